This design comes from an exercise in tuning for small area and a short achievable clock period on the open sky130 flow, not from production work.
Where RTL was checked, it was by simulation tests only, not by an equivalence proof against the original.
The runs stand in the order in which they began. Some may have run side by side, so a run need not build on the results above it, and the first need not be the original design.
The series may have gaps, and a smaller design here may also do less where the tests do not look.
Only the layout flow was run in runs 9 and 14; the RTL was not checked for function there. No driver is modelled on the clock port, so clocking that relies on it looks cheaper here than on a real chip.

--- flow/config.mk ---
export PLATFORM = sky130hd
export DESIGN_NAME = microarch_trace_buffer
export DESIGN_NICKNAME = microarch_trace_buffer
export VERILOG_FILES = /design/flow/design.v
export SDC_FILE = /design/flow/constraint.sdc
export NUM_CORES = 4
export LEC_CHECK = 0
export CAP_MARGIN = 20
export CORE_MARGIN = 2
export CORE_UTILIZATION = 40
export SLEW_MARGIN = 20
--- flow/design.v ---
module microarch_trace_buffer #(
    parameter int          NUM_STAGES  = 4,
    parameter int          DE_IDX      = 1,
    parameter int          PC_W        = 32,
    parameter int          DEPTH       = 16,
    parameter int          TS_W        = 16,
    parameter logic [31:0] FINISH_INSN = 32'h00002013,
    localparam int         AW          = $clog2(DEPTH),
    localparam int         LVL_W       = AW + 1
) (
    input  logic                       clk,
    input  logic                       rst_n,
    input  logic                       if_req_i,
    input  logic [NUM_STAGES-1:0]      ev_valid_i,
    input  logic [NUM_STAGES*PC_W-1:0] ev_pc_i,
    input  logic [31:0]                de_insn_i,
    output logic                       rec_valid_o,
    input  logic                       rec_ready_i,
    output logic [NUM_STAGES-1:0]      rec_mask_o,
    output logic [NUM_STAGES*PC_W-1:0] rec_pc_o,
    output logic [31:0]                rec_insn_o,
    output logic [TS_W-1:0]            rec_cycle_o,
    output logic                       rec_lost_o,
    output logic [15:0]                drop_cnt_o,
    output logic [LVL_W-1:0]           level_o,
    output logic                       finish_o
);
    localparam int PC_LSB  = NUM_STAGES;
    localparam int INS_LSB = PC_LSB + NUM_STAGES * PC_W;
    localparam int CYC_LSB = INS_LSB + 32;
    localparam int ENT_W   = CYC_LSB + TS_W + 1;
    typedef enum logic [1:0] {S_RUN, S_ARMED, S_DRAIN, S_DONE} state_t;
    state_t                    state_q;
    logic                      finish_q;
    logic                      prev_req_q;
    logic [PC_W-1:0]           prev_pc_q;
    logic [TS_W-1:0]           cycle_q;
    logic [15:0]               drop_cnt_q, drop_cnt_d;
    logic                      lost_q;
    logic [AW-1:0]             wr_ptr_q, rd_ptr_q;
    logic [LVL_W-1:0]          count_q, count_d;
    logic [ENT_W-1:0]          mem_q [DEPTH];
    logic                      fetch_evt;
    logic [NUM_STAGES-1:0]     evt_mask;
    logic [NUM_STAGES*PC_W-1:0] evt_pc;
    logic [31:0]               evt_insn;
    logic                      any_evt, full, rec_valid, pop, push, drop;
    logic [ENT_W-1:0]          wr_ent, head;
    logic                      unused_ev0;
    assign unused_ev0 = ev_valid_i[0];
    assign fetch_evt = if_req_i && (!prev_req_q || (ev_pc_i[PC_W-1:0] != prev_pc_q));
    genvar gi;
    generate
        for (gi = 0; gi < NUM_STAGES; gi++) begin : g_lane
            if (gi == 0) begin : g_fetch
                assign evt_mask[gi] = fetch_evt;
            end else begin : g_stage
                assign evt_mask[gi] = ev_valid_i[gi];
            end
            assign evt_pc[gi*PC_W +: PC_W] = evt_mask[gi] ? ev_pc_i[gi*PC_W +: PC_W] : '0;
        end
    endgenerate
    assign evt_insn  = evt_mask[DE_IDX] ? de_insn_i : '0;
    assign any_evt   = |evt_mask;
    assign full      = (count_q == LVL_W'(DEPTH));
    assign rec_valid = (count_q != '0);
    assign pop       = rec_valid && rec_ready_i;
    assign push      = any_evt && (!full || pop);
    assign drop      = any_evt && !push;
    assign wr_ent    = {lost_q, cycle_q, evt_insn, evt_pc, evt_mask};
    assign count_d   = count_q + LVL_W'(push) - LVL_W'(pop);
    assign drop_cnt_d = (drop && (drop_cnt_q != 16'hFFFF)) ? drop_cnt_q + 16'd1 : drop_cnt_q;
    always_ff @(posedge clk) begin
        if (push) begin
            mem_q[wr_ptr_q] <= wr_ent;
        end
    end
    assign head = mem_q[rd_ptr_q];
    assign rec_valid_o = rec_valid;
    assign rec_mask_o  = rec_valid ? head[0 +: NUM_STAGES]             : '0;
    assign rec_pc_o    = rec_valid ? head[PC_LSB +: NUM_STAGES*PC_W]   : '0;
    assign rec_insn_o  = rec_valid ? head[INS_LSB +: 32]               : '0;
    assign rec_cycle_o = rec_valid ? head[CYC_LSB +: TS_W]             : '0;
    assign rec_lost_o  = rec_valid ? head[ENT_W-1]                     : 1'b0;
    assign drop_cnt_o         = drop_cnt_q;
    assign level_o            = count_q;
    assign finish_o           = finish_q;
    always_ff @(posedge clk or negedge rst_n) begin
        if (!rst_n) begin
            prev_req_q <= 1'b0;
            prev_pc_q  <= '0;
            cycle_q    <= '0;
            drop_cnt_q <= '0;
            lost_q     <= 1'b0;
            wr_ptr_q   <= '0;
            rd_ptr_q   <= '0;
            count_q    <= '0;
        end else begin
            prev_req_q <= if_req_i;
            prev_pc_q  <= ev_pc_i[PC_W-1:0];
            cycle_q    <= cycle_q + 1'b1;
            drop_cnt_q <= drop_cnt_d;
            count_q    <= count_d;
            if (push) begin
                wr_ptr_q <= wr_ptr_q + 1'b1;
                lost_q   <= 1'b0;
            end else if (drop) begin
                lost_q   <= 1'b1;
            end
            if (pop) begin
                rd_ptr_q <= rd_ptr_q + 1'b1;
            end
        end
    end
    always_ff @(posedge clk or negedge rst_n) begin
        if (!rst_n) begin
            state_q  <= S_RUN;
            finish_q <= 1'b0;
        end else begin
            case (state_q)
                S_RUN: begin
                    if (ev_valid_i[DE_IDX] && (de_insn_i == FINISH_INSN)) begin
                        state_q <= S_ARMED;
                    end
                end
                S_ARMED: begin
                    if (ev_valid_i[NUM_STAGES-1]) begin
                        state_q <= S_DRAIN;
                    end
                end
                S_DRAIN: begin
                    if ((count_q == '0) && !push) begin
                        state_q  <= S_DONE;
                        finish_q <= 1'b1;
                    end
                end
                default: begin
                    state_q  <= S_DONE;
                    finish_q <= 1'b1;
                end
            endcase
        end
    end
endmodule
--- flow/run.sh ---
#!/bin/bash
# synth_recipe.tcl (not shown) runs the flow's synth.tcl, then flattens the netlist and writes it again
# the make line also repeats each setting of config.mk as NAME=value (left out here)
make -C /OpenROAD-flow-scripts/flow DESIGN_CONFIG=/design/flow/config.mk WORK_HOME=/design/flow/orfs CLKGATE_MAP_FILE= SYNTH_SCRIPT=/design/flow/synth_recipe.tcl finish
--- flow/constraint.sdc ---
create_clock -name core_clock -period 5.2 [get_ports {clk}]
set_input_delay 1.0400 -clock core_clock [delete_from_list [all_inputs] [get_ports {clk}]]
set_output_delay 1.0400 -clock core_clock [all_outputs]
set_load 0.01 [all_outputs]
==> flow_metrics.py, run 1 <==
metrics = {
    "clocking": {
        "postCtsSetupRepairBufs": 5,
        "cts_buffers": 320,
        "clkSinkCount": 2978,
        "root_buffer": "clkbuf_16",
        "holdBufCountCts": 0,
        "clkTransAtPathRegs_ns": 0.06,
        "cts_tree": "done",
        "cts.path.max_buffers": 4,
        "cts.repair.resized": 0,
        "insertion_delay_ns": 0.90,
        "htreeDepth": 5,
    },
    "place": {
        "portBuffers": 370,
        "place_ws_ns": 0.558,
        "gp_congestion": 0.746,
        "dp_hpwl_mm": 154,
    },
    "routing": {
        "wirelength_mm": 279,
        "wire_per_inst_um": 29.8,
        "first_iter_violations": 5391,
        "viasPerCell": 5.60,
        "num_vias": 52500,
        "postRouteAntennaNets": 0,
        "drc_errors": 0,
        "drtPass1Iterations": 5,
    },
    "floorplan": {
        "ios": 372,
        "dieArea_sq_mm": 0.290,
        "rows": 196,
        "design.core.area_sq_mm": 0.285,
        "fp.dieH_um": 538,
        "die_w_um": 538,
        "initial_core_util_pct": 40.1,
    },
    "worst_setup_path": {
        "r2r_start": "prev_pc_q[16]$_DFF_PN0_",
        "worstPathRequired_ns": 4.16,
        "slowest_delay_ns": 0.78,
        "startpoint_type": "flip-flop",
        "r2r-end": "count_q[4]$_DFF_PN0_",
        "r2r_setup_slack_ns": 1.77,
        "worstPathCellList": "buf_12 -> buf_4 -> mux4_2 -> mux4_2 -> and2_1 -> clkdlybuf4s50_1",
        "slowest_stage": "dfrtp_4",
        "critPathTopFamily": "buffers and inverters",
        "path_class": "reg -> out",
        "arrival_ns": 3.93,
        "critPathBufInv": 3,
        "crit_path_frequent_cell": "mux4_2",
        "reg2reg_depth": 16,
        "crit_path_end_kind": "output port",
        "worstPathMaxFanout": 28,
    },
    "synth": {
        "syn_area_per_cell_sq_um": 24.3,
        "synthesis.nets": 4879,
        "async_flop_share_pct": 2.75,
        "syn_area_sq_mm": 0.114,
        "netlist_instances": 4697,
        "ys_seq_elements": 2978,
        "ys.flop_type": "edfxtp_1",
        "synth_top_area_cell": "edfxtp_1",
        "synth_warnings": 1,
        "ys_top_cells_by_area": "edfxtp_1, mux4_2, and2_1",
        "synth.distinct_cells": 38,
        "synth-edff-count": 2896,
        "netlist.area_leader.share_pct": 76.1,
        "seq_area_frac_synth_pct": 77.9,
    },
    "grt": {
        "grt-ovfl-total": 0,
        "grt_max_degree": 99,
        "grt_first_pass_wirelength_mm": 401,
        "first_global_vias": 55100,
        "antenna_found_initial": 34,
        "track_usage_pct": 19.1,
    },
    "sta": {
        "worst_slew_pin_slew_ns": 1.05,
        "fin_crit_sh_pct": 95.6,
        "hold_violations": 0,
        "final.setup_skew_ns": 0.0766,
        "max_freq_mhz": 201,
        "maxSlewViolCount": 0,
        "layout_setup_ws_ns": 0.227,
        "relSlewSlack_pct": 29.1,
        "rsz0062_at_grt": "no",
        "setup_viol": 0,
        "period_minus_slack_ns": 4.97,
    },
    "cells_and_area": {
        "syn_to_final_growth_pct": 18.0,
        "drive_above_1_share_pct": 28.5,
        "final_nets": 5542,
    },
    "status": {
        "status": "timing/DRC/antenna clean",
    },
    "worst_hold_path": {
        "hold_path.class": "in -> async",
    },
    "run": {
        "maxCapViolCount": 0,
    },
}
[layout make-up]
type	instances	area, sq um
fill	22900	150000
timing repair buffer	583	6760
inverter	16	60.1
tap	3762	4710
sequential	2978	89000
multi-input combinational	1461	24200
clock buffer	399	8540
clock inverter	168	1510
antenna	4	10.0
[worst max-delay path by stage]
stage | start | end | slack (ns) | depth (start not counted)
after floorplan | ev_pc_i[28] | mem_q[13][0]$_DFFE_PP_ | -1.95 | 7
after global placement | ev_pc_i[8] | count_q[4]$_DFF_PN0_ | 0.44 | 17
after detailed placement | ev_pc_i[18] | count_q[4]$_DFF_PN0_ | 0.56 | 17
after CTS | rd_ptr_q[1]$_DFFE_PN0P_ | rec_pc_o[34] | 0.14 | 6
after global routing | rd_ptr_q[0]$_DFFE_PN0P_ | rec_pc_o[92] | 0.07 | 7
final | rd_ptr_q[1]$_DFFE_PN0P_ | rec_pc_o[122] | 0.23 | 6
[per-stage QoR]
step           cells  hold WS [ns]  area, sq um   TNS, ns  utilization, %
2_1_floorplan   4697         0.446       114000  -3247.09               -
3_3_place_gp    8795         0.457       125000         0            43.8
3_5_place_dp    8795         0.454       125000         0            43.8
4_1_cts         9367         0.112       135000         0            47.4
5_1_grt         9368         0.150       135000         0            47.4
6_report        9371         0.165       135000         0            47.4
[Yosys cell counts, types with 2 or more instances]
cell type / count
nor2_1: 29
buf_1: 25
xor2_1: 24
and3_1: 4
nor3b_1: 2
xnor2_1: 46
nor3_1: 6
buf_2: 65
nor4_1: 10
nand4_1: 16
nand2b_1: 4
buf_6: 18
o21ai_0: 2
a21o_1: 2
ha_1: 13
and2_1: 342
mux4_2: 905
clkbuf_1: 134
edfxtp_1: 2896
mux2_2: 3
nand3_1: 14
dfrtp_1: 82
nand2_1: 24
inv_1: 16
a21oi_1: 2
[routing by layer]
metal | GRT usage (%) | vias up | wire length, um
met1 | 27.8 | 28800 | 119000
met2 | 30.0 | 1960 | 132000
met5 | 0 | - | 105
met4 | 4.60 | 16 | 6690
met3 | 3.64 | 397 | 21300
li1 | - | 21300 | -
[registers in the layout, summed over array words and instances (netlist names)]
register    flops
mem_q        2896
prev_pc_q      32
cycle_q        16
drop_cnt_q     16
count_q         5
rd_ptr_q        4
wr_ptr_q        4
state_q         2
finish_q        1
lost_q          1
prev_req_q      1
[layout by cell type, fill, tap and decap left out, types with 2 or more instances in the layout]
cell type,synthesis,layout
edfxtp_1,2896,2896
mux4_2,905,905
clkdlybuf4s50_1,0,366
and2_1,342,342
clkbuf_16,0,326
buf_12,0,116
buf_4,0,99
dfrtp_1,82,78
clkbuf_1,134,62
clkinv_1,0,61
clkinv_2,0,60
xnor2_1,46,46
xor2_1,24,24
nand2_1,24,23
bufinv_16,0,20
nor2_1,29,17
inv_1,16,16
nand4_1,16,16
nand3_1,14,14
ha_1,13,13
nor2_4,0,12
clkbuf_8,0,11
nor4_1,10,10
inv_6,0,10
clkinvlp_4,0,5
diode_2,0,4
and3_1,4,4
nand2b_1,4,4
nor3_4,0,4
clkinv_8,0,4
clkinv_16,0,4
dfrtp_4,0,4
mux2_2,3,3
inv_16,0,3
nor3_1,6,2
a21oi_1,2,2
a21o_1,2,2
o21ai_0,2,2
[cell families (layout without fill, tap and decap cells)]
logic type	after synthesis	count (layout)	share of synthesized area, %
buf+inv	258	1166	1.04
flops	2978	2978	77.9
simple gates	458	458	2.40
fa+ha+maj	14	14	0.160
mux	909	909	17.9
xor+xnor	70	70	0.537
compound gates	10	10	0.0745
other cells	0	4	0
Power of run 1 is not shown: the default activity estimate is doubtful for this run.
==> run 2, diff against run 1 <==
==> flow/design.v (replaced) <==
module microarch_trace_buffer #(
    parameter int          NUM_STAGES  = 4,
    parameter int          DE_IDX      = 1,
    parameter int          PC_W        = 32,
    parameter int          DEPTH       = 16,
    parameter int          TS_W        = 16,
    parameter logic [31:0] FINISH_INSN = 32'h00002013,
    localparam int         AW          = $clog2(DEPTH),
    localparam int         LVL_W       = AW + 1
) (
    input  logic                       clk,
    input  logic                       rst_n,
    input  logic                       if_req_i,
    input  logic [NUM_STAGES-1:0]      ev_valid_i,
    input  logic [NUM_STAGES*PC_W-1:0] ev_pc_i,
    input  logic [31:0]                de_insn_i,
    output logic                       rec_valid_o,
    input  logic                       rec_ready_i,
    output logic [NUM_STAGES-1:0]      rec_mask_o,
    output logic [NUM_STAGES*PC_W-1:0] rec_pc_o,
    output logic [31:0]                rec_insn_o,
    output logic [TS_W-1:0]            rec_cycle_o,
    output logic                       rec_lost_o,
    output logic [15:0]                drop_cnt_o,
    output logic [LVL_W-1:0]           level_o,
    output logic                       finish_o
);
    localparam int MD = DEPTH - 1;    
    logic [NUM_STAGES*PC_W-1:0] m_pc    [MD];
    logic [31:0]                m_insn  [MD];
    logic [NUM_STAGES-1:0]      m_mask  [MD];
    logic [TS_W-1:0]            m_cyc   [MD];
    logic                       m_lost  [MD];
    logic [NUM_STAGES-1:0]      h_mask_q;
    logic [NUM_STAGES*PC_W-1:0] h_pc_q;
    logic [31:0]                h_insn_q;
    logic [TS_W-1:0]            h_cyc_q;
    logic                       h_lost_q;
    logic                       prev_req_q;
    logic [PC_W-1:0]            prev_pc_q;
    logic [TS_W-1:0]            cycle_q;
    logic [15:0]                drop_cnt_q;
    logic                       lost_q;
    logic [LVL_W-1:0]           count_q;
    logic                       valid_q;    
    logic                       one_q;      
    logic [MD-1:0]              wsel_q, rsel_q;
    logic                       armed_q, drain_q, finish_q;
    logic                       fetch_evt, any_evt;
    logic [NUM_STAGES-1:0]      evt_mask;
    logic [NUM_STAGES*PC_W-1:0] in_pc;      
    logic [31:0]                evt_insn;
    assign fetch_evt = if_req_i && (!prev_req_q || (ev_pc_i[PC_W-1:0] != prev_pc_q));
    assign evt_mask  = {ev_valid_i[NUM_STAGES-1:1], fetch_evt};
    assign any_evt   = |evt_mask;
    assign evt_insn  = ev_valid_i[DE_IDX] ? de_insn_i : '0;
    genvar gi;
    generate
        for (gi = 0; gi < NUM_STAGES; gi++) begin : g_lane
            if (gi == 0) begin : g_fetch
                assign in_pc[gi*PC_W +: PC_W] = ev_pc_i[gi*PC_W +: PC_W];
            end else begin : g_stage
                assign in_pc[gi*PC_W +: PC_W] = ev_valid_i[gi] ? ev_pc_i[gi*PC_W +: PC_W] : '0;
            end
        end
    endgenerate
    logic full, pop, push, drop, h_from_in, h_from_m, m_adv_w, m_adv_r, m_wen_ok;
    logic [LVL_W-1:0] count_d;
    assign full      = count_q[LVL_W-1];           
    assign pop       = valid_q && rec_ready_i;
    assign push      = any_evt && (!full || rec_ready_i);
    assign drop      = any_evt && full && !rec_ready_i;
    assign h_from_in = !valid_q || (one_q && rec_ready_i);
    assign h_from_m  = valid_q && !one_q && rec_ready_i;
    assign m_wen_ok  = !full || rec_ready_i;
    assign m_adv_w   = push && !h_from_in;
    assign m_adv_r   = h_from_m;
    assign count_d   = count_q + LVL_W'(push) - LVL_W'(pop);
    always_ff @(posedge clk) begin
        for (int i = 0; i < MD; i++) begin
            if (wsel_q[i] && m_wen_ok) begin
                m_pc[i]   <= in_pc;
                m_insn[i] <= evt_insn;
                m_mask[i] <= evt_mask;
                m_cyc[i]  <= cycle_q;
                m_lost[i] <= lost_q;
            end
        end
    end
    logic [NUM_STAGES*PC_W-1:0] r_pc, r_pc_raw;
    logic [31:0]                r_insn;
    logic [NUM_STAGES-1:0]      r_mask;
    logic [TS_W-1:0]            r_cyc;
    logic                       r_lost;
    always_comb begin
        r_pc_raw = '0;
        r_insn = '0;
        r_mask = '0;
        r_cyc  = '0;
        r_lost = 1'b0;
        for (int i = 0; i < MD; i++) begin
            r_pc_raw = r_pc_raw | (m_pc[i]   & {(NUM_STAGES*PC_W){rsel_q[i]}});
            r_insn = r_insn | (m_insn[i] & {32{rsel_q[i]}});
            r_mask = r_mask | (m_mask[i] & {NUM_STAGES{rsel_q[i]}});
            r_cyc  = r_cyc  | (m_cyc[i]  & {TS_W{rsel_q[i]}});
            r_lost = r_lost | (m_lost[i] & rsel_q[i]);
        end
    end
    assign r_pc = {r_pc_raw[NUM_STAGES*PC_W-1:PC_W], r_pc_raw[PC_W-1:0] & {PC_W{r_mask[0]}}};
    always_ff @(posedge clk or negedge rst_n) begin
        if (!rst_n) begin
            h_mask_q <= '0;
            h_pc_q   <= '0;
            h_insn_q <= '0;
            h_cyc_q  <= '0;
            h_lost_q <= 1'b0;
        end else if (h_from_in) begin
            h_mask_q <= evt_mask;
            h_pc_q   <= {in_pc[NUM_STAGES*PC_W-1:PC_W], in_pc[PC_W-1:0] & {PC_W{fetch_evt}}};
            h_insn_q <= evt_insn;
            h_cyc_q  <= any_evt ? cycle_q : '0;
            h_lost_q <= any_evt && lost_q;
        end else if (h_from_m) begin
            h_mask_q <= r_mask;
            h_pc_q   <= r_pc;
            h_insn_q <= r_insn;
            h_cyc_q  <= r_cyc;
            h_lost_q <= r_lost;
        end
    end
    assign rec_valid_o = valid_q;
    assign rec_mask_o  = h_mask_q;
    assign rec_pc_o    = h_pc_q;
    assign rec_insn_o  = h_insn_q;
    assign rec_cycle_o = h_cyc_q;
    assign rec_lost_o  = h_lost_q;
    assign drop_cnt_o  = drop_cnt_q;
    assign level_o     = count_q;
    assign finish_o    = finish_q;
    always_ff @(posedge clk or negedge rst_n) begin
        if (!rst_n) begin
            prev_req_q <= 1'b0;
            prev_pc_q  <= '0;
            cycle_q    <= '0;
            drop_cnt_q <= '0;
            lost_q     <= 1'b0;
            count_q    <= '0;
            valid_q    <= 1'b0;
            one_q      <= 1'b0;
            wsel_q     <= MD'(1);
            rsel_q     <= MD'(1);
        end else begin
            prev_req_q <= if_req_i;
            prev_pc_q  <= ev_pc_i[PC_W-1:0];
            cycle_q    <= cycle_q + 1'b1;
            if (drop && (drop_cnt_q != 16'hFFFF)) begin
                drop_cnt_q <= drop_cnt_q + 16'd1;
            end
            if (any_evt) begin
                lost_q <= drop;
            end
            count_q <= count_d;
            valid_q <= (count_d != '0);
            one_q   <= (count_d == LVL_W'(1));
            if (m_adv_w) begin
                wsel_q <= {wsel_q[MD-2:0], wsel_q[MD-1]};
            end
            if (m_adv_r) begin
                rsel_q <= {rsel_q[MD-2:0], rsel_q[MD-1]};
            end
        end
    end
    always_ff @(posedge clk or negedge rst_n) begin
        if (!rst_n) begin
            armed_q  <= 1'b0;
            drain_q  <= 1'b0;
            finish_q <= 1'b0;
        end else begin
            if (!armed_q && !drain_q && !finish_q) begin
                if (ev_valid_i[DE_IDX] && (de_insn_i == FINISH_INSN)) begin
                    armed_q <= 1'b1;
                end
            end
            if (armed_q && ev_valid_i[NUM_STAGES-1]) begin
                armed_q <= 1'b0;
                drain_q <= 1'b1;
            end
            if (drain_q && !valid_q && !any_evt) begin
                drain_q  <= 1'b0;
                finish_q <= 1'b1;
            end
        end
    end
endmodule
==> run 2 against run 1 <==
- largest cell class unchanged
- highest routed layer unchanged
- non-clock buffer count down 15
- clock skew shrank 0.0098 ns
- sequential cell count rose by 24
- maximum frequency up 16%
- critical path depth grew 11
- sequential share of layout area up 3.2 points
- via count up 23%
- first-iteration DRC count increased by 62%
==> flow_metrics.py, run 2 <==
metrics = {
    "clocking": {
        "cts.path.max_buffers": 4,
        "htreeDepth": 5,
        "root_buffer": "clkbuf_16",
        "postCtsSetupRepairBufs": 0,
        "cts.repair.resized": 0,
        "holdBufCountCts": 0,
        "cts_buffers": 323,
        "insertion_delay_ns": 0.95,
        "clkSinkCount": 3002,
        "cts_tree": "done",
        "clkTransAtPathRegs_ns": 0.06,
    },
    "routing": {
        "drc_errors": 0,
        "first_iter_violations": 8716,
        "wirelength_mm": 339,
        "wire_per_inst_um": 32.4,
        "postRouteAntennaNets": 0,
        "num_vias": 64400,
        "viasPerCell": 6.15,
        "drtPass1Iterations": 8,
    },
    "run": {
        "maxCapViolCount": 0,
    },
    "synth": {
        "ys_seq_elements": 3002,
        "netlist_instances": 6156,
        "ys_top_cells_by_area": "edfxtp_1, a22oi_1, dfrtp_1",
        "async_flop_share_pct": 9.56,
        "synth_common_cells": "edfxtp_1, a22oi_1, clkbuf_1, dfrtp_1, nand2_1",
        "synth_warnings": 6,
        "synth-edff-count": 2715,
        "ys.flop_type": "edfxtp_1",
        "synthMostInstantiatedCell": "edfxtp_1",
        "seq_area_frac_synth_pct": 81.7,
        "synth.distinct_cells": 48,
        "netlist.area_leader.share_pct": 75.0,
        "synth_top_area_cell": "edfxtp_1",
        "syn_area_per_cell_sq_um": 17.6,
        "synthesis.nets": 6332,
        "syn_area_sq_mm": 0.109,
    },
    "sta": {
        "period_minus_slack_ns": 4.28,
        "worst_slew_pin_slew_ns": 1.12,
        "maxSlewViolCount": 0,
        "hold_violations": 0,
        "rsz0062_at_grt": "no",
        "max_freq_mhz": 234,
        "setup_viol": 0,
        "relSlewSlack_pct": 24.7,
        "fin_crit_sh_pct": 82.3,
        "final.setup_skew_ns": 0.0669,
    },
    "worst_hold_path": {
        "hold_path.class": "in -> async",
    },
    "cells_and_area": {
        "regArea_sq_mm": 0.0888,
        "final_common_cell": "edfxtp_1",
        "syn_to_final_growth_pct": 18.0,
        "largest-register": "m_pc",
        "final_nets": 6821,
        "drive_above_1_share_pct": 10.4,
        "largest_reg_flops": 1920,
        "filler_cell_count": 22500,
        "fin_util_pct": 47.4,
        "largestRegisters": "m_pc x1920, m_insn x480, m_cyc x240",
        "final_cell_mix": "edfxtp_1, a22oi_1, clkdlybuf4s50_1",
        "multi_input_area_sq_mm": 0.0184,
    },
    "grt": {
        "grt_max_degree": 127,
        "grt_first_pass_wirelength_mm": 478,
        "antenna_found_initial": 16,
        "track_usage_pct": 24.0,
        "first_global_vias": 63700,
        "grt-ovfl-total": 0,
    },
    "worst_setup_path": {
        "slowest_stage": "xor2_1",
        "crit_path_end_kind": "flip-flop",
        "path_class": "in -> reg",
        "arrival_ns": 5.16,
        "worstPathCellList": "clkdlybuf4s50_1 -> buf_4 -> xor2_1 -> or4_1 -> nor4_1 -> a31oi_1 -> or2_4 -> nand2_1 -> ha_1 -> inv_1 -> ha_1 -> fa_1 -> a21o_1 -> a21oi_1 -> xnor2_1 -> nor4_1 -> and2_1",
        "startpoint_type": "input pin",
        "critPathTopFamily": "simple AND/OR/NAND/NOR gates",
        "slowest_delay_ns": 0.65,
        "critPathBufInv": 3,
        "worstPathMaxFanout": 4,
        "worstPathRequired_ns": 6.09,
    },
    "floorplan": {
        "ios": 372,
        "die_w_um": 525,
        "design.core.area_sq_mm": 0.271,
        "dieArea_sq_mm": 0.276,
        "rows": 191,
        "initial_core_util_pct": 40.2,
        "fp.dieH_um": 525,
    },
    "place": {
        "gp_congestion": 0.776,
        "dp_hpwl_mm": 166,
        "portBuffers": 370,
    },
    "status": {
        "status": "timing/DRC/antenna clean",
    },
}
run 2: path summary, 6_finish.rpt:
kind                                           startpoint                         to  slack [ns]  cells after the start
max in group asynchronous                           rst_n      h_pc_q[4]$_DFFE_PN0P_        3.78                      2
worst max-delay path                           ev_pc_i[3]            one_q$_DFF_PN0_        0.92                     17
worst min register to register  drop_cnt_q[9]$_DFFE_PN0P_  drop_cnt_q[9]$_DFFE_PN0P_        0.49                      1
min in group core_clock         drop_cnt_q[9]$_DFFE_PN0P_  drop_cnt_q[9]$_DFFE_PN0P_        0.49                      1
worst min-delay path                                rst_n     h_pc_q[35]$_DFFE_PN0P_        0.19                      1
worst max register to register     prev_pc_q[3]$_DFF_PN0_            one_q$_DFF_PN0_        1.26                     15
run 2: worst reg2reg max path: cells and delay by family, from the launching register on:
| kind | cells | cell delay, ns |
|---|---|---|
| buffers and inverters | 1 | 0.04 |
| DFF | 1 | 0.37 |
| AOI/OAI and AO/OA | 3 | 0.76 |
| and+or+nand+nor | 6 | 1.03 |
| xor gates and xnor gates | 2 | 0.79 |
| adders and majority gates | 3 | 0.92 |
run 2: cells by family (layout without fill, tap and decap cells):
family / count (synthesis) / in the layout / share of synthesized area (%)
compound gates: 1676 / 1676 / 11.4
xor+xnor: 64 / 64 / 0.516
fa+ha+maj: 8 / 8 / 0.0990
buf+inv: 417 / 1153 / 1.46
flops: 3002 / 3002 / 81.7
mux: 18 / 18 / 0.219
other cells: 0 / 7 / 0
simple gates: 971 / 971 / 4.60
run 2: metrics by stage:
step	std cells	setup slack [ns]	TNS, ns	area [sq um]	hold WS, ns
floorplan	6156	-0.787	-997.39	109000	0.455
global placement	9890	-0.105	-0.197	118000	0.483
detailed placement	9890	0.0279	0	118000	0.484
CTS	10500	1.04	0	128000	0.182
global route	10500	0.818	0	128000	0.213
finish	10500	0.921	0	128000	0.188
run 2: per-layer routing:
| layer | part of all wire (%) | wire length, um | track usage, % | vias to the layer above |
|---|---|---|---|---|
| li1 | - | - | - | 26400 |
| met3 | 9.6 | 32600 | 4.04 | 548 |
| met5 | 0.0071 | 24 | 0 | - |
| met1 | 40 | 135000 | 33.4 | 33800 |
| met4 | 3.0 | 10300 | 7.44 | 4 |
| met2 | 48 | 161000 | 38.7 | 3625 |
run 2: final cells by class:
| cell class | instances | share of cell area (%) |
|---|---|---|
| Clock inverter | 135 | 1.08 |
| Tap cell | 3570 | 3.49 |
| Timing Repair Buffer | 568 | 4.77 |
| Clock buffer | 437 | 6.96 |
| Sequential cell | 3002 | 69.3 |
| Inverter | 13 | 0.0381 |
| Multi-Input combinational cell | 2737 | 14.4 |
| Antenna cell | 7 | 0.0137 |
Power of run 2 is not shown: the default activity estimate is doubtful for this run.
==> run 3, diff against run 2 <==
--- a/flow/design.v
+++ b/flow/design.v
@@ -44,42 +44,50 @@
     logic [LVL_W-1:0]           count_q;
     logic                       valid_q;    
     logic                       one_q;      
-    logic [MD-1:0]              wsel_q, rsel_q;
+    logic [MD-1:0]              wsel_q, rptr_q, rsel_q;
+    logic                       in_sel_q;   
     logic                       armed_q, drain_q, finish_q;
     logic                       fetch_evt, any_evt;
     logic [NUM_STAGES-1:0]      evt_mask;
-    logic [NUM_STAGES*PC_W-1:0] in_pc;      
+    logic [NUM_STAGES*PC_W-1:0] evt_pc;
     logic [31:0]                evt_insn;
     assign fetch_evt = if_req_i && (!prev_req_q || (ev_pc_i[PC_W-1:0] != prev_pc_q));
     assign evt_mask  = {ev_valid_i[NUM_STAGES-1:1], fetch_evt};
     assign any_evt   = |evt_mask;
-    assign evt_insn  = ev_valid_i[DE_IDX] ? de_insn_i : '0;
+    assign evt_insn  = evt_mask[DE_IDX] ? de_insn_i : '0;
     genvar gi;
     generate
         for (gi = 0; gi < NUM_STAGES; gi++) begin : g_lane
-            if (gi == 0) begin : g_fetch
-                assign in_pc[gi*PC_W +: PC_W] = ev_pc_i[gi*PC_W +: PC_W];
-            end else begin : g_stage
-                assign in_pc[gi*PC_W +: PC_W] = ev_valid_i[gi] ? ev_pc_i[gi*PC_W +: PC_W] : '0;
-            end
+            assign evt_pc[gi*PC_W +: PC_W] = evt_mask[gi] ? ev_pc_i[gi*PC_W +: PC_W] : '0;
         end
     endgenerate
-    logic full, pop, push, drop, h_from_in, h_from_m, m_adv_w, m_adv_r, m_wen_ok;
+    logic full, pop, push, drop, h_load, m_adv_w, m_adv_r, m_wen_ok;
     logic [LVL_W-1:0] count_d;
     assign full      = count_q[LVL_W-1];           
     assign pop       = valid_q && rec_ready_i;
     assign push      = any_evt && (!full || rec_ready_i);
     assign drop      = any_evt && full && !rec_ready_i;
-    assign h_from_in = !valid_q || (one_q && rec_ready_i);
-    assign h_from_m  = valid_q && !one_q && rec_ready_i;
+    assign h_load    = !valid_q || rec_ready_i;
     assign m_wen_ok  = !full || rec_ready_i;
-    assign m_adv_w   = push && !h_from_in;
-    assign m_adv_r   = h_from_m;
-    assign count_d   = count_q + LVL_W'(push) - LVL_W'(pop);
+    assign m_adv_w   = push && valid_q && !(one_q && rec_ready_i);
+    assign m_adv_r   = rec_ready_i && valid_q && !one_q;
+    logic [LVL_W-1:0] count_inc, count_dec;
+    logic             eq0, eq1, eq2, up, down, valid_d, one_d, ring_d;
+    assign count_inc = count_q + 1'b1;
+    assign count_dec = count_q - 1'b1;
+    assign eq0       = !valid_q;
+    assign eq1       = one_q;
+    assign eq2       = (count_q == LVL_W'(2));
+    assign up        = push && !pop;
+    assign down      = pop && !push;
+    assign count_d   = up ? count_inc : (down ? count_dec : count_q);
+    assign valid_d   = up || (down ? !eq1 : valid_q);
+    assign one_d     = up ? eq0 : (down ? eq2 : eq1);
+    assign ring_d    = valid_d && !one_d;    
     always_ff @(posedge clk) begin
         for (int i = 0; i < MD; i++) begin
             if (wsel_q[i] && m_wen_ok) begin
-                m_pc[i]   <= in_pc;
+                m_pc[i]   <= evt_pc;
                 m_insn[i] <= evt_insn;
                 m_mask[i] <= evt_mask;
                 m_cyc[i]  <= cycle_q;
@@ -87,26 +95,26 @@
             end
         end
     end
-    logic [NUM_STAGES*PC_W-1:0] r_pc, r_pc_raw;
-    logic [31:0]                r_insn;
-    logic [NUM_STAGES-1:0]      r_mask;
-    logic [TS_W-1:0]            r_cyc;
-    logic                       r_lost;
+    logic [NUM_STAGES*PC_W-1:0] n_pc;
+    logic [31:0]                n_insn;
+    logic [NUM_STAGES-1:0]      n_mask;
+    logic [TS_W-1:0]            n_cyc;
+    logic                       n_lost, in_take;
+    assign in_take = in_sel_q && any_evt;
     always_comb begin
-        r_pc_raw = '0;
-        r_insn = '0;
-        r_mask = '0;
-        r_cyc  = '0;
-        r_lost = 1'b0;
+        n_pc   = evt_pc   & {(NUM_STAGES*PC_W){in_sel_q}};
+        n_insn = evt_insn & {32{in_sel_q}};
+        n_mask = evt_mask & {NUM_STAGES{in_sel_q}};
+        n_cyc  = cycle_q  & {TS_W{in_take}};
+        n_lost = lost_q   & in_take;
         for (int i = 0; i < MD; i++) begin
-            r_pc_raw = r_pc_raw | (m_pc[i]   & {(NUM_STAGES*PC_W){rsel_q[i]}});
-            r_insn = r_insn | (m_insn[i] & {32{rsel_q[i]}});
-            r_mask = r_mask | (m_mask[i] & {NUM_STAGES{rsel_q[i]}});
-            r_cyc  = r_cyc  | (m_cyc[i]  & {TS_W{rsel_q[i]}});
-            r_lost = r_lost | (m_lost[i] & rsel_q[i]);
-        end
-    end
-    assign r_pc = {r_pc_raw[NUM_STAGES*PC_W-1:PC_W], r_pc_raw[PC_W-1:0] & {PC_W{r_mask[0]}}};
+            n_pc   = n_pc   | (m_pc[i]   & {(NUM_STAGES*PC_W){rsel_q[i]}});
+            n_insn = n_insn | (m_insn[i] & {32{rsel_q[i]}});
+            n_mask = n_mask | (m_mask[i] & {NUM_STAGES{rsel_q[i]}});
+            n_cyc  = n_cyc  | (m_cyc[i]  & {TS_W{rsel_q[i]}});
+            n_lost = n_lost | (m_lost[i] & rsel_q[i]);
+        end
+    end
     always_ff @(posedge clk or negedge rst_n) begin
         if (!rst_n) begin
             h_mask_q <= '0;
@@ -114,18 +122,12 @@
             h_insn_q <= '0;
             h_cyc_q  <= '0;
             h_lost_q <= 1'b0;
-        end else if (h_from_in) begin
-            h_mask_q <= evt_mask;
-            h_pc_q   <= {in_pc[NUM_STAGES*PC_W-1:PC_W], in_pc[PC_W-1:0] & {PC_W{fetch_evt}}};
-            h_insn_q <= evt_insn;
-            h_cyc_q  <= any_evt ? cycle_q : '0;
-            h_lost_q <= any_evt && lost_q;
-        end else if (h_from_m) begin
-            h_mask_q <= r_mask;
-            h_pc_q   <= r_pc;
-            h_insn_q <= r_insn;
-            h_cyc_q  <= r_cyc;
-            h_lost_q <= r_lost;
+        end else if (h_load) begin
+            h_mask_q <= n_mask;
+            h_pc_q   <= n_pc;
+            h_insn_q <= n_insn;
+            h_cyc_q  <= n_cyc;
+            h_lost_q <= n_lost;
         end
     end
     assign rec_valid_o = valid_q;
@@ -148,7 +150,9 @@
             valid_q    <= 1'b0;
             one_q      <= 1'b0;
             wsel_q     <= MD'(1);
-            rsel_q     <= MD'(1);
+            rptr_q     <= MD'(1);
+            rsel_q     <= '0;
+            in_sel_q   <= 1'b1;
         end else begin
             prev_req_q <= if_req_i;
             prev_pc_q  <= ev_pc_i[PC_W-1:0];
@@ -160,13 +164,21 @@
                 lost_q <= drop;
             end
             count_q <= count_d;
-            valid_q <= (count_d != '0);
-            one_q   <= (count_d == LVL_W'(1));
+            valid_q <= valid_d;
+            one_q   <= one_d;
             if (m_adv_w) begin
                 wsel_q <= {wsel_q[MD-2:0], wsel_q[MD-1]};
             end
             if (m_adv_r) begin
-                rsel_q <= {rsel_q[MD-2:0], rsel_q[MD-1]};
+                rptr_q <= {rptr_q[MD-2:0], rptr_q[MD-1]};
+            end
+            in_sel_q <= !ring_d;
+            if (!ring_d) begin
+                rsel_q <= '0;
+            end else if (m_adv_r) begin
+                rsel_q <= {rptr_q[MD-2:0], rptr_q[MD-1]};
+            end else begin
+                rsel_q <= rptr_q;
             end
         end
     end
==> run 3 against run 2 <==
- cell count is 0.92% lower
- synthesized cell count is 1.9% lower
- wire length is 2.5% lower
- sequential cell count is 16 higher
- area after synthesis is 0.27% higher
- clock-buffer cell count is 17 lower
- sequential share of layout area is 0.14 points higher
- die area is 0.27% higher
- critical path depth is 1 lower
- critical endpoint is now count_q[4]$_DFFE_PN0P_
- largest cell class unchanged
==> flow_metrics.py, run 3 <==
metrics = {
    "worst_setup_path": {
        "slowest_delay_ns": 0.63,
        "arrival_ns": 4.83,
        "slowest_stage": "o21ai_0",
        "worstPathMaxFanout": 5,
        "worstPathRequired_ns": 5.91,
        "critPathTopFamily": "compound AO/OA/AOI/OAI gates",
        "crit_path_end_kind": "flip-flop",
        "worstPathCellList": "clkdlybuf4s50_1 -> xnor2_1 -> nand4_1 -> nor4_2 -> buf_4 -> a31oi_4 -> o21ai_0 -> inv_1 -> ha_1 -> inv_1 -> ha_1 -> a21o_1 -> a21oi_1 -> xnor2_1 -> nor2_1 -> xor2_1",
        "path_class": "in -> reg",
        "critPathBufInv": 4,
        "startpoint_type": "input pin",
    },
    "sta": {
        "fin_crit_sh_pct": 79.1,
        "period_minus_slack_ns": 4.11,
        "layout_setup_ws_ns": 1.09,
        "max_freq_mhz": 243,
        "relSlewSlack_pct": 30.5,
        "worst_slew_pin_slew_ns": 1.04,
        "final.setup_skew_ns": 0.0750,
        "maxSlewViolCount": 0,
        "setup_viol": 0,
        "rsz0062_at_grt": "no",
        "hold_violations": 0,
    },
    "clocking": {
        "clkTransAtPathRegs_ns": 0.05,
        "clkSinkCount": 3018,
        "root_buffer": "clkbuf_16",
        "postCtsSetupRepairBufs": 0,
        "holdBufCountCts": 0,
        "cts_buffers": 318,
        "cts_tree": "done",
        "cts.path.max_buffers": 4,
        "cts.repair.resized": 0,
        "insertion_delay_ns": 0.90,
        "htreeDepth": 5,
    },
    "floorplan": {
        "rows": 191,
        "design.core.area_sq_mm": 0.271,
        "dieArea_sq_mm": 0.277,
        "initial_core_util_pct": 40.2,
        "fp.dieH_um": 526,
        "die_w_um": 526,
        "ios": 372,
    },
    "synth": {
        "synthesis.nets": 6213,
        "synthMostInstantiatedCell": "edfxtp_1",
        "synth_warnings": 6,
        "synth_common_cells": "edfxtp_1, a22oi_1, clkbuf_1, dfrtp_1, a221oi_1",
        "syn_area_sq_mm": 0.109,
        "seq_area_frac_synth_pct": 81.8,
        "async_flop_share_pct": 10.0,
        "syn_area_per_cell_sq_um": 18.0,
        "synth_top_area_cell": "edfxtp_1",
        "ys_seq_elements": 3018,
        "ys_top_cells_by_area": "edfxtp_1, dfrtp_1, a22oi_1",
        "netlist.area_leader.share_pct": 74.8,
        "ys.flop_type": "edfxtp_1",
        "netlist_instances": 6037,
        "synth.distinct_cells": 50,
        "synth-edff-count": 2715,
    },
    "cells_and_area": {
        "final_cell_mix": "edfxtp_1, a22oi_1, clkdlybuf4s50_1",
        "syn_to_final_growth_pct": 17.9,
        "largest_reg_flops": 1920,
        "fin_util_pct": 47.5,
        "drive_above_1_share_pct": 10.7,
        "regArea_sq_mm": 0.0892,
        "final_common_cell": "edfxtp_1",
        "layoutNonFillerInstCount": 10400,
        "largestRegisters": "m_pc x1920, m_insn x480, m_cyc x240",
        "multi_input_area_sq_mm": 0.0184,
        "final_nets": 6715,
        "filler_cell_count": 22500,
        "largest-register": "m_pc",
    },
    "grt": {
        "grt-ovfl-total": 0,
        "grt_max_degree": 129,
        "antenna_found_initial": 17,
        "grt_first_pass_wirelength_mm": 468,
        "track_usage_pct": 23.3,
        "first_global_vias": 62600,
    },
    "routing": {
        "wl_met2_mm": 155,
        "postRouteAntennaNets": 0,
        "drtPass1Iterations": 9,
        "num_vias": 63800,
        "viasPerCell": 6.15,
        "routed.top_layer": "met5",
        "wl_met3_mm": 32.5,
        "drc_errors": 0,
        "first_iter_violations": 7981,
        "wire_per_inst_um": 31.9,
        "wirelength_met1_mm": 136,
        "wirelength_mm": 331,
    },
    "place": {
        "dp_hpwl_mm": 168,
        "numPlacedInstances": 9789,
        "place_ws_ns": 0.237,
        "gp_congestion": 0.780,
        "portBuffers": 370,
    },
    "run": {
        "maxCapViolCount": 0,
    },
    "worst_hold_path": {
        "hold_path.class": "in -> async",
    },
    "status": {
        "status": "timing/DRC/antenna clean",
    },
}
==> run 3: cell count changes after synthesis, moves of 32 or more <==
cell      previous run  this run
a31oi_1             27        97
a21oi_1            105        58
o21ai_0            139        21
nand3_1            106        57
a22o_1              18       200
a221oi_1            18       232
o22a_1               0        32
nor2_1              85       207
a22oi_1           1050       710
a222oi_1           181       127
nor3_1             180         4
clkbuf_1           367       329
a21boi_0            81         0
a211oi_1            47        97
==> run 3: final cells by class <==
type                       count  share of cell area (%)
antenna                        8                  0.0156
tap                         3570                    3.48
timing repair buffer         573                    4.93
sequential                  3018                    69.4
clock inverter               156                    1.17
inverter                       7                  0.0205
multi-input combinational   2621                    14.3
clock buffer                 420                    6.68
==> run 3: cells by family after synthesis <==
family | synth area share (%)
AND/OR/NAND/NOR | 4.21
flip-flops | 81.8
multiplexers | 0.386
XOR/XNOR | 0.523
adder cells (fa/ha/maj) | 0.0988
buffers and inverters | 1.39
AO/OA/AOI/OAI | 11.6
==> run 3: metal layers <==
| metal | up-vias | GRT usage (%) |
|---|---|---|
| li1 | 26100 | - |
| met1 | 33800 | 33.3 |
| met2 | 3471 | 36.9 |
| met3 | 458 | 4.26 |
| met4 | 8 | 5.89 |
| met5 | - | 0 |
==> run 3: path summary, 6_finish.rpt <==
kind,startpoint,endpoint,slack [ns],cells past startpoint
setup reg to reg,prev_pc_q[20]$_DFF_PN0_,count_q[4]$_DFFE_PN0P_,1.43,15
hold / removal,rst_n,valid_q$_DFF_PN0_,0.16,1
max in group asynchronous,rst_n,h_pc_q[52]$_DFFE_PN0P_,3.91,2
setup / recovery,ev_pc_i[20],count_q[4]$_DFFE_PN0P_,1.09,16
hold reg to reg,finish_q$_DFFE_PN0P_,finish_q$_DFFE_PN0P_,0.51,1
min in group core_clock,finish_q$_DFFE_PN0P_,finish_q$_DFFE_PN0P_,0.51,1
==> run 3: stage by stage <==
step	hold WS (ns)	area (sq um)	setup TNS (ns)
4_1_cts	0.129	128000	0
6_report	0.160	128000	0
3_3_place_gp	0.475	118000	0
2_1_floorplan	0.455	109000	-701.20
3_5_place_dp	0.489	118000	0
5_1_grt	0.168	128000	0
Power of run 3 is not shown: the default activity estimate is doubtful for this run.
==> run 4, diff against run 3 <==
--- a/flow/design.v
+++ b/flow/design.v
@@ -25,14 +25,15 @@
     output logic [LVL_W-1:0]           level_o,
     output logic                       finish_o
 );
-    localparam int MD = DEPTH - 1;    
-    logic [NUM_STAGES*PC_W-1:0] m_pc    [MD];
+    localparam int MD   = DEPTH - 1;                
+    localparam int PCS  = NUM_STAGES * PC_W;
+    logic [PCS-1:0]             m_pc    [MD];
     logic [31:0]                m_insn  [MD];
     logic [NUM_STAGES-1:0]      m_mask  [MD];
     logic [TS_W-1:0]            m_cyc   [MD];
     logic                       m_lost  [MD];
     logic [NUM_STAGES-1:0]      h_mask_q;
-    logic [NUM_STAGES*PC_W-1:0] h_pc_q;
+    logic [PCS-1:0]             h_pc_q;
     logic [31:0]                h_insn_q;
     logic [TS_W-1:0]            h_cyc_q;
     logic                       h_lost_q;
@@ -44,50 +45,68 @@
     logic [LVL_W-1:0]           count_q;
     logic                       valid_q;    
     logic                       one_q;      
-    logic [MD-1:0]              wsel_q, rptr_q, rsel_q;
     logic                       in_sel_q;   
+    logic [MD-1:0]              wsel_q;     
+    logic [MD-1:0]              rptr_q;     
+    logic [MD-1:0]              rsel_q;     
     logic                       armed_q, drain_q, finish_q;
     logic                       fetch_evt, any_evt;
     logic [NUM_STAGES-1:0]      evt_mask;
-    logic [NUM_STAGES*PC_W-1:0] evt_pc;
+    logic [PCS-1:0]             in_pc;      
     logic [31:0]                evt_insn;
     assign fetch_evt = if_req_i && (!prev_req_q || (ev_pc_i[PC_W-1:0] != prev_pc_q));
     assign evt_mask  = {ev_valid_i[NUM_STAGES-1:1], fetch_evt};
-    assign any_evt   = |evt_mask;
-    assign evt_insn  = evt_mask[DE_IDX] ? de_insn_i : '0;
+    assign any_evt   = fetch_evt || (|ev_valid_i[NUM_STAGES-1:1]);
+    assign evt_insn  = ev_valid_i[DE_IDX] ? de_insn_i : '0;
     genvar gi;
     generate
         for (gi = 0; gi < NUM_STAGES; gi++) begin : g_lane
-            assign evt_pc[gi*PC_W +: PC_W] = evt_mask[gi] ? ev_pc_i[gi*PC_W +: PC_W] : '0;
+            if (gi == 0) begin : g_fetch
+                assign in_pc[gi*PC_W +: PC_W] = ev_pc_i[gi*PC_W +: PC_W];
+            end else begin : g_stage
+                assign in_pc[gi*PC_W +: PC_W] = ev_valid_i[gi] ? ev_pc_i[gi*PC_W +: PC_W] : '0;
+            end
         end
     endgenerate
-    logic full, pop, push, drop, h_load, m_adv_w, m_adv_r, m_wen_ok;
-    logic [LVL_W-1:0] count_d;
-    assign full      = count_q[LVL_W-1];           
-    assign pop       = valid_q && rec_ready_i;
-    assign push      = any_evt && (!full || rec_ready_i);
-    assign drop      = any_evt && full && !rec_ready_i;
-    assign h_load    = !valid_q || rec_ready_i;
-    assign m_wen_ok  = !full || rec_ready_i;
-    assign m_adv_w   = push && valid_q && !(one_q && rec_ready_i);
-    assign m_adv_r   = rec_ready_i && valid_q && !one_q;
+    logic             rdy, full, ge2, ge3, eq2, sat;
     logic [LVL_W-1:0] count_inc, count_dec;
-    logic             eq0, eq1, eq2, up, down, valid_d, one_d, ring_d;
+    assign rdy       = rec_ready_i;
+    assign full      = count_q[LVL_W-1];            
+    assign ge2       = !in_sel_q;
+    assign ge3       = ge2 && !eq2;
+    assign eq2       = (count_q == LVL_W'(2));
+    assign sat       = &drop_cnt_q;
     assign count_inc = count_q + 1'b1;
     assign count_dec = count_q - 1'b1;
-    assign eq0       = !valid_q;
-    assign eq1       = one_q;
-    assign eq2       = (count_q == LVL_W'(2));
-    assign up        = push && !pop;
-    assign down      = pop && !push;
-    assign count_d   = up ? count_inc : (down ? count_dec : count_q);
-    assign valid_d   = up || (down ? !eq1 : valid_q);
-    assign one_d     = up ? eq0 : (down ? eq2 : eq1);
-    assign ring_d    = valid_d && !one_d;    
+    logic [LVL_W-1:0] count_n, count_e;
+    logic             valid_n, one_n, ring_n, one_e, ring_e, up_e, wadv_e, drop_e;
+    logic             radv;
+    assign count_n = (valid_q && rdy) ? count_dec : count_q;
+    assign up_e    = rdy ? !valid_q : !full;
+    assign count_e = up_e ? count_inc : count_q;
+    assign valid_n = rdy ? ge2 : valid_q;
+    assign one_n   = rdy ? eq2 : one_q;
+    assign one_e   = !valid_q || (rdy && one_q);
+    assign ring_n  = rdy ? ge3 : ge2;
+    assign ring_e  = rdy ? ge2 : valid_q;
+    assign wadv_e  = valid_q && (rdy ? !one_q : !full);
+    assign drop_e  = full && !rdy;
+    assign radv    = rdy && ge2;
+    logic [LVL_W-1:0] count_d;
+    logic             valid_d, one_d, ring_d, wadv, drop;
+    assign count_d = any_evt ? count_e : count_n;
+    assign valid_d = any_evt || valid_n;
+    assign one_d   = any_evt ? one_e : one_n;
+    assign ring_d  = any_evt ? ring_e : ring_n;
+    assign wadv    = any_evt && wadv_e;
+    assign drop    = any_evt && drop_e;
+    logic m_wen_ok, h_load;
+    assign m_wen_ok = !full || rdy;
+    assign h_load   = !valid_q || rdy;
     always_ff @(posedge clk) begin
         for (int i = 0; i < MD; i++) begin
             if (wsel_q[i] && m_wen_ok) begin
-                m_pc[i]   <= evt_pc;
+                m_pc[i]   <= in_pc;
                 m_insn[i] <= evt_insn;
                 m_mask[i] <= evt_mask;
                 m_cyc[i]  <= cycle_q;
@@ -95,26 +114,33 @@
             end
         end
     end
-    logic [NUM_STAGES*PC_W-1:0] n_pc;
-    logic [31:0]                n_insn;
-    logic [NUM_STAGES-1:0]      n_mask;
-    logic [TS_W-1:0]            n_cyc;
-    logic                       n_lost, in_take;
+    logic [PCS-1:0]        r_pc, n_pc;
+    logic [31:0]           n_insn;
+    logic [NUM_STAGES-1:0] n_mask;
+    logic [TS_W-1:0]       n_cyc;
+    logic                  n_lost, in_take;
     assign in_take = in_sel_q && any_evt;
     always_comb begin
-        n_pc   = evt_pc   & {(NUM_STAGES*PC_W){in_sel_q}};
+        r_pc   = '0;
         n_insn = evt_insn & {32{in_sel_q}};
         n_mask = evt_mask & {NUM_STAGES{in_sel_q}};
         n_cyc  = cycle_q  & {TS_W{in_take}};
         n_lost = lost_q   & in_take;
         for (int i = 0; i < MD; i++) begin
-            n_pc   = n_pc   | (m_pc[i]   & {(NUM_STAGES*PC_W){rsel_q[i]}});
+            r_pc   = r_pc   | (m_pc[i]   & {PCS{rsel_q[i]}});
             n_insn = n_insn | (m_insn[i] & {32{rsel_q[i]}});
             n_mask = n_mask | (m_mask[i] & {NUM_STAGES{rsel_q[i]}});
             n_cyc  = n_cyc  | (m_cyc[i]  & {TS_W{rsel_q[i]}});
             n_lost = n_lost | (m_lost[i] & rsel_q[i]);
         end
     end
+    logic [MD-1:0] m_mask0_sel;
+    always_comb begin
+        for (int i = 0; i < MD; i++) m_mask0_sel[i] = m_mask[i][0] && rsel_q[i];
+    end
+    assign n_pc[PCS-1:PC_W] = r_pc[PCS-1:PC_W] | (in_pc[PCS-1:PC_W] & {(PCS-PC_W){in_sel_q}});
+    assign n_pc[PC_W-1:0]   = (r_pc[PC_W-1:0] & {PC_W{|m_mask0_sel}}) |
+                              (in_pc[PC_W-1:0] & {PC_W{in_sel_q && fetch_evt}});
     always_ff @(posedge clk or negedge rst_n) begin
         if (!rst_n) begin
             h_mask_q <= '0;
@@ -149,33 +175,33 @@
             count_q    <= '0;
             valid_q    <= 1'b0;
             one_q      <= 1'b0;
+            in_sel_q   <= 1'b1;
             wsel_q     <= MD'(1);
             rptr_q     <= MD'(1);
             rsel_q     <= '0;
-            in_sel_q   <= 1'b1;
         end else begin
             prev_req_q <= if_req_i;
             prev_pc_q  <= ev_pc_i[PC_W-1:0];
             cycle_q    <= cycle_q + 1'b1;
-            if (drop && (drop_cnt_q != 16'hFFFF)) begin
+            if (drop && !sat) begin
                 drop_cnt_q <= drop_cnt_q + 16'd1;
             end
             if (any_evt) begin
-                lost_q <= drop;
-            end
-            count_q <= count_d;
-            valid_q <= valid_d;
-            one_q   <= one_d;
-            if (m_adv_w) begin
+                lost_q <= drop_e;
+            end
+            count_q  <= count_d;
+            valid_q  <= valid_d;
+            one_q    <= one_d;
+            in_sel_q <= !ring_d;
+            if (wadv) begin
                 wsel_q <= {wsel_q[MD-2:0], wsel_q[MD-1]};
             end
-            if (m_adv_r) begin
+            if (radv) begin
                 rptr_q <= {rptr_q[MD-2:0], rptr_q[MD-1]};
             end
-            in_sel_q <= !ring_d;
             if (!ring_d) begin
                 rsel_q <= '0;
-            end else if (m_adv_r) begin
+            end else if (radv) begin
                 rsel_q <= {rptr_q[MD-2:0], rptr_q[MD-1]};
             end else begin
                 rsel_q <= rptr_q;
==> run 4 against run 3 <==
- still clean on timing, DRC and antenna
- sequential cell count did not move
- non-clock buffer count down 33
- cell count fell by 0.56%
- area after synthesis up 0.14%
- worst setup slack better by 0.22 ns
- design area is 0.17% lower
- wire length grew 1.2%
- hold slack worse by 0.039 ns
- critical path depth is 2 lower
- critical path type unchanged
- critical endpoint unchanged
- highest routed layer unchanged
==> flow_metrics.py, run 4 <==
metrics = {
    "clocking": {
        "root_buffer": "clkbuf_16",
        "clkSinkCount": 3018,
        "cts.repair.resized": 0,
        "cts_tree": "done",
        "clkTransAtPathRegs_ns": 0.06,
        "holdBufCountCts": 0,
        "cts_buffers": 320,
        "htreeDepth": 5,
        "postCtsSetupRepairBufs": 0,
        "cts.path.max_buffers": 4,
        "insertion_delay_ns": 0.87,
    },
    "cells_and_area": {
        "largest-register": "m_pc",
        "drive_above_1_share_pct": 10.7,
        "filler_cell_count": 22600,
        "final_cell_mix": "edfxtp_1, a22oi_1, a221oi_1",
        "fin_util_pct": 47.3,
        "final_common_cell": "edfxtp_1",
        "largestRegisters": "m_pc x1920, m_insn x480, m_cyc x240",
        "final_nets": 6650,
        "syn_to_final_growth_pct": 17.6,
        "largest_reg_flops": 1920,
    },
    "status": {
        "status": "timing/DRC/antenna clean",
    },
    "synth": {
        "syn_area_sq_mm": 0.109,
        "ys_top_cells_by_area": "edfxtp_1, dfrtp_1, a22oi_1",
        "synthMostInstantiatedCell": "edfxtp_1",
        "synth_top_area_cell": "edfxtp_1",
        "synth_common_cells": "edfxtp_1, a22oi_1, a221oi_1, a22o_1, dfrtp_1",
        "async_flop_share_pct": 10.0,
        "ys_seq_elements": 3018,
        "synth-simple-area-share_pct": 3.89,
        "synth-edff-count": 2715,
        "synth.distinct_cells": 53,
        "synthesis.nets": 6176,
        "synth_warnings": 6,
        "synth_xor_area_share_pct": 0.522,
        "netlist.area_leader.share_pct": 74.7,
        "seq_area_frac_synth_pct": 81.7,
        "synthAdderAreaFrac_pct": 0.0757,
        "synth_comb_area_leader": "compound AO/OA/AOI/OAI gates",
        "synth_compound_area_share_pct": 12.0,
        "netlist_instances": 6002,
        "synthMuxAreaShare_pct": 0.469,
        "ys.flop_type": "edfxtp_1",
        "syn_area_per_cell_sq_um": 18.2,
    },
    "sta": {
        "rsz0062_at_grt": "no",
        "max_freq_mhz": 257,
        "period_minus_slack_ns": 3.89,
        "maxSlewViolCount": 0,
        "hold_violations": 0,
        "setup_viol": 0,
        "fin_crit_sh_pct": 74.8,
        "final.setup_skew_ns": 0.0474,
        "worst_slew_pin_slew_ns": 1.12,
        "relSlewSlack_pct": 25.2,
    },
    "floorplan": {
        "fp.dieH_um": 526,
        "rows": 191,
        "dieArea_sq_mm": 0.277,
        "ios": 372,
        "die_w_um": 526,
        "design.core.area_sq_mm": 0.271,
        "initial_core_util_pct": 40.3,
    },
    "worst_setup_path": {
        "reg2reg_depth": 13,
        "path_class": "in -> reg",
        "worstPathMaxFanout": 4,
        "crit_start": "ev_pc_i[29]",
        "r2r_start": "prev_pc_q[29]$_DFF_PN0_",
        "crit_path_end_kind": "flip-flop",
        "r2r-end": "count_q[4]$_DFFE_PN0P_",
        "worstPathRequired_ns": 5.98,
        "critical_path.endpoint": "count_q[4]$_DFFE_PN0P_",
        "arrival_ns": 4.67,
        "startpoint_type": "input pin",
        "r2r_setup_slack_ns": 1.55,
    },
    "routing": {
        "viasPerCell": 6.20,
        "drc_errors": 0,
        "drtPass1Iterations": 6,
        "wire_per_inst_um": 32.5,
        "wirelength_mm": 335,
        "first_iter_violations": 7544,
        "postRouteAntennaNets": 0,
        "num_vias": 63900,
    },
    "grt": {
        "track_usage_pct": 23.6,
        "antenna_found_initial": 15,
        "grt_first_pass_wirelength_mm": 473,
        "grt_max_degree": 106,
        "first_global_vias": 63600,
        "grt-ovfl-total": 0,
    },
    "place": {
        "portBuffers": 370,
        "gp_congestion": 0.765,
        "dp_hpwl_mm": 157,
    },
    "run": {
        "maxCapViolCount": 0,
    },
    "worst_hold_path": {
        "hold_path.class": "in -> async",
    },
}
run 4: cell count changes after synthesis, sizes merged, moves of 84 or more:
cell    previous run  this run
nand3             57       141
a22o             200       358
a22oi            710       495
a222oi           127        41
a211oi            97         0
a221oi           232       375
nor2             207        83
o22a              32       129
a21oi             58       196
run 4: cell type report:
class                   count  area [sq um]  share of cell area [%]
multi-input cells        2587         18600                    14.5
well taps                3570          4470                    3.48
inverters                   9          33.8                  0.0263
flip-flops and latches   3018         89200                    69.5
clock buffers             427          8840                    6.89
diodes                      8          20.0                  0.0156
clock inverters           156          1530                    1.20
repair buffers            540          5610                    4.37
run 4: cells by family (layout without fill, tap and decap cells):
logic type / Yosys count / in the layout
simple gates: 817 / 817
flops: 3018 / 3018
xor+xnor: 65 / 65
buf+inv: 397 / 1132
mux: 42 / 42
other cells: 0 / 8
fa+ha+maj: 6 / 6
compound gates: 1657 / 1657
run 4: worst min path at each step:
stage / endpoint / slack, ns / cells after the start
2_1_floorplan: one_q$_DFFE_PN0P_ / 0.45 / 1
3_3_place_gp: one_q$_DFFE_PN0P_ / 0.46 / 1
3_5_place_dp: one_q$_DFFE_PN0P_ / 0.47 / 1
4_1_cts: prev_pc_q[22]$_DFF_PN0_ / 0.14 / 1
5_1_grt: prev_pc_q[22]$_DFF_PN0_ / 0.15 / 1
6_report: prev_pc_q[22]$_DFF_PN0_ / 0.12 / 1
run 4: routing by layer:
layer  vias to the layer above  wire [um]  global-route usage (%)
met5                         -         34                       0
met4                         6       9650                    6.81
met3                       522      28500                    3.27
met2                      3326     163000                    39.3
met1                     34100     134000                    32.3
li1                      25900          -                       -
run 4: critical path, cell delays in order:
cell and delay (ns):
clkdlybuf4s50_1 0.44, xnor2_1 0.50, nand4_1 0.21, nor4_2 0.35
a31oi_2 0.32, or2_2 0.44, inv_1 0.12, ha_1 0.28
a21o_1 0.18, a21oi_1 0.27, nand2_1 0.12, nor3_1 0.17
a21oi_1 0.07, o22ai_1 0.14
run 4: metrics by stage:
stage	area [sq um]	instances	hold WS (ns)	setup TNS, ns	setup slack (ns)
finish	128000	10300	0.121	0	1.31
global route	128000	10300	0.153	0	1.30
CTS	128000	10300	0.138	0	1.40
detailed placement	118000	9724	0.468	0	0.505
global placement	118000	9724	0.461	0	0.391
floorplan	109000	6002	0.450	-4015.28	-1.60
Power of run 4 is not shown: the default activity estimate is doubtful for this run.
==> run 5, diff against run 4 <==
==> flow/flow/run.sh (new file) <==
#!/bin/bash
# Standard ORFS layout with a smaller port buffer cell and no CTS dummy loads.
export BUFFER_PORTS_ARGS="-buffer_cell sky130_fd_sc_hd__buf_2"
export CTS_ARGS="-sink_clustering_enable -repair_clock_nets -dont_use_dummy_load"
bash standard.sh finish > standard.log 2>&1
==> flow/standard.sh (new file) <==
#!/bin/bash
# synth_recipe.tcl (not shown) runs the flow's synth.tcl, then flattens the netlist and writes it again
# the make line also repeats each setting of config.mk as NAME=value (left out here)
make -C /OpenROAD-flow-scripts/flow DESIGN_CONFIG=/design/flow/config.mk WORK_HOME=/design/flow/orfs CLKGATE_MAP_FILE= SYNTH_SCRIPT=/design/flow/synth_recipe.tcl "${@:-finish}"
removed: flow/run.sh
==> run 5 against run 4 <==
- still clean on timing, DRC and antenna
- clock skew up 0.023 ns
- via count is 0.78% lower
- critical path depth unchanged
- clock-buffer cell count decreased by 108
- design area is 3.4% lower
- sequential share of layout area increased by 2.5 points
- global-route usage decreased by 0.092 points
- worst setup slack improved by 0.050 ns
- register-to-register slack got worse by 0.12 ns
- wire length is 0.12% lower
- cell count fell by 2.7%
- hold slack improved by 0.14 ns
- highest routed layer unchanged
==> flow_metrics.py, run 5 <==
metrics = {
    "floorplan": {
        "design.core.area_sq_mm": 0.271,
        "die_w_um": 526,
        "fp.dieH_um": 526,
        "dieArea_sq_mm": 0.277,
        "rows": 191,
        "initial_core_util_pct": 40.3,
        "ios": 372,
    },
    "place": {
        "gp_congestion": 0.771,
        "place_ws_ns": 0.605,
        "portBuffers": 370,
        "numPlacedInstances": 9712,
        "dp_hpwl_mm": 162,
    },
    "clocking": {
        "root_buffer": "clkbuf_16",
        "insertion_delay_ns": 0.85,
        "clkSinkCount": 3018,
        "htreeDepth": 5,
        "cts_tree": "done",
        "cts.path.max_buffers": 4,
        "holdBufCountCts": 0,
        "clkTransAtPathRegs_ns": 0.06,
        "cts_buffers": 319,
        "cts.repair.resized": 0,
        "postCtsSetupRepairBufs": 0,
    },
    "grt": {
        "grt_first_pass_wirelength_mm": 470,
        "grt-ovfl-total": 0,
        "track_usage_pct": 23.5,
        "grt_max_degree": 110,
        "antenna_found_initial": 25,
        "first_global_vias": 63000,
    },
    "synth": {
        "ys_seq_elements": 3018,
        "synth_common_cells": "edfxtp_1, a22oi_1, a221oi_1, a22o_1, dfrtp_1",
        "ys_top_cells_by_area": "edfxtp_1, dfrtp_1, a22oi_1",
        "synthMostInstantiatedCell": "edfxtp_1",
        "synth-edff-count": 2715,
        "async_flop_share_pct": 10.0,
        "ys.flop_type": "edfxtp_1",
        "synthesis.nets": 6176,
        "netlist.area_leader.share_pct": 74.7,
        "synth.distinct_cells": 53,
        "syn_area_sq_mm": 0.109,
        "netlist_instances": 6002,
        "seq_area_frac_synth_pct": 81.7,
        "syn_area_per_cell_sq_um": 18.2,
        "synth_warnings": 6,
        "synth_top_area_cell": "edfxtp_1",
    },
    "routing": {
        "wire_per_inst_um": 33.3,
        "num_vias": 63400,
        "drc_errors": 0,
        "viasPerCell": 6.32,
        "postRouteAntennaNets": 0,
        "first_iter_violations": 7122,
        "drtPass1Iterations": 6,
        "wirelength_mm": 335,
    },
    "worst_setup_path": {
        "slowest_stage": "xnor2_1",
        "startpoint_type": "input pin",
        "worstPathCellList": "buf_2 -> xnor2_1 -> nand4_1 -> nor4_2 -> a31oi_2 -> or2_2 -> inv_1 -> ha_1 -> a21o_1 -> a21oi_1 -> nand2_1 -> nor3_1 -> a21oi_1 -> o22ai_1",
        "crit_path_end_kind": "flip-flop",
        "worstPathRequired_ns": 5.96,
        "arrival_ns": 4.60,
        "path_class": "in -> reg",
        "crit_path_frequent_cell": "a21oi_1",
        "worstPathMaxFanout": 18,
        "critPathBufInv": 2,
        "slowest_delay_ns": 0.52,
        "r2r_setup_slack_ns": 1.43,
        "critPathTopFamily": "simple AND/OR/NAND/NOR gates",
    },
    "run": {
        "maxCapViolCount": 0,
    },
    "cells_and_area": {
        "final_cell_mix": "edfxtp_1, a22oi_1, a221oi_1",
        "syn_to_final_growth_pct": 13.6,
        "largestRegisters": "m_pc x1920, m_insn x480, m_cyc x240",
        "regArea_sq_mm": 0.0892,
        "final_nets": 6637,
        "filler_cell_count": 23100,
        "drive_above_1_share_pct": 14.3,
        "multi_input_area_sq_mm": 0.0186,
        "final_common_cell": "edfxtp_1",
        "largest_reg_flops": 1920,
        "layoutNonFillerInstCount": 10000,
        "largest-register": "m_pc",
    },
    "sta": {
        "hold_violations": 0,
        "layout_setup_ws_ns": 1.36,
        "max_freq_mhz": 260,
        "worst_slew_pin_slew_ns": 1.18,
        "period_minus_slack_ns": 3.84,
        "final.setup_skew_ns": 0.0701,
        "rsz0062_at_grt": "no",
        "relSlewSlack_pct": 20.8,
        "setup_viol": 0,
        "fin_crit_sh_pct": 73.9,
        "maxSlewViolCount": 0,
    },
    "status": {
        "status": "timing/DRC/antenna clean",
    },
    "worst_hold_path": {
        "hold_path.class": "in -> async",
    },
}
-- run 5: cell count changes in the layout (fill, tap and decap cells not counted), sizes merged, moves of 10 or more --
cell           previous run  this run
buf                     174       528
bufinv                   24         0
clkbuf                  427       319
clkdlybuf4s50           366         0
clkinv                  108         0
clkinvlp                 10         0
inv                      23         9
-- run 5: cells by family (layout without fill, tap and decap cells) --
logic type / after synthesis / count (layout) / synth area share [%]
flip-flops: 3018 / 3018 / 81.7
AO/OA/AOI/OAI: 1657 / 1657 / 12.0
AND/OR/NAND/NOR: 817 / 817 / 3.89
buffers and inverters: 397 / 856 / 1.40
XOR/XNOR: 65 / 65 / 0.522
multiplexers: 42 / 42 / 0.469
adder cells (fa/ha/maj): 6 / 6 / 0.0757
other: 0 / 7 / 0
-- run 5: worst paths after layout --
path / cells after the start / start / end
setup / recovery: 14 / ev_pc_i[10] / count_q[4]$_DFFE_PN0P_
hold / removal: 1 / rst_n / prev_pc_q[5]$_DFF_PN0_
setup reg to reg: 13 / prev_pc_q[10]$_DFF_PN0_ / count_q[4]$_DFFE_PN0P_
hold reg to reg: 1 / one_q$_DFFE_PN0P_ / one_q$_DFFE_PN0P_
max in group asynchronous: 2 / rst_n / h_pc_q[49]$_DFFE_PN0P_
min in group core_clock: 1 / if_req_i / prev_req_q$_DFF_PN0_
-- run 5: worst reg2reg max path, delay by kind of cell (launching register included) --
kind	cells	cell delay, ns
flops	1	0.37
fa+ha+maj	1	0.28
buf+inv	1	0.11
simple gates	5	1.37
compound gates	5	1.07
xor+xnor	1	0.49
-- run 5: area by class of cell --
type                       count  share of cell area [%]
sequential                  3018                    72.0
antenna                        7                  0.0141
timing repair buffer         528                    2.92
inverter                       9                  0.0273
clock buffer                 319                    6.44
tap                         3570                    3.61
multi-input combinational   2587                    15.0
-- run 5: through the flow --
stage	TNS [ns]	utilization, %	hold slack (ns)	area [sq um]
3_5_place_dp	0	42.8	0.478	116000
4_1_cts	0	45.7	0.241	124000
2_1_floorplan	-4015.28	-	0.450	109000
6_report	0	45.7	0.262	124000
3_3_place_gp	0	42.8	0.473	116000
5_1_grt	0	45.7	0.265	124000
-- run 5: layer usage --
layer / up-vias / wire length [um] / global-route usage, % / share of wire [%]
li1: 25600 / - / - / -
met3: 515 / 32000 / 4.32 / 9.6
met5: - / 68 / 0 / 0.020
met2: 3452 / 161000 / 38.7 / 48
met4: 12 / 9250 / 6.36 / 2.8
met1: 33800 / 132000 / 32.0 / 39
Power of run 5 is not shown: the default activity estimate is doubtful for this run.
==> run 6, diff against run 5 <==
--- a/flow/design.v
+++ b/flow/design.v
@@ -76,8 +76,12 @@
     assign ge3       = ge2 && !eq2;
     assign eq2       = (count_q == LVL_W'(2));
     assign sat       = &drop_cnt_q;
-    assign count_inc = count_q + 1'b1;
-    assign count_dec = count_q - 1'b1;
+    always_comb begin
+        for (int b = 0; b < LVL_W; b++) begin
+            count_inc[b] = count_q[b] ^ (&(count_q  | ~((LVL_W'(1) << b) - 1'b1)));
+            count_dec[b] = count_q[b] ^ (&(~count_q | ~((LVL_W'(1) << b) - 1'b1)));
+        end
+    end
     logic [LVL_W-1:0] count_n, count_e;
     logic             valid_n, one_n, ring_n, one_e, ring_e, up_e, wadv_e, drop_e;
     logic             radv;
--- a/flow/config.mk
+++ b/flow/config.mk
@@ -7,5 +7,5 @@
 export LEC_CHECK = 0
 export CAP_MARGIN = 20
 export CORE_MARGIN = 2
-export CORE_UTILIZATION = 40
+export CORE_UTILIZATION = 60
 export SLEW_MARGIN = 20
==> run 6 against run 5 <==
- still clean
- register-to-register slack better by 0.42 ns
- synthesized cell count fell by 0.27%
- area after synthesis down 0.39%
- sequential share of layout area grew 1.1 points
- first-iteration DRC count rose by 2.8%
- via count decreased by 1.5%
- wire length fell by 6.8%
- non-clock buffer count fell by 3
- hold slack got worse by 0.21 ns
- critical path type unchanged
- largest cell class unchanged
==> flow_metrics.py, run 6 <==
metrics = {
    "routing": {
        "first_iter_violations": 7318,
        "wirelength_mm": 312,
        "num_vias": 62500,
        "viasPerCell": 7.09,
        "drc_errors": 0,
        "postRouteAntennaNets": 0,
        "wire_per_inst_um": 35.4,
        "drtPass1Iterations": 7,
    },
    "synth": {
        "synth_warnings": 6,
        "synth_common_cells": "edfxtp_1, a22oi_1, clkbuf_1, dfrtp_1, nand2_1",
        "synth.distinct_cells": 52,
        "async_flop_share_pct": 10.0,
        "ys.flop_type": "edfxtp_1",
        "netlist_instances": 5986,
        "ys_seq_elements": 3018,
        "synthMostInstantiatedCell": "edfxtp_1",
        "synthesis.nets": 6156,
        "synth-edff-count": 2715,
        "seq_area_frac_synth_pct": 82.0,
        "synth_top_area_cell": "edfxtp_1",
        "syn_area_per_cell_sq_um": 18.2,
        "syn_area_sq_mm": 0.109,
        "netlist.area_leader.share_pct": 75.0,
        "ys_top_cells_by_area": "edfxtp_1, dfrtp_1, a22oi_1",
    },
    "cells_and_area": {
        "largest_reg_flops": 1920,
        "filler_cell_count": 12100,
        "final_nets": 6606,
        "final_cell_mix": "edfxtp_1, a22oi_1, buf_2",
        "drive_above_1_share_pct": 14.2,
        "largest-register": "m_pc",
        "fin_util_pct": 67.6,
        "largestRegisters": "m_pc x1920, m_insn x480, m_cyc x240",
        "syn_to_final_growth_pct": 12.3,
        "final_common_cell": "edfxtp_1",
    },
    "sta": {
        "worst_slew_pin_slew_ns": 1.12,
        "rsz0062_at_grt": "no",
        "setup_viol": 0,
        "maxSlewViolCount": 0,
        "fin_crit_sh_pct": 64.5,
        "max_freq_mhz": 298,
        "relSlewSlack_pct": 24.2,
        "final.setup_skew_ns": 0.0554,
        "layout_setup_ws_ns": 1.85,
        "hold_violations": 0,
        "period_minus_slack_ns": 3.35,
    },
    "clocking": {
        "htreeDepth": 5,
        "root_buffer": "clkbuf_16",
        "clkTransAtPathRegs_ns": 0.06,
        "cts.repair.resized": 0,
        "holdBufCountCts": 0,
        "cts_buffers": 309,
        "cts_tree": "done",
        "postCtsSetupRepairBufs": 0,
        "clkSinkCount": 3018,
        "cts.path.max_buffers": 4,
        "insertion_delay_ns": 0.95,
    },
    "worst_setup_path": {
        "critPathBufInv": 1,
        "worstPathMaxFanout": 18,
        "crit_path_end_kind": "flip-flop",
        "startpoint_type": "input pin",
        "r2r_setup_slack_ns": 1.85,
        "worstPathRequired_ns": 5.95,
        "slowest_delay_ns": 0.67,
        "path_class": "in -> reg",
        "arrival_ns": 4.10,
        "critPathTopFamily": "simple AND/OR/NAND/NOR gates",
        "slowest_stage": "nor4_1",
        "worstPathCellList": "buf_2 -> xor2_1 -> nor4_1 -> nand4_1 -> or4_4 -> a21boi_4 -> o21ai_0 -> o21ai_2 -> nor2b_1",
    },
    "grt": {
        "track_usage_pct": 33.7,
        "grt_first_pass_wirelength_mm": 444,
        "grt-ovfl-total": 0,
        "first_global_vias": 61400,
        "grt_max_degree": 129,
        "antenna_found_initial": 18,
    },
    "status": {
        "status": "timing/DRC/antenna clean",
    },
    "run": {
        "maxCapViolCount": 0,
    },
    "place": {
        "gp_congestion": 0.766,
        "place_ws_ns": 0.982,
        "portBuffers": 370,
        "dp_hpwl_mm": 151,
    },
    "floorplan": {
        "initial_core_util_pct": 60.2,
        "fp.dieH_um": 430,
        "design.core.area_sq_mm": 0.180,
        "rows": 156,
        "dieArea_sq_mm": 0.185,
        "ios": 372,
        "die_w_um": 430,
    },
    "worst_hold_path": {
        "hold_path.class": "in -> async",
    },
}
## run 6: cell families after synthesis
kind of cell	Yosys count	share of synthesized area (%)
mux	33	0.342
xor+xnor	62	0.500
flops	3018	82.0
compound gates	1625	11.8
simple gates	853	3.90
fa+ha+maj	2	0.0230
buf+inv	393	1.40
## run 6: final timing paths
kind                       cells past startpoint                         to                 startpoint
max                                            9        rsel_q[2]$_DFF_PN0_                 ev_pc_i[0]
min                                            1   h_insn_q[14]$_DFFE_PN0P_                      rst_n
max reg2reg                                    6     h_pc_q[75]$_DFFE_PN0P_        rsel_q[4]$_DFF_PN0_
min reg2reg                                    1  drop_cnt_q[8]$_DFFE_PN0P_  drop_cnt_q[8]$_DFFE_PN0P_
max in group asynchronous                      2    h_pc_q[111]$_DFFE_PN0P_                      rst_n
min in group core_clock                        1       prev_req_q$_DFF_PN0_                   if_req_i
## run 6: cell type report
type | instances | area, sq um | share of cell area, %
timing repair buffer | 525 | 4000 | 3.28
clock buffer | 309 | 7730 | 6.34
multi-input combinational | 2575 | 18100 | 14.8
inverter | 7 | 26.3 | 0.0215
antenna | 4 | 10.0 | 0.00820
tap | 2370 | 2970 | 2.43
sequential | 3018 | 89200 | 73.1
## run 6: metrics by stage
stage               std cells  hold slack, ns  setup TNS, ns  instance area, sq um
floorplan                5986           0.455        -919.35                109000
global placement         8495           0.471              0                114000
detailed placement       8495           0.480              0                114000
CTS                      8804          0.0158              0                122000
global route             8805          0.0502              0                122000
finish                   8808          0.0549              0                122000
## run 6: layer usage
layer | share of wire, % | global-route usage, %
met5 | 0.041 | 0
met4 | 2.5 | 9.06
met3 | 9.3 | 5.06
met2 | 49 | 54.8
met1 | 39 | 48.4
## run 6: worst reg2reg max path: stages (launching register included)
cell and delay (ns):
dfrtp_4 0.88, buf_12 0.67, buf_4 1.00, a22oi_1 0.26, nand4_1 0.16, a211oi_1 0.08
a31oi_1 0.23
Power of run 6 is not shown: the default activity estimate is doubtful for this run.
==> run 7, diff against run 6 <==
--- a/flow/config.mk
+++ b/flow/config.mk
@@ -8,4 +8,5 @@
 export CAP_MARGIN = 20
 export CORE_MARGIN = 2
 export CORE_UTILIZATION = 60
+export SETUP_SLACK_MARGIN = 2.8
 export SLEW_MARGIN = 20
==> run 7 against run 6 <==
- largest cell class unchanged
- via count increased by 3.8%
- clock-buffer cell count increased by 3
- critical path type is now reg -> reg
- die area unchanged
==> flow_metrics.py, run 7 <==
metrics = {
    "status": {
        "status": "timing/DRC/antenna clean",
    },
    "worst_setup_path": {
        "path_class": "reg -> reg",
        "arrival_ns": 3.71,
        "worstPathRequired_ns": 6.00,
        "slowest_delay_ns": 0.65,
        "worstPathMaxFanout": 7,
        "worstPathCellList": "xor2_1 -> nor4_2 -> nand4_1 -> or4_4 -> a21bo_4 -> buf_12 -> nand3_4 -> mux2_4",
        "critPathTopFamily": "simple AND/OR/NAND/NOR gates",
        "slowest_stage": "or4_4",
        "crit_path_end_kind": "flip-flop",
        "startpoint_type": "flip-flop",
        "critPathBufInv": 1,
    },
    "routing": {
        "postRouteAntennaNets": 0,
        "viasPerCell": 7.21,
        "wirelength_mm": 334,
        "first_iter_violations": 8607,
        "drtPass1Iterations": 8,
        "wire_per_inst_um": 37.2,
        "num_vias": 64800,
        "drc_errors": 0,
    },
    "floorplan": {
        "design.core.area_sq_mm": 0.180,
        "fp.dieH_um": 430,
        "dieArea_sq_mm": 0.185,
        "die_w_um": 430,
        "ios": 372,
        "initial_core_util_pct": 60.2,
        "rows": 156,
    },
    "synth": {
        "syn_area_per_cell_sq_um": 18.2,
        "synthesis.nets": 6156,
        "synth_compound_area_share_pct": 11.8,
        "synth-edff-count": 2715,
        "synth-simple-area-share_pct": 3.90,
        "netlist_instances": 5986,
        "synth_xor_area_share_pct": 0.500,
        "synth_top_area_cell": "edfxtp_1",
        "ys_top_cells_by_area": "edfxtp_1, dfrtp_1, a22oi_1",
        "seq_area_frac_synth_pct": 82.0,
        "synth.distinct_cells": 52,
        "synthMuxAreaShare_pct": 0.342,
        "netlist.area_leader.share_pct": 75.0,
        "syn_area_sq_mm": 0.109,
        "synthMostInstantiatedCell": "edfxtp_1",
        "synthAdderAreaFrac_pct": 0.0230,
        "async_flop_share_pct": 10.0,
        "ys.flop_type": "edfxtp_1",
        "synth_comb_area_leader": "compound AO/OA/AOI/OAI gates",
        "ys_seq_elements": 3018,
        "synth_warnings": 6,
        "synth_common_cells": "edfxtp_1, a22oi_1, clkbuf_1, dfrtp_1, nand2_1",
    },
    "cells_and_area": {
        "largest_reg_flops": 1920,
        "largestRegisters": "m_pc x1920, m_insn x480, m_cyc x240",
        "filler_cell_count": 11800,
        "drive_above_1_share_pct": 18.1,
        "final_cell_mix": "edfxtp_1, a22oi_1, clkbuf_16",
        "syn_to_final_growth_pct": 14.8,
        "regArea_sq_mm": 0.0892,
        "final_nets": 6783,
        "multi_input_area_sq_mm": 0.0186,
        "final_common_cell": "edfxtp_1",
        "largest-register": "m_pc",
    },
    "sta": {
        "max_freq_mhz": 344,
        "relSlewSlack_pct": 27.3,
        "rsz0062_at_grt": "yes",
        "fin_crit_sh_pct": 56.0,
        "setup_viol": 0,
        "hold_violations": 0,
        "period_minus_slack_ns": 2.91,
        "layout_setup_ws_ns": 2.29,
        "hold_ws_ns": 0.116,
        "setup_tns_ns": 0,
        "worst_slew_pin_slew_ns": 1.09,
        "final.setup_skew_ns": 0.0471,
        "maxSlewViolCount": 0,
    },
    "worst_hold_path": {
        "hold_path.class": "in -> async",
    },
    "grt": {
        "first_global_vias": 62600,
        "track_usage_pct": 35.2,
        "grt_first_pass_wirelength_mm": 460,
        "grt-ovfl-total": 0,
        "grt_max_degree": 140,
        "antenna_found_initial": 26,
    },
    "place": {
        "place_ws_ns": 0.963,
        "portBuffers": 370,
        "gp_congestion": 0.760,
        "dp_hpwl_mm": 147,
    },
    "clocking": {
        "cts_tree": "done",
        "clkSinkCount": 3018,
        "insertion_delay_ns": 0.94,
        "htreeDepth": 5,
        "cts.path.max_buffers": 4,
        "clkTransAtPathRegs_ns": 0.06,
        "holdBufCountCts": 0,
        "cts_buffers": 312,
        "root_buffer": "clkbuf_16",
    },
    "run": {
        "maxCapViolCount": 0,
    },
}
-- run 7: cell count changes in the layout (fill, tap and decap cells not counted), moves of 12 or more --
cell,before,now
buf_2,368,295
and2_2,2,14
dfrtp_1,285,246
a21oi_1,49,21
buf_6,0,96
buf_4,78,186
a21oi_2,0,28
dfrtp_2,0,39
-- run 7: logic make-up (layout without fill, tap and decap cells) --
family	Yosys count	in the layout
DFF	3018	3018
adders and majority gates	2	2
buffers and inverters	393	999
AOI/OAI and AO/OA	1625	1626
other	0	7
and+or+nand+nor	853	871
xor gates and xnor gates	62	62
muxes	33	33
-- run 7: cell type report --
type | instances | share of cell area (%)
timing repair buffer | 680 | 4.84
tap | 2370 | 2.38
inverter | 7 | 0.0211
antenna | 7 | 0.0140
sequential | 3018 | 71.5
multi-input combinational | 2594 | 14.9
clock buffer | 312 | 6.26
-- run 7: per-layer routing --
layer	wire length, um	GRT usage (%)
met5	113	0
met4	12900	12.1
met3	33200	4.82
met2	161000	57.4
met1	127000	49.4
-- run 7: per-stage QoR --
| step | instance area, sq um | std cells | util (%) |
|---|---|---|---|
| 3_3_place_gp | 114000 | 8476 | 63.2 |
| 4_1_cts | 124000 | 8901 | 68.5 |
| 6_report | 125000 | 8988 | 69.1 |
| 3_5_place_dp | 114000 | 8476 | 63.2 |
| 2_1_floorplan | 109000 | 5986 | - |
| 5_1_grt | 125000 | 8985 | 69.1 |
-- run 7: final timing paths --
check	start	endpoint	slack, ns	cells after the start
worst min-delay path	rst_n	h_insn_q[26]$_DFFE_PN0P_	0.12	1
worst max-delay path	prev_pc_q[27]$_DFF_PN0_	drop_cnt_q[1]$_DFFE_PN0P_	2.29	8
max in group asynchronous	rst_n	h_pc_q[124]$_DFFE_PN0P_	3.75	2
worst max register to register	prev_pc_q[27]$_DFF_PN0_	drop_cnt_q[1]$_DFFE_PN0P_	2.29	8
worst min register to register	h_insn_q[9]$_DFFE_PN0P_	h_insn_q[9]$_DFFE_PN0P_	0.50	1
min in group core_clock	ev_pc_i[25]	prev_pc_q[25]$_DFF_PN0_	0.39	1
-- run 7: what timing repair did --
action	in CTS	in global routing
cloned	11	13
pin swaps	16	42
setup endpoints to repair	594	1143
setup buffers	102	67
gates resized for setup	190	88
Power of run 7 is not shown: the default activity estimate is doubtful for this run.
==> run 8, diff against run 7 <==
--- a/flow/config.mk
+++ b/flow/config.mk
@@ -7,6 +7,6 @@
 export LEC_CHECK = 0
 export CAP_MARGIN = 20
 export CORE_MARGIN = 2
-export CORE_UTILIZATION = 60
-export SETUP_SLACK_MARGIN = 2.8
+export CORE_UTILIZATION = 70
+export SETUP_SLACK_MARGIN = 3.5
 export SLEW_MARGIN = 20
==> run 8 against run 7 <==
- the run now fails in clock tree synthesis
- area after synthesis unchanged
- synthesized cell count unchanged
==> flow_metrics.py, run 8 <==
metrics = {
    "status": {
        "stop_stage": "clock tree synthesis",
        "status": "aborted with a tool error",
        "error": "[ERROR DPL-0033] detailed placement checks failed during check placement.",
    },
    "synth": {
        "syn_area_per_cell_sq_um": 18.2,
        "seq_area_frac_synth_pct": 82.0,
        "syn_area_sq_mm": 0.109,
        "ys_seq_elements": 3018,
        "async_flop_share_pct": 10.0,
        "synth.distinct_cells": 52,
        "synthMostInstantiatedCell": "edfxtp_1",
        "synth_warnings": 6,
        "ys_top_cells_by_area": "edfxtp_1, dfrtp_1, a22oi_1",
        "netlist_instances": 5986,
        "netlist.area_leader.share_pct": 75.0,
        "ys.flop_type": "edfxtp_1",
        "synth_common_cells": "edfxtp_1, a22oi_1, clkbuf_1, dfrtp_1, nand2_1",
        "synth_top_area_cell": "edfxtp_1",
        "synthesis.nets": 6156,
        "synth-edff-count": 2715,
    },
    "place": {
        "dp_hpwl_mm": 143,
        "gp_congestion": 0.788,
        "portBuffers": 370,
    },
    "floorplan": {
        "fp.dieH_um": 398,
        "rows": 144,
        "die_w_um": 398,
        "ios": 372,
        "initial_core_util_pct": 70.5,
    },
    "clocking": {
        "root_buffer": "clkbuf_16",
        "holdBufCountCts": 0,
        "htreeDepth": 5,
        "cts.repair.resized": 1461,
        "cts_buffers": 303,
        "clkSinkCount": 3018,
        "cts.path.max_buffers": 4,
        "postCtsSetupRepairBufs": 718,
    },
}
-- run 8: cell counts after synthesis --
Identical to the previous run, type by type.
-- run 8: how the worst min path moves through the flow --
stage	slack [ns]	cells past startpoint	start	endpoint
2_1_floorplan	0.45	1	armed_q$_DFFE_PN0P_	armed_q$_DFFE_PN0P_
3_3_place_gp	0.47	1	drop_cnt_q[8]$_DFFE_PN0P_	drop_cnt_q[8]$_DFFE_PN0P_
3_5_place_dp	0.48	1	armed_q$_DFFE_PN0P_	armed_q$_DFFE_PN0P_
-- run 8: logic make-up after synthesis --
family	count (synthesis)	share of synthesized area (%)
AO/OA/AOI/OAI	1625	11.8
adder cells (fa/ha/maj)	2	0.0230
AND/OR/NAND/NOR	853	3.90
flip-flops	3018	82.0
multiplexers	33	0.342
XOR/XNOR	62	0.500
buffers and inverters	393	1.40
-- run 8: per-stage QoR --
step / hold slack [ns] / utilization, % / cell area, sq um / std cells / setup slack [ns]
after floorplan: 0.455 / - / 109000 / 5986 / 1.94
after global placement: 0.470 / 73.7 / 114000 / 8150 / 0.985
after detailed placement: 0.480 / 73.7 / 114000 / 8150 / 0.900
==> run 9, diff against run 8 <==
==> flow/design.v (replaced) <==
module mtb_event #(
    parameter int PC_W = 32,
    parameter int NS   = 4
) (
    input  logic            req_i,
    input  logic            prev_req_i,
    input  logic [PC_W-1:0] pc_i,
    input  logic [PC_W-1:0] prev_pc_i,
    input  logic [NS-1:1]   valid_i,
    output logic            fetch_o,
    output logic            any_o
);
    assign fetch_o = req_i && (!prev_req_i || (pc_i != prev_pc_i));
    assign any_o   = fetch_o || (|valid_i);
endmodule
module mtb_sel #(
    parameter int W = 1
) (
    input  logic         s,
    input  logic [W-1:0] a,
    input  logic [W-1:0] b,
    output logic [W-1:0] y
);
    assign y = s ? a : b;
endmodule
module microarch_trace_buffer #(
    parameter int          NUM_STAGES  = 4,
    parameter int          DE_IDX      = 1,
    parameter int          PC_W        = 32,
    parameter int          DEPTH       = 16,
    parameter int          TS_W        = 16,
    parameter logic [31:0] FINISH_INSN = 32'h00002013,
    localparam int         AW          = $clog2(DEPTH),
    localparam int         LVL_W       = AW + 1
) (
    input  logic                       clk,
    input  logic                       rst_n,
    input  logic                       if_req_i,
    input  logic [NUM_STAGES-1:0]      ev_valid_i,
    input  logic [NUM_STAGES*PC_W-1:0] ev_pc_i,
    input  logic [31:0]                de_insn_i,
    output logic                       rec_valid_o,
    input  logic                       rec_ready_i,
    output logic [NUM_STAGES-1:0]      rec_mask_o,
    output logic [NUM_STAGES*PC_W-1:0] rec_pc_o,
    output logic [31:0]                rec_insn_o,
    output logic [TS_W-1:0]            rec_cycle_o,
    output logic                       rec_lost_o,
    output logic [15:0]                drop_cnt_o,
    output logic [LVL_W-1:0]           level_o,
    output logic                       finish_o
);
    localparam int MD   = DEPTH - 1;                
    localparam int PCS  = NUM_STAGES * PC_W;
    localparam int PC_LSB  = NUM_STAGES;
    localparam int INS_LSB = PC_LSB + PCS;
    localparam int CYC_LSB = INS_LSB + 32;
    localparam int ENT_W   = CYC_LSB + TS_W + 1;
    logic [PCS-1:0]             m_pc    [MD];
    logic [31:0]                m_insn  [MD];
    logic [NUM_STAGES-1:0]      m_mask  [MD];
    logic [TS_W-1:0]            m_cyc   [MD];
    logic                       m_lost  [MD];
    logic [ENT_W-1:0]           head_q;     
    logic                       prev_req_q;
    logic [PC_W-1:0]            prev_pc_q;
    logic [TS_W-1:0]            cycle_q;
    logic [15:0]                drop_cnt_q;
    logic                       lost_q;
    logic [LVL_W-1:0]           count_q;
    logic                       valid_q;    
    logic                       one_q;      
    logic                       in_sel_q;   
    logic [MD-1:0]              wsel_q;     
    logic [MD-1:0]              rptr_q;     
    logic [MD-1:0]              rsel_q;     
    logic                       armed_q, drain_q, finish_q;
    logic                       fetch_evt, any_evt;
    logic [NUM_STAGES-1:0]      evt_mask;
    logic [PCS-1:0]             in_pc;      
    logic [31:0]                evt_insn;
    mtb_event #(.PC_W(PC_W), .NS(NUM_STAGES)) u_event (
        .req_i     (if_req_i),
        .prev_req_i(prev_req_q),
        .pc_i      (ev_pc_i[PC_W-1:0]),
        .prev_pc_i (prev_pc_q),
        .valid_i   (ev_valid_i[NUM_STAGES-1:1]),
        .fetch_o   (fetch_evt),
        .any_o     (any_evt)
    );
    assign evt_mask = {ev_valid_i[NUM_STAGES-1:1], fetch_evt};
    assign evt_insn = ev_valid_i[DE_IDX] ? de_insn_i : '0;
    genvar gi;
    generate
        for (gi = 0; gi < NUM_STAGES; gi++) begin : g_lane
            if (gi == 0) begin : g_fetch
                assign in_pc[gi*PC_W +: PC_W] = ev_pc_i[gi*PC_W +: PC_W];
            end else begin : g_stage
                assign in_pc[gi*PC_W +: PC_W] = ev_valid_i[gi] ? ev_pc_i[gi*PC_W +: PC_W] : '0;
            end
        end
    endgenerate
    logic             rdy, full, ge2, ge3, eq2, sat;
    logic [LVL_W-1:0] count_inc, count_dec;
    logic [15:0]      drop_inc;
    assign rdy  = rec_ready_i;
    assign full = count_q[LVL_W-1];                 
    assign ge2  = !in_sel_q;
    assign eq2  = (count_q == LVL_W'(2));
    assign ge3  = ge2 && !eq2;
    assign sat  = &drop_cnt_q;
    assign count_inc = count_q + 1'b1;
    assign count_dec = count_q - 1'b1;
    assign drop_inc  = drop_cnt_q + 16'd1;
    logic [LVL_W-1:0] count_n, count_e;
    logic             valid_n, one_n, ring_n, one_e, ring_e, up_e, drop_e, radv;
    logic [MD-1:0]    wsel_e, rptr_n, rsel_n, rsel_e;
    logic [15:0]      drop_cnt_e;
    logic             drain_n, finish_n;
    assign count_n  = (valid_q && rdy) ? count_dec : count_q;
    assign up_e     = rdy ? !valid_q : !full;
    assign count_e  = up_e ? count_inc : count_q;
    assign valid_n  = rdy ? ge2 : valid_q;
    assign one_n    = rdy ? eq2 : one_q;
    assign one_e    = !valid_q || (rdy && one_q);
    assign ring_n   = rdy ? ge3 : ge2;
    assign ring_e   = rdy ? ge2 : valid_q;
    assign drop_e   = full && !rdy;
    assign radv     = rdy && ge2;
    assign wsel_e   = (valid_q && (rdy ? !one_q : !full)) ? {wsel_q[MD-2:0], wsel_q[MD-1]} : wsel_q;
    assign rptr_n   = radv ? {rptr_q[MD-2:0], rptr_q[MD-1]} : rptr_q;
    assign rsel_n   = ring_n ? rptr_n : '0;
    assign rsel_e   = ring_e ? rptr_n : '0;
    assign drop_cnt_e = (drop_e && !sat) ? drop_inc : drop_cnt_q;
    assign drain_n  = drain_q && valid_q;
    assign finish_n = finish_q || (drain_q && !valid_q);
    localparam int CW = LVL_W + 1 + 1 + 1 + MD + MD + 1 + 16 + 1 + 1;
    logic [CW-1:0] ctl_e, ctl_n, ctl_d;
    logic [LVL_W-1:0] count_d;
    logic             valid_d, one_d, in_sel_d, lost_d, drain_d, finish_d;
    logic [MD-1:0]    wsel_d, rsel_d;
    logic [15:0]      drop_cnt_d;
    assign ctl_e = {count_e, 1'b1,    one_e, !ring_e, wsel_e, rsel_e, drop_e, drop_cnt_e, drain_q, finish_q};
    assign ctl_n = {count_n, valid_n, one_n, !ring_n, wsel_q, rsel_n, lost_q, drop_cnt_q, drain_n, finish_n};
    mtb_sel #(.W(CW)) u_ctl_sel (.s(any_evt), .a(ctl_e), .b(ctl_n), .y(ctl_d));
    assign {count_d, valid_d, one_d, in_sel_d, wsel_d, rsel_d, lost_d, drop_cnt_d, drain_d, finish_d} = ctl_d;
    logic m_wen_ok, h_load;
    assign m_wen_ok = !full || rdy;
    assign h_load   = !valid_q || rdy;
    always_ff @(posedge clk) begin
        for (int i = 0; i < MD; i++) begin
            if (wsel_q[i] && m_wen_ok) begin
                m_pc[i]   <= in_pc;
                m_insn[i] <= evt_insn;
                m_mask[i] <= evt_mask;
                m_cyc[i]  <= cycle_q;
                m_lost[i] <= lost_q;
            end
        end
    end
    logic [PCS-1:0]        r_pc;
    logic [31:0]           r_insn;
    logic [NUM_STAGES-1:0] r_mask;
    logic [TS_W-1:0]       r_cyc;
    logic                  r_lost, in_take;
    logic [MD-1:0]         r_mask0_sel;
    always_comb begin
        r_pc   = '0;
        r_insn = '0;
        r_mask = '0;
        r_cyc  = '0;
        r_lost = 1'b0;
        for (int i = 0; i < MD; i++) begin
            r_pc   = r_pc   | (m_pc[i]   & {PCS{rsel_q[i]}});
            r_insn = r_insn | (m_insn[i] & {32{rsel_q[i]}});
            r_mask = r_mask | (m_mask[i] & {NUM_STAGES{rsel_q[i]}});
            r_cyc  = r_cyc  | (m_cyc[i]  & {TS_W{rsel_q[i]}});
            r_lost = r_lost | (m_lost[i] & rsel_q[i]);
            r_mask0_sel[i] = m_mask[i][0] && rsel_q[i];
        end
    end
    logic [ENT_W-1:0] r_ent, i_ent, head_d;
    logic [PCS-1:0]   r_pc_g, i_pc;
    assign in_take = in_sel_q && any_evt;
    assign r_pc_g  = {r_pc[PCS-1:PC_W], r_pc[PC_W-1:0] & {PC_W{|r_mask0_sel}}};
    assign i_pc    = {in_pc[PCS-1:PC_W] & {(PCS-PC_W){in_sel_q}},
                      in_pc[PC_W-1:0] & {PC_W{in_sel_q && fetch_evt}}};
    assign r_ent   = {r_lost, r_cyc, r_insn, r_pc_g, r_mask};
    assign i_ent   = {lost_q && in_take, cycle_q & {TS_W{in_take}},
                      evt_insn & {32{in_sel_q}}, i_pc, evt_mask & {NUM_STAGES{in_sel_q}}};
    assign head_d  = h_load ? (r_ent | i_ent) : head_q;
    always_ff @(posedge clk or negedge rst_n) begin
        if (!rst_n) begin
            head_q <= '0;
        end else begin
            head_q <= head_d;
        end
    end
    assign rec_valid_o = valid_q;
    assign rec_mask_o  = head_q[0 +: NUM_STAGES];
    assign rec_pc_o    = head_q[PC_LSB +: PCS];
    assign rec_insn_o  = head_q[INS_LSB +: 32];
    assign rec_cycle_o = head_q[CYC_LSB +: TS_W];
    assign rec_lost_o  = head_q[ENT_W-1];
    assign drop_cnt_o  = drop_cnt_q;
    assign level_o     = count_q;
    assign finish_o    = finish_q;
    always_ff @(posedge clk or negedge rst_n) begin
        if (!rst_n) begin
            prev_req_q <= 1'b0;
            prev_pc_q  <= '0;
            cycle_q    <= '0;
            drop_cnt_q <= '0;
            lost_q     <= 1'b0;
            count_q    <= '0;
            valid_q    <= 1'b0;
            one_q      <= 1'b0;
            in_sel_q   <= 1'b1;
            wsel_q     <= MD'(1);
            rptr_q     <= MD'(1);
            rsel_q     <= '0;
            armed_q    <= 1'b0;
            drain_q    <= 1'b0;
            finish_q   <= 1'b0;
        end else begin
            prev_req_q <= if_req_i;
            prev_pc_q  <= ev_pc_i[PC_W-1:0];
            cycle_q    <= cycle_q + 1'b1;
            drop_cnt_q <= drop_cnt_d;
            lost_q     <= lost_d;
            count_q    <= count_d;
            valid_q    <= valid_d;
            one_q      <= one_d;
            in_sel_q   <= in_sel_d;
            wsel_q     <= wsel_d;
            rptr_q     <= rptr_n;
            rsel_q     <= rsel_d;
            finish_q   <= finish_d;
            if (armed_q && ev_valid_i[NUM_STAGES-1]) begin
                armed_q <= 1'b0;
                drain_q <= 1'b1;
            end else begin
                drain_q <= drain_d;
                if (!armed_q && !drain_q && !finish_q &&
                    ev_valid_i[DE_IDX] && (de_insn_i == FINISH_INSN)) begin
                    armed_q <= 1'b1;
                end
            end
        end
    end
endmodule
--- a/flow/config.mk
+++ b/flow/config.mk
@@ -7,6 +7,8 @@
 export LEC_CHECK = 0
 export CAP_MARGIN = 20
 export CORE_MARGIN = 2
-export CORE_UTILIZATION = 70
-export SETUP_SLACK_MARGIN = 3.5
+export CORE_UTILIZATION = 60
+export SETUP_SLACK_MARGIN = 2.8
 export SLEW_MARGIN = 20
+export SYNTH_HIERARCHICAL = 1
+export SYNTH_MINIMUM_KEEP_SIZE = 0
==> run 9 against run 8 <==
- the run now finishes clean
- area after synthesis increased by 0.88%
- synthesized cell count increased by 1.2%
==> flow_metrics.py, run 9 <==
metrics = {
    "status": {
        "status": "timing/DRC/antenna clean",
    },
    "run": {
        "maxCapViolCount": 0,
    },
    "routing": {
        "viasPerCell": 7.13,
        "num_vias": 64600,
        "wire_per_inst_um": 35.7,
        "drtPass1Iterations": 9,
        "wirelength_mm": 324,
        "drc_errors": 0,
        "first_iter_violations": 8599,
        "postRouteAntennaNets": 0,
    },
    "synth": {
        "synth_comb_area_leader": "compound AO/OA/AOI/OAI gates",
        "synth_xor_area_share_pct": 0.511,
        "syn_area_sq_mm": 0.110,
        "synthMuxAreaShare_pct": 1.01,
        "synth-edff-count": 2715,
        "netlist.area_leader.share_pct": 74.4,
        "synthAdderAreaFrac_pct": 0.0571,
        "syn_area_per_cell_sq_um": 18.1,
        "synth_common_cells": "edfxtp_1, a22oi_1, dfrtp_1, clkbuf_1, nand4_1",
        "ys_seq_elements": 3018,
        "synth.distinct_cells": 55,
        "synth-simple-area-share_pct": 3.82,
        "synth_compound_area_share_pct": 11.6,
        "ys.flop_type": "edfxtp_1",
        "netlist_instances": 6060,
        "synthesis.nets": 6233,
        "synth_warnings": 12,
        "synthMostInstantiatedCell": "edfxtp_1",
        "seq_area_frac_synth_pct": 81.3,
        "async_flop_share_pct": 10.0,
        "synth_top_area_cell": "edfxtp_1",
        "ys_top_cells_by_area": "edfxtp_1, dfrtp_1, a22oi_1",
    },
    "sta": {
        "worst_slew_pin_slew_ns": 1.09,
        "setup_viol": 0,
        "rsz0062_at_grt": "yes",
        "hold_violations": 0,
        "layout_setup_ws_ns": 2.35,
        "final.setup_skew_ns": 0.0480,
        "period_minus_slack_ns": 2.85,
        "maxSlewViolCount": 0,
        "setup_tns_ns": 0,
        "relSlewSlack_pct": 27.7,
        "fin_crit_sh_pct": 54.8,
        "hold_ws_ns": 0.111,
        "max_freq_mhz": 351,
    },
    "floorplan": {
        "ios": 372,
        "die_w_um": 431,
        "fp.dieH_um": 431,
        "rows": 156,
        "design.core.area_sq_mm": 0.181,
        "dieArea_sq_mm": 0.186,
        "initial_core_util_pct": 60.5,
    },
    "clocking": {
        "cts.path.max_buffers": 4,
        "cts_tree": "done",
        "clkTransAtPathRegs_ns": 0.06,
        "root_buffer": "clkbuf_16",
        "cts_buffers": 312,
        "clkSinkCount": 3018,
        "insertion_delay_ns": 0.94,
        "htreeDepth": 5,
    },
    "worst_setup_path": {
        "arrival_ns": 3.67,
        "worstPathMaxFanout": 29,
        "worstPathRequired_ns": 6.02,
        "path_class": "in -> reg",
        "crit_path_end_kind": "flip-flop",
        "startpoint_type": "input pin",
    },
    "cells_and_area": {
        "largest_reg_flops": 1920,
        "drive_above_1_share_pct": 18.4,
        "multi_input_area_sq_mm": 0.0190,
        "regArea_sq_mm": 0.0892,
        "final_cell_mix": "edfxtp_1, a22oi_1, clkbuf_16",
        "filler_cell_count": 11700,
        "final_common_cell": "edfxtp_1",
        "syn_to_final_growth_pct": 14.6,
        "final_nets": 6861,
        "largest-register": "m_pc",
        "largestRegisters": "m_pc x1920, m_insn x480, m_cyc x240",
    },
    "grt": {
        "antenna_found_initial": 11,
        "grt_first_pass_wirelength_mm": 454,
        "grt_max_degree": 117,
        "first_global_vias": 63100,
        "grt-ovfl-total": 0,
        "track_usage_pct": 34.3,
    },
    "worst_hold_path": {
        "hold_path.class": "in -> async",
    },
    "place": {
        "dp_hpwl_mm": 149,
        "portBuffers": 370,
        "place_ws_ns": 0.674,
        "gp_congestion": 0.754,
    },
}
==> run 9: changes by cell type after synthesis, moves of 37 or more <==
cell      delta
buf_2       +81
nand3_1     +42
a22o_1      -99
a22oi_1    +143
a221oi_1    -89
clkbuf_1    -98
nand4_1     +37
a222oi_1    +44
nand2_1     -52
==> run 9: cells by family (layout without fill, tap and decap cells) <==
| group | after synthesis | after routing |
|---|---|---|
| AOI/OAI and AO/OA | 1628 | 1628 |
| xor gates and xnor gates | 64 | 64 |
| adders and majority gates | 5 | 5 |
| buffers and inverters | 436 | 1047 |
| DFF | 3018 | 3018 |
| muxes | 90 | 90 |
| other | 1 | 5 |
| and+or+nand+nor | 818 | 833 |
==> run 9: layer usage <==
metal	track usage, %	up-vias	part of all wire [%]
met3	5.03	546	10
li1	-	26200	-
met5	0	-	0.0071
met4	9.67	4	2.9
met2	54.8	3833	48
met1	49.9	34000	39
==> run 9: worst paths after layout <==
check / depth (start not counted) / endpoint / start / slack (ns)
setup / recovery: 10 / drain_q$_DFF_PN0_ / ev_pc_i[8] / 2.35
hold / removal: 1 / head_q[18]$_DFFE_PN0P_ / rst_n / 0.11
setup reg to reg: 9 / drain_q$_DFF_PN0_ / prev_pc_q[24]$_DFF_PN0_ / 2.37
hold reg to reg: 1 / head_q[17]$_DFFE_PN0P_ / head_q[17]$_DFFE_PN0P_ / 0.48
max in group asynchronous: 2 / head_q[140]$_DFFE_PN0P_ / rst_n / 3.81
min in group core_clock: 1 / prev_req_q$_DFF_PN0_ / if_req_i / 0.32
==> run 9: metrics by stage <==
stage                     cell area [sq um]  instances  util (%)
after floorplan                      110000       6060         -
after global placement               115000       8529      63.4
after detailed placement             115000       8529      63.4
after CTS                            124000       8954      68.6
after global routing                 126000       9058      69.3
final                                126000       9060      69.3
==> run 9: final cells by class <==
type | count | area share, %
Inverter | 26 | 0.0777
Multi-Input combinational cell | 2621 | 15.1
Clock buffer | 312 | 6.22
Antenna cell | 4 | 0.00797
Timing Repair Buffer | 709 | 5.15
Tap cell | 2370 | 2.36
Sequential cell | 3018 | 71.0
==> run 9: critical path, stage by stage <==
cell and delay, ns:
buf_2 0.30, xor2_1 0.18, nor4_4 0.38, and3_4 0.25, a31oi_4 0.13, or4_4 0.50, buf_4 0.18, buf_16 0.16
mux2_2 0.32, a21o_1 0.16
==> run 9: timing repair <==
action / CTS / global route
cloned: 13 / 11
resized for setup: 185 / 61
pin swaps: 30 / 16
hold buffers: 0 / 0
setup buffers: 100 / 90
setup endpoints to repair: 558 / 1527
Power of run 9 is not shown: the default activity estimate is doubtful for this run.
==> run 10, diff against run 9 <==
==> flow/design.v: back to that of run 6 <==
==> flow/flow/run.sh (replaced) <==
#!/bin/bash
# Standard ORFS layout with a smaller port buffer cell and larger CTS sink clusters.
export BUFFER_PORTS_ARGS="-buffer_cell sky130_fd_sc_hd__buf_2"
export CTS_ARGS="-sink_clustering_enable -repair_clock_nets -dont_use_dummy_load -sink_clustering_size 30 -sink_clustering_max_diameter 80"
bash standard.sh finish > standard.log 2>&1
--- a/flow/config.mk
+++ b/flow/config.mk
@@ -10,5 +10,3 @@
 export CORE_UTILIZATION = 60
 export SETUP_SLACK_MARGIN = 2.8
 export SLEW_MARGIN = 20
-export SYNTH_HIERARCHICAL = 1
-export SYNTH_MINIMUM_KEEP_SIZE = 0
==> run 10 against run 9 <==
- still clean on timing, DRC and antenna
- clock skew fell by 0.0066 ns
- via count fell by 1.4%
- core utilization fell by 2.3 points
- register-to-register slack got worse by 0.12 ns
- area after synthesis fell by 0.87%
- design area fell by 3.7%
- cell count fell by 2.3%
- critical path depth rose by 2
- synthesized cell count fell by 1.2%
- sequential cell count did not move
- worst setup slack got worse by 0.12 ns
- non-clock buffer count rose by 7
- highest routed layer unchanged
==> flow_metrics.py, run 10 <==
metrics = {
    "grt": {
        "grt_max_degree": 140,
        "first_global_vias": 61000,
        "grt-ovfl-total": 0,
        "track_usage_pct": 34.7,
        "antenna_found_initial": 20,
        "grt_first_pass_wirelength_mm": 453,
    },
    "synth": {
        "synth_warnings": 6,
        "synth_top_area_cell": "edfxtp_1",
        "ys_top_cells_by_area": "edfxtp_1, dfrtp_1, a22oi_1",
        "netlist_instances": 5986,
        "netlist.area_leader.share_pct": 75.0,
        "synthesis.nets": 6156,
        "syn_area_sq_mm": 0.109,
        "synth_common_cells": "edfxtp_1, a22oi_1, clkbuf_1, dfrtp_1, nand2_1",
        "syn_area_per_cell_sq_um": 18.2,
        "async_flop_share_pct": 10.0,
        "ys.flop_type": "edfxtp_1",
        "synth-edff-count": 2715,
        "synthMostInstantiatedCell": "edfxtp_1",
        "synth.distinct_cells": 52,
        "seq_area_frac_synth_pct": 82.0,
        "ys_seq_elements": 3018,
    },
    "clocking": {
        "cts.path.max_buffers": 3,
        "cts_buffers": 139,
        "cts_tree": "done",
        "root_buffer": "clkbuf_16",
        "clkTransAtPathRegs_ns": 0.10,
        "insertion_delay_ns": 0.84,
        "clkSinkCount": 3018,
        "htreeDepth": 4,
    },
    "routing": {
        "drtPass1Iterations": 7,
        "viasPerCell": 7.19,
        "postRouteAntennaNets": 0,
        "first_iter_violations": 8949,
        "num_vias": 63700,
        "wire_per_inst_um": 37.2,
        "drc_errors": 0,
        "wirelength_mm": 329,
    },
    "cells_and_area": {
        "final_common_cell": "edfxtp_1",
        "final_cell_mix": "edfxtp_1, a22oi_1, buf_2",
        "largestRegisters": "m_pc x1920, m_insn x480, m_cyc x240",
        "largest-register": "m_pc",
        "syn_to_final_growth_pct": 11.3,
        "final_nets": 6651,
        "drive_above_1_share_pct": 16.9,
        "largest_reg_flops": 1920,
    },
    "floorplan": {
        "ios": 372,
        "rows": 156,
        "die_w_um": 430,
        "design.core.area_sq_mm": 0.180,
        "initial_core_util_pct": 60.2,
        "fp.dieH_um": 430,
        "dieArea_sq_mm": 0.185,
    },
    "worst_setup_path": {
        "worstPathMaxFanout": 18,
        "path_class": "in -> reg",
        "startpoint_type": "input pin",
        "crit_path_end_kind": "flip-flop",
        "reg2reg_depth": 11,
        "arrival_ns": 3.68,
        "worstPathRequired_ns": 5.91,
    },
    "sta": {
        "worst_slew_pin_slew_ns": 1.07,
        "final.setup_skew_ns": 0.0414,
        "relSlewSlack_pct": 28.9,
        "hold_violations": 0,
        "max_freq_mhz": 337,
        "maxSlewViolCount": 0,
        "rsz0062_at_grt": "yes",
        "fin_crit_sh_pct": 57.1,
        "setup_viol": 0,
        "period_minus_slack_ns": 2.97,
        "setup_tns_ns": 0,
    },
    "worst_hold_path": {
        "hold_path.class": "in -> async",
    },
    "place": {
        "dp_hpwl_mm": 147,
        "portBuffers": 370,
        "gp_congestion": 0.760,
    },
    "run": {
        "maxCapViolCount": 0,
    },
    "status": {
        "status": "timing/DRC/antenna clean",
    },
}
==> run 10: changes by cell type in the layout (fill, tap and decap cells not counted), moves of 28 or more <==
cell       previous run  this run
a31oi_1              96       128
a22o_1              107       206
a22oi_1             878       735
nand2_1             162       207
nand4_1             192       155
a21oi_2              15        44
a221oi_1            107       196
a222oi_1            177       133
nor2_1              174       202
o21ai_1              32         3
clkbuf_16           316       141
o21a_1               33         0
mux2_2               44        16
nand3_1             102        60
==> run 10: metal layers <==
metal  share of wire, %  vias to the layer above  GRT usage [%]
li1                   -                    25600              -
met1                 38                    33700           49.1
met2                 48                     3803           56.8
met3                9.9                      534           4.81
met4                3.7                       16           10.7
met5              0.029                        -              0
==> run 10: repair_timing <==
item,4_1_cts,5_1_grt
gates cloned,12,16
hold buffers,0,0
gates resized for setup,203,137
pin swaps,19,72
endpoints found under the setup margin,607,1533
setup buffers,117,89
==> run 10: final cells by class <==
class	count	area, sq um
sequential	3018	89200
fill	12200	59400
multi-input combinational	2599	18800
timing repair buffer	716	6440
clock buffer	139	3480
tap	2370	2970
inverter	7	26.3
antenna	7	17.5
==> run 10: logic make-up (layout without fill, tap and decap cells) <==
group	Yosys count	after routing	synth area share, %
AO/OA/AOI/OAI	1625	1626	11.8
XOR/XNOR	62	62	0.500
adder cells (fa/ha/maj)	2	2	0.0230
buffers and inverters	393	862	1.40
flip-flops	3018	3018	82.0
multiplexers	33	33	0.342
other	0	7	0
AND/OR/NAND/NOR	853	876	3.90
==> run 10: path summary, 6_finish.rpt <==
path                                               from                  endpoint  slack (ns)
worst min register to register  h_insn_q[9]$_DFFE_PN0P_   h_insn_q[9]$_DFFE_PN0P_        0.51
worst max-delay path                         ev_pc_i[7]      rsel_q[13]$_DFF_PN0_        2.23
worst max register to register   prev_pc_q[8]$_DFF_PN0_      rsel_q[13]$_DFF_PN0_        2.25
worst min-delay path                              rst_n  h_insn_q[21]$_DFFE_PN0P_        0.25
max in group asynchronous                         rst_n   h_pc_q[124]$_DFFE_PN0P_        3.60
min in group core_clock                      ev_pc_i[8]    prev_pc_q[8]$_DFF_PN0_        0.44
==> run 10: stage by stage <==
stage / worst slack (ns) / hold slack (ns) / instance area, sq um / utilization [%] / cells
global route: 2.20 / 0.276 / 121000 / 67.1 / 8853
finish: 2.23 / 0.253 / 121000 / 67.1 / 8856
CTS: 2.35 / 0.222 / 119000 / 66.2 / 8744
floorplan: 1.94 / 0.455 / 109000 / - / 5986
detailed placement: 0.963 / 0.478 / 114000 / 63.2 / 8476
global placement: 1.00 / 0.470 / 114000 / 63.2 / 8476
==> run 10: critical path: stages <==
cell      delay [ns]
clkbuf_4        0.20
xor2_1          0.17
nor4_2          0.38
nand4_1         0.23
or4_4           0.65
buf_6           0.16
a21boi_4        0.17
buf_6           0.14
o21ai_2         0.07
o21ai_4         0.19
buf_12          0.21
nor2b_2         0.06
Power of run 10 is not shown: the default activity estimate is doubtful for this run.
==> run 11, diff against run 10 <==
==> flow/design.v (replaced) <==
module mtb_neq #(
    parameter int W = 32
) (
    input  logic [W-1:0] a,
    input  logic [W-1:0] b,
    output logic         y
);
    assign y = (a != b);
endmodule
module mtb_sel #(
    parameter int W = 1
) (
    input  logic         s,
    input  logic [W-1:0] a,
    input  logic [W-1:0] b,
    output logic [W-1:0] y
);
    assign y = s ? a : b;
endmodule
module microarch_trace_buffer #(
    parameter int          NUM_STAGES  = 4,
    parameter int          DE_IDX      = 1,
    parameter int          PC_W        = 32,
    parameter int          DEPTH       = 16,
    parameter int          TS_W        = 16,
    parameter logic [31:0] FINISH_INSN = 32'h00002013,
    localparam int         AW          = $clog2(DEPTH),
    localparam int         LVL_W       = AW + 1
) (
    input  logic                       clk,
    input  logic                       rst_n,
    input  logic                       if_req_i,
    input  logic [NUM_STAGES-1:0]      ev_valid_i,
    input  logic [NUM_STAGES*PC_W-1:0] ev_pc_i,
    input  logic [31:0]                de_insn_i,
    output logic                       rec_valid_o,
    input  logic                       rec_ready_i,
    output logic [NUM_STAGES-1:0]      rec_mask_o,
    output logic [NUM_STAGES*PC_W-1:0] rec_pc_o,
    output logic [31:0]                rec_insn_o,
    output logic [TS_W-1:0]            rec_cycle_o,
    output logic                       rec_lost_o,
    output logic [15:0]                drop_cnt_o,
    output logic [LVL_W-1:0]           level_o,
    output logic                       finish_o
);
    localparam int MD   = DEPTH - 1;                
    localparam int PCS  = NUM_STAGES * PC_W;
    localparam int PC_LSB  = NUM_STAGES;
    localparam int INS_LSB = PC_LSB + PCS;
    localparam int CYC_LSB = INS_LSB + 32;
    localparam int ENT_W   = CYC_LSB + TS_W + 1;
    logic [PCS-1:0]             m_pc    [MD];
    logic [31:0]                m_insn  [MD];
    logic [NUM_STAGES-1:0]      m_mask  [MD];
    logic [TS_W-1:0]            m_cyc   [MD];
    logic                       m_lost  [MD];
    logic [ENT_W-1:0]           head_q;     
    logic                       prev_req_q;
    logic [PC_W-1:0]            prev_pc_q;
    logic [TS_W-1:0]            cycle_q;
    logic [15:0]                drop_cnt_q;
    logic                       lost_q;
    logic [LVL_W-1:0]           count_q;
    logic                       valid_q;    
    logic                       one_q;      
    logic                       in_sel_q;   
    logic [MD-1:0]              wsel_q;     
    logic [MD-1:0]              rptr_q;     
    logic [MD-1:0]              rsel_q;     
    logic                       armed_q, drain_q, finish_q;
    logic                       fetch_evt, any_evt;
    logic [NUM_STAGES-1:0]      evt_mask;
    logic [PCS-1:0]             in_pc;      
    logic [31:0]                evt_insn;
    logic pc_neq, fetch_neq, fetch_eq, v_any;
    mtb_neq #(.W(PC_W)) u_neq (.a(ev_pc_i[PC_W-1:0]), .b(prev_pc_q), .y(pc_neq));
    assign fetch_neq = if_req_i;
    assign fetch_eq  = if_req_i && !prev_req_q;
    assign fetch_evt = pc_neq ? fetch_neq : fetch_eq;
    assign v_any     = |ev_valid_i[NUM_STAGES-1:1];
    assign any_evt   = v_any || fetch_evt;
    assign evt_mask = {ev_valid_i[NUM_STAGES-1:1], fetch_evt};
    assign evt_insn = ev_valid_i[DE_IDX] ? de_insn_i : '0;
    genvar gi;
    generate
        for (gi = 0; gi < NUM_STAGES; gi++) begin : g_lane
            if (gi == 0) begin : g_fetch
                assign in_pc[gi*PC_W +: PC_W] = ev_pc_i[gi*PC_W +: PC_W];
            end else begin : g_stage
                assign in_pc[gi*PC_W +: PC_W] = ev_valid_i[gi] ? ev_pc_i[gi*PC_W +: PC_W] : '0;
            end
        end
    endgenerate
    logic             rdy, full, ge2, ge3, eq2, sat;
    logic [LVL_W-1:0] count_inc, count_dec;
    logic [15:0]      drop_inc;
    assign rdy  = rec_ready_i;
    assign full = count_q[LVL_W-1];                 
    assign ge2  = !in_sel_q;
    assign eq2  = (count_q == LVL_W'(2));
    assign ge3  = ge2 && !eq2;
    assign sat  = &drop_cnt_q;
    assign count_inc = count_q + 1'b1;
    assign count_dec = count_q - 1'b1;
    assign drop_inc  = drop_cnt_q + 16'd1;
    logic [LVL_W-1:0] count_n, count_e;
    logic             valid_n, one_n, ring_n, one_e, ring_e, up_e, drop_e, radv;
    logic [MD-1:0]    wsel_e, rptr_n, rsel_n, rsel_e;
    logic [15:0]      drop_cnt_e;
    logic             drain_n, finish_n;
    assign count_n  = (valid_q && rdy) ? count_dec : count_q;
    assign up_e     = rdy ? !valid_q : !full;
    assign count_e  = up_e ? count_inc : count_q;
    assign valid_n  = rdy ? ge2 : valid_q;
    assign one_n    = rdy ? eq2 : one_q;
    assign one_e    = !valid_q || (rdy && one_q);
    assign ring_n   = rdy ? ge3 : ge2;
    assign ring_e   = rdy ? ge2 : valid_q;
    assign drop_e   = full && !rdy;
    assign radv     = rdy && ge2;
    assign wsel_e   = (valid_q && (rdy ? !one_q : !full)) ? {wsel_q[MD-2:0], wsel_q[MD-1]} : wsel_q;
    assign rptr_n   = radv ? {rptr_q[MD-2:0], rptr_q[MD-1]} : rptr_q;
    assign rsel_n   = ring_n ? rptr_n : '0;
    assign rsel_e   = ring_e ? rptr_n : '0;
    assign drop_cnt_e = (drop_e && !sat) ? drop_inc : drop_cnt_q;
    assign drain_n  = drain_q && valid_q;
    assign finish_n = finish_q || (drain_q && !valid_q);
    localparam int CW = LVL_W + 1 + 1 + 1 + MD + MD + 1 + 16 + 1 + 1;
    logic [CW-1:0] ctl_e, ctl_n, ctl_d;
    logic [LVL_W-1:0] count_d;
    logic             valid_d, one_d, in_sel_d, lost_d, drain_d, finish_d;
    logic [MD-1:0]    wsel_d, rsel_d;
    logic [15:0]      drop_cnt_d;
    assign ctl_e = {count_e, 1'b1,    one_e, !ring_e, wsel_e, rsel_e, drop_e, drop_cnt_e, drain_q, finish_q};
    assign ctl_n = {count_n, valid_n, one_n, !ring_n, wsel_q, rsel_n, lost_q, drop_cnt_q, drain_n, finish_n};
    logic [CW-1:0] ctl_v, ctl_a, ctl_b;
    assign ctl_v = v_any     ? ctl_e : ctl_n;
    assign ctl_a = fetch_neq ? ctl_e : ctl_v;
    assign ctl_b = fetch_eq  ? ctl_e : ctl_v;
    mtb_sel #(.W(CW)) u_ctl_sel (.s(pc_neq), .a(ctl_a), .b(ctl_b), .y(ctl_d));
    assign {count_d, valid_d, one_d, in_sel_d, wsel_d, rsel_d, lost_d, drop_cnt_d, drain_d, finish_d} = ctl_d;
    logic m_wen_ok, h_load;
    assign m_wen_ok = !full || rdy;
    assign h_load   = !valid_q || rdy;
    always_ff @(posedge clk) begin
        for (int i = 0; i < MD; i++) begin
            if (wsel_q[i] && m_wen_ok) begin
                m_pc[i]   <= in_pc;
                m_insn[i] <= evt_insn;
                m_mask[i] <= evt_mask;
                m_cyc[i]  <= cycle_q;
                m_lost[i] <= lost_q;
            end
        end
    end
    logic [PCS-1:0]        r_pc;
    logic [31:0]           r_insn;
    logic [NUM_STAGES-1:0] r_mask;
    logic [TS_W-1:0]       r_cyc;
    logic                  r_lost, in_take;
    logic [MD-1:0]         r_mask0_sel;
    always_comb begin
        r_pc   = '0;
        r_insn = '0;
        r_mask = '0;
        r_cyc  = '0;
        r_lost = 1'b0;
        for (int i = 0; i < MD; i++) begin
            r_pc   = r_pc   | (m_pc[i]   & {PCS{rsel_q[i]}});
            r_insn = r_insn | (m_insn[i] & {32{rsel_q[i]}});
            r_mask = r_mask | (m_mask[i] & {NUM_STAGES{rsel_q[i]}});
            r_cyc  = r_cyc  | (m_cyc[i]  & {TS_W{rsel_q[i]}});
            r_lost = r_lost | (m_lost[i] & rsel_q[i]);
            r_mask0_sel[i] = m_mask[i][0] && rsel_q[i];
        end
    end
    logic [ENT_W-1:0] r_ent, i_ent, head_d;
    logic [PCS-1:0]   r_pc_g, i_pc;
    assign in_take = in_sel_q && any_evt;
    assign r_pc_g  = {r_pc[PCS-1:PC_W], r_pc[PC_W-1:0] & {PC_W{|r_mask0_sel}}};
    assign i_pc    = {in_pc[PCS-1:PC_W] & {(PCS-PC_W){in_sel_q}},
                      in_pc[PC_W-1:0] & {PC_W{in_sel_q && fetch_evt}}};
    assign r_ent   = {r_lost, r_cyc, r_insn, r_pc_g, r_mask};
    assign i_ent   = {lost_q && in_take, cycle_q & {TS_W{in_take}},
                      evt_insn & {32{in_sel_q}}, i_pc, evt_mask & {NUM_STAGES{in_sel_q}}};
    assign head_d  = h_load ? (r_ent | i_ent) : head_q;
    always_ff @(posedge clk or negedge rst_n) begin
        if (!rst_n) begin
            head_q <= '0;
        end else begin
            head_q <= head_d;
        end
    end
    assign rec_valid_o = valid_q;
    assign rec_mask_o  = head_q[0 +: NUM_STAGES];
    assign rec_pc_o    = head_q[PC_LSB +: PCS];
    assign rec_insn_o  = head_q[INS_LSB +: 32];
    assign rec_cycle_o = head_q[CYC_LSB +: TS_W];
    assign rec_lost_o  = head_q[ENT_W-1];
    assign drop_cnt_o  = drop_cnt_q;
    assign level_o     = count_q;
    assign finish_o    = finish_q;
    always_ff @(posedge clk or negedge rst_n) begin
        if (!rst_n) begin
            prev_req_q <= 1'b0;
            prev_pc_q  <= '0;
            cycle_q    <= '0;
            drop_cnt_q <= '0;
            lost_q     <= 1'b0;
            count_q    <= '0;
            valid_q    <= 1'b0;
            one_q      <= 1'b0;
            in_sel_q   <= 1'b1;
            wsel_q     <= MD'(1);
            rptr_q     <= MD'(1);
            rsel_q     <= '0;
            armed_q    <= 1'b0;
            drain_q    <= 1'b0;
            finish_q   <= 1'b0;
        end else begin
            prev_req_q <= if_req_i;
            prev_pc_q  <= ev_pc_i[PC_W-1:0];
            cycle_q    <= cycle_q + 1'b1;
            drop_cnt_q <= drop_cnt_d;
            lost_q     <= lost_d;
            count_q    <= count_d;
            valid_q    <= valid_d;
            one_q      <= one_d;
            in_sel_q   <= in_sel_d;
            wsel_q     <= wsel_d;
            rptr_q     <= rptr_n;
            rsel_q     <= rsel_d;
            finish_q   <= finish_d;
            if (armed_q && ev_valid_i[NUM_STAGES-1]) begin
                armed_q <= 1'b0;
                drain_q <= 1'b1;
            end else begin
                drain_q <= drain_d;
                if (!armed_q && !drain_q && !finish_q &&
                    ev_valid_i[DE_IDX] && (de_insn_i == FINISH_INSN)) begin
                    armed_q <= 1'b1;
                end
            end
        end
    end
endmodule
==> flow/flow/run.sh (replaced) <==
#!/bin/bash
# Standard ORFS layout with a smaller port buffer cell and no CTS dummy loads.
export BUFFER_PORTS_ARGS="-buffer_cell sky130_fd_sc_hd__buf_2"
export CTS_ARGS="-sink_clustering_enable -repair_clock_nets -dont_use_dummy_load"
bash standard.sh finish > standard.log 2>&1
--- a/flow/config.mk
+++ b/flow/config.mk
@@ -10,3 +10,5 @@
 export CORE_UTILIZATION = 60
 export SETUP_SLACK_MARGIN = 2.8
 export SLEW_MARGIN = 20
+export SYNTH_HIERARCHICAL = 1
+export SYNTH_MINIMUM_KEEP_SIZE = 0
==> run 11 against run 10 <==
- worst setup slack improved by 0.34 ns
- sequential cell count did not move
- cell count rose by 4.6%
- critical path type is now reg -> out
- non-clock buffer count fell by 18
- still clean on timing, DRC and antenna
==> flow_metrics.py, run 11 <==
metrics = {
    "floorplan": {
        "fp.dieH_um": 433,
        "rows": 157,
        "design.core.area_sq_mm": 0.183,
        "dieArea_sq_mm": 0.187,
        "ios": 372,
        "die_w_um": 433,
        "initial_core_util_pct": 60.3,
    },
    "synth": {
        "seq_area_frac_synth_pct": 80.7,
        "synth_warnings": 12,
        "ys_seq_elements": 3018,
        "async_flop_share_pct": 10.0,
        "synth_top_area_cell": "edfxtp_1",
        "netlist_instances": 6203,
        "syn_area_sq_mm": 0.110,
        "syn_area_per_cell_sq_um": 17.8,
        "ys.flop_type": "edfxtp_1",
        "synthesis.nets": 6376,
        "synth.distinct_cells": 55,
        "synth-edff-count": 2715,
        "synth_common_cells": "edfxtp_1, a22oi_1, clkbuf_1, dfrtp_1, nor2_1",
        "ys_top_cells_by_area": "edfxtp_1, dfrtp_1, a22oi_1",
        "synthMostInstantiatedCell": "edfxtp_1",
        "netlist.area_leader.share_pct": 73.9,
    },
    "sta": {
        "final.setup_skew_ns": 0.0297,
        "setup_tns_ns": 0,
        "relSlewSlack_pct": 28.1,
        "fin_crit_sh_pct": 50.5,
        "period_minus_slack_ns": 2.62,
        "max_freq_mhz": 381,
        "rsz0062_at_grt": "yes",
        "setup_viol": 0,
        "layout_setup_ws_ns": 2.58,
        "maxSlewViolCount": 0,
        "worst_slew_pin_slew_ns": 1.08,
        "hold_violations": 0,
    },
    "routing": {
        "num_vias": 65000,
        "first_iter_violations": 7995,
        "postRouteAntennaNets": 0,
        "drtPass1Iterations": 7,
        "drc_errors": 0,
        "viasPerCell": 7.01,
        "wire_per_inst_um": 35.2,
        "wirelength_mm": 326,
    },
    "worst_setup_path": {
        "crit_path_end_kind": "output port",
        "r2r_setup_slack_ns": 2.60,
        "critPathBufInv": 1,
        "worstPathCellList": "buf_6",
        "slowest_stage": "dfrtp_2",
        "worst-path-stages": 1,
        "worstPathRequired_ns": 4.16,
        "critPathTopFamily": "flip-flops",
        "startpoint_type": "flip-flop",
        "worstPathMaxFanout": 2,
        "reg2reg_depth": 9,
        "crit_start": "head_q[2]$_DFFE_PN0P_",
        "critical_path.endpoint": "rec_mask_o[2]",
        "slowest_delay_ns": 0.49,
        "arrival_ns": 1.58,
        "r2r_start": "prev_pc_q[13]$_DFF_PN0_",
        "path_class": "reg -> out",
        "r2r-end": "head_q[177]$_DFFE_PN0P_",
    },
    "worst_hold_path": {
        "hold_path.class": "in -> async",
    },
    "clocking": {
        "clkTransAtPathRegs_ns": 0.06,
        "cts.path.max_buffers": 4,
        "htreeDepth": 5,
        "clkSinkCount": 3018,
        "insertion_delay_ns": 0.95,
        "root_buffer": "clkbuf_16",
        "cts_buffers": 314,
        "cts_tree": "done",
        "holdBufCountCts": 0,
    },
    "cells_and_area": {
        "stdcell_area_sq_mm": 0.127,
        "drive_above_1_share_pct": 18.9,
        "syn_to_final_growth_pct": 14.8,
        "largest-register": "m_pc",
        "final_common_cell": "edfxtp_1",
        "final_nets": 6975,
        "final_cell_mix": "edfxtp_1, a22oi_1, clkbuf_16",
        "largest_reg_flops": 1920,
        "largestRegisters": "m_pc x1920, m_insn x480, m_cyc x240",
    },
    "grt": {
        "antenna_found_initial": 13,
        "first_global_vias": 63900,
        "track_usage_pct": 34.5,
        "grt_first_pass_wirelength_mm": 460,
        "grt_max_degree": 118,
        "grt-ovfl-total": 0,
    },
    "run": {
        "maxCapViolCount": 0,
    },
    "place": {
        "portBuffers": 370,
        "placed_area_sq_mm": 0.116,
        "place_ws_ns": 1.05,
        "dp_hpwl_mm": 149,
        "gp_congestion": 0.785,
    },
    "status": {
        "status": "timing/DRC/antenna clean",
    },
}
## run 11: worst min-delay path by stage
stage	cells after the start	end	startpoint	slack, ns
final	1	head_q[70]$_DFFE_PN0P_	rst_n	0.08
after global routing	1	head_q[70]$_DFFE_PN0P_	rst_n	0.08
after CTS	1	head_q[74]$_DFFE_PN0P_	rst_n	0.03
after detailed placement	1	head_q[18]$_DFFE_PN0P_	head_q[18]$_DFFE_PN0P_	0.47
after global placement	1	head_q[26]$_DFFE_PN0P_	head_q[26]$_DFFE_PN0P_	0.47
after floorplan	1	armed_q$_DFFE_PN0P_	armed_q$_DFFE_PN0P_	0.45
## run 11: cell type report
cell class / count / area, sq um
Clock buffer: 314 / 7860
Fill cell: 11900 / 56200
Timing Repair Buffer: 698 / 6390
Multi-Input combinational cell: 2749 / 20000
Tap cell: 2464 / 3080
Antenna cell: 1 / 2.50
Sequential cell: 3018 / 89200
Inverter: 21 / 78.8
## run 11: kinds of logic (layout without fill, tap and decap cells)
logic type	after synthesis	after routing	share of synthesized area [%]
buffers and inverters	445	1033	1.66
multiplexers	108	108	1.22
XOR/XNOR	85	85	0.675
other	0	1	0
AND/OR/NAND/NOR	854	861	3.89
AO/OA/AOI/OAI	1688	1690	11.8
flip-flops	3018	3018	80.7
adder cells (fa/ha/maj)	5	5	0.0567
## run 11: what timing repair did
action                                   CTS  global route
endpoints found under the setup margin  2793           468
pin swaps                                 14            59
gates cloned                               5             9
setup buffers                            113            52
gates resized for setup                  192           129
## run 11: per-stage QoR
| stage | hold slack (ns) | std cells | util, % |
|---|---|---|---|
| CTS | 0.0315 | 9203 | 68.7 |
| detailed placement | 0.474 | 8771 | 63.4 |
| global route | 0.0764 | 9264 | 69.3 |
| finish | 0.0826 | 9265 | 69.3 |
| global placement | 0.469 | 8771 | 63.4 |
| floorplan | 0.455 | 6203 | - |
## run 11: metal layers
| layer | vias up | wire [um] | GRT usage, % |
|---|---|---|---|
| li1 | 26600 | - | - |
| met1 | 34000 | 127000 | 48.9 |
| met2 | 3739 | 156000 | 55.2 |
| met3 | 591 | 31800 | 5.92 |
| met4 | 18 | 11100 | 11.6 |
| met5 | - | 99 | 0 |
Power of run 11 is not shown: the default activity estimate is doubtful for this run.
==> run 12, diff against run 11 <==
--- a/flow/design.v
+++ b/flow/design.v
@@ -66,7 +66,6 @@
     logic                       one_q;      
     logic                       in_sel_q;   
     logic [MD-1:0]              wsel_q;     
-    logic [MD-1:0]              rptr_q;     
     logic [MD-1:0]              rsel_q;     
     logic                       armed_q, drain_q, finish_q;
     logic                       fetch_evt, any_evt;
@@ -106,7 +105,7 @@
     assign drop_inc  = drop_cnt_q + 16'd1;
     logic [LVL_W-1:0] count_n, count_e;
     logic             valid_n, one_n, ring_n, one_e, ring_e, up_e, drop_e, radv;
-    logic [MD-1:0]    wsel_e, rptr_n, rsel_n, rsel_e;
+    logic [MD-1:0]    wsel_e, rsel_adv, rsel_n, rsel_e;
     logic [15:0]      drop_cnt_e;
     logic             drain_n, finish_n;
     assign count_n  = (valid_q && rdy) ? count_dec : count_q;
@@ -120,9 +119,9 @@
     assign drop_e   = full && !rdy;
     assign radv     = rdy && ge2;
     assign wsel_e   = (valid_q && (rdy ? !one_q : !full)) ? {wsel_q[MD-2:0], wsel_q[MD-1]} : wsel_q;
-    assign rptr_n   = radv ? {rptr_q[MD-2:0], rptr_q[MD-1]} : rptr_q;
-    assign rsel_n   = ring_n ? rptr_n : '0;
-    assign rsel_e   = ring_e ? rptr_n : '0;
+    assign rsel_adv = radv ? {rsel_q[MD-2:0], rsel_q[MD-1]} : rsel_q;
+    assign rsel_n   = ring_n ? rsel_adv : '0;
+    assign rsel_e   = ring_e ? (ge2 ? rsel_adv : wsel_q) : '0;
     assign drop_cnt_e = (drop_e && !sat) ? drop_inc : drop_cnt_q;
     assign drain_n  = drain_q && valid_q;
     assign finish_n = finish_q || (drain_q && !valid_q);
@@ -158,7 +157,7 @@
     logic [31:0]           r_insn;
     logic [NUM_STAGES-1:0] r_mask;
     logic [TS_W-1:0]       r_cyc;
-    logic                  r_lost, in_take;
+    logic                  r_lost;
     logic [MD-1:0]         r_mask0_sel;
     always_comb begin
         r_pc   = '0;
@@ -175,16 +174,35 @@
             r_mask0_sel[i] = m_mask[i][0] && rsel_q[i];
         end
     end
-    logic [ENT_W-1:0] r_ent, i_ent, head_d;
-    logic [PCS-1:0]   r_pc_g, i_pc;
-    assign in_take = in_sel_q && any_evt;
+    logic [ENT_W-1:0] r_ent, i_ent_a, i_ent_b, head_a, head_b, head_d;
+    logic [PCS-1:0]   r_pc_g;
     assign r_pc_g  = {r_pc[PCS-1:PC_W], r_pc[PC_W-1:0] & {PC_W{|r_mask0_sel}}};
-    assign i_pc    = {in_pc[PCS-1:PC_W] & {(PCS-PC_W){in_sel_q}},
-                      in_pc[PC_W-1:0] & {PC_W{in_sel_q && fetch_evt}}};
     assign r_ent   = {r_lost, r_cyc, r_insn, r_pc_g, r_mask};
-    assign i_ent   = {lost_q && in_take, cycle_q & {TS_W{in_take}},
-                      evt_insn & {32{in_sel_q}}, i_pc, evt_mask & {NUM_STAGES{in_sel_q}}};
-    assign head_d  = h_load ? (r_ent | i_ent) : head_q;
+    logic take_a, take_b;
+    assign take_a  = in_sel_q && (v_any || fetch_neq);
+    assign take_b  = in_sel_q && (v_any || fetch_eq);
+    assign i_ent_a = {lost_q && take_a, cycle_q & {TS_W{take_a}},
+                      evt_insn & {32{in_sel_q}},
+                      in_pc[PCS-1:PC_W] & {(PCS-PC_W){in_sel_q}},
+                      in_pc[PC_W-1:0] & {PC_W{in_sel_q && fetch_neq}},
+                      ev_valid_i[NUM_STAGES-1:1] & {(NUM_STAGES-1){in_sel_q}},
+                      in_sel_q && fetch_neq};
+    assign i_ent_b = {lost_q && take_b, cycle_q & {TS_W{take_b}},
+                      evt_insn & {32{in_sel_q}},
+                      in_pc[PCS-1:PC_W] & {(PCS-PC_W){in_sel_q}},
+                      in_pc[PC_W-1:0] & {PC_W{in_sel_q && fetch_eq}},
+                      ev_valid_i[NUM_STAGES-1:1] & {(NUM_STAGES-1){in_sel_q}},
+                      in_sel_q && fetch_eq};
+    assign head_a  = h_load ? (r_ent | i_ent_a) : head_q;
+    assign head_b  = h_load ? (r_ent | i_ent_b) : head_q;
+    localparam int LATE_W = 1 + PC_W + TS_W + 1;
+    logic [LATE_W-1:0] late_a, late_b, late_d;
+    assign late_a = {head_a[ENT_W-1 -: TS_W+1], head_a[PC_LSB +: PC_W], head_a[0]};
+    assign late_b = {head_b[ENT_W-1 -: TS_W+1], head_b[PC_LSB +: PC_W], head_b[0]};
+    mtb_sel #(.W(LATE_W)) u_head_sel (.s(pc_neq), .a(late_a), .b(late_b), .y(late_d));
+    assign head_d = {late_d[LATE_W-1 -: TS_W+1], head_a[INS_LSB +: 32],
+                     head_a[PC_LSB+PC_W +: PCS-PC_W], late_d[1 +: PC_W],
+                     head_a[1 +: NUM_STAGES-1], late_d[0]};
     always_ff @(posedge clk or negedge rst_n) begin
         if (!rst_n) begin
             head_q <= '0;
@@ -201,10 +219,12 @@
     assign drop_cnt_o  = drop_cnt_q;
     assign level_o     = count_q;
     assign finish_o    = finish_q;
+    always_ff @(posedge clk) begin
+        prev_pc_q <= ev_pc_i[PC_W-1:0];
+    end
     always_ff @(posedge clk or negedge rst_n) begin
         if (!rst_n) begin
             prev_req_q <= 1'b0;
-            prev_pc_q  <= '0;
             cycle_q    <= '0;
             drop_cnt_q <= '0;
             lost_q     <= 1'b0;
@@ -213,14 +233,12 @@
             one_q      <= 1'b0;
             in_sel_q   <= 1'b1;
             wsel_q     <= MD'(1);
-            rptr_q     <= MD'(1);
             rsel_q     <= '0;
             armed_q    <= 1'b0;
             drain_q    <= 1'b0;
             finish_q   <= 1'b0;
         end else begin
             prev_req_q <= if_req_i;
-            prev_pc_q  <= ev_pc_i[PC_W-1:0];
             cycle_q    <= cycle_q + 1'b1;
             drop_cnt_q <= drop_cnt_d;
             lost_q     <= lost_d;
@@ -229,7 +247,6 @@
             one_q      <= one_d;
             in_sel_q   <= in_sel_d;
             wsel_q     <= wsel_d;
-            rptr_q     <= rptr_n;
             rsel_q     <= rsel_d;
             finish_q   <= finish_d;
             if (armed_q && ev_valid_i[NUM_STAGES-1]) begin
==> flow/flow/run.sh (replaced) <==
#!/bin/bash
# Standard ORFS layout with a smaller port buffer cell and larger CTS sink clusters.
export BUFFER_PORTS_ARGS="-buffer_cell sky130_fd_sc_hd__buf_2"
export CTS_ARGS="-sink_clustering_enable -repair_clock_nets -dont_use_dummy_load -sink_clustering_size 30 -sink_clustering_max_diameter 80"
bash standard.sh finish > standard.log 2>&1
==> run 12 against run 11 <==
- still clean
- area after synthesis up 1.2%
- worst setup slack worse by 0.14 ns
- clock skew up 0.026 ns
- first-iteration DRC count up 9.2%
- non-clock buffer count up 22
- design area down 2.5%
- wire length up 4.0%
- hold slack better by 0.17 ns
- sequential cell count down 15
- maximum frequency down 5.2%
- cell count up 0.58%
==> flow_metrics.py, run 12 <==
metrics = {
    "status": {
        "status": "timing/DRC/antenna clean",
    },
    "routing": {
        "drc_errors": 0,
        "wire_per_inst_um": 36.4,
        "viasPerCell": 7.16,
        "wirelength_mm": 339,
        "first_iter_violations": 8727,
        "drtPass1Iterations": 6,
        "postRouteAntennaNets": 0,
        "num_vias": 66700,
    },
    "grt": {
        "busiest_layer": "met2",
        "use_met3_pct": 4.27,
        "grt_max_degree": 111,
        "met1_usage_pct": 50.7,
        "grt_first_pass_wirelength_mm": 471,
        "grt.met2_usage_pct": 55.8,
        "track_usage_pct": 34.8,
        "first_global_vias": 63300,
        "grt-ovfl-total": 0,
        "antenna_found_initial": 26,
    },
    "worst_setup_path": {
        "slowest_delay_ns": 0.88,
        "startpoint_type": "input pin",
        "worstPathCellList": "buf_2 -> nand2b_4 -> and2_4 -> buf_12",
        "reg2reg_depth": 7,
        "r2r_start": "valid_q$_DFF_PN0_",
        "worstPathRequired_ns": 5.68,
        "critical_path.endpoint": "m_pc[9][85]$_DFFE_PP_",
        "worstPathMaxFanout": 38,
        "slowest_stage": "and2_4",
        "r2r_setup_slack_ns": 2.65,
        "crit_start": "rec_ready_i",
        "crit_path_end_kind": "flip-flop",
        "r2r-end": "head_q[171]$_DFF_PN0_",
        "arrival_ns": 3.25,
        "path_class": "in -> reg",
    },
    "sta": {
        "hold_violations": 0,
        "relSlewSlack_pct": 27.3,
        "final.setup_skew_ns": 0.0553,
        "max_freq_mhz": 361,
        "rsz0062_at_grt": "yes",
        "setup_viol": 0,
        "maxSlewViolCount": 0,
        "setup_tns_ns": 0,
        "layout_setup_ws_ns": 2.43,
        "period_minus_slack_ns": 2.77,
        "worst_slew_pin_slew_ns": 1.09,
        "fin_crit_sh_pct": 53.3,
    },
    "place": {
        "place_ws_ns": 1.32,
        "numPlacedInstances": 8971,
        "dp_hpwl_mm": 158,
        "gp_congestion": 0.770,
        "portBuffers": 370,
        "placed_area_sq_mm": 0.117,
    },
    "clocking": {
        "cts_buffers": 141,
        "holdBufCountCts": 0,
        "insertion_delay_ns": 0.84,
        "cts.path.max_buffers": 3,
        "root_buffer": "clkbuf_16",
        "clkSinkCount": 3003,
        "cts_tree": "done",
        "htreeDepth": 4,
        "clkTransAtPathRegs_ns": 0.09,
    },
    "floorplan": {
        "dieArea_sq_mm": 0.190,
        "design.core.area_sq_mm": 0.185,
        "rows": 158,
        "ios": 372,
        "initial_core_util_pct": 60.3,
        "die_w_um": 435,
        "fp.dieH_um": 435,
    },
    "synth": {
        "synth_warnings": 12,
        "ys_seq_elements": 3003,
        "synth.distinct_cells": 63,
        "netlist.area_leader.share_pct": 73.0,
        "synth-edff-count": 2715,
        "synthMostInstantiatedCell": "edfxtp_1",
        "syn_area_sq_mm": 0.112,
        "synthesis.nets": 6580,
        "synth_common_cells": "edfxtp_1, a22oi_1, a221oi_1, a22o_1, clkbuf_1",
        "async_flop_share_pct": 8.52,
        "ys.flop_type": "edfxtp_1",
        "seq_area_frac_synth_pct": 79.3,
        "synth_top_area_cell": "edfxtp_1",
        "syn_area_per_cell_sq_um": 17.4,
        "netlist_instances": 6407,
        "ys_top_cells_by_area": "edfxtp_1, dfrtp_1, a22oi_1",
    },
    "cells_and_area": {
        "final_common_cell": "edfxtp_1",
        "final_nets": 7001,
        "largestRegisters": "m_pc x1920, m_insn x480, m_cyc x240",
        "stdcell_area_sq_mm": 0.123,
        "largest_reg_flops": 1920,
        "largest-register": "m_pc",
        "syn_to_final_growth_pct": 10.5,
        "final_cell_mix": "edfxtp_1, a22oi_1, a22o_1, a221oi_1, a21oi_1",
        "drive_above_1_share_pct": 16.3,
        "layoutNonFillerInstCount": 9319,
        "filler_cell_count": 12700,
    },
    "worst_hold_path": {
        "hold_path.class": "in -> async",
    },
    "run": {
        "maxCapViolCount": 0,
    },
}
==> run 12: changes by cell type in the layout (fill, tap and decap cells not counted), moves of 41 or more <==
cell	previous run	this run
a221oi_1	107	298
clkbuf_16	318	146
a211oi_1	93	0
o22a_1	34	128
a222oi_1	160	64
a21oi_1	59	281
a31oi_1	96	2
nand2_1	154	216
nand3_1	81	196
mux2_4	40	81
nor2_1	233	119
a22oi_1	895	609
a22o_1	107	298
==> run 12: kinds of logic after synthesis <==
group	Yosys count	share of synthesized area, %
buffers and inverters	454	1.76
adder cells (fa/ha/maj)	5	0.0560
XOR/XNOR	83	0.651
flip-flops	3003	79.3
AO/OA/AOI/OAI	1765	12.1
multiplexers	159	1.85
AND/OR/NAND/NOR	938	4.31
==> run 12: final cells by class <==
class	instances	area [sq um]	share of cell area [%]
Sequential cell	3003	88700	71.8
Multi-Input combinational cell	2952	21400	17.3
Timing Repair Buffer	720	6660	5.40
Clock buffer	141	3530	2.86
Tap cell	2480	3100	2.51
Inverter	10	37.5	0.0304
Antenna cell	13	32.5	0.0264
==> run 12: routing by layer <==
layer	wire (um)	vias to the layer above
met3	32700	519
met5	57	-
li1	-	27000
met4	10400	10
met2	163000	3899
met1	133000	35300
==> run 12: timing repair <==
action,in CTS,in global routing
resized for setup,203,62
hold endpoints to repair,0,0
pin swaps,7,1
setup endpoints to repair,1804,1891
setup buffers,109,75
cloned,5,5
==> run 12: worst min path at each step <==
| stage | cells past startpoint | endpoint | start |
|---|---|---|---|
| 3_3_place_gp | 1 | head_q[60]$_DFFE_PN0N_ | head_q[60]$_DFFE_PN0N_ |
| 2_1_floorplan | 1 | armed_q$_DFFE_PN0P_ | armed_q$_DFFE_PN0P_ |
| 4_1_cts | 1 | head_q[58]$_DFFE_PN0N_ | rst_n |
| 3_5_place_dp | 1 | head_q[79]$_DFFE_PN0N_ | head_q[79]$_DFFE_PN0N_ |
| 5_1_grt | 1 | head_q[58]$_DFFE_PN0N_ | rst_n |
| 6_report | 1 | head_q[58]$_DFFE_PN0N_ | rst_n |
==> run 12: worst max-delay path: cells and delay by family <==
kind                   cells  cell delay, ns
AND/OR/NAND/NOR            2            1.31
buffers and inverters      2            0.70
==> run 12: stage by stage <==
| stage | hold slack, ns | utilization (%) |
|---|---|---|
| 3_5_place_dp | 0.492 | 63.2 |
| 3_3_place_gp | 0.486 | 63.2 |
| 5_1_grt | 0.239 | 66.6 |
| 4_1_cts | 0.219 | 66.1 |
| 6_report | 0.252 | 66.6 |
| 2_1_floorplan | 0.455 | - |
Power of run 12 is not shown: the default activity estimate is doubtful for this run.
==> run 13, diff against run 12 <==
==> flow/design.v: back to that of run 11 <==
==> run 13 against run 12 <==
- clock skew shrank 0.0062 ns
- first-iteration DRC count shrank 4.3%
- hold slack worse by 0.082 ns
- critical path type unchanged
- highest routed layer unchanged
- still clean
- critical endpoint is now head_q[178]$_DFFE_PN0P_
- synthesized cell count shrank 3.2%
- largest cell class unchanged
- non-clock buffer count decreased by 8
==> flow_metrics.py, run 13 <==
metrics = {
    "routing": {
        "drtPass1Iterations": 8,
        "wirelength_mm": 325,
        "viasPerCell": 7.07,
        "routed.top_layer": "met5",
        "wirelength_met1_mm": 128,
        "postRouteAntennaNets": 0,
        "first_iter_violations": 8350,
        "wire_per_inst_um": 35.7,
        "drc_errors": 0,
        "wl_met2_mm": 157,
        "num_vias": 64400,
        "wl_met3_mm": 30.6,
    },
    "clocking": {
        "cts_buffers": 139,
        "htreeDepth": 4,
        "root_buffer": "clkbuf_16",
        "cts_tree": "done",
        "clkSinkCount": 3018,
        "holdBufCountCts": 0,
        "cts.path.max_buffers": 3,
        "clkTransAtPathRegs_ns": 0.10,
        "insertion_delay_ns": 0.85,
    },
    "grt": {
        "grt_first_pass_wirelength_mm": 457,
        "grt_max_degree": 118,
        "grt-ovfl-total": 0,
        "antenna_found_initial": 9,
        "track_usage_pct": 34.4,
        "first_global_vias": 62300,
    },
    "worst_setup_path": {
        "reg2reg_depth": 9,
        "slowest_delay_ns": 0.36,
        "worstPathMaxFanout": 18,
        "r2r-end": "head_q[178]$_DFFE_PN0P_",
        "critPathTopFamily": "simple AND/OR/NAND/NOR gates",
        "startpoint_type": "input pin",
        "path_class": "in -> reg",
        "arrival_ns": 3.33,
        "worstPathCellList": "buf_4 -> xnor2_2 -> nand4_1 -> nor4_4 -> nand2_4 -> nand2b_4 -> and3_4 -> a21o_4 -> a211oi_1 -> nor2_1",
        "worstPathRequired_ns": 5.94,
        "crit_path_end_kind": "flip-flop",
        "slowest_stage": "nor4_4",
        "r2r_setup_slack_ns": 2.62,
        "r2r_start": "prev_pc_q[13]$_DFF_PN0_",
        "critPathBufInv": 1,
    },
    "worst_hold_path": {
        "hold_path.class": "in -> async",
    },
    "cells_and_area": {
        "largest-register": "m_pc",
        "regArea_sq_mm": 0.0892,
        "layoutNonFillerInstCount": 9108,
        "multi_input_area_sq_mm": 0.0200,
        "final_cell_mix": "edfxtp_1, a22oi_1, buf_2",
        "final_nets": 6817,
        "final_common_cell": "edfxtp_1",
        "largestRegisters": "m_pc x1920, m_insn x480, m_cyc x240",
        "drive_above_1_share_pct": 16.8,
        "filler_cell_count": 12300,
        "syn_to_final_growth_pct": 11.0,
        "largest_reg_flops": 1920,
        "fin_util_pct": 67.0,
    },
    "sta": {
        "relSlewSlack_pct": 32.9,
        "layout_setup_ws_ns": 2.61,
        "max_freq_mhz": 385,
        "period_minus_slack_ns": 2.59,
        "worst_slew_pin_slew_ns": 1.01,
        "fin_crit_sh_pct": 49.9,
        "rsz0062_at_grt": "yes",
        "setup_viol": 0,
        "setup_tns_ns": 0,
        "final.setup_skew_ns": 0.0491,
        "hold_violations": 0,
        "maxSlewViolCount": 0,
    },
    "synth": {
        "ys.flop_type": "edfxtp_1",
        "synth_warnings": 12,
        "synthesis.nets": 6376,
        "synth.distinct_cells": 55,
        "synthMostInstantiatedCell": "edfxtp_1",
        "synth-edff-count": 2715,
        "syn_area_sq_mm": 0.110,
        "synth_top_area_cell": "edfxtp_1",
        "synth_common_cells": "edfxtp_1, a22oi_1, clkbuf_1, dfrtp_1, nor2_1",
        "netlist_instances": 6203,
        "seq_area_frac_synth_pct": 80.7,
        "async_flop_share_pct": 10.0,
        "netlist.area_leader.share_pct": 73.9,
        "syn_area_per_cell_sq_um": 17.8,
        "ys_seq_elements": 3018,
        "ys_top_cells_by_area": "edfxtp_1, dfrtp_1, a22oi_1",
    },
    "floorplan": {
        "initial_core_util_pct": 60.3,
        "ios": 372,
        "die_w_um": 433,
        "design.core.area_sq_mm": 0.183,
        "fp.dieH_um": 433,
        "rows": 157,
        "dieArea_sq_mm": 0.187,
    },
    "place": {
        "numPlacedInstances": 8771,
        "portBuffers": 370,
        "gp_congestion": 0.785,
        "dp_hpwl_mm": 149,
        "place_ws_ns": 1.05,
    },
    "status": {
        "status": "timing/DRC/antenna clean",
    },
    "run": {
        "maxCapViolCount": 0,
    },
}
[run 13: cell count changes after synthesis, sizes merged, moves of 114 or more]
cell / change
a21oi: -190
a221oi: -191
a22o: -191
a22oi: +286
nand3: -115
nor2: +114
[run 13: worst max path at each step]
stage	startpoint	endpoint	slack, ns	depth (start not counted)
2_1_floorplan	rec_ready_i	m_cyc[0][0]$_DFFE_PP_	1.90	5
3_3_place_gp	ev_pc_i[14]	head_q[176]$_DFFE_PN0P_	1.01	10
3_5_place_dp	ev_pc_i[14]	head_q[166]$_DFFE_PN0P_	1.05	10
4_1_cts	head_q[2]$_DFFE_PN0P_	rec_mask_o[2]	2.59	1
5_1_grt	head_q[2]$_DFFE_PN0P_	rec_mask_o[2]	2.60	1
6_report	ev_pc_i[13]	head_q[178]$_DFFE_PN0P_	2.61	10
[run 13: area by class of cell]
type	count	area share [%]
Antenna cell	2	0.00408
Multi-Input combinational cell	2752	16.3
Tap cell	2464	2.52
Timing Repair Buffer	712	5.45
Inverter	21	0.0643
Clock buffer	139	2.84
Sequential cell	3018	72.8
[run 13: cells by family (layout without fill, tap and decap cells)]
kind of cell             count (synthesis)  after routing  synth area share, %
AO/OA/AOI/OAI                         1688           1690                 11.8
XOR/XNOR                                85             85                0.675
adder cells (fa/ha/maj)                  5              5               0.0567
buffers and inverters                  445            872                 1.66
flip-flops                            3018           3018                 80.7
multiplexers                           108            108                 1.22
other                                    0              2                    0
AND/OR/NAND/NOR                        854            864                 3.89
[run 13: layer usage]
layer,global-route usage (%),vias to the layer above
li1,-,26200
met1,49.6,34100
met2,55.9,3590
met3,4.58,451
met4,9.68,10
met5,0,-
[run 13: stage by stage]
| stage | hold WS (ns) | area [sq um] |
|---|---|---|
| after floorplan | 0.455 | 110000 |
| after global placement | 0.469 | 116000 |
| after detailed placement | 0.474 | 116000 |
| after CTS | 0.130 | 121000 |
| after global routing | 0.166 | 123000 |
| final | 0.170 | 123000 |
[run 13: timing repair]
item / CTS / global route
pin swaps: 25 / 45
hold endpoints to repair: 0 / 0
gates cloned: 12 / 6
resized for setup: 217 / 113
setup endpoints to repair: 2931 / 1067
setup buffers: 116 / 62
Power of run 13 is not shown: the default activity estimate is doubtful for this run.
==> run 14, diff against run 13 <==
--- a/flow/design.v
+++ b/flow/design.v
@@ -16,6 +16,16 @@
     output logic [W-1:0] y
 );
     assign y = s ? a : b;
+endmodule
+module mtb_en #(
+    parameter int W = 1
+) (
+    input  logic         s,
+    input  logic [W-1:0] a,
+    input  logic [W-1:0] b,
+    output logic [W-1:0] y
+);
+    assign y = a | (b & {W{s}});
 endmodule
 module microarch_trace_buffer #(
     parameter int          NUM_STAGES  = 4,
@@ -66,7 +76,6 @@
     logic                       one_q;      
     logic                       in_sel_q;   
     logic [MD-1:0]              wsel_q;     
-    logic [MD-1:0]              rptr_q;     
     logic [MD-1:0]              rsel_q;     
     logic                       armed_q, drain_q, finish_q;
     logic                       fetch_evt, any_evt;
@@ -106,7 +115,7 @@
     assign drop_inc  = drop_cnt_q + 16'd1;
     logic [LVL_W-1:0] count_n, count_e;
     logic             valid_n, one_n, ring_n, one_e, ring_e, up_e, drop_e, radv;
-    logic [MD-1:0]    wsel_e, rptr_n, rsel_n, rsel_e;
+    logic [MD-1:0]    wsel_e, rsel_adv, rsel_n, rsel_e;
     logic [15:0]      drop_cnt_e;
     logic             drain_n, finish_n;
     assign count_n  = (valid_q && rdy) ? count_dec : count_q;
@@ -120,9 +129,9 @@
     assign drop_e   = full && !rdy;
     assign radv     = rdy && ge2;
     assign wsel_e   = (valid_q && (rdy ? !one_q : !full)) ? {wsel_q[MD-2:0], wsel_q[MD-1]} : wsel_q;
-    assign rptr_n   = radv ? {rptr_q[MD-2:0], rptr_q[MD-1]} : rptr_q;
-    assign rsel_n   = ring_n ? rptr_n : '0;
-    assign rsel_e   = ring_e ? rptr_n : '0;
+    assign rsel_adv = radv ? {rsel_q[MD-2:0], rsel_q[MD-1]} : rsel_q;
+    assign rsel_n   = ring_n ? rsel_adv : '0;
+    assign rsel_e   = ring_e ? (ge2 ? rsel_adv : wsel_q) : '0;
     assign drop_cnt_e = (drop_e && !sat) ? drop_inc : drop_cnt_q;
     assign drain_n  = drain_q && valid_q;
     assign finish_n = finish_q || (drain_q && !valid_q);
@@ -140,12 +149,13 @@
     assign ctl_b = fetch_eq  ? ctl_e : ctl_v;
     mtb_sel #(.W(CW)) u_ctl_sel (.s(pc_neq), .a(ctl_a), .b(ctl_b), .y(ctl_d));
     assign {count_d, valid_d, one_d, in_sel_d, wsel_d, rsel_d, lost_d, drop_cnt_d, drain_d, finish_d} = ctl_d;
-    logic m_wen_ok, h_load;
-    assign m_wen_ok = !full || rdy;
+    logic [MD-1:0] m_wen;
+    logic          h_load;
+    mtb_en #(.W(MD)) u_wen (.s(rdy), .a(wsel_q & {MD{!full}}), .b(wsel_q & {MD{full}}), .y(m_wen));
     assign h_load   = !valid_q || rdy;
     always_ff @(posedge clk) begin
         for (int i = 0; i < MD; i++) begin
-            if (wsel_q[i] && m_wen_ok) begin
+            if (m_wen[i]) begin
                 m_pc[i]   <= in_pc;
                 m_insn[i] <= evt_insn;
                 m_mask[i] <= evt_mask;
@@ -158,7 +168,7 @@
     logic [31:0]           r_insn;
     logic [NUM_STAGES-1:0] r_mask;
     logic [TS_W-1:0]       r_cyc;
-    logic                  r_lost, in_take;
+    logic                  r_lost;
     logic [MD-1:0]         r_mask0_sel;
     always_comb begin
         r_pc   = '0;
@@ -175,16 +185,35 @@
             r_mask0_sel[i] = m_mask[i][0] && rsel_q[i];
         end
     end
-    logic [ENT_W-1:0] r_ent, i_ent, head_d;
-    logic [PCS-1:0]   r_pc_g, i_pc;
-    assign in_take = in_sel_q && any_evt;
+    logic [ENT_W-1:0] r_ent, i_ent_a, i_ent_b, head_a, head_b, head_d;
+    logic [PCS-1:0]   r_pc_g;
     assign r_pc_g  = {r_pc[PCS-1:PC_W], r_pc[PC_W-1:0] & {PC_W{|r_mask0_sel}}};
-    assign i_pc    = {in_pc[PCS-1:PC_W] & {(PCS-PC_W){in_sel_q}},
-                      in_pc[PC_W-1:0] & {PC_W{in_sel_q && fetch_evt}}};
     assign r_ent   = {r_lost, r_cyc, r_insn, r_pc_g, r_mask};
-    assign i_ent   = {lost_q && in_take, cycle_q & {TS_W{in_take}},
-                      evt_insn & {32{in_sel_q}}, i_pc, evt_mask & {NUM_STAGES{in_sel_q}}};
-    assign head_d  = h_load ? (r_ent | i_ent) : head_q;
+    logic take_a, take_b;
+    assign take_a  = in_sel_q && (v_any || fetch_neq);
+    assign take_b  = in_sel_q && (v_any || fetch_eq);
+    assign i_ent_a = {lost_q && take_a, cycle_q & {TS_W{take_a}},
+                      evt_insn & {32{in_sel_q}},
+                      in_pc[PCS-1:PC_W] & {(PCS-PC_W){in_sel_q}},
+                      in_pc[PC_W-1:0] & {PC_W{in_sel_q && fetch_neq}},
+                      ev_valid_i[NUM_STAGES-1:1] & {(NUM_STAGES-1){in_sel_q}},
+                      in_sel_q && fetch_neq};
+    assign i_ent_b = {lost_q && take_b, cycle_q & {TS_W{take_b}},
+                      evt_insn & {32{in_sel_q}},
+                      in_pc[PCS-1:PC_W] & {(PCS-PC_W){in_sel_q}},
+                      in_pc[PC_W-1:0] & {PC_W{in_sel_q && fetch_eq}},
+                      ev_valid_i[NUM_STAGES-1:1] & {(NUM_STAGES-1){in_sel_q}},
+                      in_sel_q && fetch_eq};
+    assign head_a  = h_load ? (r_ent | i_ent_a) : head_q;
+    assign head_b  = h_load ? (r_ent | i_ent_b) : head_q;
+    localparam int LATE_W = 1 + PC_W + TS_W + 1;
+    logic [LATE_W-1:0] late_a, late_b, late_d;
+    assign late_a = {head_a[ENT_W-1 -: TS_W+1], head_a[PC_LSB +: PC_W], head_a[0]};
+    assign late_b = {head_b[ENT_W-1 -: TS_W+1], head_b[PC_LSB +: PC_W], head_b[0]};
+    mtb_sel #(.W(LATE_W)) u_head_sel (.s(pc_neq), .a(late_a), .b(late_b), .y(late_d));
+    assign head_d = {late_d[LATE_W-1 -: TS_W+1], head_a[INS_LSB +: 32],
+                     head_a[PC_LSB+PC_W +: PCS-PC_W], late_d[1 +: PC_W],
+                     head_a[1 +: NUM_STAGES-1], late_d[0]};
     always_ff @(posedge clk or negedge rst_n) begin
         if (!rst_n) begin
             head_q <= '0;
@@ -201,10 +230,12 @@
     assign drop_cnt_o  = drop_cnt_q;
     assign level_o     = count_q;
     assign finish_o    = finish_q;
+    always_ff @(posedge clk) begin
+        prev_pc_q <= ev_pc_i[PC_W-1:0];
+    end
     always_ff @(posedge clk or negedge rst_n) begin
         if (!rst_n) begin
             prev_req_q <= 1'b0;
-            prev_pc_q  <= '0;
             cycle_q    <= '0;
             drop_cnt_q <= '0;
             lost_q     <= 1'b0;
@@ -213,14 +244,12 @@
             one_q      <= 1'b0;
             in_sel_q   <= 1'b1;
             wsel_q     <= MD'(1);
-            rptr_q     <= MD'(1);
             rsel_q     <= '0;
             armed_q    <= 1'b0;
             drain_q    <= 1'b0;
             finish_q   <= 1'b0;
         end else begin
             prev_req_q <= if_req_i;
-            prev_pc_q  <= ev_pc_i[PC_W-1:0];
             cycle_q    <= cycle_q + 1'b1;
             drop_cnt_q <= drop_cnt_d;
             lost_q     <= lost_d;
@@ -229,7 +258,6 @@
             one_q      <= one_d;
             in_sel_q   <= in_sel_d;
             wsel_q     <= wsel_d;
-            rptr_q     <= rptr_n;
             rsel_q     <= rsel_d;
             finish_q   <= finish_d;
             if (armed_q && ev_valid_i[NUM_STAGES-1]) begin
==> run 14 against run 13 <==
- wire length increased by 10%
- register-to-register slack improved by 0.09 ns
- sequential cell count decreased by 15
- highest routed layer unchanged
- still clean
==> flow_metrics.py, run 14 <==
metrics = {
    "synth": {
        "synth_comb_area_leader": "compound AO/OA/AOI/OAI gates",
        "netlist.area_leader.share_pct": 72.8,
        "synth_xor_area_share_pct": 0.649,
        "synth.distinct_cells": 64,
        "synthesis.nets": 6609,
        "synthMostInstantiatedCell": "edfxtp_1",
        "netlist_instances": 6436,
        "synth_warnings": 12,
        "syn_area_per_cell_sq_um": 17.4,
        "ys_top_cells_by_area": "edfxtp_1, dfrtp_1, a22oi_1",
        "syn_area_sq_mm": 0.112,
        "synthMuxAreaShare_pct": 1.83,
        "synthAdderAreaFrac_pct": 0.0559,
        "synth_compound_area_share_pct": 12.2,
        "ys_seq_elements": 3003,
        "synth_top_area_cell": "edfxtp_1",
        "ys.flop_type": "edfxtp_1",
        "synth_common_cells": "edfxtp_1, a22oi_1, a221oi_1, a22o_1, a21oi_1",
        "synth-simple-area-share_pct": 4.35,
        "seq_area_frac_synth_pct": 79.1,
        "async_flop_share_pct": 8.52,
        "synth-edff-count": 2715,
    },
    "worst_setup_path": {
        "startpoint_type": "flip-flop",
        "slowest_delay_ns": 0.51,
        "worstPathMaxFanout": 2,
        "r2r_start": "count_q[4]$_DFF_PN0_",
        "critPathBufInv": 1,
        "arrival_ns": 1.52,
        "critPathTopFamily": "flip-flops",
        "worstPathCellList": "buf_6",
        "crit_path_end_kind": "output port",
        "slowest_stage": "dfrtp_2",
        "path_class": "reg -> out",
        "crit_start": "head_q[2]$_DFFE_PN0N_",
        "worstPathRequired_ns": 4.16,
        "r2r_setup_slack_ns": 2.71,
        "r2r-end": "m_pc[8][81]$_DFFE_PP_",
        "reg2reg_depth": 6,
    },
    "routing": {
        "wire_per_inst_um": 37.8,
        "drc_errors": 0,
        "drtPass1Iterations": 6,
        "postRouteAntennaNets": 0,
        "viasPerCell": 7.21,
        "first_iter_violations": 9682,
        "num_vias": 68400,
        "wirelength_mm": 359,
    },
    "place": {
        "dp_hpwl_mm": 157,
        "portBuffers": 370,
        "gp_congestion": 0.760,
    },
    "grt": {
        "first_global_vias": 64800,
        "grt-ovfl-total": 0,
        "track_usage_pct": 37.2,
        "met1_usage_pct": 52.2,
        "grt_max_degree": 98,
        "antenna_found_initial": 29,
        "use_met3_pct": 6.41,
        "busiest_layer": "met2",
        "grt.met2_usage_pct": 58.4,
        "grt_first_pass_wirelength_mm": 497,
    },
    "cells_and_area": {
        "final_nets": 7171,
        "syn_to_final_growth_pct": 12.3,
        "final_cell_mix": "edfxtp_1, a22oi_1, buf_4",
        "largest-register": "m_pc",
        "largest_reg_flops": 1920,
        "drive_above_1_share_pct": 18.2,
        "final_common_cell": "edfxtp_1",
        "largestRegisters": "m_pc x1920, m_insn x480, m_cyc x240",
    },
    "clocking": {
        "root_buffer": "clkbuf_16",
        "htreeDepth": 4,
        "cts_tree": "done",
        "cts_buffers": 141,
        "clkSinkCount": 3003,
        "cts.path.max_buffers": 3,
        "holdBufCountCts": 0,
        "clkTransAtPathRegs_ns": 0.10,
        "insertion_delay_ns": 0.84,
    },
    "floorplan": {
        "rows": 158,
        "ios": 372,
        "dieArea_sq_mm": 0.190,
        "design.core.area_sq_mm": 0.185,
        "die_w_um": 436,
        "fp.dieH_um": 436,
        "initial_core_util_pct": 60.4,
    },
    "sta": {
        "rsz0062_at_grt": "yes",
        "fin_crit_sh_pct": 49.2,
        "setup_tns_ns": 0,
        "max_freq_mhz": 391,
        "setup_viol": 0,
        "period_minus_slack_ns": 2.56,
        "maxSlewViolCount": 0,
        "hold_violations": 0,
        "final.setup_skew_ns": 0.0621,
        "relSlewSlack_pct": 33.5,
        "worst_slew_pin_slew_ns": 0.998,
    },
    "run": {
        "maxCapViolCount": 0,
    },
    "status": {
        "status": "timing/DRC/antenna clean",
    },
    "worst_hold_path": {
        "hold_path.class": "in -> async",
    },
}
run 14: how the worst max path moves through the flow:
stage | to | slack [ns] | cells after the start
after CTS | rec_mask_o[2] | 2.59 | 1
after global placement | head_q[180]$_DFF_PN0_ | 1.49 | 7
final | rec_mask_o[2] | 2.64 | 1
after global routing | rec_mask_o[2] | 2.61 | 1
after floorplan | m_cyc[10][0]$_DFFE_PP_ | 2.40 | 2
after detailed placement | rsel_q[14]$_DFF_PN0_ | 1.48 | 6
run 14: area by class of cell:
type	instances	area, sq um
multi-input combinational	2998	21900
sequential	3003	88700
timing repair buffer	846	8390
antenna	14	35.0
inverter	8	30.0
fill	12600	59700
tap	2480	3100
clock buffer	141	3530
run 14: layer usage:
metal / part of all wire (%) / up-vias
met4: 4.9 / 28
met5: 0.051 / -
li1: - / 27400
met3: 11 / 711
met1: 37 / 36000
met2: 47 / 4249
run 14: cells by family (layout without fill, tap and decap cells):
family,after synthesis,count (layout)
flops,3003,3003
compound gates,1786,1804
simple gates,945,949
buf+inv,457,995
mux,157,157
xor+xnor,83,83
fa+ha+maj,5,5
other cells,0,14
run 14: repair_timing:
| item | CTS | global route |
|---|---|---|
| setup buffers | 200 | 78 |
| cloned | 37 | 7 |
| endpoints found under the setup margin | 1330 | 776 |
| endpoints found under the hold margin | 0 | 0 |
| pin swaps | 5 | 11 |
| gates resized for setup | 249 | 98 |
run 14: stage by stage:
stage | worst slack [ns] | instances | area [sq um] | utilization, % | hold slack, ns
finish | 2.64 | 9490 | 126000 | 67.8 | 0.192
floorplan | 2.40 | 6436 | 112000 | - | 0.455
global placement | 1.49 | 9013 | 117000 | 63.3 | 0.485
detailed placement | 1.48 | 9013 | 117000 | 63.3 | 0.492
global route | 2.61 | 9483 | 126000 | 67.8 | 0.188
CTS | 2.59 | 9391 | 125000 | 67.2 | 0.160
Power of run 14 is not shown: the default activity estimate is doubtful for this run.
==> run 15, diff against run 14 <==
--- a/flow/design.v
+++ b/flow/design.v
@@ -16,16 +16,6 @@
     output logic [W-1:0] y
 );
     assign y = s ? a : b;
-endmodule
-module mtb_en #(
-    parameter int W = 1
-) (
-    input  logic         s,
-    input  logic [W-1:0] a,
-    input  logic [W-1:0] b,
-    output logic [W-1:0] y
-);
-    assign y = a | (b & {W{s}});
 endmodule
 module microarch_trace_buffer #(
     parameter int          NUM_STAGES  = 4,
@@ -149,13 +139,12 @@
     assign ctl_b = fetch_eq  ? ctl_e : ctl_v;
     mtb_sel #(.W(CW)) u_ctl_sel (.s(pc_neq), .a(ctl_a), .b(ctl_b), .y(ctl_d));
     assign {count_d, valid_d, one_d, in_sel_d, wsel_d, rsel_d, lost_d, drop_cnt_d, drain_d, finish_d} = ctl_d;
-    logic [MD-1:0] m_wen;
-    logic          h_load;
-    mtb_en #(.W(MD)) u_wen (.s(rdy), .a(wsel_q & {MD{!full}}), .b(wsel_q & {MD{full}}), .y(m_wen));
+    logic m_wen_ok, h_load;
+    assign m_wen_ok = !full || rdy;
     assign h_load   = !valid_q || rdy;
     always_ff @(posedge clk) begin
         for (int i = 0; i < MD; i++) begin
-            if (m_wen[i]) begin
+            if (wsel_q[i] && m_wen_ok) begin
                 m_pc[i]   <= in_pc;
                 m_insn[i] <= evt_insn;
                 m_mask[i] <= evt_mask;
--- a/flow/config.mk
+++ b/flow/config.mk
@@ -8,7 +8,7 @@
 export CAP_MARGIN = 20
 export CORE_MARGIN = 2
 export CORE_UTILIZATION = 60
-export SETUP_SLACK_MARGIN = 2.8
-export SLEW_MARGIN = 20
+export SETUP_SLACK_MARGIN = 2.75
+export SLEW_MARGIN = 50
 export SYNTH_HIERARCHICAL = 1
 export SYNTH_MINIMUM_KEEP_SIZE = 0
==> run 15 against run 14 <==
- still clean on timing, DRC and antenna
- clock-buffer cell count shrank 2
- synthesized cell count decreased by 0.45%
- maximum frequency is 0.96% higher
- hold slack got worse by 0.091 ns
- design area shrank 1.7%
- critical path depth unchanged
- worst setup slack improved by 0.024 ns
- wire length shrank 6.7%
- global-route usage down 2.5 points
- die area decreased by 0.25%
- core utilization shrank 1.1 points
- clock skew down 0.0048 ns
- largest cell class unchanged
- highest routed layer unchanged
==> flow_metrics.py, run 15 <==
metrics = {
    "status": {
        "status": "timing/DRC/antenna clean",
    },
    "floorplan": {
        "ios": 372,
        "initial_core_util_pct": 60.3,
        "die_w_um": 435,
        "rows": 158,
        "dieArea_sq_mm": 0.190,
        "fp.dieH_um": 435,
        "design.core.area_sq_mm": 0.185,
    },
    "synth": {
        "syn_area_per_cell_sq_um": 17.4,
        "ys_top_cells_by_area": "edfxtp_1, dfrtp_1, a22oi_1",
        "async_flop_share_pct": 8.52,
        "syn_area_sq_mm": 0.112,
        "ys.flop_type": "edfxtp_1",
        "synth_warnings": 12,
        "netlist_instances": 6407,
        "synthesis.nets": 6580,
        "synth_common_cells": "edfxtp_1, a22oi_1, a221oi_1, a22o_1, clkbuf_1",
        "synth_top_area_cell": "edfxtp_1",
        "netlist.area_leader.share_pct": 73.0,
        "synthMostInstantiatedCell": "edfxtp_1",
        "synth.distinct_cells": 63,
        "synth-edff-count": 2715,
        "seq_area_frac_synth_pct": 79.3,
        "ys_seq_elements": 3003,
    },
    "clocking": {
        "cts_tree": "done",
        "cts_buffers": 139,
        "insertion_delay_ns": 0.84,
        "htreeDepth": 4,
        "cts.path.max_buffers": 3,
        "clkSinkCount": 3003,
        "root_buffer": "clkbuf_16",
        "clkTransAtPathRegs_ns": 0.10,
    },
    "worst_setup_path": {
        "worstPathMaxFanout": 2,
        "worstPathCellList": "buf_6",
        "crit_start": "head_q[3]$_DFFE_PN0N_",
        "slowest_delay_ns": 0.49,
        "critPathTopFamily": "flip-flops",
        "worstPathRequired_ns": 4.16,
        "slowest_stage": "dfrtp_2",
        "path_class": "reg -> out",
        "critPathBufInv": 1,
        "crit_path_end_kind": "output port",
        "arrival_ns": 1.49,
        "r2r_start": "rsel_q[6]$_DFF_PN0_",
        "startpoint_type": "flip-flop",
    },
    "sta": {
        "worst_slew_pin_slew_ns": 0.771,
        "hold_violations": 0,
        "setup_viol": 0,
        "maxSlewViolCount": 0,
        "setup_tns_ns": 0,
        "period_minus_slack_ns": 2.53,
        "final.setup_skew_ns": 0.0573,
        "max_freq_mhz": 395,
        "relSlewSlack_pct": 48.6,
        "fin_crit_sh_pct": 48.7,
        "rsz0062_at_grt": "yes",
    },
    "routing": {
        "num_vias": 66400,
        "drtPass1Iterations": 8,
        "postRouteAntennaNets": 0,
        "drc_errors": 0,
        "wire_per_inst_um": 36.0,
        "wirelength_mm": 335,
        "viasPerCell": 7.13,
        "first_iter_violations": 8964,
    },
    "grt": {
        "first_global_vias": 63300,
        "grt_first_pass_wirelength_mm": 470,
        "grt-ovfl-total": 0,
        "antenna_found_initial": 29,
        "track_usage_pct": 34.7,
        "grt_max_degree": 94,
    },
    "place": {
        "portBuffers": 370,
        "dp_hpwl_mm": 165,
        "gp_congestion": 0.770,
    },
    "worst_hold_path": {
        "hold_path.class": "in -> async",
    },
    "cells_and_area": {
        "largestRegisters": "m_pc x1920, m_insn x480, m_cyc x240",
        "final_cell_mix": "edfxtp_1, a22oi_1, a22o_1, a221oi_1, a21oi_1",
        "largest_reg_flops": 1920,
        "final_common_cell": "edfxtp_1",
        "filler_cell_count": 12700,
        "drive_above_1_share_pct": 16.2,
        "final_nets": 6991,
        "largest-register": "m_pc",
        "syn_to_final_growth_pct": 10.7,
    },
    "run": {
        "maxCapViolCount": 0,
    },
}
-- run 15: routing by layer --
metal	part of all wire [%]	GRT usage [%]	up-vias	wire (um)
li1	-	-	26900	-
met1	39	50.4	35200	131000
met2	48	56.0	3708	162000
met3	9.6	4.44	476	32300
met4	2.9	9.66	8	9640
met5	0.014	0	-	48
-- run 15: per-stage QoR --
stage	utilization (%)	area (sq um)	setup WS [ns]	hold slack, ns	cells
finish	66.7	124000	2.67	0.101	9307
global route	66.7	124000	2.64	0.0728	9304
CTS	66.3	123000	2.60	0.0492	9246
detailed placement	63.6	118000	1.33	0.492	9003
global placement	63.2	117000	1.32	0.486	8971
floorplan	-	112000	2.05	0.455	6407
-- run 15: path summary, 6_finish.rpt --
| kind | to | slack, ns | depth (start not counted) |
|---|---|---|---|
| setup reg to reg | head_q[109]$_DFFE_PN0N_ | 2.75 | 6 |
| setup / recovery | rec_mask_o[3] | 2.67 | 1 |
| max in group asynchronous | head_q[21]$_DFF_PN0_ | 4.13 | 2 |
| min in group core_clock | prev_pc_q[17]$_DFF_P_ | 0.46 | 1 |
| hold reg to reg | head_q[58]$_DFFE_PN0N_ | 0.51 | 1 |
| hold / removal | head_q[63]$_DFFE_PN0N_ | 0.10 | 1 |
-- run 15: final cells by class --
type	instances	area, sq um	share of cell area [%]
sequential	3003	88700	71.7
multi-input combinational	2955	21400	17.3
timing repair buffer	709	6850	5.54
clock buffer	139	3480	2.81
tap	2480	3100	2.51
inverter	10	37.5	0.0304
antenna	11	27.5	0.0223
-- run 15: cell families (layout without fill, tap and decap cells) --
logic type      after synthesis  count (layout)  share of synthesized area, %
flops                      3003            3003                          79.3
compound gates             1765            1765                          12.1
simple gates                938             943                          4.31
buf+inv                     454             858                          1.76
mux                         159             159                          1.85
xor+xnor                     83              83                         0.651
fa+ha+maj                     5               5                        0.0560
other cells                   0              11                             0
-- run 15: what timing repair did --
item,in CTS,in global routing
resized for setup,179,62
setup endpoints to repair,543,367
cloned,6,6
setup buffers,98,42
pin swaps,4,7
hold buffers,0,0
Power of run 15 is not shown: the default activity estimate is doubtful for this run.
==> run 16, diff against run 15 <==
--- a/flow/config.mk
+++ b/flow/config.mk
@@ -8,7 +8,7 @@
 export CAP_MARGIN = 20
 export CORE_MARGIN = 2
 export CORE_UTILIZATION = 60
-export SETUP_SLACK_MARGIN = 2.75
-export SLEW_MARGIN = 50
+export SETUP_SLACK_MARGIN = 2.8
+export SLEW_MARGIN = 65
 export SYNTH_HIERARCHICAL = 1
 export SYNTH_MINIMUM_KEEP_SIZE = 0
==> run 16 against run 15 <==
- still clean on timing, DRC and antenna
- global-route usage fell by 0.38 points
- first-iteration DRC count fell by 3.1%
- cell count rose by 0.90%
- maximum frequency fell by 0.15%
- non-clock buffer count rose by 91
- design area rose by 1.6%
- sequential share of layout area fell by 1.1 points
- via count rose by 0.13%
- wire length fell by 1.1%
- critical path depth did not move
==> flow_metrics.py, run 16 <==
metrics = {
    "status": {
        "status": "timing/DRC/antenna clean",
    },
    "grt": {
        "antenna_found_initial": 28,
        "track_usage_pct": 34.3,
        "grt-ovfl-total": 0,
        "first_global_vias": 63500,
        "grt_max_degree": 69,
        "grt_first_pass_wirelength_mm": 467,
    },
    "synth": {
        "ys_top_cells_by_area": "edfxtp_1, dfrtp_1, a22oi_1",
        "async_flop_share_pct": 8.52,
        "netlist_instances": 6407,
        "syn_area_sq_mm": 0.112,
        "synth.distinct_cells": 63,
        "syn_area_per_cell_sq_um": 17.4,
        "ys.flop_type": "edfxtp_1",
        "synth-edff-count": 2715,
        "netlist.area_leader.share_pct": 73.0,
        "seq_area_frac_synth_pct": 79.3,
        "synthesis.nets": 6580,
        "synth_top_area_cell": "edfxtp_1",
        "ys_seq_elements": 3003,
        "synthMostInstantiatedCell": "edfxtp_1",
        "synth_common_cells": "edfxtp_1, a22oi_1, a221oi_1, a22o_1, clkbuf_1",
        "synth_warnings": 12,
    },
    "worst_setup_path": {
        "slowest_delay_ns": 0.51,
        "critPathBufInv": 1,
        "worstPathMaxFanout": 2,
        "path_class": "reg -> out",
        "startpoint_type": "flip-flop",
        "worstPathCellList": "buf_6",
        "crit_path_end_kind": "output port",
        "critPathTopFamily": "flip-flops",
        "slowest_stage": "dfrtp_2",
        "arrival_ns": 1.50,
        "r2r_start": "rsel_q[0]$_DFF_PN0_",
        "crit_start": "head_q[3]$_DFFE_PN0N_",
        "worstPathRequired_ns": 4.16,
    },
    "clocking": {
        "cts_buffers": 139,
        "insertion_delay_ns": 0.83,
        "cts.path.max_buffers": 3,
        "cts_tree": "done",
        "htreeDepth": 4,
        "clkTransAtPathRegs_ns": 0.11,
        "root_buffer": "clkbuf_16",
        "clkSinkCount": 3003,
    },
    "cells_and_area": {
        "syn_to_final_growth_pct": 12.5,
        "largest_reg_flops": 1920,
        "final_nets": 7079,
        "largestRegisters": "m_pc x1920, m_insn x480, m_cyc x240",
        "drive_above_1_share_pct": 19.1,
        "final_cell_mix": "edfxtp_1, a22oi_1, a22o_1",
        "fin_util_pct": 67.8,
        "largest-register": "m_pc",
        "final_common_cell": "edfxtp_1",
    },
    "routing": {
        "wirelength_mm": 331,
        "drc_errors": 0,
        "drtPass1Iterations": 8,
        "viasPerCell": 7.07,
        "wire_per_inst_um": 35.3,
        "postRouteAntennaNets": 0,
        "num_vias": 66400,
        "first_iter_violations": 8690,
    },
    "floorplan": {
        "die_w_um": 435,
        "rows": 158,
        "design.core.area_sq_mm": 0.185,
        "initial_core_util_pct": 60.3,
        "ios": 372,
        "fp.dieH_um": 435,
        "dieArea_sq_mm": 0.190,
    },
    "sta": {
        "worst_slew_pin_slew_ns": 0.596,
        "setup_tns_ns": 0,
        "setup_viol": 0,
        "rsz0062_at_grt": "yes",
        "layout_setup_ws_ns": 2.66,
        "max_freq_mhz": 394,
        "fin_crit_sh_pct": 48.8,
        "hold_violations": 0,
        "period_minus_slack_ns": 2.54,
        "final.setup_skew_ns": 0.0653,
        "maxSlewViolCount": 0,
        "relSlewSlack_pct": 60.3,
    },
    "place": {
        "portBuffers": 370,
        "place_ws_ns": 1.54,
        "gp_congestion": 0.770,
        "dp_hpwl_mm": 178,
    },
    "run": {
        "maxCapViolCount": 0,
    },
    "worst_hold_path": {
        "min-delay-start": "ev_pc_i[4]",
        "hold_path.class": "in -> reg",
    },
}
## run 16: cell counts after synthesis
Identical to the previous run, type by type.
## run 16: final timing paths
| check | slack (ns) | endpoint | depth (start not counted) |
|---|---|---|---|
| worst min-delay path | 0.47 | prev_pc_q[4]$_DFF_P_ | 1 |
| worst max-delay path | 2.66 | rec_mask_o[3] | 1 |
| worst max register to register | 2.83 | head_q[12]$_DFF_PN0_ | 8 |
| max in group asynchronous | 3.53 | head_q[9]$_DFF_PN0_ | 5 |
| min in group asynchronous | 0.64 | head_q[63]$_DFFE_PN0N_ | 2 |
| worst min register to register | 0.51 | head_q[58]$_DFFE_PN0N_ | 1 |
## run 16: repair_timing
action                                 in CTS  in global routing
setup endpoints to repair                 605                478
gates cloned                                2                  5
hold buffers                                1                  0
endpoints found under the hold margin       1                  0
gates resized for setup                   172                 70
setup buffers                             109                 50
pin swaps                                   6                 10
## run 16: area by class of cell
cell class                 instances  area, sq um
sequential                      3003        88700
fill                           12500        59600
multi-input combinational       2952        21600
timing repair buffer             800         8690
clock buffer                     139         3480
tap                             2480         3100
inverter                          10         38.8
antenna                            7         17.5
## run 16: per-layer routing
metal	vias to the layer above	track usage [%]	share of wire, %
li1	27100	-	-
met2	3695	55.2	48
met1	35100	50.0	39
met3	490	4.39	9.3
met5	-	0	0.029
met4	14	9.52	3.0
## run 16: stage by stage
| stage | hold slack, ns | std cells | cell area, sq um |
|---|---|---|---|
| floorplan | 0.455 | 6407 | 112000 |
| global placement | 0.486 | 8971 | 117000 |
| detailed placement | 0.492 | 9072 | 120000 |
| CTS | 0.399 | 9323 | 125000 |
| global route | 0.440 | 9391 | 126000 |
| finish | 0.465 | 9391 | 126000 |
## run 16: cells by family after synthesis
logic type / count (synthesis) / synth area share, %
AOI/OAI and AO/OA: 1765 / 12.1
xor gates and xnor gates: 83 / 0.651
adders and majority gates: 5 / 0.0560
buffers and inverters: 454 / 1.76
DFF: 3003 / 79.3
muxes: 159 / 1.85
and+or+nand+nor: 938 / 4.31
Power of run 16 is not shown: the default activity estimate is doubtful for this run.
==> run 17, diff against run 16 <==
--- a/flow/config.mk
+++ b/flow/config.mk
@@ -8,7 +8,7 @@
 export CAP_MARGIN = 20
 export CORE_MARGIN = 2
 export CORE_UTILIZATION = 60
-export SETUP_SLACK_MARGIN = 2.8
-export SLEW_MARGIN = 65
+export SETUP_SLACK_MARGIN = 2.9
+export SLEW_MARGIN = 75
 export SYNTH_HIERARCHICAL = 1
 export SYNTH_MINIMUM_KEEP_SIZE = 0
==> run 17 against run 16 <==
- clock-buffer cell count grew 1
- largest cell class unchanged
- critical endpoint unchanged
- non-clock buffer count grew 250
- worst setup slack gained 0.012 ns
- core utilization grew 2.8 points
- hold slack lost 0.060 ns
- still clean on timing, DRC and antenna
- synthesized cell count is the same
- sequential share of layout area shrank 2.7 points
- wire length grew 4.0%
- die area is the same
- via count grew 2.6%
- design area grew 4.1%
- clock skew shrank 0.0054 ns
==> flow_metrics.py, run 17 <==
metrics = {
    "worst_setup_path": {
        "slowest_stage": "dfrtp_2",
        "worstPathRequired_ns": 4.16,
        "worstPathMaxFanout": 2,
        "slowest_delay_ns": 0.51,
        "arrival_ns": 1.49,
        "critPathBufInv": 1,
        "startpoint_type": "flip-flop",
        "worstPathCellList": "buf_6",
        "crit_path_end_kind": "output port",
        "critPathTopFamily": "flip-flops",
        "path_class": "reg -> out",
    },
    "floorplan": {
        "die_w_um": 435,
        "dieArea_sq_mm": 0.190,
        "rows": 158,
        "ios": 372,
        "initial_core_util_pct": 60.3,
        "fp.dieH_um": 435,
        "design.core.area_sq_mm": 0.185,
    },
    "sta": {
        "period_minus_slack_ns": 2.53,
        "worst_slew_pin_slew_ns": 0.388,
        "setup_tns_ns": 0,
        "final.setup_skew_ns": 0.0598,
        "fin_crit_sh_pct": 48.6,
        "rsz0062_at_grt": "yes",
        "hold_ws_ns": 0.405,
        "max_freq_mhz": 396,
        "maxSlewViolCount": 0,
        "setup_viol": 0,
        "relSlewSlack_pct": 73.9,
        "hold_violations": 0,
    },
    "clocking": {
        "insertion_delay_ns": 0.84,
        "cts_tree": "done",
        "clkSinkCount": 3003,
        "cts_buffers": 140,
        "clkTransAtPathRegs_ns": 0.11,
        "htreeDepth": 4,
        "root_buffer": "clkbuf_16",
        "cts.path.max_buffers": 3,
    },
    "grt": {
        "antenna_found_initial": 23,
        "grt-ovfl-total": 0,
        "track_usage_pct": 35.4,
        "grt_max_degree": 42,
        "grt_first_pass_wirelength_mm": 481,
        "first_global_vias": 64800,
    },
    "synth": {
        "synth_warnings": 12,
        "async_flop_share_pct": 8.52,
        "synthMostInstantiatedCell": "edfxtp_1",
        "synth_common_cells": "edfxtp_1, a22oi_1, a221oi_1, a22o_1, clkbuf_1",
        "syn_area_sq_mm": 0.112,
        "syn_area_per_cell_sq_um": 17.4,
        "synthesis.nets": 6580,
        "synth-edff-count": 2715,
        "synth.distinct_cells": 63,
        "netlist_instances": 6407,
        "synth_top_area_cell": "edfxtp_1",
        "ys_seq_elements": 3003,
        "netlist.area_leader.share_pct": 73.0,
        "ys_top_cells_by_area": "edfxtp_1, dfrtp_1, a22oi_1",
        "ys.flop_type": "edfxtp_1",
        "seq_area_frac_synth_pct": 79.3,
    },
    "cells_and_area": {
        "final_common_cell": "edfxtp_1",
        "largest-register": "m_pc",
        "drive_above_1_share_pct": 23.9,
        "final_nets": 7328,
        "syn_to_final_growth_pct": 17.1,
        "largestRegisters": "m_pc x1920, m_insn x480, m_cyc x240",
        "fin_util_pct": 70.6,
        "largest_reg_flops": 1920,
        "final_cell_mix": "edfxtp_1, a22oi_1, a22o_1",
    },
    "routing": {
        "first_iter_violations": 9485,
        "num_vias": 68200,
        "postRouteAntennaNets": 0,
        "viasPerCell": 7.07,
        "wirelength_mm": 344,
        "drc_errors": 0,
        "wire_per_inst_um": 35.7,
        "drtPass1Iterations": 8,
    },
    "worst_hold_path": {
        "hold_path.class": "in -> reg",
    },
    "place": {
        "dp_hpwl_mm": 197,
        "gp_congestion": 0.770,
        "portBuffers": 370,
    },
    "status": {
        "status": "timing/DRC/antenna clean",
    },
    "run": {
        "maxCapViolCount": 0,
    },
}
## run 17: cells by family after synthesis
logic type,share of synthesized area [%]
flip-flops,79.3
AO/OA/AOI/OAI,12.1
AND/OR/NAND/NOR,4.31
buffers and inverters,1.76
multiplexers,1.85
XOR/XNOR,0.651
adder cells (fa/ha/maj),0.0560
## run 17: worst paths after layout
kind / start / end / slack (ns) / cells past startpoint
worst max-delay path: head_q[3]$_DFFE_PN0N_ / rec_mask_o[3] / 2.67 / 1
worst max register to register: rsel_q[1]$_DFF_PN0_ / head_q[8]$_DFF_PN0_ / 2.79 / 10
max in group asynchronous: rst_n / head_q[9]$_DFF_PN0_ / 3.28 / 7
worst min register to register: head_q[51]$_DFFE_PN0N_ / head_q[51]$_DFFE_PN0N_ / 0.51 / 1
worst min-delay path: ev_pc_i[4] / prev_pc_q[4]$_DFF_P_ / 0.41 / 1
min in group asynchronous: rst_n / head_q[63]$_DFFE_PN0N_ / 0.62 / 2
## run 17: layout make-up
type                            count  area [sq um]
Clock buffer                      140          3500
Antenna cell                       10          25.0
Timing Repair Buffer             1050         13000
Multi-Input combinational cell   2950         22300
Inverter                           10          40.0
Fill cell                       11900         54500
Sequential cell                  3003         88700
Tap cell                         2480          3100
## run 17: metal layers
layer / wire, um / up-vias / track usage [%] / share of wire (%)
met5: 41 / - / 0 / 0.012
met4: 11500 / 6 / 10.9 / 3.3
met3: 34300 / 570 / 4.83 / 10
met2: 165000 / 4026 / 56.6 / 48
met1: 133000 / 35900 / 51.3 / 39
li1: - / 27700 / - / -
## run 17: per-stage QoR
step	cells	setup slack [ns]	area [sq um]
2_1_floorplan	6407	2.05	112000
3_3_place_gp	8971	1.32	117000
3_5_place_dp	9206	1.58	122000
4_1_cts	9508	2.63	129000
5_1_grt	9642	2.65	131000
6_report	9643	2.67	131000
## run 17: what timing repair did
item,4_1_cts,5_1_grt
hold endpoints to repair,1,0
pin swaps,35,71
endpoints found under the setup margin,598,502
resized for setup,292,171
cloned,21,17
setup buffers,140,104
hold buffers,1,0
Power of run 17 is not shown: the default activity estimate is doubtful for this run.
==> run 18, diff against run 17 <==
==> flow/flow/run.sh (replaced) <==
#!/bin/bash
# Standard ORFS layout with a smaller port buffer cell, larger CTS sink
# clusters and power (size) recovery after global-route timing repair.
export BUFFER_PORTS_ARGS="-buffer_cell sky130_fd_sc_hd__buf_2"
export CTS_ARGS="-sink_clustering_enable -repair_clock_nets -dont_use_dummy_load -sink_clustering_size 30 -sink_clustering_max_diameter 80"
export RECOVER_POWER=100
bash standard.sh finish > standard.log 2>&1
--- a/flow/config.mk
+++ b/flow/config.mk
@@ -8,7 +8,7 @@
 export CAP_MARGIN = 20
 export CORE_MARGIN = 2
 export CORE_UTILIZATION = 60
-export SETUP_SLACK_MARGIN = 2.9
-export SLEW_MARGIN = 75
+export SETUP_SLACK_MARGIN = 2.8
+export SLEW_MARGIN = 65
 export SYNTH_HIERARCHICAL = 1
 export SYNTH_MINIMUM_KEEP_SIZE = 0
==> run 18 against run 17 <==
- now fails the layout checks on max-capacitance violations, max-slew violations
- register-to-register slack worse by 1.4 ns
- sequential share of layout area is 3.7 points higher
- non-clock buffer count is 250 lower
- largest cell class unchanged
==> flow_metrics.py, run 18 <==
metrics = {
    "sta": {
        "final.setup_skew_ns": 0.0630,
        "rsz0062_at_grt": "yes",
        "fin_crit_sh_pct": 75.9,
        "setup_tns_ns": 0,
        "maxSlewViolCount": 288,
        "layout_setup_ws_ns": 1.25,
        "relSlewSlack_pct": -69.9,
        "setup_viol": 0,
        "hold_violations": 0,
        "worst_slew_pin_slew_ns": 2.55,
        "period_minus_slack_ns": 3.95,
        "max_freq_mhz": 253,
    },
    "worst_setup_path": {
        "path_class": "in -> reg",
        "worstPathMaxFanout": 31,
        "worstPathRequired_ns": 5.95,
        "startpoint_type": "input pin",
        "arrival_ns": 4.70,
        "crit_path_end_kind": "flip-flop",
    },
    "synth": {
        "netlist_instances": 6407,
        "synth.distinct_cells": 63,
        "syn_area_per_cell_sq_um": 17.4,
        "synthMostInstantiatedCell": "edfxtp_1",
        "synthesis.nets": 6580,
        "ys_seq_elements": 3003,
        "async_flop_share_pct": 8.52,
        "synth-edff-count": 2715,
        "seq_area_frac_synth_pct": 79.3,
        "syn_area_sq_mm": 0.112,
        "synth_common_cells": "edfxtp_1, a22oi_1, a221oi_1, a22o_1, clkbuf_1",
        "synth_top_area_cell": "edfxtp_1",
        "synth_warnings": 12,
        "ys_top_cells_by_area": "edfxtp_1, dfrtp_1, a22oi_1",
        "ys.flop_type": "edfxtp_1",
        "netlist.area_leader.share_pct": 73.0,
    },
    "routing": {
        "first_iter_violations": 8735,
        "drc_errors": 0,
        "viasPerCell": 7.07,
        "postRouteAntennaNets": 0,
        "num_vias": 66400,
        "wire_per_inst_um": 35.3,
        "wirelength_mm": 331,
        "drtPass1Iterations": 8,
    },
    "cells_and_area": {
        "syn_to_final_growth_pct": 10.9,
        "largest-register": "m_pc",
        "drive_above_1_share_pct": 12.2,
        "final_common_cell": "edfxtp_1",
        "largestRegisters": "m_pc x1920, m_insn x480, m_cyc x240",
        "fin_util_pct": 66.9,
        "final_nets": 7079,
        "final_cell_mix": "edfxtp_1, a22oi_1, a22o_1",
        "largest_reg_flops": 1920,
        "filler_cell_count": 12900,
    },
    "grt": {
        "antenna_found_initial": 26,
        "grt_first_pass_wirelength_mm": 467,
        "grt-ovfl-total": 0,
        "grt_max_degree": 69,
        "track_usage_pct": 34.3,
        "first_global_vias": 63500,
    },
    "floorplan": {
        "fp.dieH_um": 435,
        "design.core.area_sq_mm": 0.185,
        "initial_core_util_pct": 60.3,
        "die_w_um": 435,
        "ios": 372,
        "dieArea_sq_mm": 0.190,
        "rows": 158,
    },
    "place": {
        "place_ws_ns": 1.54,
        "gp_congestion": 0.770,
        "dp_hpwl_mm": 178,
        "portBuffers": 370,
    },
    "clocking": {
        "clkSinkCount": 3003,
        "clkTransAtPathRegs_ns": 0.09,
        "htreeDepth": 4,
        "cts.path.max_buffers": 3,
        "cts_tree": "done",
        "root_buffer": "clkbuf_16",
        "cts_buffers": 139,
        "insertion_delay_ns": 0.83,
    },
    "run": {
        "maxCapViolCount": 10,
    },
    "status": {
        "check-failures": "max-capacitance violations, max-slew violations",
        "status": "finished with violations",
    },
    "worst_hold_path": {
        "hold_path.class": "reg -> reg",
    },
}
run 18: cell counts after synthesis:
No cell type changed its count.
run 18: critical path, stage by stage:
cell	delay [ns]
clkbuf_1	0.59
clkbuf_1	1.85
and2_0	0.78
nand2_1	0.11
nand3_1	0.11
o22a_1	0.13
run 18: stage by stage:
| stage | std cells | hold WS [ns] | area, sq um |
|---|---|---|---|
| global placement | 8971 | 0.486 | 117000 |
| detailed placement | 9072 | 0.492 | 120000 |
| global route | 9392 | 0.538 | 124000 |
| floorplan | 6407 | 0.455 | 112000 |
| finish | 9393 | 0.513 | 124000 |
| CTS | 9323 | 0.399 | 125000 |
run 18: logic make-up after synthesis:
group / count (synthesis) / synth area share (%)
AOI/OAI and AO/OA: 1765 / 12.1
xor gates and xnor gates: 83 / 0.651
adders and majority gates: 5 / 0.0560
buffers and inverters: 454 / 1.76
DFF: 3003 / 79.3
muxes: 159 / 1.85
and+or+nand+nor: 938 / 4.31
run 18: layout make-up:
cell class	instances	area (sq um)	share of cell area, %
Antenna cell	9	22.5	0.0182
Clock buffer	139	3480	2.81
Inverter	10	38.8	0.0313
Multi-Input combinational cell	2952	21100	17.0
Sequential cell	3003	88600	71.5
Tap cell	2480	3100	2.50
Timing Repair Buffer	800	7500	6.06
run 18: final timing paths:
kind | startpoint | end | slack (ns) | cells after the start
worst min register to register | head_q[58]$_DFFE_PN0N_ | head_q[58]$_DFFE_PN0N_ | 0.51 | 1
worst max register to register | valid_q$_DFF_PN0_ | head_q[27]$_DFF_PN0_ | 1.36 | 9
min in group asynchronous | rst_n | head_q[63]$_DFFE_PN0N_ | 0.89 | 2
worst min-delay path | head_q[58]$_DFFE_PN0N_ | head_q[58]$_DFFE_PN0N_ | 0.51 | 1
max in group asynchronous | rst_n | head_q[9]$_DFF_PN0_ | 1.87 | 5
worst max-delay path | ev_valid_i[1] | head_q[66]$_DFFE_PN0N_ | 1.25 | 6
run 18: what timing repair did:
| item | CTS | global route |
|---|---|---|
| endpoints found under the setup margin | 605 | 478 |
| setup buffers | 109 | 50 |
| endpoints found under the hold margin | 1 | 0 |
| hold buffers | 1 | 0 |
| gates cloned | 2 | 5 |
| gates resized for setup | 172 | 70 |
| pin swaps | 6 | 10 |
run 18: routing by layer:
layer | track usage (%) | routed length [um] | vias to the layer above
met1 | 50.0 | 130000 | 35100
li1 | - | - | 27100
met5 | 0 | 79 | -
met4 | 9.52 | 11100 | 12
met2 | 55.2 | 158000 | 3712
met3 | 4.39 | 32000 | 510
Power of run 18 is not shown: the default activity estimate is doubtful for this run.
==> run 19, diff against run 18 <==
==> flow/flow/run.sh (replaced) <==
#!/bin/bash
# Standard ORFS layout with a smaller port buffer cell and larger CTS sink clusters.
export BUFFER_PORTS_ARGS="-buffer_cell sky130_fd_sc_hd__buf_2"
export CTS_ARGS="-sink_clustering_enable -repair_clock_nets -dont_use_dummy_load -sink_clustering_size 30 -sink_clustering_max_diameter 80"
bash standard.sh finish > standard.log 2>&1
--- a/flow/config.mk
+++ b/flow/config.mk
@@ -7,7 +7,7 @@
 export LEC_CHECK = 0
 export CAP_MARGIN = 20
 export CORE_MARGIN = 2
-export CORE_UTILIZATION = 60
+export CORE_UTILIZATION = 65
 export SETUP_SLACK_MARGIN = 2.8
 export SLEW_MARGIN = 65
 export SYNTH_HIERARCHICAL = 1
==> run 19 against run 18 <==
- the run now finishes clean
- global-route usage up 2.2 points
- hold slack worse by 0.42 ns
- non-clock buffer count up 7
- synthesized cell count stayed put
- cell count shrank 2.6%
- largest cell class unchanged
==> flow_metrics.py, run 19 <==
metrics = {
    "status": {
        "status": "timing/DRC/antenna clean",
    },
    "clocking": {
        "root_buffer": "clkbuf_16",
        "htreeDepth": 4,
        "cts_buffers": 137,
        "insertion_delay_ns": 0.83,
        "cts.path.max_buffers": 3,
        "clkTransAtPathRegs_ns": 0.11,
        "holdBufCountCts": 0,
        "cts_tree": "done",
        "clkSinkCount": 3003,
    },
    "sta": {
        "worst_slew_pin_slew_ns": 0.550,
        "max_freq_mhz": 398,
        "setup_tns_ns": 0,
        "period_minus_slack_ns": 2.51,
        "rsz0062_at_grt": "yes",
        "final.setup_skew_ns": 0.0736,
        "relSlewSlack_pct": 63.3,
        "setup_viol": 0,
        "layout_setup_ws_ns": 2.69,
        "maxSlewViolCount": 0,
        "fin_crit_sh_pct": 48.3,
        "hold_violations": 0,
        "hold_ws_ns": 0.0977,
    },
    "cells_and_area": {
        "final_common_cell": "edfxtp_1",
        "fin_util_pct": 73.3,
        "final_nets": 7085,
        "final_cell_mix": "edfxtp_1, a22oi_1, a22o_1",
        "largest-register": "m_pc",
        "drive_above_1_share_pct": 19.4,
        "syn_to_final_growth_pct": 12.3,
        "filler_cell_count": 10300,
        "largestRegisters": "m_pc x1920, m_insn x480, m_cyc x240",
        "largest_reg_flops": 1920,
    },
    "worst_setup_path": {
        "worst-path-stages": 1,
        "critPathBufInv": 1,
        "slowest_delay_ns": 0.47,
        "crit_path_end_kind": "output port",
        "worstPathCellList": "buf_2",
        "slowest_stage": "dfrtp_1",
        "worstPathMaxFanout": 2,
        "r2r_start": "rsel_q[10]$_DFF_PN0_",
        "startpoint_type": "flip-flop",
        "arrival_ns": 1.47,
        "reg2reg_depth": 10,
        "critical_path.endpoint": "rec_pc_o[5]",
        "critPathTopFamily": "flip-flops",
        "r2r_setup_slack_ns": 2.81,
        "worstPathRequired_ns": 4.16,
        "crit_start": "head_q[9]$_DFF_PN0_",
        "path_class": "reg -> out",
        "r2r-end": "head_q[8]$_DFF_PN0_",
    },
    "floorplan": {
        "initial_core_util_pct": 65.3,
        "rows": 152,
        "fp.dieH_um": 419,
        "design.core.area_sq_mm": 0.171,
        "die_w_um": 419,
        "ios": 372,
        "dieArea_sq_mm": 0.175,
    },
    "routing": {
        "drtPass1Iterations": 8,
        "drc_errors": 0,
        "wirelength_mm": 322,
        "num_vias": 66900,
        "postRouteAntennaNets": 0,
        "wire_per_inst_um": 35.2,
        "viasPerCell": 7.31,
        "first_iter_violations": 9096,
    },
    "synth": {
        "syn_area_sq_mm": 0.112,
        "netlist_instances": 6407,
        "synth_top_area_cell": "edfxtp_1",
        "netlist.area_leader.share_pct": 73.0,
        "synthMostInstantiatedCell": "edfxtp_1",
        "seq_area_frac_synth_pct": 79.3,
        "async_flop_share_pct": 8.52,
        "synthesis.nets": 6580,
        "synth_common_cells": "edfxtp_1, a22oi_1, a221oi_1, a22o_1, clkbuf_1",
        "synth.distinct_cells": 63,
        "syn_area_per_cell_sq_um": 17.4,
        "synth-edff-count": 2715,
        "synth_warnings": 12,
        "ys_seq_elements": 3003,
        "ys_top_cells_by_area": "edfxtp_1, dfrtp_1, a22oi_1",
        "ys.flop_type": "edfxtp_1",
    },
    "place": {
        "place_ws_ns": 1.39,
        "portBuffers": 370,
        "dp_hpwl_mm": 174,
        "gp_congestion": 0.782,
    },
    "grt": {
        "grt_first_pass_wirelength_mm": 457,
        "track_usage_pct": 36.5,
        "first_global_vias": 64200,
        "grt_max_degree": 81,
        "antenna_found_initial": 19,
        "grt-ovfl-total": 0,
    },
    "worst_hold_path": {
        "hold_path.class": "in -> async",
    },
    "run": {
        "maxCapViolCount": 0,
    },
}
## run 19: through the flow
stage | area, sq um | std cells
finish | 125000 | 9149
global route | 125000 | 9148
CTS | 124000 | 9080
detailed placement | 119000 | 8836
global placement | 117000 | 8728
floorplan | 112000 | 6407
## run 19: kinds of logic after synthesis
kind of cell               count (synthesis)  share of synthesized area, %
buffers and inverters                    454                          1.76
muxes                                    159                          1.85
DFF                                     3003                          79.3
xor gates and xnor gates                  83                         0.651
and+or+nand+nor                          938                          4.31
AOI/OAI and AO/OA                       1765                          12.1
adders and majority gates                  5                        0.0560
## run 19: worst min-delay path by stage
stage          slack, ns                endpoint           startpoint
2_1_floorplan       0.45     armed_q$_DFFE_PN0P_  armed_q$_DFFE_PN0P_
3_3_place_gp        0.47     armed_q$_DFFE_PN0P_  armed_q$_DFFE_PN0P_
5_1_grt             0.07  head_q[59]$_DFFE_PN0N_                rst_n
4_1_cts             0.05  head_q[67]$_DFFE_PN0N_                rst_n
3_5_place_dp        0.48     armed_q$_DFFE_PN0P_  armed_q$_DFFE_PN0P_
6_report             0.1  head_q[59]$_DFFE_PN0N_                rst_n
## run 19: per-layer routing
metal  vias to the layer above  share of wire [%]  global-route usage, %  wire length [um]
li1                      27200                  -                      -                 -
met2                      4365                 48                   57.9            153000
met1                     34800                 38                   53.3            122000
met5                         -              0.021                      0                67
met3                       549                 11                   5.19             35200
met4                        12                3.5                   11.9             11300
## run 19: final cells by class
type,instances,area [sq um],share of cell area (%)
Inverter,10,42.5,0.0339
Tap cell,2233,2790,2.23
Clock buffer,137,3430,2.73
Sequential cell,3003,88700,70.7
Antenna cell,6,15.0,0.0120
Timing Repair Buffer,807,8810,7.02
Multi-Input combinational cell,2953,21700,17.3
## run 19: repair_timing
action,CTS,global route
cloned,3,3
setup endpoints to repair,573,315
setup buffers,104,53
resized for setup,184,99
pin swaps,7,12
Power of run 19 is not shown: the default activity estimate is doubtful for this run.
==> run 20, diff against run 19 <==
==> flow/flow/run.sh (replaced) <==
#!/bin/bash
# Standard ORFS layout with a smaller port buffer cell, larger CTS sink
# clusters and smaller clock buffers below the root.
export BUFFER_PORTS_ARGS="-buffer_cell sky130_fd_sc_hd__buf_2"
export CTS_ARGS="-sink_clustering_enable -repair_clock_nets -dont_use_dummy_load -sink_clustering_size 20 -sink_clustering_max_diameter 60 -buf_list sky130_fd_sc_hd__clkbuf_8 -root_buf sky130_fd_sc_hd__clkbuf_16"
bash standard.sh finish > standard.log 2>&1
--- a/flow/config.mk
+++ b/flow/config.mk
@@ -7,7 +7,7 @@
 export LEC_CHECK = 0
 export CAP_MARGIN = 20
 export CORE_MARGIN = 2
-export CORE_UTILIZATION = 65
+export CORE_UTILIZATION = 60
 export SETUP_SLACK_MARGIN = 2.8
 export SLEW_MARGIN = 65
 export SYNTH_HIERARCHICAL = 1
==> run 20 against run 19 <==
- highest routed layer unchanged
- critical path type unchanged
- core utilization fell by 5.8 points
- cell count increased by 3.4%
- non-clock buffer count increased by 1
- first-iteration DRC count is 3.2% lower
- still clean
- sequential share of layout area up 0.29 points
- maximum frequency fell by 2.9%
- clock-buffer cell count is 53 higher
==> flow_metrics.py, run 20 <==
metrics = {
    "status": {
        "status": "timing/DRC/antenna clean",
    },
    "worst_hold_path": {
        "hold_path.class": "in -> reg",
    },
    "routing": {
        "postRouteAntennaNets": 0,
        "viasPerCell": 7.02,
        "num_vias": 66400,
        "first_iter_violations": 8802,
        "wirelength_mm": 333,
        "drc_errors": 0,
        "wire_per_inst_um": 35.2,
        "drtPass1Iterations": 8,
    },
    "clocking": {
        "cts_tree": "done",
        "clkSinkCount": 3003,
        "root_buffer": "clkbuf_16",
        "cts_buffers": 190,
        "clkTransAtPathRegs_ns": 0.11,
        "htreeDepth": 4,
        "cts.path.max_buffers": 3,
        "insertion_delay_ns": 0.88,
    },
    "place": {
        "portBuffers": 370,
        "dp_hpwl_mm": 178,
        "place_ws_ns": 1.54,
        "gp_congestion": 0.770,
        "numPlacedInstances": 9072,
    },
    "worst_setup_path": {
        "path_class": "reg -> out",
        "critPathBufInv": 1,
        "startpoint_type": "flip-flop",
        "critPathTopFamily": "flip-flops",
        "arrival_ns": 1.55,
        "slowest_delay_ns": 0.52,
        "crit_path_end_kind": "output port",
        "worstPathMaxFanout": 2,
        "worstPathCellList": "buf_6",
        "worstPathRequired_ns": 4.16,
        "slowest_stage": "dfrtp_2",
    },
    "grt": {
        "track_usage_pct": 34.5,
        "antenna_found_initial": 26,
        "grt_max_degree": 69,
        "grt_first_pass_wirelength_mm": 469,
        "grt-ovfl-total": 0,
        "first_global_vias": 63900,
    },
    "cells_and_area": {
        "layoutNonFillerInstCount": 9457,
        "regArea_sq_mm": 0.0887,
        "drive_above_1_share_pct": 20.0,
        "final_nets": 7139,
        "final_cell_mix": "edfxtp_1, a22oi_1, a22o_1",
        "largestRegisters": "m_pc x1920, m_insn x480, m_cyc x240",
        "largest_reg_flops": 1920,
        "syn_to_final_growth_pct": 11.9,
        "filler_cell_count": 12600,
        "largest-register": "m_pc",
        "multi_input_area_sq_mm": 0.0217,
        "final_common_cell": "edfxtp_1",
    },
    "floorplan": {
        "ios": 372,
        "design.core.area_sq_mm": 0.185,
        "initial_core_util_pct": 60.3,
        "fp.dieH_um": 435,
        "rows": 158,
        "die_w_um": 435,
        "dieArea_sq_mm": 0.190,
    },
    "synth": {
        "synth-simple-area-share_pct": 4.31,
        "synth_compound_area_share_pct": 12.1,
        "synth_warnings": 12,
        "ys_seq_elements": 3003,
        "netlist_instances": 6407,
        "syn_area_sq_mm": 0.112,
        "synth_top_area_cell": "edfxtp_1",
        "synthMuxAreaShare_pct": 1.85,
        "synthMostInstantiatedCell": "edfxtp_1",
        "seq_area_frac_synth_pct": 79.3,
        "syn_area_per_cell_sq_um": 17.4,
        "synthesis.nets": 6580,
        "ys_top_cells_by_area": "edfxtp_1, dfrtp_1, a22oi_1",
        "synthAdderAreaFrac_pct": 0.0560,
        "synth_comb_area_leader": "compound AO/OA/AOI/OAI gates",
        "netlist.area_leader.share_pct": 73.0,
        "synth-edff-count": 2715,
        "async_flop_share_pct": 8.52,
        "synth.distinct_cells": 63,
        "synth_common_cells": "edfxtp_1, a22oi_1, a221oi_1, a22o_1, clkbuf_1",
        "ys.flop_type": "edfxtp_1",
        "synth_xor_area_share_pct": 0.651,
    },
    "sta": {
        "maxSlewViolCount": 0,
        "setup_viol": 0,
        "layout_setup_ws_ns": 2.61,
        "setup_tns_ns": 0,
        "rsz0062_at_grt": "yes",
        "fin_crit_sh_pct": 49.8,
        "worst_slew_pin_slew_ns": 0.590,
        "relSlewSlack_pct": 60.7,
        "final.setup_skew_ns": 0.0771,
        "hold_violations": 0,
        "max_freq_mhz": 386,
        "period_minus_slack_ns": 2.59,
    },
    "run": {
        "maxCapViolCount": 0,
    },
}
## run 20: cell counts after synthesis
No cell type changed its count.
## run 20: cells by family after synthesis
logic type,after synthesis
adder cells (fa/ha/maj),5
AO/OA/AOI/OAI,1765
buffers and inverters,454
flip-flops,3003
XOR/XNOR,83
multiplexers,159
AND/OR/NAND/NOR,938
## run 20: timing repair
action                                 4_1_cts  5_1_grt
gates resized for setup                    174       83
endpoints found under the hold margin        1        0
setup endpoints to repair                  560      414
hold buffers                                 1        0
pin swaps                                    5       12
cloned                                       2        8
setup buffers                              104       61
## run 20: path summary, 6_finish.rpt
kind | start | to | cells past startpoint | slack (ns)
worst max-delay path | head_q[3]$_DFFE_PN0N_ | rec_mask_o[3] | 1 | 2.61
worst min-delay path | if_req_i | prev_req_q$_DFF_PN0_ | 1 | 0.44
worst max register to register | count_q[4]$_DFF_PN0_ | m_pc[8][57]$_DFFE_PP_ | 6 | 2.82
worst min register to register | head_q[58]$_DFFE_PN0N_ | head_q[58]$_DFFE_PN0N_ | 1 | 0.51
max in group asynchronous | rst_n | head_q[9]$_DFF_PN0_ | 5 | 3.54
min in group asynchronous | rst_n | head_q[63]$_DFFE_PN0N_ | 2 | 0.61
## run 20: worst reg2reg max path, cell delays in order (launching register included)
cell,delay [ns]
dfrtp_2,0.44
buf_4,0.18
nand2b_4,0.20
and2_4,0.34
buf_8,0.21
buf_8,0.18
buf_16,0.42
## run 20: layout make-up
type	instances	share of cell area [%]
timing repair buffer	808	7.06
antenna	13	0.0260
multi-input combinational	2953	17.3
sequential	3003	71.0
inverter	10	0.0310
tap	2480	2.48
clock buffer	190	2.10
## run 20: metrics by stage
step | hold slack (ns) | util, % | instance area, sq um
2_1_floorplan | 0.455 | - | 112000
3_3_place_gp | 0.486 | 63.2 | 117000
3_5_place_dp | 0.492 | 64.6 | 120000
4_1_cts | 0.375 | 66.8 | 124000
5_1_grt | 0.405 | 67.5 | 125000
6_report | 0.439 | 67.5 | 125000
## run 20: metal layers
layer	routed length, um	GRT usage [%]	share of wire [%]	up-vias
li1	-	-	-	27200
met2	160000	55.3	48	3692
met4	10000	9.85	3.0	10
met5	46	0	0.014	-
met3	32100	5.16	9.7	507
met1	130000	49.8	39	35000
Power of run 20 is not shown: the default activity estimate is doubtful for this run.
==> run 21, diff against run 20 <==
==> flow/flow/run.sh (replaced) <==
#!/bin/bash
# Standard ORFS layout with a smaller port buffer cell and larger CTS sink clusters.
export BUFFER_PORTS_ARGS="-buffer_cell sky130_fd_sc_hd__buf_2"
export CTS_ARGS="-sink_clustering_enable -repair_clock_nets -dont_use_dummy_load -sink_clustering_size 30 -sink_clustering_max_diameter 80"
bash standard.sh finish > standard.log 2>&1
--- a/flow/config.mk
+++ b/flow/config.mk
@@ -7,7 +7,7 @@
 export LEC_CHECK = 0
 export CAP_MARGIN = 20
 export CORE_MARGIN = 2
-export CORE_UTILIZATION = 60
+export CORE_UTILIZATION = 55
 export SETUP_SLACK_MARGIN = 2.8
 export SLEW_MARGIN = 65
 export SYNTH_HIERARCHICAL = 1
==> run 21 against run 20 <==
- clock-buffer cell count down 52
- maximum frequency up 1.5%
- wire length up 3.9%
- non-clock buffer count up 36
- first-iteration DRC count down 2.0%
- sequential share of layout area down 1.2 points
- clock skew down 0.00074 ns
==> flow_metrics.py, run 21 <==
metrics = {
    "status": {
        "status": "timing/DRC/antenna clean",
    },
    "routing": {
        "postRouteAntennaNets": 0,
        "num_vias": 67000,
        "drc_errors": 0,
        "wirelength_mm": 346,
        "drtPass1Iterations": 9,
        "first_iter_violations": 8630,
        "wire_per_inst_um": 35.9,
        "viasPerCell": 6.96,
    },
    "synth": {
        "synthesis.nets": 6580,
        "async_flop_share_pct": 8.52,
        "netlist_instances": 6407,
        "netlist.area_leader.share_pct": 73.0,
        "synth_warnings": 12,
        "seq_area_frac_synth_pct": 79.3,
        "syn_area_per_cell_sq_um": 17.4,
        "synth_top_area_cell": "edfxtp_1",
        "synth_common_cells": "edfxtp_1, a22oi_1, a221oi_1, a22o_1, clkbuf_1",
        "synthMostInstantiatedCell": "edfxtp_1",
        "ys_top_cells_by_area": "edfxtp_1, dfrtp_1, a22oi_1",
        "ys.flop_type": "edfxtp_1",
        "synth.distinct_cells": 63,
        "syn_area_sq_mm": 0.112,
        "ys_seq_elements": 3003,
        "synth-edff-count": 2715,
    },
    "worst_setup_path": {
        "slowest_stage": "dfrtp_2",
        "crit_start": "head_q[131]$_DFFE_PN0N_",
        "startpoint_type": "flip-flop",
        "arrival_ns": 1.51,
        "r2r_setup_slack_ns": 2.80,
        "worstPathMaxFanout": 2,
        "r2r_start": "rsel_q[4]$_DFF_PN0_",
        "crit_path_end_kind": "output port",
        "critPathTopFamily": "flip-flops",
        "worstPathCellList": "buf_6",
        "slowest_delay_ns": 0.51,
        "worstPathRequired_ns": 4.16,
        "worst-path-stages": 1,
        "critPathBufInv": 1,
        "path_class": "reg -> out",
        "critical_path.endpoint": "rec_pc_o[127]",
        "reg2reg_depth": 11,
        "r2r-end": "head_q[91]$_DFFE_PN0N_",
    },
    "place": {
        "portBuffers": 370,
        "gp_congestion": 0.789,
        "dp_hpwl_mm": 185,
    },
    "grt": {
        "track_usage_pct": 32.9,
        "grt_first_pass_wirelength_mm": 483,
        "first_global_vias": 64300,
        "antenna_found_initial": 16,
        "grt_max_degree": 70,
        "grt-ovfl-total": 0,
    },
    "sta": {
        "relSlewSlack_pct": 62.1,
        "hold_ws_ns": 0.437,
        "worst_slew_pin_slew_ns": 0.568,
        "final.setup_skew_ns": 0.0764,
        "setup_tns_ns": 0,
        "setup_viol": 0,
        "maxSlewViolCount": 0,
        "rsz0062_at_grt": "yes",
        "fin_crit_sh_pct": 49.0,
        "period_minus_slack_ns": 2.55,
        "hold_violations": 0,
        "max_freq_mhz": 392,
    },
    "clocking": {
        "cts_tree": "done",
        "root_buffer": "clkbuf_16",
        "insertion_delay_ns": 0.85,
        "clkTransAtPathRegs_ns": 0.10,
        "cts_buffers": 138,
        "clkSinkCount": 3003,
        "cts.path.max_buffers": 3,
        "htreeDepth": 4,
    },
    "floorplan": {
        "dieArea_sq_mm": 0.207,
        "design.core.area_sq_mm": 0.202,
        "fp.dieH_um": 455,
        "ios": 372,
        "die_w_um": 455,
        "rows": 165,
        "initial_core_util_pct": 55.3,
    },
    "cells_and_area": {
        "largest-register": "m_pc",
        "filler_cell_count": 14500,
        "drive_above_1_share_pct": 20.6,
        "final_cell_mix": "edfxtp_1, a22oi_1, a22o_1",
        "largest_reg_flops": 1920,
        "final_common_cell": "edfxtp_1",
        "largestRegisters": "m_pc x1920, m_insn x480, m_cyc x240",
        "final_nets": 7123,
        "syn_to_final_growth_pct": 13.8,
    },
    "worst_hold_path": {
        "hold_path.class": "in -> reg",
    },
    "run": {
        "maxCapViolCount": 0,
    },
}
run 21: layout make-up:
cell class | instances | area [sq um] | area share, %
sequential | 3003 | 88700 | 69.8
tap | 2672 | 3340 | 2.63
clock buffer | 138 | 3450 | 2.72
multi-input combinational | 2953 | 22000 | 17.3
antenna | 10 | 25.0 | 0.0197
timing repair buffer | 844 | 9530 | 7.50
inverter | 10 | 41.3 | 0.0325
run 21: how the worst min path moves through the flow:
stage                     slack (ns)  cells past startpoint                       to                     from
after global routing            0.41                      1    prev_pc_q[24]$_DFF_P_              ev_pc_i[24]
after global placement          0.49                      1   head_q[49]$_DFFE_PN0N_   head_q[49]$_DFFE_PN0N_
after floorplan                 0.45                      1      armed_q$_DFFE_PN0P_      armed_q$_DFFE_PN0P_
after CTS                       0.38                      1    prev_pc_q[24]$_DFF_P_              ev_pc_i[24]
after detailed placement        0.49                      1  head_q[144]$_DFFE_PN0N_  head_q[144]$_DFFE_PN0N_
final                           0.44                      1    prev_pc_q[24]$_DFF_P_              ev_pc_i[24]
run 21: per-stage QoR:
step	area (sq um)	worst slack, ns	utilization [%]	instances
floorplan	112000	2.05	-	6407
global placement	117000	1.55	58.0	9175
detailed placement	120000	1.46	59.4	9280
CTS	126000	2.60	62.2	9550
global route	127000	2.61	62.9	9627
finish	127000	2.65	62.9	9630
run 21: cells by family (layout without fill, tap and decap cells):
family | Yosys count | after routing | share of synthesized area [%]
flops | 3003 | 3003 | 79.3
compound gates | 1765 | 1765 | 12.1
simple gates | 938 | 941 | 4.31
buf+inv | 454 | 992 | 1.76
mux | 159 | 159 | 1.85
xor+xnor | 83 | 83 | 0.651
fa+ha+maj | 5 | 5 | 0.0560
other cells | 0 | 10 | 0
run 21: metal layers:
metal  share of wire (%)  vias to the layer above  track usage [%]  wire [um]
met5               0.018                        -                0         63
met3                 9.4                      459             4.43      32600
met2                  47                     3739             52.4     162000
li1                    -                    27200                -          -
met1                  41                    35600             48.5     140000
met4                 3.0                       10             8.73      10300
run 21: what timing repair did:
| item | CTS | global route |
|---|---|---|
| setup endpoints to repair | 808 | 434 |
| setup buffers | 124 | 48 |
| resized for setup | 254 | 118 |
| gates cloned | 7 | 10 |
| pin swaps | 17 | 48 |
| endpoints found under the hold margin | 6 | 0 |
| hold buffers | 1 | 0 |
Power of run 21 is not shown: the default activity estimate is doubtful for this run.
==> run 22, diff against run 21 <==
--- a/flow/config.mk
+++ b/flow/config.mk
@@ -7,7 +7,8 @@
 export LEC_CHECK = 0
 export CAP_MARGIN = 20
 export CORE_MARGIN = 2
-export CORE_UTILIZATION = 55
+export CORE_UTILIZATION = 60
+export GPL_TIMING_DRIVEN = 1
 export SETUP_SLACK_MARGIN = 2.8
 export SLEW_MARGIN = 65
 export SYNTH_HIERARCHICAL = 1
==> run 22 against run 21 <==
- still clean
- clock-buffer cell count grew 1
- hold slack improved by 0.028 ns
- critical path depth did not move
- non-clock buffer count is 44 lower
- synthesized cell count did not move
- register-to-register slack better by 0.03 ns
- via count down 0.90%
- worst setup slack improved by 0.013 ns
==> flow_metrics.py, run 22 <==
metrics = {
    "floorplan": {
        "rows": 158,
        "initial_core_util_pct": 60.3,
        "ios": 372,
        "design.core.area_sq_mm": 0.185,
        "die_w_um": 435,
        "dieArea_sq_mm": 0.190,
        "fp.dieH_um": 435,
    },
    "place": {
        "gp_congestion": 0.770,
        "portBuffers": 370,
        "dp_hpwl_mm": 178,
        "placed_area_sq_mm": 0.120,
    },
    "synth": {
        "synthMostInstantiatedCell": "edfxtp_1",
        "synth-edff-count": 2715,
        "synth.distinct_cells": 63,
        "netlist.area_leader.share_pct": 73.0,
        "synth_warnings": 12,
        "syn_area_sq_mm": 0.112,
        "syn_area_per_cell_sq_um": 17.4,
        "synth_top_area_cell": "edfxtp_1",
        "synthMuxAreaShare_pct": 1.85,
        "synth_common_cells": "edfxtp_1, a22oi_1, a221oi_1, a22o_1, clkbuf_1",
        "async_flop_share_pct": 8.52,
        "ys_top_cells_by_area": "edfxtp_1, dfrtp_1, a22oi_1",
        "netlist_instances": 6407,
        "synth_xor_area_share_pct": 0.651,
        "synth-simple-area-share_pct": 4.31,
        "synthesis.nets": 6580,
        "seq_area_frac_synth_pct": 79.3,
        "ys_seq_elements": 3003,
        "synthAdderAreaFrac_pct": 0.0560,
        "synth_comb_area_leader": "compound AO/OA/AOI/OAI gates",
        "synth_compound_area_share_pct": 12.1,
        "ys.flop_type": "edfxtp_1",
    },
    "clocking": {
        "clkTransAtPathRegs_ns": 0.11,
        "htreeDepth": 4,
        "clkSinkCount": 3003,
        "cts_buffers": 139,
        "cts_tree": "done",
        "insertion_delay_ns": 0.83,
        "root_buffer": "clkbuf_16",
        "cts.path.max_buffers": 3,
    },
    "worst_setup_path": {
        "worstPathCellList": "buf_6",
        "critPathBufInv": 1,
        "path_class": "reg -> out",
        "worstPathRequired_ns": 4.16,
        "slowest_delay_ns": 0.51,
        "crit_start": "head_q[3]$_DFFE_PN0N_",
        "slowest_stage": "dfrtp_2",
        "crit_path_end_kind": "output port",
        "critPathTopFamily": "flip-flops",
        "arrival_ns": 1.50,
        "r2r_start": "rsel_q[0]$_DFF_PN0_",
        "startpoint_type": "flip-flop",
        "worstPathMaxFanout": 2,
    },
    "status": {
        "status": "timing/DRC/antenna clean",
    },
    "sta": {
        "maxSlewViolCount": 0,
        "setup_viol": 0,
        "hold_ws_ns": 0.465,
        "period_minus_slack_ns": 2.54,
        "worst_slew_pin_slew_ns": 0.596,
        "rsz0062_at_grt": "yes",
        "relSlewSlack_pct": 60.3,
        "max_freq_mhz": 394,
        "fin_crit_sh_pct": 48.8,
        "final.setup_skew_ns": 0.0653,
        "hold_violations": 0,
        "setup_tns_ns": 0,
    },
    "grt": {
        "track_usage_pct": 34.3,
        "first_global_vias": 63500,
        "grt_first_pass_wirelength_mm": 467,
        "grt_max_degree": 69,
        "antenna_found_initial": 28,
        "grt-ovfl-total": 0,
    },
    "cells_and_area": {
        "final_nets": 7079,
        "final_common_cell": "edfxtp_1",
        "filler_cell_count": 12500,
        "largestRegisters": "m_pc x1920, m_insn x480, m_cyc x240",
        "final_cell_mix": "edfxtp_1, a22oi_1, a22o_1",
        "largest-register": "m_pc",
        "syn_to_final_growth_pct": 12.5,
        "drive_above_1_share_pct": 19.1,
        "largest_reg_flops": 1920,
        "stdcell_area_sq_mm": 0.126,
    },
    "routing": {
        "first_iter_violations": 8690,
        "wire_per_inst_um": 35.3,
        "num_vias": 66400,
        "postRouteAntennaNets": 0,
        "drc_errors": 0,
        "viasPerCell": 7.07,
        "wirelength_mm": 331,
        "drtPass1Iterations": 8,
    },
    "run": {
        "maxCapViolCount": 0,
    },
    "worst_hold_path": {
        "min-delay-start": "ev_pc_i[4]",
        "hold_path.class": "in -> reg",
    },
}
## run 22: cell counts after synthesis
No cell type changed its count.
## run 22: cell type report
cell class | count | area, sq um | share of cell area, %
tap | 2480 | 3100 | 2.47
inverter | 10 | 38.8 | 0.0309
sequential | 3003 | 88700 | 70.6
timing repair buffer | 800 | 8690 | 6.92
clock buffer | 139 | 3480 | 2.77
antenna | 7 | 17.5 | 0.0139
multi-input combinational | 2952 | 21600 | 17.2
## run 22: timing repair
item / in CTS / in global routing
hold buffers: 1 / 0
setup buffers: 109 / 50
endpoints found under the hold margin: 1 / 0
pin swaps: 6 / 10
resized for setup: 172 / 70
endpoints found under the setup margin: 605 / 478
gates cloned: 2 / 5
## run 22: final timing paths
kind / to / slack, ns / cells after the start
worst max-delay path: rec_mask_o[3] / 2.66 / 1
worst min register to register: head_q[58]$_DFFE_PN0N_ / 0.51 / 1
max in group asynchronous: head_q[9]$_DFF_PN0_ / 3.53 / 5
worst min-delay path: prev_pc_q[4]$_DFF_P_ / 0.47 / 1
worst max register to register: head_q[12]$_DFF_PN0_ / 2.83 / 8
min in group asynchronous: head_q[63]$_DFFE_PN0N_ / 0.64 / 2
## run 22: cell families (layout without fill, tap and decap cells)
logic type / Yosys count / after routing
xor+xnor: 83 / 83
mux: 159 / 159
compound gates: 1765 / 1765
simple gates: 938 / 940
other cells: 0 / 7
fa+ha+maj: 5 / 5
flops: 3003 / 3003
buf+inv: 454 / 949
## run 22: metal layers
| metal | track usage (%) | vias to the layer above | routed length [um] |
|---|---|---|---|
| met5 | 0 | - | 95 |
| li1 | - | 27100 | - |
| met4 | 9.52 | 14 | 9910 |
| met3 | 4.39 | 490 | 30800 |
| met2 | 55.2 | 3695 | 160000 |
| met1 | 50.0 | 35100 | 131000 |
## run 22: metrics by stage
stage	setup slack (ns)	std cells	utilization, %
2_1_floorplan	2.05	6407	-
3_3_place_gp	1.32	8971	63.2
3_5_place_dp	1.54	9072	64.6
4_1_cts	2.61	9323	67.3
5_1_grt	2.63	9391	67.8
6_report	2.66	9391	67.8
Power of run 22 is not shown: the default activity estimate is doubtful for this run.
==> run 23, diff against run 22 <==
--- a/flow/config.mk
+++ b/flow/config.mk
@@ -8,8 +8,8 @@
 export CAP_MARGIN = 20
 export CORE_MARGIN = 2
 export CORE_UTILIZATION = 60
-export GPL_TIMING_DRIVEN = 1
 export SETUP_SLACK_MARGIN = 2.8
 export SLEW_MARGIN = 65
 export SYNTH_HIERARCHICAL = 1
 export SYNTH_MINIMUM_KEEP_SIZE = 0
+export TNS_END_PERCENT = 20
==> run 23 against run 22 <==
- via count shrank 0.77%
- sequential share of layout area grew 0.85 points
- core utilization shrank 0.82 points
- hold slack lost 0.0010 ns
- critical path type is now in -> reg
- highest routed layer unchanged
==> flow_metrics.py, run 23 <==
metrics = {
    "cells_and_area": {
        "filler_cell_count": 12600,
        "largest_reg_flops": 1920,
        "final_cell_mix": "edfxtp_1, a22oi_1, buf_2",
        "regArea_sq_mm": 0.0887,
        "multi_input_area_sq_mm": 0.0215,
        "final_common_cell": "edfxtp_1",
        "largestRegisters": "m_pc x1920, m_insn x480, m_cyc x240",
        "largest-register": "m_pc",
        "syn_to_final_growth_pct": 11.1,
        "final_nets": 6957,
        "drive_above_1_share_pct": 17.3,
        "fin_util_pct": 67.0,
    },
    "routing": {
        "num_vias": 65900,
        "wirelength_mm": 328,
        "drc_errors": 0,
        "viasPerCell": 7.11,
        "wire_per_inst_um": 35.4,
        "first_iter_violations": 8285,
        "postRouteAntennaNets": 0,
        "drtPass1Iterations": 6,
    },
    "synth": {
        "synth_warnings": 12,
        "seq_area_frac_synth_pct": 79.3,
        "synthMostInstantiatedCell": "edfxtp_1",
        "synth_common_cells": "edfxtp_1, a22oi_1, a221oi_1, a22o_1, clkbuf_1",
        "syn_area_per_cell_sq_um": 17.4,
        "netlist_instances": 6407,
        "synth.distinct_cells": 63,
        "ys.flop_type": "edfxtp_1",
        "ys_seq_elements": 3003,
        "netlist.area_leader.share_pct": 73.0,
        "ys_top_cells_by_area": "edfxtp_1, dfrtp_1, a22oi_1",
        "synth-edff-count": 2715,
        "synth_top_area_cell": "edfxtp_1",
        "syn_area_sq_mm": 0.112,
        "async_flop_share_pct": 8.52,
        "synthesis.nets": 6580,
    },
    "worst_hold_path": {
        "hold_path.class": "in -> reg",
        "min_path_cells": 1,
        "min-delay-start": "ev_pc_i[4]",
        "holdPathEnd": "prev_pc_q[4]$_DFF_P_",
    },
    "sta": {
        "fin_crit_sh_pct": 49.3,
        "hold_violations": 0,
        "final.setup_skew_ns": 0.0671,
        "max_freq_mhz": 390,
        "worst_slew_pin_slew_ns": 0.585,
        "rsz0062_at_grt": "yes",
        "layout_setup_ws_ns": 2.64,
        "relSlewSlack_pct": 61.0,
        "period_minus_slack_ns": 2.56,
        "maxSlewViolCount": 0,
        "setup_tns_ns": 0,
        "setup_viol": 0,
    },
    "grt": {
        "antenna_found_initial": 30,
        "grt-ovfl-total": 0,
        "grt_max_degree": 69,
        "track_usage_pct": 34.2,
        "grt_first_pass_wirelength_mm": 465,
        "first_global_vias": 63000,
    },
    "clocking": {
        "root_buffer": "clkbuf_16",
        "cts.path.max_buffers": 3,
        "htreeDepth": 4,
        "insertion_delay_ns": 0.83,
        "cts_buffers": 139,
        "clkTransAtPathRegs_ns": 0.10,
        "clkSinkCount": 3003,
        "cts_tree": "done",
    },
    "floorplan": {
        "rows": 158,
        "initial_core_util_pct": 60.3,
        "dieArea_sq_mm": 0.190,
        "ios": 372,
        "fp.dieH_um": 435,
        "design.core.area_sq_mm": 0.185,
        "die_w_um": 435,
    },
    "worst_setup_path": {
        "slowest_stage": "mux2_2",
        "worstPathRequired_ns": 5.85,
        "path_class": "in -> reg",
        "worstPathCellList": "buf_2 -> xnor2_1 -> nand4_1 -> nor4_4 -> buf_4 -> nand2_8 -> buf_12 -> mux2_2",
        "startpoint_type": "input pin",
        "arrival_ns": 3.21,
        "reg2reg_depth": 7,
        "crit_path_end_kind": "flip-flop",
        "slowest_delay_ns": 0.38,
        "worstPathMaxFanout": 52,
        "r2r_start": "prev_pc_q[4]$_DFF_P_",
        "r2r_setup_slack_ns": 2.72,
        "r2r-end": "drop_cnt_q[0]$_DFF_PN0_",
        "critPathTopFamily": "buffers and inverters",
        "critPathBufInv": 3,
    },
    "place": {
        "dp_hpwl_mm": 178,
        "place_ws_ns": 1.54,
        "gp_congestion": 0.770,
        "portBuffers": 370,
    },
    "run": {
        "maxCapViolCount": 0,
    },
    "status": {
        "status": "timing/DRC/antenna clean",
    },
}
-- run 23: cell counts after synthesis --
No cell type changed its count.
-- run 23: worst register-to-register path, cell delays in order, from the launching register on --
cell     delay (ns)
dfxtp_1        0.34
xnor2_2        0.25
nand4_1        0.31
nor4_4         0.28
buf_4          0.18
nand2_8        0.17
buf_12         0.26
mux2_2         0.52
-- run 23: repair_timing --
action,CTS,global route
endpoints found under the setup margin,605,588
hold buffers,1,0
endpoints found under the hold margin,1,0
gates resized for setup,35,41
pin swaps,5,4
gates cloned,1,1
setup buffers,19,21
-- run 23: cell type report --
cell class	count	share of cell area (%)
clock buffers	139	2.80
inverters	10	0.0313
multi-input cells	2952	17.3
repair buffers	678	5.84
diodes	9	0.0181
well taps	2480	2.50
flip-flops and latches	3003	71.5
-- run 23: through the flow --
stage          area (sq um)  instances  hold slack [ns]
4_1_cts              123000       9232            0.399
6_report             124000       9271            0.464
5_1_grt              124000       9270            0.429
2_1_floorplan        112000       6407            0.455
3_5_place_dp         120000       9072            0.492
3_3_place_gp         117000       8971            0.486
-- run 23: per-layer routing --
| metal | share of wire (%) | vias to the layer above | track usage (%) |
|---|---|---|---|
| met5 | 0.027 | - | 0 |
| met3 | 9.2 | 486 | 4.46 |
| li1 | - | 26900 | - |
| met4 | 3.1 | 14 | 9.88 |
| met2 | 48 | 3655 | 54.8 |
| met1 | 40 | 34900 | 49.8 |
-- run 23: how the worst max path moves through the flow --
stage                                          to                   from  cells after the start  slack [ns]
after floorplan             m_cyc[2][0]$_DFFE_PP_            rec_ready_i                      4        2.05
after global placement       rsel_q[13]$_DFF_PN0_             ev_pc_i[4]                      7        1.32
after detailed placement     count_q[3]$_DFF_PN0_             ev_pc_i[4]                      7        1.54
after CTS                           rec_mask_o[3]  head_q[3]$_DFFE_PN0N_                      1        2.61
after global routing                rec_mask_o[3]  head_q[3]$_DFFE_PN0N_                      1        2.63
final                     drop_cnt_q[0]$_DFF_PN0_             ev_pc_i[1]                      8        2.64
-- run 23: cells by family after synthesis --
kind of cell	after synthesis	share of synthesized area (%)
muxes	159	1.85
and+or+nand+nor	938	4.31
AOI/OAI and AO/OA	1765	12.1
DFF	3003	79.3
xor gates and xnor gates	83	0.651
buffers and inverters	454	1.76
adders and majority gates	5	0.0560
Power of run 23 is not shown: the default activity estimate is doubtful for this run.
==> run 24, diff against run 23 <==
--- a/flow/config.mk
+++ b/flow/config.mk
@@ -12,4 +12,4 @@
 export SLEW_MARGIN = 65
 export SYNTH_HIERARCHICAL = 1
 export SYNTH_MINIMUM_KEEP_SIZE = 0
-export TNS_END_PERCENT = 20
+export TNS_END_PERCENT = 5
==> run 24 against run 23 <==
- clock-buffer cell count stayed put
- still clean
- register-to-register slack about the same
- largest cell class unchanged
- wire length shrank 0.17%
- critical endpoint is now drop_cnt_q[10]$_DFF_PN0_
- first-iteration DRC count rose by 5.0%
- maximum frequency increased by 0.46%
- global-route usage hardly changed
- via count shrank 0.17%
- highest routed layer unchanged
- cell count barely moved
- die area unchanged
- non-clock buffer count down 11
==> flow_metrics.py, run 24 <==
metrics = {
    "status": {
        "status": "timing/DRC/antenna clean",
    },
    "cells_and_area": {
        "final_common_cell": "edfxtp_1",
        "filler_cell_count": 12600,
        "drive_above_1_share_pct": 17.0,
        "largestRegisters": "m_pc x1920, m_insn x480, m_cyc x240",
        "stdcell_area_sq_mm": 0.124,
        "final_nets": 6946,
        "fin_util_pct": 66.9,
        "layoutNonFillerInstCount": 9262,
        "largest-register": "m_pc",
        "largest_reg_flops": 1920,
        "syn_to_final_growth_pct": 10.9,
        "final_cell_mix": "edfxtp_1, a22oi_1, buf_2",
    },
    "floorplan": {
        "ios": 372,
        "dieArea_sq_mm": 0.190,
        "rows": 158,
        "initial_core_util_pct": 60.3,
        "design.core.area_sq_mm": 0.185,
        "die_w_um": 435,
        "fp.dieH_um": 435,
    },
    "clocking": {
        "insertion_delay_ns": 0.82,
        "root_buffer": "clkbuf_16",
        "clkSinkCount": 3003,
        "cts.path.max_buffers": 3,
        "cts_buffers": 139,
        "clkTransAtPathRegs_ns": 0.10,
        "cts_tree": "done",
        "htreeDepth": 4,
    },
    "sta": {
        "hold_violations": 0,
        "fin_crit_sh_pct": 49.1,
        "relSlewSlack_pct": 60.9,
        "setup_viol": 0,
        "period_minus_slack_ns": 2.55,
        "rsz0062_at_grt": "yes",
        "setup_tns_ns": 0,
        "maxSlewViolCount": 0,
        "worst_slew_pin_slew_ns": 0.587,
        "max_freq_mhz": 392,
        "final.setup_skew_ns": 0.0636,
    },
    "synth": {
        "ys_seq_elements": 3003,
        "syn_area_per_cell_sq_um": 17.4,
        "synthMostInstantiatedCell": "edfxtp_1",
        "synth-edff-count": 2715,
        "seq_area_frac_synth_pct": 79.3,
        "synth_top_area_cell": "edfxtp_1",
        "ys_top_cells_by_area": "edfxtp_1, dfrtp_1, a22oi_1",
        "netlist_instances": 6407,
        "synth_common_cells": "edfxtp_1, a22oi_1, a221oi_1, a22o_1, clkbuf_1",
        "async_flop_share_pct": 8.52,
        "synth.distinct_cells": 63,
        "netlist.area_leader.share_pct": 73.0,
        "synth_warnings": 12,
        "ys.flop_type": "edfxtp_1",
        "synthesis.nets": 6580,
        "syn_area_sq_mm": 0.112,
    },
    "worst_setup_path": {
        "r2r_setup_slack_ns": 2.72,
        "critical_path.endpoint": "drop_cnt_q[10]$_DFF_PN0_",
        "reg2reg_depth": 7,
        "arrival_ns": 3.20,
        "r2r_start": "prev_pc_q[4]$_DFF_P_",
        "path_class": "in -> reg",
        "worstPathRequired_ns": 5.85,
        "startpoint_type": "input pin",
        "worstPathCellList": "buf_2 -> xnor2_1 -> nand4_1 -> nor4_4 -> buf_4 -> nand2_8 -> buf_12 -> mux2_2",
        "worstPathMaxFanout": 52,
        "crit_path_end_kind": "flip-flop",
        "slowest_delay_ns": 0.38,
        "slowest_stage": "mux2_2",
        "r2r-end": "drop_cnt_q[10]$_DFF_PN0_",
        "crit_start": "ev_pc_i[1]",
    },
    "routing": {
        "num_vias": 65800,
        "postRouteAntennaNets": 0,
        "drc_errors": 0,
        "viasPerCell": 7.11,
        "drtPass1Iterations": 6,
        "wirelength_mm": 327,
        "first_iter_violations": 8703,
        "wire_per_inst_um": 35.3,
    },
    "worst_hold_path": {
        "min_path_cells": 1,
        "hold_path.class": "in -> reg",
    },
    "grt": {
        "track_usage_pct": 34.1,
        "grt_first_pass_wirelength_mm": 465,
        "antenna_found_initial": 29,
        "grt-ovfl-total": 0,
        "first_global_vias": 63000,
        "grt_max_degree": 69,
    },
    "place": {
        "placed_area_sq_mm": 0.120,
        "dp_hpwl_mm": 178,
        "numPlacedInstances": 9072,
        "gp_congestion": 0.770,
        "portBuffers": 370,
    },
    "run": {
        "maxCapViolCount": 0,
    },
}
==> run 24: cell counts after synthesis <==
Identical to the previous run, type by type.
==> run 24: cell families after synthesis <==
| group | share of synthesized area [%] |
|---|---|
| muxes | 1.85 |
| adders and majority gates | 0.0560 |
| DFF | 79.3 |
| AOI/OAI and AO/OA | 12.1 |
| buffers and inverters | 1.76 |
| and+or+nand+nor | 4.31 |
| xor gates and xnor gates | 0.651 |
==> run 24: metal layers <==
metal / global-route usage (%) / share of wire, % / vias to the layer above
met2: 54.9 / 48 / 3548
met3: 4.45 / 9.0 / 477
met4: 9.60 / 2.9 / 12
met5: 0 / 0.022 / -
met1: 49.8 / 40 / 34900
li1: - / - / 26900
==> run 24: metrics by stage <==
stage                     worst slack (ns)  hold WS [ns]
after global routing                  2.64         0.429
final                                 2.65         0.463
after CTS                             2.61         0.399
after global placement                1.32         0.486
after detailed placement              1.54         0.492
after floorplan                       2.05         0.455
==> run 24: worst min-delay path by stage <==
stage | from | to | slack (ns)
floorplan | armed_q$_DFFE_PN0P_ | armed_q$_DFFE_PN0P_ | 0.45
global placement | head_q[60]$_DFFE_PN0N_ | head_q[60]$_DFFE_PN0N_ | 0.49
CTS | ev_pc_i[4] | prev_pc_q[4]$_DFF_P_ | 0.40
finish | ev_pc_i[4] | prev_pc_q[4]$_DFF_P_ | 0.46
detailed placement | head_q[79]$_DFFE_PN0N_ | head_q[79]$_DFFE_PN0N_ | 0.49
global route | ev_pc_i[4] | prev_pc_q[4]$_DFF_P_ | 0.43
==> run 24: cell type report <==
type	instances	area, sq um	area share [%]
antenna	11	27.5	0.0222
clock buffer	139	3480	2.81
inverter	10	38.8	0.0313
multi-input combinational	2952	21500	17.4
sequential	3003	88700	71.6
tap	2480	3100	2.50
timing repair buffer	667	7060	5.69
==> run 24: timing repair <==
item	CTS	global route
hold buffers	1	0
gates resized for setup	31	17
pin swaps	4	4
gates cloned	1	1
setup endpoints to repair	605	596
setup buffers	16	13
hold endpoints to repair	1	0
==> run 24: critical path: cells and delay by family <==
kind                      cells  cell delay [ns]
xor gates and xnor gates      1             0.16
and+or+nand+nor               3             0.71
buffers and inverters         3             0.73
muxes                         1             0.38
Power of run 24 is not shown: the default activity estimate is doubtful for this run.
==> run 25, diff against run 24 <==
--- a/flow/config.mk
+++ b/flow/config.mk
@@ -9,7 +9,6 @@
 export CORE_MARGIN = 2
 export CORE_UTILIZATION = 60
 export SETUP_SLACK_MARGIN = 2.8
-export SLEW_MARGIN = 65
+export SLEW_MARGIN = 60
 export SYNTH_HIERARCHICAL = 1
 export SYNTH_MINIMUM_KEEP_SIZE = 0
-export TNS_END_PERCENT = 5
==> run 25 against run 24 <==
- cell count grew 1.1%
- maximum frequency grew 0.48%
- wire length grew 2.8%
- critical path depth shrank 7
- clock-buffer cell count grew 1
- still clean on timing, DRC and antenna
- sequential cell count is the same
- worst setup slack gained 0.012 ns
- critical endpoint is now rec_mask_o[3]
- first-iteration DRC count shrank 1.2%
- sequential share of layout area shrank 0.56 points
==> flow_metrics.py, run 25 <==
metrics = {
    "status": {
        "status": "timing/DRC/antenna clean",
    },
    "cells_and_area": {
        "final_common_cell": "edfxtp_1",
        "largestRegisters": "m_pc x1920, m_insn x480, m_cyc x240",
        "largest-register": "m_pc",
        "stdcell_area_sq_mm": 0.125,
        "final_cell_mix": "edfxtp_1, a22oi_1, a22o_1",
        "drive_above_1_share_pct": 17.4,
        "final_nets": 7047,
        "syn_to_final_growth_pct": 11.8,
        "largest_reg_flops": 1920,
    },
    "clocking": {
        "cts.path.max_buffers": 3,
        "cts_tree": "done",
        "clkSinkCount": 3003,
        "clkTransAtPathRegs_ns": 0.10,
        "root_buffer": "clkbuf_16",
        "cts_buffers": 140,
        "htreeDepth": 4,
        "insertion_delay_ns": 0.84,
    },
    "grt": {
        "grt_max_degree": 73,
        "grt_first_pass_wirelength_mm": 470,
        "first_global_vias": 63700,
        "grt-ovfl-total": 0,
        "antenna_found_initial": 27,
        "track_usage_pct": 34.6,
    },
    "synth": {
        "synth-edff-count": 2715,
        "synth_common_cells": "edfxtp_1, a22oi_1, a221oi_1, a22o_1, clkbuf_1",
        "syn_area_per_cell_sq_um": 17.4,
        "syn_area_sq_mm": 0.112,
        "ys.flop_type": "edfxtp_1",
        "synth.distinct_cells": 63,
        "async_flop_share_pct": 8.52,
        "synth-simple-area-share_pct": 4.31,
        "ys_seq_elements": 3003,
        "synth_xor_area_share_pct": 0.651,
        "synthAdderAreaFrac_pct": 0.0560,
        "netlist.area_leader.share_pct": 73.0,
        "synth_compound_area_share_pct": 12.1,
        "synth_comb_area_leader": "compound AO/OA/AOI/OAI gates",
        "ys_top_cells_by_area": "edfxtp_1, dfrtp_1, a22oi_1",
        "synth_top_area_cell": "edfxtp_1",
        "synthMostInstantiatedCell": "edfxtp_1",
        "synth_warnings": 12,
        "netlist_instances": 6407,
        "synthMuxAreaShare_pct": 1.85,
        "synthesis.nets": 6580,
        "seq_area_frac_synth_pct": 79.3,
    },
    "run": {
        "maxCapViolCount": 0,
    },
    "worst_setup_path": {
        "worstPathCellList": "buf_6",
        "worstPathMaxFanout": 2,
        "r2r_setup_slack_ns": 2.83,
        "slowest_delay_ns": 0.50,
        "crit_path_end_kind": "output port",
        "worst-path-stages": 1,
        "r2r_start": "rsel_q[7]$_DFF_PN0_",
        "slowest_stage": "dfrtp_2",
        "reg2reg_depth": 7,
        "arrival_ns": 1.50,
        "startpoint_type": "flip-flop",
        "critPathTopFamily": "flip-flops",
        "path_class": "reg -> out",
        "crit_start": "head_q[3]$_DFFE_PN0N_",
        "worstPathRequired_ns": 4.16,
        "critPathBufInv": 1,
    },
    "routing": {
        "drtPass1Iterations": 8,
        "viasPerCell": 7.12,
        "num_vias": 66700,
        "first_iter_violations": 8600,
        "wirelength_mm": 337,
        "postRouteAntennaNets": 0,
        "drc_errors": 0,
        "wire_per_inst_um": 35.9,
    },
    "floorplan": {
        "design.core.area_sq_mm": 0.185,
        "dieArea_sq_mm": 0.190,
        "fp.dieH_um": 435,
        "die_w_um": 435,
        "rows": 158,
        "initial_core_util_pct": 60.3,
        "ios": 372,
    },
    "place": {
        "portBuffers": 370,
        "placed_area_sq_mm": 0.119,
        "dp_hpwl_mm": 172,
        "gp_congestion": 0.770,
    },
    "sta": {
        "hold_ws_ns": 0.469,
        "final.setup_skew_ns": 0.0568,
        "relSlewSlack_pct": 56.9,
        "setup_tns_ns": 0,
        "worst_slew_pin_slew_ns": 0.647,
        "fin_crit_sh_pct": 48.8,
        "maxSlewViolCount": 0,
        "hold_violations": 0,
        "rsz0062_at_grt": "yes",
        "setup_viol": 0,
        "max_freq_mhz": 394,
        "period_minus_slack_ns": 2.54,
    },
    "worst_hold_path": {
        "min_path_cells": 1,
        "hold_path.class": "in -> reg",
        "min-delay-start": "ev_pc_i[12]",
    },
}
[run 25: changes by cell type in the layout (fill, tap and decap cells not counted), sizes merged]
cell,before,now
nand3b,1,2
bufbuf,0,3
clkbuf,143,164
buf,662,737
and2,151,152
diode,11,13
[run 25: cell type report]
cell class / instances / area [sq um]
Clock buffer: 140 / 3500
Sequential cell: 3003 / 88700
Timing Repair Buffer: 765 / 8020
Fill cell: 12600 / 60300
Inverter: 10 / 38.8
Multi-Input combinational cell: 2954 / 21500
Tap cell: 2480 / 3100
Antenna cell: 13 / 32.5
[run 25: timing repair]
action	4_1_cts	5_1_grt
pin swaps	6	13
cloned	6	12
endpoints found under the setup margin	704	377
resized for setup	191	69
setup buffers	98	57
endpoints found under the hold margin	1	0
hold buffers	1	0
[run 25: worst paths after layout]
path	to
max in group asynchronous	head_q[14]$_DFF_PN0_
worst min register to register	head_q[58]$_DFFE_PN0N_
worst min-delay path	prev_pc_q[12]$_DFF_P_
min in group asynchronous	head_q[63]$_DFFE_PN0N_
worst max register to register	head_q[17]$_DFF_PN0_
worst max-delay path	rec_mask_o[3]
[run 25: stage by stage]
step	util, %	setup slack [ns]	cells
finish	67.4	2.66	9365
global route	67.4	2.63	9362
CTS	66.8	2.60	9281
detailed placement	64.1	1.53	9036
global placement	63.2	1.32	8971
floorplan	-	2.05	6407
[run 25: logic make-up after synthesis]
group | after synthesis
muxes | 159
AOI/OAI and AO/OA | 1765
adders and majority gates | 5
xor gates and xnor gates | 83
buffers and inverters | 454
and+or+nand+nor | 938
DFF | 3003
[run 25: metal layers]
layer	share of wire (%)	track usage [%]
met3	9.7	4.72
met2	48	55.5
met5	0.017	0
met1	39	50.4
met4	3.0	10.1
Power of run 25 is not shown: the default activity estimate is doubtful for this run.
==> run 26, diff against run 25 <==
--- a/flow/config.mk
+++ b/flow/config.mk
@@ -9,6 +9,6 @@
 export CORE_MARGIN = 2
 export CORE_UTILIZATION = 60
 export SETUP_SLACK_MARGIN = 2.8
-export SLEW_MARGIN = 60
+export SLEW_MARGIN = 70
 export SYNTH_HIERARCHICAL = 1
 export SYNTH_MINIMUM_KEEP_SIZE = 0
==> run 26 against run 25 <==
- sequential share of layout area decreased by 1.1 points
- wire length decreased by 1.5%
- hold slack got worse by 0.031 ns
- clock-buffer cell count increased by 3
- global-route usage decreased by 0.15 points
- still clean on timing, DRC and antenna
- worst setup slack improved by 0.0043 ns
- non-clock buffer count increased by 79
- first-iteration DRC count increased by 4.3%
- area after synthesis unchanged
- die area unchanged
- register-to-register slack got worse by 0.04 ns
- core utilization increased by 1.1 points
==> flow_metrics.py, run 26 <==
metrics = {
    "routing": {
        "drtPass1Iterations": 8,
        "viasPerCell": 7.07,
        "wirelength_met1_mm": 131,
        "postRouteAntennaNets": 0,
        "wire_per_inst_um": 35.1,
        "drc_errors": 0,
        "wirelength_mm": 332,
        "first_iter_violations": 8969,
        "wl_met2_mm": 161,
        "num_vias": 66700,
        "wl_met3_mm": 29.8,
        "routed.top_layer": "met5",
    },
    "clocking": {
        "insertion_delay_ns": 0.84,
        "root_buffer": "clkbuf_16",
        "htreeDepth": 4,
        "clkSinkCount": 3003,
        "cts.path.max_buffers": 3,
        "clkTransAtPathRegs_ns": 0.10,
        "cts_buffers": 143,
        "cts_tree": "done",
    },
    "floorplan": {
        "rows": 158,
        "initial_core_util_pct": 60.3,
        "design.core.area_sq_mm": 0.185,
        "dieArea_sq_mm": 0.190,
        "ios": 372,
        "fp.dieH_um": 435,
        "die_w_um": 435,
    },
    "synth": {
        "synth_common_cells": "edfxtp_1, a22oi_1, a221oi_1, a22o_1, clkbuf_1",
        "synth-edff-count": 2715,
        "synth.distinct_cells": 63,
        "seq_area_frac_synth_pct": 79.3,
        "ys_seq_elements": 3003,
        "async_flop_share_pct": 8.52,
        "synthesis.nets": 6580,
        "syn_area_per_cell_sq_um": 17.4,
        "synthMostInstantiatedCell": "edfxtp_1",
        "syn_area_sq_mm": 0.112,
        "netlist_instances": 6407,
        "synth_top_area_cell": "edfxtp_1",
        "ys.flop_type": "edfxtp_1",
        "netlist.area_leader.share_pct": 73.0,
        "synth_warnings": 12,
        "ys_top_cells_by_area": "edfxtp_1, dfrtp_1, a22oi_1",
    },
    "sta": {
        "setup_viol": 0,
        "hold_violations": 0,
        "hold_ws_ns": 0.438,
        "final.setup_skew_ns": 0.0559,
        "setup_tns_ns": 0,
        "relSlewSlack_pct": 66.8,
        "layout_setup_ws_ns": 2.66,
        "max_freq_mhz": 394,
        "fin_crit_sh_pct": 48.8,
        "rsz0062_at_grt": "yes",
        "period_minus_slack_ns": 2.54,
        "worst_slew_pin_slew_ns": 0.497,
        "maxSlewViolCount": 0,
    },
    "place": {
        "place_ws_ns": 1.43,
        "numPlacedInstances": 9125,
        "dp_hpwl_mm": 185,
        "gp_congestion": 0.770,
        "portBuffers": 370,
    },
    "grt": {
        "grt_first_pass_wirelength_mm": 469,
        "antenna_found_initial": 29,
        "grt-ovfl-total": 0,
        "grt_max_degree": 50,
        "first_global_vias": 63600,
        "track_usage_pct": 34.5,
    },
    "worst_setup_path": {
        "critPathTopFamily": "flip-flops",
        "worstPathCellList": "buf_6",
        "critPathBufInv": 1,
        "worstPathMaxFanout": 2,
        "slowest_delay_ns": 0.51,
        "slowest_stage": "dfrtp_2",
        "startpoint_type": "flip-flop",
        "worstPathRequired_ns": 4.16,
        "path_class": "reg -> out",
        "arrival_ns": 1.50,
        "crit_path_end_kind": "output port",
    },
    "cells_and_area": {
        "largest-register": "m_pc",
        "largest_reg_flops": 1920,
        "final_common_cell": "edfxtp_1",
        "syn_to_final_growth_pct": 13.6,
        "largestRegisters": "m_pc x1920, m_insn x480, m_cyc x240",
        "final_cell_mix": "edfxtp_1, a22oi_1, a22o_1",
        "layoutNonFillerInstCount": 9446,
        "final_nets": 7128,
        "drive_above_1_share_pct": 20.0,
    },
    "worst_hold_path": {
        "hold_path.class": "in -> reg",
    },
    "run": {
        "maxCapViolCount": 0,
    },
    "status": {
        "status": "timing/DRC/antenna clean",
    },
}
-- run 26: cell counts after synthesis --
No cell type changed its count.
-- run 26: area by class of cell --
cell class / instances / area (sq um)
flip-flops and latches: 3003 / 88700
repair buffers: 844 / 9790
inverters: 10 / 41.3
diodes: 13 / 32.5
multi-input cells: 2953 / 21600
well taps: 2480 / 3100
fillers: 12300 / 58300
clock buffers: 143 / 3580
-- run 26: path summary, 6_finish.rpt --
| path | from | to | slack [ns] | cells after the start |
|---|---|---|---|---|
| hold reg to reg | head_q[58]$_DFFE_PN0N_ | head_q[58]$_DFFE_PN0N_ | 0.51 | 1 |
| hold / removal | ev_pc_i[31] | prev_pc_q[31]$_DFF_P_ | 0.44 | 1 |
| setup reg to reg | count_q[4]$_DFF_PN0_ | m_pc[1][101]$_DFFE_PP_ | 2.79 | 6 |
| setup / recovery | head_q[147]$_DFFE_PN0N_ | rec_insn_o[15] | 2.66 | 1 |
| max in group asynchronous | rst_n | head_q[9]$_DFF_PN0_ | 3.51 | 5 |
| min in group asynchronous | rst_n | head_q[63]$_DFFE_PN0N_ | 0.60 | 2 |
-- run 26: per-stage QoR --
step	utilization [%]	area [sq um]
3_5_place_dp	65.3	121000
4_1_cts	68.0	126000
3_3_place_gp	63.2	117000
2_1_floorplan	-	112000
5_1_grt	68.5	127000
6_report	68.5	127000
-- run 26: metal layers --
layer / global-route usage [%] / vias up
li1: - / 27200
met1: 50.2 / 35400
met2: 55.8 / 3625
met3: 4.19 / 452
met4: 9.72 / 12
met5: 0 / -
-- run 26: cells by family after synthesis --
group	after synthesis	synth area share [%]
and+or+nand+nor	938	4.31
AOI/OAI and AO/OA	1765	12.1
adders and majority gates	5	0.0560
buffers and inverters	454	1.76
xor gates and xnor gates	83	0.651
muxes	159	1.85
DFF	3003	79.3
-- run 26: repair_timing --
item	CTS	global route
pin swaps	9	12
setup buffers	104	51
gates cloned	2	5
gates resized for setup	183	64
endpoints found under the hold margin	1	0
hold buffers	1	0
endpoints found under the setup margin	535	336
Power of run 26 is not shown: the default activity estimate is doubtful for this run.
==> run 27, diff against run 26 <==
--- a/flow/config.mk
+++ b/flow/config.mk
@@ -8,7 +8,8 @@
 export CAP_MARGIN = 20
 export CORE_MARGIN = 2
 export CORE_UTILIZATION = 60
+export PLACE_DENSITY = 0.8
 export SETUP_SLACK_MARGIN = 2.8
-export SLEW_MARGIN = 70
+export SLEW_MARGIN = 65
 export SYNTH_HIERARCHICAL = 1
 export SYNTH_MINIMUM_KEEP_SIZE = 0
==> run 27 against run 26 <==
- still clean
- design area is 1.1% lower
- wire length is 0.75% lower
- sequential cell count did not move
- register-to-register slack worse by 0.14 ns
- maximum frequency decreased by 0.71%
- first-iteration DRC count up 33%
- clock-buffer cell count fell by 25
- hold slack improved by 0.015 ns
- clock skew is 0.041 ns higher
- core utilization fell by 0.77 points
- critical path type is now reg -> reg
- critical endpoint is now head_q[0]$_DFF_PN0_
- largest cell class unchanged
==> flow_metrics.py, run 27 <==
metrics = {
    "floorplan": {
        "initial_core_util_pct": 60.3,
        "ios": 372,
        "rows": 158,
        "die_w_um": 435,
        "dieArea_sq_mm": 0.190,
        "fp.dieH_um": 435,
        "design.core.area_sq_mm": 0.185,
    },
    "routing": {
        "wirelength_met1_mm": 108,
        "wirelength_mm": 329,
        "viasPerCell": 7.30,
        "num_vias": 68400,
        "drtPass1Iterations": 9,
        "postRouteAntennaNets": 0,
        "first_iter_violations": 11900,
        "wl_met3_mm": 47.4,
        "routed.top_layer": "met5",
        "drc_errors": 0,
        "wire_per_inst_um": 35.1,
        "wl_met2_mm": 154,
    },
    "clocking": {
        "cts_tree": "done",
        "clkTransAtPathRegs_ns": 0.11,
        "clkSinkCount": 3003,
        "cts_buffers": 118,
        "cts.path.max_buffers": 3,
        "root_buffer": "clkbuf_16",
        "insertion_delay_ns": 0.86,
        "htreeDepth": 3,
    },
    "worst_setup_path": {
        "slowest_delay_ns": 0.51,
        "worstPathCellList": "buf_16 -> buf_16 -> a221oi_4 -> nand4_1 -> buf_6 -> clkbuf_16 -> nor3_4 -> nor2_1 -> mux2_4",
        "worstPathRequired_ns": 5.88,
        "arrival_ns": 3.23,
        "crit_path_end_kind": "flip-flop",
        "path_class": "reg -> reg",
        "startpoint_type": "flip-flop",
        "crit_path_frequent_cell": "buf_16",
        "slowest_stage": "dfrtp_4",
        "worstPathMaxFanout": 14,
    },
    "place": {
        "numPlacedInstances": 9067,
        "portBuffers": 370,
        "gp_congestion": 0.819,
        "dp_hpwl_mm": 179,
    },
    "cells_and_area": {
        "final_cell_mix": "edfxtp_1, a22oi_1, a22o_1",
        "syn_to_final_growth_pct": 12.3,
        "largest_reg_flops": 1920,
        "largest-register": "m_pc",
        "largestRegisters": "m_pc x1920, m_insn x480, m_cyc x240",
        "final_nets": 7061,
        "regArea_sq_mm": 0.0887,
        "final_common_cell": "edfxtp_1",
        "drive_above_1_share_pct": 19.5,
        "fin_util_pct": 67.7,
        "multi_input_area_sq_mm": 0.0218,
        "layoutNonFillerInstCount": 9379,
        "filler_cell_count": 11200,
    },
    "sta": {
        "final.setup_skew_ns": 0.0966,
        "maxSlewViolCount": 0,
        "rsz0062_at_grt": "yes",
        "hold_violations": 0,
        "worst_slew_pin_slew_ns": 0.574,
        "fin_crit_sh_pct": 49.1,
        "period_minus_slack_ns": 2.55,
        "hold_ws_ns": 0.453,
        "relSlewSlack_pct": 61.6,
        "max_freq_mhz": 392,
        "setup_tns_ns": 0,
        "setup_viol": 0,
    },
    "synth": {
        "synth_common_cells": "edfxtp_1, a22oi_1, a221oi_1, a22o_1, clkbuf_1",
        "syn_area_sq_mm": 0.112,
        "ys.flop_type": "edfxtp_1",
        "netlist_instances": 6407,
        "synth.distinct_cells": 63,
        "syn_area_per_cell_sq_um": 17.4,
        "seq_area_frac_synth_pct": 79.3,
        "synthesis.nets": 6580,
        "synth_warnings": 12,
        "synthMostInstantiatedCell": "edfxtp_1",
        "synth_top_area_cell": "edfxtp_1",
        "ys_top_cells_by_area": "edfxtp_1, dfrtp_1, a22oi_1",
        "netlist.area_leader.share_pct": 73.0,
        "ys_seq_elements": 3003,
        "synth-edff-count": 2715,
        "async_flop_share_pct": 8.52,
    },
    "grt": {
        "grt_first_pass_wirelength_mm": 467,
        "track_usage_pct": 33.9,
        "grt-ovfl-total": 0,
        "grt_max_degree": 64,
        "antenna_found_initial": 21,
        "first_global_vias": 67300,
    },
    "run": {
        "maxCapViolCount": 0,
    },
    "status": {
        "status": "timing/DRC/antenna clean",
    },
    "worst_hold_path": {
        "hold_path.class": "in -> reg",
    },
}
run 27: cell counts after synthesis:
Identical to the previous run, type by type.
run 27: area by class of cell:
cell class / count / share of cell area [%]
Sequential cell: 3003 / 70.7
Clock buffer: 118 / 2.35
Antenna cell: 13 / 0.0259
Timing Repair Buffer: 802 / 7.05
Multi-Input combinational cell: 2953 / 17.3
Inverter: 10 / 0.0329
Tap cell: 2480 / 2.47
run 27: path summary, 6_finish.rpt:
kind / startpoint / cells after the start / slack [ns] / endpoint
min: ev_pc_i[8] / 1 / 0.45 / prev_pc_q[8]$_DFF_P_
max in group asynchronous: rst_n / 6 / 3.15 / head_q[161]$_DFFE_PN0N_
max reg2reg: rsel_q[3]$_DFF_PN0_ / 9 / 2.65 / head_q[0]$_DFF_PN0_
min in group asynchronous: rst_n / 2 / 0.59 / head_q[116]$_DFFE_PN0N_
min reg2reg: head_q[61]$_DFFE_PN0N_ / 1 / 0.52 / head_q[61]$_DFFE_PN0N_
max: rsel_q[3]$_DFF_PN0_ / 9 / 2.65 / head_q[0]$_DFF_PN0_
run 27: metrics by stage:
stage / area (sq um) / worst slack [ns]
2_1_floorplan: 112000 / 2.05
3_3_place_gp: 117000 / 1.43
3_5_place_dp: 120000 / 1.68
4_1_cts: 124000 / 2.63
5_1_grt: 125000 / 2.64
6_report: 125000 / 2.65
run 27: timing repair:
| action | in CTS | in global routing |
|---|---|---|
| pin swaps | 3 | 8 |
| endpoints found under the hold margin | 3 | 0 |
| endpoints found under the setup margin | 562 | 434 |
| setup buffers | 112 | 50 |
| cloned | 4 | 6 |
| hold buffers | 1 | 0 |
| resized for setup | 259 | 105 |
run 27: cell families (layout without fill, tap and decap cells):
| family | after synthesis | count (layout) | share of synthesized area, % |
|---|---|---|---|
| compound gates | 1765 | 1765 | 12.1 |
| fa+ha+maj | 5 | 5 | 0.0560 |
| xor+xnor | 83 | 83 | 0.651 |
| simple gates | 938 | 941 | 4.31 |
| buf+inv | 454 | 930 | 1.76 |
| mux | 159 | 159 | 1.85 |
| flops | 3003 | 3003 | 79.3 |
| other cells | 0 | 13 | 0 |
run 27: layer usage:
| layer | up-vias | track usage [%] |
|---|---|---|
| li1 | 27100 | - |
| met1 | 34100 | 45.1 |
| met2 | 6276 | 53.1 |
| met3 | 998 | 6.77 |
| met4 | 14 | 18.6 |
| met5 | - | 0 |
run 27: worst max-delay path, delay by kind of cell (launching register included):
family	cells	cell delay (ns)
buffers and inverters	4	0.77
and+or+nand+nor	3	0.49
muxes	1	0.27
AOI/OAI and AO/OA	1	0.35
DFF	1	0.51
Power of run 27 is not shown: the default activity estimate is doubtful for this run.
==> run 28, diff against run 27 <==
--- a/flow/config.mk
+++ b/flow/config.mk
@@ -7,8 +7,8 @@
 export LEC_CHECK = 0
 export CAP_MARGIN = 20
 export CORE_MARGIN = 2
-export CORE_UTILIZATION = 60
-export PLACE_DENSITY = 0.8
+export CORE_UTILIZATION = 55
+export PLACE_DENSITY = 0.7
 export SETUP_SLACK_MARGIN = 2.8
 export SLEW_MARGIN = 65
 export SYNTH_HIERARCHICAL = 1
==> run 28 against run 27 <==
- still clean on timing, DRC and antenna
- non-clock buffer count is 15 higher
- register-to-register slack hardly changed
- clock-buffer cell count is 3 higher
- critical path depth stayed put
- via count is 1.4% lower
- global-route usage is 2.3 points lower
==> flow_metrics.py, run 28 <==
metrics = {
    "routing": {
        "first_iter_violations": 10000,
        "wire_per_inst_um": 34.8,
        "viasPerCell": 7.04,
        "num_vias": 67500,
        "drc_errors": 0,
        "postRouteAntennaNets": 0,
        "drtPass1Iterations": 7,
        "wirelength_mm": 334,
    },
    "cells_and_area": {
        "largest-register": "m_pc",
        "final_common_cell": "edfxtp_1",
        "stdcell_area_sq_mm": 0.126,
        "largestRegisters": "m_pc x1920, m_insn x480, m_cyc x240",
        "final_cell_mix": "edfxtp_1, a22oi_1, a22o_1",
        "drive_above_1_share_pct": 19.6,
        "final_nets": 7078,
        "filler_cell_count": 13900,
        "largest_reg_flops": 1920,
        "syn_to_final_growth_pct": 13.0,
        "layoutNonFillerInstCount": 9583,
    },
    "worst_setup_path": {
        "path_class": "reg -> reg",
        "worstPathMaxFanout": 17,
        "slowest_delay_ns": 0.49,
        "crit_path_end_kind": "flip-flop",
        "slowest_stage": "dfrtp_4",
        "critPathTopFamily": "compound AO/OA/AOI/OAI gates",
        "worstPathRequired_ns": 5.89,
        "arrival_ns": 3.25,
        "startpoint_type": "flip-flop",
        "worstPathCellList": "buf_12 -> a222oi_1 -> and3_1 -> nand4_1 -> buf_4 -> clkbuf_16 -> o21ai_1 -> a21oi_1 -> mux2_4",
        "critPathBufInv": 3,
    },
    "sta": {
        "maxSlewViolCount": 0,
        "worst_slew_pin_slew_ns": 0.552,
        "max_freq_mhz": 391,
        "final.setup_skew_ns": 0.0660,
        "relSlewSlack_pct": 63.2,
        "fin_crit_sh_pct": 49.2,
        "setup_viol": 0,
        "hold_violations": 0,
        "period_minus_slack_ns": 2.56,
        "setup_tns_ns": 0,
        "rsz0062_at_grt": "yes",
    },
    "place": {
        "portBuffers": 370,
        "numPlacedInstances": 9275,
        "placed_area_sq_mm": 0.120,
        "dp_hpwl_mm": 181,
        "gp_congestion": 0.812,
    },
    "worst_hold_path": {
        "hold_path.class": "in -> async",
    },
    "run": {
        "maxCapViolCount": 0,
    },
    "synth": {
        "synthesis.nets": 6580,
        "ys_seq_elements": 3003,
        "netlist.area_leader.share_pct": 73.0,
        "seq_area_frac_synth_pct": 79.3,
        "synth_warnings": 12,
        "ys_top_cells_by_area": "edfxtp_1, dfrtp_1, a22oi_1",
        "synth_top_area_cell": "edfxtp_1",
        "netlist_instances": 6407,
        "synth-edff-count": 2715,
        "synth.distinct_cells": 63,
        "synth_common_cells": "edfxtp_1, a22oi_1, a221oi_1, a22o_1, clkbuf_1",
        "ys.flop_type": "edfxtp_1",
        "async_flop_share_pct": 8.52,
        "syn_area_per_cell_sq_um": 17.4,
        "synthMostInstantiatedCell": "edfxtp_1",
        "syn_area_sq_mm": 0.112,
    },
    "clocking": {
        "insertion_delay_ns": 0.80,
        "cts_buffers": 121,
        "clkSinkCount": 3003,
        "clkTransAtPathRegs_ns": 0.10,
        "holdBufCountCts": 0,
        "root_buffer": "clkbuf_16",
        "cts_tree": "done",
        "htreeDepth": 3,
        "cts.path.max_buffers": 3,
    },
    "grt": {
        "track_usage_pct": 31.6,
        "first_global_vias": 64700,
        "grt_max_degree": 70,
        "antenna_found_initial": 13,
        "grt-ovfl-total": 0,
        "grt_first_pass_wirelength_mm": 468,
    },
    "floorplan": {
        "dieArea_sq_mm": 0.207,
        "fp.dieH_um": 455,
        "initial_core_util_pct": 55.3,
        "rows": 165,
        "die_w_um": 455,
        "design.core.area_sq_mm": 0.202,
        "ios": 372,
    },
    "status": {
        "status": "timing/DRC/antenna clean",
    },
}
[run 28: cell counts after synthesis]
Identical to the previous run, type by type.
[run 28: final cells by class]
| cell class | instances | area [sq um] | area share [%] |
|---|---|---|---|
| diodes | 8 | 20.0 | 0.0159 |
| flip-flops and latches | 3003 | 88700 | 70.3 |
| clock buffers | 121 | 3030 | 2.40 |
| inverters | 10 | 40.0 | 0.0317 |
| multi-input cells | 2952 | 21700 | 17.2 |
| well taps | 2672 | 3340 | 2.65 |
| repair buffers | 817 | 9370 | 7.43 |
[run 28: final timing paths]
path | from | slack (ns) | endpoint | cells past startpoint
min | rst_n | 0.07 | head_q[3]$_DFFE_PN0N_ | 1
max | rsel_q[7]$_DFF_PN0_ | 2.64 | head_q[20]$_DFF_PN0_ | 9
max reg2reg | rsel_q[7]$_DFF_PN0_ | 2.64 | head_q[20]$_DFF_PN0_ | 9
min in group core_clock | if_req_i | 0.44 | prev_req_q$_DFF_PN0_ | 1
min reg2reg | head_q[60]$_DFFE_PN0N_ | 0.51 | head_q[60]$_DFFE_PN0N_ | 1
max in group asynchronous | rst_n | 4.03 | head_q[107]$_DFFE_PN0N_ | 4
[run 28: layer usage]
metal	global-route usage [%]	share of wire [%]
met1	44.4	37
met2	49.7	47
met3	5.14	12
met4	12.8	4.6
met5	0	0.016
[run 28: what timing repair did]
| action | in CTS | in global routing |
|---|---|---|
| setup buffers | 104 | 50 |
| gates cloned | 11 | 9 |
| gates resized for setup | 223 | 103 |
| pin swaps | 3 | 15 |
| endpoints found under the setup margin | 574 | 492 |
[run 28: cell families after synthesis]
logic type,count (synthesis),share of synthesized area [%]
XOR/XNOR,83,0.651
buffers and inverters,454,1.76
multiplexers,159,1.85
AND/OR/NAND/NOR,938,4.31
AO/OA/AOI/OAI,1765,12.1
flip-flops,3003,79.3
adder cells (fa/ha/maj),5,0.0560
[run 28: per-stage QoR]
| step | util [%] | setup slack (ns) | hold WS (ns) |
|---|---|---|---|
| after floorplan | - | 2.05 | 0.455 |
| final | 62.5 | 2.64 | 0.0723 |
| after global routing | 62.5 | 2.61 | 0.0605 |
| after detailed placement | 59.4 | 1.75 | 0.492 |
| after global placement | 58.0 | 1.27 | 0.488 |
| after CTS | 61.9 | 2.62 | 0.0281 |
Power of run 28 is not shown: the default activity estimate is doubtful for this run.
==> run 29, diff against run 28 <==
==> flow/flow/run.sh (replaced) <==
#!/bin/bash
# Standard ORFS layout with a smaller port buffer cell and larger CTS sink clusters.
export BUFFER_PORTS_ARGS="-buffer_cell sky130_fd_sc_hd__buf_2"
export CTS_ARGS="-sink_clustering_enable -repair_clock_nets -dont_use_dummy_load -sink_clustering_size 24 -sink_clustering_max_diameter 100"
bash standard.sh finish > standard.log 2>&1
--- a/flow/config.mk
+++ b/flow/config.mk
@@ -7,8 +7,7 @@
 export LEC_CHECK = 0
 export CAP_MARGIN = 20
 export CORE_MARGIN = 2
-export CORE_UTILIZATION = 55
-export PLACE_DENSITY = 0.7
+export CORE_UTILIZATION = 60
 export SETUP_SLACK_MARGIN = 2.8
 export SLEW_MARGIN = 65
 export SYNTH_HIERARCHICAL = 1
==> run 29 against run 28 <==
- still clean on timing, DRC and antenna
- maximum frequency grew 0.32%
- area after synthesis is the same
- worst setup slack gained 0.0081 ns
- sequential cell count is the same
- highest routed layer unchanged
- sequential share of layout area grew 0.12 points
- critical endpoint is now rec_mask_o[3]
- critical path depth shrank 8
- clock skew shrank 0.013 ns
- global-route usage grew 2.9 points
- wire length is essentially flat
==> flow_metrics.py, run 29 <==
metrics = {
    "synth": {
        "async_flop_share_pct": 8.52,
        "syn_area_sq_mm": 0.112,
        "ys_top_cells_by_area": "edfxtp_1, dfrtp_1, a22oi_1",
        "seq_area_frac_synth_pct": 79.3,
        "netlist.area_leader.share_pct": 73.0,
        "ys_seq_elements": 3003,
        "netlist_instances": 6407,
        "synth-edff-count": 2715,
        "synth_warnings": 12,
        "synth_top_area_cell": "edfxtp_1",
        "synth.distinct_cells": 63,
        "syn_area_per_cell_sq_um": 17.4,
        "synthMostInstantiatedCell": "edfxtp_1",
        "ys.flop_type": "edfxtp_1",
        "synth_common_cells": "edfxtp_1, a22oi_1, a221oi_1, a22o_1, clkbuf_1",
        "synthesis.nets": 6580,
    },
    "floorplan": {
        "ios": 372,
        "fp.dieH_um": 435,
        "rows": 158,
        "initial_core_util_pct": 60.3,
        "die_w_um": 435,
        "design.core.area_sq_mm": 0.185,
        "dieArea_sq_mm": 0.190,
    },
    "worst_setup_path": {
        "r2r_start": "rsel_q[0]$_DFF_PN0_",
        "crit_path_end_kind": "output port",
        "r2r_setup_slack_ns": 2.82,
        "startpoint_type": "flip-flop",
        "slowest_delay_ns": 0.51,
        "critPathBufInv": 1,
        "r2r-end": "head_q[8]$_DFF_PN0_",
        "reg2reg_depth": 8,
        "arrival_ns": 1.51,
        "slowest_stage": "dfrtp_2",
        "worstPathRequired_ns": 4.16,
        "worstPathCellList": "buf_6",
        "critPathTopFamily": "flip-flops",
        "worstPathMaxFanout": 2,
        "path_class": "reg -> out",
    },
    "clocking": {
        "cts.path.max_buffers": 3,
        "htreeDepth": 4,
        "clkSinkCount": 3003,
        "cts_buffers": 143,
        "clkTransAtPathRegs_ns": 0.09,
        "insertion_delay_ns": 0.85,
        "cts_tree": "done",
        "root_buffer": "clkbuf_16",
    },
    "routing": {
        "wirelength_mm": 334,
        "wire_per_inst_um": 35.5,
        "postRouteAntennaNets": 0,
        "drtPass1Iterations": 8,
        "drc_errors": 0,
        "first_iter_violations": 8645,
        "num_vias": 66600,
        "viasPerCell": 7.08,
    },
    "place": {
        "place_ws_ns": 1.54,
        "portBuffers": 370,
        "gp_congestion": 0.770,
        "dp_hpwl_mm": 178,
    },
    "worst_hold_path": {
        "min_path_cells": 1,
        "min-delay-start": "ev_pc_i[14]",
        "hold_path.class": "in -> reg",
        "holdPathEnd": "prev_pc_q[14]$_DFF_P_",
    },
    "cells_and_area": {
        "final_nets": 7091,
        "syn_to_final_growth_pct": 12.8,
        "final_cell_mix": "edfxtp_1, a22oi_1, a22o_1",
        "final_common_cell": "edfxtp_1",
        "largest-register": "m_pc",
        "largest_reg_flops": 1920,
        "multi_input_area_sq_mm": 0.0217,
        "regArea_sq_mm": 0.0887,
        "filler_cell_count": 12400,
        "largestRegisters": "m_pc x1920, m_insn x480, m_cyc x240",
        "drive_above_1_share_pct": 19.5,
    },
    "sta": {
        "setup_tns_ns": 0,
        "rsz0062_at_grt": "yes",
        "layout_setup_ws_ns": 2.65,
        "final.setup_skew_ns": 0.0534,
        "setup_viol": 0,
        "hold_violations": 0,
        "fin_crit_sh_pct": 49.0,
        "max_freq_mhz": 392,
        "relSlewSlack_pct": 59.3,
        "hold_ws_ns": 0.451,
        "maxSlewViolCount": 0,
        "worst_slew_pin_slew_ns": 0.610,
        "period_minus_slack_ns": 2.55,
    },
    "grt": {
        "grt-ovfl-total": 0,
        "first_global_vias": 63600,
        "track_usage_pct": 34.5,
        "grt_max_degree": 69,
        "grt_first_pass_wirelength_mm": 469,
        "antenna_found_initial": 26,
    },
    "run": {
        "maxCapViolCount": 0,
    },
    "status": {
        "status": "timing/DRC/antenna clean",
    },
}
[run 29: cell counts after synthesis]
Identical to the previous run, type by type.
[run 29: layer usage]
layer  global-route usage, %  part of all wire [%]
met1                    50.2                    39
met2                    55.3                    48
met3                    4.74                   9.3
met4                    9.81                   2.9
met5                       0                 0.027
[run 29: per-stage QoR]
step	instances	cell area (sq um)	util, %
floorplan	6407	112000	-
global placement	8971	117000	63.2
detailed placement	9072	120000	64.6
CTS	9327	125000	67.4
global route	9403	126000	68.0
finish	9405	126000	68.0
[run 29: what timing repair did]
| item | in CTS | in global routing |
|---|---|---|
| setup endpoints to repair | 585 | 533 |
| resized for setup | 174 | 92 |
| endpoints found under the hold margin | 1 | 0 |
| hold buffers | 1 | 0 |
| pin swaps | 5 | 14 |
| cloned | 2 | 8 |
| setup buffers | 109 | 56 |
[run 29: worst max-delay path by stage]
stage	start	endpoint	slack (ns)	depth (start not counted)
2_1_floorplan	rec_ready_i	m_cyc[2][0]$_DFFE_PP_	2.05	4
3_3_place_gp	ev_pc_i[4]	rsel_q[13]$_DFF_PN0_	1.32	7
3_5_place_dp	ev_pc_i[4]	count_q[3]$_DFF_PN0_	1.54	7
4_1_cts	head_q[3]$_DFFE_PN0N_	rec_mask_o[3]	2.61	1
5_1_grt	head_q[3]$_DFFE_PN0N_	rec_mask_o[3]	2.62	1
6_report	head_q[3]$_DFFE_PN0N_	rec_mask_o[3]	2.65	1
[run 29: layout make-up]
type	instances	share of cell area [%]
flip-flops and latches	3003	70.4
multi-input cells	2953	17.2
repair buffers	807	7.02
clock buffers	143	2.84
well taps	2480	2.46
inverters	10	0.0308
diodes	9	0.0179
[run 29: cells by family after synthesis]
family          synth area share (%)
buf+inv                         1.76
simple gates                    4.31
xor+xnor                       0.651
flops                           79.3
mux                             1.85
fa+ha+maj                     0.0560
compound gates                  12.1
[run 29: worst register-to-register path, delay by kind of cell, from the launching register on]
kind | cells | cell delay, ns
flops | 1 | 0.56
buf+inv | 3 | 0.69
simple gates | 1 | 0.11
compound gates | 3 | 0.66
mux | 1 | 0.28
Power of run 29 is not shown: the default activity estimate is doubtful for this run.
==> run 30, diff against run 29 <==
==> flow/flow/run.sh (replaced) <==
#!/bin/bash
# Standard ORFS layout with a smaller port buffer cell and larger CTS sink clusters.
export BUFFER_PORTS_ARGS="-buffer_cell sky130_fd_sc_hd__buf_2"
export CTS_ARGS="-sink_clustering_enable -repair_clock_nets -dont_use_dummy_load -sink_clustering_size 30 -sink_clustering_max_diameter 80 -balance_levels"
bash standard.sh finish > standard.log 2>&1
==> run 30 against run 29 <==
- clock skew up 0.012 ns
- design area is 0.28% lower
- area after synthesis unchanged
- sequential share of layout area up 0.20 points
- clock-buffer cell count fell by 4
- non-clock buffer count fell by 7
- maximum frequency up 0.50%
- worst setup slack improved by 0.013 ns
- sequential cell count unchanged
- first-iteration DRC count grew 0.52%
- global-route usage decreased by 0.21 points
- cell count shrank 0.15%
==> flow_metrics.py, run 30 <==
metrics = {
    "cells_and_area": {
        "final_common_cell": "edfxtp_1",
        "largest_reg_flops": 1920,
        "largest-register": "m_pc",
        "final_nets": 7079,
        "syn_to_final_growth_pct": 12.5,
        "drive_above_1_share_pct": 19.1,
        "largestRegisters": "m_pc x1920, m_insn x480, m_cyc x240",
        "final_cell_mix": "edfxtp_1, a22oi_1, a22o_1",
        "layoutNonFillerInstCount": 9391,
    },
    "synth": {
        "seq_area_frac_synth_pct": 79.3,
        "netlist.area_leader.share_pct": 73.0,
        "syn_area_per_cell_sq_um": 17.4,
        "synth_common_cells": "edfxtp_1, a22oi_1, a221oi_1, a22o_1, clkbuf_1",
        "synth_top_area_cell": "edfxtp_1",
        "synthMostInstantiatedCell": "edfxtp_1",
        "ys_top_cells_by_area": "edfxtp_1, dfrtp_1, a22oi_1",
        "ys_seq_elements": 3003,
        "synth.distinct_cells": 63,
        "ys.flop_type": "edfxtp_1",
        "syn_area_sq_mm": 0.112,
        "synth-edff-count": 2715,
        "netlist_instances": 6407,
        "async_flop_share_pct": 8.52,
        "synth_warnings": 12,
        "synthesis.nets": 6580,
    },
    "clocking": {
        "clkSinkCount": 3003,
        "htreeDepth": 4,
        "clkTransAtPathRegs_ns": 0.11,
        "root_buffer": "clkbuf_16",
        "cts_tree": "done",
        "cts_buffers": 139,
        "insertion_delay_ns": 0.83,
        "cts.path.max_buffers": 3,
    },
    "routing": {
        "num_vias": 66400,
        "routed.top_layer": "met5",
        "drtPass1Iterations": 8,
        "wirelength_mm": 331,
        "first_iter_violations": 8690,
        "postRouteAntennaNets": 0,
        "wl_met3_mm": 30.8,
        "wl_met2_mm": 160,
        "drc_errors": 0,
        "wirelength_met1_mm": 131,
        "viasPerCell": 7.07,
        "wire_per_inst_um": 35.3,
    },
    "floorplan": {
        "design.core.area_sq_mm": 0.185,
        "ios": 372,
        "fp.dieH_um": 435,
        "dieArea_sq_mm": 0.190,
        "die_w_um": 435,
        "rows": 158,
        "initial_core_util_pct": 60.3,
    },
    "run": {
        "maxCapViolCount": 0,
    },
    "sta": {
        "setup_tns_ns": 0,
        "period_minus_slack_ns": 2.54,
        "max_freq_mhz": 394,
        "rsz0062_at_grt": "yes",
        "fin_crit_sh_pct": 48.8,
        "relSlewSlack_pct": 60.3,
        "setup_viol": 0,
        "worst_slew_pin_slew_ns": 0.596,
        "hold_violations": 0,
        "maxSlewViolCount": 0,
        "final.setup_skew_ns": 0.0653,
    },
    "worst_setup_path": {
        "worstPathCellList": "buf_6",
        "critPathBufInv": 1,
        "slowest_stage": "dfrtp_2",
        "arrival_ns": 1.50,
        "path_class": "reg -> out",
        "critical_path.endpoint": "rec_mask_o[3]",
        "r2r_setup_slack_ns": 2.83,
        "r2r-end": "head_q[12]$_DFF_PN0_",
        "worstPathMaxFanout": 2,
        "r2r_start": "rsel_q[0]$_DFF_PN0_",
        "crit_start": "head_q[3]$_DFFE_PN0N_",
        "startpoint_type": "flip-flop",
        "crit_path_end_kind": "output port",
        "critPathTopFamily": "flip-flops",
        "worstPathRequired_ns": 4.16,
        "reg2reg_depth": 8,
        "slowest_delay_ns": 0.51,
        "worst-path-stages": 1,
    },
    "place": {
        "dp_hpwl_mm": 178,
        "numPlacedInstances": 9072,
        "portBuffers": 370,
        "gp_congestion": 0.770,
    },
    "status": {
        "status": "timing/DRC/antenna clean",
    },
    "grt": {
        "grt_max_degree": 69,
        "grt_first_pass_wirelength_mm": 467,
        "track_usage_pct": 34.3,
        "antenna_found_initial": 28,
        "first_global_vias": 63500,
        "grt-ovfl-total": 0,
    },
    "worst_hold_path": {
        "hold_path.class": "in -> reg",
    },
}
==> run 30: worst min-delay path by stage <==
stage,startpoint,end,slack [ns],depth (start not counted)
finish,ev_pc_i[4],prev_pc_q[4]$_DFF_P_,0.47,1
global route,ev_pc_i[4],prev_pc_q[4]$_DFF_P_,0.44,1
CTS,ev_pc_i[4],prev_pc_q[4]$_DFF_P_,0.40,1
detailed placement,head_q[79]$_DFFE_PN0N_,head_q[79]$_DFFE_PN0N_,0.49,1
global placement,head_q[60]$_DFFE_PN0N_,head_q[60]$_DFFE_PN0N_,0.49,1
floorplan,armed_q$_DFFE_PN0P_,armed_q$_DFFE_PN0P_,0.45,1
==> run 30: layout make-up <==
| type | count | area [sq um] |
|---|---|---|
| Inverter | 10 | 38.8 |
| Timing Repair Buffer | 800 | 8690 |
| Tap cell | 2480 | 3100 |
| Clock buffer | 139 | 3480 |
| Sequential cell | 3003 | 88700 |
| Multi-Input combinational cell | 2952 | 21600 |
| Antenna cell | 7 | 17.5 |
| Fill cell | 12500 | 59600 |
==> run 30: logic make-up (layout without fill, tap and decap cells) <==
family          Yosys count  after routing  synth area share (%)
compound gates         1765           1765                  12.1
xor+xnor                 83             83                 0.651
fa+ha+maj                 5              5                0.0560
buf+inv                 454            949                  1.76
flops                  3003           3003                  79.3
mux                     159            159                  1.85
other cells               0              7                     0
simple gates            938            940                  4.31
==> run 30: what timing repair did <==
item / in CTS / in global routing
hold endpoints to repair: 1 / 0
gates cloned: 2 / 5
pin swaps: 6 / 10
resized for setup: 172 / 70
hold buffers: 1 / 0
endpoints found under the setup margin: 605 / 478
setup buffers: 109 / 50
==> run 30: worst register-to-register path, cell delays in order, from the launching register on <==
cell and delay (ns):
dfrtp_4 0.55, buf_12 0.21, buf_16 0.22, buf_16 0.27
a22oi_1 0.27, nand4_1 0.16, o21ai_2 0.21, a21oi_1 0.10
mux2_4 0.28
==> run 30: layer usage <==
| metal | up-vias | global-route usage (%) |
|---|---|---|
| li1 | 27100 | - |
| met1 | 35100 | 50.0 |
| met2 | 3695 | 55.2 |
| met3 | 490 | 4.39 |
| met4 | 14 | 9.52 |
| met5 | - | 0 |
==> run 30: through the flow <==
stage                     worst slack [ns]  cell area [sq um]  hold slack, ns  utilization, %
final                                 2.66             126000           0.465            67.8
after global routing                  2.63             126000           0.440            67.8
after CTS                             2.61             125000           0.399            67.3
after detailed placement              1.54             120000           0.492            64.6
after global placement                1.32             117000           0.486            63.2
after floorplan                       2.05             112000           0.455               -
Power of run 30 is not shown: the default activity estimate is doubtful for this run.

[port drivers added, routing unchanged]
In the flow no input, the clock included, has a driving cell. The finished layouts below were timed again as built, in two steps.
Step 1 sets driving cells, clkbuf_16 on the clock port and buf_2 on the other inputs (assumed; they add their load-dependent delay and slew).
Step 2 adds t to the input delays and takes it off the output delays; t is the mean of the earliest and latest rising clock arrival at the registers after step 1. Input paths then give back, and output paths get back, about the clock's delay inside the block.
Three values: ideal, step 1, step 2; two values: the first two.
run	t, ns	setup WS [ns]	clock arrival spread, ns	worst data-port slew with drivers (ns)	cell pins on the clock port's net
run 1	0.955	0.227 / 0.129 / 0.582	0.083 / 0.083	0.18	1
run 2	1.028	0.921 / 0.998 / -0.031	0.099 / 0.099	0.07	1
run 3	0.951	1.087 / 1.146 / 0.195	0.080 / 0.080	0.16	1
run 4	0.951	1.310 / 1.386 / 0.435	0.062 / 0.062	0.16	1
run 5	0.922	1.360 / 1.427 / 0.518	0.089 / 0.088	0.17	1
run 6	1.016	1.847 / 1.849 / 0.907	0.058 / 0.057	0.16	1
run 7	1.006	2.289 / 2.214 / 1.208	0.047 / 0.047	0.19	1
run 9	1.016	2.352 / 2.368 / 1.410	0.049 / 0.049	0.20	1
run 10	0.909	2.232 / 2.161 / 1.252	0.042 / 0.042	0.19	1
run 11	1.028	2.576 / 2.480 / 1.651	0.037 / 0.038	0.14	1
run 12	0.906	2.431 / 2.498 / 1.592	0.065 / 0.064	0.16	1
run 13	0.913	2.606 / 2.557 / 1.759	0.051 / 0.050	0.15	1
run 14	0.899	2.642 / 2.555 / 1.905	0.062 / 0.063	0.15	1
run 15	0.912	2.667 / 2.569 / 1.843	0.063 / 0.063	0.16	1
run 16	0.899	2.663 / 2.567 / 1.904	0.069 / 0.069	0.17	1
run 17	0.905	2.675 / 2.575 / 1.974	0.061 / 0.060	0.18	1
run 18	0.901	1.252 / 1.316 / 0.415	0.071 / 0.071	0.17	1
run 19	0.887	2.687 / 2.597 / 1.934	0.077 / 0.077	0.15	1
run 20	0.941	2.612 / 2.512 / 1.895	0.077 / 0.078	0.19	1
run 21	0.903	2.650 / 2.561 / 1.914	0.084 / 0.084	0.14	1
run 22	0.899	2.663 / 2.567 / 1.904	0.069 / 0.069	0.17	1
run 23	0.895	2.637 / 2.570 / 1.790	0.072 / 0.071	0.18	1
run 24	0.894	2.648 / 2.578 / 1.795	0.072 / 0.072	0.18	1
run 25	0.917	2.661 / 2.561 / 1.865	0.067 / 0.068	0.18	1
run 26	0.908	2.665 / 2.572 / 1.905	0.068 / 0.068	0.17	1
run 27	0.898	2.647 / 2.561 / 1.903	0.097 / 0.098	0.21	1
run 28	0.873	2.642 / 2.574 / 1.992	0.096 / 0.096	0.18	1
run 29	0.909	2.650 / 2.563 / 1.881	0.055 / 0.055	0.16	1
run 30	0.899	2.663 / 2.567 / 1.904	0.069 / 0.069	0.17	1
With both steps, setup timing fails in run 2, where it was met with ideal ports. The setup slack of run 7, which loses most, moves by -0.075 ns with the drivers and by -1.081 ns with both steps.
